This design comes from an exercise in tuning for small area, a short achievable clock period and few clock cycles per item on the open sky130 flow, not from production work. At most, simulation tests tie the RTL to the original design; equivalence was not proved. Order is by start time. A run may have started before the one above it ended, and the first run may already hold edits. The series may have gaps, and a smaller design here may also do less where the tests do not look. No functional check of the RTL was part of runs 1 to 3, 6 to 9, 18, 19, 25 and 26.

$ cat flow/run.sh
#!/bin/bash
# synth_recipe.tcl (not shown) runs the flow's synth.tcl, then flattens the netlist and writes it again
# the make line also repeats each setting of config.mk as NAME=value (left out here)
make -C /OpenROAD-flow-scripts/flow DESIGN_CONFIG=/design/flow/config.mk WORK_HOME=/design/flow/orfs CLKGATE_MAP_FILE= SYNTH_SCRIPT=/design/flow/synth_recipe.tcl finish
$ cat flow/constraint.sdc
create_clock -name core_clock -period 10.0 [get_ports {i_clk}]
set_input_delay 2.0000 -clock core_clock [delete_from_list [all_inputs] [get_ports {i_clk}]]
set_output_delay 2.0000 -clock core_clock [all_outputs]
set_load 0.01 [all_outputs]
$ cat flow/config.mk
export PLATFORM = sky130hd
export DESIGN_NAME = fan_speed_controller_top
export DESIGN_NICKNAME = fan_speed_controller_top
export VERILOG_FILES = /design/flow/design.v
export SDC_FILE = /design/flow/constraint.sdc
export NUM_CORES = 4
export LEC_CHECK = 0
export CAP_MARGIN = 20
export CORE_MARGIN = 2
export CORE_UTILIZATION = 40
export SLEW_MARGIN = 20
$ cat flow/design.v
`timescale 1ns / 1ps
module fan_speed_controller_top (
    input  logic        i_clk,
    input  logic        i_rst_n,
    input  logic        psel,
    input  logic        penable,
    input  logic        pwrite,
    input  logic [4:0]  paddr,
    input  logic [31:0] pwdata,
    output logic [31:0] prdata,
    output logic        pready,
    input  logic        i_s_tvalid,
    output logic        o_s_tready,
    input  logic [23:0] i_s_tdata,
    output logic        o_m_tvalid,
    input  logic        i_m_tready,
    output logic [39:0] o_m_tdata
);
    logic signed [18:0] r_on_temp, r_off_temp, r_high_temp;
    logic [11:0]        r_min_fan, r_kick_fan, r_max_fan;
    logic [7:0]         r_up_db, r_down_db;
    logic [2:0] reg_idx;
    logic       cfg_wr;
    assign pready  = 1'b1;
    assign reg_idx = paddr[4:2];
    assign cfg_wr  = psel & penable & pwrite;
    always_ff @(posedge i_clk) begin
        if (!i_rst_n) begin
            r_on_temp   <= 19'sd65000;
            r_off_temp  <= 19'sd60000;
            r_high_temp <= 19'sd80000;
            r_min_fan   <= 12'd150;
            r_kick_fan  <= 12'd200;
            r_max_fan   <= 12'd480;
            r_up_db     <= 8'd5;
            r_down_db   <= 8'd10;
        end else if (cfg_wr) begin
            case (reg_idx)
                3'd0: r_on_temp   <= pwdata[18:0];
                3'd1: r_off_temp  <= pwdata[18:0];
                3'd2: r_high_temp <= pwdata[18:0];
                3'd3: r_min_fan   <= pwdata[11:0];
                3'd4: r_kick_fan  <= pwdata[11:0];
                3'd5: r_max_fan   <= pwdata[11:0];
                3'd6: r_up_db     <= pwdata[7:0];
                default: r_down_db <= pwdata[7:0];
            endcase
        end
    end
    logic [18:0] rd_mux;
    logic [18:0] r_rd;
    logic        r_rd_sx;
    always_comb begin
        case (reg_idx)
            3'd0: rd_mux = r_on_temp;
            3'd1: rd_mux = r_off_temp;
            3'd2: rd_mux = r_high_temp;
            3'd3: rd_mux = {7'd0, r_min_fan};
            3'd4: rd_mux = {7'd0, r_kick_fan};
            3'd5: rd_mux = {7'd0, r_max_fan};
            3'd6: rd_mux = {11'd0, r_up_db};
            default: rd_mux = {11'd0, r_down_db};
        endcase
    end
    always_ff @(posedge i_clk) begin
        r_rd    <= rd_mux;
        r_rd_sx <= rd_mux[18] & ~reg_idx[2] & ~(reg_idx[1] & reg_idx[0]);
    end
    assign prdata = {{13{r_rd_sx}}, r_rd};
    logic signed [19:0] r_span;       
    logic               r_flat;       
    logic [11:0]        r_am;         
    logic               r_mneg;       
    logic signed [19:0] span_c;
    logic [12:0]        md_c;
    assign span_c = 20'(r_high_temp) - 20'(r_off_temp);
    assign md_c   = {1'b0, r_max_fan} - {1'b0, r_min_fan};
    always_ff @(posedge i_clk) begin
        r_span <= span_c;
        r_flat <= (span_c <= 20'sd0);
        r_mneg <= md_c[12];
        r_am   <= md_c[12] ? (r_min_fan - r_max_fan) : md_c[11:0];
    end
    logic adv;
    logic o_valid;
    assign adv        = ~o_valid | i_m_tready;
    assign o_s_tready = adv;
    logic [1:0] r_cnt;
    logic v1, v2, v3, v4, v5, v6, v7, v8, v9;
    logic k1, k2, k3, k4, k5, k6, k7, k8, k9;
    always_ff @(posedge i_clk) begin
        if (!i_rst_n) begin
            r_cnt <= 2'd0;
            {v1, v2, v3, v4, v5, v6, v7, v8, v9} <= '0;
        end else if (adv) begin
            if (i_s_tvalid) r_cnt <= r_cnt + 2'd1;
            {v1, v2, v3, v4, v5, v6, v7, v8, v9} <= {i_s_tvalid, v1, v2, v3, v4, v5, v6, v7, v8};
        end
    end
    always_ff @(posedge i_clk) begin
        if (!i_rst_n) begin
            {k1, k2, k3, k4, k5, k6, k7, k8, k9} <= '0;
        end else if (adv) begin
            {k1, k2, k3, k4, k5, k6, k7, k8, k9} <= {i_s_tvalid && (r_cnt == 2'd3), k1, k2, k3, k4, k5, k6, k7, k8};
        end
    end
    logic [18:0] t_r;
    logic [31:0] r_tu;
    logic [31:0] t_sum;
    logic tm_w1, tm_w2, tm_w3, tm_w4, tm_w5, tm_w6, tm_w7, tm_w8, tm_w9, tm_w10, tm_w11, tm_w12, tm_w13, tm_w14, tm_w15, tm_w16, tm_w17, tm_w18, tm_w19, tm_w20, tm_w21, tm_w22, tm_w23, tm_w24, tm_w25, tm_w26, tm_w27, tm_w28, tm_w29, tm_w30, tm_w31, tm_w32, tm_w33, tm_w34, tm_w35, tm_w36, tm_w37, tm_w38, tm_w39, tm_w40, tm_w41, tm_w42, tm_w43, tm_w44, tm_w45, tm_w46, tm_w47, tm_w48, tm_w49, tm_w50, tm_w51, tm_w52, tm_w53, tm_w54, tm_w55, tm_w56, tm_w57, tm_w58, tm_w59, tm_w60, tm_w61, tm_w62, tm_w63, tm_w64, tm_w65, tm_w66, tm_w67, tm_w68, tm_w69, tm_w70, tm_w71, tm_w72, tm_w73, tm_w74, tm_w75, tm_w76, tm_w77, tm_w78, tm_w79, tm_w80, tm_w81, tm_w82, tm_w83, tm_w84, tm_w85, tm_w86, tm_w87, tm_w88, tm_w89, tm_w90, tm_w91, tm_w92, tm_w93, tm_w94, tm_w95, tm_w96, tm_w97, tm_w98, tm_w99, tm_w100, tm_w101, tm_w102, tm_w103, tm_w104, tm_w105, tm_w106, tm_w107, tm_w108, tm_w109, tm_w110, tm_w111, tm_w112, tm_w113, tm_w114, tm_w115, tm_w116, tm_w117, tm_w118, tm_w119, tm_w120, tm_w121, tm_w122, tm_w123, tm_w124, tm_w125, tm_w126, tm_w127, tm_w128, tm_w129, tm_w130, tm_w131, tm_w132, tm_w133, tm_w134, tm_w135, tm_w136, tm_w137, tm_w138, tm_w139, tm_w140, tm_w141, tm_w142, tm_w143, tm_w144, tm_w145, tm_w146, tm_w147, tm_w148, tm_w149, tm_w150, tm_w151, tm_w152, tm_w153, tm_w154, tm_w155, tm_w156, tm_w157, tm_w158, tm_w159, tm_w160, tm_w161, tm_w162, tm_w163, tm_w164, tm_w165, tm_w166, tm_w167, tm_w168, tm_w169, tm_w170, tm_w171, tm_w172, tm_w173, tm_w174, tm_w175, tm_w176, tm_w177, tm_w178, tm_w179, tm_w180, tm_w181, tm_w182, tm_w183, tm_w184;
    assign tm_w1 = t_r[11] ^ t_r[9];
    assign tm_w2 = t_r[11] & t_r[9];
    assign tm_w3 = t_r[12] ^ t_r[10] ^ t_r[9];
    assign tm_w4 = (t_r[12] & t_r[10]) | (t_r[12] & t_r[9]) | (t_r[10] & t_r[9]);
    assign tm_w5 = t_r[13] ^ t_r[11] ^ t_r[10];
    assign tm_w6 = (t_r[13] & t_r[11]) | (t_r[13] & t_r[10]) | (t_r[11] & t_r[10]);
    assign tm_w7 = t_r[14] ^ t_r[12] ^ t_r[11];
    assign tm_w8 = (t_r[14] & t_r[12]) | (t_r[14] & t_r[11]) | (t_r[12] & t_r[11]);
    assign tm_w9 = t_r[15] ^ t_r[13] ^ t_r[12];
    assign tm_w10 = (t_r[15] & t_r[13]) | (t_r[15] & t_r[12]) | (t_r[13] & t_r[12]);
    assign tm_w11 = t_r[16] ^ t_r[14] ^ t_r[13];
    assign tm_w12 = (t_r[16] & t_r[14]) | (t_r[16] & t_r[13]) | (t_r[14] & t_r[13]);
    assign tm_w13 = t_r[17] ^ t_r[15] ^ t_r[14];
    assign tm_w14 = (t_r[17] & t_r[15]) | (t_r[17] & t_r[14]) | (t_r[15] & t_r[14]);
    assign tm_w15 = ~t_r[18] ^ t_r[16] ^ t_r[15];
    assign tm_w16 = (~t_r[18] & t_r[16]) | (~t_r[18] & t_r[15]) | (t_r[16] & t_r[15]);
    assign tm_w17 = t_r[12] ^ t_r[11];
    assign tm_w18 = t_r[12] & t_r[11];
    assign tm_w19 = t_r[17] ^ t_r[16] ^ t_r[13];
    assign tm_w20 = (t_r[17] & t_r[16]) | (t_r[17] & t_r[13]) | (t_r[16] & t_r[13]);
    assign tm_w21 = t_r[12] ^ t_r[9];
    assign tm_w22 = t_r[12] & t_r[9];
    assign tm_w23 = ~t_r[18] ^ t_r[17] ^ t_r[14];
    assign tm_w24 = (~t_r[18] & t_r[17]) | (~t_r[18] & t_r[14]) | (t_r[17] & t_r[14]);
    assign tm_w25 = t_r[7] ^ t_r[5];
    assign tm_w26 = t_r[7] & t_r[5];
    assign tm_w27 = t_r[8] ^ t_r[6] ^ t_r[5];
    assign tm_w28 = (t_r[8] & t_r[6]) | (t_r[8] & t_r[5]) | (t_r[6] & t_r[5]);
    assign tm_w29 = t_r[9] ^ t_r[7] ^ t_r[6];
    assign tm_w30 = (t_r[9] & t_r[7]) | (t_r[9] & t_r[6]) | (t_r[7] & t_r[6]);
    assign tm_w31 = t_r[10] ^ t_r[8] ^ t_r[7];
    assign tm_w32 = (t_r[10] & t_r[8]) | (t_r[10] & t_r[7]) | (t_r[8] & t_r[7]);
    assign tm_w33 = t_r[4] ^ t_r[3];
    assign tm_w34 = t_r[4] & t_r[3];
    assign tm_w35 = tm_w1 ^ t_r[8] ^ t_r[5];
    assign tm_w36 = (tm_w1 & t_r[8]) | (tm_w1 & t_r[5]) | (t_r[8] & t_r[5]);
    assign tm_w37 = t_r[4] ^ t_r[1] ^ t_r[0];
    assign tm_w38 = (t_r[4] & t_r[1]) | (t_r[4] & t_r[0]) | (t_r[1] & t_r[0]);
    assign tm_w39 = tm_w3 ^ t_r[6] ^ t_r[5];
    assign tm_w40 = (tm_w3 & t_r[6]) | (tm_w3 & t_r[5]) | (t_r[6] & t_r[5]);
    assign tm_w41 = t_r[2] ^ t_r[1] ^ tm_w2;
    assign tm_w42 = (t_r[2] & t_r[1]) | (t_r[2] & tm_w2) | (t_r[1] & tm_w2);
    assign tm_w43 = tm_w5 ^ t_r[7] ^ t_r[6];
    assign tm_w44 = (tm_w5 & t_r[7]) | (tm_w5 & t_r[6]) | (t_r[7] & t_r[6]);
    assign tm_w45 = t_r[3] ^ t_r[2] ^ tm_w4;
    assign tm_w46 = (t_r[3] & t_r[2]) | (t_r[3] & tm_w4) | (t_r[2] & tm_w4);
    assign tm_w47 = tm_w7 ^ t_r[8] ^ t_r[7];
    assign tm_w48 = (tm_w7 & t_r[8]) | (tm_w7 & t_r[7]) | (t_r[8] & t_r[7]);
    assign tm_w49 = t_r[4] ^ t_r[3] ^ tm_w6;
    assign tm_w50 = (t_r[4] & t_r[3]) | (t_r[4] & tm_w6) | (t_r[3] & tm_w6);
    assign tm_w51 = tm_w9 ^ t_r[9] ^ t_r[8];
    assign tm_w52 = (tm_w9 & t_r[9]) | (tm_w9 & t_r[8]) | (t_r[9] & t_r[8]);
    assign tm_w53 = t_r[5] ^ t_r[4] ^ tm_w8;
    assign tm_w54 = (t_r[5] & t_r[4]) | (t_r[5] & tm_w8) | (t_r[4] & tm_w8);
    assign tm_w55 = tm_w11 ^ t_r[10] ^ t_r[9];
    assign tm_w56 = (tm_w11 & t_r[10]) | (tm_w11 & t_r[9]) | (t_r[10] & t_r[9]);
    assign tm_w57 = t_r[6] ^ t_r[5] ^ tm_w10;
    assign tm_w58 = (t_r[6] & t_r[5]) | (t_r[6] & tm_w10) | (t_r[5] & tm_w10);
    assign tm_w59 = tm_w13 ^ t_r[11] ^ t_r[10];
    assign tm_w60 = (tm_w13 & t_r[11]) | (tm_w13 & t_r[10]) | (t_r[11] & t_r[10]);
    assign tm_w61 = t_r[7] ^ t_r[6] ^ tm_w12;
    assign tm_w62 = (t_r[7] & t_r[6]) | (t_r[7] & tm_w12) | (t_r[6] & tm_w12);
    assign tm_w63 = tm_w15 ^ tm_w17 ^ t_r[8];
    assign tm_w64 = (tm_w15 & tm_w17) | (tm_w15 & t_r[8]) | (tm_w17 & t_r[8]);
    assign tm_w65 = t_r[7] ^ 1'b1 ^ tm_w14;
    assign tm_w66 = (t_r[7] & 1'b1) | (t_r[7] & tm_w14) | (1'b1 & tm_w14);
    assign tm_w67 = tm_w19 ^ tm_w21 ^ t_r[8];
    assign tm_w68 = (tm_w19 & tm_w21) | (tm_w19 & t_r[8]) | (tm_w21 & t_r[8]);
    assign tm_w69 = 1'b1 ^ tm_w16 ^ tm_w18;
    assign tm_w70 = (1'b1 & tm_w16) | (1'b1 & tm_w18) | (tm_w16 & tm_w18);
    assign tm_w71 = tm_w23 ^ t_r[13] ^ t_r[10];
    assign tm_w72 = (tm_w23 & t_r[13]) | (tm_w23 & t_r[10]) | (t_r[13] & t_r[10]);
    assign tm_w73 = t_r[9] ^ tm_w20 ^ tm_w22;
    assign tm_w74 = (t_r[9] & tm_w20) | (t_r[9] & tm_w22) | (tm_w20 & tm_w22);
    assign tm_w75 = ~t_r[18] ^ t_r[15] ^ t_r[14];
    assign tm_w76 = (~t_r[18] & t_r[15]) | (~t_r[18] & t_r[14]) | (t_r[15] & t_r[14]);
    assign tm_w77 = t_r[11] ^ t_r[10] ^ tm_w24;
    assign tm_w78 = (t_r[11] & t_r[10]) | (t_r[11] & tm_w24) | (t_r[10] & tm_w24);
    assign tm_w79 = t_r[16] ^ t_r[15] ^ t_r[12];
    assign tm_w80 = (t_r[16] & t_r[15]) | (t_r[16] & t_r[12]) | (t_r[15] & t_r[12]);
    assign tm_w81 = t_r[11] ^ 1'b1;
    assign tm_w82 = t_r[11] & 1'b1;
    assign tm_w83 = t_r[17] ^ t_r[16] ^ t_r[13];
    assign tm_w84 = (t_r[17] & t_r[16]) | (t_r[17] & t_r[13]) | (t_r[16] & t_r[13]);
    assign tm_w85 = t_r[12] ^ 1'b1;
    assign tm_w86 = t_r[12] & 1'b1;
    assign tm_w87 = ~t_r[18] ^ t_r[17] ^ t_r[14];
    assign tm_w88 = (~t_r[18] & t_r[17]) | (~t_r[18] & t_r[14]) | (t_r[17] & t_r[14]);
    assign tm_w89 = t_r[6] ^ t_r[4];
    assign tm_w90 = t_r[6] & t_r[4];
    assign tm_w91 = tm_w25 ^ t_r[4] ^ t_r[1];
    assign tm_w92 = (tm_w25 & t_r[4]) | (tm_w25 & t_r[1]) | (t_r[4] & t_r[1]);
    assign tm_w93 = tm_w27 ^ t_r[2] ^ t_r[1];
    assign tm_w94 = (tm_w27 & t_r[2]) | (tm_w27 & t_r[1]) | (t_r[2] & t_r[1]);
    assign tm_w95 = tm_w29 ^ t_r[3] ^ t_r[2];
    assign tm_w96 = (tm_w29 & t_r[3]) | (tm_w29 & t_r[2]) | (t_r[3] & t_r[2]);
    assign tm_w97 = tm_w31 ^ tm_w33 ^ t_r[0];
    assign tm_w98 = (tm_w31 & tm_w33) | (tm_w31 & t_r[0]) | (tm_w33 & t_r[0]);
    assign tm_w99 = tm_w35 ^ tm_w37 ^ tm_w32;
    assign tm_w100 = (tm_w35 & tm_w37) | (tm_w35 & tm_w32) | (tm_w37 & tm_w32);
    assign tm_w101 = tm_w39 ^ tm_w41 ^ tm_w36;
    assign tm_w102 = (tm_w39 & tm_w41) | (tm_w39 & tm_w36) | (tm_w41 & tm_w36);
    assign tm_w103 = tm_w43 ^ tm_w45 ^ tm_w40;
    assign tm_w104 = (tm_w43 & tm_w45) | (tm_w43 & tm_w40) | (tm_w45 & tm_w40);
    assign tm_w105 = tm_w47 ^ tm_w49 ^ tm_w44;
    assign tm_w106 = (tm_w47 & tm_w49) | (tm_w47 & tm_w44) | (tm_w49 & tm_w44);
    assign tm_w107 = tm_w51 ^ tm_w53 ^ tm_w48;
    assign tm_w108 = (tm_w51 & tm_w53) | (tm_w51 & tm_w48) | (tm_w53 & tm_w48);
    assign tm_w109 = tm_w55 ^ tm_w57 ^ tm_w52;
    assign tm_w110 = (tm_w55 & tm_w57) | (tm_w55 & tm_w52) | (tm_w57 & tm_w52);
    assign tm_w111 = tm_w59 ^ tm_w61 ^ tm_w56;
    assign tm_w112 = (tm_w59 & tm_w61) | (tm_w59 & tm_w56) | (tm_w61 & tm_w56);
    assign tm_w113 = tm_w63 ^ tm_w65 ^ tm_w60;
    assign tm_w114 = (tm_w63 & tm_w65) | (tm_w63 & tm_w60) | (tm_w65 & tm_w60);
    assign tm_w115 = tm_w67 ^ tm_w69 ^ tm_w64;
    assign tm_w116 = (tm_w67 & tm_w69) | (tm_w67 & tm_w64) | (tm_w69 & tm_w64);
    assign tm_w117 = tm_w71 ^ tm_w73 ^ tm_w68;
    assign tm_w118 = (tm_w71 & tm_w73) | (tm_w71 & tm_w68) | (tm_w73 & tm_w68);
    assign tm_w119 = tm_w75 ^ tm_w77 ^ tm_w72;
    assign tm_w120 = (tm_w75 & tm_w77) | (tm_w75 & tm_w72) | (tm_w77 & tm_w72);
    assign tm_w121 = tm_w79 ^ tm_w81 ^ tm_w76;
    assign tm_w122 = (tm_w79 & tm_w81) | (tm_w79 & tm_w76) | (tm_w81 & tm_w76);
    assign tm_w123 = tm_w83 ^ tm_w85 ^ tm_w80;
    assign tm_w124 = (tm_w83 & tm_w85) | (tm_w83 & tm_w80) | (tm_w85 & tm_w80);
    assign tm_w125 = tm_w87 ^ t_r[13] ^ tm_w84;
    assign tm_w126 = (tm_w87 & t_r[13]) | (tm_w87 & tm_w84) | (t_r[13] & tm_w84);
    assign tm_w127 = ~t_r[18] ^ t_r[15] ^ t_r[14];
    assign tm_w128 = (~t_r[18] & t_r[15]) | (~t_r[18] & t_r[14]) | (t_r[15] & t_r[14]);
    assign tm_w129 = t_r[16] ^ t_r[15];
    assign tm_w130 = t_r[16] & t_r[15];
    assign tm_w131 = t_r[17] ^ t_r[16];
    assign tm_w132 = t_r[17] & t_r[16];
    assign tm_w133 = t_r[3] ^ t_r[1];
    assign tm_w134 = t_r[3] & t_r[1];
    assign tm_w135 = t_r[4] ^ t_r[2] ^ t_r[1];
    assign tm_w136 = (t_r[4] & t_r[2]) | (t_r[4] & t_r[1]) | (t_r[2] & t_r[1]);
    assign tm_w137 = t_r[5] ^ t_r[3] ^ t_r[2];
    assign tm_w138 = (t_r[5] & t_r[3]) | (t_r[5] & t_r[2]) | (t_r[3] & t_r[2]);
    assign tm_w139 = tm_w89 ^ t_r[3] ^ t_r[0];
    assign tm_w140 = (tm_w89 & t_r[3]) | (tm_w89 & t_r[0]) | (t_r[3] & t_r[0]);
    assign tm_w141 = tm_w91 ^ t_r[0] ^ tm_w90;
    assign tm_w142 = (tm_w91 & t_r[0]) | (tm_w91 & tm_w90) | (t_r[0] & tm_w90);
    assign tm_w143 = tm_w93 ^ tm_w26 ^ tm_w92;
    assign tm_w144 = (tm_w93 & tm_w26) | (tm_w93 & tm_w92) | (tm_w26 & tm_w92);
    assign tm_w145 = tm_w95 ^ tm_w28 ^ tm_w94;
    assign tm_w146 = (tm_w95 & tm_w28) | (tm_w95 & tm_w94) | (tm_w28 & tm_w94);
    assign tm_w147 = tm_w97 ^ tm_w30 ^ tm_w96;
    assign tm_w148 = (tm_w97 & tm_w30) | (tm_w97 & tm_w96) | (tm_w30 & tm_w96);
    assign tm_w149 = tm_w99 ^ tm_w34 ^ tm_w98;
    assign tm_w150 = (tm_w99 & tm_w34) | (tm_w99 & tm_w98) | (tm_w34 & tm_w98);
    assign tm_w151 = tm_w101 ^ tm_w38 ^ tm_w100;
    assign tm_w152 = (tm_w101 & tm_w38) | (tm_w101 & tm_w100) | (tm_w38 & tm_w100);
    assign tm_w153 = tm_w103 ^ tm_w42 ^ tm_w102;
    assign tm_w154 = (tm_w103 & tm_w42) | (tm_w103 & tm_w102) | (tm_w42 & tm_w102);
    assign tm_w155 = tm_w105 ^ tm_w46 ^ tm_w104;
    assign tm_w156 = (tm_w105 & tm_w46) | (tm_w105 & tm_w104) | (tm_w46 & tm_w104);
    assign tm_w157 = tm_w107 ^ tm_w50 ^ tm_w106;
    assign tm_w158 = (tm_w107 & tm_w50) | (tm_w107 & tm_w106) | (tm_w50 & tm_w106);
    assign tm_w159 = tm_w109 ^ tm_w54 ^ tm_w108;
    assign tm_w160 = (tm_w109 & tm_w54) | (tm_w109 & tm_w108) | (tm_w54 & tm_w108);
    assign tm_w161 = tm_w111 ^ tm_w58 ^ tm_w110;
    assign tm_w162 = (tm_w111 & tm_w58) | (tm_w111 & tm_w110) | (tm_w58 & tm_w110);
    assign tm_w163 = tm_w113 ^ tm_w62 ^ tm_w112;
    assign tm_w164 = (tm_w113 & tm_w62) | (tm_w113 & tm_w112) | (tm_w62 & tm_w112);
    assign tm_w165 = tm_w115 ^ tm_w66 ^ tm_w114;
    assign tm_w166 = (tm_w115 & tm_w66) | (tm_w115 & tm_w114) | (tm_w66 & tm_w114);
    assign tm_w167 = tm_w117 ^ tm_w70 ^ tm_w116;
    assign tm_w168 = (tm_w117 & tm_w70) | (tm_w117 & tm_w116) | (tm_w70 & tm_w116);
    assign tm_w169 = tm_w119 ^ tm_w74 ^ tm_w118;
    assign tm_w170 = (tm_w119 & tm_w74) | (tm_w119 & tm_w118) | (tm_w74 & tm_w118);
    assign tm_w171 = tm_w121 ^ tm_w78 ^ tm_w120;
    assign tm_w172 = (tm_w121 & tm_w78) | (tm_w121 & tm_w120) | (tm_w78 & tm_w120);
    assign tm_w173 = tm_w123 ^ tm_w82 ^ tm_w122;
    assign tm_w174 = (tm_w123 & tm_w82) | (tm_w123 & tm_w122) | (tm_w82 & tm_w122);
    assign tm_w175 = tm_w125 ^ tm_w86 ^ tm_w124;
    assign tm_w176 = (tm_w125 & tm_w86) | (tm_w125 & tm_w124) | (tm_w86 & tm_w124);
    assign tm_w177 = tm_w127 ^ tm_w88 ^ tm_w126;
    assign tm_w178 = (tm_w127 & tm_w88) | (tm_w127 & tm_w126) | (tm_w88 & tm_w126);
    assign tm_w179 = tm_w129 ^ 1'b1 ^ tm_w128;
    assign tm_w180 = (tm_w129 & 1'b1) | (tm_w129 & tm_w128) | (1'b1 & tm_w128);
    assign tm_w181 = tm_w131 ^ 1'b1 ^ tm_w130;
    assign tm_w182 = (tm_w131 & 1'b1) | (tm_w131 & tm_w130) | (1'b1 & tm_w130);
    assign tm_w183 = ~t_r[18] ^ t_r[17] ^ tm_w132;
    assign tm_w184 = (~t_r[18] & t_r[17]) | (~t_r[18] & tm_w132) | (t_r[17] & tm_w132);
    assign t_sum = {1'b0, ~t_r[18], tm_w183, tm_w181, tm_w179, tm_w177, tm_w175, tm_w173, tm_w171, tm_w169, tm_w167, tm_w165, tm_w163, tm_w161, tm_w159, tm_w157, tm_w155, tm_w153, tm_w151, tm_w149, tm_w147, tm_w145, tm_w143, tm_w141, tm_w139, tm_w137, tm_w135, tm_w133, t_r[2], t_r[1], t_r[0], 1'b0} + {1'b0, tm_w184, tm_w182, tm_w180, tm_w178, tm_w176, tm_w174, tm_w172, tm_w170, tm_w168, tm_w166, tm_w164, tm_w162, tm_w160, tm_w158, tm_w156, tm_w154, tm_w152, tm_w150, tm_w148, tm_w146, tm_w144, tm_w142, tm_w140, tm_w138, tm_w136, tm_w134, t_r[0], t_r[0], 1'b0, 1'b0, 1'b0};
    always_ff @(posedge i_clk) begin
        if (adv) begin
            t_r  <= i_s_tdata[18:0];
            r_tu <= t_sum;
        end
    end
    logic [34:0] r_u;
    logic [50:0] f_sum;
    logic fl_w1, fl_w2, fl_w3, fl_w4, fl_w5, fl_w6, fl_w7, fl_w8, fl_w9, fl_w10, fl_w11, fl_w12, fl_w13, fl_w14, fl_w15, fl_w16, fl_w17, fl_w18, fl_w19, fl_w20, fl_w21, fl_w22, fl_w23, fl_w24, fl_w25, fl_w26, fl_w27, fl_w28, fl_w29, fl_w30, fl_w31, fl_w32, fl_w33, fl_w34, fl_w35, fl_w36, fl_w37, fl_w38, fl_w39, fl_w40, fl_w41, fl_w42, fl_w43, fl_w44, fl_w45, fl_w46, fl_w47, fl_w48, fl_w49, fl_w50, fl_w51, fl_w52, fl_w53, fl_w54, fl_w55, fl_w56, fl_w57, fl_w58, fl_w59, fl_w60, fl_w61, fl_w62, fl_w63, fl_w64, fl_w65, fl_w66, fl_w67, fl_w68, fl_w69, fl_w70, fl_w71, fl_w72, fl_w73, fl_w74, fl_w75, fl_w76, fl_w77, fl_w78, fl_w79, fl_w80, fl_w81, fl_w82, fl_w83, fl_w84, fl_w85, fl_w86, fl_w87, fl_w88, fl_w89, fl_w90, fl_w91, fl_w92, fl_w93, fl_w94, fl_w95, fl_w96, fl_w97, fl_w98, fl_w99, fl_w100, fl_w101, fl_w102, fl_w103, fl_w104, fl_w105, fl_w106, fl_w107, fl_w108, fl_w109, fl_w110, fl_w111, fl_w112, fl_w113, fl_w114, fl_w115, fl_w116, fl_w117, fl_w118, fl_w119, fl_w120, fl_w121, fl_w122, fl_w123, fl_w124, fl_w125, fl_w126, fl_w127, fl_w128, fl_w129, fl_w130, fl_w131, fl_w132, fl_w133, fl_w134, fl_w135, fl_w136, fl_w137, fl_w138, fl_w139, fl_w140, fl_w141, fl_w142, fl_w143, fl_w144, fl_w145, fl_w146, fl_w147, fl_w148, fl_w149, fl_w150, fl_w151, fl_w152, fl_w153, fl_w154, fl_w155, fl_w156, fl_w157, fl_w158, fl_w159, fl_w160, fl_w161, fl_w162, fl_w163, fl_w164, fl_w165, fl_w166, fl_w167, fl_w168, fl_w169, fl_w170, fl_w171, fl_w172, fl_w173, fl_w174, fl_w175, fl_w176, fl_w177, fl_w178, fl_w179, fl_w180, fl_w181, fl_w182, fl_w183, fl_w184, fl_w185, fl_w186, fl_w187, fl_w188, fl_w189, fl_w190, fl_w191, fl_w192, fl_w193, fl_w194, fl_w195, fl_w196, fl_w197, fl_w198, fl_w199, fl_w200, fl_w201, fl_w202, fl_w203, fl_w204, fl_w205, fl_w206, fl_w207, fl_w208, fl_w209, fl_w210, fl_w211, fl_w212, fl_w213, fl_w214, fl_w215, fl_w216, fl_w217, fl_w218, fl_w219, fl_w220, fl_w221, fl_w222, fl_w223, fl_w224, fl_w225, fl_w226, fl_w227, fl_w228, fl_w229, fl_w230, fl_w231, fl_w232, fl_w233, fl_w234, fl_w235, fl_w236, fl_w237, fl_w238, fl_w239, fl_w240, fl_w241, fl_w242, fl_w243, fl_w244, fl_w245, fl_w246, fl_w247, fl_w248, fl_w249, fl_w250, fl_w251, fl_w252, fl_w253, fl_w254, fl_w255, fl_w256, fl_w257, fl_w258, fl_w259, fl_w260, fl_w261, fl_w262, fl_w263, fl_w264, fl_w265, fl_w266, fl_w267, fl_w268, fl_w269, fl_w270, fl_w271, fl_w272, fl_w273, fl_w274, fl_w275, fl_w276, fl_w277, fl_w278, fl_w279, fl_w280, fl_w281, fl_w282, fl_w283, fl_w284, fl_w285, fl_w286, fl_w287, fl_w288, fl_w289, fl_w290, fl_w291, fl_w292, fl_w293, fl_w294, fl_w295, fl_w296, fl_w297, fl_w298, fl_w299, fl_w300, fl_w301, fl_w302, fl_w303, fl_w304, fl_w305, fl_w306, fl_w307, fl_w308, fl_w309, fl_w310, fl_w311, fl_w312, fl_w313, fl_w314, fl_w315, fl_w316, fl_w317, fl_w318, fl_w319, fl_w320, fl_w321, fl_w322, fl_w323, fl_w324, fl_w325, fl_w326, fl_w327, fl_w328, fl_w329, fl_w330, fl_w331, fl_w332, fl_w333, fl_w334, fl_w335, fl_w336, fl_w337, fl_w338, fl_w339, fl_w340, fl_w341, fl_w342, fl_w343, fl_w344, fl_w345, fl_w346, fl_w347, fl_w348, fl_w349, fl_w350, fl_w351, fl_w352, fl_w353, fl_w354, fl_w355, fl_w356, fl_w357, fl_w358, fl_w359, fl_w360, fl_w361, fl_w362, fl_w363, fl_w364, fl_w365, fl_w366, fl_w367, fl_w368, fl_w369, fl_w370, fl_w371, fl_w372, fl_w373, fl_w374, fl_w375, fl_w376, fl_w377, fl_w378, fl_w379, fl_w380, fl_w381, fl_w382, fl_w383, fl_w384, fl_w385, fl_w386, fl_w387, fl_w388, fl_w389, fl_w390, fl_w391, fl_w392, fl_w393, fl_w394, fl_w395, fl_w396, fl_w397, fl_w398, fl_w399, fl_w400, fl_w401, fl_w402, fl_w403, fl_w404, fl_w405, fl_w406, fl_w407, fl_w408, fl_w409, fl_w410, fl_w411, fl_w412, fl_w413, fl_w414, fl_w415, fl_w416, fl_w417, fl_w418, fl_w419, fl_w420, fl_w421, fl_w422, fl_w423, fl_w424, fl_w425, fl_w426, fl_w427, fl_w428, fl_w429, fl_w430, fl_w431, fl_w432, fl_w433, fl_w434, fl_w435, fl_w436, fl_w437, fl_w438, fl_w439, fl_w440, fl_w441, fl_w442, fl_w443, fl_w444, fl_w445, fl_w446, fl_w447, fl_w448, fl_w449, fl_w450, fl_w451, fl_w452, fl_w453, fl_w454, fl_w455, fl_w456, fl_w457, fl_w458, fl_w459, fl_w460, fl_w461, fl_w462, fl_w463, fl_w464, fl_w465, fl_w466, fl_w467, fl_w468, fl_w469, fl_w470, fl_w471, fl_w472, fl_w473, fl_w474, fl_w475, fl_w476, fl_w477, fl_w478, fl_w479, fl_w480;
    assign fl_w1 = r_u[19] ^ ~r_u[22];
    assign fl_w2 = r_u[19] & ~r_u[22];
    assign fl_w3 = r_u[20] ^ ~r_u[23];
    assign fl_w4 = r_u[20] & ~r_u[23];
    assign fl_w5 = ~r_u[0] ^ r_u[2] ^ ~r_u[4];
    assign fl_w6 = (~r_u[0] & r_u[2]) | (~r_u[0] & ~r_u[4]) | (r_u[2] & ~r_u[4]);
    assign fl_w7 = ~r_u[1] ^ r_u[3] ^ ~r_u[5];
    assign fl_w8 = (~r_u[1] & r_u[3]) | (~r_u[1] & ~r_u[5]) | (r_u[3] & ~r_u[5]);
    assign fl_w9 = ~r_u[2] ^ r_u[4] ^ ~r_u[6];
    assign fl_w10 = (~r_u[2] & r_u[4]) | (~r_u[2] & ~r_u[6]) | (r_u[4] & ~r_u[6]);
    assign fl_w11 = r_u[0] ^ ~r_u[3] ^ r_u[5];
    assign fl_w12 = (r_u[0] & ~r_u[3]) | (r_u[0] & r_u[5]) | (~r_u[3] & r_u[5]);
    assign fl_w13 = ~r_u[7] ^ r_u[9] ^ ~r_u[11];
    assign fl_w14 = (~r_u[7] & r_u[9]) | (~r_u[7] & ~r_u[11]) | (r_u[9] & ~r_u[11]);
    assign fl_w15 = r_u[1] ^ ~r_u[4] ^ r_u[6];
    assign fl_w16 = (r_u[1] & ~r_u[4]) | (r_u[1] & r_u[6]) | (~r_u[4] & r_u[6]);
    assign fl_w17 = ~r_u[8] ^ r_u[10] ^ ~r_u[12];
    assign fl_w18 = (~r_u[8] & r_u[10]) | (~r_u[8] & ~r_u[12]) | (r_u[10] & ~r_u[12]);
    assign fl_w19 = r_u[14] ^ ~r_u[16];
    assign fl_w20 = r_u[14] & ~r_u[16];
    assign fl_w21 = r_u[2] ^ ~r_u[5] ^ r_u[7];
    assign fl_w22 = (r_u[2] & ~r_u[5]) | (r_u[2] & r_u[7]) | (~r_u[5] & r_u[7]);
    assign fl_w23 = ~r_u[9] ^ r_u[11] ^ ~r_u[13];
    assign fl_w24 = (~r_u[9] & r_u[11]) | (~r_u[9] & ~r_u[13]) | (r_u[11] & ~r_u[13]);
    assign fl_w25 = r_u[15] ^ ~r_u[17] ^ r_tu[2];
    assign fl_w26 = (r_u[15] & ~r_u[17]) | (r_u[15] & r_tu[2]) | (~r_u[17] & r_tu[2]);
    assign fl_w27 = r_u[3] ^ ~r_u[6] ^ r_u[8];
    assign fl_w28 = (r_u[3] & ~r_u[6]) | (r_u[3] & r_u[8]) | (~r_u[6] & r_u[8]);
    assign fl_w29 = ~r_u[10] ^ r_u[12] ^ ~r_u[14];
    assign fl_w30 = (~r_u[10] & r_u[12]) | (~r_u[10] & ~r_u[14]) | (r_u[12] & ~r_u[14]);
    assign fl_w31 = r_u[16] ^ ~r_u[18] ^ r_tu[3];
    assign fl_w32 = (r_u[16] & ~r_u[18]) | (r_u[16] & r_tu[3]) | (~r_u[18] & r_tu[3]);
    assign fl_w33 = r_u[4] ^ ~r_u[7] ^ r_u[9];
    assign fl_w34 = (r_u[4] & ~r_u[7]) | (r_u[4] & r_u[9]) | (~r_u[7] & r_u[9]);
    assign fl_w35 = ~r_u[11] ^ r_u[13] ^ ~r_u[15];
    assign fl_w36 = (~r_u[11] & r_u[13]) | (~r_u[11] & ~r_u[15]) | (r_u[13] & ~r_u[15]);
    assign fl_w37 = r_u[17] ^ ~r_u[19] ^ r_tu[4];
    assign fl_w38 = (r_u[17] & ~r_u[19]) | (r_u[17] & r_tu[4]) | (~r_u[19] & r_tu[4]);
    assign fl_w39 = r_u[5] ^ ~r_u[8] ^ r_u[10];
    assign fl_w40 = (r_u[5] & ~r_u[8]) | (r_u[5] & r_u[10]) | (~r_u[8] & r_u[10]);
    assign fl_w41 = ~r_u[12] ^ r_u[14] ^ ~r_u[16];
    assign fl_w42 = (~r_u[12] & r_u[14]) | (~r_u[12] & ~r_u[16]) | (r_u[14] & ~r_u[16]);
    assign fl_w43 = r_u[18] ^ ~r_u[20] ^ r_tu[5];
    assign fl_w44 = (r_u[18] & ~r_u[20]) | (r_u[18] & r_tu[5]) | (~r_u[20] & r_tu[5]);
    assign fl_w45 = r_u[6] ^ ~r_u[9] ^ r_u[11];
    assign fl_w46 = (r_u[6] & ~r_u[9]) | (r_u[6] & r_u[11]) | (~r_u[9] & r_u[11]);
    assign fl_w47 = ~r_u[13] ^ r_u[15] ^ ~r_u[17];
    assign fl_w48 = (~r_u[13] & r_u[15]) | (~r_u[13] & ~r_u[17]) | (r_u[15] & ~r_u[17]);
    assign fl_w49 = r_u[19] ^ ~r_u[21] ^ r_tu[6];
    assign fl_w50 = (r_u[19] & ~r_u[21]) | (r_u[19] & r_tu[6]) | (~r_u[21] & r_tu[6]);
    assign fl_w51 = r_u[7] ^ ~r_u[10] ^ r_u[12];
    assign fl_w52 = (r_u[7] & ~r_u[10]) | (r_u[7] & r_u[12]) | (~r_u[10] & r_u[12]);
    assign fl_w53 = ~r_u[14] ^ r_u[16] ^ ~r_u[18];
    assign fl_w54 = (~r_u[14] & r_u[16]) | (~r_u[14] & ~r_u[18]) | (r_u[16] & ~r_u[18]);
    assign fl_w55 = r_u[20] ^ ~r_u[22] ^ r_tu[7];
    assign fl_w56 = (r_u[20] & ~r_u[22]) | (r_u[20] & r_tu[7]) | (~r_u[22] & r_tu[7]);
    assign fl_w57 = r_u[8] ^ ~r_u[11] ^ r_u[13];
    assign fl_w58 = (r_u[8] & ~r_u[11]) | (r_u[8] & r_u[13]) | (~r_u[11] & r_u[13]);
    assign fl_w59 = ~r_u[15] ^ r_u[17] ^ ~r_u[19];
    assign fl_w60 = (~r_u[15] & r_u[17]) | (~r_u[15] & ~r_u[19]) | (r_u[17] & ~r_u[19]);
    assign fl_w61 = r_u[21] ^ ~r_u[23] ^ r_tu[8];
    assign fl_w62 = (r_u[21] & ~r_u[23]) | (r_u[21] & r_tu[8]) | (~r_u[23] & r_tu[8]);
    assign fl_w63 = r_u[9] ^ ~r_u[12] ^ r_u[14];
    assign fl_w64 = (r_u[9] & ~r_u[12]) | (r_u[9] & r_u[14]) | (~r_u[12] & r_u[14]);
    assign fl_w65 = ~r_u[16] ^ r_u[18] ^ ~r_u[20];
    assign fl_w66 = (~r_u[16] & r_u[18]) | (~r_u[16] & ~r_u[20]) | (r_u[18] & ~r_u[20]);
    assign fl_w67 = r_u[22] ^ ~r_u[24] ^ r_tu[9];
    assign fl_w68 = (r_u[22] & ~r_u[24]) | (r_u[22] & r_tu[9]) | (~r_u[24] & r_tu[9]);
    assign fl_w69 = r_u[10] ^ ~r_u[13] ^ r_u[15];
    assign fl_w70 = (r_u[10] & ~r_u[13]) | (r_u[10] & r_u[15]) | (~r_u[13] & r_u[15]);
    assign fl_w71 = ~r_u[17] ^ r_u[19] ^ ~r_u[21];
    assign fl_w72 = (~r_u[17] & r_u[19]) | (~r_u[17] & ~r_u[21]) | (r_u[19] & ~r_u[21]);
    assign fl_w73 = r_u[23] ^ ~r_u[25] ^ r_tu[10];
    assign fl_w74 = (r_u[23] & ~r_u[25]) | (r_u[23] & r_tu[10]) | (~r_u[25] & r_tu[10]);
    assign fl_w75 = r_u[11] ^ ~r_u[14] ^ r_u[16];
    assign fl_w76 = (r_u[11] & ~r_u[14]) | (r_u[11] & r_u[16]) | (~r_u[14] & r_u[16]);
    assign fl_w77 = ~r_u[18] ^ r_u[20] ^ ~r_u[22];
    assign fl_w78 = (~r_u[18] & r_u[20]) | (~r_u[18] & ~r_u[22]) | (r_u[20] & ~r_u[22]);
    assign fl_w79 = r_u[24] ^ ~r_u[26] ^ r_tu[11];
    assign fl_w80 = (r_u[24] & ~r_u[26]) | (r_u[24] & r_tu[11]) | (~r_u[26] & r_tu[11]);
    assign fl_w81 = r_u[12] ^ ~r_u[15] ^ r_u[17];
    assign fl_w82 = (r_u[12] & ~r_u[15]) | (r_u[12] & r_u[17]) | (~r_u[15] & r_u[17]);
    assign fl_w83 = ~r_u[19] ^ r_u[21] ^ ~r_u[23];
    assign fl_w84 = (~r_u[19] & r_u[21]) | (~r_u[19] & ~r_u[23]) | (r_u[21] & ~r_u[23]);
    assign fl_w85 = r_u[25] ^ ~r_u[27] ^ r_tu[12];
    assign fl_w86 = (r_u[25] & ~r_u[27]) | (r_u[25] & r_tu[12]) | (~r_u[27] & r_tu[12]);
    assign fl_w87 = r_u[13] ^ ~r_u[16] ^ r_u[18];
    assign fl_w88 = (r_u[13] & ~r_u[16]) | (r_u[13] & r_u[18]) | (~r_u[16] & r_u[18]);
    assign fl_w89 = ~r_u[20] ^ r_u[22] ^ ~r_u[24];
    assign fl_w90 = (~r_u[20] & r_u[22]) | (~r_u[20] & ~r_u[24]) | (r_u[22] & ~r_u[24]);
    assign fl_w91 = r_u[26] ^ ~r_u[28] ^ r_tu[13];
    assign fl_w92 = (r_u[26] & ~r_u[28]) | (r_u[26] & r_tu[13]) | (~r_u[28] & r_tu[13]);
    assign fl_w93 = r_u[14] ^ ~r_u[17] ^ r_u[19];
    assign fl_w94 = (r_u[14] & ~r_u[17]) | (r_u[14] & r_u[19]) | (~r_u[17] & r_u[19]);
    assign fl_w95 = ~r_u[21] ^ r_u[23] ^ ~r_u[25];
    assign fl_w96 = (~r_u[21] & r_u[23]) | (~r_u[21] & ~r_u[25]) | (r_u[23] & ~r_u[25]);
    assign fl_w97 = r_u[27] ^ ~r_u[29] ^ r_tu[14];
    assign fl_w98 = (r_u[27] & ~r_u[29]) | (r_u[27] & r_tu[14]) | (~r_u[29] & r_tu[14]);
    assign fl_w99 = r_u[15] ^ ~r_u[18] ^ r_u[20];
    assign fl_w100 = (r_u[15] & ~r_u[18]) | (r_u[15] & r_u[20]) | (~r_u[18] & r_u[20]);
    assign fl_w101 = ~r_u[22] ^ r_u[24] ^ ~r_u[26];
    assign fl_w102 = (~r_u[22] & r_u[24]) | (~r_u[22] & ~r_u[26]) | (r_u[24] & ~r_u[26]);
    assign fl_w103 = r_u[28] ^ ~r_u[30] ^ r_tu[15];
    assign fl_w104 = (r_u[28] & ~r_u[30]) | (r_u[28] & r_tu[15]) | (~r_u[30] & r_tu[15]);
    assign fl_w105 = r_u[16] ^ ~r_u[19] ^ r_u[21];
    assign fl_w106 = (r_u[16] & ~r_u[19]) | (r_u[16] & r_u[21]) | (~r_u[19] & r_u[21]);
    assign fl_w107 = ~r_u[23] ^ r_u[25] ^ ~r_u[27];
    assign fl_w108 = (~r_u[23] & r_u[25]) | (~r_u[23] & ~r_u[27]) | (r_u[25] & ~r_u[27]);
    assign fl_w109 = r_u[29] ^ ~r_u[31] ^ r_tu[16];
    assign fl_w110 = (r_u[29] & ~r_u[31]) | (r_u[29] & r_tu[16]) | (~r_u[31] & r_tu[16]);
    assign fl_w111 = r_u[17] ^ ~r_u[20] ^ r_u[22];
    assign fl_w112 = (r_u[17] & ~r_u[20]) | (r_u[17] & r_u[22]) | (~r_u[20] & r_u[22]);
    assign fl_w113 = ~r_u[24] ^ r_u[26] ^ ~r_u[28];
    assign fl_w114 = (~r_u[24] & r_u[26]) | (~r_u[24] & ~r_u[28]) | (r_u[26] & ~r_u[28]);
    assign fl_w115 = r_u[30] ^ ~r_u[32] ^ r_tu[17];
    assign fl_w116 = (r_u[30] & ~r_u[32]) | (r_u[30] & r_tu[17]) | (~r_u[32] & r_tu[17]);
    assign fl_w117 = r_u[18] ^ ~r_u[21] ^ r_u[23];
    assign fl_w118 = (r_u[18] & ~r_u[21]) | (r_u[18] & r_u[23]) | (~r_u[21] & r_u[23]);
    assign fl_w119 = ~r_u[25] ^ r_u[27] ^ ~r_u[29];
    assign fl_w120 = (~r_u[25] & r_u[27]) | (~r_u[25] & ~r_u[29]) | (r_u[27] & ~r_u[29]);
    assign fl_w121 = r_u[31] ^ ~r_u[33] ^ r_tu[18];
    assign fl_w122 = (r_u[31] & ~r_u[33]) | (r_u[31] & r_tu[18]) | (~r_u[33] & r_tu[18]);
    assign fl_w123 = fl_w1 ^ r_u[24] ^ ~r_u[26];
    assign fl_w124 = (fl_w1 & r_u[24]) | (fl_w1 & ~r_u[26]) | (r_u[24] & ~r_u[26]);
    assign fl_w125 = r_u[28] ^ ~r_u[30] ^ r_u[32];
    assign fl_w126 = (r_u[28] & ~r_u[30]) | (r_u[28] & r_u[32]) | (~r_u[30] & r_u[32]);
    assign fl_w127 = ~r_u[34] ^ r_tu[19] ^ 1'b1;
    assign fl_w128 = (~r_u[34] & r_tu[19]) | (~r_u[34] & 1'b1) | (r_tu[19] & 1'b1);
    assign fl_w129 = fl_w3 ^ r_u[25] ^ ~r_u[27];
    assign fl_w130 = (fl_w3 & r_u[25]) | (fl_w3 & ~r_u[27]) | (r_u[25] & ~r_u[27]);
    assign fl_w131 = r_u[29] ^ ~r_u[31] ^ r_u[33];
    assign fl_w132 = (r_u[29] & ~r_u[31]) | (r_u[29] & r_u[33]) | (~r_u[31] & r_u[33]);
    assign fl_w133 = r_tu[20] ^ 1'b1 ^ fl_w2;
    assign fl_w134 = (r_tu[20] & 1'b1) | (r_tu[20] & fl_w2) | (1'b1 & fl_w2);
    assign fl_w135 = r_u[21] ^ ~r_u[24] ^ r_u[26];
    assign fl_w136 = (r_u[21] & ~r_u[24]) | (r_u[21] & r_u[26]) | (~r_u[24] & r_u[26]);
    assign fl_w137 = ~r_u[28] ^ r_u[30] ^ ~r_u[32];
    assign fl_w138 = (~r_u[28] & r_u[30]) | (~r_u[28] & ~r_u[32]) | (r_u[30] & ~r_u[32]);
    assign fl_w139 = r_u[34] ^ r_tu[21] ^ fl_w4;
    assign fl_w140 = (r_u[34] & r_tu[21]) | (r_u[34] & fl_w4) | (r_tu[21] & fl_w4);
    assign fl_w141 = r_u[22] ^ ~r_u[25] ^ r_u[27];
    assign fl_w142 = (r_u[22] & ~r_u[25]) | (r_u[22] & r_u[27]) | (~r_u[25] & r_u[27]);
    assign fl_w143 = ~r_u[29] ^ r_u[31] ^ ~r_u[33];
    assign fl_w144 = (~r_u[29] & r_u[31]) | (~r_u[29] & ~r_u[33]) | (r_u[31] & ~r_u[33]);
    assign fl_w145 = r_tu[22] ^ 1'b1;
    assign fl_w146 = r_tu[22] & 1'b1;
    assign fl_w147 = r_u[23] ^ ~r_u[26] ^ r_u[28];
    assign fl_w148 = (r_u[23] & ~r_u[26]) | (r_u[23] & r_u[28]) | (~r_u[26] & r_u[28]);
    assign fl_w149 = ~r_u[30] ^ r_u[32] ^ ~r_u[34];
    assign fl_w150 = (~r_u[30] & r_u[32]) | (~r_u[30] & ~r_u[34]) | (r_u[32] & ~r_u[34]);
    assign fl_w151 = r_u[24] ^ ~r_u[27] ^ r_u[29];
    assign fl_w152 = (r_u[24] & ~r_u[27]) | (r_u[24] & r_u[29]) | (~r_u[27] & r_u[29]);
    assign fl_w153 = ~r_u[31] ^ r_u[33];
    assign fl_w154 = ~r_u[31] & r_u[33];
    assign fl_w155 = r_u[25] ^ ~r_u[28] ^ r_u[30];
    assign fl_w156 = (r_u[25] & ~r_u[28]) | (r_u[25] & r_u[30]) | (~r_u[28] & r_u[30]);
    assign fl_w157 = r_u[26] ^ ~r_u[29];
    assign fl_w158 = r_u[26] & ~r_u[29];
    assign fl_w159 = ~r_u[0] ^ r_u[2] ^ ~r_u[4];
    assign fl_w160 = (~r_u[0] & r_u[2]) | (~r_u[0] & ~r_u[4]) | (r_u[2] & ~r_u[4]);
    assign fl_w161 = ~r_u[1] ^ r_u[3] ^ ~r_u[5];
    assign fl_w162 = (~r_u[1] & r_u[3]) | (~r_u[1] & ~r_u[5]) | (r_u[3] & ~r_u[5]);
    assign fl_w163 = r_u[0] ^ ~r_u[2] ^ r_u[4];
    assign fl_w164 = (r_u[0] & ~r_u[2]) | (r_u[0] & r_u[4]) | (~r_u[2] & r_u[4]);
    assign fl_w165 = ~r_u[6] ^ r_u[8];
    assign fl_w166 = ~r_u[6] & r_u[8];
    assign fl_w167 = r_u[1] ^ ~r_u[3] ^ r_u[5];
    assign fl_w168 = (r_u[1] & ~r_u[3]) | (r_u[1] & r_u[5]) | (~r_u[3] & r_u[5]);
    assign fl_w169 = ~r_u[7] ^ r_u[9] ^ ~r_u[11];
    assign fl_w170 = (~r_u[7] & r_u[9]) | (~r_u[7] & ~r_u[11]) | (r_u[9] & ~r_u[11]);
    assign fl_w171 = fl_w5 ^ r_u[6] ^ ~r_u[8];
    assign fl_w172 = (fl_w5 & r_u[6]) | (fl_w5 & ~r_u[8]) | (r_u[6] & ~r_u[8]);
    assign fl_w173 = r_u[10] ^ ~r_u[12] ^ 1'b1;
    assign fl_w174 = (r_u[10] & ~r_u[12]) | (r_u[10] & 1'b1) | (~r_u[12] & 1'b1);
    assign fl_w175 = fl_w7 ^ r_u[7] ^ ~r_u[9];
    assign fl_w176 = (fl_w7 & r_u[7]) | (fl_w7 & ~r_u[9]) | (r_u[7] & ~r_u[9]);
    assign fl_w177 = r_u[11] ^ ~r_u[13] ^ fl_w6;
    assign fl_w178 = (r_u[11] & ~r_u[13]) | (r_u[11] & fl_w6) | (~r_u[13] & fl_w6);
    assign fl_w179 = fl_w9 ^ r_u[8] ^ ~r_u[10];
    assign fl_w180 = (fl_w9 & r_u[8]) | (fl_w9 & ~r_u[10]) | (r_u[8] & ~r_u[10]);
    assign fl_w181 = r_u[12] ^ ~r_u[14] ^ fl_w8;
    assign fl_w182 = (r_u[12] & ~r_u[14]) | (r_u[12] & fl_w8) | (~r_u[14] & fl_w8);
    assign fl_w183 = fl_w11 ^ fl_w13 ^ r_u[13];
    assign fl_w184 = (fl_w11 & fl_w13) | (fl_w11 & r_u[13]) | (fl_w13 & r_u[13]);
    assign fl_w185 = ~r_u[15] ^ r_tu[0] ^ fl_w10;
    assign fl_w186 = (~r_u[15] & r_tu[0]) | (~r_u[15] & fl_w10) | (r_tu[0] & fl_w10);
    assign fl_w187 = fl_w15 ^ fl_w17 ^ fl_w19;
    assign fl_w188 = (fl_w15 & fl_w17) | (fl_w15 & fl_w19) | (fl_w17 & fl_w19);
    assign fl_w189 = r_tu[1] ^ fl_w12 ^ fl_w14;
    assign fl_w190 = (r_tu[1] & fl_w12) | (r_tu[1] & fl_w14) | (fl_w12 & fl_w14);
    assign fl_w191 = fl_w21 ^ fl_w23 ^ fl_w25;
    assign fl_w192 = (fl_w21 & fl_w23) | (fl_w21 & fl_w25) | (fl_w23 & fl_w25);
    assign fl_w193 = fl_w16 ^ fl_w18 ^ fl_w20;
    assign fl_w194 = (fl_w16 & fl_w18) | (fl_w16 & fl_w20) | (fl_w18 & fl_w20);
    assign fl_w195 = fl_w27 ^ fl_w29 ^ fl_w31;
    assign fl_w196 = (fl_w27 & fl_w29) | (fl_w27 & fl_w31) | (fl_w29 & fl_w31);
    assign fl_w197 = fl_w22 ^ fl_w24 ^ fl_w26;
    assign fl_w198 = (fl_w22 & fl_w24) | (fl_w22 & fl_w26) | (fl_w24 & fl_w26);
    assign fl_w199 = fl_w33 ^ fl_w35 ^ fl_w37;
    assign fl_w200 = (fl_w33 & fl_w35) | (fl_w33 & fl_w37) | (fl_w35 & fl_w37);
    assign fl_w201 = fl_w28 ^ fl_w30 ^ fl_w32;
    assign fl_w202 = (fl_w28 & fl_w30) | (fl_w28 & fl_w32) | (fl_w30 & fl_w32);
    assign fl_w203 = fl_w39 ^ fl_w41 ^ fl_w43;
    assign fl_w204 = (fl_w39 & fl_w41) | (fl_w39 & fl_w43) | (fl_w41 & fl_w43);
    assign fl_w205 = fl_w34 ^ fl_w36 ^ fl_w38;
    assign fl_w206 = (fl_w34 & fl_w36) | (fl_w34 & fl_w38) | (fl_w36 & fl_w38);
    assign fl_w207 = fl_w45 ^ fl_w47 ^ fl_w49;
    assign fl_w208 = (fl_w45 & fl_w47) | (fl_w45 & fl_w49) | (fl_w47 & fl_w49);
    assign fl_w209 = fl_w40 ^ fl_w42 ^ fl_w44;
    assign fl_w210 = (fl_w40 & fl_w42) | (fl_w40 & fl_w44) | (fl_w42 & fl_w44);
    assign fl_w211 = fl_w51 ^ fl_w53 ^ fl_w55;
    assign fl_w212 = (fl_w51 & fl_w53) | (fl_w51 & fl_w55) | (fl_w53 & fl_w55);
    assign fl_w213 = fl_w46 ^ fl_w48 ^ fl_w50;
    assign fl_w214 = (fl_w46 & fl_w48) | (fl_w46 & fl_w50) | (fl_w48 & fl_w50);
    assign fl_w215 = fl_w57 ^ fl_w59 ^ fl_w61;
    assign fl_w216 = (fl_w57 & fl_w59) | (fl_w57 & fl_w61) | (fl_w59 & fl_w61);
    assign fl_w217 = fl_w52 ^ fl_w54 ^ fl_w56;
    assign fl_w218 = (fl_w52 & fl_w54) | (fl_w52 & fl_w56) | (fl_w54 & fl_w56);
    assign fl_w219 = fl_w63 ^ fl_w65 ^ fl_w67;
    assign fl_w220 = (fl_w63 & fl_w65) | (fl_w63 & fl_w67) | (fl_w65 & fl_w67);
    assign fl_w221 = fl_w58 ^ fl_w60 ^ fl_w62;
    assign fl_w222 = (fl_w58 & fl_w60) | (fl_w58 & fl_w62) | (fl_w60 & fl_w62);
    assign fl_w223 = fl_w69 ^ fl_w71 ^ fl_w73;
    assign fl_w224 = (fl_w69 & fl_w71) | (fl_w69 & fl_w73) | (fl_w71 & fl_w73);
    assign fl_w225 = fl_w64 ^ fl_w66 ^ fl_w68;
    assign fl_w226 = (fl_w64 & fl_w66) | (fl_w64 & fl_w68) | (fl_w66 & fl_w68);
    assign fl_w227 = fl_w75 ^ fl_w77 ^ fl_w79;
    assign fl_w228 = (fl_w75 & fl_w77) | (fl_w75 & fl_w79) | (fl_w77 & fl_w79);
    assign fl_w229 = fl_w70 ^ fl_w72 ^ fl_w74;
    assign fl_w230 = (fl_w70 & fl_w72) | (fl_w70 & fl_w74) | (fl_w72 & fl_w74);
    assign fl_w231 = fl_w81 ^ fl_w83 ^ fl_w85;
    assign fl_w232 = (fl_w81 & fl_w83) | (fl_w81 & fl_w85) | (fl_w83 & fl_w85);
    assign fl_w233 = fl_w76 ^ fl_w78 ^ fl_w80;
    assign fl_w234 = (fl_w76 & fl_w78) | (fl_w76 & fl_w80) | (fl_w78 & fl_w80);
    assign fl_w235 = fl_w87 ^ fl_w89 ^ fl_w91;
    assign fl_w236 = (fl_w87 & fl_w89) | (fl_w87 & fl_w91) | (fl_w89 & fl_w91);
    assign fl_w237 = fl_w82 ^ fl_w84 ^ fl_w86;
    assign fl_w238 = (fl_w82 & fl_w84) | (fl_w82 & fl_w86) | (fl_w84 & fl_w86);
    assign fl_w239 = fl_w93 ^ fl_w95 ^ fl_w97;
    assign fl_w240 = (fl_w93 & fl_w95) | (fl_w93 & fl_w97) | (fl_w95 & fl_w97);
    assign fl_w241 = fl_w88 ^ fl_w90 ^ fl_w92;
    assign fl_w242 = (fl_w88 & fl_w90) | (fl_w88 & fl_w92) | (fl_w90 & fl_w92);
    assign fl_w243 = fl_w99 ^ fl_w101 ^ fl_w103;
    assign fl_w244 = (fl_w99 & fl_w101) | (fl_w99 & fl_w103) | (fl_w101 & fl_w103);
    assign fl_w245 = fl_w94 ^ fl_w96 ^ fl_w98;
    assign fl_w246 = (fl_w94 & fl_w96) | (fl_w94 & fl_w98) | (fl_w96 & fl_w98);
    assign fl_w247 = fl_w105 ^ fl_w107 ^ fl_w109;
    assign fl_w248 = (fl_w105 & fl_w107) | (fl_w105 & fl_w109) | (fl_w107 & fl_w109);
    assign fl_w249 = fl_w100 ^ fl_w102 ^ fl_w104;
    assign fl_w250 = (fl_w100 & fl_w102) | (fl_w100 & fl_w104) | (fl_w102 & fl_w104);
    assign fl_w251 = fl_w111 ^ fl_w113 ^ fl_w115;
    assign fl_w252 = (fl_w111 & fl_w113) | (fl_w111 & fl_w115) | (fl_w113 & fl_w115);
    assign fl_w253 = fl_w106 ^ fl_w108 ^ fl_w110;
    assign fl_w254 = (fl_w106 & fl_w108) | (fl_w106 & fl_w110) | (fl_w108 & fl_w110);
    assign fl_w255 = fl_w117 ^ fl_w119 ^ fl_w121;
    assign fl_w256 = (fl_w117 & fl_w119) | (fl_w117 & fl_w121) | (fl_w119 & fl_w121);
    assign fl_w257 = fl_w112 ^ fl_w114 ^ fl_w116;
    assign fl_w258 = (fl_w112 & fl_w114) | (fl_w112 & fl_w116) | (fl_w114 & fl_w116);
    assign fl_w259 = fl_w123 ^ fl_w125 ^ fl_w127;
    assign fl_w260 = (fl_w123 & fl_w125) | (fl_w123 & fl_w127) | (fl_w125 & fl_w127);
    assign fl_w261 = fl_w118 ^ fl_w120 ^ fl_w122;
    assign fl_w262 = (fl_w118 & fl_w120) | (fl_w118 & fl_w122) | (fl_w120 & fl_w122);
    assign fl_w263 = fl_w129 ^ fl_w131 ^ fl_w133;
    assign fl_w264 = (fl_w129 & fl_w131) | (fl_w129 & fl_w133) | (fl_w131 & fl_w133);
    assign fl_w265 = fl_w124 ^ fl_w126 ^ fl_w128;
    assign fl_w266 = (fl_w124 & fl_w126) | (fl_w124 & fl_w128) | (fl_w126 & fl_w128);
    assign fl_w267 = fl_w135 ^ fl_w137 ^ fl_w139;
    assign fl_w268 = (fl_w135 & fl_w137) | (fl_w135 & fl_w139) | (fl_w137 & fl_w139);
    assign fl_w269 = fl_w130 ^ fl_w132 ^ fl_w134;
    assign fl_w270 = (fl_w130 & fl_w132) | (fl_w130 & fl_w134) | (fl_w132 & fl_w134);
    assign fl_w271 = fl_w141 ^ fl_w143 ^ fl_w145;
    assign fl_w272 = (fl_w141 & fl_w143) | (fl_w141 & fl_w145) | (fl_w143 & fl_w145);
    assign fl_w273 = fl_w136 ^ fl_w138 ^ fl_w140;
    assign fl_w274 = (fl_w136 & fl_w138) | (fl_w136 & fl_w140) | (fl_w138 & fl_w140);
    assign fl_w275 = fl_w147 ^ fl_w149 ^ r_tu[23];
    assign fl_w276 = (fl_w147 & fl_w149) | (fl_w147 & r_tu[23]) | (fl_w149 & r_tu[23]);
    assign fl_w277 = fl_w142 ^ fl_w144 ^ fl_w146;
    assign fl_w278 = (fl_w142 & fl_w144) | (fl_w142 & fl_w146) | (fl_w144 & fl_w146);
    assign fl_w279 = fl_w151 ^ fl_w153 ^ r_tu[24];
    assign fl_w280 = (fl_w151 & fl_w153) | (fl_w151 & r_tu[24]) | (fl_w153 & r_tu[24]);
    assign fl_w281 = 1'b1 ^ fl_w148 ^ fl_w150;
    assign fl_w282 = (1'b1 & fl_w148) | (1'b1 & fl_w150) | (fl_w148 & fl_w150);
    assign fl_w283 = fl_w155 ^ ~r_u[32] ^ r_u[34];
    assign fl_w284 = (fl_w155 & ~r_u[32]) | (fl_w155 & r_u[34]) | (~r_u[32] & r_u[34]);
    assign fl_w285 = r_tu[25] ^ fl_w152 ^ fl_w154;
    assign fl_w286 = (r_tu[25] & fl_w152) | (r_tu[25] & fl_w154) | (fl_w152 & fl_w154);
    assign fl_w287 = fl_w157 ^ r_u[31] ^ ~r_u[33];
    assign fl_w288 = (fl_w157 & r_u[31]) | (fl_w157 & ~r_u[33]) | (r_u[31] & ~r_u[33]);
    assign fl_w289 = r_tu[26] ^ 1'b1 ^ fl_w156;
    assign fl_w290 = (r_tu[26] & 1'b1) | (r_tu[26] & fl_w156) | (1'b1 & fl_w156);
    assign fl_w291 = r_u[27] ^ ~r_u[30] ^ r_u[32];
    assign fl_w292 = (r_u[27] & ~r_u[30]) | (r_u[27] & r_u[32]) | (~r_u[30] & r_u[32]);
    assign fl_w293 = ~r_u[34] ^ r_tu[27] ^ fl_w158;
    assign fl_w294 = (~r_u[34] & r_tu[27]) | (~r_u[34] & fl_w158) | (r_tu[27] & fl_w158);
    assign fl_w295 = r_u[28] ^ ~r_u[31] ^ r_u[33];
    assign fl_w296 = (r_u[28] & ~r_u[31]) | (r_u[28] & r_u[33]) | (~r_u[31] & r_u[33]);
    assign fl_w297 = r_tu[28] ^ 1'b1;
    assign fl_w298 = r_tu[28] & 1'b1;
    assign fl_w299 = r_u[29] ^ ~r_u[32] ^ r_u[34];
    assign fl_w300 = (r_u[29] & ~r_u[32]) | (r_u[29] & r_u[34]) | (~r_u[32] & r_u[34]);
    assign fl_w301 = r_u[30] ^ ~r_u[33];
    assign fl_w302 = r_u[30] & ~r_u[33];
    assign fl_w303 = r_u[31] ^ ~r_u[34];
    assign fl_w304 = r_u[31] & ~r_u[34];
    assign fl_w305 = ~r_u[0] ^ r_u[2];
    assign fl_w306 = ~r_u[0] & r_u[2];
    assign fl_w307 = ~r_u[1] ^ r_u[3];
    assign fl_w308 = ~r_u[1] & r_u[3];
    assign fl_w309 = r_u[0] ^ ~r_u[2] ^ r_u[4];
    assign fl_w310 = (r_u[0] & ~r_u[2]) | (r_u[0] & r_u[4]) | (~r_u[2] & r_u[4]);
    assign fl_w311 = r_u[1] ^ ~r_u[3] ^ r_u[5];
    assign fl_w312 = (r_u[1] & ~r_u[3]) | (r_u[1] & r_u[5]) | (~r_u[3] & r_u[5]);
    assign fl_w313 = fl_w159 ^ r_u[6] ^ ~r_u[8];
    assign fl_w314 = (fl_w159 & r_u[6]) | (fl_w159 & ~r_u[8]) | (r_u[6] & ~r_u[8]);
    assign fl_w315 = fl_w161 ^ r_u[7] ^ ~r_u[9];
    assign fl_w316 = (fl_w161 & r_u[7]) | (fl_w161 & ~r_u[9]) | (r_u[7] & ~r_u[9]);
    assign fl_w317 = fl_w163 ^ fl_w165 ^ ~r_u[10];
    assign fl_w318 = (fl_w163 & fl_w165) | (fl_w163 & ~r_u[10]) | (fl_w165 & ~r_u[10]);
    assign fl_w319 = fl_w167 ^ fl_w169 ^ fl_w164;
    assign fl_w320 = (fl_w167 & fl_w169) | (fl_w167 & fl_w164) | (fl_w169 & fl_w164);
    assign fl_w321 = fl_w171 ^ fl_w173 ^ fl_w168;
    assign fl_w322 = (fl_w171 & fl_w173) | (fl_w171 & fl_w168) | (fl_w173 & fl_w168);
    assign fl_w323 = fl_w175 ^ fl_w177 ^ fl_w172;
    assign fl_w324 = (fl_w175 & fl_w177) | (fl_w175 & fl_w172) | (fl_w177 & fl_w172);
    assign fl_w325 = fl_w179 ^ fl_w181 ^ fl_w176;
    assign fl_w326 = (fl_w179 & fl_w181) | (fl_w179 & fl_w176) | (fl_w181 & fl_w176);
    assign fl_w327 = fl_w183 ^ fl_w185 ^ fl_w180;
    assign fl_w328 = (fl_w183 & fl_w185) | (fl_w183 & fl_w180) | (fl_w185 & fl_w180);
    assign fl_w329 = fl_w187 ^ fl_w189 ^ fl_w184;
    assign fl_w330 = (fl_w187 & fl_w189) | (fl_w187 & fl_w184) | (fl_w189 & fl_w184);
    assign fl_w331 = fl_w191 ^ fl_w193 ^ fl_w188;
    assign fl_w332 = (fl_w191 & fl_w193) | (fl_w191 & fl_w188) | (fl_w193 & fl_w188);
    assign fl_w333 = fl_w195 ^ fl_w197 ^ fl_w192;
    assign fl_w334 = (fl_w195 & fl_w197) | (fl_w195 & fl_w192) | (fl_w197 & fl_w192);
    assign fl_w335 = fl_w199 ^ fl_w201 ^ fl_w196;
    assign fl_w336 = (fl_w199 & fl_w201) | (fl_w199 & fl_w196) | (fl_w201 & fl_w196);
    assign fl_w337 = fl_w203 ^ fl_w205 ^ fl_w200;
    assign fl_w338 = (fl_w203 & fl_w205) | (fl_w203 & fl_w200) | (fl_w205 & fl_w200);
    assign fl_w339 = fl_w207 ^ fl_w209 ^ fl_w204;
    assign fl_w340 = (fl_w207 & fl_w209) | (fl_w207 & fl_w204) | (fl_w209 & fl_w204);
    assign fl_w341 = fl_w211 ^ fl_w213 ^ fl_w208;
    assign fl_w342 = (fl_w211 & fl_w213) | (fl_w211 & fl_w208) | (fl_w213 & fl_w208);
    assign fl_w343 = fl_w215 ^ fl_w217 ^ fl_w212;
    assign fl_w344 = (fl_w215 & fl_w217) | (fl_w215 & fl_w212) | (fl_w217 & fl_w212);
    assign fl_w345 = fl_w219 ^ fl_w221 ^ fl_w216;
    assign fl_w346 = (fl_w219 & fl_w221) | (fl_w219 & fl_w216) | (fl_w221 & fl_w216);
    assign fl_w347 = fl_w223 ^ fl_w225 ^ fl_w220;
    assign fl_w348 = (fl_w223 & fl_w225) | (fl_w223 & fl_w220) | (fl_w225 & fl_w220);
    assign fl_w349 = fl_w227 ^ fl_w229 ^ fl_w224;
    assign fl_w350 = (fl_w227 & fl_w229) | (fl_w227 & fl_w224) | (fl_w229 & fl_w224);
    assign fl_w351 = fl_w231 ^ fl_w233 ^ fl_w228;
    assign fl_w352 = (fl_w231 & fl_w233) | (fl_w231 & fl_w228) | (fl_w233 & fl_w228);
    assign fl_w353 = fl_w235 ^ fl_w237 ^ fl_w232;
    assign fl_w354 = (fl_w235 & fl_w237) | (fl_w235 & fl_w232) | (fl_w237 & fl_w232);
    assign fl_w355 = fl_w239 ^ fl_w241 ^ fl_w236;
    assign fl_w356 = (fl_w239 & fl_w241) | (fl_w239 & fl_w236) | (fl_w241 & fl_w236);
    assign fl_w357 = fl_w243 ^ fl_w245 ^ fl_w240;
    assign fl_w358 = (fl_w243 & fl_w245) | (fl_w243 & fl_w240) | (fl_w245 & fl_w240);
    assign fl_w359 = fl_w247 ^ fl_w249 ^ fl_w244;
    assign fl_w360 = (fl_w247 & fl_w249) | (fl_w247 & fl_w244) | (fl_w249 & fl_w244);
    assign fl_w361 = fl_w251 ^ fl_w253 ^ fl_w248;
    assign fl_w362 = (fl_w251 & fl_w253) | (fl_w251 & fl_w248) | (fl_w253 & fl_w248);
    assign fl_w363 = fl_w255 ^ fl_w257 ^ fl_w252;
    assign fl_w364 = (fl_w255 & fl_w257) | (fl_w255 & fl_w252) | (fl_w257 & fl_w252);
    assign fl_w365 = fl_w259 ^ fl_w261 ^ fl_w256;
    assign fl_w366 = (fl_w259 & fl_w261) | (fl_w259 & fl_w256) | (fl_w261 & fl_w256);
    assign fl_w367 = fl_w263 ^ fl_w265 ^ fl_w260;
    assign fl_w368 = (fl_w263 & fl_w265) | (fl_w263 & fl_w260) | (fl_w265 & fl_w260);
    assign fl_w369 = fl_w267 ^ fl_w269 ^ fl_w264;
    assign fl_w370 = (fl_w267 & fl_w269) | (fl_w267 & fl_w264) | (fl_w269 & fl_w264);
    assign fl_w371 = fl_w271 ^ fl_w273 ^ fl_w268;
    assign fl_w372 = (fl_w271 & fl_w273) | (fl_w271 & fl_w268) | (fl_w273 & fl_w268);
    assign fl_w373 = fl_w275 ^ fl_w277 ^ fl_w272;
    assign fl_w374 = (fl_w275 & fl_w277) | (fl_w275 & fl_w272) | (fl_w277 & fl_w272);
    assign fl_w375 = fl_w279 ^ fl_w281 ^ fl_w276;
    assign fl_w376 = (fl_w279 & fl_w281) | (fl_w279 & fl_w276) | (fl_w281 & fl_w276);
    assign fl_w377 = fl_w283 ^ fl_w285 ^ fl_w280;
    assign fl_w378 = (fl_w283 & fl_w285) | (fl_w283 & fl_w280) | (fl_w285 & fl_w280);
    assign fl_w379 = fl_w287 ^ fl_w289 ^ fl_w284;
    assign fl_w380 = (fl_w287 & fl_w289) | (fl_w287 & fl_w284) | (fl_w289 & fl_w284);
    assign fl_w381 = fl_w291 ^ fl_w293 ^ fl_w288;
    assign fl_w382 = (fl_w291 & fl_w293) | (fl_w291 & fl_w288) | (fl_w293 & fl_w288);
    assign fl_w383 = fl_w295 ^ fl_w297 ^ fl_w292;
    assign fl_w384 = (fl_w295 & fl_w297) | (fl_w295 & fl_w292) | (fl_w297 & fl_w292);
    assign fl_w385 = fl_w299 ^ r_tu[29] ^ fl_w296;
    assign fl_w386 = (fl_w299 & r_tu[29]) | (fl_w299 & fl_w296) | (r_tu[29] & fl_w296);
    assign fl_w387 = fl_w301 ^ r_tu[30] ^ 1'b1;
    assign fl_w388 = (fl_w301 & r_tu[30]) | (fl_w301 & 1'b1) | (r_tu[30] & 1'b1);
    assign fl_w389 = fl_w303 ^ r_tu[31] ^ 1'b1;
    assign fl_w390 = (fl_w303 & r_tu[31]) | (fl_w303 & 1'b1) | (r_tu[31] & 1'b1);
    assign fl_w391 = fl_w305 ^ ~r_u[4];
    assign fl_w392 = fl_w305 & ~r_u[4];
    assign fl_w393 = fl_w307 ^ ~r_u[5] ^ fl_w306;
    assign fl_w394 = (fl_w307 & ~r_u[5]) | (fl_w307 & fl_w306) | (~r_u[5] & fl_w306);
    assign fl_w395 = fl_w309 ^ ~r_u[6] ^ fl_w308;
    assign fl_w396 = (fl_w309 & ~r_u[6]) | (fl_w309 & fl_w308) | (~r_u[6] & fl_w308);
    assign fl_w397 = fl_w311 ^ ~r_u[7] ^ fl_w310;
    assign fl_w398 = (fl_w311 & ~r_u[7]) | (fl_w311 & fl_w310) | (~r_u[7] & fl_w310);
    assign fl_w399 = fl_w313 ^ 1'b1 ^ fl_w312;
    assign fl_w400 = (fl_w313 & 1'b1) | (fl_w313 & fl_w312) | (1'b1 & fl_w312);
    assign fl_w401 = fl_w315 ^ fl_w160 ^ fl_w314;
    assign fl_w402 = (fl_w315 & fl_w160) | (fl_w315 & fl_w314) | (fl_w160 & fl_w314);
    assign fl_w403 = fl_w317 ^ fl_w162 ^ fl_w316;
    assign fl_w404 = (fl_w317 & fl_w162) | (fl_w317 & fl_w316) | (fl_w162 & fl_w316);
    assign fl_w405 = fl_w319 ^ fl_w166 ^ fl_w318;
    assign fl_w406 = (fl_w319 & fl_w166) | (fl_w319 & fl_w318) | (fl_w166 & fl_w318);
    assign fl_w407 = fl_w321 ^ fl_w170 ^ fl_w320;
    assign fl_w408 = (fl_w321 & fl_w170) | (fl_w321 & fl_w320) | (fl_w170 & fl_w320);
    assign fl_w409 = fl_w323 ^ fl_w174 ^ fl_w322;
    assign fl_w410 = (fl_w323 & fl_w174) | (fl_w323 & fl_w322) | (fl_w174 & fl_w322);
    assign fl_w411 = fl_w325 ^ fl_w178 ^ fl_w324;
    assign fl_w412 = (fl_w325 & fl_w178) | (fl_w325 & fl_w324) | (fl_w178 & fl_w324);
    assign fl_w413 = fl_w327 ^ fl_w182 ^ fl_w326;
    assign fl_w414 = (fl_w327 & fl_w182) | (fl_w327 & fl_w326) | (fl_w182 & fl_w326);
    assign fl_w415 = fl_w329 ^ fl_w186 ^ fl_w328;
    assign fl_w416 = (fl_w329 & fl_w186) | (fl_w329 & fl_w328) | (fl_w186 & fl_w328);
    assign fl_w417 = fl_w331 ^ fl_w190 ^ fl_w330;
    assign fl_w418 = (fl_w331 & fl_w190) | (fl_w331 & fl_w330) | (fl_w190 & fl_w330);
    assign fl_w419 = fl_w333 ^ fl_w194 ^ fl_w332;
    assign fl_w420 = (fl_w333 & fl_w194) | (fl_w333 & fl_w332) | (fl_w194 & fl_w332);
    assign fl_w421 = fl_w335 ^ fl_w198 ^ fl_w334;
    assign fl_w422 = (fl_w335 & fl_w198) | (fl_w335 & fl_w334) | (fl_w198 & fl_w334);
    assign fl_w423 = fl_w337 ^ fl_w202 ^ fl_w336;
    assign fl_w424 = (fl_w337 & fl_w202) | (fl_w337 & fl_w336) | (fl_w202 & fl_w336);
    assign fl_w425 = fl_w339 ^ fl_w206 ^ fl_w338;
    assign fl_w426 = (fl_w339 & fl_w206) | (fl_w339 & fl_w338) | (fl_w206 & fl_w338);
    assign fl_w427 = fl_w341 ^ fl_w210 ^ fl_w340;
    assign fl_w428 = (fl_w341 & fl_w210) | (fl_w341 & fl_w340) | (fl_w210 & fl_w340);
    assign fl_w429 = fl_w343 ^ fl_w214 ^ fl_w342;
    assign fl_w430 = (fl_w343 & fl_w214) | (fl_w343 & fl_w342) | (fl_w214 & fl_w342);
    assign fl_w431 = fl_w345 ^ fl_w218 ^ fl_w344;
    assign fl_w432 = (fl_w345 & fl_w218) | (fl_w345 & fl_w344) | (fl_w218 & fl_w344);
    assign fl_w433 = fl_w347 ^ fl_w222 ^ fl_w346;
    assign fl_w434 = (fl_w347 & fl_w222) | (fl_w347 & fl_w346) | (fl_w222 & fl_w346);
    assign fl_w435 = fl_w349 ^ fl_w226 ^ fl_w348;
    assign fl_w436 = (fl_w349 & fl_w226) | (fl_w349 & fl_w348) | (fl_w226 & fl_w348);
    assign fl_w437 = fl_w351 ^ fl_w230 ^ fl_w350;
    assign fl_w438 = (fl_w351 & fl_w230) | (fl_w351 & fl_w350) | (fl_w230 & fl_w350);
    assign fl_w439 = fl_w353 ^ fl_w234 ^ fl_w352;
    assign fl_w440 = (fl_w353 & fl_w234) | (fl_w353 & fl_w352) | (fl_w234 & fl_w352);
    assign fl_w441 = fl_w355 ^ fl_w238 ^ fl_w354;
    assign fl_w442 = (fl_w355 & fl_w238) | (fl_w355 & fl_w354) | (fl_w238 & fl_w354);
    assign fl_w443 = fl_w357 ^ fl_w242 ^ fl_w356;
    assign fl_w444 = (fl_w357 & fl_w242) | (fl_w357 & fl_w356) | (fl_w242 & fl_w356);
    assign fl_w445 = fl_w359 ^ fl_w246 ^ fl_w358;
    assign fl_w446 = (fl_w359 & fl_w246) | (fl_w359 & fl_w358) | (fl_w246 & fl_w358);
    assign fl_w447 = fl_w361 ^ fl_w250 ^ fl_w360;
    assign fl_w448 = (fl_w361 & fl_w250) | (fl_w361 & fl_w360) | (fl_w250 & fl_w360);
    assign fl_w449 = fl_w363 ^ fl_w254 ^ fl_w362;
    assign fl_w450 = (fl_w363 & fl_w254) | (fl_w363 & fl_w362) | (fl_w254 & fl_w362);
    assign fl_w451 = fl_w365 ^ fl_w258 ^ fl_w364;
    assign fl_w452 = (fl_w365 & fl_w258) | (fl_w365 & fl_w364) | (fl_w258 & fl_w364);
    assign fl_w453 = fl_w367 ^ fl_w262 ^ fl_w366;
    assign fl_w454 = (fl_w367 & fl_w262) | (fl_w367 & fl_w366) | (fl_w262 & fl_w366);
    assign fl_w455 = fl_w369 ^ fl_w266 ^ fl_w368;
    assign fl_w456 = (fl_w369 & fl_w266) | (fl_w369 & fl_w368) | (fl_w266 & fl_w368);
    assign fl_w457 = fl_w371 ^ fl_w270 ^ fl_w370;
    assign fl_w458 = (fl_w371 & fl_w270) | (fl_w371 & fl_w370) | (fl_w270 & fl_w370);
    assign fl_w459 = fl_w373 ^ fl_w274 ^ fl_w372;
    assign fl_w460 = (fl_w373 & fl_w274) | (fl_w373 & fl_w372) | (fl_w274 & fl_w372);
    assign fl_w461 = fl_w375 ^ fl_w278 ^ fl_w374;
    assign fl_w462 = (fl_w375 & fl_w278) | (fl_w375 & fl_w374) | (fl_w278 & fl_w374);
    assign fl_w463 = fl_w377 ^ fl_w282 ^ fl_w376;
    assign fl_w464 = (fl_w377 & fl_w282) | (fl_w377 & fl_w376) | (fl_w282 & fl_w376);
    assign fl_w465 = fl_w379 ^ fl_w286 ^ fl_w378;
    assign fl_w466 = (fl_w379 & fl_w286) | (fl_w379 & fl_w378) | (fl_w286 & fl_w378);
    assign fl_w467 = fl_w381 ^ fl_w290 ^ fl_w380;
    assign fl_w468 = (fl_w381 & fl_w290) | (fl_w381 & fl_w380) | (fl_w290 & fl_w380);
    assign fl_w469 = fl_w383 ^ fl_w294 ^ fl_w382;
    assign fl_w470 = (fl_w383 & fl_w294) | (fl_w383 & fl_w382) | (fl_w294 & fl_w382);
    assign fl_w471 = fl_w385 ^ fl_w298 ^ fl_w384;
    assign fl_w472 = (fl_w385 & fl_w298) | (fl_w385 & fl_w384) | (fl_w298 & fl_w384);
    assign fl_w473 = fl_w387 ^ fl_w300 ^ fl_w386;
    assign fl_w474 = (fl_w387 & fl_w300) | (fl_w387 & fl_w386) | (fl_w300 & fl_w386);
    assign fl_w475 = fl_w389 ^ fl_w302 ^ fl_w388;
    assign fl_w476 = (fl_w389 & fl_w302) | (fl_w389 & fl_w388) | (fl_w302 & fl_w388);
    assign fl_w477 = r_u[32] ^ fl_w304 ^ fl_w390;
    assign fl_w478 = (r_u[32] & fl_w304) | (r_u[32] & fl_w390) | (fl_w304 & fl_w390);
    assign fl_w479 = r_u[33] ^ 1'b1;
    assign fl_w480 = r_u[33] & 1'b1;
    assign f_sum = {r_u[34], fl_w479, fl_w477, fl_w475, fl_w473, fl_w471, fl_w469, fl_w467, fl_w465, fl_w463, fl_w461, fl_w459, fl_w457, fl_w455, fl_w453, fl_w451, fl_w449, fl_w447, fl_w445, fl_w443, fl_w441, fl_w439, fl_w437, fl_w435, fl_w433, fl_w431, fl_w429, fl_w427, fl_w425, fl_w423, fl_w421, fl_w419, fl_w417, fl_w415, fl_w413, fl_w411, fl_w409, fl_w407, fl_w405, fl_w403, fl_w401, fl_w399, fl_w397, fl_w395, fl_w393, fl_w391, r_u[1], r_u[0], ~r_u[1], ~r_u[0], 1'b0} + {fl_w480, fl_w478, fl_w476, fl_w474, fl_w472, fl_w470, fl_w468, fl_w466, fl_w464, fl_w462, fl_w460, fl_w458, fl_w456, fl_w454, fl_w452, fl_w450, fl_w448, fl_w446, fl_w444, fl_w442, fl_w440, fl_w438, fl_w436, fl_w434, fl_w432, fl_w430, fl_w428, fl_w426, fl_w424, fl_w422, fl_w420, fl_w418, fl_w416, fl_w414, fl_w412, fl_w410, fl_w408, fl_w406, fl_w404, fl_w402, fl_w400, fl_w398, fl_w396, fl_w394, fl_w392, 1'b1, ~r_u[3], ~r_u[2], 1'b0, 1'b1, 1'b0};
    always_ff @(posedge i_clk) begin
        if (!i_rst_n) begin
            r_u <= {1'b1, 34'd25000 << 16};
        end else if (adv && v2) begin
            r_u <= {~f_sum[50], f_sum[49:16]};
        end
    end
    logic signed [18:0] fi3;
    assign fi3 = {~r_u[34], r_u[33:16]};
    logic [18:0] r_x;
    logic [30:0] m_sum;
    logic [30:0] r_p;
    logic signed [19:0] x_c;
    assign x_c = 20'(fi3) - (r_mneg ? 20'(r_high_temp) : 20'(r_off_temp));
    logic ml_w1, ml_w2, ml_w3, ml_w4, ml_w5, ml_w6, ml_w7, ml_w8, ml_w9, ml_w10, ml_w11, ml_w12, ml_w13, ml_w14, ml_w15, ml_w16, ml_w17, ml_w18, ml_w19, ml_w20, ml_w21, ml_w22, ml_w23, ml_w24, ml_w25, ml_w26, ml_w27, ml_w28, ml_w29, ml_w30, ml_w31, ml_w32, ml_w33, ml_w34, ml_w35, ml_w36, ml_w37, ml_w38, ml_w39, ml_w40, ml_w41, ml_w42, ml_w43, ml_w44, ml_w45, ml_w46, ml_w47, ml_w48, ml_w49, ml_w50, ml_w51, ml_w52, ml_w53, ml_w54, ml_w55, ml_w56, ml_w57, ml_w58, ml_w59, ml_w60, ml_w61, ml_w62, ml_w63, ml_w64, ml_w65, ml_w66, ml_w67, ml_w68, ml_w69, ml_w70, ml_w71, ml_w72, ml_w73, ml_w74, ml_w75, ml_w76, ml_w77, ml_w78, ml_w79, ml_w80, ml_w81, ml_w82, ml_w83, ml_w84, ml_w85, ml_w86, ml_w87, ml_w88, ml_w89, ml_w90, ml_w91, ml_w92, ml_w93, ml_w94, ml_w95, ml_w96, ml_w97, ml_w98, ml_w99, ml_w100, ml_w101, ml_w102, ml_w103, ml_w104, ml_w105, ml_w106, ml_w107, ml_w108, ml_w109, ml_w110, ml_w111, ml_w112, ml_w113, ml_w114, ml_w115, ml_w116, ml_w117, ml_w118, ml_w119, ml_w120, ml_w121, ml_w122, ml_w123, ml_w124, ml_w125, ml_w126, ml_w127, ml_w128, ml_w129, ml_w130, ml_w131, ml_w132, ml_w133, ml_w134, ml_w135, ml_w136, ml_w137, ml_w138, ml_w139, ml_w140, ml_w141, ml_w142, ml_w143, ml_w144, ml_w145, ml_w146, ml_w147, ml_w148, ml_w149, ml_w150, ml_w151, ml_w152, ml_w153, ml_w154, ml_w155, ml_w156, ml_w157, ml_w158, ml_w159, ml_w160, ml_w161, ml_w162, ml_w163, ml_w164, ml_w165, ml_w166, ml_w167, ml_w168, ml_w169, ml_w170, ml_w171, ml_w172, ml_w173, ml_w174, ml_w175, ml_w176, ml_w177, ml_w178, ml_w179, ml_w180, ml_w181, ml_w182, ml_w183, ml_w184, ml_w185, ml_w186, ml_w187, ml_w188, ml_w189, ml_w190, ml_w191, ml_w192, ml_w193, ml_w194, ml_w195, ml_w196, ml_w197, ml_w198, ml_w199, ml_w200, ml_w201, ml_w202, ml_w203, ml_w204, ml_w205, ml_w206, ml_w207, ml_w208, ml_w209, ml_w210, ml_w211, ml_w212, ml_w213, ml_w214, ml_w215, ml_w216, ml_w217, ml_w218, ml_w219, ml_w220, ml_w221, ml_w222, ml_w223, ml_w224, ml_w225, ml_w226, ml_w227, ml_w228, ml_w229, ml_w230, ml_w231, ml_w232, ml_w233, ml_w234, ml_w235, ml_w236, ml_w237, ml_w238, ml_w239, ml_w240, ml_w241, ml_w242, ml_w243, ml_w244, ml_w245, ml_w246, ml_w247, ml_w248, ml_w249, ml_w250, ml_w251, ml_w252, ml_w253, ml_w254, ml_w255, ml_w256, ml_w257, ml_w258, ml_w259, ml_w260, ml_w261, ml_w262, ml_w263, ml_w264, ml_w265, ml_w266, ml_w267, ml_w268, ml_w269, ml_w270, ml_w271, ml_w272, ml_w273, ml_w274, ml_w275, ml_w276, ml_w277, ml_w278, ml_w279, ml_w280, ml_w281, ml_w282, ml_w283, ml_w284, ml_w285, ml_w286, ml_w287, ml_w288, ml_w289, ml_w290, ml_w291, ml_w292, ml_w293, ml_w294, ml_w295, ml_w296, ml_w297, ml_w298, ml_w299, ml_w300, ml_w301, ml_w302, ml_w303, ml_w304, ml_w305, ml_w306, ml_w307, ml_w308, ml_w309, ml_w310, ml_w311, ml_w312, ml_w313, ml_w314, ml_w315, ml_w316, ml_w317, ml_w318, ml_w319, ml_w320, ml_w321, ml_w322, ml_w323, ml_w324, ml_w325, ml_w326, ml_w327, ml_w328, ml_w329, ml_w330, ml_w331, ml_w332, ml_w333, ml_w334, ml_w335, ml_w336, ml_w337, ml_w338, ml_w339, ml_w340, ml_w341, ml_w342, ml_w343, ml_w344, ml_w345, ml_w346, ml_w347, ml_w348, ml_w349, ml_w350, ml_w351, ml_w352, ml_w353, ml_w354, ml_w355, ml_w356, ml_w357, ml_w358, ml_w359, ml_w360;
    assign ml_w1 = (r_x[9] & r_am[0]) ^ (r_x[8] & r_am[1]);
    assign ml_w2 = (r_x[9] & r_am[0]) & (r_x[8] & r_am[1]);
    assign ml_w3 = (r_x[10] & r_am[0]) ^ (r_x[9] & r_am[1]) ^ (r_x[8] & r_am[2]);
    assign ml_w4 = ((r_x[10] & r_am[0]) & (r_x[9] & r_am[1])) | ((r_x[10] & r_am[0]) & (r_x[8] & r_am[2])) | ((r_x[9] & r_am[1]) & (r_x[8] & r_am[2]));
    assign ml_w5 = (r_x[7] & r_am[3]) ^ (r_x[6] & r_am[4]);
    assign ml_w6 = (r_x[7] & r_am[3]) & (r_x[6] & r_am[4]);
    assign ml_w7 = (r_x[11] & r_am[0]) ^ (r_x[10] & r_am[1]) ^ (r_x[9] & r_am[2]);
    assign ml_w8 = ((r_x[11] & r_am[0]) & (r_x[10] & r_am[1])) | ((r_x[11] & r_am[0]) & (r_x[9] & r_am[2])) | ((r_x[10] & r_am[1]) & (r_x[9] & r_am[2]));
    assign ml_w9 = (r_x[8] & r_am[3]) ^ (r_x[7] & r_am[4]) ^ (r_x[6] & r_am[5]);
    assign ml_w10 = ((r_x[8] & r_am[3]) & (r_x[7] & r_am[4])) | ((r_x[8] & r_am[3]) & (r_x[6] & r_am[5])) | ((r_x[7] & r_am[4]) & (r_x[6] & r_am[5]));
    assign ml_w11 = (r_x[5] & r_am[6]) ^ (r_x[4] & r_am[7]);
    assign ml_w12 = (r_x[5] & r_am[6]) & (r_x[4] & r_am[7]);
    assign ml_w13 = (r_x[12] & r_am[0]) ^ (r_x[11] & r_am[1]) ^ (r_x[10] & r_am[2]);
    assign ml_w14 = ((r_x[12] & r_am[0]) & (r_x[11] & r_am[1])) | ((r_x[12] & r_am[0]) & (r_x[10] & r_am[2])) | ((r_x[11] & r_am[1]) & (r_x[10] & r_am[2]));
    assign ml_w15 = (r_x[9] & r_am[3]) ^ (r_x[8] & r_am[4]) ^ (r_x[7] & r_am[5]);
    assign ml_w16 = ((r_x[9] & r_am[3]) & (r_x[8] & r_am[4])) | ((r_x[9] & r_am[3]) & (r_x[7] & r_am[5])) | ((r_x[8] & r_am[4]) & (r_x[7] & r_am[5]));
    assign ml_w17 = (r_x[6] & r_am[6]) ^ (r_x[5] & r_am[7]) ^ (r_x[4] & r_am[8]);
    assign ml_w18 = ((r_x[6] & r_am[6]) & (r_x[5] & r_am[7])) | ((r_x[6] & r_am[6]) & (r_x[4] & r_am[8])) | ((r_x[5] & r_am[7]) & (r_x[4] & r_am[8]));
    assign ml_w19 = (r_x[13] & r_am[0]) ^ (r_x[12] & r_am[1]) ^ (r_x[11] & r_am[2]);
    assign ml_w20 = ((r_x[13] & r_am[0]) & (r_x[12] & r_am[1])) | ((r_x[13] & r_am[0]) & (r_x[11] & r_am[2])) | ((r_x[12] & r_am[1]) & (r_x[11] & r_am[2]));
    assign ml_w21 = (r_x[10] & r_am[3]) ^ (r_x[9] & r_am[4]) ^ (r_x[8] & r_am[5]);
    assign ml_w22 = ((r_x[10] & r_am[3]) & (r_x[9] & r_am[4])) | ((r_x[10] & r_am[3]) & (r_x[8] & r_am[5])) | ((r_x[9] & r_am[4]) & (r_x[8] & r_am[5]));
    assign ml_w23 = (r_x[7] & r_am[6]) ^ (r_x[6] & r_am[7]) ^ (r_x[5] & r_am[8]);
    assign ml_w24 = ((r_x[7] & r_am[6]) & (r_x[6] & r_am[7])) | ((r_x[7] & r_am[6]) & (r_x[5] & r_am[8])) | ((r_x[6] & r_am[7]) & (r_x[5] & r_am[8]));
    assign ml_w25 = (r_x[14] & r_am[0]) ^ (r_x[13] & r_am[1]) ^ (r_x[12] & r_am[2]);
    assign ml_w26 = ((r_x[14] & r_am[0]) & (r_x[13] & r_am[1])) | ((r_x[14] & r_am[0]) & (r_x[12] & r_am[2])) | ((r_x[13] & r_am[1]) & (r_x[12] & r_am[2]));
    assign ml_w27 = (r_x[11] & r_am[3]) ^ (r_x[10] & r_am[4]) ^ (r_x[9] & r_am[5]);
    assign ml_w28 = ((r_x[11] & r_am[3]) & (r_x[10] & r_am[4])) | ((r_x[11] & r_am[3]) & (r_x[9] & r_am[5])) | ((r_x[10] & r_am[4]) & (r_x[9] & r_am[5]));
    assign ml_w29 = (r_x[8] & r_am[6]) ^ (r_x[7] & r_am[7]) ^ (r_x[6] & r_am[8]);
    assign ml_w30 = ((r_x[8] & r_am[6]) & (r_x[7] & r_am[7])) | ((r_x[8] & r_am[6]) & (r_x[6] & r_am[8])) | ((r_x[7] & r_am[7]) & (r_x[6] & r_am[8]));
    assign ml_w31 = (r_x[15] & r_am[0]) ^ (r_x[14] & r_am[1]) ^ (r_x[13] & r_am[2]);
    assign ml_w32 = ((r_x[15] & r_am[0]) & (r_x[14] & r_am[1])) | ((r_x[15] & r_am[0]) & (r_x[13] & r_am[2])) | ((r_x[14] & r_am[1]) & (r_x[13] & r_am[2]));
    assign ml_w33 = (r_x[12] & r_am[3]) ^ (r_x[11] & r_am[4]) ^ (r_x[10] & r_am[5]);
    assign ml_w34 = ((r_x[12] & r_am[3]) & (r_x[11] & r_am[4])) | ((r_x[12] & r_am[3]) & (r_x[10] & r_am[5])) | ((r_x[11] & r_am[4]) & (r_x[10] & r_am[5]));
    assign ml_w35 = (r_x[9] & r_am[6]) ^ (r_x[8] & r_am[7]) ^ (r_x[7] & r_am[8]);
    assign ml_w36 = ((r_x[9] & r_am[6]) & (r_x[8] & r_am[7])) | ((r_x[9] & r_am[6]) & (r_x[7] & r_am[8])) | ((r_x[8] & r_am[7]) & (r_x[7] & r_am[8]));
    assign ml_w37 = (r_x[16] & r_am[0]) ^ (r_x[15] & r_am[1]) ^ (r_x[14] & r_am[2]);
    assign ml_w38 = ((r_x[16] & r_am[0]) & (r_x[15] & r_am[1])) | ((r_x[16] & r_am[0]) & (r_x[14] & r_am[2])) | ((r_x[15] & r_am[1]) & (r_x[14] & r_am[2]));
    assign ml_w39 = (r_x[13] & r_am[3]) ^ (r_x[12] & r_am[4]) ^ (r_x[11] & r_am[5]);
    assign ml_w40 = ((r_x[13] & r_am[3]) & (r_x[12] & r_am[4])) | ((r_x[13] & r_am[3]) & (r_x[11] & r_am[5])) | ((r_x[12] & r_am[4]) & (r_x[11] & r_am[5]));
    assign ml_w41 = (r_x[10] & r_am[6]) ^ (r_x[9] & r_am[7]) ^ (r_x[8] & r_am[8]);
    assign ml_w42 = ((r_x[10] & r_am[6]) & (r_x[9] & r_am[7])) | ((r_x[10] & r_am[6]) & (r_x[8] & r_am[8])) | ((r_x[9] & r_am[7]) & (r_x[8] & r_am[8]));
    assign ml_w43 = (r_x[17] & r_am[0]) ^ (r_x[16] & r_am[1]) ^ (r_x[15] & r_am[2]);
    assign ml_w44 = ((r_x[17] & r_am[0]) & (r_x[16] & r_am[1])) | ((r_x[17] & r_am[0]) & (r_x[15] & r_am[2])) | ((r_x[16] & r_am[1]) & (r_x[15] & r_am[2]));
    assign ml_w45 = (r_x[14] & r_am[3]) ^ (r_x[13] & r_am[4]) ^ (r_x[12] & r_am[5]);
    assign ml_w46 = ((r_x[14] & r_am[3]) & (r_x[13] & r_am[4])) | ((r_x[14] & r_am[3]) & (r_x[12] & r_am[5])) | ((r_x[13] & r_am[4]) & (r_x[12] & r_am[5]));
    assign ml_w47 = (r_x[11] & r_am[6]) ^ (r_x[10] & r_am[7]) ^ (r_x[9] & r_am[8]);
    assign ml_w48 = ((r_x[11] & r_am[6]) & (r_x[10] & r_am[7])) | ((r_x[11] & r_am[6]) & (r_x[9] & r_am[8])) | ((r_x[10] & r_am[7]) & (r_x[9] & r_am[8]));
    assign ml_w49 = (r_x[18] & r_am[0]) ^ (r_x[17] & r_am[1]) ^ (r_x[16] & r_am[2]);
    assign ml_w50 = ((r_x[18] & r_am[0]) & (r_x[17] & r_am[1])) | ((r_x[18] & r_am[0]) & (r_x[16] & r_am[2])) | ((r_x[17] & r_am[1]) & (r_x[16] & r_am[2]));
    assign ml_w51 = (r_x[15] & r_am[3]) ^ (r_x[14] & r_am[4]) ^ (r_x[13] & r_am[5]);
    assign ml_w52 = ((r_x[15] & r_am[3]) & (r_x[14] & r_am[4])) | ((r_x[15] & r_am[3]) & (r_x[13] & r_am[5])) | ((r_x[14] & r_am[4]) & (r_x[13] & r_am[5]));
    assign ml_w53 = (r_x[12] & r_am[6]) ^ (r_x[11] & r_am[7]) ^ (r_x[10] & r_am[8]);
    assign ml_w54 = ((r_x[12] & r_am[6]) & (r_x[11] & r_am[7])) | ((r_x[12] & r_am[6]) & (r_x[10] & r_am[8])) | ((r_x[11] & r_am[7]) & (r_x[10] & r_am[8]));
    assign ml_w55 = (r_x[18] & r_am[1]) ^ (r_x[17] & r_am[2]) ^ (r_x[16] & r_am[3]);
    assign ml_w56 = ((r_x[18] & r_am[1]) & (r_x[17] & r_am[2])) | ((r_x[18] & r_am[1]) & (r_x[16] & r_am[3])) | ((r_x[17] & r_am[2]) & (r_x[16] & r_am[3]));
    assign ml_w57 = (r_x[15] & r_am[4]) ^ (r_x[14] & r_am[5]) ^ (r_x[13] & r_am[6]);
    assign ml_w58 = ((r_x[15] & r_am[4]) & (r_x[14] & r_am[5])) | ((r_x[15] & r_am[4]) & (r_x[13] & r_am[6])) | ((r_x[14] & r_am[5]) & (r_x[13] & r_am[6]));
    assign ml_w59 = (r_x[12] & r_am[7]) ^ (r_x[11] & r_am[8]);
    assign ml_w60 = (r_x[12] & r_am[7]) & (r_x[11] & r_am[8]);
    assign ml_w61 = (r_x[18] & r_am[2]) ^ (r_x[17] & r_am[3]) ^ (r_x[16] & r_am[4]);
    assign ml_w62 = ((r_x[18] & r_am[2]) & (r_x[17] & r_am[3])) | ((r_x[18] & r_am[2]) & (r_x[16] & r_am[4])) | ((r_x[17] & r_am[3]) & (r_x[16] & r_am[4]));
    assign ml_w63 = (r_x[15] & r_am[5]) ^ (r_x[14] & r_am[6]) ^ (r_x[13] & r_am[7]);
    assign ml_w64 = ((r_x[15] & r_am[5]) & (r_x[14] & r_am[6])) | ((r_x[15] & r_am[5]) & (r_x[13] & r_am[7])) | ((r_x[14] & r_am[6]) & (r_x[13] & r_am[7]));
    assign ml_w65 = (r_x[18] & r_am[3]) ^ (r_x[17] & r_am[4]) ^ (r_x[16] & r_am[5]);
    assign ml_w66 = ((r_x[18] & r_am[3]) & (r_x[17] & r_am[4])) | ((r_x[18] & r_am[3]) & (r_x[16] & r_am[5])) | ((r_x[17] & r_am[4]) & (r_x[16] & r_am[5]));
    assign ml_w67 = (r_x[6] & r_am[0]) ^ (r_x[5] & r_am[1]);
    assign ml_w68 = (r_x[6] & r_am[0]) & (r_x[5] & r_am[1]);
    assign ml_w69 = (r_x[7] & r_am[0]) ^ (r_x[6] & r_am[1]) ^ (r_x[5] & r_am[2]);
    assign ml_w70 = ((r_x[7] & r_am[0]) & (r_x[6] & r_am[1])) | ((r_x[7] & r_am[0]) & (r_x[5] & r_am[2])) | ((r_x[6] & r_am[1]) & (r_x[5] & r_am[2]));
    assign ml_w71 = (r_x[4] & r_am[3]) ^ (r_x[3] & r_am[4]);
    assign ml_w72 = (r_x[4] & r_am[3]) & (r_x[3] & r_am[4]);
    assign ml_w73 = (r_x[8] & r_am[0]) ^ (r_x[7] & r_am[1]) ^ (r_x[6] & r_am[2]);
    assign ml_w74 = ((r_x[8] & r_am[0]) & (r_x[7] & r_am[1])) | ((r_x[8] & r_am[0]) & (r_x[6] & r_am[2])) | ((r_x[7] & r_am[1]) & (r_x[6] & r_am[2]));
    assign ml_w75 = (r_x[5] & r_am[3]) ^ (r_x[4] & r_am[4]) ^ (r_x[3] & r_am[5]);
    assign ml_w76 = ((r_x[5] & r_am[3]) & (r_x[4] & r_am[4])) | ((r_x[5] & r_am[3]) & (r_x[3] & r_am[5])) | ((r_x[4] & r_am[4]) & (r_x[3] & r_am[5]));
    assign ml_w77 = (r_x[2] & r_am[6]) ^ (r_x[1] & r_am[7]);
    assign ml_w78 = (r_x[2] & r_am[6]) & (r_x[1] & r_am[7]);
    assign ml_w79 = ml_w1 ^ (r_x[7] & r_am[2]) ^ (r_x[6] & r_am[3]);
    assign ml_w80 = (ml_w1 & (r_x[7] & r_am[2])) | (ml_w1 & (r_x[6] & r_am[3])) | ((r_x[7] & r_am[2]) & (r_x[6] & r_am[3]));
    assign ml_w81 = (r_x[5] & r_am[4]) ^ (r_x[4] & r_am[5]) ^ (r_x[3] & r_am[6]);
    assign ml_w82 = ((r_x[5] & r_am[4]) & (r_x[4] & r_am[5])) | ((r_x[5] & r_am[4]) & (r_x[3] & r_am[6])) | ((r_x[4] & r_am[5]) & (r_x[3] & r_am[6]));
    assign ml_w83 = (r_x[2] & r_am[7]) ^ (r_x[1] & r_am[8]) ^ (r_x[0] & r_am[9]);
    assign ml_w84 = ((r_x[2] & r_am[7]) & (r_x[1] & r_am[8])) | ((r_x[2] & r_am[7]) & (r_x[0] & r_am[9])) | ((r_x[1] & r_am[8]) & (r_x[0] & r_am[9]));
    assign ml_w85 = ml_w3 ^ ml_w5 ^ (r_x[5] & r_am[5]);
    assign ml_w86 = (ml_w3 & ml_w5) | (ml_w3 & (r_x[5] & r_am[5])) | (ml_w5 & (r_x[5] & r_am[5]));
    assign ml_w87 = (r_x[4] & r_am[6]) ^ (r_x[3] & r_am[7]) ^ (r_x[2] & r_am[8]);
    assign ml_w88 = ((r_x[4] & r_am[6]) & (r_x[3] & r_am[7])) | ((r_x[4] & r_am[6]) & (r_x[2] & r_am[8])) | ((r_x[3] & r_am[7]) & (r_x[2] & r_am[8]));
    assign ml_w89 = (r_x[1] & r_am[9]) ^ (r_x[0] & r_am[10]) ^ ml_w2;
    assign ml_w90 = ((r_x[1] & r_am[9]) & (r_x[0] & r_am[10])) | ((r_x[1] & r_am[9]) & ml_w2) | ((r_x[0] & r_am[10]) & ml_w2);
    assign ml_w91 = ml_w7 ^ ml_w9 ^ ml_w11;
    assign ml_w92 = (ml_w7 & ml_w9) | (ml_w7 & ml_w11) | (ml_w9 & ml_w11);
    assign ml_w93 = (r_x[3] & r_am[8]) ^ (r_x[2] & r_am[9]) ^ (r_x[1] & r_am[10]);
    assign ml_w94 = ((r_x[3] & r_am[8]) & (r_x[2] & r_am[9])) | ((r_x[3] & r_am[8]) & (r_x[1] & r_am[10])) | ((r_x[2] & r_am[9]) & (r_x[1] & r_am[10]));
    assign ml_w95 = (r_x[0] & r_am[11]) ^ ml_w4 ^ ml_w6;
    assign ml_w96 = ((r_x[0] & r_am[11]) & ml_w4) | ((r_x[0] & r_am[11]) & ml_w6) | (ml_w4 & ml_w6);
    assign ml_w97 = ml_w13 ^ ml_w15 ^ ml_w17;
    assign ml_w98 = (ml_w13 & ml_w15) | (ml_w13 & ml_w17) | (ml_w15 & ml_w17);
    assign ml_w99 = (r_x[3] & r_am[9]) ^ (r_x[2] & r_am[10]) ^ (r_x[1] & r_am[11]);
    assign ml_w100 = ((r_x[3] & r_am[9]) & (r_x[2] & r_am[10])) | ((r_x[3] & r_am[9]) & (r_x[1] & r_am[11])) | ((r_x[2] & r_am[10]) & (r_x[1] & r_am[11]));
    assign ml_w101 = ml_w8 ^ ml_w10 ^ ml_w12;
    assign ml_w102 = (ml_w8 & ml_w10) | (ml_w8 & ml_w12) | (ml_w10 & ml_w12);
    assign ml_w103 = ml_w19 ^ ml_w21 ^ ml_w23;
    assign ml_w104 = (ml_w19 & ml_w21) | (ml_w19 & ml_w23) | (ml_w21 & ml_w23);
    assign ml_w105 = (r_x[4] & r_am[9]) ^ (r_x[3] & r_am[10]) ^ (r_x[2] & r_am[11]);
    assign ml_w106 = ((r_x[4] & r_am[9]) & (r_x[3] & r_am[10])) | ((r_x[4] & r_am[9]) & (r_x[2] & r_am[11])) | ((r_x[3] & r_am[10]) & (r_x[2] & r_am[11]));
    assign ml_w107 = ml_w14 ^ ml_w16 ^ ml_w18;
    assign ml_w108 = (ml_w14 & ml_w16) | (ml_w14 & ml_w18) | (ml_w16 & ml_w18);
    assign ml_w109 = ml_w25 ^ ml_w27 ^ ml_w29;
    assign ml_w110 = (ml_w25 & ml_w27) | (ml_w25 & ml_w29) | (ml_w27 & ml_w29);
    assign ml_w111 = (r_x[5] & r_am[9]) ^ (r_x[4] & r_am[10]) ^ (r_x[3] & r_am[11]);
    assign ml_w112 = ((r_x[5] & r_am[9]) & (r_x[4] & r_am[10])) | ((r_x[5] & r_am[9]) & (r_x[3] & r_am[11])) | ((r_x[4] & r_am[10]) & (r_x[3] & r_am[11]));
    assign ml_w113 = ml_w20 ^ ml_w22 ^ ml_w24;
    assign ml_w114 = (ml_w20 & ml_w22) | (ml_w20 & ml_w24) | (ml_w22 & ml_w24);
    assign ml_w115 = ml_w31 ^ ml_w33 ^ ml_w35;
    assign ml_w116 = (ml_w31 & ml_w33) | (ml_w31 & ml_w35) | (ml_w33 & ml_w35);
    assign ml_w117 = (r_x[6] & r_am[9]) ^ (r_x[5] & r_am[10]) ^ (r_x[4] & r_am[11]);
    assign ml_w118 = ((r_x[6] & r_am[9]) & (r_x[5] & r_am[10])) | ((r_x[6] & r_am[9]) & (r_x[4] & r_am[11])) | ((r_x[5] & r_am[10]) & (r_x[4] & r_am[11]));
    assign ml_w119 = ml_w26 ^ ml_w28 ^ ml_w30;
    assign ml_w120 = (ml_w26 & ml_w28) | (ml_w26 & ml_w30) | (ml_w28 & ml_w30);
    assign ml_w121 = ml_w37 ^ ml_w39 ^ ml_w41;
    assign ml_w122 = (ml_w37 & ml_w39) | (ml_w37 & ml_w41) | (ml_w39 & ml_w41);
    assign ml_w123 = (r_x[7] & r_am[9]) ^ (r_x[6] & r_am[10]) ^ (r_x[5] & r_am[11]);
    assign ml_w124 = ((r_x[7] & r_am[9]) & (r_x[6] & r_am[10])) | ((r_x[7] & r_am[9]) & (r_x[5] & r_am[11])) | ((r_x[6] & r_am[10]) & (r_x[5] & r_am[11]));
    assign ml_w125 = ml_w32 ^ ml_w34 ^ ml_w36;
    assign ml_w126 = (ml_w32 & ml_w34) | (ml_w32 & ml_w36) | (ml_w34 & ml_w36);
    assign ml_w127 = ml_w43 ^ ml_w45 ^ ml_w47;
    assign ml_w128 = (ml_w43 & ml_w45) | (ml_w43 & ml_w47) | (ml_w45 & ml_w47);
    assign ml_w129 = (r_x[8] & r_am[9]) ^ (r_x[7] & r_am[10]) ^ (r_x[6] & r_am[11]);
    assign ml_w130 = ((r_x[8] & r_am[9]) & (r_x[7] & r_am[10])) | ((r_x[8] & r_am[9]) & (r_x[6] & r_am[11])) | ((r_x[7] & r_am[10]) & (r_x[6] & r_am[11]));
    assign ml_w131 = ml_w38 ^ ml_w40 ^ ml_w42;
    assign ml_w132 = (ml_w38 & ml_w40) | (ml_w38 & ml_w42) | (ml_w40 & ml_w42);
    assign ml_w133 = ml_w49 ^ ml_w51 ^ ml_w53;
    assign ml_w134 = (ml_w49 & ml_w51) | (ml_w49 & ml_w53) | (ml_w51 & ml_w53);
    assign ml_w135 = (r_x[9] & r_am[9]) ^ (r_x[8] & r_am[10]) ^ (r_x[7] & r_am[11]);
    assign ml_w136 = ((r_x[9] & r_am[9]) & (r_x[8] & r_am[10])) | ((r_x[9] & r_am[9]) & (r_x[7] & r_am[11])) | ((r_x[8] & r_am[10]) & (r_x[7] & r_am[11]));
    assign ml_w137 = ml_w44 ^ ml_w46 ^ ml_w48;
    assign ml_w138 = (ml_w44 & ml_w46) | (ml_w44 & ml_w48) | (ml_w46 & ml_w48);
    assign ml_w139 = ml_w55 ^ ml_w57 ^ ml_w59;
    assign ml_w140 = (ml_w55 & ml_w57) | (ml_w55 & ml_w59) | (ml_w57 & ml_w59);
    assign ml_w141 = (r_x[10] & r_am[9]) ^ (r_x[9] & r_am[10]) ^ (r_x[8] & r_am[11]);
    assign ml_w142 = ((r_x[10] & r_am[9]) & (r_x[9] & r_am[10])) | ((r_x[10] & r_am[9]) & (r_x[8] & r_am[11])) | ((r_x[9] & r_am[10]) & (r_x[8] & r_am[11]));
    assign ml_w143 = ml_w50 ^ ml_w52 ^ ml_w54;
    assign ml_w144 = (ml_w50 & ml_w52) | (ml_w50 & ml_w54) | (ml_w52 & ml_w54);
    assign ml_w145 = ml_w61 ^ ml_w63 ^ (r_x[12] & r_am[8]);
    assign ml_w146 = (ml_w61 & ml_w63) | (ml_w61 & (r_x[12] & r_am[8])) | (ml_w63 & (r_x[12] & r_am[8]));
    assign ml_w147 = (r_x[11] & r_am[9]) ^ (r_x[10] & r_am[10]) ^ (r_x[9] & r_am[11]);
    assign ml_w148 = ((r_x[11] & r_am[9]) & (r_x[10] & r_am[10])) | ((r_x[11] & r_am[9]) & (r_x[9] & r_am[11])) | ((r_x[10] & r_am[10]) & (r_x[9] & r_am[11]));
    assign ml_w149 = ml_w56 ^ ml_w58 ^ ml_w60;
    assign ml_w150 = (ml_w56 & ml_w58) | (ml_w56 & ml_w60) | (ml_w58 & ml_w60);
    assign ml_w151 = ml_w65 ^ (r_x[15] & r_am[6]) ^ (r_x[14] & r_am[7]);
    assign ml_w152 = (ml_w65 & (r_x[15] & r_am[6])) | (ml_w65 & (r_x[14] & r_am[7])) | ((r_x[15] & r_am[6]) & (r_x[14] & r_am[7]));
    assign ml_w153 = (r_x[13] & r_am[8]) ^ (r_x[12] & r_am[9]) ^ (r_x[11] & r_am[10]);
    assign ml_w154 = ((r_x[13] & r_am[8]) & (r_x[12] & r_am[9])) | ((r_x[13] & r_am[8]) & (r_x[11] & r_am[10])) | ((r_x[12] & r_am[9]) & (r_x[11] & r_am[10]));
    assign ml_w155 = (r_x[10] & r_am[11]) ^ ml_w62 ^ ml_w64;
    assign ml_w156 = ((r_x[10] & r_am[11]) & ml_w62) | ((r_x[10] & r_am[11]) & ml_w64) | (ml_w62 & ml_w64);
    assign ml_w157 = (r_x[18] & r_am[4]) ^ (r_x[17] & r_am[5]) ^ (r_x[16] & r_am[6]);
    assign ml_w158 = ((r_x[18] & r_am[4]) & (r_x[17] & r_am[5])) | ((r_x[18] & r_am[4]) & (r_x[16] & r_am[6])) | ((r_x[17] & r_am[5]) & (r_x[16] & r_am[6]));
    assign ml_w159 = (r_x[15] & r_am[7]) ^ (r_x[14] & r_am[8]) ^ (r_x[13] & r_am[9]);
    assign ml_w160 = ((r_x[15] & r_am[7]) & (r_x[14] & r_am[8])) | ((r_x[15] & r_am[7]) & (r_x[13] & r_am[9])) | ((r_x[14] & r_am[8]) & (r_x[13] & r_am[9]));
    assign ml_w161 = (r_x[12] & r_am[10]) ^ (r_x[11] & r_am[11]) ^ ml_w66;
    assign ml_w162 = ((r_x[12] & r_am[10]) & (r_x[11] & r_am[11])) | ((r_x[12] & r_am[10]) & ml_w66) | ((r_x[11] & r_am[11]) & ml_w66);
    assign ml_w163 = (r_x[18] & r_am[5]) ^ (r_x[17] & r_am[6]) ^ (r_x[16] & r_am[7]);
    assign ml_w164 = ((r_x[18] & r_am[5]) & (r_x[17] & r_am[6])) | ((r_x[18] & r_am[5]) & (r_x[16] & r_am[7])) | ((r_x[17] & r_am[6]) & (r_x[16] & r_am[7]));
    assign ml_w165 = (r_x[15] & r_am[8]) ^ (r_x[14] & r_am[9]) ^ (r_x[13] & r_am[10]);
    assign ml_w166 = ((r_x[15] & r_am[8]) & (r_x[14] & r_am[9])) | ((r_x[15] & r_am[8]) & (r_x[13] & r_am[10])) | ((r_x[14] & r_am[9]) & (r_x[13] & r_am[10]));
    assign ml_w167 = (r_x[18] & r_am[6]) ^ (r_x[17] & r_am[7]) ^ (r_x[16] & r_am[8]);
    assign ml_w168 = ((r_x[18] & r_am[6]) & (r_x[17] & r_am[7])) | ((r_x[18] & r_am[6]) & (r_x[16] & r_am[8])) | ((r_x[17] & r_am[7]) & (r_x[16] & r_am[8]));
    assign ml_w169 = (r_x[4] & r_am[0]) ^ (r_x[3] & r_am[1]);
    assign ml_w170 = (r_x[4] & r_am[0]) & (r_x[3] & r_am[1]);
    assign ml_w171 = (r_x[5] & r_am[0]) ^ (r_x[4] & r_am[1]) ^ (r_x[3] & r_am[2]);
    assign ml_w172 = ((r_x[5] & r_am[0]) & (r_x[4] & r_am[1])) | ((r_x[5] & r_am[0]) & (r_x[3] & r_am[2])) | ((r_x[4] & r_am[1]) & (r_x[3] & r_am[2]));
    assign ml_w173 = (r_x[2] & r_am[3]) ^ (r_x[1] & r_am[4]);
    assign ml_w174 = (r_x[2] & r_am[3]) & (r_x[1] & r_am[4]);
    assign ml_w175 = ml_w67 ^ (r_x[4] & r_am[2]) ^ (r_x[3] & r_am[3]);
    assign ml_w176 = (ml_w67 & (r_x[4] & r_am[2])) | (ml_w67 & (r_x[3] & r_am[3])) | ((r_x[4] & r_am[2]) & (r_x[3] & r_am[3]));
    assign ml_w177 = (r_x[2] & r_am[4]) ^ (r_x[1] & r_am[5]) ^ (r_x[0] & r_am[6]);
    assign ml_w178 = ((r_x[2] & r_am[4]) & (r_x[1] & r_am[5])) | ((r_x[2] & r_am[4]) & (r_x[0] & r_am[6])) | ((r_x[1] & r_am[5]) & (r_x[0] & r_am[6]));
    assign ml_w179 = ml_w69 ^ ml_w71 ^ (r_x[2] & r_am[5]);
    assign ml_w180 = (ml_w69 & ml_w71) | (ml_w69 & (r_x[2] & r_am[5])) | (ml_w71 & (r_x[2] & r_am[5]));
    assign ml_w181 = (r_x[1] & r_am[6]) ^ (r_x[0] & r_am[7]) ^ ml_w68;
    assign ml_w182 = ((r_x[1] & r_am[6]) & (r_x[0] & r_am[7])) | ((r_x[1] & r_am[6]) & ml_w68) | ((r_x[0] & r_am[7]) & ml_w68);
    assign ml_w183 = ml_w73 ^ ml_w75 ^ ml_w77;
    assign ml_w184 = (ml_w73 & ml_w75) | (ml_w73 & ml_w77) | (ml_w75 & ml_w77);
    assign ml_w185 = (r_x[0] & r_am[8]) ^ ml_w70 ^ ml_w72;
    assign ml_w186 = ((r_x[0] & r_am[8]) & ml_w70) | ((r_x[0] & r_am[8]) & ml_w72) | (ml_w70 & ml_w72);
    assign ml_w187 = ml_w79 ^ ml_w81 ^ ml_w83;
    assign ml_w188 = (ml_w79 & ml_w81) | (ml_w79 & ml_w83) | (ml_w81 & ml_w83);
    assign ml_w189 = ml_w74 ^ ml_w76 ^ ml_w78;
    assign ml_w190 = (ml_w74 & ml_w76) | (ml_w74 & ml_w78) | (ml_w76 & ml_w78);
    assign ml_w191 = ml_w85 ^ ml_w87 ^ ml_w89;
    assign ml_w192 = (ml_w85 & ml_w87) | (ml_w85 & ml_w89) | (ml_w87 & ml_w89);
    assign ml_w193 = ml_w80 ^ ml_w82 ^ ml_w84;
    assign ml_w194 = (ml_w80 & ml_w82) | (ml_w80 & ml_w84) | (ml_w82 & ml_w84);
    assign ml_w195 = ml_w91 ^ ml_w93 ^ ml_w95;
    assign ml_w196 = (ml_w91 & ml_w93) | (ml_w91 & ml_w95) | (ml_w93 & ml_w95);
    assign ml_w197 = ml_w86 ^ ml_w88 ^ ml_w90;
    assign ml_w198 = (ml_w86 & ml_w88) | (ml_w86 & ml_w90) | (ml_w88 & ml_w90);
    assign ml_w199 = ml_w97 ^ ml_w99 ^ ml_w101;
    assign ml_w200 = (ml_w97 & ml_w99) | (ml_w97 & ml_w101) | (ml_w99 & ml_w101);
    assign ml_w201 = ml_w92 ^ ml_w94 ^ ml_w96;
    assign ml_w202 = (ml_w92 & ml_w94) | (ml_w92 & ml_w96) | (ml_w94 & ml_w96);
    assign ml_w203 = ml_w103 ^ ml_w105 ^ ml_w107;
    assign ml_w204 = (ml_w103 & ml_w105) | (ml_w103 & ml_w107) | (ml_w105 & ml_w107);
    assign ml_w205 = ml_w98 ^ ml_w100 ^ ml_w102;
    assign ml_w206 = (ml_w98 & ml_w100) | (ml_w98 & ml_w102) | (ml_w100 & ml_w102);
    assign ml_w207 = ml_w109 ^ ml_w111 ^ ml_w113;
    assign ml_w208 = (ml_w109 & ml_w111) | (ml_w109 & ml_w113) | (ml_w111 & ml_w113);
    assign ml_w209 = ml_w104 ^ ml_w106 ^ ml_w108;
    assign ml_w210 = (ml_w104 & ml_w106) | (ml_w104 & ml_w108) | (ml_w106 & ml_w108);
    assign ml_w211 = ml_w115 ^ ml_w117 ^ ml_w119;
    assign ml_w212 = (ml_w115 & ml_w117) | (ml_w115 & ml_w119) | (ml_w117 & ml_w119);
    assign ml_w213 = ml_w110 ^ ml_w112 ^ ml_w114;
    assign ml_w214 = (ml_w110 & ml_w112) | (ml_w110 & ml_w114) | (ml_w112 & ml_w114);
    assign ml_w215 = ml_w121 ^ ml_w123 ^ ml_w125;
    assign ml_w216 = (ml_w121 & ml_w123) | (ml_w121 & ml_w125) | (ml_w123 & ml_w125);
    assign ml_w217 = ml_w116 ^ ml_w118 ^ ml_w120;
    assign ml_w218 = (ml_w116 & ml_w118) | (ml_w116 & ml_w120) | (ml_w118 & ml_w120);
    assign ml_w219 = ml_w127 ^ ml_w129 ^ ml_w131;
    assign ml_w220 = (ml_w127 & ml_w129) | (ml_w127 & ml_w131) | (ml_w129 & ml_w131);
    assign ml_w221 = ml_w122 ^ ml_w124 ^ ml_w126;
    assign ml_w222 = (ml_w122 & ml_w124) | (ml_w122 & ml_w126) | (ml_w124 & ml_w126);
    assign ml_w223 = ml_w133 ^ ml_w135 ^ ml_w137;
    assign ml_w224 = (ml_w133 & ml_w135) | (ml_w133 & ml_w137) | (ml_w135 & ml_w137);
    assign ml_w225 = ml_w128 ^ ml_w130 ^ ml_w132;
    assign ml_w226 = (ml_w128 & ml_w130) | (ml_w128 & ml_w132) | (ml_w130 & ml_w132);
    assign ml_w227 = ml_w139 ^ ml_w141 ^ ml_w143;
    assign ml_w228 = (ml_w139 & ml_w141) | (ml_w139 & ml_w143) | (ml_w141 & ml_w143);
    assign ml_w229 = ml_w134 ^ ml_w136 ^ ml_w138;
    assign ml_w230 = (ml_w134 & ml_w136) | (ml_w134 & ml_w138) | (ml_w136 & ml_w138);
    assign ml_w231 = ml_w145 ^ ml_w147 ^ ml_w149;
    assign ml_w232 = (ml_w145 & ml_w147) | (ml_w145 & ml_w149) | (ml_w147 & ml_w149);
    assign ml_w233 = ml_w140 ^ ml_w142 ^ ml_w144;
    assign ml_w234 = (ml_w140 & ml_w142) | (ml_w140 & ml_w144) | (ml_w142 & ml_w144);
    assign ml_w235 = ml_w151 ^ ml_w153 ^ ml_w155;
    assign ml_w236 = (ml_w151 & ml_w153) | (ml_w151 & ml_w155) | (ml_w153 & ml_w155);
    assign ml_w237 = ml_w146 ^ ml_w148 ^ ml_w150;
    assign ml_w238 = (ml_w146 & ml_w148) | (ml_w146 & ml_w150) | (ml_w148 & ml_w150);
    assign ml_w239 = ml_w157 ^ ml_w159 ^ ml_w161;
    assign ml_w240 = (ml_w157 & ml_w159) | (ml_w157 & ml_w161) | (ml_w159 & ml_w161);
    assign ml_w241 = ml_w152 ^ ml_w154 ^ ml_w156;
    assign ml_w242 = (ml_w152 & ml_w154) | (ml_w152 & ml_w156) | (ml_w154 & ml_w156);
    assign ml_w243 = ml_w163 ^ ml_w165 ^ (r_x[12] & r_am[11]);
    assign ml_w244 = (ml_w163 & ml_w165) | (ml_w163 & (r_x[12] & r_am[11])) | (ml_w165 & (r_x[12] & r_am[11]));
    assign ml_w245 = ml_w158 ^ ml_w160 ^ ml_w162;
    assign ml_w246 = (ml_w158 & ml_w160) | (ml_w158 & ml_w162) | (ml_w160 & ml_w162);
    assign ml_w247 = ml_w167 ^ (r_x[15] & r_am[9]) ^ (r_x[14] & r_am[10]);
    assign ml_w248 = (ml_w167 & (r_x[15] & r_am[9])) | (ml_w167 & (r_x[14] & r_am[10])) | ((r_x[15] & r_am[9]) & (r_x[14] & r_am[10]));
    assign ml_w249 = (r_x[13] & r_am[11]) ^ ml_w164 ^ ml_w166;
    assign ml_w250 = ((r_x[13] & r_am[11]) & ml_w164) | ((r_x[13] & r_am[11]) & ml_w166) | (ml_w164 & ml_w166);
    assign ml_w251 = (r_x[18] & r_am[7]) ^ (r_x[17] & r_am[8]) ^ (r_x[16] & r_am[9]);
    assign ml_w252 = ((r_x[18] & r_am[7]) & (r_x[17] & r_am[8])) | ((r_x[18] & r_am[7]) & (r_x[16] & r_am[9])) | ((r_x[17] & r_am[8]) & (r_x[16] & r_am[9]));
    assign ml_w253 = (r_x[15] & r_am[10]) ^ (r_x[14] & r_am[11]) ^ ml_w168;
    assign ml_w254 = ((r_x[15] & r_am[10]) & (r_x[14] & r_am[11])) | ((r_x[15] & r_am[10]) & ml_w168) | ((r_x[14] & r_am[11]) & ml_w168);
    assign ml_w255 = (r_x[18] & r_am[8]) ^ (r_x[17] & r_am[9]) ^ (r_x[16] & r_am[10]);
    assign ml_w256 = ((r_x[18] & r_am[8]) & (r_x[17] & r_am[9])) | ((r_x[18] & r_am[8]) & (r_x[16] & r_am[10])) | ((r_x[17] & r_am[9]) & (r_x[16] & r_am[10]));
    assign ml_w257 = (r_x[3] & r_am[0]) ^ (r_x[2] & r_am[1]);
    assign ml_w258 = (r_x[3] & r_am[0]) & (r_x[2] & r_am[1]);
    assign ml_w259 = ml_w169 ^ (r_x[2] & r_am[2]) ^ (r_x[1] & r_am[3]);
    assign ml_w260 = (ml_w169 & (r_x[2] & r_am[2])) | (ml_w169 & (r_x[1] & r_am[3])) | ((r_x[2] & r_am[2]) & (r_x[1] & r_am[3]));
    assign ml_w261 = ml_w171 ^ ml_w173 ^ (r_x[0] & r_am[5]);
    assign ml_w262 = (ml_w171 & ml_w173) | (ml_w171 & (r_x[0] & r_am[5])) | (ml_w173 & (r_x[0] & r_am[5]));
    assign ml_w263 = ml_w175 ^ ml_w177 ^ ml_w172;
    assign ml_w264 = (ml_w175 & ml_w177) | (ml_w175 & ml_w172) | (ml_w177 & ml_w172);
    assign ml_w265 = ml_w179 ^ ml_w181 ^ ml_w176;
    assign ml_w266 = (ml_w179 & ml_w181) | (ml_w179 & ml_w176) | (ml_w181 & ml_w176);
    assign ml_w267 = ml_w183 ^ ml_w185 ^ ml_w180;
    assign ml_w268 = (ml_w183 & ml_w185) | (ml_w183 & ml_w180) | (ml_w185 & ml_w180);
    assign ml_w269 = ml_w187 ^ ml_w189 ^ ml_w184;
    assign ml_w270 = (ml_w187 & ml_w189) | (ml_w187 & ml_w184) | (ml_w189 & ml_w184);
    assign ml_w271 = ml_w191 ^ ml_w193 ^ ml_w188;
    assign ml_w272 = (ml_w191 & ml_w193) | (ml_w191 & ml_w188) | (ml_w193 & ml_w188);
    assign ml_w273 = ml_w195 ^ ml_w197 ^ ml_w192;
    assign ml_w274 = (ml_w195 & ml_w197) | (ml_w195 & ml_w192) | (ml_w197 & ml_w192);
    assign ml_w275 = ml_w199 ^ ml_w201 ^ ml_w196;
    assign ml_w276 = (ml_w199 & ml_w201) | (ml_w199 & ml_w196) | (ml_w201 & ml_w196);
    assign ml_w277 = ml_w203 ^ ml_w205 ^ ml_w200;
    assign ml_w278 = (ml_w203 & ml_w205) | (ml_w203 & ml_w200) | (ml_w205 & ml_w200);
    assign ml_w279 = ml_w207 ^ ml_w209 ^ ml_w204;
    assign ml_w280 = (ml_w207 & ml_w209) | (ml_w207 & ml_w204) | (ml_w209 & ml_w204);
    assign ml_w281 = ml_w211 ^ ml_w213 ^ ml_w208;
    assign ml_w282 = (ml_w211 & ml_w213) | (ml_w211 & ml_w208) | (ml_w213 & ml_w208);
    assign ml_w283 = ml_w215 ^ ml_w217 ^ ml_w212;
    assign ml_w284 = (ml_w215 & ml_w217) | (ml_w215 & ml_w212) | (ml_w217 & ml_w212);
    assign ml_w285 = ml_w219 ^ ml_w221 ^ ml_w216;
    assign ml_w286 = (ml_w219 & ml_w221) | (ml_w219 & ml_w216) | (ml_w221 & ml_w216);
    assign ml_w287 = ml_w223 ^ ml_w225 ^ ml_w220;
    assign ml_w288 = (ml_w223 & ml_w225) | (ml_w223 & ml_w220) | (ml_w225 & ml_w220);
    assign ml_w289 = ml_w227 ^ ml_w229 ^ ml_w224;
    assign ml_w290 = (ml_w227 & ml_w229) | (ml_w227 & ml_w224) | (ml_w229 & ml_w224);
    assign ml_w291 = ml_w231 ^ ml_w233 ^ ml_w228;
    assign ml_w292 = (ml_w231 & ml_w233) | (ml_w231 & ml_w228) | (ml_w233 & ml_w228);
    assign ml_w293 = ml_w235 ^ ml_w237 ^ ml_w232;
    assign ml_w294 = (ml_w235 & ml_w237) | (ml_w235 & ml_w232) | (ml_w237 & ml_w232);
    assign ml_w295 = ml_w239 ^ ml_w241 ^ ml_w236;
    assign ml_w296 = (ml_w239 & ml_w241) | (ml_w239 & ml_w236) | (ml_w241 & ml_w236);
    assign ml_w297 = ml_w243 ^ ml_w245 ^ ml_w240;
    assign ml_w298 = (ml_w243 & ml_w245) | (ml_w243 & ml_w240) | (ml_w245 & ml_w240);
    assign ml_w299 = ml_w247 ^ ml_w249 ^ ml_w244;
    assign ml_w300 = (ml_w247 & ml_w249) | (ml_w247 & ml_w244) | (ml_w249 & ml_w244);
    assign ml_w301 = ml_w251 ^ ml_w253 ^ ml_w248;
    assign ml_w302 = (ml_w251 & ml_w253) | (ml_w251 & ml_w248) | (ml_w253 & ml_w248);
    assign ml_w303 = ml_w255 ^ (r_x[15] & r_am[11]) ^ ml_w252;
    assign ml_w304 = (ml_w255 & (r_x[15] & r_am[11])) | (ml_w255 & ml_w252) | ((r_x[15] & r_am[11]) & ml_w252);
    assign ml_w305 = (r_x[18] & r_am[9]) ^ (r_x[17] & r_am[10]) ^ (r_x[16] & r_am[11]);
    assign ml_w306 = ((r_x[18] & r_am[9]) & (r_x[17] & r_am[10])) | ((r_x[18] & r_am[9]) & (r_x[16] & r_am[11])) | ((r_x[17] & r_am[10]) & (r_x[16] & r_am[11]));
    assign ml_w307 = (r_x[2] & r_am[0]) ^ (r_x[1] & r_am[1]);
    assign ml_w308 = (r_x[2] & r_am[0]) & (r_x[1] & r_am[1]);
    assign ml_w309 = ml_w257 ^ (r_x[1] & r_am[2]) ^ (r_x[0] & r_am[3]);
    assign ml_w310 = (ml_w257 & (r_x[1] & r_am[2])) | (ml_w257 & (r_x[0] & r_am[3])) | ((r_x[1] & r_am[2]) & (r_x[0] & r_am[3]));
    assign ml_w311 = ml_w259 ^ (r_x[0] & r_am[4]) ^ ml_w258;
    assign ml_w312 = (ml_w259 & (r_x[0] & r_am[4])) | (ml_w259 & ml_w258) | ((r_x[0] & r_am[4]) & ml_w258);
    assign ml_w313 = ml_w261 ^ ml_w170 ^ ml_w260;
    assign ml_w314 = (ml_w261 & ml_w170) | (ml_w261 & ml_w260) | (ml_w170 & ml_w260);
    assign ml_w315 = ml_w263 ^ ml_w174 ^ ml_w262;
    assign ml_w316 = (ml_w263 & ml_w174) | (ml_w263 & ml_w262) | (ml_w174 & ml_w262);
    assign ml_w317 = ml_w265 ^ ml_w178 ^ ml_w264;
    assign ml_w318 = (ml_w265 & ml_w178) | (ml_w265 & ml_w264) | (ml_w178 & ml_w264);
    assign ml_w319 = ml_w267 ^ ml_w182 ^ ml_w266;
    assign ml_w320 = (ml_w267 & ml_w182) | (ml_w267 & ml_w266) | (ml_w182 & ml_w266);
    assign ml_w321 = ml_w269 ^ ml_w186 ^ ml_w268;
    assign ml_w322 = (ml_w269 & ml_w186) | (ml_w269 & ml_w268) | (ml_w186 & ml_w268);
    assign ml_w323 = ml_w271 ^ ml_w190 ^ ml_w270;
    assign ml_w324 = (ml_w271 & ml_w190) | (ml_w271 & ml_w270) | (ml_w190 & ml_w270);
    assign ml_w325 = ml_w273 ^ ml_w194 ^ ml_w272;
    assign ml_w326 = (ml_w273 & ml_w194) | (ml_w273 & ml_w272) | (ml_w194 & ml_w272);
    assign ml_w327 = ml_w275 ^ ml_w198 ^ ml_w274;
    assign ml_w328 = (ml_w275 & ml_w198) | (ml_w275 & ml_w274) | (ml_w198 & ml_w274);
    assign ml_w329 = ml_w277 ^ ml_w202 ^ ml_w276;
    assign ml_w330 = (ml_w277 & ml_w202) | (ml_w277 & ml_w276) | (ml_w202 & ml_w276);
    assign ml_w331 = ml_w279 ^ ml_w206 ^ ml_w278;
    assign ml_w332 = (ml_w279 & ml_w206) | (ml_w279 & ml_w278) | (ml_w206 & ml_w278);
    assign ml_w333 = ml_w281 ^ ml_w210 ^ ml_w280;
    assign ml_w334 = (ml_w281 & ml_w210) | (ml_w281 & ml_w280) | (ml_w210 & ml_w280);
    assign ml_w335 = ml_w283 ^ ml_w214 ^ ml_w282;
    assign ml_w336 = (ml_w283 & ml_w214) | (ml_w283 & ml_w282) | (ml_w214 & ml_w282);
    assign ml_w337 = ml_w285 ^ ml_w218 ^ ml_w284;
    assign ml_w338 = (ml_w285 & ml_w218) | (ml_w285 & ml_w284) | (ml_w218 & ml_w284);
    assign ml_w339 = ml_w287 ^ ml_w222 ^ ml_w286;
    assign ml_w340 = (ml_w287 & ml_w222) | (ml_w287 & ml_w286) | (ml_w222 & ml_w286);
    assign ml_w341 = ml_w289 ^ ml_w226 ^ ml_w288;
    assign ml_w342 = (ml_w289 & ml_w226) | (ml_w289 & ml_w288) | (ml_w226 & ml_w288);
    assign ml_w343 = ml_w291 ^ ml_w230 ^ ml_w290;
    assign ml_w344 = (ml_w291 & ml_w230) | (ml_w291 & ml_w290) | (ml_w230 & ml_w290);
    assign ml_w345 = ml_w293 ^ ml_w234 ^ ml_w292;
    assign ml_w346 = (ml_w293 & ml_w234) | (ml_w293 & ml_w292) | (ml_w234 & ml_w292);
    assign ml_w347 = ml_w295 ^ ml_w238 ^ ml_w294;
    assign ml_w348 = (ml_w295 & ml_w238) | (ml_w295 & ml_w294) | (ml_w238 & ml_w294);
    assign ml_w349 = ml_w297 ^ ml_w242 ^ ml_w296;
    assign ml_w350 = (ml_w297 & ml_w242) | (ml_w297 & ml_w296) | (ml_w242 & ml_w296);
    assign ml_w351 = ml_w299 ^ ml_w246 ^ ml_w298;
    assign ml_w352 = (ml_w299 & ml_w246) | (ml_w299 & ml_w298) | (ml_w246 & ml_w298);
    assign ml_w353 = ml_w301 ^ ml_w250 ^ ml_w300;
    assign ml_w354 = (ml_w301 & ml_w250) | (ml_w301 & ml_w300) | (ml_w250 & ml_w300);
    assign ml_w355 = ml_w303 ^ ml_w254 ^ ml_w302;
    assign ml_w356 = (ml_w303 & ml_w254) | (ml_w303 & ml_w302) | (ml_w254 & ml_w302);
    assign ml_w357 = ml_w305 ^ ml_w256 ^ ml_w304;
    assign ml_w358 = (ml_w305 & ml_w256) | (ml_w305 & ml_w304) | (ml_w256 & ml_w304);
    assign ml_w359 = (r_x[18] & r_am[10]) ^ (r_x[17] & r_am[11]) ^ ml_w306;
    assign ml_w360 = ((r_x[18] & r_am[10]) & (r_x[17] & r_am[11])) | ((r_x[18] & r_am[10]) & ml_w306) | ((r_x[17] & r_am[11]) & ml_w306);
    assign m_sum = {1'b0, (r_x[18] & r_am[11]), ml_w359, ml_w357, ml_w355, ml_w353, ml_w351, ml_w349, ml_w347, ml_w345, ml_w343, ml_w341, ml_w339, ml_w337, ml_w335, ml_w333, ml_w331, ml_w329, ml_w327, ml_w325, ml_w323, ml_w321, ml_w319, ml_w317, ml_w315, ml_w313, ml_w311, ml_w309, ml_w307, (r_x[1] & r_am[0]), (r_x[0] & r_am[0])} + {1'b0, ml_w360, ml_w358, ml_w356, ml_w354, ml_w352, ml_w350, ml_w348, ml_w346, ml_w344, ml_w342, ml_w340, ml_w338, ml_w336, ml_w334, ml_w332, ml_w330, ml_w328, ml_w326, ml_w324, ml_w322, ml_w320, ml_w318, ml_w316, ml_w314, ml_w312, ml_w310, ml_w308, (r_x[0] & r_am[2]), (r_x[0] & r_am[1]), 1'b0};
    logic signed [18:0] fi4, fi5, fi6, fi7, fi8, fi9;
    always_ff @(posedge i_clk) begin
        if (adv) begin
            r_x <= x_c[18:0];
            r_p <= m_sum;
            {fi4, fi5, fi6, fi7, fi8, fi9} <= {fi3, fi4, fi5, fi6, fi7, fi8};
        end
    end
    logic [18:0] r_rem;
    logic [11:0] r_quo;
    logic        r_sat;
    logic [18:0] dv;
    logic [18:0] rem_in [0:3];
    logic [11:0] quo_in [0:3];
    logic        div_load;
    assign dv       = r_span[18:0];
    assign div_load = k5;
    assign rem_in[0] = div_load ? r_p[30:12] : r_rem;
    assign quo_in[0] = div_load ? r_p[11:0]  : r_quo;
    genvar gi;
    generate
        for (gi = 0; gi < 3; gi++) begin : g_div
            logic [19:0] tr;
            logic [20:0] df;
            assign tr = {rem_in[gi], quo_in[gi][11]};
            assign df = {1'b0, tr} - {2'b0, dv};
            assign rem_in[gi+1] = df[20] ? tr[18:0] : df[18:0];
            assign quo_in[gi+1] = {quo_in[gi][10:0], ~df[20]};
        end
    endgenerate
    always_ff @(posedge i_clk) begin
        if (adv) begin
            r_rem <= rem_in[3];
            r_quo <= quo_in[3];
            if (div_load) r_sat <= (r_p[30:12] >= dv);
        end
    end
    logic gt_on9, lt_off9, ge_high9, gt_high9;
    always_ff @(posedge i_clk) begin
        if (adv) begin
            gt_on9   <= fi8 > r_on_temp;
            lt_off9  <= fi8 < r_off_temp;
            ge_high9 <= fi8 >= r_high_temp;
            gt_high9 <= fi8 > r_high_temp;
        end
    end
    logic        fan_on;
    logic [11:0] lvl;
    logic [18:0] o_fi;
    logic        o_tick, o_chg;
    logic [11:0] up_lvl, dn_lvl, ramp_lvl;
    logic [12:0] cq;
    assign up_lvl   = r_min_fan + r_quo;
    assign cq       = {1'b0, r_quo} + {12'd0, (r_rem != 19'd0)};
    assign dn_lvl   = (r_sat || (cq > {1'b0, r_max_fan})) ? 12'd0 : (r_max_fan - cq[11:0]);
    always_comb begin
        if (r_flat) begin
            ramp_lvl = r_max_fan;
        end else if (!r_mneg) begin
            ramp_lvl = ge_high9 ? r_max_fan : up_lvl;
        end else begin
            ramp_lvl = gt_high9 ? dn_lvl : r_max_fan;
        end
    end
    logic        has_req, fan_nx;
    logic [11:0] req;
    logic [12:0] rise, fall;
    logic        take;
    always_comb begin
        has_req = 1'b0;
        fan_nx  = fan_on;
        req     = ramp_lvl;
        if (!fan_on && gt_on9) begin
            has_req = 1'b1;
            fan_nx  = 1'b1;
            req     = r_kick_fan;
        end else if (fan_on && lt_off9) begin
            has_req = 1'b1;
            fan_nx  = 1'b0;
            req     = 12'd0;
        end else if (fan_on) begin
            has_req = 1'b1;
        end
    end
    assign rise = {1'b0, req} - {1'b0, lvl};
    assign fall = {1'b0, lvl} - {1'b0, req};
    assign take = has_req &&
                  ((!rise[12] && rise != 13'd0 && rise >= {5'd0, r_up_db}) ||
                   (!fall[12] && fall != 13'd0 && fall >= {5'd0, r_down_db}));
    always_ff @(posedge i_clk) begin
        if (!i_rst_n) begin
            o_valid <= 1'b0;
            fan_on  <= 1'b0;
            lvl     <= 12'd0;
        end else if (adv) begin
            o_valid <= v9;
            if (v9 && k9) begin
                fan_on <= fan_nx;
                if (take) lvl <= req;
            end
        end
    end
    always_ff @(posedge i_clk) begin
        if (adv) begin
            o_fi   <= fi9;
            o_tick <= k9;
            o_chg  <= k9 & take;
        end
    end
    assign o_m_tvalid = o_valid;
    assign o_m_tdata  = {6'd0, o_fi, o_tick, o_chg, fan_on, lvl};
endmodule
==> results of run 1 <==
[critical path, delay by kind of cell, from the launching register on]
kind | cells | cell delay [ns]
AOI/OAI and AO/OA | 18 | 3.95
muxes | 4 | 1.52
adders and majority gates | 4 | 1.36
and+or+nand+nor | 6 | 1.24
buffers and inverters | 3 | 0.60
DFF | 1 | 0.54
[final cells by class]
type | count | area, µm²
Inverter | 765 | 2880
Timing Repair Buffer | 144 | 1380
Sequential cell | 502 | 12800
Clock buffer | 81 | 1700
Tap cell | 1512 | 1890
Multi-Input combinational cell | 3350 | 29900
Antenna cell | 3 | 7.51
Fill cell | 10983 | 63700
Clock inverter | 31 | 325
[Yosys cell counts, types with 121 or more instances]
| cell type | count |
|---|---|
| nor2_1 | 215 |
| dfxtp_1 | 231 |
| a21oi_1 | 197 |
| nand2_1 | 442 |
| and2_1 | 202 |
| inv_1 | 765 |
| xnor2_1 | 131 |
| ha_1 | 421 |
| edfxtp_1 | 271 |
| fa_1 | 460 |
| clkbuf_1 | 121 |
| o21ai_0 | 171 |
[metrics by stage]
step / utilization (%) / setup slack [ns]
floorplan: - / 1.33
finish: 44.4 / 0.549
global route: 44.4 / 0.0713
global placement: 42.6 / 0.633
detailed placement: 42.6 / 0.650
CTS: 44.4 / 0.576
[cells by family after synthesis]
group / after synthesis / synth area share [%]
buf+inv: 930 / 7.82
xor+xnor: 197 / 3.73
compound gates: 888 / 12.9
simple gates: 1226 / 12.9
flops: 502 / 27.6
other cells: 2 / 0.0162
mux: 151 / 3.68
fa+ha+maj: 881 / 31.3
[worst max-delay path by stage]
stage	start	to	slack, ns
after detailed placement	r_quo[11]$_DFFE_PN_	r_rem[2]$_DFFE_PN_	0.65
after global routing	r_quo[11]$_DFFE_PN_	r_rem[6]$_DFFE_PN_	0.07
final	r_quo[11]$_DFFE_PN_	r_rem[2]$_DFFE_PN_	0.55
after global placement	r_quo[11]$_DFFE_PN_	r_rem[2]$_DFFE_PN_	0.63
after floorplan	k5$_SDFFE_PN0N_	r_rem[15]$_DFFE_PN_	1.33
after CTS	r_quo[11]$_DFFE_PN_	r_rem[2]$_DFFE_PN_	0.58
[metal layers]
| metal | routed length [µm] | share of wire (%) |
|---|---|---|
| met2 | 60100 | 49 |
| met5 | 138 | 0.11 |
| met4 | 4290 | 3.5 |
| met1 | 53200 | 43 |
| met3 | 6110 | 4.9 |
==> results by group, run 1 <==
Outcome
  • Status: complete, no violations

Synth
  • Sequential fraction of the synthesis area: 27.6%
  • Library cells used by synthesis: 99
  • Post-Synthesis Cells: 4,777
  • Top cells by area, synth: fa_1 (20%), edfxtp_1 (18%), ha_1 (11%), dfxtp_1 (10%), inv_1 (6.2%)
  • EDFF count, synth: 271
  • Async SR Flop Fraction: 0%
  • Synth Register Bits: 502
  • Mapped Avg Cell Area: 9.68 µm²
  • Top_reg_cell synth: edfxtp_1
  • Netlist area before placement: 0.0462 mm²
  • Synth top area share: 19.9%
  • Yosys Warn Count: 3
  • Largest area contributor in the netlist: fa_1

STA
  • Relative slew slack: 24.3%
  • Final critical-path required period: 9.45 ns
  • RSZ-0062 raised after global routing: no
  • Fin Clk Skew: 0.0205 ns
  • Final Hold Viols: 0
  • TNS Setup: 0 ns
  • Fin crit share: 94.5%
  • Max Slew Vio Count: 0
  • Final setup fails: 0
  • Worst-margin pin slew: 1.13 ns
  • Hold slack: 0.414 ns
  • Max Freq: 0.106 GHz

Floorplanning
  • Die height: 344 µm
  • Full die area: 0.118 mm²
  • Core Footprint: 0.115 mm²
  • Die Width: 344 µm
  • Starting Density: 40.4%
  • Placement Rows: 124
  • # IOs: 143

Place
  • Placed cell area: 0.0488 mm²
  • Input/output buffers: 115
  • Gpl congestion: 0.909
  • DP Wirelength: 96,100 µm
  • Post-placement cell count: 6,273

Worst hold path
  • Hold Crit Start: fi5[17]$_DFFE_PN_
  • Hold path cells: 0
  • Tightest Hold Check Type: reg -> reg
  • Hold EP: fi6[17]$_DFFE_PN_

Route
  • Final wirelength: 124,000 µm
  • DRC errors left: 0
  • Wirelength per Cell: 19.4 µm
  • Number of vias per cell: 5.20
  • Final ANT Viol Nets: 0
  • DRT Pass-1 Iters: 6
  • DR iter-0 viols: 2,263
  • Via count: 33,218

Setup path
  • Crit-path slowest cell: edfxtp_1
  • Worst R2R Start: r_quo[11]$_DFFE_PN_
  • CP endpoint kind: register
  • R2R Path End: r_rem[2]$_DFFE_PN_
  • Register-to-Register Path Depth: 35
  • Reg-to-reg setup timing slack: 0.55 ns
  • Critical Path AT: 9.88 ns
  • Critical Path Source Type: register
  • Max FO, Critical Path: 20
  • Critical path class: reg -> reg
  • Worst EP required: 10.43 ns
  • Critical Path Max Stage Delay: 0.54 ns

Clocking
  • Skew-Pair Late Insertion Delay: 0.68 ns
  • Root Driver: clkbuf_16
  • CTS max path bufs: 3
  • CTS tree: done
  • Hold_buf cts: 0
  • Total CTS buffers: 59
  • Total clock sinks: 502
  • Post_cts resized: 0
  • H-tree depth: 2
  • Reg clk slew, reported paths: 0.06 ns
  • Post-CTS Setup Bufs: 0

Final layout
  • Fin area: 0.0508 mm²
  • Final Non-Filler Cells: 6,388
  • Layout net count: 5,771
  • Largest Register: r_u
  • Most common cell after layout, fill and taps aside: inv_1
  • Area Growth Syn to Fin: 9.96%
  • Max FFs per register: 35
  • Top flop regs: r_u x35, r_p x31, r_tu x31
  • Share of layout cells above drive strength 1: 5.19%
  • Most frequent cells in the layout: inv_1 (764), fa_1 (460), nand2_1 (441)

Global routing
  • GRT overflow: 0
  • Total track usage: 21.2%
  • Grt met3 use: 2.83%
  • Vias in the first global route: 33,685
  • GR peak layer: met2
  • Met2 Use GR: 36.3%
  • Met1 Usage GRT: 27.4%
  • Initial antenna violation count: 12
  • Largest net degree at the start of global routing: 181
  • First-pass GRT wire length: 194,000 µm

Job
  • MaxCap Viol Count: 0
Power of run 1 is left out: the tool's default activity adds up to more than one toggle a clock period on the data nets, which glitch-free logic cannot reach.
==> run 2: changes to the inputs <==
--- a/flow/config.mk
+++ b/flow/config.mk
@@ -7,2 +7,3 @@
 export LEC_CHECK = 0
+export ABC_CLOCK_PERIOD_IN_PS = 5000
 export CAP_MARGIN = 20
==> results by group, run 2 <==
Clocking
  • Post_cts resized: 0
  • CTS max path bufs: 3
  • CTS tree: done
  • Hold_buf cts: 0
  • Post-CTS Setup Bufs: 0
  • Reg clk slew, reported paths: 0.06 ns
  • Total CTS buffers: 59
  • Total clock sinks: 502
  • Root Driver: clkbuf_16
  • H-tree depth: 2
  • Skew-Pair Late Insertion Delay: 0.68 ns

Synth
  • Library cells used by synthesis: 99
  • Top cells by area, synth: fa_1 (20%), edfxtp_1 (18%), ha_1 (11%), dfxtp_1 (10%), inv_1 (6.2%)
  • Count leader, synth: inv_1
  • Xor/xnor cell area share of the yosys netlist: 3.73%
  • Post-synth top cells: inv_1 (765), fa_1 (460), nand2_1 (442)
  • Synth Register Bits: 502
  • Sequential fraction of the synthesis area: 27.6%
  • Largest family of logic cells by synthesized area: adder cells
  • EDFF count, synth: 271
  • Top_reg_cell synth: edfxtp_1
  • Yosys Warn Count: 3
  • Post-Synthesis Cells: 4,777
  • Compound-Gate Fraction of Synth Area: 12.9%
  • Async SR Flop Fraction: 0%
  • Mux share of post-synthesis cell area: 3.68%
  • Mapped Avg Cell Area: 9.68 µm²
  • Adder-cell share of the synthesized area: 31.3%
  • Netlist area before placement: 0.0462 mm²
  • Simple-gate share of the synthesized area: 12.9%
  • Largest area contributor in the netlist: fa_1
  • Synth top area share: 19.9%

Final layout
  • Most common cell after layout, fill and taps aside: inv_1
  • Layout net count: 5,771
  • Final Non-Filler Cells: 6,388
  • Most frequent cells in the layout: inv_1 (764), fa_1 (460), nand2_1 (441)
  • Max FFs per register: 35
  • Final Util: 44.4%
  • Largest Register: r_u
  • Top flop regs: r_u x35, r_p x31, r_tu x31
  • Area Growth Syn to Fin: 9.96%
  • Share of layout cells above drive strength 1: 5.19%

STA
  • Fin crit share: 94.5%
  • Max Slew Vio Count: 0
  • Final setup fails: 0
  • RSZ-0062 raised after global routing: no
  • Worst setup margin: 0.549 ns
  • Worst-margin pin slew: 1.13 ns
  • Final Hold Viols: 0
  • Fin Clk Skew: 0.0205 ns
  • TNS Setup: 0 ns
  • Max Freq: 0.106 GHz
  • Final critical-path required period: 9.45 ns
  • Relative slew slack: 24.3%

Route
  • DRT Pass-1 Iters: 6
  • Via count: 33,218
  • Final wirelength: 124,000 µm
  • Number of vias per cell: 5.20
  • DRC errors left: 0
  • Final ANT Viol Nets: 0
  • Wirelength per Cell: 19.4 µm
  • DR iter-0 viols: 2,263

Floorplanning
  • Die height: 344 µm
  • Starting Density: 40.4%
  • # IOs: 143
  • Placement Rows: 124
  • Core Footprint: 0.115 mm²
  • Die Width: 344 µm
  • Full die area: 0.118 mm²

Setup path
  • Critical path class: reg -> reg
  • Critical Path Max Stage Delay: 0.54 ns
  • Worst EP required: 10.43 ns
  • Max FO, Critical Path: 20
  • Critical Path Source Type: register
  • Critical Path AT: 9.88 ns
  • CP endpoint kind: register
  • Crit-path slowest cell: edfxtp_1

Place
  • Post-placement cell count: 6,273
  • Input/output buffers: 115
  • Gpl congestion: 0.909
  • Pre-CTS WS: 0.650 ns
  • DP Wirelength: 96,100 µm

Job
  • MaxCap Viol Count: 0

Worst hold path
  • Tightest Hold Check Type: reg -> reg

Global routing
  • Initial antenna violation count: 12
  • Total track usage: 21.2%
  • Largest net degree at the start of global routing: 181
  • GRT overflow: 0
  • Vias in the first global route: 33,685
  • First-pass GRT wire length: 194,000 µm

Outcome
  • Status: complete, no violations
-- run 2: cell counts in the layout (fill, tap and decap cells not counted) --
Identical to the previous run, type by type.
-- run 2: through the flow --
step,hold slack (ns),area (µm²)
CTS,0.415,50800
finish,0.414,50800
global placement,0.401,48800
floorplan,0.400,46300
detailed placement,0.405,48800
global route,0.419,50800
-- run 2: routing by layer --
metal  up-vias  share of wire [%]  global-route usage (%)
li1      16030                  -                       -
met1     16259                 43                    27.4
met2       712                 49                    36.3
met3       197                4.9                    2.83
met4        20                3.5                    7.09
met5         -               0.11                       0
-- run 2: cell families (layout without fill, tap and decap cells) --
kind of cell,Yosys count,in the layout
buffers and inverters,930,1021
and+or+nand+nor,1226,1226
AOI/OAI and AO/OA,888,888
adders and majority gates,881,881
other,2,10
xor gates and xnor gates,197,197
muxes,151,151
DFF,502,502
-- run 2: layout make-up --
type	instances	area [µm²]
Antenna cell	3	7.51
Clock buffer	81	1700
Clock inverter	31	325
Fill cell	10983	63700
Inverter	765	2880
Multi-Input combinational cell	3350	29900
Sequential cell	502	12800
Tap cell	1512	1890
Timing Repair Buffer	144	1380
-- run 2: final timing paths --
path / from / endpoint / slack (ns) / depth (start not counted)
worst min register to register: fi5[17]$_DFFE_PN_ / fi6[17]$_DFFE_PN_ / 0.41 / 0
worst min-delay path: fi5[17]$_DFFE_PN_ / fi6[17]$_DFFE_PN_ / 0.41 / 0
worst max register to register: r_quo[11]$_DFFE_PN_ / r_rem[2]$_DFFE_PN_ / 0.55 / 35
worst max-delay path: r_quo[11]$_DFFE_PN_ / r_rem[2]$_DFFE_PN_ / 0.55 / 35
-- run 2: worst max-delay path: cells and delay by family, from the launching register on --
family / cells / cell delay (ns)
compound gates: 18 / 3.95
mux: 4 / 1.52
fa+ha+maj: 4 / 1.36
simple gates: 6 / 1.24
buf+inv: 3 / 0.60
flops: 1 / 0.54
Power of run 2 is left out for the same reason.
==> run 3: changes to the inputs <==
--- a/flow/config.mk
+++ b/flow/config.mk
@@ -11,2 +11,3 @@
 export CORE_UTILIZATION = 40
+export SETUP_SLACK_MARGIN = 3.5
 export SLEW_MARGIN = 20
==> results by group, run 3 <==
Outcome
  • Status: complete, no violations

Final layout
  • Layout net count: 5,893
  • Area Growth Syn to Fin: 14.3%
  • Top flop regs: r_u x35, r_p x31, r_tu x31
  • Share of layout cells above drive strength 1: 9.73%
  • Storage cell area: 0.0128 mm²
  • Max FFs per register: 35
  • Most frequent cells in the layout: inv_1 (758), fa_1 (456), nand2_1 (438)
  • Area of the multi-input gates: 0.0307 mm²
  • Final Non-Filler Cells: 6,506
  • Final Util: 46.1%
  • Fill count: 10,896
  • Largest Register: r_u
  • Most common cell after layout, fill and taps aside: inv_1

Clocking
  • CTS max path bufs: 3
  • Root Driver: clkbuf_16
  • Reg clk slew, reported paths: 0.07 ns
  • Total clock sinks: 502
  • H-tree depth: 2
  • Skew-Pair Late Insertion Delay: 0.67 ns
  • Total CTS buffers: 57
  • CTS tree: done

STA
  • Worst setup margin: 1.96 ns
  • RSZ-0062 raised after global routing: yes
  • Relative slew slack: 32.9%
  • Max Slew Vio Count: 0
  • Final setup fails: 0
  • Fin crit share: 80.4%
  • Final critical-path required period: 8.04 ns
  • TNS Setup: 0 ns
  • Fin Clk Skew: 0.0365 ns
  • Worst-margin pin slew: 1.01 ns
  • Final Hold Viols: 0
  • Max Freq: 0.124 GHz

Global routing
  • Largest net degree at the start of global routing: 156
  • GR peak layer: met2
  • Grt met3 use: 3.78%
  • Vias in the first global route: 34,171
  • Total track usage: 21.7%
  • First-pass GRT wire length: 198,000 µm
  • Met1 Usage GRT: 27.6%
  • Met2 Use GR: 37.3%
  • GRT overflow: 0
  • Initial antenna violation count: 11

Synth
  • Top_reg_cell synth: edfxtp_1
  • Synth top area share: 19.9%
  • Count leader, synth: inv_1
  • EDFF count, synth: 271
  • Post-Synthesis Cells: 4,777
  • Post-synth top cells: inv_1 (765), fa_1 (460), nand2_1 (442)
  • Library cells used by synthesis: 99
  • Yosys Warn Count: 3
  • Mapped Avg Cell Area: 9.68 µm²
  • Largest area contributor in the netlist: fa_1
  • Top cells by area, synth: fa_1 (20%), edfxtp_1 (18%), ha_1 (11%), dfxtp_1 (10%), inv_1 (6.2%)
  • Async SR Flop Fraction: 0%
  • Synth Register Bits: 502
  • Sequential fraction of the synthesis area: 27.6%
  • Netlist area before placement: 0.0462 mm²

Job
  • MaxCap Viol Count: 0

Setup path
  • Critical path class: reg -> reg
  • Critical Path Source Type: register
  • Reg-to-reg setup timing slack: 1.96 ns
  • Critical Path AT: 8.45 ns
  • Crit path buf inv count: 6
  • Max FO, Critical Path: 6
  • Critical Path Max Stage Delay: 0.45 ns
  • CP endpoint kind: register
  • Crit-path slowest cell: o41a_1
  • Cell family with most CP delay: compound AO/OA/AOI/OAI gates
  • Worst EP required: 10.40 ns

Floorplanning
  • Core Footprint: 0.115 mm²
  • Die height: 344 µm
  • Placement Rows: 124
  • Full die area: 0.118 mm²
  • Die Width: 344 µm
  • # IOs: 143
  • Starting Density: 40.4%

Route
  • DRC errors left: 0
  • DR iter-0 viols: 2,301
  • DRT Pass-1 Iters: 7
  • Wirelength per Cell: 19.6 µm
  • Final ANT Viol Nets: 0
  • Via count: 34,032
  • Final wirelength: 127,000 µm
  • Number of vias per cell: 5.23

Place
  • Input/output buffers: 115
  • Gpl congestion: 0.913
  • Pre-CTS WS: 0.978 ns
  • DP Wirelength: 97,300 µm
  • Post-placement cell count: 6,273

Worst hold path
  • Tightest Hold Check Type: reg -> reg
## run 3: cell types whose count changed in the layout (fill, tap and decap cells not counted), moves of 11 or more
cell     delta
buf_12     +11
ha_1       -22
buf_4     +100
ha_4       +20
o21ai_0    -11
a21oi_1    -12
## run 3: repair_timing
| action | in CTS | in global routing |
|---|---|---|
| pin swaps | 50 | 59 |
| cloned | 4 | 0 |
| resized for setup | 87 | 60 |
| hold buffers | 0 | 0 |
| setup endpoints to repair | 49 | 43 |
| setup buffers | 68 | 51 |
## run 3: area by class of cell
class | instances | share of cell area, %
well taps | 1512 | 3.58
repair buffers | 267 | 4.82
inverters | 765 | 5.49
diodes | 1 | 0.00474
clock inverters | 30 | 0.583
flip-flops and latches | 502 | 24.2
multi-input cells | 3351 | 58.1
clock buffers | 78 | 3.20
## run 3: stage by stage
| stage | instance area, µm² | hold WS, ns |
|---|---|---|
| global placement | 48900 | 0.400 |
| CTS | 52000 | 0.417 |
| finish | 52800 | 0.416 |
| floorplan | 46500 | 0.400 |
| detailed placement | 48900 | 0.405 |
| global route | 52800 | 0.422 |
## run 3: final timing paths
path / start / end / depth (start not counted)
worst min register to register: fi6[14]$_DFFE_PN_ / fi7[14]$_DFFE_PN_ / 0
worst max-delay path: k5$_SDFFE_PN0N_ / r_rem[17]$_DFFE_PN_ / 39
worst min-delay path: fi6[14]$_DFFE_PN_ / fi7[14]$_DFFE_PN_ / 0
worst max register to register: k5$_SDFFE_PN0N_ / r_rem[17]$_DFFE_PN_ / 39
## run 3: metal layers
layer / vias up / routed length, µm
li1: 16258 / -
met5: - / 102
met2: 847 / 61900
met4: 16 / 4460
met3: 232 / 7290
met1: 16679 / 53600
## run 3: cell families (layout without fill, tap and decap cells)
| family | after synthesis | in the layout | share of synthesized area, % |
|---|---|---|---|
| AND/OR/NAND/NOR | 1226 | 1226 | 12.9 |
| buffers and inverters | 930 | 1140 | 7.82 |
| AO/OA/AOI/OAI | 888 | 889 | 12.9 |
| adder cells (fa/ha/maj) | 881 | 881 | 31.3 |
| flip-flops | 502 | 502 | 27.6 |
| XOR/XNOR | 197 | 197 | 3.73 |
| multiplexers | 151 | 151 | 3.68 |
| other | 2 | 8 | 0.0162 |
Power of run 3 is left out for the same reason.
==> run 4: changes to the inputs <==
--- a/flow/design.v
+++ b/flow/design.v
@@ -70,2 +70,3 @@
     logic signed [19:0] r_span;       
+    logic [20:0]        r_span3;      
     logic               r_flat;       
@@ -79,2 +80,3 @@
         r_span <= span_c;
+        r_span3 <= 21'(span_c) + 21'({span_c, 1'b0});
         r_flat <= (span_c <= 20'sd0);
@@ -1173,4 +1175,4 @@
     logic [18:0] dv;
-    logic [18:0] rem_in [0:3];
-    logic [11:0] quo_in [0:3];
+    logic [18:0] rem_in [0:2];
+    logic [11:0] quo_in [0:2];
     logic        div_load;
@@ -1182,9 +1184,24 @@
     generate
-        for (gi = 0; gi < 3; gi++) begin : g_div
-            logic [19:0] tr;
-            logic [20:0] df;
-            assign tr = {rem_in[gi], quo_in[gi][11]};
-            assign df = {1'b0, tr} - {2'b0, dv};
-            assign rem_in[gi+1] = df[20] ? tr[18:0] : df[18:0];
-            assign quo_in[gi+1] = {quo_in[gi][10:0], ~df[20]};
+        for (gi = 0; gi < 2; gi++) begin : g_div
+            logic [20:0] tr;
+            logic [21:0] d1, d2, d3;
+            assign tr = {rem_in[gi], quo_in[gi][11:10]};
+            assign d1 = {1'b0, tr} - {3'b0, dv};
+            assign d2 = {1'b0, tr} - {2'b0, dv, 1'b0};
+            assign d3 = {1'b0, tr} - {1'b0, r_span3};
+            always_comb begin
+                if (!d3[21]) begin
+                    rem_in[gi+1] = d3[18:0];
+                    quo_in[gi+1] = {quo_in[gi][9:0], 2'd3};
+                end else if (!d2[21]) begin
+                    rem_in[gi+1] = d2[18:0];
+                    quo_in[gi+1] = {quo_in[gi][9:0], 2'd2};
+                end else if (!d1[21]) begin
+                    rem_in[gi+1] = d1[18:0];
+                    quo_in[gi+1] = {quo_in[gi][9:0], 2'd1};
+                end else begin
+                    rem_in[gi+1] = tr[18:0];
+                    quo_in[gi+1] = {quo_in[gi][9:0], 2'd0};
+                end
+            end
         end
@@ -1193,4 +1210,4 @@
         if (adv) begin
-            r_rem <= rem_in[3];
-            r_quo <= quo_in[3];
+            r_rem <= rem_in[2];
+            r_quo <= quo_in[2];
             if (div_load) r_sat <= (r_p[30:12] >= dv);
@@ -1198,16 +1215,12 @@
     end
-    logic gt_on9, lt_off9, ge_high9, gt_high9;
+    logic ge_high8, gt_high8, gt_on9, lt_off9;
     always_ff @(posedge i_clk) begin
         if (adv) begin
+            ge_high8 <= fi7 >= r_high_temp;
+            gt_high8 <= fi7 > r_high_temp;
             gt_on9   <= fi8 > r_on_temp;
             lt_off9  <= fi8 < r_off_temp;
-            ge_high9 <= fi8 >= r_high_temp;
-            gt_high9 <= fi8 > r_high_temp;
         end
     end
-    logic        fan_on;
-    logic [11:0] lvl;
-    logic [18:0] o_fi;
-    logic        o_tick, o_chg;
-    logic [11:0] up_lvl, dn_lvl, ramp_lvl;
+    logic [11:0] up_lvl, dn_lvl, ramp_lvl, r_ramp;
     logic [12:0] cq;
@@ -1220,7 +1233,14 @@
         end else if (!r_mneg) begin
-            ramp_lvl = ge_high9 ? r_max_fan : up_lvl;
+            ramp_lvl = ge_high8 ? r_max_fan : up_lvl;
         end else begin
-            ramp_lvl = gt_high9 ? dn_lvl : r_max_fan;
+            ramp_lvl = gt_high8 ? dn_lvl : r_max_fan;
         end
     end
+    always_ff @(posedge i_clk) begin
+        if (adv) r_ramp <= ramp_lvl;
+    end
+    logic        fan_on;
+    logic [11:0] lvl;
+    logic [18:0] o_fi;
+    logic        o_tick, o_chg;
     logic        has_req, fan_nx;
@@ -1232,3 +1252,3 @@
         fan_nx  = fan_on;
-        req     = ramp_lvl;
+        req     = r_ramp;
         if (!fan_on && gt_on9) begin
--- a/flow/config.mk
+++ b/flow/config.mk
@@ -7,3 +7,2 @@
 export LEC_CHECK = 0
-export ABC_CLOCK_PERIOD_IN_PS = 5000
 export CAP_MARGIN = 20
@@ -11,3 +10,3 @@
 export CORE_UTILIZATION = 40
-export SETUP_SLACK_MARGIN = 3.5
+export SETUP_SLACK_MARGIN = 4
 export SLEW_MARGIN = 20
==> results by group, run 4 <==
Setup path
  • Worst EP required: 10.37 ns
  • Critical path class: reg -> reg
  • Worst R2R Start: r_x[13]$_DFFE_PN_
  • CP endpoint kind: register
  • Register-to-Register Path Depth: 20
  • Reg-to-reg setup timing slack: 3.97 ns
  • Max FO, Critical Path: 5
  • Critical Path AT: 6.41 ns
  • R2R Path End: r_p[29]$_DFFE_PN_
  • Critical Path Source Type: register
  • Worst setup path end: r_p[29]$_DFFE_PN_
  • Worst setup path startpoint: r_x[13]$_DFFE_PN_

Clocking
  • Reg clk slew, reported paths: 0.06 ns
  • CTS max path bufs: 3
  • Total clock sinks: 534
  • H-tree depth: 3
  • Hold_buf cts: 0
  • Total CTS buffers: 69
  • Skew-Pair Late Insertion Delay: 0.66 ns
  • Root Driver: clkbuf_16
  • CTS tree: done

Final layout
  • Share of layout cells above drive strength 1: 11.2%
  • Max FFs per register: 35
  • Most common cell after layout, fill and taps aside: inv_1
  • Most frequent cells in the layout: inv_1 (763), ha_1 (470), nand2_1 (468)
  • Largest Register: r_u
  • Layout net count: 6,596
  • Area Growth Syn to Fin: 15.4%
  • Top flop regs: r_u x35, r_p x31, r_tu x31

Synth
  • Top cells by area, synth: fa_1 (18%), edfxtp_1 (17%), ha_1 (13%), dfxtp_1 (9.9%), inv_1 (5.8%)
  • Synth Register Bits: 534
  • Yosys Warn Count: 3
  • Async SR Flop Fraction: 0%
  • Synth top area share: 18.4%
  • Count leader, synth: inv_1
  • Library cells used by synthesis: 107
  • Mapped Avg Cell Area: 9.45 µm²
  • Sequential fraction of the synthesis area: 26.8%
  • EDFF count, synth: 283
  • Top_reg_cell synth: edfxtp_1
  • Post-synth top cells: inv_1 (782), ha_1 (510), nand2_1 (469)
  • Largest area contributor in the netlist: fa_1
  • Netlist area before placement: 0.0506 mm²
  • Post-Synthesis Cells: 5,352

Route
  • Via count: 38,820
  • DR iter-0 viols: 2,664
  • Wirelength per Cell: 20.1 µm
  • DRT Pass-1 Iters: 5
  • Final wirelength: 146,000 µm
  • Number of vias per cell: 5.34
  • DRC errors left: 0
  • Final ANT Viol Nets: 0

Place
  • Input/output buffers: 115
  • Gpl congestion: 0.931
  • DP Wirelength: 111,000 µm

Floorplanning
  • Die Width: 360 µm
  • Core Footprint: 0.126 mm²
  • Placement Rows: 130
  • # IOs: 143
  • Starting Density: 40.3%
  • Full die area: 0.129 mm²
  • Die height: 360 µm

STA
  • Max Freq: 0.166 GHz
  • Fin crit share: 60.3%
  • Final critical-path required period: 6.03 ns
  • Worst-margin pin slew: 0.983 ns
  • RSZ-0062 raised after global routing: yes
  • Fin Clk Skew: 0.0277 ns
  • Relative slew slack: 34.2%
  • Final setup fails: 0
  • Max Slew Vio Count: 0
  • Final Hold Viols: 0
  • TNS Setup: 0 ns

Worst hold path
  • Tightest Hold Check Type: reg -> reg

Global routing
  • First-pass GRT wire length: 223,000 µm
  • Largest net degree at the start of global routing: 151
  • Initial antenna violation count: 10
  • Vias in the first global route: 39,048
  • Total track usage: 22.2%
  • GRT overflow: 0

Outcome
  • Status: complete, no violations

Job
  • MaxCap Viol Count: 0
run 4: cell count changes in the layout (fill, tap and decap cells not counted), moves of 30 or more:
| cell | change |
|---|---|
| a21oi_1 | +164 |
| xnor2_1 | +53 |
| o21ai_0 | +42 |
| a21boi_0 | -69 |
| nand2_1 | +30 |
| a21o_1 | +34 |
| ha_1 | +71 |
run 4: critical path, cell delays in order (launching register included):
cell and delay, ns:
edfxtp_1 0.55, buf_4 0.24, and2_1 0.17, fa_1 0.55, fa_1 0.43, fa_1 0.51, fa_1 0.43, fa_1 0.51
ha_2 0.31, a21oi_2 0.17, a21boi_1 0.08, o21a_1 0.21, nor3_2 0.13, a21oi_2 0.09, o41ai_2 0.20, buf_4 0.18
o21ai_2 0.07, or4_4 0.44, a31o_4 0.24, a21oi_4 0.13, xnor2_2 0.11
run 4: routing by layer:
| metal | vias up | track usage, % | part of all wire (%) |
|---|---|---|---|
| met3 | 245 | 3.35 | 5.4 |
| met5 | - | 0 | 0.034 |
| met4 | 8 | 8.42 | 3.9 |
| met1 | 19039 | 28.4 | 43 |
| met2 | 1021 | 37.8 | 48 |
| li1 | 18507 | - | - |
run 4: logic make-up (layout without fill, tap and decap cells):
group / Yosys count / after routing / synth area share, %
AOI/OAI and AO/OA: 1151 / 1152 / 14.7
xor gates and xnor gates: 253 / 253 / 4.38
adders and majority gates: 974 / 974 / 31.0
buffers and inverters: 959 / 1210 / 7.39
DFF: 534 / 534 / 26.8
muxes: 136 / 136 / 2.87
other: 2 / 10 / 0.0149
and+or+nand+nor: 1343 / 1344 / 12.9
run 4: how the worst min path moves through the flow:
stage | endpoint | from | cells after the start | slack, ns
2_1_floorplan | fi5[0]$_DFFE_PN_ | fi4[0]$_DFFE_PN_ | 0 | 0.40
3_3_place_gp | fi6[14]$_DFFE_PN_ | fi5[14]$_DFFE_PN_ | 0 | 0.40
3_5_place_dp | fi5[5]$_DFFE_PN_ | fi4[5]$_DFFE_PN_ | 0 | 0.40
4_1_cts | fi5[8]$_DFFE_PN_ | fi4[8]$_DFFE_PN_ | 0 | 0.41
5_1_grt | fi5[7]$_DFFE_PN_ | fi4[7]$_DFFE_PN_ | 0 | 0.42
6_report | fi7[11]$_DFFE_PN_ | fi6[11]$_DFFE_PN_ | 0 | 0.41
run 4: final cells by class:
cell class / instances / area, µm²
diodes: 3 / 7.51
repair buffers: 297 / 2690
repair inverters: 1 / 8.76
well taps: 1650 / 2060
multi-input cells: 3866 / 34600
fillers: 11755 / 67200
inverters: 785 / 3020
clock buffers: 84 / 1900
flip-flops and latches: 534 / 13600
clock inverters: 43 / 462
run 4: repair_timing:
item                       4_1_cts  5_1_grt
pin swaps                       55       69
cloned                           3        2
setup buffers                   81       70
setup endpoints to repair       46       43
gates resized for setup        149      189
run 4: per-stage QoR:
stage               instances  cell area [µm²]  util (%)  hold slack [ns]  worst slack, ns
floorplan                5357            50700         -            0.400             4.03
global placement         6977            53300      42.5            0.402             2.28
detailed placement       6977            53300      42.5            0.405             2.22
CTS                      7188            56900      45.3            0.411             3.87
global route             7260            58300      46.5            0.418             3.77
finish                   7263            58400      46.5            0.414             3.97
Testbench counts for the RTL of run 4, summed over its fixed seeds: cycles 13,632, items 12,800.
Power of run 4 is left out for the same reason.
==> run 5: changes to the inputs <==
--- a/flow/config.mk
+++ b/flow/config.mk
@@ -7,2 +7,3 @@
 export LEC_CHECK = 0
+export ABC_AREA = 1
 export CAP_MARGIN = 20
==> results by group, run 5 <==
STA
  • Relative slew slack: 28.1%
  • Worst-margin pin slew: 1.08 ns
  • Final Hold Viols: 0
  • Final setup fails: 0
  • Fin Clk Skew: 0.0255 ns
  • RSZ-0062 raised after global routing: no
  • Max Slew Vio Count: 0
  • Fin crit share: 58.0%
  • Final critical-path required period: 5.80 ns
  • TNS Setup: 0 ns
  • Max Freq: 0.173 GHz

Clocking
  • Root Driver: clkbuf_16
  • Reg clk slew, reported paths: 0.07 ns
  • Hold_buf cts: 0
  • Total clock sinks: 534
  • CTS max path bufs: 3
  • CTS tree: done
  • H-tree depth: 3
  • Total CTS buffers: 66
  • Skew-Pair Late Insertion Delay: 0.67 ns

Worst hold path
  • Hold Crit Start: fi9[17]$_DFFE_PN_
  • Tightest Hold Check Type: reg -> reg

Route
  • Final wirelength: 170,000 µm
  • Final ANT Viol Nets: 0
  • Number of vias per cell: 5.26
  • Wirelength per Cell: 20.1 µm
  • DRT Pass-1 Iters: 8
  • Via count: 44,437
  • DRC errors left: 0
  • DR iter-0 viols: 3,708

Setup path
  • CP Cell Sequence: nand2_1, inv_1, fa_1, fa_1, fa_1, fa_1, fa_1, ha_1, nand2_1, nor4_1, nand4_1, nand3_1, nand2_1, o211ai_1, a21oi_1, o21ai_0, xor2_1
  • Critical Path Max Stage Delay: 0.67 ns
  • Critical Path AT: 6.19 ns
  • Max FO, Critical Path: 12
  • Worst R2R Start: r_x[11]$_DFFE_PN_
  • Crit-path slowest cell: edfxtp_1
  • CP most frequent cell: fa_1
  • CP endpoint kind: register
  • Critical path class: reg -> reg
  • Worst EP required: 10.39 ns
  • Critical Path Source Type: register
  • Worst setup path startpoint: r_x[11]$_DFFE_PN_

Synth
  • Library cells used by synthesis: 68
  • Top_reg_cell synth: edfxtp_1
  • Sequential fraction of the synthesis area: 25.5%
  • Async SR Flop Fraction: 0%
  • Netlist area before placement: 0.0530 mm²
  • Top cells by area, synth: fa_1 (18%), edfxtp_1 (16%), ha_1 (12%), dfxtp_1 (9.5%), inv_1 (9.4%)
  • Yosys Warn Count: 3
  • Synth top area share: 17.5%
  • Largest area contributor in the netlist: fa_1
  • Post-Synthesis Cells: 6,551
  • EDFF count, synth: 283
  • Count leader, synth: inv_1
  • Post-synth top cells: inv_1 (1,332), nand2_1 (1,194), a21oi_1 (555)
  • Synth Register Bits: 534
  • Mapped Avg Cell Area: 8.09 µm²

Final layout
  • Max FFs per register: 35
  • Layout net count: 7,683
  • Most common cell after layout, fill and taps aside: inv_1
  • Largest Register: r_u
  • Top flop regs: r_u x35, r_p x31, r_tu x31
  • Most frequent cells in the layout: inv_1 (1,328), nand2_1 (1,190), a21oi_1 (551)
  • Share of layout cells above drive strength 1: 4.85%
  • Area Growth Syn to Fin: 10.8%

Global routing
  • GRT overflow: 0
  • Total track usage: 24.6%
  • First-pass GRT wire length: 256,000 µm
  • Largest net degree at the start of global routing: 103
  • Vias in the first global route: 43,152
  • Initial antenna violation count: 19

Place
  • DP Wirelength: 136,000 µm
  • Gpl congestion: 0.956
  • Input/output buffers: 115

Floorplanning
  • Core Footprint: 0.131 mm²
  • Full die area: 0.135 mm²
  • Die height: 368 µm
  • Starting Density: 40.3%
  • Die Width: 368 µm
  • Placement Rows: 133
  • # IOs: 143

Outcome
  • Status: complete, no violations

Job
  • MaxCap Viol Count: 0
## run 5: cell count changes after synthesis, sizes merged, moves of 140 or more
cell   before   now
and2      213     4
nand2     469  1212
a21oi     380   562
inv       784  1344
o21ai     236   376
nand3      82   264
## run 5: final timing paths
path,slack (ns),end,cells past startpoint
setup / recovery,4.20,r_p[28]$_DFFE_PN_,17
hold / removal,0.40,o_fi[17]$_DFFE_PN_,0
setup reg to reg,4.20,r_p[28]$_DFFE_PN_,17
hold reg to reg,0.40,o_fi[17]$_DFFE_PN_,0
## run 5: final cells by class
class / count / area (µm²)
Timing Repair Buffer: 178 / 1760
Inverter: 1347 / 5100
Multi-Input combinational cell: 4513 / 33900
Timing Repair inverter: 1 / 16.3
Clock buffer: 85 / 1770
Tap cell: 1755 / 2200
Antenna cell: 4 / 10.0
Fill cell: 13152 / 72700
Sequential cell: 534 / 13600
Clock inverter: 37 / 463
## run 5: cells by family (layout without fill, tap and decap cells)
family          Yosys count  count (layout)  share of synthesized area [%]
simple gates           2041            2046                           16.5
buf+inv                1514            1648                           11.1
compound gates         1234            1234                           13.2
fa+ha+maj               974             974                           29.6
flops                   534             534                           25.5
xor+xnor                250             250                           4.13
other cells               2              11                         0.0142
mux                       2               2                         0.0378
## run 5: what timing repair did
item                                    in CTS  in global routing
hold endpoints to repair                     0                  0
gates cloned                                 0                  8
setup buffers                                2                 36
endpoints found under the setup margin      24                 37
pin swaps                                    2                  9
resized for setup                           24                 56
## run 5: stage by stage
step	setup WS [ns]	utilization, %	instances	cell area [µm²]	hold slack [ns]
after detailed placement	2.75	42.4	8282	55800	0.405
after floorplan	4.38	-	6556	53000	0.400
after global routing	4.00	44.7	8450	58800	0.411
after CTS	4.01	44.2	8406	58100	0.400
after global placement	2.81	42.4	8282	55800	0.401
final	4.20	44.7	8454	58800	0.402
## run 5: per-layer routing
metal / track usage (%) / wire length (µm) / share of wire (%) / vias up
met5: 0 / 149 / 0.088 / -
met4: 8.89 / 6420 / 3.8 / 22
met3: 3.95 / 11100 / 6.5 / 293
met2: 40.9 / 79500 / 47 / 1432
met1: 32.2 / 72700 / 43 / 21303
li1: - / - / - / 21387
## run 5: critical path, delay by kind of cell (launching register included)
kind	cells	cell delay [ns]
compound gates	3	0.59
simple gates	6	1.18
buf+inv	1	0.07
xor+xnor	1	0.11
fa+ha+maj	6	2.91
flops	1	0.67
Power of run 5 is left out for the same reason.
## Run 6: large edit since run 5, in outline
flow/design.v: 1293 -> 1168 lines; modules unchanged: 0
  fan_speed_controller_top: edited, 1292 -> 1167 lines, shown in part
==> module fan_speed_controller_top, changes in run 6, first 43 of 782 lines <==
@@ -71,3 +71,5 @@
     logic               r_flat;       
-    logic [11:0]        r_am;         
+    logic [6:0]         r_bneg, r_bone, r_btwo;    
+    logic [11:0]        am_c;
+    logic [14:0]        am_x;
     logic               r_mneg;       
@@ -77,2 +79,4 @@
     assign md_c   = {1'b0, r_max_fan} - {1'b0, r_min_fan};
+    assign am_c   = md_c[12] ? (r_min_fan - r_max_fan) : md_c[11:0];
+    assign am_x   = {2'b00, am_c, 1'b0};
     always_ff @(posedge i_clk) begin
@@ -82,3 +86,8 @@
         r_mneg <= md_c[12];
-        r_am   <= md_c[12] ? (r_min_fan - r_max_fan) : md_c[11:0];
+        for (int j = 0; j < 7; j++) begin
+            r_bneg[j] <= am_x[2*j+2];
+            r_bone[j] <= am_x[2*j+1] ^ am_x[2*j];
+            r_btwo[j] <= (am_x[2*j+2] & ~am_x[2*j+1] & ~am_x[2*j]) |
+                         (~am_x[2*j+2] & am_x[2*j+1] & am_x[2*j]);
+        end
     end
@@ -89,4 +98,4 @@
     logic [1:0] r_cnt;
-    logic v1, v2, v3, v4, v5, v6, v7, v8, v9;
-    logic k1, k2, k3, k4, k5, k6, k7, k8, k9;
+    logic v1, v2, v3, v4, v5, v6, v7, v8;
+    logic k1, k2, k3, k4, k5, k6, k7, k8;
     always_ff @(posedge i_clk) begin
@@ -94,6 +103,6 @@
             r_cnt <= 2'd0;
-            {v1, v2, v3, v4, v5, v6, v7, v8, v9} <= '0;
+            {v1, v2, v3, v4, v5, v6, v7, v8} <= '0;
         end else if (adv) begin
             if (i_s_tvalid) r_cnt <= r_cnt + 2'd1;
-            {v1, v2, v3, v4, v5, v6, v7, v8, v9} <= {i_s_tvalid, v1, v2, v3, v4, v5, v6, v7, v8};
+            {v1, v2, v3, v4, v5, v6, v7, v8} <= {i_s_tvalid, v1, v2, v3, v4, v5, v6, v7};
         end
@@ -102,5 +111,5 @@
         if (!i_rst_n) begin
-            {k1, k2, k3, k4, k5, k6, k7, k8, k9} <= '0;
+            {k1, k2, k3, k4, k5, k6, k7, k8} <= '0;
         end else if (adv) begin
--- a/flow/config.mk
+++ b/flow/config.mk
@@ -11,3 +11,3 @@
 export CORE_UTILIZATION = 40
-export SETUP_SLACK_MARGIN = 4
+export SETUP_SLACK_MARGIN = 4.5
 export SLEW_MARGIN = 20
==> results by group, run 6 <==
STA
  • Relative slew slack: 26.2%
  • Final Hold Viols: 0
  • RSZ-0062 raised after global routing: yes
  • Max Slew Vio Count: 0
  • Final setup fails: 0
  • Final critical-path required period: 5.93 ns
  • Max Freq: 0.169 GHz
  • Fin Clk Skew: 0.0903 ns
  • Fin crit share: 59.3%
  • Worst-margin pin slew: 1.11 ns
  • TNS Setup: 0 ns
  • Worst setup margin: 4.07 ns

Setup path
  • Reg-to-reg setup timing slack: 4.07 ns
  • Critical Path AT: 6.55 ns
  • Critical Path Max Stage Delay: 0.47 ns
  • CP most frequent cell: nand2_1
  • Worst setup path startpoint: r_rem[2]$_DFFE_PN_
  • Crit-path slowest cell: edfxtp_1
  • Cell family with most CP delay: simple AND/OR/NAND/NOR gates
  • Worst path depth: 42
  • Worst R2R Start: r_rem[2]$_DFFE_PN_
  • Crit path buf inv count: 6
  • Critical Path Source Type: register
  • Critical path class: reg -> reg
  • CP endpoint kind: register
  • Max FO, Critical Path: 6
  • Worst setup path end: lvl[8]$_SDFFE_PN0P_
  • R2R Path End: lvl[8]$_SDFFE_PN0P_
  • Worst EP required: 10.62 ns
  • Register-to-Register Path Depth: 42

Place
  • Pre-CTS WS: 2.53 ns
  • Input/output buffers: 115
  • Gpl congestion: 0.963
  • DP Wirelength: 129,000 µm
  • Placed cell area: 0.0534 mm²

Global routing
  • Vias in the first global route: 42,295
  • Total track usage: 24.8%
  • GRT overflow: 0
  • Largest net degree at the start of global routing: 175
  • First-pass GRT wire length: 251,000 µm
  • Initial antenna violation count: 1

Synth
  • Synth top area share: 15.1%
  • Sequential fraction of the synthesis area: 25.0%
  • Library cells used by synthesis: 65
  • EDFF count, synth: 252
  • Post-synth top cells: inv_1 (1,167), nand2_1 (1,059), a21oi_1 (552)
  • Top cells by area, synth: fa_1 (15%), edfxtp_1 (15%), ha_1 (13%), dfxtp_1 (10%), inv_1 (8.6%)
  • Synth Register Bits: 507
  • Count leader, synth: inv_1
  • Post-Synthesis Cells: 6,315
  • Mapped Avg Cell Area: 8.03 µm²
  • Top_reg_cell synth: dfxtp_1
  • Async SR Flop Fraction: 0%
  • Netlist area before placement: 0.0507 mm²
  • Largest area contributor in the netlist: fa_1
  • Yosys Warn Count: 1

Final layout
  • # diodes: 0
  • Max FFs per register: 35
  • Fin area: 0.0580 mm²
  • Area Growth Syn to Fin: 14.3%
  • Layout net count: 7,470
  • Most common cell after layout, fill and taps aside: inv_1
  • Share of layout cells above drive strength 1: 8.48%
  • Most frequent cells in the layout: inv_1 (1,135), nand2_1 (1,024), a21oi_1 (535)
  • Largest Register: r_u
  • Top flop regs: r_u x35, r_p x31, r_tu x31
  • Final Util: 46.1%

Clocking
  • H-tree depth: 2
  • Total clock sinks: 507
  • Root Driver: clkbuf_16
  • Total CTS buffers: 61
  • Skew-Pair Late Insertion Delay: 0.72 ns
  • CTS max path bufs: 3
  • Hold_buf cts: 0
  • CTS tree: done
  • Reg clk slew, reported paths: 0.07 ns

Job
  • MaxCap Viol Count: 0

Route
  • Via count: 43,998
  • Final ANT Viol Nets: 0
  • Wirelength per Cell: 20.1 µm
  • DRT Pass-1 Iters: 6
  • DR iter-0 viols: 3,554
  • Final wirelength: 165,000 µm
  • DRC errors left: 0
  • Number of vias per cell: 5.36

Floorplanning
  • Die Width: 360 µm
  • # IOs: 143
  • Full die area: 0.130 mm²
  • Die height: 360 µm
  • Starting Density: 40.3%
  • Core Footprint: 0.126 mm²
  • Placement Rows: 130

Worst hold path
  • Tightest Hold Check Type: reg -> reg
  • Hold Crit Start: fi5[1]$_DFFE_PN_

Outcome
  • Status: complete, no violations
[run 6: cell types whose count changed after synthesis, moves of 11 or more]
cell      change
xor2_1      +117
a22oi_1      -13
a31oi_1      +16
edfxtp_1     -31
inv_1       -165
nand2_1     -135
nor2_1       -17
fa_1         -81
nand3_1      -30
nand4_1      -25
o22ai_1     +113
xnor2_1      +18
clkinv_1     +11
[run 6: logic make-up (layout without fill, tap and decap cells)]
group / Yosys count / after routing / synth area share [%]
AO/OA/AOI/OAI: 1362 / 1362 / 15.2
XOR/XNOR: 385 / 385 / 6.65
adder cells (fa/ha/maj): 896 / 896 / 27.8
buffers and inverters: 1357 / 1587 / 10.3
flip-flops: 507 / 507 / 25.0
multiplexers: 3 / 3 / 0.0592
other: 2 / 7 / 0.0148
AND/OR/NAND/NOR: 1803 / 1812 / 14.9
[run 6: what timing repair did]
| action | CTS | global route |
|---|---|---|
| setup endpoints to repair | 50 | 62 |
| gates resized for setup | 152 | 170 |
| setup buffers | 59 | 72 |
| pin swaps | 39 | 55 |
| cloned | 13 | 4 |
[run 6: cell type report]
| cell class | instances | area, µm² |
|---|---|---|
| clock buffer | 73 | 1630 |
| inverter | 1194 | 4630 |
| clock inverter | 43 | 468 |
| timing repair buffer | 271 | 2460 |
| tap | 1650 | 2060 |
| sequential | 507 | 12700 |
| fill | 12559 | 67800 |
| multi-input combinational | 4465 | 33900 |
| timing repair inverter | 6 | 43.8 |
[run 6: worst min path at each step]
stage | endpoint | slack [ns] | depth (start not counted)
final | fi6[1]$_DFFE_PN_ | 0.40 | 0
after global routing | fi6[1]$_DFFE_PN_ | 0.41 | 0
after detailed placement | fi5[10]$_DFFE_PN_ | 0.40 | 0
after CTS | fi6[1]$_DFFE_PN_ | 0.40 | 0
after floorplan | fi5[0]$_DFFE_PN_ | 0.40 | 0
after global placement | fi5[6]$_DFFE_PN_ | 0.40 | 0
[run 6: metal layers]
layer	track usage [%]	up-vias	share of wire, %
li1	-	21180	-
met1	34.1	21048	44
met2	41.0	1493	46
met3	2.79	277	6.5
met4	7.55	0	3.1
met5	0	-	0
[run 6: worst register-to-register path, delay by kind of cell, from the launching register on]
family	cells	cell delay, ns
compound gates	9	0.94
simple gates	22	2.59
flops	1	0.47
buf+inv	6	0.67
xor+xnor	1	0.22
fa+ha+maj	4	1.05
[run 6: stage by stage]
step           hold WS [ns]  cells
3_3_place_gp          0.401   7945
6_report              0.403   8209
4_1_cts               0.397   8133
3_5_place_dp          0.405   7945
5_1_grt               0.406   8209
2_1_floorplan         0.400   6320
Power of run 6 is left out for the same reason.
==> run 7: changes to the inputs <==
--- a/flow/design.v
+++ b/flow/design.v
@@ -99,4 +99,4 @@
     logic [1:0] r_cnt;
-    logic v1, v2, v3, v4, v5, v6, v7, v8;
-    logic k1, k2, k3, k4, k5, k6, k7, k8;
+    logic v1, v2, v3, v4, v5, v6, v7, v8, v9;
+    logic k1, k2, k3, k4, k5, k6, k7, k8, k9;
     always_ff @(posedge i_clk) begin
@@ -104,6 +104,6 @@
             r_cnt <= 2'd0;
-            {v1, v2, v3, v4, v5, v6, v7, v8} <= '0;
+            {v1, v2, v3, v4, v5, v6, v7, v8, v9} <= '0;
         end else if (adv) begin
             if (i_s_tvalid) r_cnt <= r_cnt + 2'd1;
-            {v1, v2, v3, v4, v5, v6, v7, v8} <= {i_s_tvalid, v1, v2, v3, v4, v5, v6, v7};
+            {v1, v2, v3, v4, v5, v6, v7, v8, v9} <= {i_s_tvalid, v1, v2, v3, v4, v5, v6, v7, v8};
         end
@@ -112,5 +112,5 @@
         if (!i_rst_n) begin
-            {k1, k2, k3, k4, k5, k6, k7, k8} <= '0;
+            {k1, k2, k3, k4, k5, k6, k7, k8, k9} <= '0;
         end else if (adv) begin
-            {k1, k2, k3, k4, k5, k6, k7, k8} <= {i_s_tvalid && (r_cnt == 2'd3), k1, k2, k3, k4, k5, k6, k7};
+            {k1, k2, k3, k4, k5, k6, k7, k8, k9} <= {i_s_tvalid && (r_cnt == 2'd3), k1, k2, k3, k4, k5, k6, k7, k8};
         end
@@ -1050,3 +1050,3 @@
     assign m_sum = {ml_w237, ml_w235, ml_w233, ml_w231, ml_w229, ml_w227, ml_w225, ml_w223, ml_w221, ml_w219, ml_w217, ml_w215, ml_w213, ml_w211, ml_w209, ml_w207, ml_w205, ml_w203, ml_w201, ml_w199, ml_w197, ml_w195, ml_w193, ml_w191, ml_w189, ml_w187, ml_w185, ml_w183, ml_w181, (((r_bone[0] & r_x[1]) | (r_btwo[0] & r_x[0])) ^ r_bneg[0]), (((r_bone[0] & r_x[0])) ^ r_bneg[0])} + {ml_w236, ml_w234, ml_w232, ml_w230, ml_w228, ml_w226, ml_w224, ml_w222, ml_w220, ml_w218, ml_w216, ml_w214, ml_w212, ml_w210, ml_w208, ml_w206, ml_w204, ml_w202, ml_w200, ml_w198, ml_w196, ml_w194, ml_w192, ml_w190, ml_w188, ml_w186, ml_w184, ml_w182, r_bneg[1], 1'b0, r_bneg[0]};
-    logic signed [18:0] fi4, fi5, fi6, fi7, fi8;
+    logic signed [18:0] fi4, fi5, fi6, fi7, fi8, fi9;
     always_ff @(posedge i_clk) begin
@@ -1055,3 +1055,3 @@
             r_p <= m_sum;
-            {fi4, fi5, fi6, fi7, fi8} <= {fi3, fi4, fi5, fi6, fi7};
+            {fi4, fi5, fi6, fi7, fi8, fi9} <= {fi3, fi4, fi5, fi6, fi7, fi8};
         end
@@ -1091,3 +1091,3 @@
     end
-    logic ge_high8, gt_high8, gt_on8, lt_off8;
+    logic ge_high8, gt_high8, gt_on8, lt_off8, gt_on9, lt_off9;
     logic [19:0] dh7;
@@ -1100,5 +1100,7 @@
             lt_off8  <= fi7 < r_off_temp;
+            gt_on9   <= gt_on8;
+            lt_off9  <= lt_off8;
         end
     end
-    logic [11:0] up_lvl, dn_lvl, ramp_lvl;
+    logic [11:0] up_lvl, dn_lvl, ramp_lvl, r_ramp;
     logic [12:0] dn_c;
@@ -1116,2 +1118,5 @@
     end
+    always_ff @(posedge i_clk) begin
+        if (adv) r_ramp <= ramp_lvl;
+    end
     logic        fan_on;
@@ -1127,4 +1132,4 @@
         fan_nx  = fan_on;
-        req     = ramp_lvl;
-        if (!fan_on && gt_on8) begin
+        req     = r_ramp;
+        if (!fan_on && gt_on9) begin
             has_req = 1'b1;
@@ -1132,3 +1137,3 @@
             req     = r_kick_fan;
-        end else if (fan_on && lt_off8) begin
+        end else if (fan_on && lt_off9) begin
             has_req = 1'b1;
@@ -1151,4 +1156,4 @@
         end else if (adv) begin
-            o_valid <= v8;
-            if (v8 && k8) begin
+            o_valid <= v9;
+            if (v9 && k9) begin
                 fan_on <= fan_nx;
@@ -1160,5 +1165,5 @@
         if (adv) begin
-            o_fi   <= fi8;
-            o_tick <= k8;
-            o_chg  <= k8 & take;
+            o_fi   <= fi9;
+            o_tick <= k9;
+            o_chg  <= k9 & take;
         end
--- a/flow/config.mk
+++ b/flow/config.mk
@@ -11,3 +11,3 @@
 export CORE_UTILIZATION = 40
-export SETUP_SLACK_MARGIN = 4.5
+export SETUP_SLACK_MARGIN = 5
 export SLEW_MARGIN = 20
==> results by group, run 7 <==
Outcome
  • Status: complete, no violations

Clocking
  • CTS tree: done
  • Hold_buf cts: 0
  • Total CTS buffers: 61
  • Skew-Pair Late Insertion Delay: 0.72 ns
  • CTS max path bufs: 3
  • H-tree depth: 2
  • Root Driver: clkbuf_16
  • Reg clk slew, reported paths: 0.06 ns
  • Total clock sinks: 542

Synth
  • Async SR Flop Fraction: 0%
  • Top_reg_cell synth: edfxtp_1
  • Adder-cell share of the synthesized area: 27.1%
  • Compound-Gate Fraction of Synth Area: 15.2%
  • Mux share of post-synthesis cell area: 0.0600%
  • Sequential fraction of the synthesis area: 26.3%
  • Mapped Avg Cell Area: 8.11 µm²
  • Largest area contributor in the netlist: edfxtp_1
  • Post-synth top cells: inv_1 (1,210), nand2_1 (1,002), a21oi_1 (563)
  • Xor/xnor cell area share of the yosys netlist: 6.56%
  • Library cells used by synthesis: 65
  • Count leader, synth: inv_1
  • Top cells by area, synth: edfxtp_1 (16%), fa_1 (15%), ha_1 (12%), dfxtp_1 (9.9%), inv_1 (8.7%)
  • Post-Synthesis Cells: 6,426
  • Largest family of logic cells by synthesized area: adder cells
  • Yosys Warn Count: 1
  • Synth Register Bits: 542
  • Synth top area share: 16.4%
  • Netlist area before placement: 0.0521 mm²
  • EDFF count, synth: 285
  • Simple-gate share of the synthesized area: 14.5%

STA
  • Max Freq: 0.188 GHz
  • RSZ-0062 raised after global routing: yes
  • Final setup fails: 0
  • TNS Setup: 0 ns
  • Final critical-path required period: 5.32 ns
  • Fin Clk Skew: 0.0635 ns
  • Final Hold Viols: 0
  • Fin crit share: 53.2%
  • Max Slew Vio Count: 0
  • Relative slew slack: 32.5%
  • Worst-margin pin slew: 1.01 ns
  • Worst setup margin: 4.68 ns

Final layout
  • Final Util: 49.2%
  • Area Growth Syn to Fin: 22.0%
  • Max FFs per register: 35
  • Largest Register: r_u
  • Most frequent cells in the layout: inv_1 (1,137), nand2_1 (913), a21oi_1 (511)
  • Most common cell after layout, fill and taps aside: inv_1
  • Fin area: 0.0636 mm²
  • Layout net count: 7,754
  • Top flop regs: r_u x35, r_p x31, r_tu x31
  • Fill count: 12,312
  • Share of layout cells above drive strength 1: 15.7%

Route
  • DR iter-0 viols: 3,435
  • DRC errors left: 0
  • Via count: 46,160
  • Number of vias per cell: 5.37
  • Final wirelength: 181,000 µm
  • Wirelength per Cell: 21.0 µm
  • DRT Pass-1 Iters: 6
  • Final ANT Viol Nets: 0

Setup path
  • Critical path class: reg -> reg
  • Critical Path AT: 5.73 ns
  • Worst EP required: 10.41 ns
  • CP endpoint kind: register
  • Critical Path Source Type: register
  • Max FO, Critical Path: 3

Floorplanning
  • Starting Density: 40.3%
  • Placement Rows: 132
  • Die height: 365 µm
  • Full die area: 0.133 mm²
  • Core Footprint: 0.129 mm²
  • Die Width: 365 µm
  • # IOs: 143

Global routing
  • First-pass GRT wire length: 266,000 µm
  • GRT overflow: 0
  • Total track usage: 26.2%
  • Largest net degree at the start of global routing: 79
  • Initial antenna violation count: 15
  • Vias in the first global route: 44,617

Job
  • MaxCap Viol Count: 0

Place
  • DP Wirelength: 136,000 µm
  • Pre-CTS WS: 2.94 ns
  • Placed cell area: 0.0549 mm²
  • Gpl congestion: 0.967
  • Input/output buffers: 115

Worst hold path
  • Tightest Hold Check Type: reg -> reg
[run 7: area by class of cell]
cell class / instances / area, µm² / share of cell area (%)
multi-input combinational: 4497 / 36200 / 57.0
sequential: 542 / 13800 / 21.7
inverter: 1235 / 4880 / 7.68
timing repair buffer: 446 / 4120 / 6.49
tap: 1742 / 2180 / 3.43
clock buffer: 79 / 1720 / 2.71
clock inverter: 37 / 557 / 0.876
timing repair inverter: 6 / 53.8 / 0.0846
antenna: 5 / 12.5 / 0.0197
[run 7: kinds of logic (layout without fill, tap and decap cells)]
kind of cell / count (synthesis) / in the layout
and+or+nand+nor: 1794 / 1803
xor gates and xnor gates: 390 / 390
AOI/OAI and AO/OA: 1397 / 1397
adders and majority gates: 897 / 897
DFF: 542 / 542
other: 2 / 12
buffers and inverters: 1401 / 1803
muxes: 3 / 3
[run 7: timing repair]
action	CTS	global route
endpoints found under the setup margin	108	93
gates cloned	18	3
setup buffers	148	147
resized for setup	477	415
pin swaps	124	147
[run 7: per-layer routing]
| layer | GRT usage, % | up-vias | wire length (µm) |
|---|---|---|---|
| li1 | - | 21921 | - |
| met1 | 33.9 | 22164 | 74600 |
| met2 | 43.8 | 1661 | 84600 |
| met3 | 4.11 | 398 | 12700 |
| met4 | 10.4 | 16 | 8670 |
| met5 | 0 | - | 105 |
[run 7: final timing paths]
path / start / to / slack, ns / cells after the start
worst max-delay path: r_x[9]$_DFFE_PN_ / r_p[30]$_DFFE_PN_ / 4.68 / 21
worst min-delay path: fi6[2]$_DFFE_PN_ / fi7[2]$_DFFE_PN_ / 0.40 / 0
worst max register to register: r_x[9]$_DFFE_PN_ / r_p[30]$_DFFE_PN_ / 4.68 / 21
worst min register to register: fi6[2]$_DFFE_PN_ / fi7[2]$_DFFE_PN_ / 0.40 / 0
[run 7: critical path: stages, from the launching register on]
cell        delay (ns)
edfxtp_1          0.52
clkinvlp_4        0.19
buf_4             0.18
buf_6             0.11
buf_6             0.11
o22ai_2           0.10
xor2_1            0.22
fa_1              0.46
fa_1              0.52
fa_1              0.59
fa_2              0.51
ha_4              0.33
nand2_1           0.10
nor3_2            0.22
nand4_1           0.13
nand3_2           0.14
nand3_2           0.11
nand2_4           0.12
nand3_4           0.08
o21ai_2           0.11
a21oi_1           0.06
xor2_1            0.14
[run 7: metrics by stage]
stage | instances | hold WS, ns
after detailed placement | 8151 | 0.405
after global routing | 8584 | 0.393
after CTS | 8433 | 0.395
final | 8589 | 0.398
after global placement | 8151 | 0.400
after floorplan | 6431 | 0.400
Power of run 7 is left out for the same reason.
==> run 8: changes to the inputs <==
--- a/flow/config.mk
+++ b/flow/config.mk
@@ -7,3 +7,2 @@
 export LEC_CHECK = 0
-export ABC_AREA = 1
 export CAP_MARGIN = 20
==> results by group, run 8 <==
Outcome
  • Status: complete, no violations

Floorplanning
  • Full die area: 0.128 mm²
  • Die height: 358 µm
  • Die Width: 358 µm
  • # IOs: 143
  • Placement Rows: 130
  • Starting Density: 40.2%
  • Core Footprint: 0.125 mm²

Final layout
  • Area Growth Syn to Fin: 19.9%
  • Top flop regs: r_u x35, r_p x31, r_tu x31
  • Max FFs per register: 35
  • Most common cell after layout, fill and taps aside: inv_1
  • # diodes: 0
  • Largest Register: r_u
  • Most frequent cells in the layout: inv_1 (750), nand2_1 (473), ha_1 (440)
  • Layout net count: 6,704
  • Share of layout cells above drive strength 1: 15.4%

Place
  • DP Wirelength: 110,000 µm
  • Gpl congestion: 0.937
  • Input/output buffers: 115

Clocking
  • CTS tree: done
  • Hold_buf cts: 0
  • Total clock sinks: 542
  • H-tree depth: 3
  • Total CTS buffers: 66
  • CTS max path bufs: 3
  • Root Driver: clkbuf_16
  • Reg clk slew, reported paths: 0.06 ns
  • Skew-Pair Late Insertion Delay: 0.66 ns

Global routing
  • Vias in the first global route: 40,305
  • GR peak layer: met2
  • Total track usage: 22.8%
  • Largest net degree at the start of global routing: 139
  • Initial antenna violation count: 1
  • Met2 Use GR: 38.0%
  • Met1 Usage GRT: 30.5%
  • GRT overflow: 0
  • First-pass GRT wire length: 229,000 µm
  • Grt met3 use: 3.21%

Synth
  • Post-synth top cells: inv_1 (791), ha_1 (514), nand2_1 (479)
  • Count leader, synth: inv_1
  • Top cells by area, synth: edfxtp_1 (17%), fa_1 (15%), ha_1 (13%), dfxtp_1 (10%), inv_1 (5.9%)
  • Mapped Avg Cell Area: 9.24 µm²
  • Sequential fraction of the synthesis area: 27.3%
  • Yosys Warn Count: 1
  • Async SR Flop Fraction: 0%
  • Synth Register Bits: 542
  • Netlist area before placement: 0.0503 mm²
  • Synth top area share: 17.0%
  • Library cells used by synthesis: 89
  • Top_reg_cell synth: edfxtp_1
  • EDFF count, synth: 285
  • Largest area contributor in the netlist: edfxtp_1
  • Post-Synthesis Cells: 5,440

STA
  • TNS Setup: 0 ns
  • Final Hold Viols: 0
  • Max Freq: 0.169 GHz
  • Relative slew slack: 24.7%
  • Max Slew Vio Count: 0
  • Final setup fails: 0
  • Final critical-path required period: 5.90 ns
  • Fin Clk Skew: 0.0401 ns
  • Fin crit share: 59.0%
  • RSZ-0062 raised after global routing: yes
  • Hold slack: 0.393 ns
  • Worst-margin pin slew: 1.12 ns

Route
  • Number of vias per cell: 5.47
  • Final ANT Viol Nets: 0
  • Wirelength per Cell: 20.0 µm
  • Via count: 40,707
  • DRC errors left: 0
  • DRT Pass-1 Iters: 8
  • Final wirelength: 149,000 µm
  • DR iter-0 viols: 3,289

Setup path
  • Max FO, Critical Path: 7
  • Critical Path Source Type: register
  • Critical path class: reg -> reg
  • Critical Path Max Stage Delay: 0.49 ns
  • CP most frequent cell: buf_4
  • Crit-path slowest cell: dfxtp_4
  • Worst EP required: 10.46 ns
  • CP endpoint kind: register
  • Register-to-Register Path Depth: 34
  • Critical Path AT: 6.37 ns

Worst hold path
  • Tightest Hold Check Type: reg -> reg
  • Hold path cells: 0

Job
  • MaxCap Viol Count: 0
[run 8: cell types whose count changed after synthesis, moves of 90 or more]
cell,before,now
xor2_1,310,100
a21o_1,33,127
inv_1,1210,791
nand2_1,1002,479
a21oi_1,563,371
o21ai_0,407,234
o22ai_1,126,27
a22oi_1,13,122
xnor2_1,80,262
nand3_1,231,71
nor2_1,365,270
mux2i_1,2,92
[run 8: final timing paths]
check | from | to | slack, ns
worst max-delay path | k5$_SDFFE_PN0N_ | r_rem[9]$_DFFE_PN_ | 4.10
worst min-delay path | fi8[12]$_DFFE_PN_ | fi9[12]$_DFFE_PN_ | 0.39
worst max register to register | k5$_SDFFE_PN0N_ | r_rem[9]$_DFFE_PN_ | 4.10
worst min register to register | fi8[12]$_DFFE_PN_ | fi9[12]$_DFFE_PN_ | 0.39
[run 8: critical path: cells and delay by family, from the launching register on]
kind | cells | cell delay, ns
XOR/XNOR | 1 | 0.12
flip-flops | 1 | 0.49
adder cells (fa/ha/maj) | 3 | 0.85
multiplexers | 2 | 0.46
AO/OA/AOI/OAI | 10 | 1.72
buffers and inverters | 16 | 1.87
AND/OR/NAND/NOR | 2 | 0.16
[run 8: kinds of logic (layout without fill, tap and decap cells)]
family | Yosys count | count (layout) | share of synthesized area (%)
multiplexers | 133 | 133 | 2.89
flip-flops | 542 | 542 | 27.3
other | 2 | 7 | 0.0149
AO/OA/AOI/OAI | 1314 | 1316 | 17.0
adder cells (fa/ha/maj) | 897 | 897 | 28.1
buffers and inverters | 995 | 1341 | 7.64
XOR/XNOR | 362 | 362 | 6.31
AND/OR/NAND/NOR | 1195 | 1195 | 10.9
[run 8: final cells by class]
class                      instances  area [µm²]
clock buffer                      86        1840
inverter                         796        3090
fill                           11552       64800
timing repair inverter             2        20.0
clock inverter                    36         444
timing repair buffer             421        3860
sequential                       542       13800
multi-input combinational       3910       35100
tap                             1650        2060
[run 8: per-layer routing]
layer | vias up | wire length (µm)
met5 | - | 0
met4 | 0 | 4970
met3 | 252 | 8890
met2 | 1236 | 70400
met1 | 19866 | 64400
li1 | 19353 | -
[run 8: timing repair]
item,CTS,global route
pin swaps,144,138
hold endpoints to repair,0,0
gates resized for setup,333,206
setup buffers,204,62
setup endpoints to repair,152,89
gates cloned,5,2
[run 8: metrics by stage]
| step | setup slack (ns) | cells | utilization (%) | area [µm²] |
|---|---|---|---|---|
| after floorplan | 4.25 | 5445 | - | 50800 |
| after global placement | 2.58 | 7047 | 42.6 | 53300 |
| after detailed placement | 2.51 | 7047 | 42.6 | 53300 |
| after CTS | 4.09 | 7378 | 46.9 | 58700 |
| after global routing | 3.90 | 7443 | 48.2 | 60300 |
| final | 4.10 | 7443 | 48.2 | 60300 |
Power of run 8 is left out for the same reason.
==> run 9: changes to the inputs <==
--- a/flow/config.mk
+++ b/flow/config.mk
@@ -7,5 +7,6 @@
 export LEC_CHECK = 0
+export ABC_AREA = 1
 export CAP_MARGIN = 20
 export CORE_MARGIN = 2
-export CORE_UTILIZATION = 40
+export CORE_UTILIZATION = 65
 export SETUP_SLACK_MARGIN = 5
==> results by group, run 9 <==
STA
  • Final critical-path required period: 5.40 ns
  • RSZ-0062 raised after global routing: yes
  • Max Freq: 0.185 GHz
  • Fin Clk Skew: 0.0546 ns
  • TNS Setup: 0 ns
  • Hold slack: 0.415 ns
  • Worst setup margin: 4.60 ns
  • Max Slew Vio Count: 0
  • Worst-margin pin slew: 1.14 ns
  • Fin crit share: 54.0%
  • Final setup fails: 0
  • Final Hold Viols: 0
  • Relative slew slack: 23.8%

Synth
  • Top cells by area, synth: edfxtp_1 (16%), fa_1 (15%), ha_1 (12%), dfxtp_1 (9.9%), inv_1 (8.7%)
  • Yosys Warn Count: 1
  • Post-synth top cells: inv_1 (1,210), nand2_1 (1,002), a21oi_1 (563)
  • Async SR Flop Fraction: 0%
  • Synth Register Bits: 542
  • Largest area contributor in the netlist: edfxtp_1
  • Sequential fraction of the synthesis area: 26.3%
  • Count leader, synth: inv_1
  • Synth top area share: 16.4%
  • Mapped Avg Cell Area: 8.11 µm²
  • Netlist area before placement: 0.0521 mm²
  • Post-Synthesis Cells: 6,426
  • EDFF count, synth: 285
  • Library cells used by synthesis: 65
  • Top_reg_cell synth: edfxtp_1

Final layout
  • Top flop regs: r_u x35, r_p x31, r_tu x31
  • Share of layout cells above drive strength 1: 16.7%
  • Fin area: 0.0631 mm²
  • Layout net count: 7,790
  • Most common cell after layout, fill and taps aside: inv_1
  • Max FFs per register: 35
  • Largest Register: r_u
  • Area Growth Syn to Fin: 21.2%
  • Most frequent cells in the layout: inv_1 (1,126), nand2_1 (904), a21oi_1 (491)

Setup path
  • Critical Path AT: 5.85 ns
  • Critical Path Max Stage Delay: 0.53 ns
  • Max FO, Critical Path: 6
  • CP Cell Sequence: clkinvlp_4, buf_4, o22ai_1, xor2_1, fa_1, fa_1, inv_1, fa_2, fa_1, inv_2, ha_4, nand2_2, inv_2, nand3_4, buf_6, inv_4, a21oi_4, nand3_2, buf_6, buf_6, buf_6, buf_6, buf_6, xor2_2
  • Crit-path slowest cell: fa_1
  • CP endpoint kind: register
  • Critical Path Source Type: register
  • Worst EP required: 10.44 ns
  • CP most frequent cell: buf_6
  • Critical path class: reg -> reg

Clocking
  • Total CTS buffers: 59
  • Skew-Pair Late Insertion Delay: 0.69 ns
  • Root Driver: clkbuf_16
  • Reg clk slew, reported paths: 0.07 ns
  • CTS max path bufs: 3
  • CTS tree: done
  • Total clock sinks: 542
  • Hold_buf cts: 0
  • H-tree depth: 2

Route
  • Final ANT Viol Nets: 0
  • DRT Pass-1 Iters: 8
  • DRC errors left: 0
  • Via count: 49,583
  • Wirelength per Cell: 23.7 µm
  • DR iter-0 viols: 5,516
  • Number of vias per cell: 6.25
  • Final wirelength: 188,000 µm

Job
  • MaxCap Viol Count: 0

Global routing
  • Total track usage: 41.9%
  • Vias in the first global route: 46,947
  • GRT overflow: 0
  • First-pass GRT wire length: 265,000 µm
  • Initial antenna violation count: 5
  • Largest net degree at the start of global routing: 109

Outcome
  • Status: complete, no violations

Worst hold path
  • Tightest Hold Check Type: reg -> reg

Floorplanning
  • Full die area: 0.0824 mm²
  • Die Width: 287 µm
  • Core Footprint: 0.0791 mm²
  • Placement Rows: 103
  • # IOs: 143
  • Starting Density: 65.8%
  • Die height: 287 µm

Place
  • DP Wirelength: 128,000 µm
  • Pre-CTS WS: 2.85 ns
  • Gpl congestion: 1.03
  • Input/output buffers: 115
  • Placed cell area: 0.0540 mm²
-- run 9: cell types whose count changed in the layout (fill, tap and decap cells not counted), moves of 128 or more --
cell	previous run	this run
xor2_1	99	296
o21ai_0	196	353
xnor2_1	251	80
nand2_1	473	904
a21oi_1	334	491
nand3_1	67	195
inv_1	750	1126
-- run 9: per-layer routing --
metal	vias to the layer above	track usage, %	part of all wire [%]
met5	-	0	0.015
met4	4	27.0	9.0
met1	23293	51.5	35
li1	21976	-	-
met2	3235	68.1	45
met3	1075	7.61	11
-- run 9: metrics by stage --
step	cells	util, %
after floorplan	6431	-
after global placement	7458	68.3
after detailed placement	7459	68.3
after CTS	7759	75.3
after global routing	7927	79.8
final	7928	79.8
-- run 9: final timing paths --
path / from / endpoint / slack [ns] / cells after the start
max: r_x[14]$_DFFE_PN_ / r_p[20]$_DFFE_PN_ / 4.60 / 24
min: fi5[2]$_DFFE_PN_ / fi6[2]$_DFFE_PN_ / 0.42 / 0
max reg2reg: r_x[14]$_DFFE_PN_ / r_p[20]$_DFFE_PN_ / 4.60 / 24
min reg2reg: fi5[2]$_DFFE_PN_ / fi6[2]$_DFFE_PN_ / 0.42 / 0
-- run 9: critical path, delay by kind of cell (launching register included) --
family	cells	cell delay (ns)
buffers and inverters	12	1.36
AND/OR/NAND/NOR	3	0.31
XOR/XNOR	2	0.42
flip-flops	1	0.46
adder cells (fa/ha/maj)	5	2.19
AO/OA/AOI/OAI	2	0.41
-- run 9: cells by family (layout without fill, tap and decap cells) --
| family | count (synthesis) | count (layout) | synth area share [%] |
|---|---|---|---|
| adder cells (fa/ha/maj) | 897 | 897 | 27.1 |
| other | 2 | 9 | 0.0144 |
| multiplexers | 3 | 3 | 0.0600 |
| flip-flops | 542 | 542 | 26.3 |
| AND/OR/NAND/NOR | 1794 | 1802 | 14.5 |
| buffers and inverters | 1401 | 1838 | 10.4 |
| XOR/XNOR | 390 | 390 | 6.56 |
| AO/OA/AOI/OAI | 1397 | 1397 | 15.2 |
-- run 9: final cells by class --
cell class                      instances  area, µm²
Antenna cell                            2       5.00
Inverter                             1235       4890
Timing Repair Buffer                  488       4660
Timing Repair inverter                  3       22.5
Sequential cell                       542      13800
Fill cell                            5173      16000
Clock inverter                         41        380
Clock buffer                           71       1630
Multi-Input combinational cell       4496      36400
Tap cell                             1050       1310
-- run 9: timing repair --
item	4_1_cts	5_1_grt
pin swaps	113	165
cloned	15	6
setup endpoints to repair	90	105
setup buffers	173	161
resized for setup	432	508
Power of run 9 is left out for the same reason.
==> run 10: changes to the inputs <==
--- a/flow/design.v
+++ b/flow/design.v
@@ -99,4 +99,4 @@
     logic [1:0] r_cnt;
-    logic v1, v2, v3, v4, v5, v6, v7, v8, v9;
-    logic k1, k2, k3, k4, k5, k6, k7, k8, k9;
+    logic v1, v2, v3, v4, v5, v6, v7, v8, v9, v10;
+    logic k1, k2, k3, k4, k5, k6, k7, k8, k9, k10;
     always_ff @(posedge i_clk) begin
@@ -104,6 +104,6 @@
             r_cnt <= 2'd0;
-            {v1, v2, v3, v4, v5, v6, v7, v8, v9} <= '0;
+            {v1, v2, v3, v4, v5, v6, v7, v8, v9, v10} <= '0;
         end else if (adv) begin
             if (i_s_tvalid) r_cnt <= r_cnt + 2'd1;
-            {v1, v2, v3, v4, v5, v6, v7, v8, v9} <= {i_s_tvalid, v1, v2, v3, v4, v5, v6, v7, v8};
+            {v1, v2, v3, v4, v5, v6, v7, v8, v9, v10} <= {i_s_tvalid, v1, v2, v3, v4, v5, v6, v7, v8, v9};
         end
@@ -112,5 +112,5 @@
         if (!i_rst_n) begin
-            {k1, k2, k3, k4, k5, k6, k7, k8, k9} <= '0;
+            {k1, k2, k3, k4, k5, k6, k7, k8, k9, k10} <= '0;
         end else if (adv) begin
-            {k1, k2, k3, k4, k5, k6, k7, k8, k9} <= {i_s_tvalid && (r_cnt == 2'd3), k1, k2, k3, k4, k5, k6, k7, k8};
+            {k1, k2, k3, k4, k5, k6, k7, k8, k9, k10} <= {i_s_tvalid && (r_cnt == 2'd3), k1, k2, k3, k4, k5, k6, k7, k8, k9};
         end
@@ -1050,3 +1050,3 @@
     assign m_sum = {ml_w237, ml_w235, ml_w233, ml_w231, ml_w229, ml_w227, ml_w225, ml_w223, ml_w221, ml_w219, ml_w217, ml_w215, ml_w213, ml_w211, ml_w209, ml_w207, ml_w205, ml_w203, ml_w201, ml_w199, ml_w197, ml_w195, ml_w193, ml_w191, ml_w189, ml_w187, ml_w185, ml_w183, ml_w181, (((r_bone[0] & r_x[1]) | (r_btwo[0] & r_x[0])) ^ r_bneg[0]), (((r_bone[0] & r_x[0])) ^ r_bneg[0])} + {ml_w236, ml_w234, ml_w232, ml_w230, ml_w228, ml_w226, ml_w224, ml_w222, ml_w220, ml_w218, ml_w216, ml_w214, ml_w212, ml_w210, ml_w208, ml_w206, ml_w204, ml_w202, ml_w200, ml_w198, ml_w196, ml_w194, ml_w192, ml_w190, ml_w188, ml_w186, ml_w184, ml_w182, r_bneg[1], 1'b0, r_bneg[0]};
-    logic signed [18:0] fi4, fi5, fi6, fi7, fi8, fi9;
+    logic signed [18:0] fi4, fi5, fi6, fi7, fi8, fi9, fi10;
     always_ff @(posedge i_clk) begin
@@ -1055,3 +1055,3 @@
             r_p <= m_sum;
-            {fi4, fi5, fi6, fi7, fi8, fi9} <= {fi3, fi4, fi5, fi6, fi7, fi8};
+            {fi4, fi5, fi6, fi7, fi8, fi9, fi10} <= {fi3, fi4, fi5, fi6, fi7, fi8, fi9};
         end
@@ -1078,2 +1078,11 @@
     endfunction
+    function automatic logic [30:0] div_step2(input logic [18:0] rem, input logic [11:0] quo,
+                                              input logic [18:0] d);
+        logic [19:0] tr;
+        logic [20:0] d1;
+        tr = {rem, quo[11]};
+        d1 = {1'b0, tr} - {2'b0, d};
+        if (!d1[20]) div_step2 = {d1[18:0], quo[10:0], 1'b1};
+        else         div_step2 = {tr[18:0], quo[10:0], 1'b0};
+    endfunction
     assign dv       = r_span[18:0];
@@ -1083,3 +1092,3 @@
     assign {rem1, quo1} = div_step(rem0, quo0, dv, r_span3);
-    assign {rem2, quo2} = div_step(rem1, quo1, dv, r_span3);
+    assign {rem2, quo2} = div_step2(rem1, quo1, dv);
     always_ff @(posedge i_clk) begin
@@ -1091,13 +1100,13 @@
     end
-    logic ge_high8, gt_high8, gt_on8, lt_off8, gt_on9, lt_off9;
-    logic [19:0] dh7;
-    assign dh7 = 20'(fi7) - 20'(r_high_temp);
+    logic ge_high9, gt_high9, gt_on9, lt_off9, gt_on10, lt_off10;
+    logic [19:0] dh8;
+    assign dh8 = 20'(fi8) - 20'(r_high_temp);
     always_ff @(posedge i_clk) begin
         if (adv) begin
-            ge_high8 <= ~dh7[19];
-            gt_high8 <= ~dh7[19] & (dh7 != 20'd0);
-            gt_on8   <= fi7 > r_on_temp;
-            lt_off8  <= fi7 < r_off_temp;
-            gt_on9   <= gt_on8;
-            lt_off9  <= lt_off8;
+            ge_high9 <= ~dh8[19];
+            gt_high9 <= ~dh8[19] & (dh8 != 20'd0);
+            gt_on9   <= fi8 > r_on_temp;
+            lt_off9  <= fi8 < r_off_temp;
+            gt_on10  <= gt_on9;
+            lt_off10 <= lt_off9;
         end
@@ -1113,5 +1122,5 @@
         end else if (!r_mneg) begin
-            ramp_lvl = ge_high8 ? r_max_fan : up_lvl;
+            ramp_lvl = ge_high9 ? r_max_fan : up_lvl;
         end else begin
-            ramp_lvl = gt_high8 ? dn_lvl : r_max_fan;
+            ramp_lvl = gt_high9 ? dn_lvl : r_max_fan;
         end
@@ -1133,3 +1142,3 @@
         req     = r_ramp;
-        if (!fan_on && gt_on9) begin
+        if (!fan_on && gt_on10) begin
             has_req = 1'b1;
@@ -1137,3 +1146,3 @@
             req     = r_kick_fan;
-        end else if (fan_on && lt_off9) begin
+        end else if (fan_on && lt_off10) begin
             has_req = 1'b1;
@@ -1156,4 +1165,4 @@
         end else if (adv) begin
-            o_valid <= v9;
-            if (v9 && k9) begin
+            o_valid <= v10;
+            if (v10 && k10) begin
                 fan_on <= fan_nx;
@@ -1165,5 +1174,5 @@
         if (adv) begin
-            o_fi   <= fi9;
-            o_tick <= k9;
-            o_chg  <= k9 & take;
+            o_fi   <= fi10;
+            o_tick <= k10;
+            o_chg  <= k10 & take;
         end
--- a/flow/config.mk
+++ b/flow/config.mk
@@ -10,3 +10,3 @@
 export CORE_MARGIN = 2
-export CORE_UTILIZATION = 65
+export CORE_UTILIZATION = 40
 export SETUP_SLACK_MARGIN = 5
==> results by group, run 10 <==
Synth
  • Count leader, synth: inv_1
  • Top_reg_cell synth: edfxtp_1
  • Mapped Avg Cell Area: 8.04 µm²
  • Xor/xnor cell area share of the yosys netlist: 5.58%
  • Netlist area before placement: 0.0518 mm²
  • Synth Register Bits: 563
  • Post-Synthesis Cells: 6,446
  • Largest family of logic cells by synthesized area: adder cells
  • Mux share of post-synthesis cell area: 0%
  • Synth top area share: 17.6%
  • Top cells by area, synth: edfxtp_1 (18%), fa_1 (15%), ha_1 (11%), dfxtp_1 (10%), inv_1 (9.1%)
  • Simple-gate share of the synthesized area: 15.9%
  • Sequential fraction of the synthesis area: 27.6%
  • Compound-Gate Fraction of Synth Area: 13.9%
  • Async SR Flop Fraction: 0%
  • Adder-cell share of the synthesized area: 26.2%
  • EDFF count, synth: 304
  • Yosys Warn Count: 1
  • Post-synth top cells: inv_1 (1,263), nand2_1 (1,074), a21oi_1 (519)
  • Largest area contributor in the netlist: edfxtp_1
  • Library cells used by synthesis: 60

Place
  • DP Wirelength: 130,000 µm
  • Input/output buffers: 115
  • Placed cell area: 0.0546 mm²
  • Gpl congestion: 0.987

Setup path
  • Worst setup path end: r_p[30]$_DFFE_PN_
  • Critical Path Max Stage Delay: 0.54 ns
  • Critical path class: reg -> reg
  • Critical Path Source Type: register
  • Cell family with most CP delay: adder cells
  • Crit-path slowest cell: edfxtp_1
  • Worst setup path startpoint: r_x[8]$_DFFE_PN_
  • Reg-to-reg setup timing slack: 4.87 ns
  • Crit path buf inv count: 5
  • CP most frequent cell: nand2_2
  • Worst R2R Start: r_x[8]$_DFFE_PN_
  • Worst EP required: 10.39 ns
  • Register-to-Register Path Depth: 24
  • Max FO, Critical Path: 4
  • CP endpoint kind: register
  • Worst path depth: 24
  • Critical Path AT: 5.52 ns
  • CP Cell Sequence: clkinvlp_4, buf_4, o22ai_1, xor2_1, ha_1, fa_1, inv_1, fa_1, inv_1, fa_1, ha_4, nand2_2, inv_2, nand3_4, nor3_4, nand4_1, nand3_2, nand2_2, nand2_2, nand2_2, nand2_2, nand2_1, nand2_1, xor2_1
  • R2R Path End: r_p[30]$_DFFE_PN_

Floorplanning
  • Placement Rows: 132
  • # IOs: 143
  • Full die area: 0.132 mm²
  • Die Width: 364 µm
  • Die height: 364 µm
  • Starting Density: 40.2%
  • Core Footprint: 0.129 mm²

Global routing
  • Initial antenna violation count: 8
  • Total track usage: 24.8%
  • GRT overflow: 0
  • First-pass GRT wire length: 253,000 µm
  • Vias in the first global route: 42,909
  • Largest net degree at the start of global routing: 85

Job
  • MaxCap Viol Count: 0

Route
  • DR iter-0 viols: 3,622
  • Final ANT Viol Nets: 0
  • WL met2: 75,500 µm
  • Number of vias per cell: 5.29
  • Via count: 45,018
  • Met1 wire length: 74,200 µm
  • Metal3 WL: 12,900 µm
  • Top Metal Used: met4
  • DRC errors left: 0
  • DRT Pass-1 Iters: 6
  • Final wirelength: 167,000 µm
  • Wirelength per Cell: 19.7 µm

Clocking
  • CTS max path bufs: 3
  • Hold_buf cts: 0
  • CTS tree: done
  • H-tree depth: 3
  • Root Driver: clkbuf_16
  • Reg clk slew, reported paths: 0.06 ns
  • Total clock sinks: 563
  • Total CTS buffers: 66
  • Skew-Pair Late Insertion Delay: 0.65 ns

Final layout
  • Area Growth Syn to Fin: 16.9%
  • Most common cell after layout, fill and taps aside: inv_1
  • Layout net count: 7,639
  • Final Util: 47.0%
  • Share of layout cells above drive strength 1: 10.9%
  • Max FFs per register: 35
  • Largest Register: r_u
  • Most frequent cells in the layout: inv_1 (1,212), nand2_1 (1,037), a21oi_1 (487)
  • Fin area: 0.0606 mm²
  • Top flop regs: r_u x35, r_p x31, r_tu x31

STA
  • Fin crit share: 51.3%
  • TNS Setup: 0 ns
  • Max Slew Vio Count: 0
  • Fin Clk Skew: 0.0299 ns
  • RSZ-0062 raised after global routing: yes
  • Relative slew slack: 27.2%
  • Final Hold Viols: 0
  • Final critical-path required period: 5.13 ns
  • Worst-margin pin slew: 1.09 ns
  • Final setup fails: 0
  • Max Freq: 0.195 GHz

Worst hold path
  • Tightest Hold Check Type: reg -> reg

Outcome
  • Status: complete, no violations
[run 10: worst min path at each step]
| stage | start | end | depth (start not counted) |
|---|---|---|---|
| global placement | fi4[2]$_DFFE_PN_ | fi5[2]$_DFFE_PN_ | 0 |
| CTS | fi7[8]$_DFFE_PN_ | fi8[8]$_DFFE_PN_ | 0 |
| detailed placement | fi9[18]$_DFFE_PN_ | fi10[18]$_DFFE_PN_ | 0 |
| global route | fi7[8]$_DFFE_PN_ | fi8[8]$_DFFE_PN_ | 0 |
| finish | fi7[17]$_DFFE_PN_ | fi8[17]$_DFFE_PN_ | 0 |
| floorplan | fi9[0]$_DFFE_PN_ | fi10[0]$_DFFE_PN_ | 0 |
[run 10: what timing repair did]
item                                    in CTS  in global routing
gates cloned                                10                  4
endpoints found under the setup margin      66                 82
pin swaps                                   24                 54
setup buffers                               98                110
gates resized for setup                    218                282
[run 10: layer usage]
| metal | up-vias | global-route usage [%] |
|---|---|---|
| met5 | - | 0 |
| met4 | 0 | 7.38 |
| met3 | 237 | 3.88 |
| met2 | 1581 | 39.4 |
| met1 | 21607 | 34.9 |
| li1 | 21593 | - |
[run 10: layout make-up]
type	count	area (µm²)
multi-input combinational	4445	33500
inverter	1284	5060
tap	1742	2180
fill	12680	68400
timing repair buffer	347	3080
sequential	563	14400
antenna	4	10.0
timing repair inverter	8	75.1
clock inverter	32	338
clock buffer	89	1890
[run 10: cell families after synthesis]
family                   after synthesis
AND/OR/NAND/NOR                     1960
other                                  2
adder cells (fa/ha/maj)              856
XOR/XNOR                             330
buffers and inverters               1446
flip-flops                           563
AO/OA/AOI/OAI                       1289
[run 10: metrics by stage]
step | std cells | setup WS (ns) | hold slack (ns)
6_report | 8514 | 4.87 | 0.413
4_1_cts | 8396 | 4.94 | 0.414
3_3_place_gp | 8167 | 3.56 | 0.400
2_1_floorplan | 6451 | 4.99 | 0.400
3_5_place_dp | 8167 | 3.56 | 0.405
5_1_grt | 8511 | 4.74 | 0.413
Testbench counts for the RTL of run 10, summed over its fixed seeds: cycles 13,664, items 12,800.
Power of run 10 is left out for the same reason.
==> run 11: changes to the inputs <==
--- a/flow/config.mk
+++ b/flow/config.mk
@@ -7,3 +7,2 @@
 export LEC_CHECK = 0
-export ABC_AREA = 1
 export CAP_MARGIN = 20
==> results by group, run 11 <==
Outcome
  • Status: complete, no violations

Global routing
  • First-pass GRT wire length: 222,000 µm
  • Vias in the first global route: 38,743
  • Initial antenna violation count: 6
  • GRT overflow: 0
  • Largest net degree at the start of global routing: 81
  • Total track usage: 22.4%

Setup path
  • Critical Path Source Type: register
  • CP endpoint kind: register
  • Register-to-Register Path Depth: 25
  • Max FO, Critical Path: 7
  • Crit-path slowest cell: dfxtp_4
  • Cell family with most CP delay: compound AO/OA/AOI/OAI gates
  • Critical Path AT: 6.43 ns
  • Worst path depth: 25
  • Critical Path Max Stage Delay: 0.45 ns
  • Critical path class: reg -> reg
  • Crit path buf inv count: 4
  • Worst EP required: 10.39 ns

Clocking
  • Hold_buf cts: 0
  • Total clock sinks: 563
  • CTS max path bufs: 3
  • H-tree depth: 3
  • Root Driver: clkbuf_16
  • Reg clk slew, reported paths: 0.06 ns
  • CTS tree: done
  • Skew-Pair Late Insertion Delay: 0.65 ns
  • Total CTS buffers: 68

Floorplanning
  • Die Width: 356 µm
  • Full die area: 0.127 mm²
  • # IOs: 143
  • Core Footprint: 0.123 mm²
  • Die height: 356 µm
  • Starting Density: 40.2%
  • Placement Rows: 129

Place
  • DP Wirelength: 105,000 µm
  • Pre-CTS WS: 2.33 ns
  • Gpl congestion: 0.935
  • Input/output buffers: 115

Synth
  • Async SR Flop Fraction: 0%
  • Sequential fraction of the synthesis area: 28.9%
  • Top_reg_cell synth: edfxtp_1
  • Compound-Gate Fraction of Synth Area: 16.2%
  • Xor/xnor cell area share of the yosys netlist: 5.99%
  • Largest area contributor in the netlist: edfxtp_1
  • Simple-gate share of the synthesized area: 10.1%
  • Synth Register Bits: 563
  • Top cells by area, synth: edfxtp_1 (18%), fa_1 (15%), ha_1 (12%), dfxtp_1 (10%), inv_1 (6.5%)
  • Yosys Warn Count: 1
  • Count leader, synth: inv_1
  • Largest family of logic cells by synthesized area: adder cells
  • Synth top area share: 18.4%
  • Post-Synthesis Cells: 5,267
  • Mapped Avg Cell Area: 9.41 µm²
  • Mux share of post-synthesis cell area: 3.20%
  • Adder-cell share of the synthesized area: 27.4%
  • EDFF count, synth: 304
  • Netlist area before placement: 0.0496 mm²
  • Post-synth top cells: inv_1 (855), ha_1 (475), nand2_1 (452)
  • Library cells used by synthesis: 90

STA
  • Max Slew Vio Count: 0
  • Final Hold Viols: 0
  • Fin crit share: 60.4%
  • Final setup fails: 0
  • Final critical-path required period: 6.04 ns
  • Max Freq: 0.166 GHz
  • RSZ-0062 raised after global routing: yes
  • Relative slew slack: 31.3%
  • TNS Setup: 0 ns
  • Hold slack: 0.397 ns
  • Worst setup margin: 3.96 ns
  • Fin Clk Skew: 0.0274 ns
  • Worst-margin pin slew: 1.03 ns

Route
  • DRT Pass-1 Iters: 5
  • DRC errors left: 0
  • Via count: 39,075
  • DR iter-0 viols: 3,117
  • Final ANT Viol Nets: 0
  • Wirelength per Cell: 19.7 µm
  • Final wirelength: 144,000 µm
  • Number of vias per cell: 5.37

Final layout
  • Largest Register: r_u
  • Top flop regs: r_u x35, r_p x31, r_tu x31
  • Most frequent cells in the layout: inv_1 (801), nand2_1 (445), ha_1 (418)
  • Layout net count: 6,511
  • Most common cell after layout, fill and taps aside: inv_1
  • Share of layout cells above drive strength 1: 15.8%
  • Area Growth Syn to Fin: 19.3%
  • Max FFs per register: 35

Job
  • MaxCap Viol Count: 0

Worst hold path
  • Hold path cells: 0
  • Tightest Hold Check Type: reg -> reg
## run 11: cell types whose count changed after synthesis, moves of 65 or more
cell and change:
nand4_1 -75, a22oi_1 +103, xnor2_1 +198, a21o_1 +65
nand3_1 -204, o21ai_0 -220, xor2_1 -189, inv_1 -408
o22ai_1 -93, nor2_1 -134, nand2_1 -622, a21oi_1 -176
mux2i_1 +95
## run 11: layout make-up
class	instances	area, µm²
Fill cell	11478	64200
Multi-Input combinational cell	3650	33000
Sequential cell	563	14500
Timing Repair Buffer	445	3950
Inverter	857	3310
Tap cell	1637	2050
Clock buffer	88	1930
Clock inverter	37	415
Timing Repair inverter	2	17.5
Antenna cell	2	5.00
## run 11: worst reg2reg max path: stages, from the launching register on
cell and delay (ns):
dfxtp_4 0.45, mux2_4 0.37, ha_4 0.26, o211ai_1 0.19
a21oi_2 0.08, o41ai_4 0.39, o221ai_2 0.19, a211oi_2 0.33
a211oi_2 0.15, o41a_1 0.35, buf_6 0.15, buf_8 0.13
buf_4 0.14, a311oi_2 0.25, a31o_2 0.19, ha_1 0.27
nand2_1 0.12, or2_2 0.15, a21oi_4 0.04, nor2_2 0.15
nand3b_1 0.14, a311oi_2 0.31, o21bai_2 0.14, a221o_2 0.38
clkbuf_16 0.18, mux2_4 0.29
## run 11: stage by stage
step	utilization, %	cell area, µm²	instances
2_1_floorplan	-	49800	5272
3_3_place_gp	42.5	52400	6868
3_5_place_dp	42.5	52400	6868
4_1_cts	46.8	57800	7205
5_1_grt	48.0	59200	7279
6_report	48.0	59200	7281
## run 11: repair_timing
action / CTS / global route
gates cloned: 6 / 1
setup endpoints to repair: 219 / 86
pin swaps: 127 / 169
resized for setup: 301 / 205
setup buffers: 206 / 73
## run 11: cell families after synthesis
| family | after synthesis |
|---|---|
| compound gates | 1201 |
| xor+xnor | 339 |
| fa+ha+maj | 856 |
| buf+inv | 1061 |
| flops | 563 |
| mux | 141 |
| other cells | 2 |
| simple gates | 1104 |
## run 11: final timing paths
check	from	endpoint	slack, ns
max reg2reg	k5$_SDFFE_PN0N_	r_rem[13]$_DFFE_PN_	3.96
min	fi6[1]$_DFFE_PN_	fi7[1]$_DFFE_PN_	0.40
max	k5$_SDFFE_PN0N_	r_rem[13]$_DFFE_PN_	3.96
min reg2reg	fi6[1]$_DFFE_PN_	fi7[1]$_DFFE_PN_	0.40
## run 11: routing by layer
metal  GRT usage [%]  part of all wire, %  vias up
met5               0               0.0090        -
met4            6.19                  2.7        2
met3            2.96                  5.4      218
met2            37.5                   47     1054
met1            30.3                   44    19197
li1                -                    -    18604
Power of run 11 is left out for the same reason.
==> run 12: changes to the inputs <==
==> flow/flow/run.sh (new file) <==
#!/bin/bash
# Standard synthesis, then an inverter-pushing pass over the full adders of
# the mapped netlist (flow/invpush.py), then the standard layout from there.
set -e
set -o pipefail
cp standard.sh standard_sh_copy.log
bash standard.sh synth > synth_run.log 2>&1
RES=$(dirname "$(find orfs/results -name 1_2_yosys.v | head -1)")
cp "$RES/1_2_yosys.v" 1_2_yosys_standard.v.log
python3 flow/invpush.py 1_2_yosys_standard.v.log > invpush_out.v 2> invpush.log
cp invpush_out.v "$RES/1_2_yosys.v"
rm -f "$RES/1_synth.odb" "$RES/1_synth.sdc"
bash standard.sh finish > finish_run.log 2>&1
==> flow/flow/invpush.py (new file) <==
#!/usr/bin/env python3
# Removes inverters around full-adder cells in a mapped sky130 netlist.
# A full adder is self-dual: fa(~a, ~b, ~c) = (~cout, ~sum). Each fa cell may
# be "flipped" (all three inputs and both outputs complemented); the pass picks
# flips that reduce the number of inverters, then rebuilds the inverters that
# are still needed (one per signal and polarity). Registers are not touched.
import re
import sys
from collections import defaultdict

src = open(sys.argv[1]).read()

inst_re = re.compile(r'^  (sky130_fd_sc_hd__\w+)\s+(\S+(?: )?)\s*\((.*?)\);\n', re.S | re.M)
pin_re = re.compile(r'\.(\w+)\(\s*(.*?)\s*\)(?=\s*(?:,|$))', re.S)

OUT_PINS = {'X', 'Y', 'Q', 'Q_N', 'SUM', 'COUT', 'HI', 'LO'}

cells = []
for m in inst_re.finditer(src):
    typ, name, body = m.group(1), m.group(2), m.group(3)
    pins = [(p, n.strip()) for p, n in pin_re.findall(body)]
    cells.append(dict(typ=typ, name=name, pins=pins, span=m.span()))

# module ports
hdr = re.search(r'module\s+\S+\s*\((.*?)\);', src, re.S)
ports = set()
for m in re.finditer(r'^\s*(input|output)\s+(\[[^\]]*\]\s*)?(.*?);', src, re.M):
    for n in m.group(3).split(','):
        ports.add(n.strip())

def base(net):
    n = net.strip()
    if n.startswith('\\'):
        return n
    return re.sub(r'\[\d+\]$', '', n)

# assigns count as loads of their right-hand side
assign_loads = []
for m in re.finditer(r'^\s*assign\s+(.*?)\s*=\s*(.*?)\s*;', src, re.M):
    assign_loads.append(m.group(2).strip())

driver = {}
for i, c in enumerate(cells):
    for p, n in c['pins']:
        if p in OUT_PINS:
            driver[n] = (i, p)

def is_inv(c):
    return re.match(r'sky130_fd_sc_hd__(inv|clkinv)_\d+$', c['typ']) is not None

def is_fa(c):
    return re.match(r'sky130_fd_sc_hd__fa_\d+$', c['typ']) is not None

pin_of = lambda c, p: dict(c['pins'])[p]

# inverters we may remove: output is not a port and not used by an assign
removable = set()
for i, c in enumerate(cells):
    if is_inv(c):
        y = pin_of(c, 'Y')
        if base(y) in ports or y in assign_loads:
            continue
        removable.add(i)

memo = {}
def resolve(net):
    if net in memo:
        return memo[net]
    d = driver.get(net)
    if d is not None and d[0] in removable:
        r, pol = resolve(pin_of(cells[d[0]], 'A'))
        res = (r, pol ^ 1)
    else:
        res = (net, 0)
    memo[net] = res
    return res

fa_idx = [i for i, c in enumerate(cells) if is_fa(c)]
fa_of_root = {}
for i in fa_idx:
    for p, n in cells[i]['pins']:
        if p in ('SUM', 'COUT'):
            fa_of_root[n] = i

# loads: (cell index, pin, root, pol)
loads = []
for i, c in enumerate(cells):
    if i in removable:
        continue
    for p, n in c['pins']:
        if p in OUT_PINS:
            continue
        r, pol = resolve(n)
        loads.append((i, p, r, pol))

x = defaultdict(int)   # flip per fa cell index
fa_set = set(fa_idx)

by_root = defaultdict(list)
for k, (i, p, r, pol) in enumerate(loads):
    by_root[r].append(k)

def need(k):
    i, p, r, pol = loads[k]
    v = pol
    if i in fa_set:
        v ^= x[i]
    f = fa_of_root.get(r)
    if f is not None:
        v ^= x[f]
    return v

def root_cost(r):
    ks = by_root[r]
    return 1 if any(need(k) for k in ks) else 0

# roots touched by a flip of fa i: its input roots and its output roots
touch = {}
for i in fa_idx:
    rs = set()
    for p, n in cells[i]['pins']:
        if p in OUT_PINS:
            rs.add(n)
        else:
            rs.add(resolve(n)[0])
    touch[i] = rs

def total():
    return sum(root_cost(r) for r in by_root)

before = total()
changed = True
it = 0
while changed and it < 50:
    changed = False
    it += 1
    for i in fa_idx:
        rs = touch[i]
        c0 = sum(root_cost(r) for r in rs)
        x[i] ^= 1
        c1 = sum(root_cost(r) for r in rs)
        if c1 < c0:
            changed = True
        else:
            x[i] ^= 1
after = total()

# rebuild: every load pin gets the root net or its complement
neg_net = {}
new_cells = []
def neg(r):
    if r not in neg_net:
        k = len(neg_net)
        nn = 'ipush_n%d' % k
        neg_net[r] = nn
        ra = r + ' ' if r.startswith('\\') else r
        new_cells.append('  sky130_fd_sc_hd__inv_1 ipush_i%d (\n    .A(%s),\n    .Y(%s)\n  );\n' % (k, ra, nn))
    return neg_net[r]

newpins = {}
for k, (i, p, r, pol) in enumerate(loads):
    newpins[(i, p)] = neg(r) if need(k) else r

out = []
last = 0
for i, c in enumerate(cells):
    s, e = c['span']
    out.append(src[last:s])
    last = e
    if i in removable:
        continue
    parts = []
    for p, n in c['pins']:
        nn = newpins.get((i, p), n)
        if nn.startswith('\\'):
            nn = nn + ' '
        parts.append('    .%s(%s)' % (p, nn))
    out.append('  %s %s (\n%s\n  );\n' % (c['typ'], c['name'].strip() + (' ' if c['name'].startswith('\\') else ''), ',\n'.join(parts)))
tail = src[last:]
decl = ''.join('  wire %s;\n' % nn for nn in neg_net.values())
tail = tail.replace('endmodule', ''.join(new_cells) + 'endmodule', 1)
out.append(tail)
res = ''.join(out)
h = hdr.end()
res = res[:h] + '\n' + decl + res[h:]
sys.stdout.write(res)
sys.stderr.write('invpush: %d fa cells, %d flipped, %d removable inverters, %d inverters after (cost %d -> %d)\n'
                 % (len(fa_idx), sum(x[i] for i in fa_idx), len(removable), len(neg_net), before, after))
==> flow/standard.sh (new file) <==
#!/bin/bash
# synth_recipe.tcl (not shown) runs the flow's synth.tcl, then flattens the netlist and writes it again
# the make line also repeats each setting of config.mk as NAME=value (left out here)
make -C /OpenROAD-flow-scripts/flow DESIGN_CONFIG=/design/flow/config.mk WORK_HOME=/design/flow/orfs CLKGATE_MAP_FILE= SYNTH_SCRIPT=/design/flow/synth_recipe.tcl "${@:-finish}"
--- a/flow/config.mk
+++ b/flow/config.mk
@@ -7,2 +7,3 @@
 export LEC_CHECK = 0
+export ABC_AREA = 1
 export CAP_MARGIN = 20
removed: flow/run.sh
==> results by group, run 12 <==
Global routing
  • GRT overflow: 0
  • Initial antenna violation count: 8
  • First-pass GRT wire length: 251,000 µm
  • Largest net degree at the start of global routing: 161
  • Total track usage: 25.1%
  • Vias in the first global route: 42,527

Final layout
  • Max FFs per register: 35
  • Layout net count: 7,275
  • Most common cell after layout, fill and taps aside: nand2_1
  • Largest Register: r_u
  • Area of the multi-input gates: 0.0333 mm²
  • Fin area: 0.0589 mm²
  • Most frequent cells in the layout: nand2_1 (1,029), inv_1 (873), a21oi_1 (490)
  • Top flop regs: r_u x35, r_p x31, r_tu x31
  • Area Growth Syn to Fin: 16.7%
  • Storage cell area: 0.0144 mm²
  • Share of layout cells above drive strength 1: 10.6%
  • Fill count: 12,121

Route
  • Final wirelength: 166,000 µm
  • DRC errors left: 0
  • DRT Pass-1 Iters: 8
  • Number of vias per cell: 5.45
  • DR iter-0 viols: 4,165
  • Wirelength per Cell: 20.6 µm
  • Final ANT Viol Nets: 0
  • Via count: 43,956

Setup path
  • Critical Path Source Type: register
  • CP Cell Sequence: clkinvlp_4, buf_6, o22ai_2, xor2_1, fa_1, fa_2, fa_1, fa_2, ha_4, nand2_2, nor3_4, nand4_1, nand3_2, nand2_2, nand2_2, nand2_2, nand2_2, nand2_1, nand2_1, xor2_1
  • CP most frequent cell: nand2_2
  • Cell family with most CP delay: adder cells
  • Crit-path slowest cell: fa_2
  • Critical Path Max Stage Delay: 0.56 ns
  • Critical Path AT: 5.36 ns
  • CP endpoint kind: register
  • Crit path buf inv count: 2
  • Worst EP required: 10.41 ns
  • Max FO, Critical Path: 5
  • Critical path class: reg -> reg

Clocking
  • Root Driver: clkbuf_16
  • CTS max path bufs: 3
  • H-tree depth: 3
  • Total CTS buffers: 69
  • Total clock sinks: 563
  • Skew-Pair Late Insertion Delay: 0.67 ns
  • Reg clk slew, reported paths: 0.07 ns
  • CTS tree: done

Place
  • DP Wirelength: 127,000 µm
  • Gpl congestion: 0.982
  • Placed cell area: 0.0532 mm²
  • Input/output buffers: 115

STA
  • Final setup fails: 0
  • Final critical-path required period: 4.95 ns
  • Max Slew Vio Count: 0
  • Max Freq: 0.202 GHz
  • Final Hold Viols: 0
  • Fin Clk Skew: 0.0344 ns
  • Relative slew slack: 33.8%
  • Worst-margin pin slew: 0.984 ns
  • Fin crit share: 49.5%
  • TNS Setup: 0 ns
  • RSZ-0062 raised after global routing: yes

Worst hold path
  • Tightest Hold Check Type: reg -> reg

Floorplanning
  • # IOs: 143
  • Full die area: 0.129 mm²
  • Placement Rows: 130
  • Starting Density: 40.3%
  • Die height: 359 µm
  • Core Footprint: 0.125 mm²
  • Die Width: 359 µm

Synth
  • Yosys Warn Count: 1
  • Post-Synthesis Cells: 6,089
  • Mapped Avg Cell Area: 8.29 µm²
  • Netlist area before placement: 0.0505 mm²

Outcome
  • Status: complete, no violations

Job
  • MaxCap Viol Count: 0
## run 12: through the flow
step                hold slack (ns)  worst slack (ns)  utilization, %  std cells
global placement              0.400              3.04            42.4       7723
global route                  0.415              4.85            47.0       8055
detailed placement            0.405              2.96            42.4       7723
CTS                           0.407              5.00            45.4       7954
floorplan                     0.400              5.03               -       6094
finish                        0.406              5.05            47.0       8060
## run 12: cell type report
class | count | share of cell area, %
timing repair inverter | 10 | 0.130
timing repair buffer | 336 | 5.19
tap | 1650 | 3.50
sequential | 563 | 24.4
antenna | 5 | 0.0212
clock inverter | 31 | 0.522
clock buffer | 94 | 3.53
multi-input combinational | 4444 | 56.5
inverter | 927 | 6.21
## run 12: repair_timing
| item | in CTS | in global routing |
|---|---|---|
| resized for setup | 139 | 274 |
| pin swaps | 17 | 62 |
| setup buffers | 95 | 98 |
| endpoints found under the setup margin | 56 | 78 |
| hold endpoints to repair | 0 | 0 |
| cloned | 11 | 3 |
| hold buffers | 0 | 0 |
## run 12: metal layers
layer  wire [µm]  vias to the layer above  global-route usage [%]
li1            -                    20879                       -
met1       73700                    21062                    35.2
met2       73000                     1704                    39.4
met3       13600                      303                    4.32
met4        5500                        8                    7.64
met5          55                        -                       0
## run 12: worst reg2reg max path, delay by kind of cell (launching register included)
family,cells,cell delay [ns]
adders and majority gates,5,2.33
and+or+nand+nor,10,0.99
DFF,1,0.48
buffers and inverters,2,0.41
xor gates and xnor gates,2,0.33
AOI/OAI and AO/OA,1,0.17
## run 12: worst paths after layout
kind | end | cells past startpoint | from | slack [ns]
worst max-delay path | r_p[30]$_DFFE_PN_ | 20 | r_x[16]$_DFFE_PN_ | 5.05
worst min-delay path | fi5[1]$_DFFE_PN_ | 0 | fi4[1]$_DFFE_PN_ | 0.41
worst max register to register | r_p[30]$_DFFE_PN_ | 20 | r_x[16]$_DFFE_PN_ | 5.05
worst min register to register | fi5[1]$_DFFE_PN_ | 0 | fi4[1]$_DFFE_PN_ | 0.41
Power of run 12 is left out for the same reason.
==> run 13: changes to the inputs <==
--- a/flow/flow/run.sh
+++ b/flow/flow/run.sh
@@ -2,3 +2,4 @@
 # Standard synthesis, then an inverter-pushing pass over the full adders of
-# the mapped netlist (flow/invpush.py), then the standard layout from there.
+# the mapped netlist (flow/invpush.py), then the standard layout from there
+# with repair_timing aiming at a larger setup margin.
 set -e
@@ -12,2 +13,3 @@
 rm -f "$RES/1_synth.odb" "$RES/1_synth.sdc"
-bash standard.sh finish > finish_run.log 2>&1
+sed 's/SETUP_SLACK_MARGIN=[0-9.]*/SETUP_SLACK_MARGIN=5.6/' standard.sh > standard_margin.sh
+bash standard_margin.sh finish > finish_run.log 2>&1
==> results by group, run 13 <==
Synth
  • Yosys Warn Count: 1
  • Netlist area before placement: 0.0505 mm²
  • Post-Synthesis Cells: 6,089
  • Mapped Avg Cell Area: 8.29 µm²

Route
  • Via count: 45,589
  • DRT Pass-1 Iters: 6
  • Final wirelength: 176,000 µm
  • Number of vias per cell: 5.51
  • Final ANT Viol Nets: 0
  • Wirelength per Cell: 21.2 µm
  • DRC errors left: 0
  • DR iter-0 viols: 4,110

Place
  • DP Wirelength: 129,000 µm
  • Gpl congestion: 0.973
  • Pre-CTS WS: 3.35 ns
  • Placed cell area: 0.0532 mm²
  • Input/output buffers: 115

Final layout
  • Fill count: 11,514
  • Most frequent cells in the layout: nand2_1 (932), inv_1 (802), a21oi_1 (431)
  • Layout net count: 7,495
  • Top flop regs: r_u x35, r_p x31, r_tu x31
  • Area Growth Syn to Fin: 26.8%
  • Largest Register: r_u
  • Max FFs per register: 35
  • Share of layout cells above drive strength 1: 21.5%
  • Most common cell after layout, fill and taps aside: nand2_1
  • Fin area: 0.0640 mm²

Setup path
  • Critical Path Source Type: register
  • Critical path class: reg -> reg
  • Cell family with most CP delay: adder cells
  • Worst setup path startpoint: r_x[8]$_DFFE_PN_
  • CP Cell Sequence: clkinvlp_4, o22ai_4, xor2_2, fa_1, fa_1, fa_2, fa_2, ha_4, nand2_4, inv_4, nand3_4, nor3_4, nand4_1, nand3_2, nand2_1, nand2_2, nand2_1, nand2_2, nand2_1, nand2_1, xor2_1
  • Critical Path AT: 5.35 ns
  • Worst R2R Start: r_x[8]$_DFFE_PN_
  • CP endpoint kind: register
  • Critical Path Max Stage Delay: 0.56 ns
  • Crit-path slowest cell: fa_1
  • Max FO, Critical Path: 5
  • CP most frequent cell: nand2_1
  • Worst EP required: 10.41 ns
  • Crit path buf inv count: 2

Global routing
  • First-pass GRT wire length: 263,000 µm
  • Total track usage: 26.2%
  • Largest net degree at the start of global routing: 98
  • Initial antenna violation count: 16
  • GRT overflow: 0
  • Vias in the first global route: 44,460

STA
  • Relative slew slack: 23.8%
  • RSZ-0062 raised after global routing: yes
  • Worst-margin pin slew: 1.14 ns
  • Max Freq: 0.202 GHz
  • Worst setup margin: 5.06 ns
  • TNS Setup: 0 ns
  • Final setup fails: 0
  • Hold slack: 0.413 ns
  • Final Hold Viols: 0
  • Final critical-path required period: 4.94 ns
  • Max Slew Vio Count: 0
  • Fin Clk Skew: 0.0541 ns
  • Fin crit share: 49.4%

Job
  • MaxCap Viol Count: 0

Clocking
  • Hold_buf cts: 0
  • Total CTS buffers: 70
  • CTS tree: done
  • Skew-Pair Late Insertion Delay: 0.70 ns
  • H-tree depth: 3
  • Total clock sinks: 563
  • Root Driver: clkbuf_16
  • Reg clk slew, reported paths: 0.06 ns
  • CTS max path bufs: 3

Floorplanning
  • Die Width: 359 µm
  • Full die area: 0.129 mm²
  • Starting Density: 40.3%
  • # IOs: 143
  • Core Footprint: 0.125 mm²
  • Placement Rows: 130
  • Die height: 359 µm

Worst hold path
  • Hold Crit Start: fi7[15]$_DFFE_PN_
  • Tightest Hold Check Type: reg -> reg

Outcome
  • Status: complete, no violations
[run 13: worst register-to-register path, cell delays in order, from the launching register on]
cell and delay, ns:
edfxtp_1 0.52, clkinvlp_4 0.29, o22ai_4 0.25, xor2_2 0.10, fa_1 0.56, fa_1 0.46, fa_2 0.56, fa_2 0.48
ha_4 0.35, nand2_4 0.07, inv_4 0.09, nand3_4 0.08, nor3_4 0.19, nand4_1 0.14, nand3_2 0.12, nand2_1 0.07
nand2_2 0.07, nand2_1 0.06, nand2_2 0.06, nand2_1 0.05, nand2_1 0.07, xor2_1 0.07
[run 13: area by class of cell]
cell class / instances / area [µm²] / share of cell area (%)
inverter: 927 / 3720 / 5.82
antenna: 1 / 2.50 / 0.00391
timing repair buffer: 550 / 4850 / 7.58
multi-input combinational: 4445 / 36400 / 56.9
tap: 1650 / 2060 / 3.23
clock inverter: 34 / 375 / 0.586
clock buffer: 94 / 2030 / 3.17
timing repair inverter: 14 / 106 / 0.166
sequential: 563 / 14400 / 22.6
[run 13: final timing paths]
path / slack [ns] / cells past startpoint / endpoint
max: 5.06 / 21 / r_p[30]$_DFFE_PN_
max reg2reg: 5.06 / 21 / r_p[30]$_DFFE_PN_
min reg2reg: 0.41 / 0 / fi8[15]$_DFFE_PN_
min: 0.41 / 0 / fi8[15]$_DFFE_PN_
[run 13: repair_timing]
action | CTS | global route
hold endpoints to repair | 0 | 0
pin swaps | 236 | 299
resized for setup | 718 | 528
setup buffers | 257 | 151
cloned | 15 | 5
endpoints found under the setup margin | 218 | 117
[run 13: metal layers]
| metal | up-vias | share of wire, % | global-route usage, % |
|---|---|---|---|
| met2 | 1788 | 45 | 41.4 |
| met3 | 439 | 8.1 | 5.04 |
| met4 | 14 | 4.4 | 9.98 |
| met1 | 22032 | 43 | 35.6 |
| li1 | 21316 | - | - |
| met5 | - | 0.052 | 0 |
[run 13: stage by stage]
step | cells | utilization, %
6_report | 8278 | 51.0
5_1_grt | 8277 | 51.0
4_1_cts | 8120 | 48.4
3_5_place_dp | 7720 | 42.4
3_3_place_gp | 7720 | 42.4
2_1_floorplan | 6094 | -
Power of run 13 is left out for the same reason.
==> run 14: changes to the inputs <==
==> flow/flow/run.sh (replaced) <==
#!/bin/bash
# Standard synthesis, then an inverter-pushing pass over the full adders of
# the mapped netlist (flow/invpush.py), then the standard layout from there.
set -e
set -o pipefail
cp standard.sh standard_sh_copy.log
bash standard.sh synth > synth_run.log 2>&1
RES=$(dirname "$(find orfs/results -name 1_2_yosys.v | head -1)")
cp "$RES/1_2_yosys.v" 1_2_yosys_standard.v.log
python3 flow/invpush.py 1_2_yosys_standard.v.log 1500 > invpush_out.v 2> invpush.log
cp invpush_out.v "$RES/1_2_yosys.v"
rm -f "$RES/1_synth.odb" "$RES/1_synth.sdc"
bash standard.sh finish > finish_run.log 2>&1
--- a/flow/flow/invpush.py
+++ b/flow/flow/invpush.py
@@ -145,2 +145,33 @@
             x[i] ^= 1
+# escape local minima: random restarts of single/pair flips, keep the best
+import random
+rng = random.Random(1)
+best = total()
+bestx = dict(x)
+for rnd in range(int(sys.argv[2]) if len(sys.argv) > 2 else 0):
+    i = rng.choice(fa_idx)
+    rs = set(touch[i])
+    # flip i and its fa neighbours that share a root, then re-settle greedily
+    grp = [i] + [fa_of_root[r] for r in touch[i] if r in fa_of_root and rng.random() < 0.5]
+    for g in grp:
+        x[g] ^= 1
+    changed = True
+    while changed:
+        changed = False
+        for j in fa_idx:
+            r2 = touch[j]
+            c0 = sum(root_cost(r) for r in r2)
+            x[j] ^= 1
+            c1 = sum(root_cost(r) for r in r2)
+            if c1 < c0:
+                changed = True
+            else:
+                x[j] ^= 1
+    t = total()
+    if t < best:
+        best = t
+        bestx = dict(x)
+    else:
+        x.clear()
+        x.update(bestx)
 after = total()
--- a/flow/config.mk
+++ b/flow/config.mk
@@ -11,3 +11,3 @@
 export CORE_UTILIZATION = 40
-export SETUP_SLACK_MARGIN = 5
+export SETUP_SLACK_MARGIN = 4.5
 export SLEW_MARGIN = 20
==> results by group, run 14 <==
Floorplanning
  • Placement Rows: 129
  • Full die area: 0.128 mm²
  • Starting Density: 40.5%
  • Core Footprint: 0.124 mm²
  • Die height: 358 µm
  • Die Width: 358 µm
  • # IOs: 143

Setup path
  • CP most frequent cell: clkdlybuf4s50_1
  • Critical Path AT: 3.43 ns
  • Worst setup path startpoint: i_m_tready
  • Critical Path Max Stage Delay: 0.50 ns
  • Worst R2R Start: k5$_SDFFE_PN0N_
  • Worst EP required: 8.00 ns
  • Crit path buf inv count: 4
  • Critical path class: in -> out
  • Crit-path slowest cell: clkdlybuf4s50_1
  • CP Cell Sequence: clkdlybuf4s50_1, nor2_2, buf_12, inv_16, clkdlybuf4s50_1
  • Cell family with most CP delay: buffers and inverters
  • CP endpoint kind: primary output
  • Max FO, Critical Path: 28
  • Critical Path Source Type: input pin

Job
  • MaxCap Viol Count: 0

Clocking
  • Reg clk slew, reported paths: 0.06 ns
  • Hold_buf cts: 0
  • Total CTS buffers: 70
  • Root Driver: clkbuf_16
  • H-tree depth: 3
  • Skew-Pair Late Insertion Delay: 0.66 ns
  • CTS tree: done
  • CTS max path bufs: 3
  • Total clock sinks: 563

Final layout
  • Share of layout cells above drive strength 1: 4.84%
  • Layout net count: 7,049
  • Largest Register: r_u
  • Most frequent cells in the layout: nand2_1 (1,071), inv_1 (841), a21oi_1 (515)
  • Area Growth Syn to Fin: 11.8%
  • Top flop regs: r_u x35, r_p x31, r_tu x31
  • Max FFs per register: 35
  • Fill count: 12,252
  • Fin area: 0.0561 mm²
  • Most common cell after layout, fill and taps aside: nand2_1

Global routing
  • First-pass GRT wire length: 245,000 µm
  • GRT overflow: 0
  • Vias in the first global route: 41,487
  • Initial antenna violation count: 9
  • Total track usage: 24.9%
  • Largest net degree at the start of global routing: 89

Place
  • Placed cell area: 0.0529 mm²
  • Gpl congestion: 0.967
  • Input/output buffers: 115
  • DP Wirelength: 126,000 µm

STA
  • Relative slew slack: 29.4%
  • Final critical-path required period: 5.43 ns
  • Final Hold Viols: 0
  • Max Freq: 0.184 GHz
  • Fin Clk Skew: 0.0317 ns
  • RSZ-0062 raised after global routing: no
  • Final setup fails: 0
  • Max Slew Vio Count: 0
  • Worst-margin pin slew: 1.05 ns
  • TNS Setup: 0 ns
  • Fin crit share: 54.3%

Route
  • Wirelength per Cell: 20.5 µm
  • Final wirelength: 161,000 µm
  • DR iter-0 viols: 3,768
  • DRC errors left: 0
  • Via count: 42,831
  • Number of vias per cell: 5.47
  • DRT Pass-1 Iters: 5
  • Final ANT Viol Nets: 0

Synth
  • Mapped Avg Cell Area: 8.35 µm²
  • Netlist area before placement: 0.0502 mm²
  • Post-Synthesis Cells: 6,016
  • Yosys Warn Count: 1

Worst hold path
  • Tightest Hold Check Type: reg -> reg
  • Hold Crit Start: fi9[9]$_DFFE_PN_

Outcome
  • Status: complete, no violations
==> run 14: changes by cell type in the layout (fill, tap and decap cells not counted), sizes merged <==
cell,before,now
clkdlybuf4s50,112,114
clkbuf,94,91
clkinv,17,19
nor2,393,392
clkinvlp,67,17
nand3,279,278
diode,1,5
inv,885,855
buf,438,71
bufinv,6,9
==> run 14: path summary, 6_finish.rpt <==
path | end | slack (ns) | cells after the start
min reg2reg | fi10[9]$_DFFE_PN_ | 0.42 | 0
min | fi10[9]$_DFFE_PN_ | 0.42 | 0
max | o_s_tready | 4.57 | 5
max reg2reg | r_rem[5]$_DFFE_PN_ | 4.73 | 30
==> run 14: routing by layer <==
layer	wire [µm]	up-vias	GRT usage (%)
met1	72400	20557	35.2
met4	5130	8	7.86
met5	48	-	0
met3	12800	279	4.19
met2	70300	1592	38.8
li1	-	20395	-
==> run 14: cell type report <==
type,count,area [µm²],area share (%)
repair buffers,186,1790,3.18
diodes,5,12.5,0.0223
multi-input cells,4443,32200,57.4
inverters,854,3260,5.80
clock buffers,90,1940,3.46
well taps,1637,2050,3.65
clock inverters,39,502,0.894
flip-flops and latches,563,14300,25.5
repair inverters,7,55.1,0.0981
==> run 14: through the flow <==
stage	std cells	hold WS (ns)	worst slack [ns]	util, %
after detailed placement	7636	0.405	3.19	42.6
final	7824	0.417	4.57	45.2
after CTS	7792	0.414	4.50	44.9
after floorplan	6021	0.400	4.83	-
after global placement	7636	0.401	3.19	42.6
after global routing	7819	0.420	4.49	45.2
==> run 14: timing repair <==
item | CTS | global route
pin swaps | 8 | 12
gates cloned | 7 | 2
resized for setup | 37 | 66
setup buffers | 20 | 25
endpoints found under the setup margin | 106 | 120
Power of run 14 is left out for the same reason.
==> run 15: changes to the inputs <==
--- a/flow/config.mk
+++ b/flow/config.mk
@@ -11,3 +11,3 @@
 export CORE_UTILIZATION = 40
-export SETUP_SLACK_MARGIN = 4.5
+export SETUP_SLACK_MARGIN = 4.8
 export SLEW_MARGIN = 20
==> results by group, run 15 <==
Place
  • DP Wirelength: 126,000 µm
  • Input/output buffers: 115
  • Gpl congestion: 0.967

Clocking
  • Skew-Pair Late Insertion Delay: 0.65 ns
  • Total clock sinks: 563
  • Reg clk slew, reported paths: 0.05 ns
  • CTS max path bufs: 3
  • H-tree depth: 3
  • Root Driver: clkbuf_16
  • Hold_buf cts: 0
  • Total CTS buffers: 70
  • CTS tree: done

Setup path
  • Cell family with most CP delay: buffers and inverters
  • Reg-to-reg setup timing slack: 4.94 ns
  • Crit path buf inv count: 4
  • Worst setup path end: o_s_tready
  • Worst setup path startpoint: i_m_tready
  • R2R Path End: r_p[30]$_DFFE_PN_
  • Critical Path Source Type: input pin
  • CP Cell Sequence: clkdlybuf4s50_1, nor2_4, buf_12, inv_16, dlygate4sd2_1
  • Max FO, Critical Path: 23
  • Crit-path slowest cell: clkdlybuf4s50_1
  • Worst EP required: 8.00 ns
  • Critical Path AT: 3.12 ns
  • CP endpoint kind: primary output
  • Register-to-Register Path Depth: 20
  • Worst R2R Start: r_x[12]$_DFFE_PN_
  • Critical Path Max Stage Delay: 0.44 ns
  • Worst path depth: 5
  • Critical path class: in -> out

Synth
  • Netlist area before placement: 0.0502 mm²
  • Mapped Avg Cell Area: 8.35 µm²
  • Yosys Warn Count: 1
  • Post-Synthesis Cells: 6,016

Worst hold path
  • Tightest Hold Check Type: reg -> reg

STA
  • Fin Clk Skew: 0.0316 ns
  • RSZ-0062 raised after global routing: yes
  • Relative slew slack: 33.0%
  • Final critical-path required period: 5.12 ns
  • Max Slew Vio Count: 0
  • Fin crit share: 51.2%
  • Final Hold Viols: 0
  • Worst-margin pin slew: 1.00 ns
  • Max Freq: 0.195 GHz
  • Final setup fails: 0
  • TNS Setup: 0 ns

Final layout
  • Most frequent cells in the layout: nand2_1 (1,057), inv_1 (814), a21oi_1 (505)
  • Area Growth Syn to Fin: 14.0%
  • Top flop regs: r_u x35, r_p x31, r_tu x31
  • Share of layout cells above drive strength 1: 7.58%
  • Largest Register: r_u
  • Most common cell after layout, fill and taps aside: nand2_1
  • Layout net count: 7,133
  • Max FFs per register: 35

Job
  • MaxCap Viol Count: 0

Route
  • DR iter-0 viols: 3,968
  • Final ANT Viol Nets: 0
  • DRC errors left: 0
  • Via count: 43,464
  • Number of vias per cell: 5.50
  • Final wirelength: 163,000 µm
  • DRT Pass-1 Iters: 6
  • Wirelength per Cell: 20.6 µm

Global routing
  • Initial antenna violation count: 8
  • GRT overflow: 0
  • First-pass GRT wire length: 247,000 µm
  • Vias in the first global route: 41,834
  • Total track usage: 25.1%
  • Largest net degree at the start of global routing: 89

Floorplanning
  • # IOs: 143
  • Core Footprint: 0.124 mm²
  • Die Width: 358 µm
  • Full die area: 0.128 mm²
  • Starting Density: 40.5%
  • Placement Rows: 129
  • Die height: 358 µm

Outcome
  • Status: complete, no violations
==> run 15: how the worst min path moves through the flow <==
stage	start	endpoint	depth (start not counted)
6_report	fi5[1]$_DFFE_PN_	fi6[1]$_DFFE_PN_	0
5_1_grt	fi6[13]$_DFFE_PN_	fi7[13]$_DFFE_PN_	0
4_1_cts	fi6[0]$_DFFE_PN_	fi7[0]$_DFFE_PN_	0
3_5_place_dp	fi9[5]$_DFFE_PN_	fi10[5]$_DFFE_PN_	0
3_3_place_gp	fi7[14]$_DFFE_PN_	fi8[14]$_DFFE_PN_	0
2_1_floorplan	fi9[0]$_DFFE_PN_	fi10[0]$_DFFE_PN_	0
==> run 15: what timing repair did <==
action | in CTS | in global routing
pin swaps | 10 | 21
setup buffers | 49 | 76
endpoints found under the setup margin | 128 | 125
gates cloned | 9 | 4
resized for setup | 76 | 152
==> run 15: per-layer routing <==
layer	part of all wire, %	global-route usage, %	wire, µm
met4	3.4	8.20	5580
met3	8.0	4.43	13100
met1	45	35.4	72900
met5	0.035	0	57
met2	44	38.9	71000
==> run 15: through the flow <==
stage	instances	utilization, %	setup WS [ns]	hold WS, ns	area [µm²]
4_1_cts	7823	45.2	4.80	0.414	56100
3_3_place_gp	7636	42.6	3.19	0.401	52900
2_1_floorplan	6021	-	4.83	0.400	50200
5_1_grt	7904	46.1	4.70	0.420	57200
3_5_place_dp	7636	42.6	3.19	0.405	52900
6_report	7907	46.1	4.88	0.417	57200
==> run 15: layout make-up <==
class	instances	area [µm²]
clock buffers	90	1940
repair buffers	268	2440
clock inverters	39	502
fillers	12111	66900
multi-input cells	4443	32500
flip-flops and latches	563	14400
repair inverters	9	65.1
well taps	1637	2050
diodes	4	10.0
inverters	854	3360
Power of run 15 is left out for the same reason.
==> run 16: changes to the inputs <==
--- a/flow/flow/run.sh
+++ b/flow/flow/run.sh
@@ -1,3 +1,3 @@
 #!/bin/bash
-# Standard synthesis, then an inverter-pushing pass over the full adders of
+# Standard synthesis, then an inverter-pushing pass over the full and half adders of
 # the mapped netlist (flow/invpush.py), then the standard layout from there.
--- a/flow/flow/invpush.py
+++ b/flow/flow/invpush.py
@@ -52,2 +52,5 @@
     return re.match(r'sky130_fd_sc_hd__fa_\d+$', c['typ']) is not None
+
+def is_ha(c):
+    return re.match(r'sky130_fd_sc_hd__ha_\d+$', c['typ']) is not None
 
@@ -78,2 +81,6 @@
 fa_idx = [i for i, c in enumerate(cells) if is_fa(c)]
+ha_idx = [i for i, c in enumerate(cells) if is_ha(c)]
+ha_set = set(ha_idx)
+# flip variable of each root net: a fa cell flips both its outputs, a half
+# adder is rebuilt from two-input gates, so each of its outputs flips alone
 fa_of_root = {}
@@ -83,2 +90,6 @@
             fa_of_root[n] = i
+for i in ha_idx:
+    for p, n in cells[i]['pins']:
+        if p in ('SUM', 'COUT'):
+            fa_of_root[n] = ('h', i, p)
 
@@ -114,3 +125,3 @@
     ks = by_root[r]
-    return 1 if any(need(k) for k in ks) else 0
+    return 1 if any(need(k) and loads[k][0] not in ha_set for k in ks) else 0
 
@@ -130,2 +141,10 @@
 
+ha_vars = []
+for i in ha_idx:
+    for p, n in cells[i]['pins']:
+        if p in ('SUM', 'COUT') and n in by_root:
+            ha_vars.append(('h', i, p))
+            touch[('h', i, p)] = {n}
+fa_idx_all = fa_idx
+fa_idx = fa_idx + ha_vars
 before = total()
@@ -151,5 +170,4 @@
 for rnd in range(int(sys.argv[2]) if len(sys.argv) > 2 else 0):
-    i = rng.choice(fa_idx)
-    rs = set(touch[i])
-    # flip i and its fa neighbours that share a root, then re-settle greedily
+    i = rng.choice(fa_idx_all)
+    # flip i and its neighbours that share a root, then re-settle greedily
     grp = [i] + [fa_of_root[r] for r in touch[i] if r in fa_of_root and rng.random() < 0.5]
@@ -191,4 +209,45 @@
 newpins = {}
+hapol = {}
 for k, (i, p, r, pol) in enumerate(loads):
-    newpins[(i, p)] = neg(r) if need(k) else r
+    if i in ha_set:
+        hapol[(i, p)] = need(k)
+        newpins[(i, p)] = r
+    else:
+        newpins[(i, p)] = neg(r) if need(k) else r
+
+def esc(n):
+    return n + ' ' if n.startswith('\\') else n
+
+ha_text = {}
+n_split = 0
+for i in ha_idx:
+    c = cells[i]
+    pins = dict(c['pins'])
+    pa, pb = hapol.get((i, 'A'), 0), hapol.get((i, 'B'), 0)
+    ps, pc = x[('h', i, 'SUM')], x[('h', i, 'COUT')]
+    if not (pa or pb or ps or pc):
+        continue
+    n_split += 1
+    a, b = esc(newpins[(i, 'A')]), esc(newpins[(i, 'B')])
+    nm = c['name'].strip()
+    base_nm = nm[1:] if nm.startswith('\\') else nm
+    t = ''
+    so, co = pins.get('SUM'), pins.get('COUT')
+    if so is not None and so in by_root:
+        if pa ^ pb ^ ps:
+            t += '  sky130_fd_sc_hd__xnor2_1 \\%s_s  (\n    .A(%s),\n    .B(%s),\n    .Y(%s)\n  );\n' % (base_nm, a, b, esc(so))
+        else:
+            t += '  sky130_fd_sc_hd__xor2_1 \\%s_s  (\n    .A(%s),\n    .B(%s),\n    .X(%s)\n  );\n' % (base_nm, a, b, esc(so))
+    if co is not None and co in by_root:
+        key = (pa, pb, pc)
+        if key == (0, 0, 0):   typ, pa_, pb_, o = 'and2_1', ('A', a), ('B', b), 'X'
+        elif key == (0, 0, 1): typ, pa_, pb_, o = 'nand2_1', ('A', a), ('B', b), 'Y'
+        elif key == (1, 1, 0): typ, pa_, pb_, o = 'nor2_1', ('A', a), ('B', b), 'Y'
+        elif key == (1, 1, 1): typ, pa_, pb_, o = 'or2_1', ('A', a), ('B', b), 'X'
+        elif key == (1, 0, 0): typ, pa_, pb_, o = 'nor2b_1', ('A', a), ('B_N', b), 'Y'
+        elif key == (1, 0, 1): typ, pa_, pb_, o = 'or2b_1', ('A', a), ('B_N', b), 'X'
+        elif key == (0, 1, 0): typ, pa_, pb_, o = 'nor2b_1', ('A', b), ('B_N', a), 'Y'
+        else:                  typ, pa_, pb_, o = 'or2b_1', ('A', b), ('B_N', a), 'X'
+        t += '  sky130_fd_sc_hd__%s \\%s_c  (\n    .%s(%s),\n    .%s(%s),\n    .%s(%s)\n  );\n' % (typ, base_nm, pa_[0], pa_[1], pb_[0], pb_[1], o, esc(co))
+    ha_text[i] = t
 
@@ -201,2 +260,5 @@
     if i in removable:
+        continue
+    if i in ha_text:
+        out.append(ha_text[i])
         continue
@@ -217,3 +279,4 @@
 sys.stdout.write(res)
+sys.stderr.write('invpush: %d half adders rebuilt; ' % n_split)
 sys.stderr.write('invpush: %d fa cells, %d flipped, %d removable inverters, %d inverters after (cost %d -> %d)\n'
-                 % (len(fa_idx), sum(x[i] for i in fa_idx), len(removable), len(neg_net), before, after))
+                 % (len(fa_idx_all), sum(x[i] for i in fa_idx_all), len(removable), len(neg_net), before, after))
==> results by group, run 16 <==
Outcome
  • Status: complete, no violations

Setup path
  • Worst EP required: 8.00 ns
  • Critical Path Source Type: input pin
  • Critical Path AT: 3.15 ns
  • Critical path class: in -> out
  • CP endpoint kind: primary output
  • Max FO, Critical Path: 23

Floorplanning
  • Die Width: 358 µm
  • Die height: 358 µm
  • # IOs: 143
  • Placement Rows: 129
  • Full die area: 0.128 mm²
  • Core Footprint: 0.124 mm²
  • Starting Density: 40.4%

Route
  • Final ANT Viol Nets: 0
  • Number of vias per cell: 5.45
  • Final wirelength: 163,000 µm
  • DRT Pass-1 Iters: 6
  • DR iter-0 viols: 3,955
  • DRC errors left: 0
  • Via count: 44,471
  • Wirelength per Cell: 20.0 µm

Final layout
  • Largest Register: r_u
  • Top flop regs: r_u x35, r_p x31, r_tu x31
  • Layout net count: 7,033
  • Share of layout cells above drive strength 1: 9.66%
  • Most frequent cells in the layout: nand2_1 (1,058), inv_1 (682), a21oi_1 (501)
  • Fill count: 12,177
  • Area Growth Syn to Fin: 16.5%
  • Most common cell after layout, fill and taps aside: nand2_1
  • Max FFs per register: 35

Place
  • DP Wirelength: 124,000 µm
  • Input/output buffers: 115
  • Gpl congestion: 0.983

Worst hold path
  • Tightest Hold Check Type: reg -> reg

Global routing
  • GRT overflow: 0
  • Total track usage: 24.9%
  • First-pass GRT wire length: 247,000 µm
  • Initial antenna violation count: 9
  • Vias in the first global route: 42,904
  • Largest net degree at the start of global routing: 90

Clocking
  • CTS tree: done
  • Total CTS buffers: 70
  • Reg clk slew, reported paths: 0.06 ns
  • Root Driver: clkbuf_16
  • Hold_buf cts: 0
  • H-tree depth: 3
  • CTS max path bufs: 3
  • Total clock sinks: 563
  • Skew-Pair Late Insertion Delay: 0.66 ns

STA
  • RSZ-0062 raised after global routing: yes
  • Final critical-path required period: 5.15 ns
  • TNS Setup: 0 ns
  • Max Slew Vio Count: 0
  • Fin Clk Skew: 0.0404 ns
  • Final Hold Viols: 0
  • Max Freq: 0.194 GHz
  • Fin crit share: 51.5%
  • Relative slew slack: 27.7%
  • Worst-margin pin slew: 1.08 ns
  • Final setup fails: 0

Job
  • MaxCap Viol Count: 0

Synth
  • Post-Synthesis Cells: 6,210
  • Netlist area before placement: 0.0502 mm²
  • Mapped Avg Cell Area: 8.08 µm²
  • Yosys Warn Count: 1
-- run 16: changes by cell type in the layout (fill, tap and decap cells not counted), sizes merged, moves of 11 or more --
cell,delta
buf,+60
nor2,+76
nor2b,+232
or2b,+21
xnor2,+240
inv,-134
nand2,+11
ha,-358
xor2,+94
-- run 16: path summary, 6_finish.rpt --
check / start / end / slack (ns) / cells past startpoint
max: i_m_tready / o_s_tready / 4.85 / 5
min reg2reg: fi5[2]$_DFFE_PN_ / fi6[2]$_DFFE_PN_ / 0.40 / 0
min: fi5[2]$_DFFE_PN_ / fi6[2]$_DFFE_PN_ / 0.40 / 0
max reg2reg: k5$_SDFFE_PN0N_ / r_rem[2]$_DFFE_PN_ / 4.98 / 27
-- run 16: critical path, stage by stage --
cell and delay (ns):
clkdlybuf4s50_1 0.50, nor2_4 0.07, buf_12 0.14, inv_16 0.14, clkdlybuf4s15_1 0.28
-- run 16: area by class of cell --
cell class,count,area [µm²],share of cell area [%]
multi-input cells,4775,33900,57.9
flip-flops and latches,563,14400,24.6
repair buffers,327,2930,5.02
inverters,718,2840,4.85
well taps,1637,2050,3.51
clock buffers,95,1960,3.35
clock inverters,34,307,0.525
repair inverters,12,90.1,0.154
diodes,1,2.50,0.00428
-- run 16: metal layers --
metal | part of all wire, % | track usage (%) | wire length (µm) | vias up
met4 | 4.4 | 9.09 | 7130 | 10
met2 | 46 | 41.0 | 74800 | 1640
li1 | - | - | - | 21097
met3 | 7.0 | 3.57 | 11500 | 355
met5 | 0.039 | 0 | 64 | -
met1 | 43 | 33.4 | 69600 | 21369
-- run 16: stage by stage --
stage,hold WS [ns],area [µm²],utilization (%),instances,worst slack (ns)
floorplan,0.400,50200,-,6215,4.83
global placement,0.401,52900,42.6,7836,2.81
detailed placement,0.405,52900,42.6,7836,2.80
CTS,0.402,56600,45.6,8064,4.80
global route,0.412,58400,47.1,8161,4.71
finish,0.401,58400,47.1,8162,4.85
-- run 16: repair_timing --
action / CTS / global route
gates resized for setup: 147 / 213
setup buffers: 86 / 92
setup endpoints to repair: 55 / 71
cloned: 13 / 5
pin swaps: 16 / 48
Power of run 16 is left out for the same reason.
==> run 17: changes to the inputs <==
--- a/flow/config.mk
+++ b/flow/config.mk
@@ -11,3 +11,3 @@
 export CORE_UTILIZATION = 40
-export SETUP_SLACK_MARGIN = 4.8
+export SETUP_SLACK_MARGIN = 5
 export SLEW_MARGIN = 20
==> results by group, run 17 <==
Synth
  • Mapped Avg Cell Area: 8.08 µm²
  • Post-Synthesis Cells: 6,210
  • Netlist area before placement: 0.0502 mm²
  • Yosys Warn Count: 1

Clocking
  • Skew-Pair Late Insertion Delay: 0.65 ns
  • Hold_buf cts: 0
  • CTS max path bufs: 3
  • CTS tree: done
  • Root Driver: clkbuf_16
  • Reg clk slew, reported paths: 0.06 ns
  • Total clock sinks: 563
  • H-tree depth: 3
  • Total CTS buffers: 70

Setup path
  • Critical Path Source Type: register
  • CP endpoint kind: register
  • Cell family with most CP delay: simple AND/OR/NAND/NOR gates
  • Critical Path Max Stage Delay: 0.36 ns
  • Worst EP required: 10.39 ns
  • Register-to-Register Path Depth: 31
  • Critical Path AT: 5.38 ns
  • Critical path class: reg -> reg
  • Crit-path slowest cell: dfxtp_4
  • Crit path buf inv count: 9
  • CP most frequent cell: nor2_2
  • Max FO, Critical Path: 11
  • Reg-to-reg setup timing slack: 5.01 ns
  • Worst R2R Start: k5$_SDFFE_PN0N_
  • R2R Path End: r_rem[4]$_DFFE_PN_

Final layout
  • Final Util: 48.6%
  • Fill count: 11,896
  • Largest Register: r_u
  • Most frequent cells in the layout: nand2_1 (1,019), inv_1 (660), a21oi_1 (492)
  • Top flop regs: r_u x35, r_p x31, r_tu x31
  • Share of layout cells above drive strength 1: 13.6%
  • Layout net count: 7,128
  • Most common cell after layout, fill and taps aside: nand2_1
  • Max FFs per register: 35
  • Area Growth Syn to Fin: 20.2%

Worst hold path
  • Hold EP: fi8[13]$_DFFE_PN_
  • Hold path cells: 0
  • Tightest Hold Check Type: reg -> reg
  • Hold Crit Start: fi7[13]$_DFFE_PN_

Place
  • DP Wirelength: 126,000 µm
  • Gpl congestion: 0.956
  • Input/output buffers: 115

Floorplanning
  • Full die area: 0.128 mm²
  • Die Width: 358 µm
  • Die height: 358 µm
  • Starting Density: 40.4%
  • Placement Rows: 129
  • Core Footprint: 0.124 mm²
  • # IOs: 143

Job
  • MaxCap Viol Count: 0

STA
  • Final critical-path required period: 4.99 ns
  • Fin crit share: 49.9%
  • Final setup fails: 0
  • Max Freq: 0.200 GHz
  • Relative slew slack: 27.4%
  • Fin Clk Skew: 0.0308 ns
  • TNS Setup: 0 ns
  • Max Slew Vio Count: 0
  • Hold slack: 0.405 ns
  • RSZ-0062 raised after global routing: yes
  • Final Hold Viols: 0
  • Worst-margin pin slew: 1.09 ns

Global routing
  • Total track usage: 25.5%
  • GRT overflow: 0
  • Initial antenna violation count: 5
  • Vias in the first global route: 43,208
  • Largest net degree at the start of global routing: 87
  • First-pass GRT wire length: 251,000 µm

Route
  • Wirelength per Cell: 20.4 µm
  • DRC errors left: 0
  • Final ANT Viol Nets: 0
  • DR iter-0 viols: 4,434
  • Number of vias per cell: 5.45
  • Via count: 45,049
  • DRT Pass-1 Iters: 5
  • Final wirelength: 168,000 µm

Outcome
  • Status: complete, no violations
==> run 17: repair_timing <==
action,CTS,global route
pin swaps,26,110
endpoints found under the setup margin,61,88
gates cloned,14,3
setup buffers,114,159
gates resized for setup,237,369
==> run 17: area by class of cell <==
type | instances | area (µm²) | area share [%]
Inverter | 718 | 2900 | 4.81
Antenna cell | 2 | 5.00 | 0.00830
Timing Repair Buffer | 423 | 3710 | 6.15
Clock inverter | 40 | 412 | 0.683
Timing Repair inverter | 11 | 86.3 | 0.143
Multi-Input combinational cell | 4775 | 34800 | 57.7
Sequential cell | 563 | 14400 | 23.9
Clock buffer | 90 | 1950 | 3.23
Tap cell | 1637 | 2050 | 3.40
==> run 17: layer usage <==
layer	vias up	global-route usage (%)	part of all wire, %	routed length, µm
met5	-	0	0.032	54
met4	8	10.0	4.4	7490
met3	343	3.42	6.8	11500
met2	1609	41.4	46	77400
met1	21798	34.5	43	72000
li1	21291	-	-	-
==> run 17: how the worst max path moves through the flow <==
| stage | slack, ns | from | end | depth (start not counted) |
|---|---|---|---|---|
| global route | 4.76 | r_x[11]$_DFFE_PN_ | r_p[30]$_DFFE_PN_ | 21 |
| global placement | 2.76 | k5$_SDFFE_PN0N_ | r_rem[2]$_DFFE_PN_ | 23 |
| finish | 5.01 | k5$_SDFFE_PN0N_ | r_rem[4]$_DFFE_PN_ | 31 |
| CTS | 4.99 | r_u[17]$_SDFFE_PN0P_ | r_u[21]$_SDFFE_PN1P_ | 18 |
| detailed placement | 2.78 | k5$_SDFFE_PN0N_ | r_rem[8]$_DFFE_PN_ | 23 |
| floorplan | 5.03 | i_m_tready | o_s_tready | 3 |
==> run 17: stage by stage <==
stage / instances / area, µm² / worst slack [ns]
2_1_floorplan: 6215 / 50200 / 5.03
3_3_place_gp: 7836 / 52900 / 2.76
3_5_place_dp: 7836 / 52900 / 2.78
4_1_cts: 8094 / 57300 / 4.99
5_1_grt: 8257 / 60300 / 4.76
6_report: 8259 / 60300 / 5.01
==> run 17: worst register-to-register path: cells and delay by family (launching register included) <==
| family | cells | cell delay, ns |
|---|---|---|
| buf+inv | 9 | 1.33 |
| simple gates | 15 | 1.98 |
| flops | 1 | 0.36 |
| xor+xnor | 2 | 0.38 |
| compound gates | 5 | 0.70 |
Power of run 17 is left out for the same reason.
==> run 18: changes to the inputs <==
--- a/flow/design.v
+++ b/flow/design.v
@@ -70,3 +70,2 @@
     logic signed [19:0] r_span;       
-    logic [20:0]        r_span3;      
     logic               r_flat;       
@@ -84,3 +83,2 @@
         r_span <= span_c;
-        r_span3 <= 21'(span_c) + 21'({span_c, 1'b0});
         r_flat <= (span_c <= 20'sd0);
@@ -1065,15 +1063,2 @@
     logic        div_load;
-    function automatic logic [30:0] div_step(input logic [18:0] rem, input logic [11:0] quo,
-                                             input logic [18:0] d, input logic [20:0] d3);
-        logic [20:0] tr;
-        logic [21:0] d1, d2, d3s;
-        tr  = {rem, quo[11:10]};
-        d1  = {1'b0, tr} - {3'b0, d};
-        d2  = {1'b0, tr} - {2'b0, d, 1'b0};
-        d3s = {1'b0, tr} - {1'b0, d3};
-        if (!d3s[21])     div_step = {d3s[18:0], quo[9:0], 2'd3};
-        else if (!d2[21]) div_step = {d2[18:0],  quo[9:0], 2'd2};
-        else if (!d1[21]) div_step = {d1[18:0],  quo[9:0], 2'd1};
-        else              div_step = {tr[18:0],  quo[9:0], 2'd0};
-    endfunction
     function automatic logic [30:0] div_step2(input logic [18:0] rem, input logic [11:0] quo,
@@ -1091,4 +1076,7 @@
     assign quo0     = div_load ? r_p[11:0]  : r_quo;
-    assign {rem1, quo1} = div_step(rem0, quo0, dv, r_span3);
-    assign {rem2, quo2} = div_step2(rem1, quo1, dv);
+    logic [18:0] rem1b;
+    logic [11:0] quo1b;
+    assign {rem1, quo1}   = div_step2(rem0, quo0, dv);
+    assign {rem1b, quo1b} = div_step2(rem1, quo1, dv);
+    assign {rem2, quo2}   = div_step2(rem1b, quo1b, dv);
     always_ff @(posedge i_clk) begin
--- a/flow/flow/run.sh
+++ b/flow/flow/run.sh
@@ -1,3 +1,3 @@
 #!/bin/bash
-# Standard synthesis, then an inverter-pushing pass over the full and half adders of
+# Standard synthesis, then an inverter-pushing pass over the full adders of
 # the mapped netlist (flow/invpush.py), then the standard layout from there.
==> flow/flow/invpush.py: back to that of run 14 <==
==> results by group, run 18 <==
Outcome
  • Status: complete, no violations

Clocking
  • Reg clk slew, reported paths: 0.06 ns
  • Skew-Pair Late Insertion Delay: 0.68 ns
  • CTS tree: done
  • CTS max path bufs: 3
  • Total CTS buffers: 66
  • H-tree depth: 3
  • Total clock sinks: 543
  • Hold_buf cts: 0
  • Root Driver: clkbuf_16

Final layout
  • Most frequent cells in the layout: nand2_1 (964), inv_1 (808), a21oi_1 (425)
  • Top flop regs: r_u x35, r_p x31, r_tu x31
  • Max FFs per register: 35
  • Most common cell after layout, fill and taps aside: nand2_1
  • Layout net count: 6,944
  • # diodes: 0
  • Share of layout cells above drive strength 1: 12.9%
  • Area Growth Syn to Fin: 19.1%
  • Largest Register: r_u
  • Fill count: 11,558

Setup path
  • Max FO, Critical Path: 12
  • Worst R2R Start: k5$_SDFFE_PN0N_
  • Critical Path Max Stage Delay: 0.51 ns
  • Crit-path slowest cell: dfxtp_4
  • Critical Path Source Type: register
  • Worst setup path end: r_rem[2]$_DFFE_PN_
  • Critical Path AT: 6.32 ns
  • Worst EP required: 10.42 ns
  • Register-to-Register Path Depth: 31
  • R2R Path End: r_rem[2]$_DFFE_PN_
  • Worst setup path startpoint: k5$_SDFFE_PN0N_
  • Critical path class: reg -> reg
  • CP endpoint kind: register
  • Reg-to-reg setup timing slack: 4.09 ns

Global routing
  • Grt met3 use: 3.87%
  • Largest net degree at the start of global routing: 147
  • Initial antenna violation count: 0
  • Vias in the first global route: 40,426
  • GR peak layer: met2
  • Total track usage: 24.7%
  • Met1 Usage GRT: 33.7%
  • First-pass GRT wire length: 235,000 µm
  • Met2 Use GR: 40.0%
  • GRT overflow: 0

Job
  • MaxCap Viol Count: 0

STA
  • Worst-margin pin slew: 0.966 ns
  • Relative slew slack: 35.0%
  • Final Hold Viols: 0
  • Fin crit share: 59.1%
  • RSZ-0062 raised after global routing: yes
  • Max Slew Vio Count: 0
  • Final setup fails: 0
  • Final critical-path required period: 5.91 ns
  • TNS Setup: 0 ns
  • Fin Clk Skew: 0.0406 ns
  • Max Freq: 0.169 GHz

Floorplanning
  • # IOs: 143
  • Core Footprint: 0.120 mm²
  • Full die area: 0.124 mm²
  • Starting Density: 40.3%
  • Die height: 351 µm
  • Die Width: 351 µm
  • Placement Rows: 127

Route
  • Final wirelength: 156,000 µm
  • DRT Pass-1 Iters: 6
  • DRC errors left: 0
  • Final ANT Viol Nets: 0
  • DR iter-0 viols: 3,779
  • Number of vias per cell: 5.40
  • Via count: 41,807
  • Wirelength per Cell: 20.1 µm

Synth
  • Netlist area before placement: 0.0483 mm²
  • Mapped Avg Cell Area: 8.35 µm²
  • Post-Synthesis Cells: 5,782
  • Yosys Warn Count: 1

Place
  • Input/output buffers: 115
  • Gpl congestion: 0.978
  • DP Wirelength: 120,000 µm

Worst hold path
  • Tightest Hold Check Type: reg -> reg
-- run 18: worst max-delay path: cells and delay by family (launching register included) --
family | cells | cell delay, ns
flip-flops | 1 | 0.51
AND/OR/NAND/NOR | 15 | 2.23
AO/OA/AOI/OAI | 5 | 0.80
adder cells (fa/ha/maj) | 3 | 0.91
multiplexers | 1 | 0.26
buffers and inverters | 7 | 0.90
-- run 18: worst min-delay path by stage --
stage / start / slack [ns] / cells past startpoint / endpoint
floorplan: fi9[0]$_DFFE_PN_ / 0.40 / 0 / fi10[0]$_DFFE_PN_
global placement: fi7[15]$_DFFE_PN_ / 0.40 / 0 / fi8[15]$_DFFE_PN_
detailed placement: fi9[17]$_DFFE_PN_ / 0.40 / 0 / fi10[17]$_DFFE_PN_
CTS: fi4[6]$_DFFE_PN_ / 0.37 / 0 / fi5[6]$_DFFE_PN_
global route: fi4[6]$_DFFE_PN_ / 0.39 / 0 / fi5[6]$_DFFE_PN_
finish: fi4[6]$_DFFE_PN_ / 0.39 / 0 / fi5[6]$_DFFE_PN_
-- run 18: what timing repair did --
item,CTS,global route
resized for setup,206,253
cloned,11,6
pin swaps,38,63
setup buffers,90,132
setup endpoints to repair,66,95
-- run 18: stage by stage --
stage | instances | worst slack [ns] | util, % | area (µm²) | hold WS (ns)
2_1_floorplan | 5787 | 4.78 | - | 48900 | 0.400
3_3_place_gp | 7377 | 2.18 | 42.9 | 51500 | 0.400
3_5_place_dp | 7377 | 2.12 | 42.9 | 51500 | 0.405
4_1_cts | 7600 | 4.30 | 46.3 | 55400 | 0.371
5_1_grt | 7738 | 3.86 | 48.0 | 57500 | 0.394
6_report | 7738 | 4.09 | 48.0 | 57500 | 0.392
-- run 18: layer usage --
metal  part of all wire (%)  vias up
li1                       -    19892
met1                     43    20126
met2                     46     1487
met3                    7.3      302
met4                    3.6        0
met5                      0        -
-- run 18: cell type report --
cell class | instances | area [µm²] | area share [%]
Clock buffer | 77 | 1730 | 3.01
Clock inverter | 45 | 626 | 1.09
Inverter | 891 | 3540 | 6.16
Multi-Input combinational cell | 4203 | 32300 | 56.1
Sequential cell | 543 | 14000 | 24.4
Tap cell | 1612 | 2020 | 3.51
Timing Repair Buffer | 360 | 3250 | 5.65
Timing Repair inverter | 7 | 52.6 | 0.0914
Power of run 18 is left out for the same reason.
==> run 19: changes to the inputs <==
--- a/flow/config.mk
+++ b/flow/config.mk
@@ -11,3 +11,3 @@
 export CORE_UTILIZATION = 40
-export SETUP_SLACK_MARGIN = 5
+export SETUP_SLACK_MARGIN = 4.8
 export SLEW_MARGIN = 20
==> results by group, run 19 <==
Floorplanning
  • Full die area: 0.124 mm²
  • Die height: 352 µm
  • Core Footprint: 0.120 mm²
  • Placement Rows: 127
  • Die Width: 352 µm
  • # IOs: 143
  • Starting Density: 40.3%

STA
  • Max Freq: 0.167 GHz
  • Relative slew slack: 25.8%
  • RSZ-0062 raised after global routing: yes
  • Final setup fails: 0
  • Worst-margin pin slew: 1.11 ns
  • Final critical-path required period: 6.00 ns
  • TNS Setup: 0 ns
  • Final Hold Viols: 0
  • Max Slew Vio Count: 0
  • Fin Clk Skew: 0.0556 ns
  • Hold slack: 0.385 ns
  • Fin crit share: 60.0%

Clocking
  • Hold_buf cts: 0
  • CTS max path bufs: 3
  • H-tree depth: 3
  • Total CTS buffers: 68
  • Total clock sinks: 543
  • Reg clk slew, reported paths: 0.07 ns
  • Root Driver: clkbuf_16
  • Skew-Pair Late Insertion Delay: 0.67 ns
  • CTS tree: done

Route
  • DRT Pass-1 Iters: 6
  • Wirelength per Cell: 20.2 µm
  • Final ANT Viol Nets: 0
  • DR iter-0 viols: 3,473
  • Final wirelength: 156,000 µm
  • DRC errors left: 0
  • Via count: 41,762
  • Number of vias per cell: 5.41

Global routing
  • Met1 Usage GRT: 34.4%
  • First-pass GRT wire length: 236,000 µm
  • GR peak layer: met2
  • Grt met3 use: 2.92%
  • GRT overflow: 0
  • Met2 Use GR: 40.7%
  • Total track usage: 24.8%
  • Initial antenna violation count: 0
  • Vias in the first global route: 40,489
  • Largest net degree at the start of global routing: 101

Job
  • MaxCap Viol Count: 0

Final layout
  • Area of the multi-input gates: 0.0320 mm²
  • Storage cell area: 0.0140 mm²
  • Fill count: 11,508
  • # diodes: 0
  • Layout net count: 6,926
  • Top flop regs: r_u x35, r_p x31, r_tu x31
  • Largest Register: r_u
  • Area Growth Syn to Fin: 17.8%
  • Most common cell after layout, fill and taps aside: nand2_1
  • Max FFs per register: 35
  • Final Non-Filler Cells: 7,721
  • Share of layout cells above drive strength 1: 11.6%
  • Most frequent cells in the layout: nand2_1 (963), inv_1 (833), a21oi_1 (434)
  • Final Util: 47.5%

Synth
  • Netlist area before placement: 0.0484 mm²
  • Yosys Warn Count: 1
  • Post-Synthesis Cells: 5,801
  • Mapped Avg Cell Area: 8.34 µm²

Worst hold path
  • Tightest Hold Check Type: reg -> reg

Setup path
  • Critical Path AT: 6.42 ns
  • Critical Path Max Stage Delay: 0.35 ns
  • Crit-path slowest cell: dfxtp_2
  • Worst EP required: 10.41 ns
  • Critical Path Source Type: register
  • Max FO, Critical Path: 7
  • Crit path buf inv count: 9
  • CP endpoint kind: register
  • Critical path class: reg -> reg
  • Cell family with most CP delay: simple AND/OR/NAND/NOR gates

Place
  • DP Wirelength: 121,000 µm
  • Input/output buffers: 115
  • Post-placement cell count: 7,397
  • Gpl congestion: 0.977

Outcome
  • Status: complete, no violations
[run 19: path summary, 6_finish.rpt]
path         cells past startpoint               start             endpoint  slack [ns]
min                              0  fi10[18]$_DFFE_PN_   o_fi[18]$_DFFE_PN_        0.39
max reg2reg                     36     k5$_SDFFE_PN0N_  r_rem[11]$_DFFE_PN_        4.00
min reg2reg                      0  fi10[18]$_DFFE_PN_   o_fi[18]$_DFFE_PN_        0.39
max                             36     k5$_SDFFE_PN0N_  r_rem[11]$_DFFE_PN_        4.00
[run 19: per-layer routing]
| layer | part of all wire [%] | vias up |
|---|---|---|
| met5 | 0 | - |
| met4 | 3.0 | 0 |
| met3 | 6.9 | 272 |
| met2 | 46 | 1414 |
| met1 | 44 | 20224 |
| li1 | - | 19852 |
[run 19: through the flow]
step                      worst slack, ns  area [µm²]
after global placement               1.93       51500
final                                4.00       57000
after floorplan                      4.80       49000
after CTS                            4.26       55700
after global routing                 3.83       57000
after detailed placement             1.86       51500
[run 19: repair_timing]
| item | 4_1_cts | 5_1_grt |
|---|---|---|
| resized for setup | 204 | 168 |
| setup endpoints to repair | 53 | 70 |
| endpoints found under the hold margin | 0 | 0 |
| pin swaps | 47 | 18 |
| cloned | 13 | 3 |
| setup buffers | 99 | 84 |
[run 19: area by class of cell]
type                            count  area share [%]
Clock inverter                     40           0.916
Inverter                          910            6.35
Multi-Input combinational cell   4204            56.1
Sequential cell                   543            24.5
Tap cell                         1612            3.54
Timing Repair Buffer              323            5.21
Timing Repair inverter              4          0.0637
Clock buffer                       85            3.28
Power of run 19 is left out for the same reason.
==> run 20: changes to the inputs <==
--- a/flow/design.v
+++ b/flow/design.v
@@ -70,2 +70,3 @@
     logic signed [19:0] r_span;       
+    logic [20:0]        r_span3;      
     logic               r_flat;       
@@ -83,2 +84,3 @@
         r_span <= span_c;
+        r_span3 <= 21'(span_c) + 21'({span_c, 1'b0});
         r_flat <= (span_c <= 20'sd0);
@@ -1063,2 +1065,15 @@
     logic        div_load;
+    function automatic logic [30:0] div_step(input logic [18:0] rem, input logic [11:0] quo,
+                                             input logic [18:0] d, input logic [20:0] d3);
+        logic [20:0] tr;
+        logic [21:0] d1, d2, d3s;
+        tr  = {rem, quo[11:10]};
+        d1  = {1'b0, tr} - {3'b0, d};
+        d2  = {1'b0, tr} - {2'b0, d, 1'b0};
+        d3s = {1'b0, tr} - {1'b0, d3};
+        if (!d3s[21])     div_step = {d3s[18:0], quo[9:0], 2'd3};
+        else if (!d2[21]) div_step = {d2[18:0],  quo[9:0], 2'd2};
+        else if (!d1[21]) div_step = {d1[18:0],  quo[9:0], 2'd1};
+        else              div_step = {tr[18:0],  quo[9:0], 2'd0};
+    endfunction
     function automatic logic [30:0] div_step2(input logic [18:0] rem, input logic [11:0] quo,
@@ -1076,7 +1091,4 @@
     assign quo0     = div_load ? r_p[11:0]  : r_quo;
-    logic [18:0] rem1b;
-    logic [11:0] quo1b;
-    assign {rem1, quo1}   = div_step2(rem0, quo0, dv);
-    assign {rem1b, quo1b} = div_step2(rem1, quo1, dv);
-    assign {rem2, quo2}   = div_step2(rem1b, quo1b, dv);
+    assign {rem1, quo1} = div_step(rem0, quo0, dv, r_span3);
+    assign {rem2, quo2} = div_step2(rem1, quo1, dv);
     always_ff @(posedge i_clk) begin
--- a/flow/flow/run.sh
+++ b/flow/flow/run.sh
@@ -2,3 +2,4 @@
 # Standard synthesis, then an inverter-pushing pass over the full adders of
-# the mapped netlist (flow/invpush.py), then the standard layout from there.
+# the mapped netlist (flow/invpush.py), then the standard layout from there,
+# with plain buffers (not delay buffers) as the port buffers.
 set -e
@@ -12,2 +13,4 @@
 rm -f "$RES/1_synth.odb" "$RES/1_synth.sdc"
-bash standard.sh finish > finish_run.log 2>&1
+sed 's/"\${@:-finish}"/"BUFFER_PORTS_ARGS=-buffer_cell sky130_fd_sc_hd__buf_2" "${@:-finish}"/' standard.sh > standard_ports.sh
+cp standard_ports.sh standard_ports_sh_copy.log
+bash standard_ports.sh finish > finish_run.log 2>&1
--- a/flow/config.mk
+++ b/flow/config.mk
@@ -11,3 +11,3 @@
 export CORE_UTILIZATION = 40
-export SETUP_SLACK_MARGIN = 4.8
+export SETUP_SLACK_MARGIN = 5
 export SLEW_MARGIN = 20
==> results by group, run 20 <==
Final layout
  • Top flop regs: r_u x35, r_p x31, r_tu x31
  • Most frequent cells in the layout: nand2_1 (1,033), inv_1 (803), a21oi_1 (489)
  • Share of layout cells above drive strength 1: 13.0%
  • Area Growth Syn to Fin: 16.2%
  • Max FFs per register: 35
  • Largest Register: r_u
  • Most common cell after layout, fill and taps aside: nand2_1
  • Final Non-Filler Cells: 7,988
  • Final Util: 47.0%
  • Fill count: 11,898
  • Layout net count: 7,214

Route
  • DRC errors left: 0
  • Number of vias per cell: 5.47
  • Final ANT Viol Nets: 0
  • Final wirelength: 164,000 µm
  • DRT Pass-1 Iters: 6
  • DR iter-0 viols: 4,114
  • Wirelength per Cell: 20.5 µm
  • Via count: 43,674

Global routing
  • Initial antenna violation count: 12
  • GRT overflow: 0
  • Total track usage: 25.0%
  • Largest net degree at the start of global routing: 177
  • Vias in the first global route: 41,649
  • First-pass GRT wire length: 247,000 µm

Floorplanning
  • Die Width: 358 µm
  • Die height: 358 µm
  • # IOs: 143
  • Core Footprint: 0.124 mm²
  • Full die area: 0.128 mm²
  • Starting Density: 40.5%
  • Placement Rows: 129

Setup path
  • Max FO, Critical Path: 145
  • Worst EP required: 8.00 ns
  • CP Cell Sequence: buf_2, nor2_4, inv_16, buf_2
  • Crit-path slowest cell: inv_16
  • Register-to-Register Path Depth: 16
  • Critical Path AT: 2.90 ns
  • Worst setup path startpoint: i_m_tready
  • Cell family with most CP delay: buffers and inverters
  • R2R Path End: r_p[23]$_DFFE_PN_
  • Critical Path Max Stage Delay: 0.41 ns
  • Crit path buf inv count: 3
  • Critical path class: in -> out
  • Reg-to-reg setup timing slack: 5.10 ns
  • CP endpoint kind: primary output
  • Critical Path Source Type: input pin
  • Worst R2R Start: r_btwo[3]$_DFF_P_
  • CP most frequent cell: buf_2

Clocking
  • Total CTS buffers: 68
  • Hold_buf cts: 0
  • Skew-Pair Late Insertion Delay: 0.66 ns
  • CTS tree: done
  • Root Driver: clkbuf_16
  • CTS max path bufs: 3
  • H-tree depth: 3
  • Total clock sinks: 563
  • Reg clk slew, reported paths: 0.06 ns

Worst hold path
  • Hold EP: o_fi[17]$_DFFE_PN_
  • Hold Crit Start: fi10[17]$_DFFE_PN_
  • Hold path cells: 0
  • Tightest Hold Check Type: reg -> reg

STA
  • Worst setup margin: 5.10 ns
  • Relative slew slack: 25.1%
  • Final Hold Viols: 0
  • Max Freq: 0.204 GHz
  • Worst-margin pin slew: 1.12 ns
  • Fin crit share: 49.0%
  • Fin Clk Skew: 0.0417 ns
  • Final setup fails: 0
  • RSZ-0062 raised after global routing: yes
  • Final critical-path required period: 4.90 ns
  • Max Slew Vio Count: 0
  • TNS Setup: 0 ns

Place
  • Pre-CTS WS: 2.77 ns
  • Post-placement cell count: 7,635
  • Gpl congestion: 0.974
  • Input/output buffers: 115
  • DP Wirelength: 125,000 µm

Job
  • MaxCap Viol Count: 0

Outcome
  • Status: complete, no violations

Synth
  • Post-Synthesis Cells: 6,017
  • Yosys Warn Count: 1
  • Netlist area before placement: 0.0502 mm²
  • Mapped Avg Cell Area: 8.35 µm²
run 20: worst max path at each step:
stage | slack, ns | depth (start not counted) | end
finish | 5.10 | 4 | o_s_tready
detailed placement | 2.77 | 30 | r_rem[8]$_DFFE_PN_
global route | 4.92 | 18 | r_u[23]$_SDFFE_PN1P_
floorplan | 5.03 | 3 | o_s_tready
CTS | 5.00 | 19 | r_u[17]$_SDFFE_PN0P_
global placement | 2.82 | 30 | r_rem[8]$_DFFE_PN_
run 20: layout make-up:
class / instances / area, µm² / area share (%)
Clock buffer: 93 / 1970 / 3.38
Multi-Input combinational cell: 4446 / 33600 / 57.6
Tap cell: 1637 / 2050 / 3.51
Inverter: 855 / 3400 / 5.82
Sequential cell: 563 / 14400 / 24.7
Timing Repair inverter: 9 / 60.1 / 0.103
Antenna cell: 8 / 20.0 / 0.0343
Timing Repair Buffer: 347 / 2560 / 4.39
Clock inverter: 30 / 287 / 0.491
run 20: stage by stage:
step	area (µm²)	hold slack, ns
CTS	56100	0.412
global placement	52300	0.400
detailed placement	52300	0.405
floorplan	50300	0.400
finish	58400	0.402
global route	58300	0.417
run 20: what timing repair did:
item | CTS | global route
gates resized for setup | 143 | 301
cloned | 13 | 2
setup buffers | 97 | 110
endpoints found under the setup margin | 55 | 72
pin swaps | 18 | 67
run 20: worst register-to-register path, stage by stage, from the launching register on:
cell,delay [ns]
dfxtp_1,0.31
inv_1,0.58
o22ai_1,0.22
xor2_1,0.22
fa_1,0.48
fa_1,0.53
inv_1,0.06
fa_1,0.51
fa_1,0.42
ha_2,0.39
nand2_1,0.13
nor2_1,0.21
inv_1,0.10
nor2_1,0.21
nand3_1,0.13
nand3_1,0.09
nand2_1,0.07
run 20: layer usage:
layer | vias to the layer above | track usage, % | wire length [µm]
li1 | 20747 | - | -
met1 | 20813 | 35.6 | 73000
met2 | 1774 | 38.6 | 71700
met3 | 334 | 4.61 | 13900
met4 | 6 | 7.67 | 5380
met5 | - | 0 | 44
Testbench counts for the RTL of run 20, summed over its fixed seeds: cycles 13,664, items 12,800.
Power of run 20 is left out for the same reason.
==> run 21: changes to the inputs <==
--- a/flow/config.mk
+++ b/flow/config.mk
@@ -11,3 +11,3 @@
 export CORE_UTILIZATION = 40
-export SETUP_SLACK_MARGIN = 5
+export SETUP_SLACK_MARGIN = 4.8
 export SLEW_MARGIN = 20
==> results by group, run 21 <==
Final layout
  • Most frequent cells in the layout: nand2_1 (1,054), inv_1 (815), a21oi_1 (506)
  • Layout net count: 7,147
  • Share of layout cells above drive strength 1: 9.94%
  • Max FFs per register: 35
  • Top flop regs: r_u x35, r_p x31, r_tu x31
  • Largest Register: r_u
  • Fill count: 12,192
  • Area Growth Syn to Fin: 13.4%
  • Most common cell after layout, fill and taps aside: nand2_1

Setup path
  • Worst EP required: 10.40 ns
  • Critical Path Source Type: register
  • Critical path class: reg -> reg
  • Critical Path AT: 5.50 ns
  • Max FO, Critical Path: 6
  • Reg-to-reg setup timing slack: 4.90 ns
  • CP endpoint kind: register

Floorplanning
  • # IOs: 143
  • Placement Rows: 129
  • Full die area: 0.128 mm²
  • Core Footprint: 0.124 mm²
  • Die height: 358 µm
  • Die Width: 358 µm
  • Starting Density: 40.5%

Route
  • Number of vias per cell: 5.49
  • Wirelength per Cell: 20.5 µm
  • DRC errors left: 0
  • Via count: 43,473
  • DRT Pass-1 Iters: 6
  • Final ANT Viol Nets: 0
  • Final wirelength: 162,000 µm
  • DR iter-0 viols: 3,690

STA
  • Fin crit share: 51.0%
  • TNS Setup: 0 ns
  • Worst-margin pin slew: 1.09 ns
  • Max Slew Vio Count: 0
  • Relative slew slack: 27.3%
  • Final Hold Viols: 0
  • Fin Clk Skew: 0.0304 ns
  • RSZ-0062 raised after global routing: yes
  • Final setup fails: 0
  • Final critical-path required period: 5.10 ns
  • Max Freq: 0.196 GHz

Place
  • DP Wirelength: 127,000 µm
  • Input/output buffers: 115
  • Gpl congestion: 0.970

Synth
  • Mapped Avg Cell Area: 8.35 µm²
  • Yosys Warn Count: 1
  • Netlist area before placement: 0.0502 mm²
  • Post-Synthesis Cells: 6,017

Global routing
  • Vias in the first global route: 41,644
  • Largest net degree at the start of global routing: 99
  • GRT overflow: 0
  • Met1 Usage GRT: 34.7%
  • GR peak layer: met2
  • Initial antenna violation count: 11
  • Total track usage: 24.9%
  • Grt met3 use: 4.88%
  • Met2 Use GR: 38.6%
  • First-pass GRT wire length: 246,000 µm

Clocking
  • Hold_buf cts: 0
  • Root Driver: clkbuf_16
  • Total clock sinks: 563
  • H-tree depth: 3
  • Skew-Pair Late Insertion Delay: 0.65 ns
  • CTS max path bufs: 3
  • CTS tree: done
  • Total CTS buffers: 69
  • Reg clk slew, reported paths: 0.06 ns

Job
  • MaxCap Viol Count: 0

Outcome
  • Status: complete, no violations

Worst hold path
  • Tightest Hold Check Type: reg -> reg
run 21: path summary, 6_finish.rpt:
check,startpoint,depth (start not counted),end
worst max-delay path,r_x[10]$_DFFE_PN_,20,r_p[30]$_DFFE_PN_
worst min-delay path,fi10[18]$_DFFE_PN_,0,o_fi[18]$_DFFE_PN_
worst max register to register,r_x[10]$_DFFE_PN_,20,r_p[30]$_DFFE_PN_
worst min register to register,fi10[18]$_DFFE_PN_,0,o_fi[18]$_DFFE_PN_
run 21: per-stage QoR:
step	hold slack, ns	area, µm²	util, %	worst slack, ns	instances
final	0.388	56900	45.9	4.90	7921
after global routing	0.416	56900	45.9	4.71	7917
after CTS	0.398	55600	44.8	4.80	7825
after detailed placement	0.405	52300	42.2	3.00	7641
after global placement	0.401	52300	42.2	3.04	7641
after floorplan	0.400	50300	-	4.83	6022
run 21: what timing repair did:
| action | in CTS | in global routing |
|---|---|---|
| pin swaps | 14 | 21 |
| setup buffers | 47 | 87 |
| setup endpoints to repair | 48 | 65 |
| cloned | 9 | 5 |
| gates resized for setup | 87 | 157 |
run 21: worst max-delay path: stages (launching register included):
cell and delay, ns:
edfxtp_1 0.50, clkinvlp_4 0.28, buf_4 0.19, o22ai_1 0.13, xor2_1 0.21, fa_1 0.48, fa_1 0.44, fa_1 0.48
fa_1 0.49, ha_1 0.40, a21oi_2 0.18, o21ai_0 0.10, a21oi_1 0.20, nand3_1 0.17, nand2_1 0.09, nand2_1 0.07
nand2_1 0.06, nand2_1 0.08, nand2_1 0.08, nand2_1 0.07, xor2_1 0.13
run 21: per-layer routing:
metal / part of all wire, % / vias to the layer above
li1: - / 20603
met4: 3.4 / 10
met5: 0.046 / -
met1: 45 / 20818
met2: 43 / 1733
met3: 8.4 / 309
run 21: final cells by class:
type / count / area, µm² / share of cell area (%)
Multi-Input combinational cell: 4445 / 32600 / 57.3
Sequential cell: 563 / 14400 / 25.3
Inverter: 855 / 3360 / 5.89
Tap cell: 1637 / 2050 / 3.60
Timing Repair Buffer: 280 / 1980 / 3.47
Clock buffer: 91 / 1950 / 3.43
Clock inverter: 37 / 527 / 0.925
Timing Repair inverter: 9 / 55.1 / 0.0967
Antenna cell: 4 / 10.0 / 0.0176
Power of run 21 is left out for the same reason.
==> run 22: changes to the inputs <==
--- a/flow/config.mk
+++ b/flow/config.mk
@@ -11,2 +11,3 @@
 export CORE_UTILIZATION = 40
+export PLACE_DENSITY = 0.75
 export SETUP_SLACK_MARGIN = 4.8
==> results by group, run 22 <==
Outcome
  • Status: complete, no violations

Setup path
  • Critical Path Source Type: input pin
  • CP endpoint kind: primary output
  • Worst setup path startpoint: i_m_tready
  • Critical path class: in -> out
  • Reg-to-reg setup timing slack: 4.92 ns
  • Max FO, Critical Path: 112
  • Worst EP required: 8.00 ns
  • Critical Path AT: 3.09 ns
  • Worst R2R Start: r_x[15]$_DFFE_PN_

Place
  • DP Wirelength: 122,000 µm
  • Input/output buffers: 115
  • Gpl congestion: 1.00
  • Post-placement cell count: 7,634
  • Placed cell area: 0.0523 mm²

STA
  • Fin crit share: 50.9%
  • Max Slew Vio Count: 0
  • Final setup fails: 0
  • Final Hold Viols: 0
  • Relative slew slack: 29.0%
  • RSZ-0062 raised after global routing: yes
  • TNS Setup: 0 ns
  • Max Freq: 0.197 GHz
  • Final critical-path required period: 5.09 ns
  • Fin Clk Skew: 0.0641 ns
  • Worst-margin pin slew: 1.06 ns

Floorplanning
  • # IOs: 143
  • Full die area: 0.128 mm²
  • Placement Rows: 129
  • Die Width: 358 µm
  • Starting Density: 40.5%
  • Die height: 358 µm
  • Core Footprint: 0.124 mm²

Clocking
  • Hold_buf cts: 0
  • Skew-Pair Late Insertion Delay: 0.71 ns
  • H-tree depth: 2
  • Total clock sinks: 563
  • CTS max path bufs: 3
  • Root Driver: clkbuf_16
  • Reg clk slew, reported paths: 0.06 ns
  • Total CTS buffers: 61
  • CTS tree: done

Global routing
  • GRT overflow: 0
  • Initial antenna violation count: 13
  • Total track usage: 23.9%
  • First-pass GRT wire length: 239,000 µm
  • Vias in the first global route: 42,303
  • Largest net degree at the start of global routing: 113

Final layout
  • Fill count: 11,798
  • Area Growth Syn to Fin: 12.8%
  • Largest Register: r_u
  • Share of layout cells above drive strength 1: 9.57%
  • Area of the multi-input gates: 0.0328 mm²
  • Max FFs per register: 35
  • Final Util: 45.6%
  • Top flop regs: r_u x35, r_p x31, r_tu x31
  • Fin area: 0.0566 mm²
  • Most common cell after layout, fill and taps aside: nand2_1
  • Final Non-Filler Cells: 7,887
  • Storage cell area: 0.0144 mm²
  • Layout net count: 7,121
  • Most frequent cells in the layout: nand2_1 (1,056), inv_1 (819), a21oi_1 (509)

Route
  • Number of vias per cell: 5.59
  • Wirelength per Cell: 20.0 µm
  • DR iter-0 viols: 5,147
  • Via count: 44,073
  • DRC errors left: 0
  • Final ANT Viol Nets: 0
  • DRT Pass-1 Iters: 7
  • Final wirelength: 157,000 µm

Synth
  • Mapped Avg Cell Area: 8.35 µm²
  • Netlist area before placement: 0.0502 mm²
  • Yosys Warn Count: 1
  • Post-Synthesis Cells: 6,016

Worst hold path
  • Hold Crit Start: fi9[16]$_DFFE_PN_
  • Tightest Hold Check Type: reg -> reg

Job
  • MaxCap Viol Count: 0
==> run 22: path summary, 6_finish.rpt <==
path                        end  cells past startpoint
max                  o_s_tready                      5
min          fi10[16]$_DFFE_PN_                      0
max reg2reg   r_p[30]$_DFFE_PN_                     20
min reg2reg  fi10[16]$_DFFE_PN_                      0
==> run 22: final cells by class <==
type / count / area share, %
antenna: 1 / 0.00442
clock buffer: 79 / 3.05
clock inverter: 36 / 0.851
inverter: 854 / 5.88
multi-input combinational: 4444 / 58.0
sequential: 563 / 25.4
tap: 1637 / 3.62
timing repair buffer: 262 / 3.11
timing repair inverter: 11 / 0.124
==> run 22: metrics by stage <==
step | setup WS [ns] | hold slack (ns)
floorplan | 4.83 | 0.400
global placement | 2.62 | 0.401
detailed placement | 2.58 | 0.405
CTS | 4.79 | 0.388
global route | 4.67 | 0.413
finish | 4.91 | 0.379
==> run 22: timing repair <==
action	in CTS	in global routing
pin swaps	12	17
endpoints found under the setup margin	40	50
resized for setup	85	158
gates cloned	8	7
setup buffers	44	78
==> run 22: critical path: stages <==
cell and delay (ns):
buf_2 0.08, nor2_2 0.03, buf_4 0.22, inv_12 0.47
buf_2 0.24
==> run 22: metal layers <==
metal	share of wire [%]	GRT usage [%]	up-vias
li1	-	-	20553
met1	42	32.4	20997
met2	44	38.2	2103
met3	9.9	4.56	410
met4	4.1	8.52	10
met5	0.039	0	-
Power of run 22 is left out for the same reason.
==> run 23: changes to the inputs <==
--- a/flow/config.mk
+++ b/flow/config.mk
@@ -10,4 +10,3 @@
 export CORE_MARGIN = 2
-export CORE_UTILIZATION = 40
-export PLACE_DENSITY = 0.75
+export CORE_UTILIZATION = 50
 export SETUP_SLACK_MARGIN = 4.8
==> results by group, run 23 <==
Clocking
  • Reg clk slew, reported paths: 0.06 ns
  • Total CTS buffers: 69
  • CTS tree: done
  • Root Driver: clkbuf_16
  • Hold_buf cts: 0
  • H-tree depth: 3
  • Total clock sinks: 563
  • Skew-Pair Late Insertion Delay: 0.64 ns
  • CTS max path bufs: 3

Synth
  • Yosys Warn Count: 1
  • Mapped Avg Cell Area: 8.35 µm²
  • Netlist area before placement: 0.0502 mm²
  • Post-Synthesis Cells: 6,017

Floorplanning
  • Die height: 321 µm
  • # IOs: 143
  • Starting Density: 50.3%
  • Full die area: 0.103 mm²
  • Die Width: 321 µm
  • Placement Rows: 116
  • Core Footprint: 0.0999 mm²

Setup path
  • Worst EP required: 10.36 ns
  • Worst setup path startpoint: r_x[11]$_DFFE_PN_
  • Critical path class: reg -> reg
  • CP endpoint kind: register
  • Critical Path AT: 5.49 ns
  • Max FO, Critical Path: 8
  • Critical Path Source Type: register
  • Worst R2R Start: r_x[11]$_DFFE_PN_

STA
  • RSZ-0062 raised after global routing: yes
  • Max Freq: 0.195 GHz
  • Relative slew slack: 32.9%
  • Worst setup margin: 4.88 ns
  • Final critical-path required period: 5.12 ns
  • Fin crit share: 51.2%
  • Worst-margin pin slew: 1.01 ns
  • Max Slew Vio Count: 0
  • Final setup fails: 0
  • TNS Setup: 0 ns
  • Final Hold Viols: 0
  • Fin Clk Skew: 0.0366 ns

Route
  • DR iter-0 viols: 3,978
  • Via count: 43,159
  • Number of vias per cell: 5.70
  • DRC errors left: 0
  • Final ANT Viol Nets: 0
  • DRT Pass-1 Iters: 6
  • Final wirelength: 162,000 µm
  • Wirelength per Cell: 21.4 µm

Final layout
  • Layout net count: 7,138
  • Max FFs per register: 35
  • Area of the multi-input gates: 0.0326 mm²
  • Fill count: 9,297
  • Share of layout cells above drive strength 1: 9.42%
  • Fin area: 0.0563 mm²
  • Top flop regs: r_u x35, r_p x31, r_tu x31
  • Largest Register: r_u
  • Most frequent cells in the layout: nand2_1 (1,060), inv_1 (820), a21oi_1 (507)
  • Storage cell area: 0.0144 mm²
  • Area Growth Syn to Fin: 12.2%
  • Most common cell after layout, fill and taps aside: nand2_1

Worst hold path
  • Hold Crit Start: fi4[17]$_DFFE_PN_
  • Tightest Hold Check Type: reg -> reg

Place
  • Input/output buffers: 115
  • Placed cell area: 0.0519 mm²
  • DP Wirelength: 126,000 µm
  • Pre-CTS WS: 3.27 ns
  • Gpl congestion: 0.979

Outcome
  • Status: complete, no violations

Job
  • MaxCap Viol Count: 0

Global routing
  • Total track usage: 31.3%
  • GRT overflow: 0
  • Initial antenna violation count: 4
  • First-pass GRT wire length: 247,000 µm
  • Largest net degree at the start of global routing: 80
  • Vias in the first global route: 41,826
==> run 23: worst paths after layout <==
check | end | slack, ns | cells after the start
max | r_p[30]$_DFFE_PN_ | 4.88 | 22
min | fi5[17]$_DFFE_PN_ | 0.38 | 0
max reg2reg | r_p[30]$_DFFE_PN_ | 4.88 | 22
min reg2reg | fi5[17]$_DFFE_PN_ | 0.38 | 0
==> run 23: stage by stage <==
stage          utilization, %  hold WS [ns]  instances
6_report                 56.4         0.384       7573
5_1_grt                  56.4         0.400       7569
4_1_cts                  55.4         0.383       7513
3_5_place_dp             52.0         0.405       7305
3_3_place_gp             52.0         0.400       7305
2_1_floorplan               -         0.400       6022
==> run 23: critical path, cell delays in order (launching register included) <==
cell	delay (ns)
edfxtp_1	0.38
buf_12	0.13
clkinvlp_4	0.17
o22ai_1	0.25
xor2_1	0.26
fa_1	0.48
fa_1	0.51
fa_1	0.43
fa_1	0.54
ha_4	0.34
nand2_1	0.05
inv_1	0.08
nand3_1	0.14
nor3_4	0.26
nand4_1	0.15
nand3_2	0.12
nand2_1	0.06
nand2_1	0.09
nand2_1	0.06
nand2_1	0.09
nand2_1	0.06
nand2_1	0.10
xor2_2	0.09
==> run 23: cell type report <==
| class | instances | area share, % |
|---|---|---|
| Clock inverter | 37 | 0.809 |
| Timing Repair Buffer | 277 | 3.55 |
| Antenna cell | 4 | 0.0178 |
| Sequential cell | 563 | 25.5 |
| Inverter | 855 | 5.91 |
| Clock buffer | 91 | 3.47 |
| Timing Repair inverter | 4 | 0.0489 |
| Multi-Input combinational cell | 4444 | 57.8 |
| Tap cell | 1298 | 2.88 |
==> run 23: what timing repair did <==
item / in CTS / in global routing
setup buffers: 74 / 54
pin swaps: 10 / 18
gates resized for setup: 79 / 128
setup endpoints to repair: 44 / 57
cloned: 6 / 2
==> run 23: routing by layer <==
layer	up-vias	part of all wire (%)	track usage [%]
li1	20571	-	-
met1	20679	42	41.9
met2	1625	47	51.9
met3	282	7.7	5.33
met4	2	3.3	9.54
met5	-	0.0080	0
Power of run 23 is left out for the same reason.
==> run 24: changes to the inputs <==
--- a/flow/config.mk
+++ b/flow/config.mk
@@ -10,3 +10,4 @@
 export CORE_MARGIN = 2
-export CORE_UTILIZATION = 50
+export CORE_UTILIZATION = 40
+export GPL_ROUTABILITY_DRIVEN = 0
 export SETUP_SLACK_MARGIN = 4.8
==> results by group, run 24 <==
Global routing
  • First-pass GRT wire length: 242,000 µm
  • Vias in the first global route: 41,724
  • Largest net degree at the start of global routing: 107
  • Initial antenna violation count: 10
  • Total track usage: 24.4%
  • GRT overflow: 0

Floorplanning
  • Full die area: 0.128 mm²
  • Die height: 358 µm
  • Die Width: 358 µm
  • Starting Density: 40.5%
  • Placement Rows: 129
  • Core Footprint: 0.124 mm²
  • # IOs: 143

Clocking
  • Root Driver: clkbuf_16
  • Total clock sinks: 563
  • H-tree depth: 3
  • Total CTS buffers: 67
  • Reg clk slew, reported paths: 0.06 ns
  • CTS tree: done
  • Hold_buf cts: 0
  • Skew-Pair Late Insertion Delay: 0.65 ns
  • CTS max path bufs: 3

Route
  • Final wirelength: 159,000 µm
  • DRT Pass-1 Iters: 8
  • DR iter-0 viols: 4,244
  • Number of vias per cell: 5.50
  • Wirelength per Cell: 20.1 µm
  • DRC errors left: 0
  • Final ANT Viol Nets: 0
  • Via count: 43,525

Worst hold path
  • Tightest Hold Check Type: reg -> reg
  • Hold EP: fi7[16]$_DFFE_PN_
  • Hold Crit Start: fi6[16]$_DFFE_PN_
  • Hold path cells: 0

STA
  • RSZ-0062 raised after global routing: yes
  • Hold slack: 0.396 ns
  • Worst setup margin: 4.75 ns
  • Max Freq: 0.191 GHz
  • Fin Clk Skew: 0.0430 ns
  • TNS Setup: 0 ns
  • Max Slew Vio Count: 0
  • Final setup fails: 0
  • Relative slew slack: 32.0%
  • Fin crit share: 52.5%
  • Worst-margin pin slew: 1.02 ns
  • Final critical-path required period: 5.25 ns
  • Final Hold Viols: 0

Setup path
  • Critical Path Source Type: register
  • Worst path depth: 22
  • Crit path buf inv count: 3
  • Max FO, Critical Path: 6
  • R2R Path End: r_p[30]$_DFFE_PN_
  • CP most frequent cell: nand2_1
  • Register-to-Register Path Depth: 22
  • CP endpoint kind: register
  • Crit-path slowest cell: fa_1
  • Critical Path AT: 5.61 ns
  • Worst R2R Start: r_x[11]$_DFFE_PN_
  • Reg-to-reg setup timing slack: 4.75 ns
  • Critical Path Max Stage Delay: 0.52 ns
  • Critical path class: reg -> reg
  • Worst EP required: 10.36 ns
  • Cell family with most CP delay: adder cells
  • CP Cell Sequence: clkinvlp_4, buf_4, o22ai_2, xor2_2, fa_1, fa_1, fa_1, fa_1, ha_4, nand2_1, inv_2, nand3_2, nor3_4, nand4_1, nand3_2, nand2_1, nand2_2, nand2_1, nand2_2, nand2_1, nand2_1, xor2_1

Place
  • Pre-CTS WS: 3.35 ns
  • DP Wirelength: 122,000 µm
  • Input/output buffers: 115
  • Post-placement cell count: 7,641

Outcome
  • Status: complete, no violations

Final layout
  • Share of layout cells above drive strength 1: 9.99%
  • Top flop regs: r_u x35, r_p x31, r_tu x31
  • Area Growth Syn to Fin: 13.1%
  • Max FFs per register: 35
  • Fill count: 12,067
  • Final Non-Filler Cells: 7,911
  • Largest Register: r_u
  • Area of the multi-input gates: 0.0328 mm²
  • Most common cell after layout, fill and taps aside: nand2_1
  • Layout net count: 7,139
  • Most frequent cells in the layout: nand2_1 (1,051), inv_1 (810), a21oi_1 (505)
  • Storage cell area: 0.0144 mm²

Synth
  • Mapped Avg Cell Area: 8.35 µm²
  • Post-Synthesis Cells: 6,017
  • Netlist area before placement: 0.0502 mm²
  • Yosys Warn Count: 1

Job
  • MaxCap Viol Count: 0
-- run 24: changes by cell type in the layout (fill, tap and decap cells not counted), sizes merged --
cell | previous run | this run
clkinvlp | 34 | 52
inv | 833 | 823
bufinv | 7 | 2
clkinv | 22 | 18
clkbuf | 92 | 89
buf | 275 | 277
diode | 4 | 5
-- run 24: how the worst max path moves through the flow --
stage                         start  slack (ns)                   end
3_3_place_gp        k5$_SDFFE_PN0N_        3.36    r_rem[6]$_DFFE_PN_
3_5_place_dp        k5$_SDFFE_PN0N_        3.35    r_rem[5]$_DFFE_PN_
2_1_floorplan            i_m_tready        4.83            o_s_tready
4_1_cts        r_u[13]$_SDFFE_PN0P_        4.81  r_u[17]$_SDFFE_PN0P_
6_report          r_x[11]$_DFFE_PN_        4.75     r_p[30]$_DFFE_PN_
5_1_grt           r_x[11]$_DFFE_PN_        4.69     r_p[30]$_DFFE_PN_
-- run 24: final cells by class --
class | instances | area share [%]
Multi-Input combinational cell | 4444 | 57.7
Sequential cell | 563 | 25.3
Inverter | 855 | 5.92
Tap cell | 1637 | 3.61
Timing Repair Buffer | 279 | 3.47
Clock buffer | 88 | 3.35
Clock inverter | 35 | 0.531
Timing Repair inverter | 5 | 0.0617
Antenna cell | 5 | 0.0220
-- run 24: timing repair --
action                     CTS  global route
gates resized for setup     85           175
pin swaps                   11            36
gates cloned                 7             2
setup endpoints to repair   51            59
setup buffers               66            67
-- run 24: metrics by stage --
step,area (µm²),utilization [%]
3_5_place_dp,52300,42.2
2_1_floorplan,50300,-
6_report,56800,45.7
4_1_cts,55500,44.7
5_1_grt,56800,45.7
3_3_place_gp,52300,42.2
-- run 24: metal layers --
metal / share of wire (%) / vias up / GRT usage, %
met5: 0.029 / - / 0
met4: 3.1 / 6 / 7.78
met3: 8.5 / 280 / 4.08
met2: 44 / 1768 / 38.2
met1: 44 / 20876 / 34.4
li1: - / 20595 / -
Power of run 24 is left out for the same reason.
==> run 25: changes to the inputs <==
--- a/flow/design.v
+++ b/flow/design.v
@@ -1136,3 +1136,3 @@
     logic [11:0] req;
-    logic [12:0] rise, fall;
+    logic [13:0] dl, dl_up, dl_dn;
     logic        take;
@@ -1154,7 +1154,8 @@
     end
-    assign rise = {1'b0, req} - {1'b0, lvl};
-    assign fall = {1'b0, lvl} - {1'b0, req};
-    assign take = has_req &&
-                  ((!rise[12] && rise != 13'd0 && rise >= {5'd0, r_up_db}) ||
-                   (!fall[12] && fall != 13'd0 && fall >= {5'd0, r_down_db}));
+    assign dl    = {2'b0, req} - {2'b0, lvl};
+    assign dl_up = dl - {6'd0, r_up_db};
+    assign dl_dn = dl + {6'd0, r_down_db};
+    assign take  = has_req &&
+                   ((!dl[13] && dl != 14'd0 && !dl_up[13]) ||
+                    (dl[13] && (dl_dn[13] || dl_dn == 14'd0)));
     always_ff @(posedge i_clk) begin
--- a/flow/config.mk
+++ b/flow/config.mk
@@ -11,3 +11,2 @@
 export CORE_UTILIZATION = 40
-export GPL_ROUTABILITY_DRIVEN = 0
 export SETUP_SLACK_MARGIN = 4.8
==> results by group, run 25 <==
Global routing
  • First-pass GRT wire length: 245,000 µm
  • GRT overflow: 0
  • Vias in the first global route: 41,676
  • Total track usage: 24.9%
  • Initial antenna violation count: 13
  • Largest net degree at the start of global routing: 89

Route
  • Final ANT Viol Nets: 0
  • DRC errors left: 0
  • DR iter-0 viols: 3,742
  • Wirelength per Cell: 20.6 µm
  • Number of vias per cell: 5.45
  • DRT Pass-1 Iters: 6
  • Final wirelength: 162,000 µm
  • Via count: 42,855

Floorplanning
  • # IOs: 143
  • Die height: 357 µm
  • Starting Density: 40.3%
  • Core Footprint: 0.124 mm²
  • Full die area: 0.127 mm²
  • Placement Rows: 129
  • Die Width: 357 µm

STA
  • Max Slew Vio Count: 0
  • RSZ-0062 raised after global routing: yes
  • Final critical-path required period: 5.08 ns
  • Worst-margin pin slew: 1.19 ns
  • Final Hold Viols: 0
  • Fin Clk Skew: 0.0343 ns
  • TNS Setup: 0 ns
  • Relative slew slack: 19.7%
  • Max Freq: 0.197 GHz
  • Final setup fails: 0
  • Fin crit share: 50.8%

Setup path
  • Crit-path slowest cell: edfxtp_1
  • Critical Path AT: 5.45 ns
  • CP most frequent cell: fa_1
  • CP Cell Sequence: clkinvlp_4, buf_4, o22ai_1, xor2_1, ha_1, fa_1, fa_1, fa_1, ha_1, nand2_1, nor2_1, nand3_1, nand3_1, a21boi_0, o21ai_1, a21oi_1, xnor2_1
  • Worst EP required: 10.38 ns
  • Max FO, Critical Path: 10
  • Critical Path Max Stage Delay: 0.57 ns
  • Critical path class: reg -> reg
  • CP endpoint kind: register
  • Critical Path Source Type: register

Place
  • DP Wirelength: 126,000 µm
  • Input/output buffers: 115
  • Post-placement cell count: 7,574
  • Gpl congestion: 0.972
  • Placed cell area: 0.0519 mm²

Clocking
  • Root Driver: clkbuf_16
  • Total CTS buffers: 67
  • CTS tree: done
  • CTS max path bufs: 3
  • Hold_buf cts: 0
  • Skew-Pair Late Insertion Delay: 0.65 ns
  • H-tree depth: 3
  • Total clock sinks: 563
  • Reg clk slew, reported paths: 0.06 ns

Final layout
  • Final Util: 45.9%
  • Most frequent cells in the layout: nand2_1 (1,030), inv_1 (816), a21oi_1 (496)
  • Max FFs per register: 35
  • Top flop regs: r_u x35, r_p x31, r_tu x31
  • Area Growth Syn to Fin: 13.9%
  • Largest Register: r_u
  • Most common cell after layout, fill and taps aside: nand2_1
  • Layout net count: 7,080
  • Fill count: 12,289
  • Fin area: 0.0567 mm²
  • Final Non-Filler Cells: 7,859
  • Share of layout cells above drive strength 1: 10.2%

Synth
  • Mapped Avg Cell Area: 8.37 µm²
  • Netlist area before placement: 0.0498 mm²
  • Yosys Warn Count: 1
  • Post-Synthesis Cells: 5,947

Worst hold path
  • Tightest Hold Check Type: reg -> reg

Job
  • MaxCap Viol Count: 0

Outcome
  • Status: complete, no violations
[run 25: worst paths after layout]
check / slack [ns] / depth (start not counted) / from / to
worst max-delay path: 4.92 / 17 / r_x[7]$_DFFE_PN_ / r_p[24]$_DFFE_PN_
worst min-delay path: 0.41 / 0 / fi4[17]$_DFFE_PN_ / fi5[17]$_DFFE_PN_
worst max register to register: 4.92 / 17 / r_x[7]$_DFFE_PN_ / r_p[24]$_DFFE_PN_
worst min register to register: 0.41 / 0 / fi4[17]$_DFFE_PN_ / fi5[17]$_DFFE_PN_
[run 25: worst max-delay path: cells and delay by family (launching register included)]
family	cells	cell delay, ns
AOI/OAI and AO/OA	4	0.75
xor gates and xnor gates	2	0.31
adders and majority gates	5	2.15
buffers and inverters	2	0.40
DFF	1	0.57
and+or+nand+nor	4	0.65
[run 25: cell type report]
class                   instances  area (µm²)  share of cell area, %
well taps                    1637        2050                   3.61
repair inverters               12        87.6                  0.154
clock inverters                25         340                  0.600
multi-input cells            4376       32400                   57.1
inverters                     864        3420                   6.02
flip-flops and latches        563       14400                   25.4
clock buffers                  95        1920                   3.39
diodes                          1        2.50                0.00441
repair buffers                286        2120                   3.74
[run 25: per-layer routing]
| layer | global-route usage (%) | wire length [µm] | part of all wire [%] |
|---|---|---|---|
| met1 | 33.0 | 68800 | 43 |
| met2 | 40.7 | 74500 | 46 |
| met3 | 4.41 | 11900 | 7.3 |
| met4 | 9.08 | 6350 | 3.9 |
| met5 | 0 | 126 | 0.078 |
[run 25: what timing repair did]
action / CTS / global route
gates cloned: 9 / 8
setup buffers: 50 / 96
resized for setup: 117 / 163
endpoints found under the hold margin: 0 / 0
endpoints found under the setup margin: 57 / 64
pin swaps: 17 / 23
[run 25: through the flow]
stage / setup WS, ns / hold WS (ns)
2_1_floorplan: 4.85 / 0.400
3_3_place_gp: 2.85 / 0.400
3_5_place_dp: 2.83 / 0.405
4_1_cts: 4.80 / 0.411
5_1_grt: 4.77 / 0.419
6_report: 4.92 / 0.409
Power of run 25 is left out for the same reason.
==> run 26: changes to the inputs <==
--- a/flow/flow/run.sh
+++ b/flow/flow/run.sh
@@ -3,3 +3,4 @@
 # the mapped netlist (flow/invpush.py), then the standard layout from there,
-# with plain buffers (not delay buffers) as the port buffers.
+# with plain buffers (not delay buffers) as the port buffers and no dummy
+# loads in the clock tree.
 set -e
@@ -13,3 +14,3 @@
 rm -f "$RES/1_synth.odb" "$RES/1_synth.sdc"
-sed 's/"\${@:-finish}"/"BUFFER_PORTS_ARGS=-buffer_cell sky130_fd_sc_hd__buf_2" "${@:-finish}"/' standard.sh > standard_ports.sh
+sed 's/"\${@:-finish}"/"BUFFER_PORTS_ARGS=-buffer_cell sky130_fd_sc_hd__buf_2" "CTS_ARGS=-sink_clustering_enable -repair_clock_nets -dont_use_dummy_load" "${@:-finish}"/' standard.sh > standard_ports.sh
 cp standard_ports.sh standard_ports_sh_copy.log
==> results by group, run 26 <==
Final layout
  • Max FFs per register: 35
  • Fill count: 12,192
  • Most common cell after layout, fill and taps aside: nand2_1
  • Area Growth Syn to Fin: 13.5%
  • Most frequent cells in the layout: nand2_1 (1,031), inv_1 (832), a21oi_1 (489)
  • Top flop regs: r_u x35, r_p x31, r_tu x31
  • Layout net count: 7,129
  • Largest Register: r_u
  • Share of layout cells above drive strength 1: 10.5%

Floorplanning
  • Full die area: 0.127 mm²
  • Die Width: 357 µm
  • Core Footprint: 0.124 mm²
  • Placement Rows: 129
  • Starting Density: 40.3%
  • Die height: 357 µm
  • # IOs: 143

Global routing
  • Total track usage: 25.1%
  • GRT overflow: 0
  • Initial antenna violation count: 11
  • Largest net degree at the start of global routing: 178
  • First-pass GRT wire length: 246,000 µm
  • Vias in the first global route: 41,216

Setup path
  • Cell family with most CP delay: simple AND/OR/NAND/NOR gates
  • Critical Path AT: 5.43 ns
  • Register-to-Register Path Depth: 30
  • Max FO, Critical Path: 18
  • Crit-path slowest cell: dfxtp_4
  • Critical Path Max Stage Delay: 0.41 ns
  • CP most frequent cell: a21oi_2
  • Critical path class: reg -> reg
  • Worst EP required: 10.34 ns
  • CP endpoint kind: register
  • Worst path depth: 30
  • Critical Path Source Type: register
  • Crit path buf inv count: 10

Job
  • MaxCap Viol Count: 0

STA
  • RSZ-0062 raised after global routing: no
  • Fin crit share: 50.9%
  • Worst-margin pin slew: 1.21 ns
  • Final critical-path required period: 5.09 ns
  • Final Hold Viols: 0
  • Relative slew slack: 19.2%
  • Max Slew Vio Count: 0
  • Fin Clk Skew: 0.0498 ns
  • Max Freq: 0.197 GHz
  • TNS Setup: 0 ns
  • Final setup fails: 0

Synth
  • Mapped Avg Cell Area: 8.36 µm²
  • Post-Synthesis Cells: 5,967
  • Yosys Warn Count: 1
  • Netlist area before placement: 0.0499 mm²

Route
  • Final wirelength: 163,000 µm
  • DRT Pass-1 Iters: 8
  • Number of vias per cell: 5.45
  • Via count: 42,809
  • Wirelength per Cell: 20.8 µm
  • Final ANT Viol Nets: 0
  • DR iter-0 viols: 3,880
  • DRC errors left: 0

Clocking
  • Hold_buf cts: 0
  • Total CTS buffers: 70
  • CTS max path bufs: 3
  • Total clock sinks: 563
  • Reg clk slew, reported paths: 0.05 ns
  • Skew-Pair Late Insertion Delay: 0.64 ns
  • Root Driver: clkbuf_16
  • CTS tree: done
  • H-tree depth: 3

Place
  • DP Wirelength: 126,000 µm
  • Gpl congestion: 0.967
  • Input/output buffers: 115

Worst hold path
  • Hold path cells: 0
  • Tightest Hold Check Type: reg -> reg

Outcome
  • Status: complete, no violations
run 26: layout make-up:
class / count / area, µm² / area share [%]
multi-input cells: 4377 / 32500 / 57.5
flip-flops and latches: 563 / 14400 / 25.5
inverters: 884 / 3500 / 6.19
repair buffers: 310 / 2260 / 3.99
well taps: 1637 / 2050 / 3.62
clock buffers: 70 / 1750 / 3.10
repair inverters: 13 / 90.1 / 0.159
diodes: 4 / 10.0 / 0.0177
run 26: final timing paths:
kind / start / end / slack [ns]
max reg2reg: k5$_SDFFE_PN0N_ / r_rem[16]$_DFFE_PN_ / 4.91
max: k5$_SDFFE_PN0N_ / r_rem[16]$_DFFE_PN_ / 4.91
min reg2reg: fi7[0]$_DFFE_PN_ / fi8[0]$_DFFE_PN_ / 0.38
min: fi7[0]$_DFFE_PN_ / fi8[0]$_DFFE_PN_ / 0.38
run 26: timing repair:
action / in CTS / in global routing
cloned: 12 / 8
pin swaps: 18 / 24
resized for setup: 133 / 187
endpoints found under the setup margin: 70 / 75
setup buffers: 47 / 126
run 26: metrics by stage:
stage                     area (µm²)  cells  hold slack, ns  utilization (%)  setup WS, ns
after floorplan                49900   5972           0.400                -          4.85
after CTS                      54700   7720           0.377             44.3          4.80
final                          56600   7858           0.379             45.8          4.91
after global routing           56600   7854           0.386             45.7          4.75
after detailed placement       52000   7591           0.405             42.0          2.85
after global placement         52000   7590           0.400             42.0          2.86
run 26: metal layers:
layer  routed length [µm]  vias to the layer above  GRT usage [%]
met5                   85                        -              0
met4                 5820                       14           8.35
met3                11900                      323           4.08
met2                75100                     1514           41.1
met1                70200                    20522           33.7
li1                     -                    20436              -
Power of run 26 is left out for the same reason.
==> run 27: changes to the inputs <==
--- a/flow/design.v
+++ b/flow/design.v
@@ -1113,7 +1113,8 @@
     end
-    logic [11:0] up_lvl, dn_lvl, ramp_lvl, r_ramp;
-    logic [12:0] dn_c;
-    assign up_lvl = r_min_fan + r_quo;
-    assign dn_c   = {1'b0, r_max_fan} + {1'b1, ~r_quo} + {12'd0, (r_rem == 19'd0)};
-    assign dn_lvl = (r_sat || dn_c[12]) ? 12'd0 : dn_c[11:0];
+    logic [11:0] lv, lv_base, ramp_lvl, r_ramp;
+    logic [12:0] lv_c;
+    assign lv_base = r_mneg ? r_max_fan : r_min_fan;
+    assign lv_c    = {1'b0, lv_base} + {r_mneg, r_quo ^ {12{r_mneg}}} +
+                     {12'd0, r_mneg & (r_rem == 19'd0)};
+    assign lv      = (r_mneg && (r_sat || lv_c[12])) ? 12'd0 : lv_c[11:0];
     always_comb begin
@@ -1122,5 +1123,5 @@
         end else if (!r_mneg) begin
-            ramp_lvl = ge_high9 ? r_max_fan : up_lvl;
+            ramp_lvl = ge_high9 ? r_max_fan : lv;
         end else begin
-            ramp_lvl = gt_high9 ? dn_lvl : r_max_fan;
+            ramp_lvl = gt_high9 ? lv : r_max_fan;
         end
--- a/flow/flow/run.sh
+++ b/flow/flow/run.sh
@@ -14,3 +14,3 @@
 rm -f "$RES/1_synth.odb" "$RES/1_synth.sdc"
-sed 's/"\${@:-finish}"/"BUFFER_PORTS_ARGS=-buffer_cell sky130_fd_sc_hd__buf_2" "CTS_ARGS=-sink_clustering_enable -repair_clock_nets -dont_use_dummy_load" "${@:-finish}"/' standard.sh > standard_ports.sh
+sed 's/"\${@:-finish}"/"BUFFER_PORTS_ARGS=-buffer_cell sky130_fd_sc_hd__buf_2" "CTS_ARGS=-sink_clustering_enable -repair_clock_nets -dont_use_dummy_load -sink_clustering_size 20 -sink_clustering_max_diameter 60" "${@:-finish}"/' standard.sh > standard_ports.sh
 cp standard_ports.sh standard_ports_sh_copy.log
==> results by group, run 27 <==
Setup path
  • Reg-to-reg setup timing slack: 4.90 ns
  • Crit-path slowest cell: ha_1
  • CP endpoint kind: register
  • Critical Path Source Type: register
  • Worst R2R Start: k5$_SDFFE_PN0N_
  • Register-to-Register Path Depth: 29
  • Critical Path AT: 5.44 ns
  • Critical path class: reg -> reg
  • CP most frequent cell: nand2_1
  • Critical Path Max Stage Delay: 0.46 ns
  • R2R Path End: r_rem[17]$_DFFE_PN_
  • Worst EP required: 10.35 ns
  • Max FO, Critical Path: 10

Place
  • Input/output buffers: 115
  • DP Wirelength: 124,000 µm
  • Gpl congestion: 0.986

STA
  • Relative slew slack: 17.2%
  • Final setup fails: 0
  • Max Slew Vio Count: 0
  • Max Freq: 0.196 GHz
  • TNS Setup: 0 ns
  • RSZ-0062 raised after global routing: yes
  • Fin crit share: 51.0%
  • Final critical-path required period: 5.10 ns
  • Fin Clk Skew: 0.0690 ns
  • Worst-margin pin slew: 1.24 ns
  • Final Hold Viols: 0

Final layout
  • Most common cell after layout, fill and taps aside: nand2_1
  • Largest Register: r_u
  • Area Growth Syn to Fin: 12.8%
  • Share of layout cells above drive strength 1: 11.1%
  • Most frequent cells in the layout: nand2_1 (1,033), inv_1 (794), a21oi_1 (493)
  • Layout net count: 6,979
  • Final Util: 45.6%
  • # diodes: 0
  • Max FFs per register: 35
  • Top flop regs: r_u x35, r_p x31, r_tu x31

Global routing
  • Vias in the first global route: 40,736
  • Largest net degree at the start of global routing: 84
  • GRT overflow: 0
  • Initial antenna violation count: 1
  • First-pass GRT wire length: 240,000 µm
  • Total track usage: 24.7%

Floorplanning
  • Core Footprint: 0.122 mm²
  • # IOs: 143
  • Placement Rows: 128
  • Die height: 356 µm
  • Starting Density: 40.4%
  • Full die area: 0.126 mm²
  • Die Width: 356 µm

Synth
  • Netlist area before placement: 0.0494 mm²
  • Yosys Warn Count: 1
  • Post-Synthesis Cells: 5,870
  • Mapped Avg Cell Area: 8.42 µm²

Route
  • DRT Pass-1 Iters: 8
  • Metal3 WL: 8560 µm
  • Wirelength per Cell: 20.7 µm
  • Via count: 42,014
  • Final wirelength: 160,000 µm
  • Number of vias per cell: 5.45
  • DR iter-0 viols: 3,497
  • Met1 wire length: 69,000 µm
  • Top Metal Used: met5
  • DRC errors left: 0
  • Final ANT Viol Nets: 0
  • WL met2: 75,000 µm

Worst hold path
  • Tightest Hold Check Type: reg -> reg
  • Hold EP: fi10[9]$_DFFE_PN_
  • Hold Crit Start: fi9[9]$_DFFE_PN_
  • Hold path cells: 0

Clocking
  • H-tree depth: 2
  • Total CTS buffers: 55
  • Reg clk slew, reported paths: 0.07 ns
  • Hold_buf cts: 0
  • Total clock sinks: 563
  • CTS tree: done
  • Root Driver: clkbuf_16
  • CTS max path bufs: 3
  • Skew-Pair Late Insertion Delay: 0.66 ns

Outcome
  • Status: complete, no violations

Job
  • MaxCap Viol Count: 0
## run 27: worst max path at each step
stage,from,endpoint,slack (ns),depth (start not counted)
CTS,k5$_SDFFE_PN0N_,r_rem[1]$_DFFE_PN_,4.80,28
global route,k5$_SDFFE_PN0N_,r_rem[17]$_DFFE_PN_,4.70,34
finish,k5$_SDFFE_PN0N_,r_rem[17]$_DFFE_PN_,4.90,29
detailed placement,k5$_SDFFE_PN0N_,r_rem[6]$_DFFE_PN_,2.56,29
global placement,k5$_SDFFE_PN0N_,r_rem[9]$_DFFE_PN_,2.64,29
floorplan,i_m_tready,o_s_tready,4.85,3
## run 27: stage by stage
step	area [µm²]	setup slack, ns	hold WS (ns)	std cells
after CTS	53900	4.80	0.366	7592
after floorplan	49500	4.85	0.400	5875
after detailed placement	51500	2.56	0.405	7480
after global routing	55800	4.70	0.380	7704
final	55800	4.90	0.366	7704
after global placement	51500	2.64	0.400	7480
## run 27: timing repair
item / 4_1_cts / 5_1_grt
setup buffers: 50 / 102
pin swaps: 10 / 41
endpoints found under the setup margin: 68 / 70
gates resized for setup: 116 / 225
gates cloned: 7 / 9
endpoints found under the hold margin: 0 / 0
## run 27: final cells by class
class | count | area (µm²)
fillers | 11947 | 66400
multi-input cells | 4316 | 32400
flip-flops and latches | 563 | 14400
inverters | 840 | 3310
repair buffers | 300 | 2240
well taps | 1625 | 2030
clock buffers | 55 | 1380
repair inverters | 5 | 35.0
## run 27: worst max-delay path, delay by kind of cell (launching register included)
kind / cells / cell delay (ns)
and+or+nand+nor: 15 / 1.91
buffers and inverters: 7 / 1.12
AOI/OAI and AO/OA: 5 / 0.70
DFF: 1 / 0.36
adders and majority gates: 2 / 0.70
## run 27: metal layers
layer / track usage [%] / up-vias
li1: - / 20027
met1: 33.0 / 20298
met2: 40.8 / 1353
met3: 2.49 / 334
met4: 10.1 / 2
met5: 0 / -
Testbench counts for the RTL of run 27, summed over its fixed seeds: cycles 13,664, items 12,800.
Power of run 27 is left out for the same reason.
==> run 28: changes to the inputs <==
--- a/flow/flow/run.sh
+++ b/flow/flow/run.sh
@@ -14,3 +14,3 @@
 rm -f "$RES/1_synth.odb" "$RES/1_synth.sdc"
-sed 's/"\${@:-finish}"/"BUFFER_PORTS_ARGS=-buffer_cell sky130_fd_sc_hd__buf_2" "CTS_ARGS=-sink_clustering_enable -repair_clock_nets -dont_use_dummy_load -sink_clustering_size 20 -sink_clustering_max_diameter 60" "${@:-finish}"/' standard.sh > standard_ports.sh
+sed 's/"\${@:-finish}"/"BUFFER_PORTS_ARGS=-buffer_cell sky130_fd_sc_hd__buf_2" "CTS_ARGS=-sink_clustering_enable -repair_clock_nets -dont_use_dummy_load -sink_clustering_size 30 -sink_clustering_max_diameter 70" "${@:-finish}"/' standard.sh > standard_ports.sh
 cp standard_ports.sh standard_ports_sh_copy.log
==> results by group, run 28 <==
STA
  • Fin crit share: 51.2%
  • Max Slew Vio Count: 0
  • Worst-margin pin slew: 1.14 ns
  • Final setup fails: 0
  • Hold slack: 0.393 ns
  • Max Freq: 0.195 GHz
  • Relative slew slack: 24.0%
  • Fin Clk Skew: 0.0749 ns
  • TNS Setup: 0 ns
  • RSZ-0062 raised after global routing: yes
  • Final critical-path required period: 5.12 ns
  • Final Hold Viols: 0

Final layout
  • Storage cell area: 0.0144 mm²
  • Layout net count: 6,960
  • Fill count: 12,018
  • Largest Register: r_u
  • Most frequent cells in the layout: nand2_1 (1,044), inv_1 (795), a21oi_1 (499)
  • Top flop regs: r_u x35, r_p x31, r_tu x31
  • Most common cell after layout, fill and taps aside: nand2_1
  • Share of layout cells above drive strength 1: 10.5%
  • Final Util: 45.1%
  • # diodes: 0
  • Area Growth Syn to Fin: 11.5%
  • Area of the multi-input gates: 0.0322 mm²
  • Max FFs per register: 35

Global routing
  • GRT overflow: 0
  • Met1 Usage GRT: 32.5%
  • Largest net degree at the start of global routing: 94
  • GR peak layer: met2
  • Total track usage: 24.2%
  • Met2 Use GR: 40.7%
  • Vias in the first global route: 40,525
  • First-pass GRT wire length: 237,000 µm
  • Grt met3 use: 2.41%
  • Initial antenna violation count: 2

Setup path
  • CP most frequent cell: buf_2
  • Critical path class: in -> out
  • Critical Path Max Stage Delay: 0.39 ns
  • Critical Path AT: 3.12 ns
  • Worst EP required: 8.00 ns
  • Crit-path slowest cell: inv_8
  • CP Cell Sequence: buf_2, nor2_2, buf_4, inv_8, buf_2
  • Critical Path Source Type: input pin
  • CP endpoint kind: primary output
  • Crit path buf inv count: 4
  • Max FO, Critical Path: 75
  • Cell family with most CP delay: buffers and inverters

Clocking
  • Skew-Pair Late Insertion Delay: 0.64 ns
  • Total CTS buffers: 43
  • CTS tree: done
  • CTS max path bufs: 3
  • Reg clk slew, reported paths: 0.10 ns
  • Hold_buf cts: 0
  • H-tree depth: 2
  • Total clock sinks: 563
  • Root Driver: clkbuf_16

Synth
  • Yosys Warn Count: 1
  • Netlist area before placement: 0.0494 mm²
  • Post-Synthesis Cells: 5,873
  • Mapped Avg Cell Area: 8.42 µm²

Floorplanning
  • Die Width: 356 µm
  • Placement Rows: 128
  • # IOs: 143
  • Die height: 356 µm
  • Core Footprint: 0.122 mm²
  • Starting Density: 40.5%
  • Full die area: 0.126 mm²

Route
  • DR iter-0 viols: 3,427
  • Final ANT Viol Nets: 0
  • DRT Pass-1 Iters: 7
  • DRC errors left: 0
  • Final wirelength: 157,000 µm
  • Number of vias per cell: 5.41
  • Wirelength per Cell: 20.4 µm
  • Via count: 41,602

Place
  • DP Wirelength: 122,000 µm
  • Input/output buffers: 115
  • Gpl congestion: 0.983

Job
  • MaxCap Viol Count: 0

Outcome
  • Status: complete, no violations

Worst hold path
  • Tightest Hold Check Type: reg -> reg
run 28: cell types whose count changed in the layout (fill, tap and decap cells not counted), moves of 4 or more:
cell and change:
clkinvlp_4 +6, clkbuf_16 -13, a21oi_1 +6, dfxtp_1 -4, a21oi_2 -5, nand2_1 +11
o21ai_4 -9, nor2_4 -4, dfxtp_2 +4, nand2_2 -12, buf_4 -7, o21ai_2 +8
run 28: repair_timing:
action	4_1_cts	5_1_grt
endpoints found under the setup margin	74	68
cloned	8	7
setup buffers	57	91
resized for setup	105	200
pin swaps	14	24
run 28: layout make-up:
cell class	count	share of cell area, %
sequential	563	26.1
timing repair buffer	288	3.67
clock buffer	43	1.95
timing repair inverter	10	0.127
multi-input combinational	4313	58.4
tap	1625	3.69
inverter	843	6.03
run 28: metrics by stage:
step	cells	worst slack [ns]	instance area (µm²)
2_1_floorplan	5878	4.85	49500
3_3_place_gp	7479	2.71	51500
3_5_place_dp	7479	2.71	51500
4_1_cts	7587	4.79	53500
5_1_grt	7685	4.67	55100
6_report	7685	4.88	55100
run 28: final timing paths:
path	from	to	cells past startpoint	slack (ns)
setup / recovery	i_m_tready	o_s_tready	5	4.88
hold / removal	fi6[8]$_DFFE_PN_	fi7[8]$_DFFE_PN_	0	0.39
setup reg to reg	r_x[14]$_DFFE_PN_	r_p[28]$_DFFE_PN_	15	4.94
hold reg to reg	fi6[8]$_DFFE_PN_	fi7[8]$_DFFE_PN_	0	0.39
run 28: worst register-to-register path, cell delays in order (launching register included):
cell and delay, ns:
edfxtp_1 0.41, clkinvlp_4 0.21, clkbuf_2 0.20, o22ai_1 0.16, xor2_1 0.19, fa_1 0.47
fa_1 0.53, fa_1 0.53, fa_1 0.52, ha_1 0.44, nand2_1 0.22, nor4_2 0.35
nand3_1 0.11, nand3_1 0.19, a21oi_1 0.11, xor2_1 0.15
run 28: metal layers:
| metal | vias to the layer above | wire length [µm] |
|---|---|---|
| li1 | 19987 | - |
| met1 | 20001 | 68100 |
| met2 | 1271 | 74200 |
| met3 | 339 | 8320 |
| met4 | 4 | 6460 |
| met5 | - | 20 |
Power of run 28 is left out for the same reason.
==> run 29: changes to the inputs <==
--- a/flow/design.v
+++ b/flow/design.v
@@ -1101,8 +1101,6 @@
     logic ge_high9, gt_high9, gt_on9, lt_off9, gt_on10, lt_off10;
-    logic [19:0] dh8;
-    assign dh8 = 20'(fi8) - 20'(r_high_temp);
     always_ff @(posedge i_clk) begin
         if (adv) begin
-            ge_high9 <= ~dh8[19];
-            gt_high9 <= ~dh8[19] & (dh8 != 20'd0);
+            ge_high9 <= !(fi8 < r_high_temp);
+            gt_high9 <= fi8 > r_high_temp;
             gt_on9   <= fi8 > r_on_temp;
==> results by group, run 29 <==
Synth
  • Yosys Warn Count: 1
  • Mapped Avg Cell Area: 8.42 µm²
  • Netlist area before placement: 0.0488 mm²
  • Post-Synthesis Cells: 5,801

STA
  • Worst-margin pin slew: 0.979 ns
  • Max Freq: 0.194 GHz
  • Fin crit share: 51.4%
  • Fin Clk Skew: 0.0610 ns
  • Relative slew slack: 34.7%
  • TNS Setup: 0 ns
  • RSZ-0062 raised after global routing: yes
  • Final setup fails: 0
  • Final Hold Viols: 0
  • Final critical-path required period: 5.14 ns
  • Max Slew Vio Count: 0

Worst hold path
  • Hold EP: fi8[18]$_DFFE_PN_
  • Hold Crit Start: fi7[18]$_DFFE_PN_
  • Tightest Hold Check Type: reg -> reg
  • Hold path cells: 0

Floorplanning
  • Die Width: 353 µm
  • Core Footprint: 0.122 mm²
  • Placement Rows: 128
  • Starting Density: 40.2%
  • Full die area: 0.125 mm²
  • Die height: 353 µm
  • # IOs: 143

Route
  • Wirelength per Cell: 19.9 µm
  • DR iter-0 viols: 3,852
  • Via count: 41,152
  • DRC errors left: 0
  • Final wirelength: 153,000 µm
  • Final ANT Viol Nets: 0
  • DRT Pass-1 Iters: 6
  • Number of vias per cell: 5.38

Final layout
  • Layout net count: 6,925
  • Share of layout cells above drive strength 1: 10.3%
  • Top flop regs: r_u x35, r_p x31, r_tu x31
  • Max FFs per register: 35
  • Fill count: 11,818
  • Most common cell after layout, fill and taps aside: nand2_1
  • Area Growth Syn to Fin: 12.1%
  • Largest Register: r_u
  • Most frequent cells in the layout: nand2_1 (1,051), inv_1 (816), a21oi_1 (483)
  • Area of the multi-input gates: 0.0314 mm²
  • Storage cell area: 0.0144 mm²

Clocking
  • H-tree depth: 2
  • Total clock sinks: 563
  • Total CTS buffers: 42
  • Skew-Pair Late Insertion Delay: 0.62 ns
  • Reg clk slew, reported paths: 0.11 ns
  • Hold_buf cts: 0
  • CTS max path bufs: 3
  • Root Driver: clkbuf_16
  • CTS tree: done

Global routing
  • GRT overflow: 0
  • First-pass GRT wire length: 230,000 µm
  • Total track usage: 23.5%
  • Vias in the first global route: 39,263
  • Largest net degree at the start of global routing: 82
  • Initial antenna violation count: 8

Place
  • Gpl congestion: 1.01
  • Input/output buffers: 115
  • DP Wirelength: 120,000 µm

Setup path
  • R2R Path End: r_p[23]$_DFFE_PN_
  • Max FO, Critical Path: 8
  • Critical Path Source Type: register
  • Worst EP required: 10.35 ns
  • Critical Path AT: 5.49 ns
  • Crit path buf inv count: 4
  • Reg-to-reg setup timing slack: 4.86 ns
  • Register-to-Register Path Depth: 17
  • CP most frequent cell: fa_1
  • Critical Path Max Stage Delay: 0.58 ns
  • CP Cell Sequence: clkinvlp_4, buf_4, o22ai_1, xor2_1, fa_1, inv_1, fa_1, fa_1, fa_1, ha_2, a21oi_1, inv_1, a21oi_1, o21ai_1, a221oi_1, nand2_1, xor2_1
  • CP endpoint kind: register
  • Worst setup path startpoint: r_x[9]$_DFFE_PN_
  • Cell family with most CP delay: adder cells
  • Crit-path slowest cell: fa_1
  • Worst R2R Start: r_x[9]$_DFFE_PN_
  • Critical path class: reg -> reg

Job
  • MaxCap Viol Count: 0

Outcome
  • Status: complete, no violations
## run 29: how the worst max path moves through the flow
stage / end / slack (ns) / cells after the start
after global routing: r_p[30]$_DFFE_PN_ / 4.70 / 19
after floorplan: o_s_tready / 4.85 / 3
final: r_p[23]$_DFFE_PN_ / 4.86 / 17
after CTS: r_u[17]$_SDFFE_PN0P_ / 4.80 / 16
after detailed placement: r_rem[16]$_DFFE_PN_ / 2.63 / 28
after global placement: r_rem[16]$_DFFE_PN_ / 2.70 / 28
## run 29: per-layer routing
| metal | up-vias | share of wire (%) | GRT usage (%) |
|---|---|---|---|
| li1 | 19712 | - | - |
| met1 | 19664 | 44 | 32.7 |
| met2 | 1506 | 45 | 38.3 |
| met3 | 264 | 7.5 | 3.37 |
| met4 | 6 | 3.3 | 6.49 |
| met5 | - | 0.022 | 0 |
## run 29: area by class of cell
type,instances,area share [%]
clock buffer,42,1.92
sequential,563,26.3
inverter,869,6.26
timing repair buffer,324,4.39
timing repair inverter,10,0.123
multi-input combinational,4218,57.3
antenna,3,0.0137
tap,1625,3.71
## run 29: per-stage QoR
step	setup slack [ns]	cell area, µm²	utilization, %	hold WS (ns)	cells
after floorplan	4.85	48900	-	0.400	5806
after global placement	2.70	50900	41.9	0.401	7411
after detailed placement	2.63	50900	41.9	0.405	7411
after CTS	4.80	52900	43.5	0.391	7510
after global routing	4.70	54800	45.1	0.394	7651
final	4.86	54800	45.1	0.389	7654
## run 29: timing repair
item,in CTS,in global routing
pin swaps,10,52
setup buffers,48,132
cloned,9,9
endpoints found under the setup margin,67,68
gates resized for setup,93,218
Testbench counts for the RTL of run 29, summed over its fixed seeds: cycles 13,664, items 12,800.
Power of run 29 is left out for the same reason.
==> run 30: changes to the inputs <==
--- a/flow/config.mk
+++ b/flow/config.mk
@@ -11,3 +11,3 @@
 export CORE_UTILIZATION = 40
-export SETUP_SLACK_MARGIN = 4.8
+export SETUP_SLACK_MARGIN = 4.6
 export SLEW_MARGIN = 20
==> results by group, run 30 <==
Synth
  • Yosys Warn Count: 1
  • Post-Synthesis Cells: 5,792
  • Netlist area before placement: 0.0488 mm²
  • Mapped Avg Cell Area: 8.43 µm²

Clocking
  • Reg clk slew, reported paths: 0.10 ns
  • Total clock sinks: 563
  • CTS max path bufs: 3
  • Total CTS buffers: 42
  • CTS tree: done
  • Root Driver: clkbuf_16
  • Skew-Pair Late Insertion Delay: 0.66 ns
  • H-tree depth: 2

Job
  • MaxCap Viol Count: 0

Route
  • Final wirelength: 153,000 µm
  • DR iter-0 viols: 3,653
  • Via count: 40,650
  • Final ANT Viol Nets: 0
  • Wirelength per Cell: 20.2 µm
  • DRC errors left: 0
  • Number of vias per cell: 5.39
  • DRT Pass-1 Iters: 6

Global routing
  • Total track usage: 24.0%
  • GRT overflow: 0
  • Initial antenna violation count: 4
  • Met2 Use GR: 37.6%
  • First-pass GRT wire length: 232,000 µm
  • GR peak layer: met2
  • Grt met3 use: 3.14%
  • Largest net degree at the start of global routing: 83
  • Met1 Usage GRT: 33.8%
  • Vias in the first global route: 38,877

STA
  • Relative slew slack: 25.0%
  • Fin Clk Skew: 0.0795 ns
  • RSZ-0062 raised after global routing: no
  • Final setup fails: 0
  • Max Freq: 0.191 GHz
  • Fin crit share: 52.3%
  • Final Hold Viols: 0
  • TNS Setup: 0 ns
  • Max Slew Vio Count: 0
  • Final critical-path required period: 5.23 ns
  • Worst-margin pin slew: 1.12 ns

Final layout
  • Max FFs per register: 35
  • Area Growth Syn to Fin: 9.36%
  • Area of the multi-input gates: 0.0310 mm²
  • Largest Register: r_u
  • Most frequent cells in the layout: nand2_1 (1,056), inv_1 (831), a21oi_1 (489)
  • Storage cell area: 0.0144 mm²
  • Top flop regs: r_u x35, r_p x31, r_tu x31
  • Layout net count: 6,818
  • Most common cell after layout, fill and taps aside: nand2_1
  • Fill count: 12,201
  • Share of layout cells above drive strength 1: 7.40%

Place
  • Input/output buffers: 115
  • DP Wirelength: 121,000 µm
  • Gpl congestion: 0.961

Setup path
  • R2R Path End: r_u[23]$_SDFFE_PN1P_
  • Max FO, Critical Path: 8
  • CP Cell Sequence: inv_1, fa_1, fa_1, fa_1, fa_1, inv_1, ha_1, inv_1, o21bai_1, a31oi_1, o21ai_0, a21oi_1, nand3_1, xor2_1, nand2_1, o211ai_1
  • CP most frequent cell: fa_1
  • Reg-to-reg setup timing slack: 4.77 ns
  • Worst EP required: 10.44 ns
  • Critical Path Max Stage Delay: 0.72 ns
  • Worst R2R Start: r_u[31]$_SDFFE_PN0P_
  • CP endpoint kind: register
  • Critical path class: reg -> reg
  • Crit-path slowest cell: dfxtp_1
  • Critical Path Source Type: register
  • Register-to-Register Path Depth: 16
  • Critical Path AT: 5.66 ns

Worst hold path
  • Tightest Hold Check Type: reg -> reg
  • Hold EP: fi6[17]$_DFFE_PN_
  • Hold Crit Start: fi5[17]$_DFFE_PN_
  • Hold path cells: 0

Outcome
  • Status: complete, no violations

Floorplanning
  • Die Width: 353 µm
  • Core Footprint: 0.121 mm²
  • Starting Density: 40.2%
  • Placement Rows: 128
  • Full die area: 0.125 mm²
  • Die height: 353 µm
  • # IOs: 143
[run 30: layout make-up]
type / instances / share of cell area (%)
well taps: 1625 / 3.81
repair inverters: 4 / 0.0469
inverters: 860 / 6.22
repair buffers: 232 / 2.89
multi-input cells: 4218 / 58.1
diodes: 1 / 0.00469
flip-flops and latches: 563 / 26.9
clock buffers: 42 / 1.97
[run 30: how the worst max path moves through the flow]
| stage | start | to | cells past startpoint |
|---|---|---|---|
| after floorplan | i_m_tready | o_s_tready | 3 |
| final | r_u[31]$_SDFFE_PN0P_ | r_u[23]$_SDFFE_PN1P_ | 16 |
| after detailed placement | k5$_SDFFE_PN0N_ | r_rem[10]$_DFFE_PN_ | 29 |
| after global placement | k5$_SDFFE_PN0N_ | r_rem[11]$_DFFE_PN_ | 29 |
| after CTS | k5$_SDFFE_PN0N_ | r_rem[11]$_DFFE_PN_ | 34 |
| after global routing | r_u[6]$_SDFFE_PN0P_ | r_u[13]$_SDFFE_PN0P_ | 21 |
[run 30: metal layers]
layer,part of all wire [%],vias to the layer above
li1,-,19498
met4,4.0,0
met3,7.2,256
met1,45,19463
met5,0,-
met2,44,1433
[run 30: critical path: cells and delay by family (launching register included)]
family	cells	cell delay, ns
fa+ha+maj	5	2.46
compound gates	5	0.89
flops	1	0.72
buf+inv	3	0.48
simple gates	2	0.30
xor+xnor	1	0.20
[run 30: what timing repair did]
action | in CTS | in global routing
endpoints found under the setup margin | 65 | 70
resized for setup | 60 | 99
setup buffers | 32 | 53
gates cloned | 7 | 2
pin swaps | 10 | 17
hold buffers | 0 | 0
[run 30: metrics by stage]
step	hold WS [ns]	setup slack, ns	cells	instance area [µm²]	util (%)
2_1_floorplan	0.400	4.85	5797	48900	-
3_3_place_gp	0.401	2.69	7408	51000	42.0
3_5_place_dp	0.405	2.68	7408	51000	42.0
4_1_cts	0.357	4.62	7489	52500	43.3
5_1_grt	0.372	4.56	7544	53400	44.0
6_report	0.356	4.77	7545	53400	44.0
Power of run 30 is left out for the same reason.
==> run 31: changes to the inputs <==
--- a/flow/design.v
+++ b/flow/design.v
@@ -1101,6 +1101,8 @@
     logic ge_high9, gt_high9, gt_on9, lt_off9, gt_on10, lt_off10;
+    logic [19:0] dh8;
+    assign dh8 = 20'(fi8) - 20'(r_high_temp);
     always_ff @(posedge i_clk) begin
         if (adv) begin
-            ge_high9 <= !(fi8 < r_high_temp);
-            gt_high9 <= fi8 > r_high_temp;
+            ge_high9 <= ~dh8[19];
+            gt_high9 <= ~dh8[19] & (dh8 != 20'd0);
             gt_on9   <= fi8 > r_on_temp;
==> results by group, run 31 <==
Outcome
  • Status: complete, no violations

STA
  • Max Freq: 0.192 GHz
  • Worst-margin pin slew: 1.11 ns
  • RSZ-0062 raised after global routing: yes
  • Final setup fails: 0
  • Final Hold Viols: 0
  • Fin Clk Skew: 0.129 ns
  • Fin crit share: 52.1%
  • Relative slew slack: 25.8%
  • Final critical-path required period: 5.21 ns
  • TNS Setup: 0 ns
  • Max Slew Vio Count: 0

Setup path
  • Max FO, Critical Path: 8
  • Register-to-Register Path Depth: 21
  • Critical Path AT: 5.72 ns
  • Critical path class: reg -> reg
  • CP endpoint kind: register
  • Worst R2R Start: r_u[19]$_SDFFE_PN1P_
  • R2R Path End: r_u[24]$_SDFFE_PN1P_
  • Reg-to-reg setup timing slack: 4.79 ns
  • Critical Path Source Type: register
  • Worst EP required: 10.51 ns

Job
  • MaxCap Viol Count: 0

Global routing
  • Initial antenna violation count: 2
  • Total track usage: 23.9%
  • GRT overflow: 0
  • Largest net degree at the start of global routing: 90
  • Vias in the first global route: 40,008
  • First-pass GRT wire length: 233,000 µm

Place
  • Gpl congestion: 1.02
  • DP Wirelength: 121,000 µm
  • Post-placement cell count: 7,465
  • Input/output buffers: 115

Worst hold path
  • Hold EP: fi7[2]$_DFFE_PN_
  • Hold Crit Start: fi6[2]$_DFFE_PN_
  • Tightest Hold Check Type: reg -> reg
  • Hold path cells: 0

Route
  • Final ANT Viol Nets: 0
  • Number of vias per cell: 5.43
  • DRC errors left: 0
  • DR iter-0 viols: 3,553
  • DRT Pass-1 Iters: 6
  • Wirelength per Cell: 20.3 µm
  • Final wirelength: 154,000 µm
  • Via count: 41,308

Final layout
  • Largest Register: r_u
  • Top flop regs: r_u x35, r_p x31, r_tu x31
  • Final Non-Filler Cells: 7,602
  • # diodes: 0
  • Most frequent cells in the layout: nand2_1 (1,066), inv_1 (791), a21oi_1 (515)
  • Area Growth Syn to Fin: 9.40%
  • Most common cell after layout, fill and taps aside: nand2_1
  • Layout net count: 6,877
  • Fill count: 12,095
  • Max FFs per register: 35
  • Share of layout cells above drive strength 1: 7.61%

Synth
  • Mapped Avg Cell Area: 8.44 µm²
  • Yosys Warn Count: 1
  • Netlist area before placement: 0.0493 mm²
  • Post-Synthesis Cells: 5,848

Clocking
  • Root Driver: clkbuf_16
  • Total CTS buffers: 49
  • H-tree depth: 2
  • Skew-Pair Late Insertion Delay: 0.70 ns
  • Total clock sinks: 563
  • Reg clk slew, reported paths: 0.10 ns
  • CTS tree: done
  • CTS max path bufs: 3

Floorplanning
  • Placement Rows: 128
  • Die Width: 355 µm
  • Starting Density: 40.4%
  • Full die area: 0.126 mm²
  • # IOs: 143
  • Die height: 355 µm
  • Core Footprint: 0.122 mm²
run 31: worst max path at each step:
stage / slack (ns) / end / cells past startpoint / start
floorplan: 4.85 / o_s_tready / 3 / i_m_tready
global placement: 2.90 / r_rem[16]$_DFFE_PN_ / 29 / k5$_SDFFE_PN0N_
detailed placement: 2.89 / r_rem[14]$_DFFE_PN_ / 29 / k5$_SDFFE_PN0N_
CTS: 4.60 / r_rem[4]$_DFFE_PN_ / 29 / k5$_SDFFE_PN0N_
global route: 4.54 / r_rem[8]$_DFFE_PN_ / 30 / k5$_SDFFE_PN0N_
finish: 4.79 / r_u[24]$_SDFFE_PN1P_ / 21 / r_u[19]$_SDFFE_PN1P_
run 31: worst max-delay path: stages, from the launching register on:
cell     delay, ns
dfxtp_2       0.55
inv_1         0.26
fa_1          0.58
fa_1          0.44
fa_1          0.52
fa_1          0.54
inv_1         0.05
ha_1          0.34
nand2_1       0.11
nor2_1        0.26
nand2_1       0.12
nor3_2        0.30
nand2_1       0.10
nand4_1       0.09
buf_4         0.15
nand2_1       0.06
nand2_1       0.12
nand2_1       0.07
nand2_1       0.07
xor2_1        0.14
nand2_1       0.10
nand2_1       0.13
run 31: cell type report:
class,instances,area (µm²),area share [%]
Clock buffer,49,1230,2.27
Sequential cell,563,14400,26.6
Tap cell,1625,2030,3.77
Multi-Input combinational cell,4311,31600,58.6
Timing Repair Buffer,232,1550,2.86
Inverter,818,3160,5.85
Timing Repair inverter,4,22.5,0.0417
run 31: timing repair:
item                       4_1_cts  5_1_grt
gates resized for setup         42       98
hold buffers                     0        0
setup buffers                   10       70
cloned                           2        6
setup endpoints to repair       36       60
pin swaps                        3       11
run 31: metrics by stage:
stage / utilization [%] / setup WS, ns / cell area, µm² / hold WS (ns)
final: 44.2 / 4.79 / 54000 / 0.350
after global routing: 44.2 / 4.54 / 54000 / 0.339
after CTS: 43.4 / 4.60 / 53000 / 0.349
after detailed placement: 42.2 / 2.89 / 51500 / 0.405
after global placement: 42.2 / 2.90 / 51500 / 0.401
after floorplan: - / 4.85 / 49400 / 0.400
run 31: layer usage:
layer	wire, µm	GRT usage, %	share of wire (%)
met1	66000	31.7	43
met2	72600	40.0	47
met3	9640	3.17	6.2
met4	6060	8.47	3.9
met5	13	0	0.0084
Testbench counts for the RTL of run 31, summed over its fixed seeds: cycles 13,664, items 12,800.
Power of run 31 is left out for the same reason.

-- re-timing with driven ports --
No port has a modelled driver above. Below, the same layouts with a new extraction and two added sets of constraints.
Step 1 sets driving cells, clkbuf_16 on the clock port and buf_2 on the other inputs (assumed; they add their load-dependent delay and slew).
Step 2 adds t to the input delays and takes it off the output delays; t is the mean of the earliest and latest rising clock arrival at the registers after step 1. Input paths then give back, and output paths get back, about the clock's delay inside the block.
Three values: ideal, step 1, step 2; two values: the first two.
run | t, ns | slack for setup (ns) | worst setup path after step 2 | worst register clock-pin slew, ns
run 1 | 0.736 | 0.549 / 0.549 / 0.549 | register to register | 0.07 / 0.07
run 2 | 0.736 | 0.549 / 0.549 / 0.549 | register to register | 0.07 / 0.07
run 3 | 0.716 | 1.956 / 1.956 / 1.956 | register to register | 0.07 / 0.07
run 4 | 0.720 | 3.967 / 3.967 / 3.967 | register to register | 0.07 / 0.07
run 5 | 0.735 | 4.204 / 4.204 / 4.204 | register to register | 0.07 / 0.07
run 6 | 0.752 | 4.069 / 4.069 / 4.069 | register to register | 0.07 / 0.07
run 7 | 0.758 | 4.677 / 4.677 / 4.493 | input to register | 0.08 / 0.08
run 8 | 0.709 | 4.098 / 4.098 / 4.098 | register to register | 0.07 / 0.07
run 9 | 0.734 | 4.596 / 4.596 / 4.475 | input to register | 0.07 / 0.07
run 10 | 0.711 | 4.868 / 4.868 / 4.712 | input to register | 0.07 / 0.07
run 11 | 0.706 | 3.962 / 3.962 / 3.962 | register to register | 0.07 / 0.07
run 12 | 0.726 | 5.049 / 5.043 / 4.964 | input to register | 0.07 / 0.07
run 13 | 0.742 | 5.059 / 5.059 / 5.009 | input to register | 0.08 / 0.08
run 14 | 0.716 | 4.574 / 4.551 / 4.302 | input to register | 0.06 / 0.06
run 15 | 0.712 | 4.878 / 4.855 / 4.589 | input to register | 0.06 / 0.06
run 16 | 0.714 | 4.852 / 4.817 / 4.780 | input to register | 0.06 / 0.06
run 17 | 0.706 | 5.011 / 5.011 / 4.775 | input to register | 0.07 / 0.07
run 18 | 0.724 | 4.094 / 4.094 / 4.094 | register to register | 0.07 / 0.07
run 19 | 0.714 | 3.998 / 3.998 / 3.998 | register to register | 0.07 / 0.07
run 20 | 0.709 | 5.096 / 5.074 / 5.074 | input to output | 0.08 / 0.08
run 21 | 0.712 | 4.899 / 4.899 / 4.899 | register to register | 0.07 / 0.07
run 22 | 0.750 | 4.911 / 4.888 / 4.722 | input to register | 0.07 / 0.07
run 23 | 0.696 | 4.877 / 4.877 / 4.579 | input to register | 0.07 / 0.07
run 24 | 0.700 | 4.755 / 4.755 / 4.755 | register to register | 0.07 / 0.07
run 25 | 0.702 | 4.921 / 4.921 / 4.921 | register to register | 0.07 / 0.07
run 26 | 0.684 | 4.912 / 4.912 / 4.912 | register to register | 0.06 / 0.06
run 27 | 0.691 | 4.905 / 4.905 / 4.743 | input to register | 0.08 / 0.08
run 28 | 0.667 | 4.885 / 4.859 / 4.859 | input to output | 0.11 / 0.11
run 29 | 0.666 | 4.858 / 4.858 / 4.858 | register to register | 0.11 / 0.11
run 30 | 0.682 | 4.774 / 4.774 / 4.774 | register to register | 0.11 / 0.11
run 31 | 0.699 | 4.791 / 4.791 / 4.791 | register to register | 0.11 / 0.11
After both steps setup and hold are still met in every run listed. The setup slack of run 23, which loses most, moves by 0.000 ns with the drivers and by -0.298 ns with both steps.
